Source: an optimization exercise on an open RTL-to-GDS flow (aim: small area, a short achievable clock period and few clock cycles). Production flows keep margins and buffers that such runs may drop.
Where RTL was checked, it was by simulation tests only, not by an equivalence proof against the original.
The runs stand in the order in which they began. Some may have run side by side, so a run need not build on the results above it, and the first need not be the original design.
The series may have gaps, and a smaller design here may also do less where the tests do not look.
Only the layout flow was run in runs 5 to 9, 12, 14, 18, 19, 23, 24, 27 and 29; the RTL was not checked for function there.
Power figures rest on the tool's default switching activity, not on a simulated workload.

**flow/config.mk**
```make
export PLATFORM = sky130hd
export DESIGN_NAME = sparse_fmap_loader
export DESIGN_NICKNAME = sparse_fmap_loader
export VERILOG_FILES = /design/flow/design.v
export SDC_FILE = /design/flow/constraint.sdc
export NUM_CORES = 4
export LEC_CHECK = 0
export CAP_MARGIN = 20
export CORE_MARGIN = 2
export CORE_UTILIZATION = 40
export SLEW_MARGIN = 20
```
**flow/constraint.sdc**
```tcl
create_clock -name core_clock -period 5.5 [get_ports {clk}]
set_input_delay 1.1000 -clock core_clock [delete_from_list [all_inputs] [get_ports {clk}]]
set_output_delay 1.1000 -clock core_clock [all_outputs]
set_load 0.01 [all_outputs]
```
**flow/design.v**
```verilog
package fmap_pkg;
    localparam int PIXEL_W    = 16;
    localparam int MAP_W      = 16;
    localparam int SEG_PIXELS = 16;   
    localparam int MEM_ADDR_W = 32;
    localparam int MEM_DATA_W = 32;
    localparam int PX_ADDR_W  = 20;
    localparam int LEN_W      = 4;    
    typedef logic [PIXEL_W-1:0]    pixel_t;
    typedef logic [MEM_DATA_W-1:0] mem_word_t;
    typedef logic [MEM_ADDR_W-1:0] mem_addr_t;
    typedef logic [PX_ADDR_W-1:0]  px_addr_t;
    typedef logic [MAP_W-1:0]      sparsity_map_t;
    typedef logic [4:0] pop_count_t;
    typedef logic [8:0] dim_t;
    typedef logic [9:0] fmap_cnt_t;
endpackage
`timescale 1ns/100ps
module sparse_fmap_loader (
    input  logic                         clk,
    input  logic                         rst_n,
    input  logic                         start,
    input  fmap_pkg::mem_addr_t          cfg_read_addr,
    input  fmap_pkg::dim_t               cfg_width,
    input  fmap_pkg::dim_t               cfg_height,
    input  fmap_pkg::fmap_cnt_t          cfg_num_fmap,
    output logic                         mem_req,
    output fmap_pkg::mem_addr_t          mem_addr,
    output logic [fmap_pkg::LEN_W-1:0]   mem_len,
    input  logic                         mem_grant,
    input  fmap_pkg::mem_word_t          mem_din,
    input  logic                         mem_vld,
    input  logic                         mem_fin,
    output logic                         px_req,
    input  logic                         px_grant,
    output fmap_pkg::px_addr_t           px_addr,
    output logic                         px_wr_vld,
    output fmap_pkg::pixel_t             px_dout,
    output logic                         track_write,
    output fmap_pkg::px_addr_t           track_din,
    output logic                         busy,
    output logic                         done
);
    logic [4:0] cseg_m1;    
    logic [9:0] cfm_m1;     
    logic [4:0] fcol;       
    logic [9:0] ffm;        
    logic [8:0] frow;       
    logic       f_last_row;
    logic       f_last_frame;
    assign f_last_row   = (fcol == 5'd0) && (ffm == 10'd0);
    assign f_last_frame = f_last_row && (frow == 9'd0);
    typedef enum logic [2:0] {I_IDLE, I_MAP, I_MWAIT, I_PIX, I_SLOT} istate_t;
    istate_t istate;
    logic    accept;
    logic        n_valid;    
    logic        n_have;     
    logic        n_ready;    
    logic        n_lr;       
    logic        n_lf;       
    logic [15:0] n_map;
    logic [4:0]  n_w;
    logic [3:0]  n_len;
    logic        ret_pix;
    logic [31:0] wbuf [8];
    logic [2:0]  wp;
    logic [2:0]  rp;
    logic [3:0]  freec;
    logic        wr;
    logic        adv;
    typedef enum logic [1:0] {B_EMPTY, B_REQ, B_BURST} bstate_t;
    bstate_t     bstate;
    logic [15:0] b_map;      
    logic        b_lr;
    logic        b_lf;
    logic [3:0]  beat;
    logic        half;       
    logic [4:0]  zleft;      
    logic        bit_set;
    logic        last_beat;
    logic        move;
    logic        half_n;
    logic        can_pix;
    logic [15:0] seg_cnt;    
    always_comb begin
        n_w = '0;
        for (int i = 0; i < 16; i++) n_w = n_w + 5'(n_map[i]);
    end
    assign n_len = 4'((n_w + 5'd1) >> 1);
    assign accept    = mem_req && mem_grant;
    assign wr        = mem_vld && ret_pix;
    assign bit_set   = b_map[15];
    assign last_beat = (bstate == B_BURST) && (beat == 4'd15);
    assign move      = n_ready && ((bstate == B_EMPTY) || last_beat);
    assign half_n = bit_set ? ~half : half;
    assign adv    = (bstate == B_BURST) && ((bit_set && half) || (last_beat && half_n));
    assign can_pix = ({1'b0, n_len} <= freec) ||
                     ((bstate == B_BURST) &&
                      ({1'b0, zleft} + {2'b00, n_len} <= {1'b0, freec, half} + 6'd2));
    assign px_dout = bit_set ? (half ? wbuf[rp][31:16] : wbuf[rp][15:0]) : 16'h0000;
    assign px_wr_vld = (bstate == B_BURST);
    assign px_addr   = {seg_cnt, 4'b0000};
    assign track_din = {seg_cnt, 4'b0000};
    always_ff @(posedge clk) begin
        if (wr) wbuf[wp] <= mem_din;
    end
    always_ff @(posedge clk) begin
        if (start) begin
            cseg_m1 <= 5'((cfg_width - 9'd1) >> 4);
            cfm_m1  <= cfg_num_fmap - 10'd1;
        end
    end
    always_ff @(posedge clk or negedge rst_n) begin
        if (!rst_n) begin
            fcol <= '0;
            ffm  <= '0;
            frow <= '0;
        end else if (start) begin
            fcol <= 5'((cfg_width - 9'd1) >> 4);
            ffm  <= cfg_num_fmap - 10'd1;
            frow <= cfg_height - 9'd1;
        end else if (accept && (istate == I_MAP)) begin
            if (fcol != 5'd0) begin
                fcol <= fcol - 5'd1;
            end else begin
                fcol <= cseg_m1;
                if (ffm != 10'd0) begin
                    ffm <= ffm - 10'd1;
                end else begin
                    ffm  <= cfm_m1;
                    frow <= frow - 9'd1;
                end
            end
        end
    end
    always_ff @(posedge clk or negedge rst_n) begin
        if (!rst_n) begin
            istate   <= I_IDLE;
            mem_req  <= 1'b0;
            mem_addr <= '0;
            mem_len  <= '0;
        end else begin
            if (accept) mem_addr <= mem_addr + {26'd0, mem_len, 2'b00};
            case (istate)
                I_IDLE: if (start) begin
                    mem_addr <= cfg_read_addr;
                    mem_len  <= 4'd1;
                    mem_req  <= 1'b1;
                    istate   <= I_MAP;
                end
                I_MAP: if (mem_grant) begin
                    mem_req <= 1'b0;
                    istate  <= I_MWAIT;
                end
                I_MWAIT: if (n_have) begin
                    if (n_w == 5'd0) begin
                        istate <= n_lf ? I_IDLE : I_SLOT;
                    end else if (can_pix) begin
                        mem_len <= n_len;
                        mem_req <= 1'b1;
                        istate  <= I_PIX;
                    end
                end
                I_PIX: if (mem_grant) begin
                    mem_req <= 1'b0;
                    istate  <= n_lf ? I_IDLE : I_SLOT;
                end
                I_SLOT: if (!n_valid || move) begin
                    mem_len <= 4'd1;
                    mem_req <= 1'b1;
                    istate  <= I_MAP;
                end
                default: istate <= I_IDLE;
            endcase
        end
    end
    always_ff @(posedge clk or negedge rst_n) begin
        if (!rst_n) begin
            n_valid <= 1'b0;
            n_have  <= 1'b0;
            n_ready <= 1'b0;
            n_lr    <= 1'b0;
            n_lf    <= 1'b0;
            ret_pix <= 1'b0;
        end else begin
            if (move) begin
                n_valid <= 1'b0;
                n_have  <= 1'b0;
                n_ready <= 1'b0;
            end
            if (accept && (istate == I_MAP)) begin
                n_valid <= 1'b1;
                n_lr    <= f_last_row;
                n_lf    <= f_last_frame;
            end
            if (mem_vld) begin
                if (!ret_pix) begin
                    n_have  <= 1'b1;
                    n_ready <= (mem_din[31:16] == 16'h0000);
                    ret_pix <= (mem_din[31:16] != 16'h0000);
                end else if (mem_fin) begin
                    n_ready <= 1'b1;
                    ret_pix <= 1'b0;
                end
            end
        end
    end
    always_ff @(posedge clk) begin
        if (mem_vld && !ret_pix) n_map <= mem_din[31:16];
    end
    always_ff @(posedge clk or negedge rst_n) begin
        if (!rst_n) begin
            wp    <= '0;
            rp    <= '0;
            freec <= 4'd8;
        end else begin
            if (wr) wp <= wp + 3'd1;
            if (adv) rp <= rp + 3'd1;
            freec <= freec - 4'(wr) + 4'(adv);
        end
    end
    always_ff @(posedge clk) begin
        if (move) begin
            b_map <= n_map;
            b_lr  <= n_lr;
            b_lf  <= n_lf;
        end else if (bstate == B_BURST) begin
            b_map <= {b_map[14:0], 1'b1};
        end
    end
    always_ff @(posedge clk or negedge rst_n) begin
        if (!rst_n) begin
            bstate      <= B_EMPTY;
            px_req      <= 1'b0;
            beat        <= '0;
            half        <= 1'b0;
            zleft       <= '0;
            seg_cnt     <= '0;
            track_write <= 1'b0;
            done        <= 1'b0;
            busy        <= 1'b0;
        end else begin
            track_write <= last_beat && b_lr;
            done        <= last_beat && b_lf;
            if (start) busy <= 1'b1;
            else if (done) busy <= 1'b0;
            if (start) seg_cnt <= '0;
            else if (last_beat) seg_cnt <= seg_cnt + 16'd1;
            case (bstate)
                B_REQ: if (px_grant) begin
                    px_req <= 1'b0;
                    bstate <= B_BURST;
                end
                B_BURST: begin
                    beat <= beat + 4'd1;
                    half <= last_beat ? 1'b0 : half_n;
                    if (!bit_set) zleft <= zleft - 5'd1;
                    if (last_beat) bstate <= B_EMPTY;
                end
                default: ;
            endcase
            if (move) begin
                bstate <= B_REQ;
                px_req <= 1'b1;
                zleft  <= 5'd16 - n_w;
            end
        end
    end
endmodule
```
**flow/run.sh**
```bash
#!/bin/bash
# synth_recipe.tcl (not shown) runs the flow's synth.tcl, then flattens the netlist and writes it again
# the make line also repeats each setting of config.mk as NAME=value (left out here)
make -C /OpenROAD-flow-scripts/flow DESIGN_CONFIG=/design/flow/config.mk WORK_HOME=/design/flow/orfs CLKGATE_MAP_FILE= SYNTH_SCRIPT=/design/flow/synth_recipe.tcl finish
```
==> run summary, run 1 <==
* Worst hold slack at 0.451 ns
* CTS max path bufs at 3
* Power per cell area at 602 nW/um2
* Tcrit/Tclk final at 108%
* Die Area at 49000 um2
* Post-route setup slack at -0.445 ns
* Drt total wl at 44200 um
* Starting Density at 40.6%
* DR pass1 iterations at 5
* CTS tree: built
* Tot GR Track Use at 18.1%
* Met3 Routed Length at 2580 um
* Layout area overhead at 23.6%
* Setup WS pre-CTS at -0.553 ns
* Fin area at 23400 um2
* Most common cell after layout, fill and taps aside: edfxtp_1
* DR WL/cell at 20.4 um
* Worst clock skew at 0.0388 ns
* Synthesized area at 18900 um2
* Ys flop type: edfxtp_1
* Synth top area share at 48.4%
* Top cells by area, synth: edfxtp_1 (48%), dfrtp_1 (15%), mux4_2 (9.5%)
* DPL Wire Length at 29100 um
* Worst EP arrival at 6.40 ns
* WP data required at 5.96 ns
* Die W at 221 um
* Switching part of the total power at 34.2%
* Die height at 221 um
* Fail Reasons: negative setup slack
* Vias per cell at 5.28
* Row cnt at 79
* Sw power at 4.82 mW
* Post-synthesis sequential area ratio at 63.3%
* Max Cap Viol at 0
* Port bufs at 188
* Peak supply drop at 636 uV
* Area leader, netlist: edfxtp_1
* Number of global-route vias before repair at 11600
* Placed Area at 21700 um2
* 1st-iter DRT viols at 817
* Worst R2R Start: n_map[15]
* Ys async rst share at 26.9%
* First-pass GRT wire length at 69200 um
* Mapped Cells at 1305
* Via count at 11400
* Initial antenna violation count at 1
* FMAX at 168 MHz
* Crit path capture type: register
* Pint at 9.25 mW
* Mean Syn Cell Area at 14.5 um2
* Clock sinks at 417
* Grt ovf at 0
* Final hold vios at 0
* H-tree levels at 2
* Worst R2R End: mem_len[3]
* Worst Reg-to-Reg Cells at 23
* Post-DRT Antenna Nets at 0
* Root buf cell: clkbuf_16
* Run status: failed layout checks
* M1 WL at 19900 um
* Clock Latency Late Sink at 0.60 ns
* Final setup violation count at 6
* Post-layout util at 50.2%
* Largest net degree at the start of global routing at 62
* DR top layer: met5
* Post-Place Cells at 2075
* Total CTS buffers at 46
* Post-layout min period at 5.95 ns
* Ports at 197
* RSZ-0062 raised after global routing: true
* DR DRC count at 0
* Antenna Cells at 0
* DR WL met2 at 20800 um
* Startpoint Class: register
* Worst Hold Launch: n_lr
* Synth Warn # at 1
* Worst rel slew slack at 32.6%
* Synth Register Bits at 417
* Crit Path Max Fanout at 4
* Hold WC Path Type: register to register
* Gpl congestion at 0.840
* Reg clk slew, reported paths at 0.06 ns
* Comb power frac at 46.1%
* Static leakage at 8.35 nW
* Hold endpoint: b_lr
* Clock Power Share at 21.9%
* Hold Buf Count CTS at 0
* Post-synth cell types at 60
* Share of layout cells above drive strength 1 at 16.4%
* Hold Crit Depth at 0
* Crit Path Class: register to register
* Commonest non-fill, non-tap cells in the layout: edfxtp_1 (305), clkdlybuf4s50_1 (186), dfrtp_1 (109)
* Number of synthesized flops with an enable pin at 305
* Core box area at 46600 um2
* Slew Viols, Final at 0
* Final Non-Filler Cells at 2167
* Worst Max-Slew Pin Slew at 1.01 ns
* # nets final at 1678
* Seq pwr share at 32.0%
* Setup slack, reg-to-reg at -0.45 ns
synth_stat cells, drive strengths merged, types with 9 or more instances:
cell,number
dfrtp,111
ha,44
a21oi,41
inv,66
nor3,35
nand3,14
buf,34
nand2b,12
nand2,101
nor2b,9
xnor2,55
and2,20
edfxtp,305
mux2,21
and3,9
nor4,12
nand4,11
o21ai,61
nor2,76
mux2i,10
fa,13
xor2,40
clkbuf,38
mux4,80
cell type report:
type / count / area (um2)
clock buffer: 59 / 1240
clock inverter: 27 / 294
fill: 3972 / 23200
inverter: 66 / 248
multi-input combinational: 757 / 6620
sequential: 417 / 12000
tap: 607 / 759
timing repair buffer: 234 / 2240
flip-flops by register name (all words and copies together), names as in the netlist, 2 cells and up:
signal and count:
cseg_m1 5, freec 4, istate 3, wbuf 256, b_map 16, mem_addr 32
n_map 16, bstate 2, seg_cnt 16, beat 4, fcol 5, wp 3
rp 3, ffm 10, zleft 5, mem_len 4, cfm_m1 10, frow 9
worst max-delay path, cell delays in order (launching register included):
cell and delay (ns):
edfxtp_1 0.41, fa_1 0.54, inv_1 0.05, fa_1 0.48
inv_1 0.05, fa_1 0.47, inv_1 0.05, fa_1 0.50
inv_2 0.05, ha_4 0.16, fa_2 0.57, ha_4 0.19
nand2_2 0.07, o221ai_4 0.27, ha_4 0.26, a21oi_2 0.11
nand2_1 0.07, xor2_1 0.14, ha_1 0.29, and4_1 0.21
nand4_1 0.11, o221a_2 0.32, a21bo_4 0.22, a22o_1 0.20
metal layers:
metal	track usage (%)	vias up
met4	4.68	2
met5	0	-
li1	-	5249
met3	3.12	61
met1	25.6	5797
met2	29.0	330
power by group through the flow:
stage               sequential (mW)  combinational [mW]  clock, mW
floorplan                      4.35                4.00          0
global placement               4.54                5.99          0
finish                         4.50                6.49       3.08
CTS                            4.51                6.28       3.16
global route                   4.58                7.23       3.29
detailed placement             4.56                6.10          0
worst max path at each step:
stage,cells after the start,endpoint,start
2_1_floorplan,23,mem_len[3],n_map[15]
3_3_place_gp,23,mem_len[3],n_map[15]
3_5_place_dp,23,mem_len[3],n_map[15]
4_1_cts,23,mem_len[3],n_map[15]
5_1_grt,23,mem_len[1],n_map[15]
6_report,23,mem_len[3],n_map[15]
cells by family after synthesis:
| logic type | Yosys count | synth area share (%) |
|---|---|---|
| AND/OR/NAND/NOR | 334 | 8.63 |
| XOR/XNOR | 95 | 4.40 |
| adder cells (fa/ha/maj) | 57 | 4.29 |
| flip-flops | 417 | 63.3 |
| other | 1 | 0.0198 |
| buffers and inverters | 138 | 3.26 |
| AO/OA/AOI/OAI | 152 | 4.81 |
| multiplexers | 111 | 11.3 |
what timing repair did:
item | 4_1_cts | 5_1_grt
setup buffers | 3 | 3
gates resized for setup | 5 | 9
pin swaps | 10 | 4
setup endpoints to repair | 6 | 6
through the flow:
step | setup TNS, ns | power, mW
2_1_floorplan | -0.975 | 8.35
3_3_place_gp | -2.21 | 10.5
3_5_place_dp | -2.91 | 10.7
4_1_cts | -2.24 | 13.9
5_1_grt | -3.62 | 15.1
6_report | -2.27 | 14.1
Testbench counts, summed over its fixed seeds: cycles 41,133.
==> run 2, diff against run 1 <==
==> flow/design.v (replaced) <==
package fmap_pkg;
    localparam int PIXEL_W    = 16;
    localparam int MAP_W      = 16;
    localparam int SEG_PIXELS = 16;   
    localparam int MEM_ADDR_W = 32;
    localparam int MEM_DATA_W = 32;
    localparam int PX_ADDR_W  = 20;
    localparam int LEN_W      = 4;    
    typedef logic [PIXEL_W-1:0]    pixel_t;
    typedef logic [MEM_DATA_W-1:0] mem_word_t;
    typedef logic [MEM_ADDR_W-1:0] mem_addr_t;
    typedef logic [PX_ADDR_W-1:0]  px_addr_t;
    typedef logic [MAP_W-1:0]      sparsity_map_t;
    typedef logic [4:0] pop_count_t;
    typedef logic [8:0] dim_t;
    typedef logic [9:0] fmap_cnt_t;
endpackage
`timescale 1ns/100ps
module sparse_fmap_loader (
    input  logic                         clk,
    input  logic                         rst_n,
    input  logic                         start,
    input  fmap_pkg::mem_addr_t          cfg_read_addr,
    input  fmap_pkg::dim_t               cfg_width,
    input  fmap_pkg::dim_t               cfg_height,
    input  fmap_pkg::fmap_cnt_t          cfg_num_fmap,
    output logic                         mem_req,
    output fmap_pkg::mem_addr_t          mem_addr,
    output logic [fmap_pkg::LEN_W-1:0]   mem_len,
    input  logic                         mem_grant,
    input  fmap_pkg::mem_word_t          mem_din,
    input  logic                         mem_vld,
    input  logic                         mem_fin,
    output logic                         px_req,
    input  logic                         px_grant,
    output fmap_pkg::px_addr_t           px_addr,
    output logic                         px_wr_vld,
    output fmap_pkg::pixel_t             px_dout,
    output logic                         track_write,
    output fmap_pkg::px_addr_t           track_din,
    output logic                         busy,
    output logic                         done
);
    logic [4:0] cseg_m1;    
    logic [9:0] cfm_m1;     
    logic [4:0] fcol;       
    logic [9:0] ffm;        
    logic [8:0] frow;       
    logic       f_last_row;
    logic       f_last_frame;
    assign f_last_row   = (fcol == 5'd0) && (ffm == 10'd0);
    assign f_last_frame = f_last_row && (frow == 9'd0);
    typedef enum logic [2:0] {I_IDLE, I_MAP, I_MWAIT, I_PIX, I_SLOT} istate_t;
    istate_t istate;
    logic    accept;
    logic    map_acc;
    logic    map_in;     
    logic    map_zero;   
    logic        n_valid;    
    logic        n_have;     
    logic        n_wv;       
    logic        n_ready;    
    logic        n_lr;       
    logic        n_lf;       
    logic [15:0] n_map;
    logic [4:0]  n_w;
    logic [3:0]  n_len;
    logic        ret_pix;
    logic [31:0] wbuf [8];
    logic [2:0]  wp;
    logic [7:0]  rp1;        
    logic [7:0]  rp1_d;
    logic [3:0]  freec;
    logic        wr;
    logic        adv;
    typedef enum logic [1:0] {B_EMPTY, B_REQ, B_BURST} bstate_t;
    bstate_t     bstate;
    logic        bursting;
    logic [15:0] b_map;      
    logic        b_lr;
    logic        b_lf;
    logic [3:0]  beat;
    logic        half;       
    logic        half_d;
    logic [4:0]  zleft;      
    logic        bit_set;
    logic        bit_d;
    logic        last_beat;
    logic        move;
    logic        half_n;
    logic        can_pix;
    logic [15:0] seg_cnt;    
    logic [15:0] px_d;
    function automatic logic [2:0] ones4(input logic [3:0] n);
        ones4 = 3'(n[0]) + 3'(n[1]) + 3'(n[2]) + 3'(n[3]);
    endfunction
    assign n_len     = 4'((n_w + 5'd1) >> 1);
    assign accept    = mem_req && mem_grant;
    assign map_in    = mem_vld && !ret_pix;
    assign map_zero  = (mem_din[31:16] == 16'h0000);
    assign map_acc   = accept && (istate == I_MAP);
    assign wr        = mem_vld && ret_pix;
    assign bursting  = (bstate == B_BURST);
    assign bit_set   = b_map[15];
    assign last_beat = bursting && (beat == 4'd15);
    assign move      = (n_ready || (wr && mem_fin)) && ((bstate == B_EMPTY) || last_beat);
    assign half_n = bit_set ? ~half : half;
    assign adv    = bursting && ((bit_set && half) || (last_beat && half_n));
    assign rp1_d  = adv ? {rp1[6:0], rp1[7]} : rp1;
    assign half_d = bursting ? (half_n && !last_beat) : half;
    assign bit_d  = bursting ? b_map[14] : b_map[15];
    assign can_pix = ({1'b0, n_len} <= freec) ||
                     (bursting && ({1'b0, zleft} + {2'b00, n_len} <= {1'b0, freec, half} + 6'd2));
    always_comb begin
        px_d = 16'h0000;
        for (int i = 0; i < 8; i++) begin
            px_d = px_d | ({16{bit_d && rp1_d[i] && !half_d}} & wbuf[i][15:0])
                        | ({16{bit_d && rp1_d[i] &&  half_d}} & wbuf[i][31:16]);
        end
    end
    assign px_wr_vld = bursting;
    assign px_addr   = {seg_cnt, 4'b0000};
    assign track_din = {seg_cnt, 4'b0000};
    always_ff @(posedge clk) begin
        if (wr) wbuf[wp] <= mem_din;
        px_dout <= px_d;
        n_w     <= 5'({2'b00, ones4(n_map[15:12])} + {2'b00, ones4(n_map[11:8])}) +
                   5'({2'b00, ones4(n_map[7:4])}   + {2'b00, ones4(n_map[3:0])});
    end
    always_ff @(posedge clk) begin
        if (start) begin
            cseg_m1 <= 5'((cfg_width - 9'd1) >> 4);
            cfm_m1  <= cfg_num_fmap - 10'd1;
        end
        if (start) begin
            fcol <= 5'((cfg_width - 9'd1) >> 4);
            ffm  <= cfg_num_fmap - 10'd1;
            frow <= cfg_height - 9'd1;
        end else if (map_acc) begin
            if (fcol != 5'd0) begin
                fcol <= fcol - 5'd1;
            end else begin
                fcol <= cseg_m1;
                if (ffm != 10'd0) begin
                    ffm <= ffm - 10'd1;
                end else begin
                    ffm  <= cfm_m1;
                    frow <= frow - 9'd1;
                end
            end
        end
        if (map_acc) begin
            n_lr <= f_last_row;
            n_lf <= f_last_frame;
        end
    end
    always_ff @(posedge clk or negedge rst_n) begin
        if (!rst_n) begin
            istate  <= I_IDLE;
            mem_req <= 1'b0;
        end else begin
            case (istate)
                I_IDLE: if (start) begin
                    mem_req <= 1'b1;
                    istate  <= I_MAP;
                end
                I_MAP: if (mem_grant) begin
                    mem_req <= 1'b0;
                    istate  <= I_MWAIT;
                end
                I_MWAIT: if (map_in && map_zero) begin
                    istate <= n_lf ? I_IDLE : I_SLOT;
                end else if (n_wv && can_pix) begin
                    mem_req <= 1'b1;
                    istate  <= I_PIX;
                end
                I_PIX: if (mem_grant) begin
                    mem_req <= 1'b0;
                    istate  <= n_lf ? I_IDLE : I_SLOT;
                end
                I_SLOT: if (!n_valid || move) begin
                    mem_req <= 1'b1;
                    istate  <= I_MAP;
                end
                default: istate <= I_IDLE;
            endcase
        end
    end
    always_ff @(posedge clk) begin
        if (start && (istate == I_IDLE)) begin
            mem_addr <= cfg_read_addr;
        end else if (accept) begin
            mem_addr <= mem_addr + {26'd0, mem_len, 2'b00};
        end
        if (istate == I_MWAIT) mem_len <= n_len;
        else if (istate != I_PIX) mem_len <= 4'd1;
    end
    always_ff @(posedge clk or negedge rst_n) begin
        if (!rst_n) begin
            n_valid <= 1'b0;
            n_have  <= 1'b0;
            n_wv    <= 1'b0;
            n_ready <= 1'b0;
            ret_pix <= 1'b0;
        end else begin
            n_wv <= n_have && !move;
            if (map_acc) n_valid <= 1'b1;
            if (mem_vld) begin
                if (!ret_pix) begin
                    n_have  <= 1'b1;
                    n_ready <= map_zero;
                    ret_pix <= !map_zero;
                end else if (mem_fin) begin
                    n_ready <= 1'b1;
                    ret_pix <= 1'b0;
                end
            end
            if (move) begin
                n_valid <= 1'b0;
                n_have  <= 1'b0;
                n_ready <= 1'b0;
            end
        end
    end
    always_ff @(posedge clk) begin
        if (map_in) n_map <= mem_din[31:16];
    end
    always_ff @(posedge clk or negedge rst_n) begin
        if (!rst_n) begin
            wp    <= '0;
            rp1   <= 8'd1;
            half  <= 1'b0;
            freec <= 4'd8;
        end else begin
            if (wr) wp <= wp + 3'd1;
            rp1   <= rp1_d;
            half  <= half_d;
            freec <= freec - 4'(wr) + 4'(adv);
        end
    end
    always_ff @(posedge clk) begin
        if (start) seg_cnt <= '0;
        else if (last_beat) seg_cnt <= seg_cnt + 16'd1;
        if (move) zleft <= 5'd16 - n_w;
        else if (bursting && !bit_set) zleft <= zleft - 5'd1;
        if (move) begin
            b_map <= n_map;
            b_lr  <= n_lr;
            b_lf  <= n_lf;
        end else if (bursting) begin
            b_map <= {b_map[14:0], 1'b1};
        end
    end
    always_ff @(posedge clk or negedge rst_n) begin
        if (!rst_n) begin
            bstate      <= B_EMPTY;
            px_req      <= 1'b0;
            beat        <= '0;
            track_write <= 1'b0;
            done        <= 1'b0;
            busy        <= 1'b0;
        end else begin
            track_write <= last_beat && b_lr;
            done        <= last_beat && b_lf;
            if (start) busy <= 1'b1;
            else if (done) busy <= 1'b0;
            if (bursting) beat <= beat + 4'd1;
            case (bstate)
                B_REQ: if (px_grant) begin
                    px_req <= 1'b0;
                    bstate <= B_BURST;
                end
                B_BURST: if (last_beat) bstate <= B_EMPTY;
                default: ;
            endcase
            if (move) begin
                bstate <= B_REQ;
                px_req <= 1'b1;
            end
        end
    end
endmodule
==> run summary, run 2 <==
* Total CTS buffers at 49 (was 46)
* Ports at 197 (unchanged)
* Adder-Cell Fraction of Synth Area at 4.04% (was 4.29%)
* WP data required at 4.40 ns (was 5.96 ns)
* Mapped Cells at 1412 (was 1305)
* Max reg flops at 256 (unchanged)
* Crit-path cells: nand2b_1 -> buf_4 -> inv_2 -> clkdlybuf4s50_1 (was fa_1 -> inv_1 -> fa_1 -> inv_1 -> fa_1 -> inv_1 -> fa_1 -> inv_2 -> ha_4 -> fa_2 -> ha_4 -> nand2_2 -> o221ai_4 -> ha_4 -> a21oi_2 -> nand2_1 -> xor2_1 -> ha_1 -> and4_1 -> nand4_1 -> o221a_2 -> a21bo_4 -> a22o_1)
* Mux contribution to synthesized area at 0.988% (was 11.3%)
* PostCTS Resize Cnt at 0 (was 5)
* Static leakage at 8.13 nW (was 8.35 nW)
* Area leader, netlist: edfxtp_1 (unchanged)
* Share of layout cells above drive strength 1 at 8.68% (was 16.4%)
* Starting Density at 40.3% (was 40.6%)
* Final setup TNS at 0 ns (was -2.27 ns)
* Clock Latency Late Sink at 0.60 ns (about the same)
* # nets final at 1761 (was 1678)
* Post-synthesis sequential area ratio at 66.9% (was 63.3%)
* Grt ovf at 0 (unchanged)
* Post-route setup slack at 1.95 ns (was -0.445 ns)
* Post-layout min period at 3.55 ns (was 5.95 ns)
* Worst R2R Start: bstate[0] (was n_map[15])
* Setup WS pre-CTS at 1.60 ns (was -0.553 ns)
* Top flop regs: wbuf (256), mem_addr (32) (unchanged)
* Fin area at 23400 um2 (about the same)
* Post-CTS Setup Inserts at 0 (was 3)
* Crit path capture type: output port (was register)
* Initial antenna violation count at 1 (unchanged)
* Worst clock skew at 0.0173 ns (was 0.0388 ns)
* Simple-gate portion of the synthesized area at 9.41% (was 8.63%)
* Number of global-route vias before repair at 12400 (was 11600)
* Peak supply drop at 283 uV (was 636 uV)
* Synth top area share at 58.4% (was 48.4%)
* Commonest non-fill, non-tap cells in the layout: edfxtp_1 (372), clkdlybuf4s50_1 (186), nand2_1 (118) (was edfxtp_1 (305), clkdlybuf4s50_1 (186), dfrtp_1 (109))
* Final setup violation count at 0 (was 6)
* RSZ-0062 raised after global routing: false (was true)
* FMAX at 282 MHz (was 168 MHz)
* Power per cell area at 475 nW/um2 (was 602 nW/um2)
* Startpoint Class: register (unchanged)
* Die Area at 49600 um2 (was 49000 um2)
* Ys flop type: edfxtp_1 (unchanged)
* Critical-path top delay cell: clkdlybuf4s50_1 (was fa_2)
* Top cells by count, synth: edfxtp_1 (372), nand2_1 (118), nor2_1 (78) (was edfxtp_1 (305), dfrtp_1 (111), nand2_1 (101))
* Row cnt at 80 (was 79)
* Most flops, register: wbuf (unchanged)
* First-pass GRT wire length at 73900 um (was 69200 um)
* Most common cell after layout, fill and taps aside: edfxtp_1 (unchanged)
* Post-DRT Antenna Nets at 0 (unchanged)
* Run status: timing/DRC/antenna clean (was failed layout checks)
* Xor/xnor cell area share of the yosys netlist at 4.08% (was 4.40%)
* Synth Register Bits at 444 (was 417)
* Hold Crit Depth at 0 (unchanged)
* Synth Warn # at 1 (unchanged)
* Largest family of logic cells by synthesized area: compound AO/OA/AOI/OAI gates (was multiplexers)
* Tot GR Track Use at 19.5% (was 18.1%)
* Slowest stage delay, CP at 0.70 ns (was 0.57 ns)
* Die W at 223 um (was 221 um)
* Mean Syn Cell Area at 13.5 um2 (was 14.5 um2)
* CTS max path bufs at 3 (unchanged)
* Tcrit/Tclk final at 64.5% (was 108%)
* Worst Hold Launch: n_lr (unchanged)
* Fraction of the mapped netlist area in compound gates at 11.2% (was 4.81%)
* Gpl congestion at 0.809 (was 0.840)
* 1st-iter DRT viols at 1197 (was 817)
* Worst Max-Slew Pin Slew at 1.06 ns (was 1.01 ns)
* DPL Wire Length at 31800 um (was 29100 um)
* Number of synthesized flops with an enable pin at 372 (was 305)
* Vias per cell at 5.46 (was 5.28)
* DR WL/cell at 21.4 um (was 20.4 um)
* Reg clk slew, reported paths at 0.06 ns (about the same)
* Fillers at 4201 (was 3972)
* Top cells by area, synth: edfxtp_1 (58%), dfrtp_1 (4.3%), dfxtp_1 (3.9%) (was edfxtp_1 (48%), dfrtp_1 (15%), mux4_2 (9.5%))
* Crit Path Class: register to output port (was register to register)
* Layout area overhead at 22.1% (was 23.6%)
* DR pass1 iterations at 5 (unchanged)
* Crit Path Max Fanout at 22 (was 4)
* Setup slack, reg-to-reg at 2.05 ns (was -0.45 ns)
* Placed Area at 21700 um2 (about the same)
* Worst rel slew slack at 29.2% (was 32.6%)
* Worst Reg-to-Reg Cells at 9 (was 23)
* DR DRC count at 0 (unchanged)
* Synthesized area at 19100 um2 (was 18900 um2)
* Post-synth cell types at 73 (was 60)
* Slew Viols, Final at 0 (unchanged)
* Drt total wl at 48600 um (was 44200 um)
* Root buf cell: clkbuf_16 (unchanged)
* Core box area at 47400 um2 (was 46600 um2)
* Hold WC Path Type: register to register (unchanged)
* CTS tree: built (unchanged)
* Top-count cell post-synth: edfxtp_1 (unchanged)
* Port bufs at 188 (unchanged)
* Ys async rst share at 7.88% (was 26.9%)
* Hold endpoint: b_lr (unchanged)
* Hold Buf Count CTS at 0 (unchanged)
* Worst R2R End: px_dout[4] (was mem_len[3])
* Worst EP arrival at 2.45 ns (was 6.40 ns)
* Largest net degree at the start of global routing at 73 (was 62)
* Clock sinks at 444 (was 417)
* H-tree levels at 2 (unchanged)
* Final hold vios at 0 (unchanged)
* Max Cap Viol at 0 (unchanged)
* Via count at 12400 (was 11400)
* Die height at 223 um (was 221 um)
==> run 2: changes by cell type after synthesis, sizes merged, moves of 27 or more <==
cell    delta
a32oi     +27
a22oi     +44
dfrtp     -78
edfxtp    +67
mux4      -80
dfxtp     +37
==> run 2: kinds of logic after synthesis <==
| logic type | Yosys count |
|---|---|
| adders and majority gates | 54 |
| DFF | 444 |
| other | 1 |
| xor gates and xnor gates | 89 |
| buffers and inverters | 145 |
| AOI/OAI and AO/OA | 295 |
| and+or+nand+nor | 367 |
| muxes | 17 |
==> run 2: worst max path at each step <==
stage                 endpoint  slack (ns)  cells past startpoint      start
finish               px_wr_vld        1.95                      4  bstate[0]
global route        px_dout[8]        1.80                      9  bstate[0]
CTS                  px_wr_vld        1.94                      4  bstate[0]
detailed placement    zleft[4]        1.60                      5    mem_vld
global placement      zleft[0]        1.70                      5    mem_vld
floorplan           wbuf[1][0]        1.23                      4    mem_vld
==> run 2: final cells by class <==
| type | instances | area (um2) | area share (%) |
|---|---|---|---|
| diodes | 2 | 5.00 | 0.0214 |
| clock inverters | 22 | 245 | 1.05 |
| flip-flops and latches | 444 | 12800 | 54.8 |
| inverters | 68 | 255 | 1.09 |
| clock buffers | 69 | 1380 | 5.91 |
| well taps | 615 | 769 | 3.29 |
| multi-input cells | 830 | 5830 | 24.9 |
| repair buffers | 215 | 2090 | 8.93 |
==> run 2: power breakdown <==
group          internal (mW)  leakage, nW  switching, mW  total, mW
sequential              4.41         4.17          0.423       4.83
clock                   1.95        0.791           1.35       3.29
combinational           1.23         3.17           1.75       2.98
==> run 2: critical path, delay by kind of cell, from the launching register on <==
| family | cells | cell delay (ns) |
|---|---|---|
| buffers and inverters | 3 | 1.23 |
| DFF | 1 | 0.45 |
| and+or+nand+nor | 1 | 0.18 |
==> run 2: layer usage <==
layer,routed length (um),vias to the layer above,GRT usage (%)
met2,23400,467,32.8
met3,3190,86,2.91
met1,20500,6080,25.7
li1,-,5725,-
met5,0,-,0
met4,1510,0,6.95
==> run 2: per-stage QoR <==
stage          util, %  power (mW)  hold slack [ns]  instances
2_1_floorplan        -        6.75            0.400       1419
3_3_place_gp      45.7        7.77            0.435       2171
3_5_place_dp      45.8        7.88            0.433       2171
4_1_cts           49.2        11.2            0.448       2262
5_1_grt           49.2        11.7            0.459       2263
6_report          49.2        11.1            0.434       2265
Testbench counts for the RTL of run 2, summed over its fixed seeds: cycles 40,763.
==> run 3, diff against run 2 <==
--- a/flow/config.mk
+++ b/flow/config.mk
@@ -5,7 +5,9 @@
 export SDC_FILE = /design/flow/constraint.sdc
 export NUM_CORES = 4
 export LEC_CHECK = 0
+export ABC_CLOCK_PERIOD_IN_PS = 2800
 export CAP_MARGIN = 20
 export CORE_MARGIN = 2
 export CORE_UTILIZATION = 40
+export SETUP_SLACK_MARGIN = 2.5
 export SLEW_MARGIN = 20
==> run summary, run 3 <==
* Run status: timing/DRC/antenna clean (unchanged)
* Ys flop type: edfxtp_1 (unchanged)
* RSZ-0062 raised after global routing: true (was false)
* Crit Path Class: register to register (was register to output port)
* Worst R2R Start: n_map[11] (was bstate[0])
* First-pass GRT wire length at 75200 um (was 73900 um)
* Hold WC Path Type: register to register (unchanged)
* Die W at 223 um (unchanged)
* Top flop regs: wbuf (256), mem_addr (32) (unchanged)
* Peak supply drop at 273 uV (was 283 uV)
* Area leader, netlist: edfxtp_1 (unchanged)
* Most flops, register: wbuf (unchanged)
* Port bufs at 188 (unchanged)
* Top-count cell post-synth: edfxtp_1 (unchanged)
* Die Area at 49600 um2 (unchanged)
* Commonest non-fill, non-tap cells in the layout: edfxtp_1 (372), clkdlybuf4s50_1 (185), nand2_1 (117) (was edfxtp_1 (372), clkdlybuf4s50_1 (186), nand2_1 (118))
* Mean Syn Cell Area at 13.5 um2 (unchanged)
* Fillers at 4127 (was 4201)
* Worst Max-Slew Pin Slew at 0.944 ns (was 1.06 ns)
* Clock sinks at 444 (unchanged)
* Post-synthesis sequential area ratio at 66.9% (unchanged)
* Top cells by count, synth: edfxtp_1 (372), nand2_1 (118), nor2_1 (78) (unchanged)
* CTS max path bufs at 3 (unchanged)
* Final setup violation count at 0 (unchanged)
* Vias per cell at 5.49 (was 5.46)
* Drt total wl at 49700 um (was 48600 um)
* Worst clock skew at 0.0251 ns (was 0.0173 ns)
* Gpl congestion at 0.800 (was 0.809)
* FMAX at 294 MHz (was 282 MHz)
* Top cells by area, synth: edfxtp_1 (58%), dfrtp_1 (4.3%), dfxtp_1 (3.9%) (unchanged)
* Number of global-route vias before repair at 12600 (was 12400)
* H-tree levels at 2 (unchanged)
* Layout area overhead at 24.2% (was 22.1%)
* Number of synthesized flops with an enable pin at 372 (unchanged)
* Power per cell area at 477 nW/um2 (was 475 nW/um2)
* Root buf cell: clkbuf_16 (unchanged)
* Setup WS pre-CTS at 1.39 ns (was 1.60 ns)
* Row cnt at 80 (unchanged)
* Reg clk slew, reported paths at 0.06 ns (about the same)
* Synth top area share at 58.4% (unchanged)
* Post-DRT Antenna Nets at 0 (unchanged)
* Crit path capture type: register (was output port)
* Worst Hold Launch: n_lr (unchanged)
* Post-synth cell types at 73 (unchanged)
* 1st-iter DRT viols at 998 (was 1197)
* Share of layout cells above drive strength 1 at 12.5% (was 8.68%)
* Synthesized area at 19100 um2 (unchanged)
* Final hold vios at 0 (unchanged)
* Post-route setup slack at 2.10 ns (was 1.95 ns)
* DR DRC count at 0 (unchanged)
* DR pass1 iterations at 5 (unchanged)
* Clock Latency Late Sink at 0.59 ns (was 0.60 ns)
* Largest net degree at the start of global routing at 73 (unchanged)
* Ys async rst share at 7.88% (unchanged)
* Mapped Cells at 1412 (unchanged)
* Grt ovf at 0 (unchanged)
* CTS tree: built (unchanged)
* Via count at 12500 (was 12400)
* Initial antenna violation count at 4 (was 1)
* Slew Viols, Final at 0 (unchanged)
* Crit Path Max Fanout at 2 (was 22)
* DPL Wire Length at 31900 um (was 31800 um)
* Most common cell after layout, fill and taps aside: edfxtp_1 (unchanged)
* DR WL/cell at 21.7 um (was 21.4 um)
* Post-layout min period at 3.40 ns (was 3.55 ns)
* Tcrit/Tclk final at 61.8% (was 64.5%)
* # nets final at 1785 (was 1761)
* Max Cap Viol at 0 (unchanged)
* Die height at 223 um (unchanged)
* Post-layout util at 50.1% (was 49.2%)
* Worst rel slew slack at 36.5% (was 29.2%)
* Synth Register Bits at 444 (unchanged)
* Total CTS buffers at 47 (was 49)
* Final setup TNS at 0 ns (unchanged)
* Starting Density at 40.3% (unchanged)
* Tot GR Track Use at 19.9% (was 19.5%)
* WP data required at 6.02 ns (was 4.40 ns)
* Core box area at 47400 um2 (unchanged)
* Static leakage at 8.27 nW (was 8.13 nW)
* Worst Setup SP: n_map[11] (was bstate[0])
* Ports at 197 (unchanged)
* Startpoint Class: register (unchanged)
* Max reg flops at 256 (unchanged)
* Worst EP arrival at 3.92 ns (was 2.45 ns)
* Synth Warn # at 1 (unchanged)
==> run 3: routing by layer <==
| layer | vias to the layer above | global-route usage [%] | share of wire (%) |
|---|---|---|---|
| li1 | 5759 | - | - |
| met1 | 6243 | 25.6 | 42 |
| met2 | 446 | 33.4 | 49 |
| met3 | 85 | 4.30 | 6.5 |
| met4 | 6 | 6.78 | 2.6 |
| met5 | - | 0 | 0.064 |
==> run 3: path summary, 6_finish.rpt <==
kind                               end  slack, ns  depth (start not counted)
worst max-delay path            n_w[4]       2.10                         11
worst min-delay path              b_lr       0.43                          0
worst max register to register  n_w[4]       2.10                         11
worst min register to register    b_lr       0.43                          0
max in group asynchronous       rp1[4]       4.30                          1
min in group asynchronous         busy       0.62                          1
==> run 3: per-stage QoR <==
step | hold slack (ns) | total power [mW] | instances | area, um2
after CTS | 0.441 | 11.3 | 2279 | 23500
after global routing | 0.445 | 11.9 | 2284 | 23700
final | 0.427 | 11.3 | 2285 | 23700
after global placement | 0.445 | 7.82 | 2172 | 21700
after detailed placement | 0.425 | 7.90 | 2172 | 21700
after floorplan | 0.400 | 6.76 | 1419 | 19200
==> run 3: layout make-up <==
class / count / area, um2 / area share, %
Antenna cell: 1 / 2.50 / 0.0105
Clock buffer: 63 / 1300 / 5.46
Clock inverter: 23 / 229 / 0.964
Inverter: 68 / 265 / 1.12
Multi-Input combinational cell: 832 / 6100 / 25.7
Sequential cell: 444 / 12800 / 53.9
Tap cell: 615 / 769 / 3.24
Timing Repair Buffer: 239 / 2290 / 9.64
==> run 3: logic make-up (layout without fill, tap and decap cells) <==
| logic type | after synthesis | count (layout) | share of synthesized area [%] |
|---|---|---|---|
| flip-flops | 444 | 444 | 66.9 |
| other | 1 | 9 | 0.0196 |
| AND/OR/NAND/NOR | 367 | 369 | 9.41 |
| AO/OA/AOI/OAI | 295 | 295 | 11.2 |
| adder cells (fa/ha/maj) | 54 | 54 | 4.04 |
| XOR/XNOR | 89 | 89 | 4.08 |
| multiplexers | 17 | 17 | 0.988 |
| buffers and inverters | 145 | 393 | 3.44 |
==> run 3: power by group <==
group | internal [mW] | leakage (nW) | switching (mW) | total [mW]
sequential | 4.41 | 4.17 | 0.428 | 4.84
combinational | 1.42 | 3.35 | 1.94 | 3.36
clock | 1.81 | 0.754 | 1.32 | 3.13
total | 7.64 | 8.27 | 3.69 | 11.3
==> run 3: repair_timing <==
item | in CTS | in global routing
hold buffers | 0 | 0
pin swaps | 12 | 9
gates cloned | 2 | 0
setup endpoints to repair | 173 | 137
resized for setup | 28 | 35
setup buffers | 19 | 4
==> run 3: worst max-delay path, stage by stage, from the launching register on <==
cell and delay (ns):
edfxtp_1 0.43, fa_1 0.51, fa_1 0.56, inv_2 0.05, fa_1 0.52, fa_2 0.44
inv_2 0.08, ha_4 0.12, inv_2 0.03, fa_2 0.34, nor2b_1 0.12, o21a_1 0.13
==> run 4, diff against run 3 <==
--- a/flow/config.mk
+++ b/flow/config.mk
@@ -5,7 +5,6 @@
 export SDC_FILE = /design/flow/constraint.sdc
 export NUM_CORES = 4
 export LEC_CHECK = 0
-export ABC_CLOCK_PERIOD_IN_PS = 2800
 export CAP_MARGIN = 20
 export CORE_MARGIN = 2
 export CORE_UTILIZATION = 40
==> run summary, run 4 <==
* WP data required at 6.02 ns (about the same)
* Final setup violation count at 0 (unchanged)
* Most flops, register: wbuf (unchanged)
* Number of synthesized flops with an enable pin at 372 (unchanged)
* Post-synthesis sequential area ratio at 66.9% (unchanged)
* Synth Register Bits at 444 (unchanged)
* Die Area at 49600 um2 (unchanged)
* Static leakage at 8.27 nW (unchanged)
* Starting Density at 40.3% (unchanged)
* H-tree levels at 2 (unchanged)
* Worst hold slack at 0.427 ns (unchanged)
* CTS tree: built (unchanged)
* Worst rel slew slack at 36.5% (unchanged)
* Worst R2R End: n_w[4] (unchanged)
* Worst EP arrival at 3.92 ns (about the same)
* Share of layout cells above drive strength 1 at 12.5% (unchanged)
* # nets final at 1785 (unchanged)
* Area leader, netlist: edfxtp_1 (unchanged)
* Worst Reg-to-Reg Cells at 11 (unchanged)
* 1st-iter DRT viols at 998 (unchanged)
* Max reg flops at 256 (unchanged)
* Peak supply drop at 273 uV (unchanged)
* Hold WC Path Type: register to register (unchanged)
* Run status: timing/DRC/antenna clean (unchanged)
* Critical-path top delay cell: fa_1 (unchanged)
* Mean Syn Cell Area at 13.5 um2 (unchanged)
* Final hold vios at 0 (unchanged)
* Largest family of logic cells by synthesized area: compound AO/OA/AOI/OAI gates (unchanged)
* Top cells by area, synth: edfxtp_1 (58%), dfrtp_1 (4.3%), dfxtp_1 (3.9%) (unchanged)
* Slew Viols, Final at 0 (unchanged)
* Crit-path cells: fa_1 -> fa_1 -> inv_2 -> fa_1 -> fa_2 -> inv_2 -> ha_4 -> inv_2 -> fa_2 -> nor2b_1 -> o21a_1 (unchanged)
* Comb power frac at 29.7% (about the same)
* Ys async rst share at 7.88% (unchanged)
* DR WL/cell at 21.7 um (unchanged)
* Startpoint Class: register (unchanged)
* Row cnt at 80 (unchanged)
* Fin area at 23700 um2 (unchanged)
* DR DRC count at 0 (unchanged)
* Switching part of the total power at 32.6% (unchanged)
* Pint at 7.64 mW (unchanged)
* Layout area overhead at 24.2% (unchanged)
* Setup WS pre-CTS at 1.39 ns (unchanged)
* Die height at 223 um (unchanged)
* Max Cap Viol at 0 (unchanged)
* Root buf cell: clkbuf_16 (unchanged)
* Ys flop type: edfxtp_1 (unchanged)
* Post-route setup slack at 2.10 ns (unchanged)
* Commonest non-fill, non-tap cells in the layout: edfxtp_1 (372), clkdlybuf4s50_1 (185), nand2_1 (117) (unchanged)
* Via count at 12500 (unchanged)
* Post-layout util at 50.1% (unchanged)
* Core box area at 47400 um2 (unchanged)
* Hold Crit Depth at 0 (unchanged)
* Fillers at 4127 (unchanged)
* Xor/xnor cell area share of the yosys netlist at 4.08% (unchanged)
* Ports at 197 (unchanged)
* Power per cell area at 477 nW/um2 (unchanged)
* Reg clk slew, reported paths at 0.06 ns (about the same)
* Die W at 223 um (unchanged)
* DPL Wire Length at 31900 um (unchanged)
* Tot GR Track Use at 19.9% (unchanged)
* CTS max path bufs at 3 (unchanged)
* Top flop regs: wbuf (256), mem_addr (32) (unchanged)
* Final setup TNS at 0 ns (unchanged)
* Clock Power Share at 27.7% (about the same)
* Hold endpoint: b_lr (unchanged)
* Crit Path Max Fanout at 2 (unchanged)
* Initial antenna violation count at 4 (unchanged)
* Worst Hold Launch: n_lr (unchanged)
* Worst clock skew at 0.0251 ns (unchanged)
* Top-count cell post-synth: edfxtp_1 (unchanged)
* Mux contribution to synthesized area at 0.988% (unchanged)
* Grt ovf at 0 (unchanged)
* Crit Path Class: register to register (unchanged)
* Worst Max-Slew Pin Slew at 0.944 ns (unchanged)
* Placed Area at 21700 um2 (unchanged)
* DR pass1 iterations at 5 (unchanged)
* Simple-gate portion of the synthesized area at 9.41% (unchanged)
* Drt total wl at 49700 um (unchanged)
* Post-DRT Antenna Nets at 0 (unchanged)
* Setup slack, reg-to-reg at 2.10 ns (about the same)
* First-pass GRT wire length at 75200 um (unchanged)
* Synthesized area at 19100 um2 (unchanged)
* Synth top area share at 58.4% (unchanged)
* Post-layout min period at 3.40 ns (unchanged)
* Fraction of the mapped netlist area in compound gates at 11.2% (unchanged)
* Slowest stage delay, CP at 0.56 ns (about the same)
* Most common cell after layout, fill and taps aside: edfxtp_1 (unchanged)
* Largest net degree at the start of global routing at 73 (unchanged)
* RSZ-0062 raised after global routing: true (unchanged)
* Top cells by count, synth: edfxtp_1 (372), nand2_1 (118), nor2_1 (78) (unchanged)
* Worst Setup SP: n_map[11] (unchanged)
* Crit path capture type: register (unchanged)
* Sw power at 3.69 mW (unchanged)
* Hold Buf Count CTS at 0 (unchanged)
* Synth Warn # at 1 (unchanged)
* Mapped Cells at 1412 (unchanged)
* Tcrit/Tclk final at 61.8% (unchanged)
* Worst R2R Start: n_map[11] (unchanged)
* Clock sinks at 444 (unchanged)
* FMAX at 294 MHz (unchanged)
* Gpl congestion at 0.800 (unchanged)
* Port bufs at 188 (unchanged)
* Adder-Cell Fraction of Synth Area at 4.04% (unchanged)
* Vias per cell at 5.49 (unchanged)
* Post-synth cell types at 73 (unchanged)
* Clock Latency Late Sink at 0.59 ns (about the same)
* Total CTS buffers at 47 (unchanged)
* Seq pwr share at 42.7% (about the same)
* Number of global-route vias before repair at 12600 (unchanged)
-- run 4: cell type report --
cell class                      count  area (um2)  share of cell area [%]
Antenna cell                        1        2.50                  0.0105
Clock buffer                       63        1300                    5.46
Clock inverter                     23         229                   0.964
Inverter                           68         265                    1.12
Multi-Input combinational cell    832        6100                    25.7
Sequential cell                   444       12800                    53.9
Tap cell                          615         769                    3.24
Timing Repair Buffer              239        2290                    9.64
-- run 4: timing repair --
item	4_1_cts	5_1_grt
pin swaps	12	9
gates resized for setup	28	35
cloned	2	0
setup buffers	19	4
endpoints found under the hold margin	0	0
endpoints found under the setup margin	173	137
-- run 4: worst max-delay path, delay by kind of cell (launching register included) --
family,cells,cell delay [ns]
simple gates,1,0.12
buf+inv,3,0.16
compound gates,1,0.13
fa+ha+maj,6,2.49
flops,1,0.43
-- run 4: worst max-delay path by stage --
stage                            end  slack [ns]  cells after the start
after global placement     istate[1]        1.52                      9
final                         n_w[4]        2.10                     11
after detailed placement   istate[1]        1.39                      9
after CTS                     n_w[4]        2.10                     11
after floorplan           wbuf[7][0]        2.08                      4
after global routing          n_w[4]        2.02                     11
-- run 4: cell families (layout without fill, tap and decap cells) --
family / Yosys count / after routing
adder cells (fa/ha/maj): 54 / 54
AO/OA/AOI/OAI: 295 / 295
buffers and inverters: 145 / 393
AND/OR/NAND/NOR: 367 / 369
flip-flops: 444 / 444
multiplexers: 17 / 17
XOR/XNOR: 89 / 89
other: 1 / 9
-- run 4: power by group through the flow --
stage / registers (mW) / clock network (mW) / logic [mW]
floorplan: 4.82 / 0 / 1.94
detailed placement: 4.89 / 0 / 3.01
CTS: 4.83 / 3.20 / 3.24
global route: 4.91 / 3.32 / 3.72
global placement: 4.87 / 0 / 2.95
finish: 4.84 / 3.13 / 3.36
-- run 4: routing by layer --
metal / vias up / track usage [%] / routed length (um)
li1: 5759 / - / -
met5: - / 0 / 32
met3: 85 / 4.30 / 3230
met1: 6243 / 25.6 / 21000
met2: 446 / 33.4 / 24200
met4: 6 / 6.78 / 1310
-- run 4: metrics by stage --
stage	instances	power (mW)
2_1_floorplan	1419	6.76
3_3_place_gp	2172	7.82
3_5_place_dp	2172	7.90
4_1_cts	2279	11.3
5_1_grt	2284	11.9
6_report	2285	11.3
==> run 5, diff against run 4 <==
--- a/flow/design.v
+++ b/flow/design.v
@@ -67,9 +67,14 @@
     logic [3:0]  n_len;
     logic        ret_pix;
     logic [31:0] wbuf [8];
-    logic [2:0]  wp;
-    logic [7:0]  rp1;        
-    logic [7:0]  rp1_d;
+    logic [7:0]  wq;         
+    logic [7:0]  pq;         
+    logic        hq;         
+    logic [7:0]  pq_rot;
+    logic        step_bit;
+    logic        step_en;
+    logic [11:0] nib;        
+    logic        map_in_q;
     logic [3:0]  freec;
     logic        wr;
     logic        adv;
@@ -81,11 +86,11 @@
     logic        b_lf;
     logic [3:0]  beat;
     logic        half;       
-    logic        half_d;
     logic [4:0]  zleft;      
     logic        bit_set;
     logic        bit_d;
-    logic        last_beat;
+    logic        last_beat;  
+    logic        b_load;
     logic        move;
     logic        half_n;
     logic        can_pix;
@@ -102,30 +107,35 @@
     assign wr        = mem_vld && ret_pix;
     assign bursting  = (bstate == B_BURST);
     assign bit_set   = b_map[15];
-    assign last_beat = bursting && (beat == 4'd15);
+    assign b_load    = (bstate == B_EMPTY) || last_beat;
     assign move      = (n_ready || (wr && mem_fin)) && ((bstate == B_EMPTY) || last_beat);
     assign half_n = bit_set ? ~half : half;
     assign adv    = bursting && ((bit_set && half) || (last_beat && half_n));
-    assign rp1_d  = adv ? {rp1[6:0], rp1[7]} : rp1;
-    assign half_d = bursting ? (half_n && !last_beat) : half;
     assign bit_d  = bursting ? b_map[14] : b_map[15];
+    assign pq_rot = {pq[6:0], pq[7]};
+    assign step_en  = bursting || ((bstate == B_REQ) && px_grant);
+    assign step_bit = bursting ? b_map[14] : b_map[15];
     assign can_pix = ({1'b0, n_len} <= freec) ||
                      (bursting && ({1'b0, zleft} + {2'b00, n_len} <= {1'b0, freec, half} + 6'd2));
     always_comb begin
         px_d = 16'h0000;
         for (int i = 0; i < 8; i++) begin
-            px_d = px_d | ({16{bit_d && rp1_d[i] && !half_d}} & wbuf[i][15:0])
-                        | ({16{bit_d && rp1_d[i] &&  half_d}} & wbuf[i][31:16]);
+            px_d = px_d | ({16{bit_d && pq[i] && !hq}} & wbuf[i][15:0])
+                        | ({16{bit_d && pq[i] &&  hq}} & wbuf[i][31:16]);
         end
     end
     assign px_wr_vld = bursting;
     assign px_addr   = {seg_cnt, 4'b0000};
     assign track_din = {seg_cnt, 4'b0000};
     always_ff @(posedge clk) begin
-        if (wr) wbuf[wp] <= mem_din;
+        for (int i = 0; i < 8; i++) begin
+            if (wr && wq[i]) wbuf[i] <= mem_din;
+        end
         px_dout <= px_d;
-        n_w     <= 5'({2'b00, ones4(n_map[15:12])} + {2'b00, ones4(n_map[11:8])}) +
-                   5'({2'b00, ones4(n_map[7:4])}   + {2'b00, ones4(n_map[3:0])});
+        nib     <= {ones4(mem_din[31:28]), ones4(mem_din[27:24]),
+                    ones4(mem_din[23:20]), ones4(mem_din[19:16])};
+        if (map_in_q) n_w <= 5'({2'b00, nib[11:9]} + {2'b00, nib[8:6]}) +
+                             5'({2'b00, nib[5:3]}  + {2'b00, nib[2:0]});
     end
     always_ff @(posedge clk) begin
         if (start) begin
@@ -168,7 +178,7 @@
                     mem_req <= 1'b0;
                     istate  <= I_MWAIT;
                 end
-                I_MWAIT: if (map_in && map_zero) begin
+                I_MWAIT: if (n_ready) begin
                     istate <= n_lf ? I_IDLE : I_SLOT;
                 end else if (n_wv && can_pix) begin
                     mem_req <= 1'b1;
@@ -202,8 +212,10 @@
             n_wv    <= 1'b0;
             n_ready <= 1'b0;
             ret_pix <= 1'b0;
+            map_in_q <= 1'b0;
         end else begin
-            n_wv <= n_have && !move;
+            map_in_q <= map_in;
+            n_wv     <= (map_in_q || n_wv) && !move;
             if (map_acc) n_valid <= 1'b1;
             if (mem_vld) begin
                 if (!ret_pix) begin
@@ -227,23 +239,30 @@
     end
     always_ff @(posedge clk or negedge rst_n) begin
         if (!rst_n) begin
-            wp    <= '0;
-            rp1   <= 8'd1;
+            wq    <= 8'd1;
+            pq    <= 8'd1;
+            hq    <= 1'b0;
             half  <= 1'b0;
             freec <= 4'd8;
         end else begin
-            if (wr) wp <= wp + 3'd1;
-            rp1   <= rp1_d;
-            half  <= half_d;
+            if (wr) wq <= {wq[6:0], wq[7]};
+            if (last_beat) begin
+                if (hq) pq <= pq_rot;
+                hq <= 1'b0;
+            end else if (step_en && step_bit) begin
+                if (hq) pq <= pq_rot;
+                hq <= !hq;
+            end
+            if (bursting) half <= half_n && !last_beat;
             freec <= freec - 4'(wr) + 4'(adv);
         end
     end
     always_ff @(posedge clk) begin
         if (start) seg_cnt <= '0;
         else if (last_beat) seg_cnt <= seg_cnt + 16'd1;
-        if (move) zleft <= 5'd16 - n_w;
+        if (b_load) zleft <= 5'd16 - n_w;
         else if (bursting && !bit_set) zleft <= zleft - 5'd1;
-        if (move) begin
+        if (b_load) begin
             b_map <= n_map;
             b_lr  <= n_lr;
             b_lf  <= n_lf;
@@ -256,6 +275,7 @@
             bstate      <= B_EMPTY;
             px_req      <= 1'b0;
             beat        <= '0;
+            last_beat   <= 1'b0;
             track_write <= 1'b0;
             done        <= 1'b0;
             busy        <= 1'b0;
@@ -265,6 +285,7 @@
             if (start) busy <= 1'b1;
             else if (done) busy <= 1'b0;
             if (bursting) beat <= beat + 4'd1;
+            last_beat <= bursting && (beat == 4'd14);
             case (bstate)
                 B_REQ: if (px_grant) begin
                     px_req <= 1'b0;
==> flow/flow/run.sh (new file) <==
#!/bin/bash
set -euo pipefail
echo 'export BUFFER_PORTS_ARGS = -buffer_cell sky130_fd_sc_hd__buf_1' >> config.mk
bash standard.sh > standard.log 2>&1
==> flow/standard.sh (new file) <==
#!/bin/bash
# synth_recipe.tcl (not shown) runs the flow's synth.tcl, then flattens the netlist and writes it again
# the make line also repeats each setting of config.mk as NAME=value (left out here)
make -C /OpenROAD-flow-scripts/flow DESIGN_CONFIG=/design/flow/config.mk WORK_HOME=/design/flow/orfs CLKGATE_MAP_FILE= SYNTH_SCRIPT=/design/flow/synth_recipe.tcl "${@:-finish}"
--- a/flow/config.mk
+++ b/flow/config.mk
@@ -10,3 +10,4 @@
 export CORE_UTILIZATION = 40
 export SETUP_SLACK_MARGIN = 2.5
 export SLEW_MARGIN = 20
+export BUFFER_PORTS_ARGS = -buffer_cell sky130_fd_sc_hd__buf_1
removed: flow/run.sh
==> run summary, run 5 <==
* Initial antenna violation count at 1 (was 4)
* Worst R2R Start: n_w[1] (was n_map[11])
* Port bufs at 188 (unchanged)
* Share of layout cells above drive strength 1 at 11.2% (was 12.5%)
* Slowest stage delay, CP at 0.44 ns (was 0.56 ns)
* Top cells by count, synth: edfxtp_1 (377), nand2_1 (136), inv_1 (69) (was edfxtp_1 (372), nand2_1 (118), nor2_1 (78))
* Ports at 197 (unchanged)
* Top-count cell post-synth: edfxtp_1 (unchanged)
* Final hold vios at 0 (unchanged)
* CTS max path bufs at 3 (unchanged)
* Worst Hold Launch: n_lr (unchanged)
* Gpl congestion at 0.789 (was 0.800)
* Ys async rst share at 9.07% (was 7.88%)
* Worst Reg-to-Reg Cells at 14 (was 11)
* Setup slack, reg-to-reg at 2.51 ns (was 2.10 ns)
* Synth Warn # at 2 (was 1)
* Peak supply drop at 275 uV (was 273 uV)
* WP data required at 5.98 ns (was 6.02 ns)
* Post-DRT Antenna Nets at 0 (unchanged)
* Post-synthesis sequential area ratio at 67.4% (was 66.9%)
* Worst EP arrival at 3.47 ns (was 3.92 ns)
* Tot GR Track Use at 18.8% (was 19.9%)
* H-tree levels at 2 (unchanged)
* Worst clock skew at 0.0526 ns (was 0.0251 ns)
* Top cells by area, synth: edfxtp_1 (58%), dfrtp_1 (5.0%), dfxtp_1 (4.5%) (was edfxtp_1 (58%), dfrtp_1 (4.3%), dfxtp_1 (3.9%))
* Mean Syn Cell Area at 13.9 um2 (was 13.5 um2)
* Clock Latency Late Sink at 0.61 ns (was 0.59 ns)
* Hold endpoint: b_lr (unchanged)
* Drt total wl at 48200 um (was 49700 um)
* Hold Crit Depth at 0 (unchanged)
* Starting Density at 40.3% (about the same)
* Post-route setup slack at 2.51 ns (was 2.10 ns)
* Synth Register Bits at 463 (was 444)
* First-pass GRT wire length at 72100 um (was 75200 um)
* CP top delay family: compound AO/OA/AOI/OAI gates (was adder cells)
* RSZ-0062 raised after global routing: true (unchanged)
* Largest net degree at the start of global routing at 75 (was 73)
* Die Area at 50900 um2 (was 49600 um2)
* Worst Max-Slew Pin Slew at 1.14 ns (was 0.944 ns)
* DPL Wire Length at 29600 um (was 31900 um)
* Run status: timing/DRC/antenna clean (unchanged)
* Crit path buf inv count at 0 (was 3)
* Worst hold slack at 0.432 ns (was 0.427 ns)
* Row cnt at 81 (was 80)
* Die height at 226 um (was 223 um)
* DR WL/cell at 20.7 um (was 21.7 um)
* Top flop regs: wbuf (256), mem_addr (32) (unchanged)
* Crit Path Max Fanout at 4 (was 2)
* Number of synthesized flops with an enable pin at 377 (was 372)
* Max reg flops at 256 (unchanged)
* Crit Path Class: register to register (unchanged)
* Synth top area share at 57.6% (was 58.4%)
* Setup WS pre-CTS at 2.20 ns (was 1.39 ns)
* Commonest non-fill, non-tap cells in the layout: edfxtp_1 (377), buf_1 (186), nand2_1 (136) (was edfxtp_1 (372), clkdlybuf4s50_1 (185), nand2_1 (117))
* Via count at 12500 (about the same)
* Critical-path top delay cell: edfxtp_1 (was fa_1)
* Design Power at 10.5 mW (was 11.3 mW)
* Post-layout min period at 2.99 ns (was 3.40 ns)
* 1st-iter DRT viols at 980 (was 998)
* Crit path capture type: register (unchanged)
* Static leakage at 8.21 nW (was 8.27 nW)
* Total CTS buffers at 48 (was 47)
* CTS tree: built (unchanged)
* Worst rel slew slack at 23.4% (was 36.5%)
* Root buf cell: clkbuf_16 (unchanged)
* Post-synth cell types at 71 (was 73)
* # nets final at 1790 (was 1785)
* Final setup TNS at 0 ns (unchanged)
* Mapped Cells at 1415 (was 1412)
* Most flops, register: wbuf (unchanged)
* DR DRC count at 0 (unchanged)
* FMAX at 334 MHz (was 294 MHz)
* Worst R2R End: istate[0] (was n_w[4])
* Most common cell after layout, fill and taps aside: edfxtp_1 (unchanged)
* Vias per cell at 5.36 (was 5.49)
* Reg clk slew, reported paths at 0.06 ns (about the same)
* Area leader, netlist: edfxtp_1 (unchanged)
* Number of global-route vias before repair at 12000 (was 12600)
* Clock sinks at 463 (was 444)
* Max Cap Viol at 0 (unchanged)
* Slew Viols, Final at 0 (unchanged)
* Ys flop type: edfxtp_1 (unchanged)
* Antenna Cells at 0 (was 1)
* Hold WC Path Type: register to register (unchanged)
* Layout area overhead at 17.0% (was 24.2%)
* Core box area at 48700 um2 (was 47400 um2)
* Grt ovf at 0 (unchanged)
* Final setup violation count at 0 (unchanged)
* Power per cell area at 456 nW/um2 (was 477 nW/um2)
* DR pass1 iterations at 5 (unchanged)
* Crit-path cells: ha_2 -> xor2_2 -> ha_1 -> a21o_1 -> a21oi_2 -> nor2b_1 -> o21a_1 -> ha_4 -> and4_4 -> o21ai_2 -> a32oi_1 -> o211ai_1 -> a211oi_1 -> nor2_1 (was fa_1 -> fa_1 -> inv_2 -> fa_1 -> fa_2 -> inv_2 -> ha_4 -> inv_2 -> fa_2 -> nor2b_1 -> o21a_1)
* Tcrit/Tclk final at 54.4% (was 61.8%)
* Die W at 226 um (was 223 um)
* Startpoint Class: register (unchanged)
* Synthesized area at 19700 um2 (was 19100 um2)
==> run 5: cell types whose count changed in the layout (fill, tap and decap cells not counted), moves of 9 or more <==
| cell | delta |
|---|---|
| xnor2_1 | -12 |
| buf_4 | -15 |
| a221oi_1 | +42 |
| a32o_1 | +19 |
| nand2_1 | +19 |
| ha_1 | +10 |
| a22oi_1 | -35 |
| o2bb2ai_1 | -14 |
| a22o_1 | +16 |
| dfxtp_1 | +10 |
| buf_1 | +186 |
| nor4_1 | -9 |
| a32oi_1 | -22 |
| clkdlybuf4s50_1 | -185 |
==> run 5: worst max-delay path by stage <==
stage          startpoint           end  slack (ns)  cells after the start
3_3_place_gp        start       frow[8]        2.26                      8
4_1_cts            n_w[0]     istate[0]        2.41                     14
5_1_grt            n_w[2]     istate[0]        2.36                     13
6_report           n_w[1]     istate[0]        2.51                     14
2_1_floorplan       start  mem_addr[10]        2.54                      5
3_5_place_dp        start       frow[8]        2.20                      8
==> run 5: area by class of cell <==
type	count	area (um2)
Timing Repair Buffer	228	1070
Clock buffer	62	1300
Fill cell	4282	25700
Clock inverter	28	304
Inverter	73	277
Sequential cell	463	13300
Tap cell	664	831
Multi-Input combinational cell	811	5970
==> run 5: timing repair <==
action / 4_1_cts / 5_1_grt
setup buffers: 7 / 5
gates resized for setup: 4 / 16
hold buffers: 0 / 0
endpoints found under the setup margin: 12 / 14
pin swaps: 0 / 16
==> run 5: through the flow <==
stage / std cells / utilization (%) / cell area, um2
after floorplan: 1422 / - / 19700
after global placement: 2224 / 43.3 / 21100
after detailed placement: 2226 / 43.4 / 21200
after CTS: 2323 / 46.9 / 22900
after global routing: 2329 / 47.2 / 23000
final: 2329 / 47.2 / 23000
==> run 5: kinds of logic (layout without fill, tap and decap cells) <==
logic type | count (synthesis) | in the layout | share of synthesized area, %
other cells | 1 | 8 | 0.0191
fa+ha+maj | 66 | 66 | 4.70
flops | 463 | 463 | 67.4
mux | 22 | 22 | 1.23
simple gates | 369 | 369 | 9.57
compound gates | 261 | 261 | 9.74
buf+inv | 148 | 391 | 3.53
xor+xnor | 85 | 85 | 3.79
==> run 5: power breakdown <==
| group | internal [mW] | switching [mW] |
|---|---|---|
| clock network | 1.88 | 1.39 |
| registers | 4.35 | 0.399 |
| logic | 1.02 | 1.44 |
| total | 7.25 | 3.23 |
==> run 5: metal layers <==
metal / global-route usage (%) / routed length [um] / share of wire (%)
met1: 25.7 / 21100 / 44
met2: 29.8 / 22200 / 46
met3: 4.07 / 3670 / 7.6
met4: 5.94 / 1200 / 2.5
met5: 0 / 13 / 0.027
==> run 6, diff against run 5 <==
==> flow/run.sh (new file) <==
#!/bin/bash
# synth_recipe.tcl (not shown) runs the flow's synth.tcl, then flattens the netlist and writes it again
# the make line also repeats each setting of config.mk as NAME=value (left out here)
make -C /OpenROAD-flow-scripts/flow DESIGN_CONFIG=/design/flow/config.mk WORK_HOME=/design/flow/orfs CLKGATE_MAP_FILE= SYNTH_SCRIPT=/design/flow/synth_recipe.tcl finish
--- a/flow/config.mk
+++ b/flow/config.mk
@@ -10,4 +10,3 @@
 export CORE_UTILIZATION = 40
 export SETUP_SLACK_MARGIN = 2.5
 export SLEW_MARGIN = 20
-export BUFFER_PORTS_ARGS = -buffer_cell sky130_fd_sc_hd__buf_1
removed: flow/flow/run.sh
removed: flow/standard.sh
==> run summary, run 6 <==
* Run status: timing/DRC/antenna clean (unchanged)
* Clock sinks at 463 (unchanged)
* Synth top area share at 57.6% (unchanged)
* Tcrit/Tclk final at 55.0% (was 54.4%)
* Design Power at 10.7 mW (was 10.5 mW)
* Final setup violation count at 0 (unchanged)
* Layout area overhead at 22.7% (was 17.0%)
* Hold Buf Count CTS at 0 (unchanged)
* Ports at 197 (unchanged)
* Crit Path Max Fanout at 4 (unchanged)
* Static leakage at 8.67 nW (was 8.21 nW)
* Row cnt at 81 (unchanged)
* First-pass GRT wire length at 74800 um (was 72100 um)
* Initial antenna violation count at 1 (unchanged)
* Setup WS pre-CTS at 2.07 ns (was 2.20 ns)
* Ys flop type: edfxtp_1 (unchanged)
* Reg clk slew, reported paths at 0.06 ns (about the same)
* Synthesized area at 19700 um2 (unchanged)
* Comb power frac at 24.8% (was 23.5%)
* Number of global-route vias before repair at 12300 (was 12000)
* Slowest stage delay, CP at 0.44 ns (about the same)
* GR Util met1 at 26.9% (was 25.7%)
* Hold WC Path Type: register to register (unchanged)
* Antenna Cells at 0 (unchanged)
* Port bufs at 188 (unchanged)
* Post-Place Cells at 2224 (was 2226)
* Worst Max-Slew Pin Slew at 1.08 ns (was 1.14 ns)
* Ys async rst share at 9.07% (unchanged)
* Vias per cell at 5.38 (was 5.36)
* Met2 GRT Util at 31.7% (was 29.8%)
* FMAX at 331 MHz (was 334 MHz)
* Top flop regs: wbuf (256), mem_addr (32) (unchanged)
* WP data required at 5.96 ns (was 5.98 ns)
* Top-count cell post-synth: edfxtp_1 (unchanged)
* Final hold vios at 0 (unchanged)
* Top cells by area, synth: edfxtp_1 (58%), dfrtp_1 (5.0%), dfxtp_1 (4.5%) (unchanged)
* Crit Path Class: register to register (unchanged)
* Post-layout util at 49.5% (was 47.2%)
* Post-synth cell types at 71 (unchanged)
* CTS max path bufs at 3 (unchanged)
* DPL Wire Length at 30700 um (was 29600 um)
* Tot GR Track Use at 19.5% (was 18.8%)
* Crit path capture type: register (unchanged)
* Layer with the highest usage: met2 (unchanged)
* Number of synthesized flops with an enable pin at 377 (unchanged)
* Slew Viols, Final at 0 (unchanged)
* Most flops, register: wbuf (unchanged)
* Post-layout min period at 3.02 ns (was 2.99 ns)
* Worst rel slew slack at 27.5% (was 23.4%)
* Final setup TNS at 0 ns (unchanged)
* Final Non-Filler Cells at 2326 (was 2329)
* Most common cell after layout, fill and taps aside: edfxtp_1 (unchanged)
* Fin area at 24100 um2 (was 23000 um2)
* H-tree levels at 2 (unchanged)
* RSZ-0062 raised after global routing: true (unchanged)
* Register area at 13300 um2 (unchanged)
* Gpl congestion at 0.817 (was 0.789)
* Post-DRT Antenna Nets at 0 (unchanged)
* Mean Syn Cell Area at 13.9 um2 (unchanged)
* Root buf cell: clkbuf_16 (unchanged)
* Mapped Cells at 1415 (unchanged)
* Die W at 226 um (unchanged)
* Post-synthesis sequential area ratio at 67.4% (unchanged)
* Crit-path cells: ha_2 -> xor2_2 -> ha_1 -> a21o_1 -> a21oi_2 -> nor2b_1 -> o21a_1 -> ha_4 -> and4_4 -> o21ai_2 -> a32oi_2 -> o211ai_1 -> a211oi_2 -> nor2_1 (was ha_2 -> xor2_2 -> ha_1 -> a21o_1 -> a21oi_2 -> nor2b_1 -> o21a_1 -> ha_4 -> and4_4 -> o21ai_2 -> a32oi_1 -> o211ai_1 -> a211oi_1 -> nor2_1)
* Power per cell area at 445 nW/um2 (was 456 nW/um2)
* Total CTS buffers at 48 (unchanged)
* Max Cap Viol at 0 (unchanged)
* Via count at 12500 (about the same)
* Largest net degree at the start of global routing at 75 (unchanged)
* Core box area at 48700 um2 (unchanged)
* Area leader, netlist: edfxtp_1 (unchanged)
* Multi-input combinational cell area at 5950 um2 (was 5970 um2)
* Fillers at 4201 (was 4282)
* Worst EP arrival at 3.49 ns (was 3.47 ns)
* Worst clock skew at 0.0329 ns (was 0.0526 ns)
* Post-route setup slack at 2.48 ns (was 2.51 ns)
* 1st-iter DRT viols at 1104 (was 980)
* DR WL/cell at 21.3 um (was 20.7 um)
* Switching part of the total power at 30.0% (was 30.8%)
* Starting Density at 40.3% (unchanged)
* CTS tree: built (unchanged)
* Peak supply drop at 223 uV (was 275 uV)
* Grt ovf at 0 (unchanged)
* Clock Latency Late Sink at 0.60 ns (was 0.61 ns)
* Sw power at 3.22 mW (was 3.23 mW)
* Synth Warn # at 2 (unchanged)
* Top cells by count, synth: edfxtp_1 (377), nand2_1 (136), inv_1 (69) (unchanged)
* DR DRC count at 0 (unchanged)
* Share of layout cells above drive strength 1 at 10.2% (was 11.2%)
* Startpoint Class: register (unchanged)
* Critical-path top delay cell: edfxtp_1 (unchanged)
* Die Area at 50900 um2 (unchanged)
* Pint at 7.52 mW (was 7.25 mW)
* Max reg flops at 256 (unchanged)
* Synth Register Bits at 463 (unchanged)
* Met3 usage at 3.46% (was 4.07%)
* Die height at 226 um (unchanged)
* Drt total wl at 49600 um (was 48200 um)
* Seq pwr share at 44.2% (was 45.3%)
* DR pass1 iterations at 5 (unchanged)
* Commonest non-fill, non-tap cells in the layout: edfxtp_1 (377), clkdlybuf4s50_1 (185), nand2_1 (136) (was edfxtp_1 (377), buf_1 (186), nand2_1 (136))
* # nets final at 1787 (was 1790)
* Clock Power Share at 31.0% (was 31.2%)
* Worst hold slack at 0.431 ns (was 0.432 ns)
* Placed Area at 22300 um2 (was 21200 um2)
run 6: cell counts after synthesis:
Identical to the previous run, type by type.
run 6: logic make-up after synthesis:
family | after synthesis | synth area share (%)
AOI/OAI and AO/OA | 261 | 9.74
and+or+nand+nor | 369 | 9.57
xor gates and xnor gates | 85 | 3.79
DFF | 463 | 67.4
buffers and inverters | 148 | 3.53
other | 1 | 0.0191
adders and majority gates | 66 | 4.70
muxes | 22 | 1.23
run 6: final cells by class:
type / instances / share of cell area, %
inverter: 73 / 1.15
multi-input combinational: 811 / 24.7
clock buffer: 73 / 5.66
sequential: 463 / 55.0
tap: 664 / 3.44
timing repair buffer: 225 / 9.02
clock inverter: 17 / 1.10
run 6: timing repair:
action                     in CTS  in global routing
setup endpoints to repair      14                 14
setup buffers                  10                  2
pin swaps                       8                 14
gates resized for setup        12                  8
run 6: final timing paths:
path                        start         to  slack (ns)  cells after the start
min                          n_lr       b_lr        0.43                      0
max                        n_w[1]  istate[0]        2.48                     14
min reg2reg                  n_lr       b_lr        0.43                      0
max in group asynchronous   rst_n      wq[0]        4.59                      1
max reg2reg                n_w[1]  istate[0]        2.48                     14
min in group asynchronous   rst_n     px_req        0.50                      1
run 6: power by group through the flow:
| stage | clock [mW] | combinational, mW | sequential [mW] |
|---|---|---|---|
| after global routing | 3.52 | 3.00 | 4.80 |
| after global placement | 0 | 2.40 | 4.79 |
| after floorplan | 0 | 1.60 | 4.71 |
| after detailed placement | 0 | 2.46 | 4.81 |
| final | 3.33 | 2.66 | 4.75 |
| after CTS | 3.40 | 2.61 | 4.74 |
run 6: layer usage:
metal	vias to the layer above	wire length (um)	part of all wire, %
met4	2	1070	2.2
li1	5722	-	-
met3	80	3170	6.4
met2	432	23300	47
met5	-	13	0.026
met1	6279	22000	44
run 6: worst max-delay path: cells and delay by family (launching register included):
family | cells | cell delay (ns)
AO/OA/AOI/OAI | 7 | 1.17
adder cells (fa/ha/maj) | 3 | 0.81
flip-flops | 1 | 0.44
AND/OR/NAND/NOR | 3 | 0.34
XOR/XNOR | 1 | 0.15
==> run 7, diff against run 6 <==
--- a/flow/design.v
+++ b/flow/design.v
@@ -46,14 +46,18 @@
     logic [4:0] fcol;       
     logic [9:0] ffm;        
     logic [8:0] frow;       
+    logic       fcol_z;     
+    logic       ffm_z;      
+    logic       frow_z;     
     logic       f_last_row;
     logic       f_last_frame;
-    assign f_last_row   = (fcol == 5'd0) && (ffm == 10'd0);
-    assign f_last_frame = f_last_row && (frow == 9'd0);
+    assign f_last_row   = fcol_z && ffm_z;
+    assign f_last_frame = f_last_row && frow_z;
     typedef enum logic [2:0] {I_IDLE, I_MAP, I_MWAIT, I_PIX, I_SLOT} istate_t;
     istate_t istate;
     logic    accept;
     logic    map_acc;
+    logic    a_carry;    
     logic    map_in;     
     logic    map_zero;   
     logic        n_valid;    
@@ -71,16 +75,16 @@
     logic [7:0]  pq;         
     logic        hq;         
     logic [7:0]  pq_rot;
-    logic        step_bit;
     logic        step_en;
     logic [11:0] nib;        
+    logic [4:0]  nib_sum;    
+    logic [3:0]  len_q;      
     logic        map_in_q;
     logic [3:0]  freec;
     logic        wr;
     logic        adv;
-    typedef enum logic [1:0] {B_EMPTY, B_REQ, B_BURST} bstate_t;
-    bstate_t     bstate;
-    logic        bursting;
+    logic        bursting;   
+    logic        b_empty;
     logic [15:0] b_map;      
     logic        b_lr;
     logic        b_lf;
@@ -88,7 +92,7 @@
     logic        half;       
     logic [4:0]  zleft;      
     logic        bit_set;
-    logic        bit_d;
+    logic        bit_d;      
     logic        last_beat;  
     logic        b_load;
     logic        move;
@@ -99,22 +103,22 @@
     function automatic logic [2:0] ones4(input logic [3:0] n);
         ones4 = 3'(n[0]) + 3'(n[1]) + 3'(n[2]) + 3'(n[3]);
     endfunction
-    assign n_len     = 4'((n_w + 5'd1) >> 1);
+    assign nib_sum   = 5'({2'b00, nib[11:9]} + {2'b00, nib[8:6]}) +
+                       5'({2'b00, nib[5:3]}  + {2'b00, nib[2:0]});
+    assign len_q     = 4'((nib_sum + 5'd1) >> 1);
     assign accept    = mem_req && mem_grant;
     assign map_in    = mem_vld && !ret_pix;
     assign map_zero  = (mem_din[31:16] == 16'h0000);
     assign map_acc   = accept && (istate == I_MAP);
     assign wr        = mem_vld && ret_pix;
-    assign bursting  = (bstate == B_BURST);
+    assign b_empty   = !bursting && !px_req;
     assign bit_set   = b_map[15];
-    assign b_load    = (bstate == B_EMPTY) || last_beat;
-    assign move      = (n_ready || (wr && mem_fin)) && ((bstate == B_EMPTY) || last_beat);
+    assign b_load    = b_empty || last_beat;
+    assign move      = (n_ready || (wr && mem_fin)) && b_load;
     assign half_n = bit_set ? ~half : half;
     assign adv    = bursting && ((bit_set && half) || (last_beat && half_n));
-    assign bit_d  = bursting ? b_map[14] : b_map[15];
     assign pq_rot = {pq[6:0], pq[7]};
-    assign step_en  = bursting || ((bstate == B_REQ) && px_grant);
-    assign step_bit = bursting ? b_map[14] : b_map[15];
+    assign step_en  = bursting || (px_req && px_grant);
     assign can_pix = ({1'b0, n_len} <= freec) ||
                      (bursting && ({1'b0, zleft} + {2'b00, n_len} <= {1'b0, freec, half} + 6'd2));
     always_comb begin
@@ -134,8 +138,10 @@
         px_dout <= px_d;
         nib     <= {ones4(mem_din[31:28]), ones4(mem_din[27:24]),
                     ones4(mem_din[23:20]), ones4(mem_din[19:16])};
-        if (map_in_q) n_w <= 5'({2'b00, nib[11:9]} + {2'b00, nib[8:6]}) +
-                             5'({2'b00, nib[5:3]}  + {2'b00, nib[2:0]});
+        if (map_in_q) begin
+            n_w   <= nib_sum;
+            n_len <= len_q;
+        end
     end
     always_ff @(posedge clk) begin
         if (start) begin
@@ -143,19 +149,27 @@
             cfm_m1  <= cfg_num_fmap - 10'd1;
         end
         if (start) begin
-            fcol <= 5'((cfg_width - 9'd1) >> 4);
-            ffm  <= cfg_num_fmap - 10'd1;
-            frow <= cfg_height - 9'd1;
+            fcol   <= 5'((cfg_width - 9'd1) >> 4);
+            ffm    <= cfg_num_fmap - 10'd1;
+            frow   <= cfg_height - 9'd1;
+            fcol_z <= (cfg_width <= 9'd16);
+            ffm_z  <= (cfg_num_fmap == 10'd1);
+            frow_z <= (cfg_height == 9'd1);
         end else if (map_acc) begin
-            if (fcol != 5'd0) begin
-                fcol <= fcol - 5'd1;
+            if (!fcol_z) begin
+                fcol   <= fcol - 5'd1;
+                fcol_z <= (fcol == 5'd1);
             end else begin
-                fcol <= cseg_m1;
-                if (ffm != 10'd0) begin
-                    ffm <= ffm - 10'd1;
+                fcol   <= cseg_m1;
+                fcol_z <= (cseg_m1 == 5'd0);
+                if (!ffm_z) begin
+                    ffm   <= ffm - 10'd1;
+                    ffm_z <= (ffm == 10'd1);
                 end else begin
-                    ffm  <= cfm_m1;
-                    frow <= frow - 9'd1;
+                    ffm    <= cfm_m1;
+                    ffm_z  <= (cfm_m1 == 10'd0);
+                    frow   <= frow - 9'd1;
+                    frow_z <= (frow == 9'd1);
                 end
             end
         end
@@ -180,7 +194,7 @@
                 end
                 I_MWAIT: if (n_ready) begin
                     istate <= n_lf ? I_IDLE : I_SLOT;
-                end else if (n_wv && can_pix) begin
+                end else if ((map_in_q && (freec == 4'd8)) || (n_wv && can_pix)) begin
                     mem_req <= 1'b1;
                     istate  <= I_PIX;
                 end
@@ -199,10 +213,13 @@
     always_ff @(posedge clk) begin
         if (start && (istate == I_IDLE)) begin
             mem_addr <= cfg_read_addr;
-        end else if (accept) begin
-            mem_addr <= mem_addr + {26'd0, mem_len, 2'b00};
+            a_carry  <= 1'b0;
+        end else begin
+            if (accept) {a_carry, mem_addr[7:2]} <= {1'b0, mem_addr[7:2]} + {3'b000, mem_len};
+            else a_carry <= 1'b0;
+            if (a_carry) mem_addr[31:8] <= mem_addr[31:8] + 24'd1;
         end
-        if (istate == I_MWAIT) mem_len <= n_len;
+        if (istate == I_MWAIT) mem_len <= map_in_q ? len_q : n_len;
         else if (istate != I_PIX) mem_len <= 4'd1;
     end
     always_ff @(posedge clk or negedge rst_n) begin
@@ -249,7 +266,7 @@
             if (last_beat) begin
                 if (hq) pq <= pq_rot;
                 hq <= 1'b0;
-            end else if (step_en && step_bit) begin
+            end else if (step_en && bit_d) begin
                 if (hq) pq <= pq_rot;
                 hq <= !hq;
             end
@@ -262,6 +279,9 @@
         else if (last_beat) seg_cnt <= seg_cnt + 16'd1;
         if (b_load) zleft <= 5'd16 - n_w;
         else if (bursting && !bit_set) zleft <= zleft - 5'd1;
+        if (b_load) bit_d <= n_map[15];
+        else if (px_req) bit_d <= px_grant ? b_map[14] : b_map[15];
+        else bit_d <= b_map[13];
         if (b_load) begin
             b_map <= n_map;
             b_lr  <= n_lr;
@@ -272,7 +292,7 @@
     end
     always_ff @(posedge clk or negedge rst_n) begin
         if (!rst_n) begin
-            bstate      <= B_EMPTY;
+            bursting    <= 1'b0;
             px_req      <= 1'b0;
             beat        <= '0;
             last_beat   <= 1'b0;
@@ -286,18 +306,12 @@
             else if (done) busy <= 1'b0;
             if (bursting) beat <= beat + 4'd1;
             last_beat <= bursting && (beat == 4'd14);
-            case (bstate)
-                B_REQ: if (px_grant) begin
-                    px_req <= 1'b0;
-                    bstate <= B_BURST;
-                end
-                B_BURST: if (last_beat) bstate <= B_EMPTY;
-                default: ;
-            endcase
-            if (move) begin
-                bstate <= B_REQ;
-                px_req <= 1'b1;
+            if (px_req && px_grant) begin
+                px_req   <= 1'b0;
+                bursting <= 1'b1;
             end
+            if (last_beat) bursting <= 1'b0;
+            if (move) px_req <= 1'b1;
         end
     end
 endmodule
==> flow/flow/run.sh (new file) <==
#!/bin/bash
set -euo pipefail
echo 'export BUFFER_PORTS_ARGS = -buffer_cell sky130_fd_sc_hd__buf_1' >> config.mk
bash standard.sh > standard.log 2>&1
==> flow/standard.sh (new file) <==
#!/bin/bash
# synth_recipe.tcl (not shown) runs the flow's synth.tcl, then flattens the netlist and writes it again
# the make line also repeats each setting of config.mk as NAME=value (left out here)
make -C /OpenROAD-flow-scripts/flow DESIGN_CONFIG=/design/flow/config.mk WORK_HOME=/design/flow/orfs CLKGATE_MAP_FILE= SYNTH_SCRIPT=/design/flow/synth_recipe.tcl "${@:-finish}"
--- a/flow/config.mk
+++ b/flow/config.mk
@@ -8,5 +8,6 @@
 export CAP_MARGIN = 20
 export CORE_MARGIN = 2
 export CORE_UTILIZATION = 40
-export SETUP_SLACK_MARGIN = 2.5
+export SETUP_SLACK_MARGIN = 3.0
 export SLEW_MARGIN = 20
+export BUFFER_PORTS_ARGS = -buffer_cell sky130_fd_sc_hd__buf_1
removed: flow/run.sh
==> run summary, run 7 <==
* Worst Max-Slew Pin Slew at 1.06 ns (was 1.08 ns)
* Final hold vios at 0 (unchanged)
* Placed Area at 21400 um2 (was 22300 um2)
* Layout area overhead at 15.2% (was 22.7%)
* Synth Warn # at 2 (unchanged)
* Top-count cell post-synth: edfxtp_1 (unchanged)
* Post-layout util at 46.4% (was 49.5%)
* Crit path capture type: register (unchanged)
* DR pass1 iterations at 6 (was 5)
* Worst EP arrival at 3.29 ns (was 3.49 ns)
* Die height at 228 um (was 226 um)
* RSZ-0062 raised after global routing: true (unchanged)
* Crit Path Class: register to register (unchanged)
* 1st-iter DRT viols at 910 (was 1104)
* Setup WS pre-CTS at 2.48 ns (was 2.07 ns)
* Startpoint Class: register (unchanged)
* Final setup violation count at 0 (unchanged)
* Clock sinks at 471 (was 463)
* Port bufs at 188 (unchanged)
* Worst clock skew at 0.0363 ns (was 0.0329 ns)
* H-tree levels at 2 (unchanged)
* Ys flop type: edfxtp_1 (unchanged)
* Initial antenna violation count at 2 (was 1)
* Number of global-route vias before repair at 12300 (about the same)
* Antenna Cells at 0 (unchanged)
* Die Area at 52000 um2 (was 50900 um2)
* Root buf cell: clkbuf_16 (unchanged)
* Ys async rst share at 8.70% (was 9.07%)
* Hold WC Path Type: register to register (unchanged)
* Most flops, register: wbuf (unchanged)
* Synthesized area at 20100 um2 (was 19700 um2)
* DR DRC count at 0 (unchanged)
* Most common cell after layout, fill and taps aside: edfxtp_1 (unchanged)
* Crit Path Max Fanout at 4 (unchanged)
* Drt total wl at 45300 um (was 49600 um)
* Tot GR Track Use at 17.2% (was 19.5%)
* Hold Buf Count CTS at 0 (unchanged)
* Post-route setup slack at 2.56 ns (was 2.48 ns)
* Max Cap Viol at 0 (unchanged)
* Final setup TNS at 0 ns (unchanged)
* Static leakage at 8.07 nW (was 8.67 nW)
* Reg clk slew, reported paths at 0.06 ns (about the same)
* Clock Latency Late Sink at 0.61 ns (was 0.60 ns)
* Starting Density at 40.2% (was 40.3%)
* Core box area at 49900 um2 (was 48700 um2)
* CTS max path bufs at 3 (unchanged)
* Post-DRT Antenna Nets at 0 (unchanged)
* Worst hold slack at 0.443 ns (was 0.431 ns)
* Power per cell area at 458 nW/um2 (was 445 nW/um2)
* Run status: timing/DRC/antenna clean (unchanged)
* DPL Wire Length at 26900 um (was 30700 um)
* Area leader, netlist: edfxtp_1 (unchanged)
* Top cells by count, synth: edfxtp_1 (380), nand2_1 (93), nor2_1 (67) (was edfxtp_1 (377), nand2_1 (136), inv_1 (69))
* Mean Syn Cell Area at 13.8 um2 (was 13.9 um2)
* Peak supply drop at 257 uV (was 223 uV)
* Largest net degree at the start of global routing at 87 (was 75)
* Ports at 197 (unchanged)
* Grt ovf at 0 (unchanged)
* Gpl congestion at 0.779 (was 0.817)
* Via count at 12300 (was 12500)
* Die W at 228 um (was 226 um)
* Top flop regs: wbuf (256), mem_addr (32) (unchanged)
* Post-synth cell types at 63 (was 71)
* WP data required at 5.84 ns (was 5.96 ns)
* CTS tree: built (unchanged)
* Post-layout min period at 2.94 ns (was 3.02 ns)
* FMAX at 340 MHz (was 331 MHz)
* Synth Register Bits at 471 (was 463)
* Number of synthesized flops with an enable pin at 380 (was 377)
* Fillers at 4449 (was 4201)
* Fin area at 23100 um2 (was 24100 um2)
* Vias per cell at 5.25 (was 5.38)
* Row cnt at 82 (was 81)
* Total CTS buffers at 48 (unchanged)
* Synth top area share at 56.9% (was 57.6%)
* Worst rel slew slack at 29.2% (was 27.5%)
* Post-synthesis sequential area ratio at 67.0% (was 67.4%)
* Max reg flops at 256 (unchanged)
* Share of layout cells above drive strength 1 at 11.0% (was 10.2%)
* Mapped Cells at 1453 (was 1415)
* DR WL/cell at 19.3 um (was 21.3 um)
* First-pass GRT wire length at 70300 um (was 74800 um)
* Slew Viols, Final at 0 (unchanged)
* # nets final at 1802 (was 1787)
* Top cells by area, synth: edfxtp_1 (57%), dfxtp_1 (5.0%), dfrtp_1 (4.7%) (was edfxtp_1 (58%), dfrtp_1 (5.0%), dfxtp_1 (4.5%))
* Commonest non-fill, non-tap cells in the layout: edfxtp_1 (380), buf_1 (186), nand2_1 (92) (was edfxtp_1 (377), clkdlybuf4s50_1 (185), nand2_1 (136))
* Tcrit/Tclk final at 53.5% (was 55.0%)
==> run 7: changes by cell type after synthesis, sizes merged, moves of 13 or more <==
cell and change:
a21oi +15, a221oi -44, a222oi +19, a22o -27
a22oi +55, a31oi +13, a32o -20, clkbuf +22
mux2 +30, nand2 -44, nand3 +13, nor3 -15
==> run 7: final cells by class <==
class	instances	area (um2)	share of cell area (%)
well taps	672	841	3.64
flip-flops and latches	471	13500	58.2
repair buffers	207	855	3.70
clock buffers	68	1340	5.78
multi-input cells	835	6130	26.5
inverters	66	248	1.07
clock inverters	21	254	1.10
==> run 7: metal layers <==
metal / track usage, % / vias up / part of all wire [%]
li1: - / 5801 / -
met5: 0 / - / 0.057
met2: 29.4 / 358 / 49
met4: 4.13 / 4 / 1.6
met1: 22.6 / 6071 / 43
met3: 3.59 / 61 / 6.3
==> run 7: path summary, 6_finish.rpt <==
| kind | slack [ns] | startpoint | cells past startpoint | to |
|---|---|---|---|---|
| min | 0.44 | n_lr | 0 | b_lr |
| max in group asynchronous | 4.48 | rst_n | 2 | pq[6] |
| max reg2reg | 2.56 | nib[7] | 8 | mem_len[3] |
| min in group asynchronous | 0.59 | rst_n | 2 | busy |
| min reg2reg | 0.44 | n_lr | 0 | b_lr |
| max | 2.56 | nib[7] | 8 | mem_len[3] |
==> run 7: worst max-delay path, cell delays in order, from the launching register on <==
cell and delay, ns:
dfxtp_2 0.32, fa_1 0.56, fa_1 0.42, ha_2 0.20, fa_2 0.57, nand3_1 0.09, xnor2_1 0.14, mux2_4 0.26
and2_1 0.13
==> run 7: what timing repair did <==
item,4_1_cts,5_1_grt
setup buffers,6,2
hold endpoints to repair,0,0
setup endpoints to repair,10,9
pin swaps,2,12
gates resized for setup,20,7
==> run 7: logic make-up after synthesis <==
kind of cell    count (synthesis)  synth area share, %
other cells                     1               0.0187
mux                            45                 2.48
fa+ha+maj                      74                 5.10
buf+inv                       154                 3.33
simple gates                  328                 8.30
flops                         471                 67.0
compound gates                289                 9.75
xor+xnor                       91                 4.01
==> run 7: power breakdown <==
part / leakage, nW / internal [mW] / switching, mW
combinational: 2.89 / 1.15 / 1.38
clock: 0.767 / 1.85 / 1.40
sequential: 4.42 / 4.40 / 0.403
==> run 7: metrics by stage <==
| stage | total power [mW] | std cells |
|---|---|---|
| 2_1_floorplan | 6.42 | 1460 |
| 3_3_place_gp | 7.05 | 2243 |
| 3_5_place_dp | 7.13 | 2243 |
| 4_1_cts | 10.6 | 2338 |
| 5_1_grt | 11.2 | 2340 |
| 6_report | 10.6 | 2340 |
==> run 8, diff against run 7 <==
--- a/flow/config.mk
+++ b/flow/config.mk
@@ -8,6 +8,6 @@
 export CAP_MARGIN = 20
 export CORE_MARGIN = 2
 export CORE_UTILIZATION = 40
-export SETUP_SLACK_MARGIN = 3.0
+export SETUP_SLACK_MARGIN = 2.7
 export SLEW_MARGIN = 20
 export BUFFER_PORTS_ARGS = -buffer_cell sky130_fd_sc_hd__buf_1
==> run summary, run 8 <==
* Design Power at 10.5 mW (was 10.6 mW)
* Worst R2R Start: nib[7] (unchanged)
* H-tree levels at 2 (unchanged)
* Worst Hold Launch: n_lr (unchanged)
* RSZ-0062 raised after global routing: true (unchanged)
* Final setup violation count at 0 (unchanged)
* Top-count cell post-synth: edfxtp_1 (unchanged)
* Power per cell area at 456 nW/um2 (was 458 nW/um2)
* Hold Crit Depth at 0 (unchanged)
* # nets final at 1801 (was 1802)
* Starting Density at 40.2% (unchanged)
* Layout area overhead at 15.3% (was 15.2%)
* Tot GR Track Use at 17.2% (about the same)
* Worst rel slew slack at 30.1% (was 29.2%)
* Worst Max-Slew Pin Slew at 1.05 ns (was 1.06 ns)
* Met2 GRT Util at 28.9% (was 29.4%)
* Share of layout cells above drive strength 1 at 10.5% (was 11.0%)
* Ys flop type: edfxtp_1 (unchanged)
* Placed Area at 21400 um2 (about the same)
* Mean Syn Cell Area at 13.8 um2 (unchanged)
* Via count at 12200 (was 12300)
* Fin area at 23100 um2 (about the same)
* Port bufs at 188 (unchanged)
* Hold WC Path Type: register to register (unchanged)
* Commonest non-fill, non-tap cells in the layout: edfxtp_1 (380), buf_1 (186), nand2_1 (93) (was edfxtp_1 (380), buf_1 (186), nand2_1 (92))
* Post-layout min period at 2.95 ns (was 2.94 ns)
* CTS max path bufs at 3 (unchanged)
* Largest net degree at the start of global routing at 87 (unchanged)
* Total CTS buffers at 49 (was 48)
* FMAX at 339 MHz (was 340 MHz)
* Setup WS pre-CTS at 2.48 ns (about the same)
* DPL Wire Length at 27200 um (was 26900 um)
* Post-layout util at 46.4% (about the same)
* Synth Warn # at 2 (unchanged)
* Register area at 13500 um2 (about the same)
* Slew Viols, Final at 0 (unchanged)
* Run status: timing/DRC/antenna clean (unchanged)
* Post-synthesis sequential area ratio at 67.0% (unchanged)
* Top cells by count, synth: edfxtp_1 (380), nand2_1 (93), nor2_1 (67) (unchanged)
* Top flop regs: wbuf (256), mem_addr (32) (unchanged)
* Crit path capture type: register (unchanged)
* Ys async rst share at 8.70% (unchanged)
* Post-route setup slack at 2.55 ns (was 2.56 ns)
* Most common cell after layout, fill and taps aside: edfxtp_1 (unchanged)
* Tcrit/Tclk final at 53.6% (was 53.5%)
* Ports at 197 (unchanged)
* First-pass GRT wire length at 70000 um (was 70300 um)
* Post-DRT Antenna Nets at 0 (unchanged)
* GR Util met1 at 22.8% (was 22.6%)
* Worst R2R End: mem_len[2] (was mem_len[3])
* Worst EP arrival at 3.28 ns (was 3.29 ns)
* Clock sinks at 471 (unchanged)
* Drt total wl at 45100 um (was 45300 um)
* Max reg flops at 256 (unchanged)
* Synth top area share at 56.9% (unchanged)
* CTS tree: built (unchanged)
* Crit Path Class: register to register (unchanged)
* Top cells by area, synth: edfxtp_1 (57%), dfxtp_1 (5.0%), dfrtp_1 (4.7%) (unchanged)
* Grt ovf at 0 (unchanged)
* Die Area at 52000 um2 (unchanged)
* Final Non-Filler Cells at 2341 (was 2340)
* Worst clock skew at 0.0391 ns (was 0.0363 ns)
* Gpl congestion at 0.780 (was 0.779)
* Most flops, register: wbuf (unchanged)
* DR DRC count at 0 (unchanged)
* Setup slack, reg-to-reg at 2.55 ns (was 2.56 ns)
* Crit Path Max Fanout at 4 (unchanged)
* DR pass1 iterations at 7 (was 6)
* Mapped Cells at 1453 (unchanged)
* Post-synth cell types at 63 (unchanged)
* WP data required at 5.83 ns (was 5.84 ns)
* Peak supply drop at 234 uV (was 257 uV)
* Row cnt at 82 (unchanged)
* Worst hold slack at 0.434 ns (was 0.443 ns)
* Startpoint Class: register (unchanged)
* Number of global-route vias before repair at 12100 (was 12300)
* Max Cap Viol at 0 (unchanged)
* Area leader, netlist: edfxtp_1 (unchanged)
* Post-Place Cells at 2244 (was 2243)
* Core box area at 49900 um2 (unchanged)
* Hold endpoint: b_lr (unchanged)
* Final setup TNS at 0 ns (unchanged)
* Static leakage at 8.10 nW (was 8.07 nW)
* Met3 usage at 3.11% (was 3.59%)
* DR WL/cell at 19.3 um (about the same)
* Worst Reg-to-Reg Cells at 8 (unchanged)
* Clock Latency Late Sink at 0.62 ns (was 0.61 ns)
* Die height at 228 um (unchanged)
* Fillers at 4498 (was 4449)
* Reg clk slew, reported paths at 0.06 ns (about the same)
* Initial antenna violation count at 2 (unchanged)
* Layer with the highest usage: met2 (unchanged)
* Number of synthesized flops with an enable pin at 380 (unchanged)
* Die W at 228 um (unchanged)
* Vias per cell at 5.23 (was 5.25)
* Final hold vios at 0 (unchanged)
* 1st-iter DRT viols at 930 (was 910)
* Root buf cell: clkbuf_16 (unchanged)
* Synthesized area at 20100 um2 (unchanged)
* Multi-input combinational cell area at 6050 um2 (was 6130 um2)
* Synth Register Bits at 471 (unchanged)
* Antenna Cells at 0 (unchanged)
run 8: cell counts after synthesis:
Identical to the previous run, type by type.
run 8: what timing repair did:
action                                  4_1_cts  5_1_grt
pin swaps                                     1        3
resized for setup                             2        8
endpoints found under the setup margin        2        5
setup buffers                                 1        3
hold buffers                                  0        0
run 8: how the worst max path moves through the flow:
stage | startpoint | to | slack, ns | depth (start not counted)
finish | nib[7] | mem_len[2] | 2.55 | 8
global route | nib[7] | mem_len[3] | 2.46 | 9
CTS | nib[7] | mem_len[2] | 2.54 | 8
detailed placement | start | mem_addr[20] | 2.48 | 4
global placement | start | mem_addr[19] | 2.49 | 4
floorplan | nib[7] | mem_len[2] | 2.65 | 8
run 8: area by class of cell:
cell class / instances / area share [%]
sequential: 471 / 58.1
multi-input combinational: 835 / 26.1
clock buffer: 62 / 5.73
timing repair buffer: 205 / 3.67
tap: 672 / 3.63
clock inverter: 30 / 1.62
inverter: 66 / 1.07
run 8: critical path, stage by stage, from the launching register on:
cell	delay, ns
dfxtp_2	0.32
fa_1	0.55
fa_1	0.42
ha_2	0.20
fa_2	0.58
nand3_2	0.08
xnor2_1	0.12
mux2_2	0.27
and2_1	0.14
run 8: power breakdown:
part | switching, mW | total [mW] | internal, mW
registers | 0.410 | 4.81 | 4.40
clock network | 1.42 | 3.43 | 2.01
logic | 1.28 | 2.30 | 1.02
run 8: per-layer routing:
layer / vias to the layer above / share of wire (%)
met4: 4 / 1.8
met5: - / 0.062
met3: 52 / 5.7
li1: 5776 / -
met2: 347 / 49
met1: 6061 / 44
run 8: logic make-up after synthesis:
kind of cell | Yosys count | synth area share [%]
flip-flops | 471 | 67.0
AND/OR/NAND/NOR | 328 | 8.30
AO/OA/AOI/OAI | 289 | 9.75
buffers and inverters | 154 | 3.33
XOR/XNOR | 91 | 4.01
adder cells (fa/ha/maj) | 74 | 5.10
multiplexers | 45 | 2.48
other | 1 | 0.0187
==> run 9, diff against run 8 <==
--- a/flow/design.v
+++ b/flow/design.v
@@ -76,8 +76,11 @@
     logic        hq;         
     logic [7:0]  pq_rot;
     logic        step_en;
-    logic [11:0] nib;        
+    logic [3:0]  pc_hi;      
+    logic [3:0]  pc_lo;
     logic [4:0]  nib_sum;    
+    logic        c2_q;       
+    logic        n_wv_q;
     logic [3:0]  len_q;      
     logic        map_in_q;
     logic [3:0]  freec;
@@ -103,8 +106,10 @@
     function automatic logic [2:0] ones4(input logic [3:0] n);
         ones4 = 3'(n[0]) + 3'(n[1]) + 3'(n[2]) + 3'(n[3]);
     endfunction
-    assign nib_sum   = 5'({2'b00, nib[11:9]} + {2'b00, nib[8:6]}) +
-                       5'({2'b00, nib[5:3]}  + {2'b00, nib[2:0]});
+    function automatic logic [3:0] ones8(input logic [7:0] n);
+        ones8 = 4'(ones4(n[7:4])) + 4'(ones4(n[3:0]));
+    endfunction
+    assign nib_sum   = 5'(pc_hi) + 5'(pc_lo);
     assign len_q     = 4'((nib_sum + 5'd1) >> 1);
     assign accept    = mem_req && mem_grant;
     assign map_in    = mem_vld && !ret_pix;
@@ -119,8 +124,7 @@
     assign adv    = bursting && ((bit_set && half) || (last_beat && half_n));
     assign pq_rot = {pq[6:0], pq[7]};
     assign step_en  = bursting || (px_req && px_grant);
-    assign can_pix = ({1'b0, n_len} <= freec) ||
-                     (bursting && ({1'b0, zleft} + {2'b00, n_len} <= {1'b0, freec, half} + 6'd2));
+    assign can_pix = ({1'b0, n_len} <= freec) || (bursting && c2_q && n_wv_q);
     always_comb begin
         px_d = 16'h0000;
         for (int i = 0; i < 8; i++) begin
@@ -136,8 +140,9 @@
             if (wr && wq[i]) wbuf[i] <= mem_din;
         end
         px_dout <= px_d;
-        nib     <= {ones4(mem_din[31:28]), ones4(mem_din[27:24]),
-                    ones4(mem_din[23:20]), ones4(mem_din[19:16])};
+        pc_hi   <= ones8(mem_din[31:24]);
+        pc_lo   <= ones8(mem_din[23:16]);
+        c2_q    <= ({1'b0, zleft} + {2'b00, n_len} <= {1'b0, freec, half} + 6'd3);
         if (map_in_q) begin
             n_w   <= nib_sum;
             n_len <= len_q;
@@ -230,9 +235,11 @@
             n_ready <= 1'b0;
             ret_pix <= 1'b0;
             map_in_q <= 1'b0;
+            n_wv_q   <= 1'b0;
         end else begin
             map_in_q <= map_in;
             n_wv     <= (map_in_q || n_wv) && !move;
+            n_wv_q   <= n_wv && !move;
             if (map_acc) n_valid <= 1'b1;
             if (mem_vld) begin
                 if (!ret_pix) begin
@@ -271,7 +278,8 @@
                 hq <= !hq;
             end
             if (bursting) half <= half_n && !last_beat;
-            freec <= freec - 4'(wr) + 4'(adv);
+            if (wr && !adv) freec <= freec - 4'd1;
+            else if (adv && !wr) freec <= freec + 4'd1;
         end
     end
     always_ff @(posedge clk) begin
--- a/flow/config.mk
+++ b/flow/config.mk
@@ -8,6 +8,6 @@
 export CAP_MARGIN = 20
 export CORE_MARGIN = 2
 export CORE_UTILIZATION = 40
-export SETUP_SLACK_MARGIN = 2.7
+export SETUP_SLACK_MARGIN = 3.0
 export SLEW_MARGIN = 20
 export BUFFER_PORTS_ARGS = -buffer_cell sky130_fd_sc_hd__buf_1
==> run summary, run 9 <==
* Die height at 228 um (about the same)
* Multi-input combinational cell area at 6180 um2 (was 6050 um2)
* Most flops, register: wbuf (unchanged)
* Worst Reg-to-Reg Cells at 8 (unchanged)
* Worst rel slew slack at 23.7% (was 30.1%)
* Commonest non-fill, non-tap cells in the layout: edfxtp_1 (380), buf_1 (180), nand2_1 (94) (was edfxtp_1 (380), buf_1 (186), nand2_1 (93))
* Setup WS pre-CTS at 1.65 ns (was 2.48 ns)
* H-tree levels at 2 (unchanged)
* Number of global-route vias before repair at 12600 (was 12100)
* RSZ-0062 raised after global routing: true (unchanged)
* Hold endpoint: b_lr (unchanged)
* Max reg flops at 256 (unchanged)
* Tot GR Track Use at 17.8% (was 17.2%)
* Die Area at 52200 um2 (was 52000 um2)
* Area leader, netlist: edfxtp_1 (unchanged)
* Post-synth cell types at 70 (was 63)
* Synth Warn # at 2 (unchanged)
* Crit Path Class: primary input to register (was register to register)
* Synthesized area at 20200 um2 (was 20100 um2)
* Final setup TNS at 0 ns (unchanged)
* Initial antenna violation count at 1 (was 2)
* Worst Hold Launch: n_lr (unchanged)
* Port bufs at 188 (unchanged)
* Hold Crit Depth at 0 (unchanged)
* Row cnt at 82 (unchanged)
* Crit path capture type: register (unchanged)
* Peak supply drop at 200 uV (was 234 uV)
* Hold Buf Count CTS at 0 (unchanged)
* Slew Viols, Final at 0 (unchanged)
* First-pass GRT wire length at 72800 um (was 70000 um)
* Vias per cell at 5.28 (was 5.23)
* Grt ovf at 0 (unchanged)
* DR DRC count at 0 (unchanged)
* WP data required at 5.97 ns (was 5.83 ns)
* Mapped Cells at 1457 (was 1453)
* CTS max path bufs at 3 (unchanged)
* Top cells by area, synth: edfxtp_1 (57%), dfrtp_1 (4.8%), dfxtp_1 (4.7%) (was edfxtp_1 (57%), dfxtp_1 (5.0%), dfrtp_1 (4.7%))
* Clock sinks at 469 (was 471)
* Post-DRT Antenna Nets at 0 (unchanged)
* Via count at 12400 (was 12200)
* Static leakage at 8.16 nW (was 8.10 nW)
* Final Non-Filler Cells at 2349 (was 2341)
* Number of synthesized flops with an enable pin at 380 (unchanged)
* DR WL/cell at 19.9 um (was 19.3 um)
* Top cells by count, synth: edfxtp_1 (380), nand2_1 (95), nor2_1 (66) (was edfxtp_1 (380), nand2_1 (93), nor2_1 (67))
* Tcrit/Tclk final at 55.1% (was 53.6%)
* Post-route setup slack at 2.47 ns (was 2.55 ns)
* Share of layout cells above drive strength 1 at 11.7% (was 10.5%)
* Final setup violation count at 0 (unchanged)
* Worst hold slack at 0.418 ns (was 0.434 ns)
* Synth Register Bits at 469 (was 471)
* Reg clk slew, reported paths at 0.06 ns (about the same)
* Worst clock skew at 0.0171 ns (was 0.0391 ns)
* FMAX at 330 MHz (was 339 MHz)
* Worst R2R End: mem_len[3] (was mem_len[2])
* Core box area at 50000 um2 (was 49900 um2)
* Root buf cell: clkbuf_16 (unchanged)
* Clock Latency Late Sink at 0.59 ns (was 0.62 ns)
* Startpoint Class: primary input (was register)
* DPL Wire Length at 27400 um (was 27200 um)
* Ys async rst share at 8.96% (was 8.70%)
* Most common cell after layout, fill and taps aside: edfxtp_1 (unchanged)
* 1st-iter DRT viols at 970 (was 930)
* Ys flop type: edfxtp_1 (unchanged)
* Max Cap Viol at 0 (unchanged)
* Power per cell area at 451 nW/um2 (was 456 nW/um2)
* Hold WC Path Type: register to register (unchanged)
* Top-count cell post-synth: edfxtp_1 (unchanged)
* Die W at 228 um (about the same)
* Run status: timing/DRC/antenna clean (unchanged)
* Layout area overhead at 15.0% (was 15.3%)
* Post-Place Cells at 2248 (was 2244)
* Largest net degree at the start of global routing at 66 (was 87)
* CTS tree: built (unchanged)
* Drt total wl at 46600 um (was 45100 um)
* Starting Density at 40.3% (was 40.2%)
* Mean Syn Cell Area at 13.8 um2 (about the same)
* Crit Path Max Fanout at 2 (was 4)
* Final hold vios at 0 (unchanged)
* Worst Max-Slew Pin Slew at 1.14 ns (was 1.05 ns)
* Post-synthesis sequential area ratio at 66.5% (was 67.0%)
* Total CTS buffers at 51 (was 49)
* Fillers at 4501 (was 4498)
* Setup slack, reg-to-reg at 3.08 ns (was 2.55 ns)
* Worst R2R Start: pc_hi[0] (was nib[7])
* DR pass1 iterations at 5 (was 7)
* Gpl congestion at 0.804 (was 0.780)
* Synth top area share at 56.6% (was 56.9%)
* Post-layout min period at 3.03 ns (was 2.95 ns)
* Register area at 13400 um2 (was 13500 um2)
* Ports at 197 (unchanged)
* Worst EP arrival at 3.50 ns (was 3.28 ns)
* Post-layout util at 46.4% (about the same)
* Top flop regs: wbuf (256), mem_addr (32) (unchanged)
* # nets final at 1797 (was 1801)
[run 9: worst max path at each step]
| stage | startpoint | end | slack (ns) | cells past startpoint |
|---|---|---|---|---|
| after floorplan | mem_din[24] | pc_hi[2] | 2.13 | 8 |
| after global placement | mem_din[25] | pc_hi[2] | 1.70 | 9 |
| after detailed placement | mem_din[25] | pc_hi[2] | 1.65 | 9 |
| after CTS | mem_din[17] | pc_lo[2] | 2.48 | 10 |
| after global routing | mem_din[17] | pc_lo[2] | 2.41 | 10 |
| final | mem_din[17] | pc_lo[2] | 2.47 | 10 |
[run 9: layout make-up]
cell class / instances / share of cell area [%]
inverter: 63 / 1.02
sequential: 469 / 57.9
tap: 672 / 3.63
clock buffer: 64 / 5.93
clock inverter: 31 / 1.05
timing repair buffer: 205 / 3.83
multi-input combinational: 844 / 26.6
antenna: 1 / 0.0108
[run 9: cells by family after synthesis]
logic type / count (synthesis) / share of synthesized area [%]
AO/OA/AOI/OAI: 279 / 9.81
XOR/XNOR: 102 / 4.43
adder cells (fa/ha/maj): 64 / 4.42
buffers and inverters: 151 / 3.39
flip-flops: 469 / 66.5
multiplexers: 47 / 2.56
other: 1 / 0.0186
AND/OR/NAND/NOR: 344 / 8.84
[run 9: metal layers]
metal	wire length, um	track usage [%]
met5	0	0
met4	972	5.62
met3	2750	2.76
met2	22100	29.1
met1	20800	24.3
[run 9: power breakdown]
group,switching [mW],internal (mW)
Combinational,1.28,1.02
Sequential,0.447,4.40
Clock,1.40,1.91
[run 9: what timing repair did]
action,4_1_cts,5_1_grt
pin swaps,4,3
hold endpoints to repair,0,0
gates resized for setup,14,13
setup buffers,3,2
endpoints found under the setup margin,39,63
[run 9: metrics by stage]
step / instance area, um2 / total power, mW
after floorplan: 20200 / 6.49
after global placement: 21400 / 7.13
after detailed placement: 21400 / 7.21
after CTS: 23100 / 10.6
after global routing: 23200 / 11.0
final: 23200 / 10.5
[run 9: critical path, cell delays in order]
cell    delay (ns)
buf_6         0.09
buf_6         0.12
fa_1          0.52
inv_2         0.04
fa_1          0.45
fa_1          0.50
inv_2         0.05
ha_4          0.15
fa_2          0.33
xor2_1        0.14
==> run 10, diff against run 9 <==
--- a/flow/design.v
+++ b/flow/design.v
@@ -76,8 +76,10 @@
     logic        hq;         
     logic [7:0]  pq_rot;
     logic        step_en;
+    logic [11:0] nib;        
     logic [3:0]  pc_hi;      
     logic [3:0]  pc_lo;
+    logic        map_in_q2;
     logic [4:0]  nib_sum;    
     logic        c2_q;       
     logic        n_wv_q;
@@ -106,9 +108,6 @@
     function automatic logic [2:0] ones4(input logic [3:0] n);
         ones4 = 3'(n[0]) + 3'(n[1]) + 3'(n[2]) + 3'(n[3]);
     endfunction
-    function automatic logic [3:0] ones8(input logic [7:0] n);
-        ones8 = 4'(ones4(n[7:4])) + 4'(ones4(n[3:0]));
-    endfunction
     assign nib_sum   = 5'(pc_hi) + 5'(pc_lo);
     assign len_q     = 4'((nib_sum + 5'd1) >> 1);
     assign accept    = mem_req && mem_grant;
@@ -140,10 +139,12 @@
             if (wr && wq[i]) wbuf[i] <= mem_din;
         end
         px_dout <= px_d;
-        pc_hi   <= ones8(mem_din[31:24]);
-        pc_lo   <= ones8(mem_din[23:16]);
+        nib     <= {ones4(mem_din[31:28]), ones4(mem_din[27:24]),
+                    ones4(mem_din[23:20]), ones4(mem_din[19:16])};
+        pc_hi   <= 4'(nib[11:9]) + 4'(nib[8:6]);
+        pc_lo   <= 4'(nib[5:3]) + 4'(nib[2:0]);
         c2_q    <= ({1'b0, zleft} + {2'b00, n_len} <= {1'b0, freec, half} + 6'd3);
-        if (map_in_q) begin
+        if (map_in_q2) begin
             n_w   <= nib_sum;
             n_len <= len_q;
         end
@@ -199,7 +200,7 @@
                 end
                 I_MWAIT: if (n_ready) begin
                     istate <= n_lf ? I_IDLE : I_SLOT;
-                end else if ((map_in_q && (freec == 4'd8)) || (n_wv && can_pix)) begin
+                end else if ((map_in_q2 && (freec == 4'd8)) || (n_wv && can_pix)) begin
                     mem_req <= 1'b1;
                     istate  <= I_PIX;
                 end
@@ -224,7 +225,7 @@
             else a_carry <= 1'b0;
             if (a_carry) mem_addr[31:8] <= mem_addr[31:8] + 24'd1;
         end
-        if (istate == I_MWAIT) mem_len <= map_in_q ? len_q : n_len;
+        if (istate == I_MWAIT) mem_len <= map_in_q2 ? len_q : n_len;
         else if (istate != I_PIX) mem_len <= 4'd1;
     end
     always_ff @(posedge clk or negedge rst_n) begin
@@ -235,10 +236,12 @@
             n_ready <= 1'b0;
             ret_pix <= 1'b0;
             map_in_q <= 1'b0;
+            map_in_q2 <= 1'b0;
             n_wv_q   <= 1'b0;
         end else begin
-            map_in_q <= map_in;
-            n_wv     <= (map_in_q || n_wv) && !move;
+            map_in_q  <= map_in;
+            map_in_q2 <= map_in_q;
+            n_wv      <= ((map_in_q2 && n_have) || n_wv) && !move;
             n_wv_q   <= n_wv && !move;
             if (map_acc) n_valid <= 1'b1;
             if (mem_vld) begin
--- a/flow/config.mk
+++ b/flow/config.mk
@@ -7,7 +7,9 @@
 export LEC_CHECK = 0
 export CAP_MARGIN = 20
 export CORE_MARGIN = 2
-export CORE_UTILIZATION = 40
+export CORE_UTILIZATION = 60
+export CTS_CLUSTER_DIAMETER = 70
+export CTS_CLUSTER_SIZE = 30
 export SETUP_SLACK_MARGIN = 3.0
 export SLEW_MARGIN = 20
 export BUFFER_PORTS_ARGS = -buffer_cell sky130_fd_sc_hd__buf_1
==> run summary, run 10 <==
* Fillers at 2486 (was 4501)
* Critical-path top delay cell: dfrtp_4 (was fa_1)
* Die Area at 35700 um2 (was 52200 um2)
* Ports at 197 (unchanged)
* RSZ-0062 raised after global routing: false (was true)
* Number of global-route vias before repair at 12200 (was 12600)
* Grt ovf at 0 (unchanged)
* Tot GR Track Use at 24.4% (was 17.8%)
* Slew Viols, Final at 0 (unchanged)
* Area leader, netlist: edfxtp_1 (unchanged)
* Layout area overhead at 10.0% (was 15.0%)
* Layer with the highest usage: met2 (unchanged)
* Ys flop type: edfxtp_1 (unchanged)
* Clock sinks at 483 (was 469)
* Row cnt at 67 (was 82)
* Number of synthesized flops with an enable pin at 380 (unchanged)
* Hold WC Path Type: register to register (unchanged)
* Final hold vios at 0 (unchanged)
* Startpoint Class: register (was primary input)
* Post-synth cell types at 75 (was 70)
* Max reg flops at 256 (unchanged)
* Peak supply drop at 261 uV (was 200 uV)
* Port bufs at 188 (unchanged)
* Via count at 12600 (was 12400)
* Top-count cell post-synth: edfxtp_1 (unchanged)
* Synthesized area at 20500 um2 (was 20200 um2)
* Run status: timing/DRC/antenna clean (unchanged)
* Core box area at 33600 um2 (was 50000 um2)
* Post-synthesis sequential area ratio at 66.7% (was 66.5%)
* DR DRC count at 0 (unchanged)
* Worst clock skew at 0.0187 ns (was 0.0171 ns)
* FMAX at 409 MHz (was 330 MHz)
* Most common cell after layout, fill and taps aside: edfxtp_1 (unchanged)
* Hold Buf Count CTS at 0 (unchanged)
* Tcrit/Tclk final at 44.4% (was 55.1%)
* Post-layout min period at 2.44 ns (was 3.03 ns)
* Slowest stage delay, CP at 0.59 ns (was 0.52 ns)
* Pint at 6.71 mW (was 7.34 mW)
* Clock Latency Late Sink at 0.59 ns (about the same)
* DR WL/cell at 20.5 um (was 19.9 um)
* # nets final at 1833 (was 1797)
* Switching part of the total power at 31.8% (was 29.9%)
* Sw power at 3.13 mW (about the same)
* Mean Syn Cell Area at 13.6 um2 (was 13.8 um2)
* Top cells by count, synth: edfxtp_1 (380), nand2_1 (107), nor2_1 (76) (was edfxtp_1 (380), nand2_1 (95), nor2_1 (66))
* DPL Wire Length at 26200 um (was 27400 um)
* Crit path capture type: output port (was register)
* Met2 GRT Util at 41.3% (was 29.1%)
* Initial antenna violation count at 1 (unchanged)
* Synth Warn # at 2 (unchanged)
* Crit path buf inv count at 1 (was 4)
* Multi-input combinational cell area at 6170 um2 (was 6180 um2)
* Gpl congestion at 0.808 (was 0.804)
* Mapped Cells at 1512 (was 1457)
* Register area at 13700 um2 (was 13400 um2)
* Worst rel slew slack at 31.0% (was 23.7%)
* Worst Max-Slew Pin Slew at 1.03 ns (was 1.14 ns)
* Crit Path Class: register to output port (was primary input to register)
* Post-Place Cells at 2078 (was 2248)
* Largest net degree at the start of global routing at 84 (was 66)
* Die height at 189 um (was 228 um)
* Most flops, register: wbuf (unchanged)
* CTS tree: built (unchanged)
* Starting Density at 61.1% (was 40.3%)
* Max Cap Viol at 0 (unchanged)
* Share of layout cells above drive strength 1 at 7.24% (was 11.7%)
* Commonest non-fill, non-tap cells in the layout: edfxtp_1 (380), buf_1 (186), nand2_1 (106) (was edfxtp_1 (380), buf_1 (180), nand2_1 (94))
* Crit Path Max Fanout at 15 (was 2)
* H-tree levels at 1 (was 2)
* Top flop regs: wbuf (256), mem_addr (32) (unchanged)
* 1st-iter DRT viols at 898 (was 970)
* Root buf cell: clkbuf_16 (unchanged)
* Top cells by area, synth: edfxtp_1 (56%), dfxtp_1 (5.8%), dfrtp_1 (5.0%) (was edfxtp_1 (57%), dfrtp_1 (4.8%), dfxtp_1 (4.7%))
* Synth top area share at 55.6% (was 56.6%)
* Final setup TNS at 0 ns (unchanged)
* Worst EP arrival at 1.34 ns (was 3.50 ns)
* Met3 usage at 2.82% (was 2.76%)
* Total CTS buffers at 29 (was 51)
* Reg clk slew, reported paths at 0.10 ns (was 0.06 ns)
* Final setup violation count at 0 (unchanged)
* Post-DRT Antenna Nets at 0 (unchanged)
* Ys async rst share at 9.11% (was 8.96%)
* Synth Register Bits at 483 (was 469)
* Vias per cell at 5.92 (was 5.28)
* First-pass GRT wire length at 67700 um (was 72800 um)
* Final Non-Filler Cells at 2134 (was 2349)
* Comb power frac at 25.1% (was 22.0%)
* DR pass1 iterations at 7 (was 5)
* CTS max path bufs at 3 (unchanged)
* GR Util met1 at 34.5% (was 24.3%)
* Power per cell area at 436 nW/um2 (was 451 nW/um2)
* Static leakage at 8.06 nW (was 8.16 nW)
* Seq pwr share at 49.7% (was 46.4%)
* WP data required at 4.40 ns (was 5.97 ns)
* CP top delay family: flip-flops (was adder cells)
* Die W at 189 um (was 228 um)
* Clock Power Share at 25.2% (was 31.6%)
* Crit-path cells: buf_1 (was buf_6 -> buf_6 -> fa_1 -> inv_2 -> fa_1 -> fa_1 -> inv_2 -> ha_4 -> fa_2 -> xor2_1)
* Drt total wl at 43700 um (was 46600 um)
-- run 10: cell count changes in the layout (fill, tap and decap cells not counted), moves of 13 or more --
| cell | delta |
|---|---|
| ha_1 | +13 |
| o21ai_0 | -30 |
| mux2_2 | -14 |
| a21oi_1 | +22 |
| inv_1 | +15 |
| clkbuf_16 | -22 |
| nand4_1 | -13 |
| a22oi_1 | -13 |
| o21ai_1 | +18 |
-- run 10: per-stage QoR --
stage	hold slack (ns)	total power, mW	area (um2)	worst slack [ns]	util (%)
6_report	0.360	9.85	22600	3.06	67.2
4_1_cts	0.365	9.90	22600	3.00	67.1
3_5_place_dp	0.338	7.43	21500	2.46	64.0
5_1_grt	0.373	10.4	22600	3.00	67.2
2_1_floorplan	0.331	6.67	20600	2.88	-
3_3_place_gp	0.332	7.35	21500	2.54	64.0
-- run 10: final timing paths --
| path | start | to | slack [ns] | cells past startpoint |
|---|---|---|---|---|
| setup / recovery | bursting | px_wr_vld | 3.06 | 1 |
| hold / removal | map_in_q | map_in_q2 | 0.36 | 0 |
| setup reg to reg | pc_hi[0] | mem_len[3] | 3.18 | 7 |
| hold reg to reg | map_in_q | map_in_q2 | 0.36 | 0 |
| max in group asynchronous | rst_n | pq[4] | 4.47 | 2 |
| min in group asynchronous | rst_n | wq[2] | 0.59 | 2 |
-- run 10: kinds of logic (layout without fill, tap and decap cells) --
group                      after synthesis  count (layout)  share of synthesized area, %
AOI/OAI and AO/OA                      299             299                          10.0
adders and majority gates               72              72                          4.75
DFF                                    483             483                          66.7
and+or+nand+nor                        358             358                          8.81
xor gates and xnor gates                98              98                          4.22
buffers and inverters                  164             330                          3.49
other                                    1               9                        0.0183
muxes                                   37              37                          1.99
-- run 10: cell type report --
| class | instances | area share [%] |
|---|---|---|
| Sequential cell | 483 | 60.7 |
| Multi-Input combinational cell | 872 | 27.3 |
| Timing Repair Buffer | 201 | 3.57 |
| Clock buffer | 30 | 3.23 |
| Tap cell | 448 | 2.48 |
| Clock inverter | 24 | 1.46 |
| Inverter | 75 | 1.26 |
| Antenna cell | 1 | 0.0111 |
-- run 10: repair_timing --
item / CTS / global route
endpoints found under the setup margin: 25 / 9
resized for setup: 2 / 4
setup buffers: 0 / 1
pin swaps: 0 / 0
endpoints found under the hold margin: 0 / 0
-- run 10: layer usage --
metal,up-vias,part of all wire [%]
met3,61,5.8
met5,-,0
met4,0,1.6
li1,5912,-
met2,425,48
met1,6244,44
-- run 10: power groups by stage --
| stage | combinational (mW) | sequential (mW) | clock (mW) |
|---|---|---|---|
| floorplan | 1.76 | 4.91 | 0 |
| global placement | 2.38 | 4.96 | 0 |
| detailed placement | 2.45 | 4.98 | 0 |
| CTS | 2.48 | 4.90 | 2.53 |
| global route | 2.80 | 4.96 | 2.64 |
| finish | 2.47 | 4.89 | 2.48 |
Testbench counts for the RTL of run 10, summed over its fixed seeds: cycles 40,856.
==> run 11, diff against run 10 <==
--- a/flow/config.mk
+++ b/flow/config.mk
@@ -8,8 +8,8 @@
 export CAP_MARGIN = 20
 export CORE_MARGIN = 2
 export CORE_UTILIZATION = 60
-export CTS_CLUSTER_DIAMETER = 70
-export CTS_CLUSTER_SIZE = 30
+export CTS_CLUSTER_DIAMETER = 100
+export CTS_CLUSTER_SIZE = 25
 export SETUP_SLACK_MARGIN = 3.0
 export SLEW_MARGIN = 20
 export BUFFER_PORTS_ARGS = -buffer_cell sky130_fd_sc_hd__buf_1
==> run summary, run 11 <==
* Run status: timing/DRC/antenna clean (unchanged)
* Ports at 197 (unchanged)
* Number of global-route vias before repair at 12100 (was 12200)
* DPL Wire Length at 26200 um (unchanged)
* Commonest non-fill, non-tap cells in the layout: edfxtp_1 (380), buf_1 (184), nand2_1 (106) (was edfxtp_1 (380), buf_1 (186), nand2_1 (106))
* Power per cell area at 418 nW/um2 (was 436 nW/um2)
* Ys flop type: edfxtp_1 (unchanged)
* Post-synthesis sequential area ratio at 66.7% (unchanged)
* Top-count cell post-synth: edfxtp_1 (unchanged)
* Worst EP arrival at 1.33 ns (was 1.34 ns)
* RSZ-0062 raised after global routing: false (unchanged)
* Setup slack, reg-to-reg at 3.17 ns (was 3.18 ns)
* Worst Reg-to-Reg Cells at 7 (unchanged)
* DR DRC count at 0 (unchanged)
* Most common cell after layout, fill and taps aside: edfxtp_1 (unchanged)
* Crit path buf inv count at 1 (unchanged)
* Die height at 189 um (unchanged)
* Antenna Cells at 0 (was 1)
* Initial antenna violation count at 0 (was 1)
* Reg clk slew, reported paths at 0.09 ns (was 0.10 ns)
* Number of synthesized flops with an enable pin at 380 (unchanged)
* H-tree levels at 1 (unchanged)
* Die Area at 35700 um2 (unchanged)
* Hold endpoint: map_in_q2 (unchanged)
* Ys async rst share at 9.11% (unchanged)
* Row cnt at 67 (unchanged)
* Vias per cell at 5.89 (was 5.92)
* Total CTS buffers at 23 (was 29)
* Pint at 6.37 mW (was 6.71 mW)
* Setup WS pre-CTS at 2.46 ns (unchanged)
* Register area at 13700 um2 (about the same)
* CP top delay family: flip-flops (unchanged)
* Max Cap Viol at 0 (unchanged)
* Core box area at 33600 um2 (unchanged)
* Seq pwr share at 52.7% (was 49.7%)
* Startpoint Class: register (unchanged)
* Synth top area share at 55.6% (unchanged)
* Worst Hold Launch: map_in_q (unchanged)
* Largest net degree at the start of global routing at 84 (unchanged)
* # nets final at 1827 (was 1833)
* Worst Max-Slew Pin Slew at 1.03 ns (about the same)
* Slew Viols, Final at 0 (unchanged)
* DR WL/cell at 20.5 um (about the same)
* WP data required at 4.40 ns (about the same)
* Worst clock skew at 0.0159 ns (was 0.0187 ns)
* Worst R2R End: mem_len[3] (unchanged)
* Grt ovf at 0 (unchanged)
* Adder-Cell Fraction of Synth Area at 4.75% (unchanged)
* Most flops, register: wbuf (unchanged)
* Final hold vios at 0 (unchanged)
* DR pass1 iterations at 6 (was 7)
* Switching part of the total power at 31.3% (was 31.8%)
* Top cells by area, synth: edfxtp_1 (56%), dfxtp_1 (5.8%), dfrtp_1 (5.0%) (unchanged)
* Comb power frac at 26.6% (was 25.1%)
* First-pass GRT wire length at 67500 um (was 67700 um)
* Post-layout util at 66.1% (was 67.2%)
* Sw power at 2.91 mW (was 3.13 mW)
* Fillers at 2517 (was 2486)
* Clock sinks at 483 (unchanged)
* Crit-path cells: buf_1 (unchanged)
* Clock Latency Late Sink at 0.57 ns (was 0.59 ns)
* Mean Syn Cell Area at 13.6 um2 (unchanged)
* Crit Path Class: register to output port (unchanged)
* Slowest stage delay, CP at 0.58 ns (was 0.59 ns)
* Design Power at 9.28 mW (was 9.85 mW)
* Hold Buf Count CTS at 0 (unchanged)
* Max reg flops at 256 (unchanged)
* Critical-path top delay cell: dfrtp_2 (was dfrtp_4)
* Largest family of logic cells by synthesized area: compound AO/OA/AOI/OAI gates (unchanged)
* Die W at 189 um (unchanged)
* Peak supply drop at 252 uV (was 261 uV)
* Share of layout cells above drive strength 1 at 5.74% (was 7.24%)
* Tcrit/Tclk final at 44.3% (was 44.4%)
* Tot GR Track Use at 24.3% (was 24.4%)
* Post-synth cell types at 75 (unchanged)
* Gpl congestion at 0.808 (unchanged)
* Levels on crit path at 1 (unchanged)
* 1st-iter DRT viols at 1055 (was 898)
* Root buf cell: clkbuf_16 (unchanged)
* CTS tree: built (unchanged)
* Drt total wl at 43500 um (was 43700 um)
* Synthesized area at 20500 um2 (unchanged)
* Simple-gate portion of the synthesized area at 8.81% (unchanged)
* Static leakage at 7.89 nW (was 8.06 nW)
* Synth Warn # at 2 (unchanged)
* Worst hold slack at 0.364 ns (was 0.360 ns)
* Post-DRT Antenna Nets at 0 (unchanged)
* Top flop regs: wbuf (256), mem_addr (32) (unchanged)
* Post-layout min period at 2.43 ns (was 2.44 ns)
* Worst rel slew slack at 31.1% (was 31.0%)
* Via count at 12500 (was 12600)
* Top cells by count, synth: edfxtp_1 (380), nand2_1 (107), nor2_1 (76) (unchanged)
* Area leader, netlist: edfxtp_1 (unchanged)
* Worst R2R Start: pc_hi[0] (unchanged)
* Final setup TNS at 0 ns (unchanged)
* CTS max path bufs at 3 (unchanged)
* FMAX at 411 MHz (was 409 MHz)
* Post-route setup slack at 3.07 ns (was 3.06 ns)
* Crit Path Max Fanout at 15 (unchanged)
* Mapped Cells at 1512 (unchanged)
* Xor/xnor cell area share of the yosys netlist at 4.22% (unchanged)
* Fraction of the mapped netlist area in compound gates at 10.0% (unchanged)
* Port bufs at 188 (unchanged)
* Hold Crit Depth at 0 (unchanged)
* Hold WC Path Type: register to register (unchanged)
* Synth Register Bits at 483 (unchanged)
* Mux contribution to synthesized area at 1.99% (unchanged)
* Starting Density at 61.1% (unchanged)
* Clock Power Share at 20.6% (was 25.2%)
* Layout area overhead at 8.14% (was 10.0%)
* Final setup violation count at 0 (unchanged)
* Multi-input combinational cell area at 6170 um2 (unchanged)
* Crit path capture type: output port (unchanged)
run 11: cell counts after synthesis:
No cell type changed its count.
run 11: what timing repair did:
action / CTS / global route
setup buffers: 0 / 1
resized for setup: 2 / 5
setup endpoints to repair: 25 / 8
run 11: logic make-up after synthesis:
group	count (synthesis)
AO/OA/AOI/OAI	299
adder cells (fa/ha/maj)	72
other	1
XOR/XNOR	98
multiplexers	37
flip-flops	483
AND/OR/NAND/NOR	358
buffers and inverters	164
run 11: cell type report:
| type | count | share of cell area (%) |
|---|---|---|
| Tap cell | 448 | 2.52 |
| Multi-Input combinational cell | 872 | 27.8 |
| Inverter | 75 | 1.28 |
| Sequential cell | 483 | 61.7 |
| Clock inverter | 2 | 0.180 |
| Clock buffer | 40 | 2.88 |
| Timing Repair Buffer | 201 | 3.64 |
run 11: worst reg2reg max path: cells and delay by family (launching register included):
kind	cells	cell delay, ns
AOI/OAI and AO/OA	4	0.93
adders and majority gates	2	0.69
DFF	1	0.32
and+or+nand+nor	1	0.22
run 11: worst max-delay path by stage:
stage / start / endpoint / slack [ns]
final: bursting / px_wr_vld / 3.07
after detailed placement: start / mem_addr[22] / 2.46
after CTS: bursting / px_wr_vld / 3.04
after global routing: pc_hi[0] / mem_len[3] / 3.00
after floorplan: cfg_height[5] / frow[8] / 2.88
after global placement: start / mem_addr[20] / 2.54
run 11: power groups by stage:
stage          clock (mW)  combinational, mW  sequential, mW
2_1_floorplan           0               1.76            4.91
3_3_place_gp            0               2.38            4.96
3_5_place_dp            0               2.45            4.98
4_1_cts              1.96               2.48            4.90
5_1_grt              2.07               2.80            4.96
6_report             1.91               2.47            4.89
run 11: stage by stage:
step / instances / instance area [um2]
after CTS: 2120 / 22200
after global placement: 2078 / 21500
after detailed placement: 2078 / 21500
after floorplan: 1519 / 20600
after global routing: 2121 / 22200
final: 2121 / 22200
run 11: metal layers:
| metal | vias up | GRT usage [%] | part of all wire (%) |
|---|---|---|---|
| li1 | 5893 | - | - |
| met1 | 6147 | 34.7 | 44 |
| met2 | 408 | 41.4 | 48 |
| met3 | 44 | 2.41 | 6.0 |
| met4 | 0 | 4.24 | 1.7 |
| met5 | - | 0 | 0 |
==> run 12, diff against run 11 <==
--- a/flow/design.v
+++ b/flow/design.v
@@ -131,7 +131,6 @@
                         | ({16{bit_d && pq[i] &&  hq}} & wbuf[i][31:16]);
         end
     end
-    assign px_wr_vld = bursting;
     assign px_addr   = {seg_cnt, 4'b0000};
     assign track_din = {seg_cnt, 4'b0000};
     always_ff @(posedge clk) begin
@@ -304,6 +303,7 @@
     always_ff @(posedge clk or negedge rst_n) begin
         if (!rst_n) begin
             bursting    <= 1'b0;
+            px_wr_vld   <= 1'b0;
             px_req      <= 1'b0;
             beat        <= '0;
             last_beat   <= 1'b0;
@@ -322,6 +322,7 @@
                 bursting <= 1'b1;
             end
             if (last_beat) bursting <= 1'b0;
+            px_wr_vld <= (px_req && px_grant) || (px_wr_vld && (beat != 4'd15));
             if (move) px_req <= 1'b1;
         end
     end
--- a/flow/config.mk
+++ b/flow/config.mk
@@ -10,6 +10,6 @@
 export CORE_UTILIZATION = 60
 export CTS_CLUSTER_DIAMETER = 100
 export CTS_CLUSTER_SIZE = 25
-export SETUP_SLACK_MARGIN = 3.0
+export SETUP_SLACK_MARGIN = 3.5
 export SLEW_MARGIN = 20
 export BUFFER_PORTS_ARGS = -buffer_cell sky130_fd_sc_hd__buf_1
==> run summary, run 12 <==
* Slowest stage delay, CP at 0.45 ns (was 0.58 ns)
* RSZ-0062 raised after global routing: true (was false)
* Top cells by area, synth: edfxtp_1 (56%), dfxtp_1 (5.7%), dfrtp_1 (5.1%) (was edfxtp_1 (56%), dfxtp_1 (5.8%), dfrtp_1 (5.0%))
* Max Cap Viol at 0 (unchanged)
* Top cells by count, synth: edfxtp_1 (380), nand2_1 (104), inv_1 (70), nor2_1 (70), ha_1 (62) (was edfxtp_1 (380), nand2_1 (107), nor2_1 (76))
* Crit path capture type: output port (unchanged)
* Die height at 189 um (about the same)
* Startpoint Class: register (unchanged)
* Vias per cell at 5.92 (was 5.89)
* Number of global-route vias before repair at 12900 (was 12100)
* Worst Max-Slew Pin Slew at 0.841 ns (was 1.03 ns)
* CTS max path bufs at 3 (unchanged)
* Max reg flops at 256 (unchanged)
* Starting Density at 61.1% (about the same)
* DR pass1 iterations at 8 (was 6)
* Synth top area share at 55.5% (was 55.6%)
* Top-count cell post-synth: edfxtp_1 (unchanged)
* Worst hold slack at 0.366 ns (was 0.364 ns)
* Crit Path Class: register to output port (unchanged)
* Power per cell area at 424 nW/um2 (was 418 nW/um2)
* Hold Buf Count CTS at 0 (unchanged)
* DR WL/cell at 21.0 um (was 20.5 um)
* Met3 usage at 3.39% (was 2.41%)
* Clock Latency Late Sink at 0.57 ns (about the same)
* Ports at 197 (unchanged)
* Post-synth cell types at 74 (was 75)
* WP data required at 4.40 ns (about the same)
* First-pass GRT wire length at 70900 um (was 67500 um)
* Root buf cell: clkbuf_16 (unchanged)
* Post-synthesis sequential area ratio at 66.8% (was 66.7%)
* Reg clk slew, reported paths at 0.10 ns (was 0.09 ns)
* # nets final at 1912 (was 1827)
* Tot GR Track Use at 25.3% (was 24.3%)
* DPL Wire Length at 27300 um (was 26200 um)
* Largest net degree at the start of global routing at 85 (was 84)
* Via count at 13100 (was 12500)
* Post-layout min period at 2.28 ns (was 2.43 ns)
* Final setup violation count at 0 (unchanged)
* Final hold vios at 0 (unchanged)
* Share of layout cells above drive strength 1 at 22.8% (was 5.74%)
* Slew Viols, Final at 0 (unchanged)
* Total CTS buffers at 23 (unchanged)
* Die Area at 35800 um2 (was 35700 um2)
* Ys flop type: edfxtp_1 (unchanged)
* Core box area at 33600 um2 (unchanged)
* Hold WC Path Type: register to register (unchanged)
* Crit-path cells: buf_1 (unchanged)
* Mapped Cells at 1500 (was 1512)
* Worst clock skew at 0.0206 ns (was 0.0159 ns)
* FMAX at 439 MHz (was 411 MHz)
* Worst EP arrival at 1.18 ns (was 1.33 ns)
* Synthesized area at 20600 um2 (was 20500 um2)
* Ys async rst share at 9.30% (was 9.11%)
* Fin area at 24100 um2 (was 22200 um2)
* CP top delay family: flip-flops (unchanged)
* Synth Register Bits at 484 (was 483)
* Initial antenna violation count at 1 (was 0)
* Gpl congestion at 0.810 (was 0.808)
* 1st-iter DRT viols at 1144 (was 1055)
* Crit Path Max Fanout at 2 (was 15)
* Peak supply drop at 295 uV (was 252 uV)
* Area leader, netlist: edfxtp_1 (unchanged)
* Die W at 189 um (about the same)
* Clock sinks at 484 (was 483)
* Row cnt at 67 (unchanged)
* Most flops, register: wbuf (unchanged)
* Top flop regs: wbuf (256), mem_addr (32) (unchanged)
* Met2 GRT Util at 42.5% (was 41.4%)
* Final setup TNS at 0 ns (unchanged)
* Tcrit/Tclk final at 41.4% (was 44.3%)
* Synth Warn # at 2 (unchanged)
* CTS tree: built (unchanged)
* Placed Area at 21900 um2 (was 21500 um2)
* Number of synthesized flops with an enable pin at 380 (unchanged)
* Critical-path top delay cell: edfxtp_1 (was dfrtp_2)
* DR DRC count at 0 (unchanged)
* Antenna Cells at 0 (unchanged)
* Grt ovf at 0 (unchanged)
* Run status: timing/DRC/antenna clean (unchanged)
* Mean Syn Cell Area at 13.7 um2 (was 13.6 um2)
* Most common cell after layout, fill and taps aside: edfxtp_1 (unchanged)
* Layer with the highest usage: met2 (unchanged)
* GR Util met1 at 35.9% (was 34.7%)
* H-tree levels at 1 (unchanged)
* Static leakage at 8.87 nW (was 7.89 nW)
* Crit path buf inv count at 1 (unchanged)
* Commonest non-fill, non-tap cells in the layout: edfxtp_1 (380), nand2_1 (99), buf_1 (95) (was edfxtp_1 (380), buf_1 (184), nand2_1 (106))
* Port bufs at 188 (unchanged)
* Drt total wl at 46400 um (was 43500 um)
* Worst rel slew slack at 43.9% (was 31.1%)
* Layout area overhead at 17.5% (was 8.14%)
* Post-DRT Antenna Nets at 0 (unchanged)
## run 12: cell count changes in the layout (fill, tap and decap cells not counted), moves of 21 or more
cell	previous run	this run
clkbuf_2	4	31
buf_2	0	21
buf_6	0	51
buf_4	13	93
buf_1	184	95
dfxtp_1	59	35
## run 12: cells by family (layout without fill, tap and decap cells)
logic type	Yosys count	in the layout	share of synthesized area, %
compound gates	286	286	9.80
xor+xnor	98	98	4.18
fa+ha+maj	72	72	4.75
buf+inv	158	407	3.42
flops	484	484	66.8
mux	37	37	1.98
other cells	1	8	0.0182
simple gates	364	366	9.09
## run 12: final timing paths
kind,from,to,slack (ns),cells after the start
min in group asynchronous,rst_n,wq[7],0.63,2
worst max-delay path,mem_len[0],mem_len[0],3.22,1
worst min-delay path,map_in_q,map_in_q2,0.37,0
max in group asynchronous,rst_n,pq[5],4.40,2
worst max register to register,zleft[0],c2_q,3.27,10
worst min register to register,map_in_q,map_in_q2,0.37,0
## run 12: power breakdown
part | total [mW] | switching [mW] | internal, mW | leakage [nW]
clock network | 1.93 | 1.12 | 0.812 | 0.323
logic | 3.39 | 1.76 | 1.63 | 4.00
registers | 4.92 | 0.382 | 4.54 | 4.55
total | 10.2 | 3.26 | 6.98 | 8.87
## run 12: layer usage
metal  vias to the layer above  wire length [um]
li1                       6075                 -
met1                      6476             20100
met2                       456             22500
met3                        61              3070
met4                         2               801
met5                         -                13
## run 12: metrics by stage
step | util, % | power [mW] | worst slack (ns) | instances
2_1_floorplan | - | 6.82 | 3.13 | 1507
3_3_place_gp | 65.3 | 7.47 | 2.14 | 2073
3_5_place_dp | 65.3 | 7.56 | 2.03 | 2073
4_1_cts | 70.3 | 9.91 | 3.21 | 2183
5_1_grt | 71.8 | 10.8 | 3.15 | 2206
6_report | 71.8 | 10.2 | 3.22 | 2206
## run 12: timing repair
item / in CTS / in global routing
endpoints found under the setup margin: 474 / 140
pin swaps: 28 / 33
setup buffers: 65 / 22
gates resized for setup: 163 / 85
cloned: 3 / 1
hold endpoints to repair: 0 / 0
## run 12: final cells by class
type                            instances  area [um2]
Sequential cell                       484       13800
Fill cell                            2326        9470
Multi-Input combinational cell        867        6820
Timing Repair Buffer                  294        1970
Clock buffer                           39         636
Tap cell                              448         561
Inverter                               70         317
Clock inverter                          3        41.3
Timing Repair inverter                  1        7.51
==> run 13, diff against run 12 <==
--- a/flow/design.v
+++ b/flow/design.v
@@ -131,6 +131,7 @@
                         | ({16{bit_d && pq[i] &&  hq}} & wbuf[i][31:16]);
         end
     end
+    assign px_wr_vld = bursting;
     assign px_addr   = {seg_cnt, 4'b0000};
     assign track_din = {seg_cnt, 4'b0000};
     always_ff @(posedge clk) begin
@@ -303,7 +304,6 @@
     always_ff @(posedge clk or negedge rst_n) begin
         if (!rst_n) begin
             bursting    <= 1'b0;
-            px_wr_vld   <= 1'b0;
             px_req      <= 1'b0;
             beat        <= '0;
             last_beat   <= 1'b0;
@@ -322,7 +322,6 @@
                 bursting <= 1'b1;
             end
             if (last_beat) bursting <= 1'b0;
-            px_wr_vld <= (px_req && px_grant) || (px_wr_vld && (beat != 4'd15));
             if (move) px_req <= 1'b1;
         end
     end
--- a/flow/config.mk
+++ b/flow/config.mk
@@ -10,6 +10,6 @@
 export CORE_UTILIZATION = 60
 export CTS_CLUSTER_DIAMETER = 100
 export CTS_CLUSTER_SIZE = 25
-export SETUP_SLACK_MARGIN = 3.5
+export SETUP_SLACK_MARGIN = 3.3
 export SLEW_MARGIN = 20
 export BUFFER_PORTS_ARGS = -buffer_cell sky130_fd_sc_hd__buf_1
==> run summary, run 13 <==
* Synthesized area at 20500 um2 (was 20600 um2)
* Mean Syn Cell Area at 13.6 um2 (was 13.7 um2)
* Post-synthesis sequential area ratio at 66.7% (was 66.8%)
* Hold Buf Count CTS at 0 (unchanged)
* Static leakage at 8.52 nW (was 8.87 nW)
* Core box area at 33600 um2 (unchanged)
* Die W at 189 um (about the same)
* CTS tree: built (unchanged)
* Synth Register Bits at 483 (was 484)
* Ys flop type: edfxtp_1 (unchanged)
* Via count at 12700 (was 13100)
* Crit path buf inv count at 1 (unchanged)
* Row cnt at 67 (unchanged)
* Layout area overhead at 12.7% (was 17.5%)
* Total CTS buffers at 23 (unchanged)
* Top flop regs: wbuf (256), mem_addr (32) (unchanged)
* Post-DRT Antenna Nets at 0 (unchanged)
* Crit Path Class: register to output port (unchanged)
* 1st-iter DRT viols at 875 (was 1144)
* Worst rel slew slack at 31.3% (was 43.9%)
* Synth Warn # at 2 (unchanged)
* DR WL/cell at 19.9 um (was 21.0 um)
* Worst Hold Launch: map_in_q (unchanged)
* Synth top area share at 55.6% (was 55.5%)
* H-tree levels at 1 (unchanged)
* Crit path capture type: output port (unchanged)
* Grt ovf at 0 (unchanged)
* Area leader, netlist: edfxtp_1 (unchanged)
* Multi-input combinational cell area at 6370 um2 (was 6820 um2)
* Final Non-Filler Cells at 2190 (was 2206)
* Final setup TNS at 0 ns (unchanged)
* DPL Wire Length at 26100 um (was 27300 um)
* Post-route setup slack at 3.25 ns (was 3.22 ns)
* Ys async rst share at 9.11% (was 9.30%)
* Max Cap Viol at 0 (unchanged)
* Number of synthesized flops with an enable pin at 380 (unchanged)
* Tot GR Track Use at 24.0% (was 25.3%)
* Post-layout min period at 2.25 ns (was 2.28 ns)
* Run status: timing/DRC/antenna clean (unchanged)
* WP data required at 4.40 ns (about the same)
* RSZ-0062 raised after global routing: true (unchanged)
* Largest net degree at the start of global routing at 58 (was 85)
* Crit Path Max Fanout at 2 (unchanged)
* Power per cell area at 417 nW/um2 (was 424 nW/um2)
* Hold WC Path Type: register to register (unchanged)
* Reg clk slew, reported paths at 0.10 ns (about the same)
* Worst clock skew at 0.0240 ns (was 0.0206 ns)
* Top cells by count, synth: edfxtp_1 (380), nand2_1 (107), nor2_1 (76) (was edfxtp_1 (380), nand2_1 (104), inv_1 (70), nor2_1 (70), ha_1 (62))
* Post-synth cell types at 75 (was 74)
* Most common cell after layout, fill and taps aside: edfxtp_1 (unchanged)
* # nets final at 1896 (was 1912)
* Die height at 189 um (about the same)
* Post-Place Cells at 2076 (was 2073)
* Final hold vios at 0 (unchanged)
* DR pass1 iterations at 7 (was 8)
* Tcrit/Tclk final at 40.9% (was 41.4%)
* Clock sinks at 483 (was 484)
* Worst Setup SP: mem_addr[30] (was mem_len[0])
* CTS max path bufs at 3 (unchanged)
* FMAX at 445 MHz (was 439 MHz)
* Peak supply drop at 368 uV (was 295 uV)
* Final setup violation count at 0 (unchanged)
* Clock Latency Late Sink at 0.57 ns (about the same)
* Critical-path top delay cell: edfxtp_1 (unchanged)
* Worst hold slack at 0.355 ns (was 0.366 ns)
* Slowest stage delay, CP at 0.44 ns (was 0.45 ns)
* Crit-path cells: clkbuf_2 (was buf_1)
* Number of global-route vias before repair at 12300 (was 12900)
* DR DRC count at 0 (unchanged)
* Most flops, register: wbuf (unchanged)
* Vias per cell at 5.82 (was 5.92)
* Gpl congestion at 0.799 (was 0.810)
* Top cells by area, synth: edfxtp_1 (56%), dfxtp_1 (5.8%), dfrtp_1 (5.0%) (was edfxtp_1 (56%), dfxtp_1 (5.7%), dfrtp_1 (5.1%))
* Mapped Cells at 1512 (was 1500)
* Max reg flops at 256 (unchanged)
* Share of layout cells above drive strength 1 at 16.9% (was 22.8%)
* Root buf cell: clkbuf_16 (unchanged)
* Die Area at 35700 um2 (was 35800 um2)
* Startpoint Class: register (unchanged)
* Slew Viols, Final at 0 (unchanged)
* Antenna Cells at 0 (unchanged)
* Worst EP arrival at 1.15 ns (was 1.18 ns)
* Register area at 13800 um2 (about the same)
* Commonest non-fill, non-tap cells in the layout: edfxtp_1 (380), buf_1 (112), nand2_1 (104) (was edfxtp_1 (380), nand2_1 (99), buf_1 (95))
* Initial antenna violation count at 0 (was 1)
* Starting Density at 61.1% (about the same)
* Worst Max-Slew Pin Slew at 1.03 ns (was 0.841 ns)
* Ports at 197 (unchanged)
* Fillers at 2454 (was 2326)
* Port bufs at 188 (unchanged)
* Drt total wl at 43600 um (was 46400 um)
* Worst R2R Start: zleft[0] (unchanged)
* First-pass GRT wire length at 67400 um (was 70900 um)
* Top-count cell post-synth: edfxtp_1 (unchanged)
* CP top delay family: flip-flops (unchanged)
* Setup WS pre-CTS at 2.29 ns (was 2.03 ns)
==> run 13: cell families after synthesis <==
| group | count (synthesis) | share of synthesized area [%] |
|---|---|---|
| mux | 37 | 1.99 |
| xor+xnor | 98 | 4.22 |
| fa+ha+maj | 72 | 4.75 |
| simple gates | 358 | 8.81 |
| flops | 483 | 66.7 |
| compound gates | 299 | 10.0 |
| buf+inv | 164 | 3.49 |
| other cells | 1 | 0.0183 |
==> run 13: through the flow <==
step	util (%)	instance area [um2]	total power, mW
after CTS	67.6	22700	9.53
after detailed placement	64.2	21600	7.42
final	68.8	23100	9.66
after global routing	68.8	23100	10.2
after global placement	64.2	21600	7.35
after floorplan	-	20700	6.70
==> run 13: routing by layer <==
layer	up-vias	part of all wire, %	track usage (%)
met5	-	0	0
met4	0	1.9	4.90
met3	46	5.3	2.50
met2	389	50	41.6
met1	6273	43	33.2
li1	6035	-	-
==> run 13: what timing repair did <==
action,4_1_cts,5_1_grt
endpoints found under the setup margin,424,115
resized for setup,73,69
setup buffers,40,32
pin swaps,2,16
==> run 13: final timing paths <==
check | endpoint | slack, ns | cells after the start
max | mem_addr[30] | 3.25 | 1
min | map_in_q2 | 0.36 | 0
max reg2reg | c2_q | 3.32 | 9
min reg2reg | map_in_q2 | 0.36 | 0
max in group asynchronous | bursting | 4.42 | 2
min in group asynchronous | wq[7] | 0.63 | 2
==> run 13: where the power goes <==
| group | internal (mW) | switching, mW |
|---|---|---|
| registers | 4.51 | 0.305 |
| logic | 1.31 | 1.58 |
| clock network | 0.840 | 1.11 |
==> run 13: final cells by class <==
class	instances	share of cell area [%]
Sequential cell	483	59.5
Multi-Input combinational cell	872	27.5
Timing Repair Buffer	270	6.31
Clock buffer	40	2.86
Tap cell	448	2.42
Inverter	75	1.26
Clock inverter	2	0.157
Testbench counts for the RTL of run 13, summed over its fixed seeds: cycles 40,856.
==> run 14, diff against run 13 <==
--- a/flow/design.v
+++ b/flow/design.v
@@ -131,7 +131,6 @@
                         | ({16{bit_d && pq[i] &&  hq}} & wbuf[i][31:16]);
         end
     end
-    assign px_wr_vld = bursting;
     assign px_addr   = {seg_cnt, 4'b0000};
     assign track_din = {seg_cnt, 4'b0000};
     always_ff @(posedge clk) begin
@@ -304,6 +303,7 @@
     always_ff @(posedge clk or negedge rst_n) begin
         if (!rst_n) begin
             bursting    <= 1'b0;
+            px_wr_vld   <= 1'b0;
             px_req      <= 1'b0;
             beat        <= '0;
             last_beat   <= 1'b0;
@@ -322,6 +322,7 @@
                 bursting <= 1'b1;
             end
             if (last_beat) bursting <= 1'b0;
+            px_wr_vld <= (px_req && px_grant) || (px_wr_vld && (beat != 4'd15));
             if (move) px_req <= 1'b1;
         end
     end
==> run summary, run 14 <==
* Crit path buf inv count at 1 (unchanged)
* Largest family of logic cells by synthesized area: compound AO/OA/AOI/OAI gates (unchanged)
* Crit-path cells: ha_4 -> fa_2 -> a21o_1 -> a21oi_2 -> xnor2_1 -> ha_1 -> nand2_2 -> buf_6 -> o22a_1 -> o31ai_2 (was clkbuf_2)
* CTS tree: built (unchanged)
* Worst EP arrival at 2.79 ns (was 1.15 ns)
* Worst rel slew slack at 29.6% (was 31.3%)
* FMAX at 430 MHz (was 445 MHz)
* Commonest non-fill, non-tap cells in the layout: edfxtp_1 (380), buf_1 (105), nand2_1 (101) (was edfxtp_1 (380), buf_1 (112), nand2_1 (104))
* Post-Place Cells at 2071 (was 2076)
* Worst Setup SP: zleft[0] (was mem_addr[30])
* Worst Max-Slew Pin Slew at 1.06 ns (was 1.03 ns)
* Synth Warn # at 2 (unchanged)
* Max reg flops at 256 (unchanged)
* Tot GR Track Use at 25.2% (was 24.0%)
* Die W at 189 um (about the same)
* Most common cell after layout, fill and taps aside: edfxtp_1 (unchanged)
* Area leader, netlist: edfxtp_1 (unchanged)
* Row cnt at 67 (unchanged)
* Final hold vios at 0 (unchanged)
* Ys flop type: edfxtp_1 (unchanged)
* Post-DRT Antenna Nets at 0 (unchanged)
* Ports at 197 (unchanged)
* Run status: timing/DRC/antenna clean (unchanged)
* Xor/xnor cell area share of the yosys netlist at 4.18% (was 4.22%)
* Reg clk slew, reported paths at 0.10 ns (about the same)
* Mux contribution to synthesized area at 1.98% (was 1.99%)
* Core box area at 33600 um2 (unchanged)
* Gpl congestion at 0.779 (was 0.799)
* Die height at 189 um (about the same)
* Hold WC Path Type: register to register (unchanged)
* Switching part of the total power at 31.7% (was 31.0%)
* Peak supply drop at 331 uV (was 368 uV)
* Post-layout util at 69.3% (was 68.8%)
* Clock Latency Late Sink at 0.56 ns (was 0.57 ns)
* Root buf cell: clkbuf_16 (unchanged)
* Static leakage at 8.63 nW (was 8.52 nW)
* Final setup violation count at 0 (unchanged)
* Die Area at 35800 um2 (was 35700 um2)
* Total CTS buffers at 23 (unchanged)
* Antenna Cells at 0 (unchanged)
* Post-layout min period at 2.33 ns (was 2.25 ns)
* CP top delay family: adder cells (was flip-flops)
* Slew Viols, Final at 0 (unchanged)
* Synthesized area at 20600 um2 (was 20500 um2)
* Crit Path Class: register to register (was register to output port)
* Clock Power Share at 19.4% (was 20.2%)
* Top cells by area, synth: edfxtp_1 (56%), dfxtp_1 (5.7%), dfrtp_1 (5.1%) (was edfxtp_1 (56%), dfxtp_1 (5.8%), dfrtp_1 (5.0%))
* Port bufs at 188 (unchanged)
* Post-synth cell types at 74 (was 75)
* Largest net degree at the start of global routing at 53 (was 58)
* Initial antenna violation count at 0 (unchanged)
* Crit path capture type: register (was output port)
* Worst R2R Start: zleft[0] (unchanged)
* First-pass GRT wire length at 69900 um (was 67400 um)
* H-tree levels at 1 (unchanged)
* Comb power frac at 30.8% (was 29.9%)
* # nets final at 1887 (was 1896)
* DR DRC count at 0 (unchanged)
* Pint at 6.74 mW (was 6.67 mW)
* Top flop regs: wbuf (256), mem_addr (32) (unchanged)
* Most flops, register: wbuf (unchanged)
* Slowest stage delay, CP at 0.47 ns (was 0.44 ns)
* Final setup TNS at 0 ns (unchanged)
* Worst clock skew at 0.0137 ns (was 0.0240 ns)
* DPL Wire Length at 27000 um (was 26100 um)
* Ys async rst share at 9.30% (was 9.11%)
* Mapped Cells at 1500 (was 1512)
* Layout area overhead at 13.3% (was 12.7%)
* Post-synthesis sequential area ratio at 66.8% (was 66.7%)
* DR pass1 iterations at 6 (was 7)
* Power per cell area at 424 nW/um2 (was 417 nW/um2)
* Synth top area share at 55.5% (was 55.6%)
* Critical-path top delay cell: edfxtp_1 (unchanged)
* Number of synthesized flops with an enable pin at 380 (unchanged)
* Hold Buf Count CTS at 0 (unchanged)
* Drt total wl at 45200 um (was 43600 um)
* Seq pwr share at 49.8% (was 49.9%)
* Top cells by count, synth: edfxtp_1 (380), nand2_1 (104), inv_1 (70), nor2_1 (70), ha_1 (62) (was edfxtp_1 (380), nand2_1 (107), nor2_1 (76))
* Final Non-Filler Cells at 2181 (was 2190)
* Share of layout cells above drive strength 1 at 18.4% (was 16.9%)
* Tcrit/Tclk final at 42.3% (was 40.9%)
* Startpoint Class: register (unchanged)
* Number of global-route vias before repair at 12600 (was 12300)
* Mean Syn Cell Area at 13.7 um2 (was 13.6 um2)
* Fraction of the mapped netlist area in compound gates at 9.80% (was 10.0%)
* Worst Hold Launch: map_in_q (unchanged)
* Synth Register Bits at 484 (was 483)
* Starting Density at 61.1% (about the same)
* Vias per cell at 5.82 (about the same)
* Adder-Cell Fraction of Synth Area at 4.75% (about the same)
* Grt ovf at 0 (unchanged)
* Top-count cell post-synth: edfxtp_1 (unchanged)
* Sw power at 3.13 mW (was 2.99 mW)
* DR WL/cell at 20.7 um (was 19.9 um)
* 1st-iter DRT viols at 1069 (was 875)
* Max Cap Viol at 0 (unchanged)
* CTS max path bufs at 3 (unchanged)
* Simple-gate portion of the synthesized area at 9.09% (was 8.81%)
* Via count at 12700 (about the same)
* WP data required at 5.96 ns (was 4.40 ns)
* RSZ-0062 raised after global routing: true (unchanged)
* Clock sinks at 484 (was 483)
* Crit Path Max Fanout at 2 (unchanged)
-- run 14: cell types whose count changed in the layout (fill, tap and decap cells not counted), sizes merged, moves of 6 or more --
cell / delta
nor2: -6
a31oi: -9
nand4: +7
a21oi: -8
and3: +7
o21ai: +8
a22o: +13
a22oi: -18
o21a: -7
-- run 14: power groups by stage --
stage / combinational, mW / sequential [mW] / clock (mW)
detailed placement: 2.46 / 5.03 / 0
floorplan: 1.77 / 4.95 / 0
CTS: 2.83 / 4.89 / 1.94
finish: 3.04 / 4.91 / 1.91
global placement: 2.39 / 5.02 / 0
global route: 3.40 / 4.97 / 2.07
-- run 14: cell type report --
cell class,count,area [um2]
clock buffer,39,636
multi-input combinational,866,6480
timing repair buffer,271,1550
tap,448,561
sequential,484,13800
fill,2417,10300
clock inverter,3,28.8
inverter,70,265
-- run 14: kinds of logic (layout without fill, tap and decap cells) --
logic type,Yosys count,after routing
flip-flops,484,484
AND/OR/NAND/NOR,364,365
AO/OA/AOI/OAI,286,286
buffers and inverters,158,383
XOR/XNOR,98,98
adder cells (fa/ha/maj),72,72
multiplexers,37,37
other,1,8
-- run 14: worst paths after layout --
path	slack [ns]	end	cells after the start
worst max-delay path	3.17	c2_q	10
worst min-delay path	0.36	map_in_q2	0
worst max register to register	3.17	c2_q	10
worst min register to register	0.36	map_in_q2	0
max in group asynchronous	4.40	pq[3]	2
min in group asynchronous	0.62	map_in_q2	2
-- run 14: routing by layer --
metal	global-route usage (%)	up-vias	wire length (um)
met4	5.77	0	861
met3	3.54	59	2860
met5	0	-	0
li1	-	6014	-
met1	36.0	6249	19900
met2	41.4	374	21600
-- run 14: repair_timing --
item | 4_1_cts | 5_1_grt
setup endpoints to repair | 447 | 114
resized for setup | 102 | 72
cloned | 1 | 0
setup buffers | 47 | 20
pin swaps | 12 | 17
-- run 14: stage by stage --
step                      hold WS [ns]  setup WS (ns)  power, mW  area [um2]
after floorplan                  0.331           3.07       6.72       20800
after global placement           0.346           1.99       7.42       21700
after detailed placement         0.336           1.88       7.50       21700
after CTS                        0.359           3.18       9.66       22900
after global routing             0.377           3.08       10.5       23300
final                            0.357           3.17       9.87       23300
==> run 15, diff against run 14 <==
--- a/flow/design.v
+++ b/flow/design.v
@@ -131,6 +131,7 @@
                         | ({16{bit_d && pq[i] &&  hq}} & wbuf[i][31:16]);
         end
     end
+    assign px_wr_vld = bursting;
     assign px_addr   = {seg_cnt, 4'b0000};
     assign track_din = {seg_cnt, 4'b0000};
     always_ff @(posedge clk) begin
@@ -303,7 +304,6 @@
     always_ff @(posedge clk or negedge rst_n) begin
         if (!rst_n) begin
             bursting    <= 1'b0;
-            px_wr_vld   <= 1'b0;
             px_req      <= 1'b0;
             beat        <= '0;
             last_beat   <= 1'b0;
@@ -322,7 +322,6 @@
                 bursting <= 1'b1;
             end
             if (last_beat) bursting <= 1'b0;
-            px_wr_vld <= (px_req && px_grant) || (px_wr_vld && (beat != 4'd15));
             if (move) px_req <= 1'b1;
         end
     end
--- a/flow/config.mk
+++ b/flow/config.mk
@@ -7,7 +7,7 @@
 export LEC_CHECK = 0
 export CAP_MARGIN = 20
 export CORE_MARGIN = 2
-export CORE_UTILIZATION = 60
+export CORE_UTILIZATION = 75
 export CTS_CLUSTER_DIAMETER = 100
 export CTS_CLUSTER_SIZE = 25
 export SETUP_SLACK_MARGIN = 3.3
==> run summary, run 15 <==
* Layout area overhead at 11.6% (was 13.3%)
* Slew Viols, Final at 0 (unchanged)
* Starting Density at 76.2% (was 61.1%)
* Initial antenna violation count at 1 (was 0)
* Design Power at 9.62 mW (was 9.87 mW)
* End point of the critical path: mem_addr[18] (was c2_q)
* Final setup TNS at 0 ns (unchanged)
* Setup slack, reg-to-reg at 3.31 ns (was 3.17 ns)
* Gpl congestion at 0.816 (was 0.779)
* Row cnt at 60 (was 67)
* Crit Path Max Fanout at 4 (was 2)
* DR WL/cell at 21.4 um (was 20.7 um)
* Final Non-Filler Cells at 2077 (was 2181)
* Top flop regs: wbuf (256), mem_addr (32) (unchanged)
* Crit path capture type: output port (was register)
* Ys async rst share at 9.11% (was 9.30%)
* Reg clk slew, reported paths at 0.10 ns (about the same)
* Tot GR Track Use at 30.3% (was 25.2%)
* Crit-path cells: clkbuf_2 (was ha_4 -> fa_2 -> a21o_1 -> a21oi_2 -> xnor2_1 -> ha_1 -> nand2_2 -> buf_6 -> o22a_1 -> o31ai_2)
* Total CTS buffers at 23 (unchanged)
* Vias per cell at 6.38 (was 5.82)
* Peak supply drop at 314 uV (was 331 uV)
* Max reg flops at 256 (unchanged)
* DPL Wire Length at 26000 um (was 27000 um)
* Post-synthesis sequential area ratio at 66.7% (was 66.8%)
* Run status: timing/DRC/antenna clean (unchanged)
* Levels on crit path at 1 (was 10)
* Die height at 169 um (was 189 um)
* Largest net degree at the start of global routing at 59 (was 53)
* H-tree levels at 1 (unchanged)
* Synth Warn # at 2 (unchanged)
* Synth Register Bits at 483 (was 484)
* Core box area at 27000 um2 (was 33600 um2)
* Most common cell after layout, fill and taps aside: edfxtp_1 (unchanged)
* Max Cap Viol at 0 (unchanged)
* Die Area at 28700 um2 (was 35800 um2)
* Post-DRT Antenna Nets at 0 (unchanged)
* Ys flop type: edfxtp_1 (unchanged)
* Grt ovf at 0 (unchanged)
* Hold Buf Count CTS at 0 (unchanged)
* Clock sinks at 483 (was 484)
* Final setup violation count at 0 (unchanged)
* RSZ-0062 raised after global routing: true (unchanged)
* DR DRC count at 0 (unchanged)
* Mean Syn Cell Area at 13.6 um2 (was 13.7 um2)
* Top cells by count, synth: edfxtp_1 (380), nand2_1 (107), nor2_1 (76) (was edfxtp_1 (380), nand2_1 (104), inv_1 (70), nor2_1 (70), ha_1 (62))
* # nets final at 1889 (was 1887)
* Top-count cell post-synth: edfxtp_1 (unchanged)
* Via count at 13200 (was 12700)
* First-pass GRT wire length at 67300 um (was 69900 um)
* Critical-path top delay cell: edfxtp_1 (unchanged)
* Final hold vios at 0 (unchanged)
* Post-synth cell types at 75 (was 74)
* Number of synthesized flops with an enable pin at 380 (unchanged)
* Most flops, register: wbuf (unchanged)
* Fillers at 1398 (was 2417)
* Hold WC Path Type: register to register (unchanged)
* Power per cell area at 420 nW/um2 (was 424 nW/um2)
* Worst Reg-to-Reg Cells at 9 (was 10)
* Worst rel slew slack at 32.6% (was 29.6%)
* Area leader, netlist: edfxtp_1 (unchanged)
* CTS max path bufs at 3 (unchanged)
* Tcrit/Tclk final at 40.9% (was 42.3%)
* Crit path buf inv count at 1 (unchanged)
* Synthesized area at 20500 um2 (was 20600 um2)
* Post-Place Cells at 1974 (was 2071)
* Startpoint Class: register (unchanged)
* Commonest non-fill, non-tap cells in the layout: edfxtp_1 (380), buf_1 (109), nand2_1 (104) (was edfxtp_1 (380), buf_1 (105), nand2_1 (101))
* Worst Setup SP: mem_addr[18] (was zleft[0])
* DR pass1 iterations at 6 (unchanged)
* FMAX at 445 MHz (was 430 MHz)
* Die W at 169 um (was 189 um)
* WP data required at 4.40 ns (was 5.96 ns)
* Slowest stage delay, CP at 0.45 ns (was 0.47 ns)
* Number of global-route vias before repair at 12900 (was 12600)
* Crit Path Class: register to output port (was register to register)
* Worst EP arrival at 1.15 ns (was 2.79 ns)
* Share of layout cells above drive strength 1 at 16.1% (was 18.4%)
* CTS tree: built (unchanged)
* Worst Max-Slew Pin Slew at 1.01 ns (was 1.06 ns)
* Mapped Cells at 1512 (was 1500)
* Port bufs at 188 (unchanged)
* Drt total wl at 44600 um (was 45200 um)
* Post-layout min period at 2.25 ns (was 2.33 ns)
* Clock Latency Late Sink at 0.56 ns (about the same)
* Worst clock skew at 0.0211 ns (was 0.0137 ns)
* Synth top area share at 55.6% (was 55.5%)
* CP top delay family: flip-flops (was adder cells)
* Root buf cell: clkbuf_16 (unchanged)
* Worst R2R End: c2_q (unchanged)
* Top cells by area, synth: edfxtp_1 (56%), dfxtp_1 (5.8%), dfrtp_1 (5.0%) (was edfxtp_1 (56%), dfxtp_1 (5.7%), dfrtp_1 (5.1%))
* Static leakage at 8.48 nW (was 8.63 nW)
* Ports at 197 (unchanged)
* Worst R2R Start: zleft[0] (unchanged)
* 1st-iter DRT viols at 1630 (was 1069)
-- run 15: cell count changes in the layout (fill, tap and decap cells not counted), moves of 9 or more --
cell      delta
o21ai_0     -24
a22oi_1     +18
o21ai_1     +16
a22o_1      -13
clkbuf_2    +11
a31oi_1      +9
buf_2        -9
buf_6        -9
-- run 15: power breakdown --
group	internal, mW	switching, mW
clock	0.812	1.08
sequential	4.51	0.320
combinational	1.28	1.61
-- run 15: worst min-delay path by stage --
stage                     startpoint         to  slack [ns]  cells after the start
final                       map_in_q  map_in_q2        0.37                      0
after global routing        map_in_q  map_in_q2        0.37                      0
after CTS                   map_in_q  map_in_q2        0.37                      0
after detailed placement    map_in_q  map_in_q2        0.35                      0
after global placement      map_in_q  map_in_q2        0.33                      0
after floorplan             map_in_q  map_in_q2        0.33                      0
-- run 15: kinds of logic after synthesis --
group	after synthesis	synth area share, %
other	1	0.0183
xor gates and xnor gates	98	4.22
AOI/OAI and AO/OA	299	10.0
DFF	483	66.7
and+or+nand+nor	358	8.81
muxes	37	1.99
buffers and inverters	164	3.49
adders and majority gates	72	4.75
-- run 15: area by class of cell --
| cell class | count | area [um2] | area share [%] |
|---|---|---|---|
| multi-input cells | 872 | 6350 | 27.7 |
| repair buffers | 263 | 1410 | 6.15 |
| well taps | 341 | 427 | 1.86 |
| flip-flops and latches | 483 | 13800 | 60.1 |
| inverters | 75 | 292 | 1.27 |
| clock buffers | 40 | 639 | 2.79 |
| diodes | 1 | 2.50 | 0.0109 |
| clock inverters | 2 | 28.8 | 0.126 |
-- run 15: through the flow --
step | util, % | worst slack, ns | cell area (um2) | hold slack [ns]
after floorplan | - | 2.88 | 20700 | 0.331
after global placement | 79.8 | 2.35 | 21500 | 0.333
after detailed placement | 79.8 | 2.33 | 21500 | 0.351
after global routing | 85.0 | 3.22 | 22900 | 0.374
after CTS | 83.6 | 3.22 | 22500 | 0.373
final | 85.0 | 3.25 | 22900 | 0.370
-- run 15: what timing repair did --
item | in CTS | in global routing
setup endpoints to repair | 421 | 122
cloned | 0 | 0
setup buffers | 35 | 25
pin swaps | 2 | 7
resized for setup | 60 | 82
hold endpoints to repair | 0 | 0
-- run 15: metal layers --
layer  GRT usage [%]  wire (um)  vias to the layer above
met1            40.2      16800                     6439
met3            3.94       3560                      117
met4            11.2       1400                        0
met2            52.2      22800                      665
met5               0          0                        -
li1                -          -                     6027
Testbench counts for the RTL of run 15, summed over its fixed seeds: cycles 40,856.
==> run 16, diff against run 15 <==
--- a/flow/design.v
+++ b/flow/design.v
@@ -67,7 +67,7 @@
     logic        n_lr;       
     logic        n_lf;       
     logic [15:0] n_map;
-    logic [4:0]  n_w;
+    logic        n_odd;      
     logic [3:0]  n_len;
     logic        ret_pix;
     logic [31:0] wbuf [8];
@@ -81,8 +81,6 @@
     logic [3:0]  pc_lo;
     logic        map_in_q2;
     logic [4:0]  nib_sum;    
-    logic        c2_q;       
-    logic        n_wv_q;
     logic [3:0]  len_q;      
     logic        map_in_q;
     logic [3:0]  freec;
@@ -95,7 +93,7 @@
     logic        b_lf;
     logic [3:0]  beat;
     logic        half;       
-    logic [4:0]  zleft;      
+    logic        b_odd;      
     logic        bit_set;
     logic        bit_d;      
     logic        last_beat;  
@@ -123,7 +121,8 @@
     assign adv    = bursting && ((bit_set && half) || (last_beat && half_n));
     assign pq_rot = {pq[6:0], pq[7]};
     assign step_en  = bursting || (px_req && px_grant);
-    assign can_pix = ({1'b0, n_len} <= freec) || (bursting && c2_q && n_wv_q);
+    assign can_pix = ({1'b0, n_len} <= freec) ||
+                     (bursting && ({1'b0, n_len} + {4'd0, b_odd} <= {1'b0, beat} + 5'd3));
     always_comb begin
         px_d = 16'h0000;
         for (int i = 0; i < 8; i++) begin
@@ -143,9 +142,8 @@
                     ones4(mem_din[23:20]), ones4(mem_din[19:16])};
         pc_hi   <= 4'(nib[11:9]) + 4'(nib[8:6]);
         pc_lo   <= 4'(nib[5:3]) + 4'(nib[2:0]);
-        c2_q    <= ({1'b0, zleft} + {2'b00, n_len} <= {1'b0, freec, half} + 6'd3);
         if (map_in_q2) begin
-            n_w   <= nib_sum;
+            n_odd <= nib_sum[0];
             n_len <= len_q;
         end
     end
@@ -237,12 +235,10 @@
             ret_pix <= 1'b0;
             map_in_q <= 1'b0;
             map_in_q2 <= 1'b0;
-            n_wv_q   <= 1'b0;
         end else begin
             map_in_q  <= map_in;
             map_in_q2 <= map_in_q;
             n_wv      <= ((map_in_q2 && n_have) || n_wv) && !move;
-            n_wv_q   <= n_wv && !move;
             if (map_acc) n_valid <= 1'b1;
             if (mem_vld) begin
                 if (!ret_pix) begin
@@ -288,8 +284,7 @@
     always_ff @(posedge clk) begin
         if (start) seg_cnt <= '0;
         else if (last_beat) seg_cnt <= seg_cnt + 16'd1;
-        if (b_load) zleft <= 5'd16 - n_w;
-        else if (bursting && !bit_set) zleft <= zleft - 5'd1;
+        if (b_load) b_odd <= n_odd;
         if (b_load) bit_d <= n_map[15];
         else if (px_req) bit_d <= px_grant ? b_map[14] : b_map[15];
         else bit_d <= b_map[13];
==> run summary, run 16 <==
* Die height at 167 um (was 169 um)
* Mux contribution to synthesized area at 2.54% (was 1.99%)
* Antenna Cells at 0 (was 1)
* DR pass1 iterations at 5 (was 6)
* Ports at 197 (unchanged)
* Root buf cell: clkbuf_16 (unchanged)
* Startpoint Class: register (unchanged)
* Grt ovf at 0 (unchanged)
* Clock Latency Late Sink at 0.57 ns (was 0.56 ns)
* Port bufs at 188 (unchanged)
* Placed Area at 20800 um2 (was 21500 um2)
* Top-count cell post-synth: edfxtp_1 (unchanged)
* Largest net degree at the start of global routing at 87 (was 59)
* CTS tree: built (unchanged)
* Synth Register Bits at 473 (was 483)
* Commonest non-fill, non-tap cells in the layout: edfxtp_1 (372), buf_1 (106), nand2_1 (92) (was edfxtp_1 (380), buf_1 (109), nand2_1 (104))
* Slew Viols, Final at 0 (unchanged)
* Simple-gate portion of the synthesized area at 8.84% (was 8.81%)
* Area leader, netlist: edfxtp_1 (unchanged)
* Reg clk slew, reported paths at 0.10 ns (about the same)
* Post-synthesis sequential area ratio at 67.5% (was 66.7%)
* Top cells by area, synth: edfxtp_1 (56%), dfxtp_1 (5.8%), dfrtp_1 (5.0%) (unchanged)
* Post-synth cell types at 64 (was 75)
* H-tree levels at 1 (unchanged)
* Worst clock skew at 0.0304 ns (was 0.0211 ns)
* DPL Wire Length at 25400 um (was 26000 um)
* Most common cell after layout, fill and taps aside: edfxtp_1 (unchanged)
* Most flops, register: wbuf (unchanged)
* Via count at 12700 (was 13200)
* Core box area at 26100 um2 (was 27000 um2)
* WP data required at 4.40 ns (about the same)
* Mean Syn Cell Area at 13.9 um2 (was 13.6 um2)
* RSZ-0062 raised after global routing: true (unchanged)
* # nets final at 1810 (was 1889)
* Max reg flops at 256 (unchanged)
* Tot GR Track Use at 30.0% (was 30.3%)
* Tcrit/Tclk final at 41.7% (was 40.9%)
* Worst EP arrival at 1.19 ns (was 1.15 ns)
* Gpl congestion at 0.801 (was 0.816)
* Layout area overhead at 12.7% (was 11.6%)
* Fraction of the mapped netlist area in compound gates at 9.42% (was 10.0%)
* Crit path capture type: output port (unchanged)
* Worst rel slew slack at 30.2% (was 32.6%)
* Run status: timing/DRC/antenna clean (unchanged)
* Post-layout min period at 2.29 ns (was 2.25 ns)
* Xor/xnor cell area share of the yosys netlist at 3.92% (was 4.22%)
* Initial antenna violation count at 0 (was 1)
* Ys async rst share at 9.09% (was 9.11%)
* Peak supply drop at 446 uV (was 314 uV)
* Die Area at 27800 um2 (was 28700 um2)
* Fin area at 22400 um2 (was 22900 um2)
* Critical-path top delay cell: dfrtp_2 (was edfxtp_1)
* Ys flop type: edfxtp_1 (unchanged)
* Synth Warn # at 2 (unchanged)
* Starting Density at 76.3% (was 76.2%)
* Drt total wl at 44000 um (was 44600 um)
* Top flop regs: wbuf (256), mem_addr (32) (unchanged)
* Crit path buf inv count at 1 (unchanged)
* Crit Path Class: register to output port (unchanged)
* Final setup violation count at 0 (unchanged)
* Total CTS buffers at 22 (was 23)
* Final hold vios at 0 (unchanged)
* First-pass GRT wire length at 65600 um (was 67300 um)
* Post-DRT Antenna Nets at 0 (unchanged)
* Worst Max-Slew Pin Slew at 1.05 ns (was 1.01 ns)
* Crit-path cells: buf_6 (was clkbuf_2)
* Synth top area share at 56.2% (was 55.6%)
* DR DRC count at 0 (unchanged)
* Clock sinks at 473 (was 483)
* FMAX at 436 MHz (was 445 MHz)
* Number of global-route vias before repair at 12600 (was 12900)
* Top cells by count, synth: edfxtp_1 (372), nand2_1 (95), nor2_1 (61), o21ai_0 (61), inv_1 (60) (was edfxtp_1 (380), nand2_1 (107), nor2_1 (76))
* Synthesized area at 19900 um2 (was 20500 um2)
* Post-layout util at 86.0% (was 85.0%)
* Row cnt at 59 (was 60)
* Vias per cell at 6.35 (was 6.38)
* Power per cell area at 406 nW/um2 (was 420 nW/um2)
* CTS max path bufs at 3 (unchanged)
* Number of synthesized flops with an enable pin at 372 (was 380)
* Share of layout cells above drive strength 1 at 19.2% (was 16.1%)
* Die W at 167 um (was 169 um)
* 1st-iter DRT viols at 1382 (was 1630)
* Max Cap Viol at 0 (unchanged)
* CP top delay family: flip-flops (unchanged)
* Largest family of logic cells by synthesized area: compound AO/OA/AOI/OAI gates (unchanged)
* Crit Path Max Fanout at 8 (was 4)
* DR WL/cell at 22.1 um (was 21.4 um)
* Static leakage at 8.27 nW (was 8.48 nW)
* Slowest stage delay, CP at 0.48 ns (was 0.45 ns)
* Adder-Cell Fraction of Synth Area at 4.49% (was 4.75%)
* Mapped Cells at 1427 (was 1512)
* Hold WC Path Type: register to register (unchanged)
* Final setup TNS at 0 ns (unchanged)
==> run 16: cell types whose count changed in the layout (fill, tap and decap cells not counted), sizes merged, moves of 8 or more <==
cell	delta
a31oi	-8
nor2	-15
nand2	-12
a21oi	-15
inv	-17
nand4	+8
buf	+8
edfxtp	-8
xnor2	-9
==> run 16: per-stage QoR <==
stage | setup slack (ns) | total power [mW] | cells | hold WS [ns]
floorplan | 3.05 | 6.19 | 1434 | 0.331
global placement | 2.50 | 6.70 | 1880 | 0.367
detailed placement | 2.49 | 6.82 | 1880 | 0.362
CTS | 3.07 | 8.82 | 1957 | 0.374
global route | 3.17 | 9.50 | 1996 | 0.383
finish | 3.21 | 9.09 | 1996 | 0.359
==> run 16: what timing repair did <==
item                                    4_1_cts  5_1_grt
hold buffers                                  0        0
setup buffers                                37       39
pin swaps                                    10       10
resized for setup                            69       87
endpoints found under the setup margin      357      124
==> run 16: cell type report <==
type	instances	area, um2
Multi-Input combinational cell	815	6130
Sequential cell	473	13500
Inverter	60	228
Clock buffer	39	624
Clock inverter	1	30.0
Timing Repair Buffer	273	1500
Tap cell	335	419
Fill cell	1227	3650
==> run 16: where the power goes <==
part | leakage (nW) | switching, mW | internal (mW)
logic | 3.51 | 1.37 | 1.17
registers | 4.44 | 0.332 | 4.37
clock network | 0.309 | 1.06 | 0.787
total | 8.27 | 2.76 | 6.33
==> run 16: metal layers <==
| metal | global-route usage, % | share of wire (%) | vias to the layer above |
|---|---|---|---|
| met5 | 0 | 0 | - |
| met4 | 9.97 | 2.7 | 0 |
| met3 | 3.59 | 7.3 | 85 |
| met2 | 52.6 | 52 | 610 |
| met1 | 39.8 | 38 | 6224 |
| li1 | - | - | 5752 |
==> run 16: kinds of logic (layout without fill, tap and decap cells) <==
logic type,Yosys count,in the layout
other,1,8
muxes,46,46
and+or+nand+nor,338,338
AOI/OAI and AO/OA,268,268
xor gates and xnor gates,89,89
DFF,473,473
adders and majority gates,66,66
buffers and inverters,146,373
==> run 16: final timing paths <==
path	slack, ns	startpoint	to	depth (start not counted)
max in group asynchronous	4.42	rst_n	pq[4]	2
worst max register to register	3.33	mem_addr[2]	mem_addr[7]	8
worst min register to register	0.36	map_in_q	map_in_q2	0
worst min-delay path	0.36	map_in_q	map_in_q2	0
min in group asynchronous	0.60	rst_n	wq[5]	2
worst max-delay path	3.21	bursting	px_wr_vld	1
Testbench counts for the RTL of run 16, summed over its fixed seeds: cycles 40,504.
==> run 17, diff against run 16 <==
--- a/flow/config.mk
+++ b/flow/config.mk
@@ -7,7 +7,7 @@
 export LEC_CHECK = 0
 export CAP_MARGIN = 20
 export CORE_MARGIN = 2
-export CORE_UTILIZATION = 75
+export CORE_UTILIZATION = 60
 export CTS_CLUSTER_DIAMETER = 100
 export CTS_CLUSTER_SIZE = 25
 export SETUP_SLACK_MARGIN = 3.3
==> run summary, run 17 <==
* Crit path buf inv count at 1 (unchanged)
* Top cells by count, synth: edfxtp_1 (372), nand2_1 (95), nor2_1 (61), o21ai_0 (61), inv_1 (60) (unchanged)
* Commonest non-fill, non-tap cells in the layout: edfxtp_1 (372), buf_1 (107), nand2_1 (92) (was edfxtp_1 (372), buf_1 (106), nand2_1 (92))
* Grt ovf at 0 (unchanged)
* Share of layout cells above drive strength 1 at 18.2% (was 19.2%)
* Hold WC Path Type: register to register (unchanged)
* Most common cell after layout, fill and taps aside: edfxtp_1 (unchanged)
* Mean Syn Cell Area at 13.9 um2 (unchanged)
* DR pass1 iterations at 5 (unchanged)
* Synth Register Bits at 473 (unchanged)
* Gpl congestion at 0.797 (was 0.801)
* Design Power at 8.95 mW (was 9.09 mW)
* Top cells by area, synth: edfxtp_1 (56%), dfxtp_1 (5.8%), dfrtp_1 (5.0%) (unchanged)
* Post-Place Cells at 1990 (was 1880)
* Crit path capture type: output port (unchanged)
* Row cnt at 66 (was 59)
* Worst rel slew slack at 33.4% (was 30.2%)
* DR WL/cell at 20.0 um (was 22.1 um)
* Max reg flops at 256 (unchanged)
* Layout area overhead at 12.9% (was 12.7%)
* Clock Latency Late Sink at 0.54 ns (was 0.57 ns)
* Power per cell area at 399 nW/um2 (was 406 nW/um2)
* Ys flop type: edfxtp_1 (unchanged)
* Final hold vios at 0 (unchanged)
* Largest net degree at the start of global routing at 67 (was 87)
* Post-synth cell types at 64 (unchanged)
* Synth Warn # at 2 (unchanged)
* Post-synthesis sequential area ratio at 67.5% (unchanged)
* Core box area at 32600 um2 (was 26100 um2)
* Placed Area at 21000 um2 (was 20800 um2)
* Fin area at 22400 um2 (about the same)
* Post-layout util at 68.8% (was 86.0%)
* Top flop regs: wbuf (256), mem_addr (32) (unchanged)
* Total CTS buffers at 22 (unchanged)
* Clock sinks at 473 (unchanged)
* Post-layout min period at 2.24 ns (was 2.29 ns)
* Final setup violation count at 0 (unchanged)
* Drt total wl at 41800 um (was 44000 um)
* Top-count cell post-synth: edfxtp_1 (unchanged)
* CP top delay family: flip-flops (unchanged)
* Post-route setup slack at 3.26 ns (was 3.21 ns)
* Synth top area share at 56.2% (unchanged)
* CTS tree: built (unchanged)
* Die height at 186 um (was 167 um)
* Static leakage at 8.19 nW (was 8.27 nW)
* Worst clock skew at 0.0154 ns (was 0.0304 ns)
* RSZ-0062 raised after global routing: true (unchanged)
* Worst Max-Slew Pin Slew at 0.998 ns (was 1.05 ns)
* Die Area at 34600 um2 (was 27800 um2)
* Ys async rst share at 9.09% (unchanged)
* Post-DRT Antenna Nets at 0 (unchanged)
* First-pass GRT wire length at 64200 um (was 65600 um)
* Setup slack, reg-to-reg at 3.36 ns (was 3.33 ns)
* Run status: timing/DRC/antenna clean (unchanged)
* Peak supply drop at 366 uV (was 446 uV)
* Via count at 12100 (was 12700)
* Die W at 186 um (was 167 um)
* Mapped Cells at 1427 (unchanged)
* Most flops, register: wbuf (unchanged)
* Synthesized area at 19900 um2 (unchanged)
* DPL Wire Length at 25100 um (was 25400 um)
* Root buf cell: clkbuf_16 (unchanged)
* Final Non-Filler Cells at 2089 (was 1996)
* Tcrit/Tclk final at 40.8% (was 41.7%)
* H-tree levels at 1 (unchanged)
* Antenna Cells at 0 (unchanged)
* Max Cap Viol at 0 (unchanged)
* # nets final at 1796 (was 1810)
* Crit Path Class: register to output port (unchanged)
* Setup WS pre-CTS at 2.33 ns (was 2.49 ns)
* Port bufs at 188 (unchanged)
* Starting Density at 60.9% (was 76.3%)
* Area leader, netlist: edfxtp_1 (unchanged)
* Crit Path Max Fanout at 2 (was 8)
* Tot GR Track Use at 24.2% (was 30.0%)
* Vias per cell at 5.81 (was 6.35)
* WP data required at 4.40 ns (about the same)
* Final setup TNS at 0 ns (unchanged)
* Ports at 197 (unchanged)
* Slowest stage delay, CP at 0.44 ns (was 0.48 ns)
* Worst hold slack at 0.365 ns (was 0.359 ns)
* Reg clk slew, reported paths at 0.10 ns (about the same)
* Worst EP arrival at 1.14 ns (was 1.19 ns)
* Number of global-route vias before repair at 11700 (was 12600)
* Initial antenna violation count at 2 (was 0)
* FMAX at 446 MHz (was 436 MHz)
* DR DRC count at 0 (unchanged)
* Critical-path top delay cell: edfxtp_1 (was dfrtp_2)
* CTS max path bufs at 3 (unchanged)
* Slew Viols, Final at 0 (unchanged)
* 1st-iter DRT viols at 949 (was 1382)
* Crit-path cells: buf_2 (was buf_6)
* Startpoint Class: register (unchanged)
* Number of synthesized flops with an enable pin at 372 (unchanged)
[run 17: changes by cell type in the layout (fill, tap and decap cells not counted), sizes merged]
cell / previous run / this run
clkinv: 1 / 0
buf: 222 / 213
clkbuf: 90 / 85
or2: 4 / 5
[run 17: kinds of logic after synthesis]
logic type	after synthesis	share of synthesized area (%)
other	1	0.0189
xor gates and xnor gates	89	3.92
buffers and inverters	146	3.30
adders and majority gates	66	4.49
AOI/OAI and AO/OA	268	9.42
muxes	46	2.54
DFF	473	67.5
and+or+nand+nor	338	8.84
[run 17: cell type report]
cell class / instances / area [um2]
Fill cell: 2313 / 10200
Multi-Input combinational cell: 816 / 6150
Timing Repair Buffer: 258 / 1390
Inverter: 60 / 228
Sequential cell: 473 / 13500
Tap cell: 442 / 553
Clock buffer: 40 / 649
[run 17: layer usage]
layer	vias to the layer above	global-route usage (%)	part of all wire (%)
li1	5737	-	-
met1	5961	32.1	42
met2	365	42.8	50
met3	63	2.95	6.1
met4	4	5.80	2.0
met5	-	0	0.065
[run 17: worst paths after layout]
kind | startpoint | end | cells past startpoint
setup / recovery | mem_len[1] | mem_len[1] | 1
hold / removal | map_in_q | map_in_q2 | 0
setup reg to reg | b_odd | mem_req | 9
hold reg to reg | map_in_q | map_in_q2 | 0
max in group asynchronous | rst_n | bursting | 2
min in group asynchronous | rst_n | wq[6] | 2
[run 17: timing repair]
action                     in CTS  in global routing
cloned                          1                  0
setup endpoints to repair     429                207
pin swaps                       8                  9
gates resized for setup        72                 89
hold buffers                    0                  0
setup buffers                  40                 18
[run 17: power by group]
group	internal, mW	switching (mW)	total [mW]
registers	4.37	0.314	4.68
clock network	0.809	1.05	1.86
logic	1.12	1.29	2.41
total	6.29	2.65	8.95
==> run 18, diff against run 17 <==
--- a/flow/design.v
+++ b/flow/design.v
@@ -61,7 +61,6 @@
     logic    map_in;     
     logic    map_zero;   
     logic        n_valid;    
-    logic        n_have;     
     logic        n_wv;       
     logic        n_ready;    
     logic        n_lr;       
@@ -92,14 +91,12 @@
     logic        b_lr;
     logic        b_lf;
     logic [3:0]  beat;
-    logic        half;       
     logic        b_odd;      
     logic        bit_set;
     logic        bit_d;      
     logic        last_beat;  
     logic        b_load;
     logic        move;
-    logic        half_n;
     logic        can_pix;
     logic [15:0] seg_cnt;    
     logic [15:0] px_d;
@@ -117,8 +114,7 @@
     assign bit_set   = b_map[15];
     assign b_load    = b_empty || last_beat;
     assign move      = (n_ready || (wr && mem_fin)) && b_load;
-    assign half_n = bit_set ? ~half : half;
-    assign adv    = bursting && ((bit_set && half) || (last_beat && half_n));
+    assign adv    = bursting && ((bit_set && !hq) || (last_beat && hq));
     assign pq_rot = {pq[6:0], pq[7]};
     assign step_en  = bursting || (px_req && px_grant);
     assign can_pix = ({1'b0, n_len} <= freec) ||
@@ -229,7 +225,6 @@
     always_ff @(posedge clk or negedge rst_n) begin
         if (!rst_n) begin
             n_valid <= 1'b0;
-            n_have  <= 1'b0;
             n_wv    <= 1'b0;
             n_ready <= 1'b0;
             ret_pix <= 1'b0;
@@ -238,11 +233,10 @@
         end else begin
             map_in_q  <= map_in;
             map_in_q2 <= map_in_q;
-            n_wv      <= ((map_in_q2 && n_have) || n_wv) && !move;
+            n_wv      <= ((map_in_q2 && n_valid) || n_wv) && !move;
             if (map_acc) n_valid <= 1'b1;
             if (mem_vld) begin
                 if (!ret_pix) begin
-                    n_have  <= 1'b1;
                     n_ready <= map_zero;
                     ret_pix <= !map_zero;
                 end else if (mem_fin) begin
@@ -252,7 +246,6 @@
             end
             if (move) begin
                 n_valid <= 1'b0;
-                n_have  <= 1'b0;
                 n_ready <= 1'b0;
             end
         end
@@ -265,7 +258,6 @@
             wq    <= 8'd1;
             pq    <= 8'd1;
             hq    <= 1'b0;
-            half  <= 1'b0;
             freec <= 4'd8;
         end else begin
             if (wr) wq <= {wq[6:0], wq[7]};
@@ -276,7 +268,6 @@
                 if (hq) pq <= pq_rot;
                 hq <= !hq;
             end
-            if (bursting) half <= half_n && !last_beat;
             if (wr && !adv) freec <= freec - 4'd1;
             else if (adv && !wr) freec <= freec + 4'd1;
         end
==> run summary, run 18 <==
* Run status: timing/DRC/antenna clean (unchanged)
* Worst rel slew slack at 31.1% (was 33.4%)
* Max Cap Viol at 0 (unchanged)
* Synthesized area at 19800 um2 (was 19900 um2)
* DR DRC count at 0 (unchanged)
* Startpoint Class: register (unchanged)
* Register area at 13400 um2 (was 13500 um2)
* Root buf cell: clkbuf_16 (unchanged)
* DR WL/cell at 20.3 um (was 20.0 um)
* Design Power at 8.97 mW (was 8.95 mW)
* CP top delay family: flip-flops (unchanged)
* CTS max path bufs at 3 (unchanged)
* Ys async rst share at 8.70% (was 9.09%)
* Tcrit/Tclk final at 41.6% (was 40.8%)
* First-pass GRT wire length at 64700 um (was 64200 um)
* Vias per cell at 5.81 (about the same)
* Static leakage at 8.33 nW (was 8.19 nW)
* Top-count cell post-synth: edfxtp_1 (unchanged)
* Post-layout min period at 2.29 ns (was 2.24 ns)
* DPL Wire Length at 25400 um (was 25100 um)
* Area leader, netlist: edfxtp_1 (unchanged)
* Most common cell after layout, fill and taps aside: edfxtp_1 (unchanged)
* Final hold vios at 0 (unchanged)
* Multi-input combinational cell area at 6050 um2 (was 6150 um2)
* Worst EP arrival at 1.19 ns (was 1.14 ns)
* Top flop regs: wbuf (256), mem_addr (32) (unchanged)
* Die W at 186 um (about the same)
* Gpl congestion at 0.775 (was 0.797)
* Crit path capture type: output port (unchanged)
* Fin area at 22500 um2 (was 22400 um2)
* Drt total wl at 43000 um (was 41800 um)
* Worst hold slack at 0.376 ns (was 0.365 ns)
* Post-synth cell types at 74 (was 64)
* Clock Latency Late Sink at 0.56 ns (was 0.54 ns)
* Top cells by area, synth: edfxtp_1 (56%), dfxtp_1 (5.9%), dfrtp_1 (4.8%) (was edfxtp_1 (56%), dfxtp_1 (5.8%), dfrtp_1 (5.0%))
* Placed Area at 20900 um2 (was 21000 um2)
* Final setup violation count at 0 (unchanged)
* Post-synthesis sequential area ratio at 67.4% (was 67.5%)
* Worst Max-Slew Pin Slew at 1.03 ns (was 0.998 ns)
* DR pass1 iterations at 5 (unchanged)
* Synth Register Bits at 471 (was 473)
* Share of layout cells above drive strength 1 at 17.5% (was 18.2%)
* Tot GR Track Use at 24.6% (was 24.2%)
* Post-layout util at 69.1% (was 68.8%)
* Fillers at 2355 (was 2313)
* Slowest stage delay, CP at 0.48 ns (was 0.44 ns)
* Crit-path cells: clkbuf_2 (was buf_2)
* Mapped Cells at 1451 (was 1427)
* Synth top area share at 56.3% (was 56.2%)
* FMAX at 437 MHz (was 446 MHz)
* CTS tree: built (unchanged)
* Commonest non-fill, non-tap cells in the layout: edfxtp_1 (372), nand2_1 (140), buf_1 (100) (was edfxtp_1 (372), buf_1 (107), nand2_1 (92))
* Grt ovf at 0 (unchanged)
* Total CTS buffers at 22 (unchanged)
* Synth Warn # at 2 (unchanged)
* Ports at 197 (unchanged)
* Number of global-route vias before repair at 11700 (about the same)
* H-tree levels at 1 (unchanged)
* Crit path buf inv count at 1 (unchanged)
* Initial antenna violation count at 0 (was 2)
* Slew Viols, Final at 0 (unchanged)
* Row cnt at 66 (unchanged)
* 1st-iter DRT viols at 950 (was 949)
* Peak supply drop at 283 uV (was 366 uV)
* # nets final at 1825 (was 1796)
* Reg clk slew, reported paths at 0.10 ns (about the same)
* Most flops, register: wbuf (unchanged)
* Critical-path top delay cell: edfxtp_1 (unchanged)
* Number of synthesized flops with an enable pin at 372 (unchanged)
* Final setup TNS at 0 ns (unchanged)
* Mean Syn Cell Area at 13.7 um2 (was 13.9 um2)
* Starting Density at 60.9% (about the same)
* Crit Path Max Fanout at 2 (unchanged)
* Largest net degree at the start of global routing at 67 (unchanged)
* Via count at 12300 (was 12100)
* WP data required at 4.40 ns (about the same)
* Post-DRT Antenna Nets at 0 (unchanged)
* Power per cell area at 399 nW/um2 (about the same)
* Hold Buf Count CTS at 0 (unchanged)
* Antenna Cells at 0 (unchanged)
* Crit Path Class: register to output port (unchanged)
* Top cells by count, synth: edfxtp_1 (372), nand2_1 (142), a22oi_1 (65) (was edfxtp_1 (372), nand2_1 (95), nor2_1 (61), o21ai_0 (61), inv_1 (60))
* Port bufs at 188 (unchanged)
* Layout area overhead at 13.3% (was 12.9%)
* Max reg flops at 256 (unchanged)
* Worst clock skew at 0.0231 ns (was 0.0154 ns)
* RSZ-0062 raised after global routing: true (unchanged)
* Ys flop type: edfxtp_1 (unchanged)
* Hold WC Path Type: register to register (unchanged)
* Core box area at 32500 um2 (was 32600 um2)
* Die Area at 34500 um2 (was 34600 um2)
* Clock sinks at 471 (was 473)
* Die height at 186 um (about the same)
run 18: changes by cell type after synthesis, moves of 8 or more:
| cell | change |
|---|---|
| nand2_1 | +47 |
| a22oi_1 | +20 |
| o21ai_0 | -16 |
| mux2_2 | -14 |
| a221oi_1 | -12 |
| a22o_1 | -12 |
| o21ai_1 | +12 |
| mux2i_1 | +9 |
| nor2b_1 | -8 |
run 18: layout make-up:
cell class	count	share of cell area (%)
Clock buffer	40	2.94
Inverter	62	1.06
Multi-Input combinational cell	840	26.9
Sequential cell	471	59.7
Tap cell	442	2.46
Timing Repair Buffer	264	6.90
run 18: power breakdown:
part           internal [mW]  total (mW)  leakage, nW  switching [mW]
registers               4.36        4.65         4.43           0.298
logic                   1.08        2.45         3.58            1.37
clock network          0.823        1.86        0.315            1.04
total                   6.25        8.97         8.33            2.71
run 18: path summary, 6_finish.rpt:
check                                 from    endpoint  slack, ns  cells after the start
worst max-delay path            mem_len[0]  mem_len[0]       3.21                      1
worst min-delay path              map_in_q   map_in_q2       0.38                      0
worst max register to register       b_odd   istate[0]       3.34                      9
worst min register to register    map_in_q   map_in_q2       0.38                      0
max in group asynchronous            rst_n    bursting       4.47                      2
min in group asynchronous            rst_n       pq[3]       0.62                      2
run 18: kinds of logic after synthesis:
family / count (synthesis) / synth area share (%)
AO/OA/AOI/OAI: 278 / 9.73
XOR/XNOR: 90 / 4.01
adder cells (fa/ha/maj): 65 / 4.44
buffers and inverters: 148 / 3.36
flip-flops: 471 / 67.4
multiplexers: 42 / 2.26
other: 1 / 0.0189
AND/OR/NAND/NOR: 356 / 8.80
run 18: per-layer routing:
layer | track usage (%) | part of all wire (%) | vias up
li1 | - | - | 5805
met1 | 33.2 | 43 | 6078
met2 | 42.6 | 49 | 385
met3 | 2.88 | 5.8 | 51
met4 | 6.39 | 2.4 | 0
met5 | 0 | 0 | -
run 18: timing repair:
| action | in CTS | in global routing |
|---|---|---|
| setup endpoints to repair | 457 | 244 |
| pin swaps | 4 | 8 |
| setup buffers | 38 | 25 |
| resized for setup | 76 | 109 |
| cloned | 1 | 1 |
run 18: metrics by stage:
step                      std cells  setup slack, ns
after global routing           2119             3.18
final                          2119             3.21
after CTS                      2093             3.19
after detailed placement       2014             2.12
after global placement         2014             2.13
after floorplan                1458             2.88
==> run 19, diff against run 18 <==
--- a/flow/config.mk
+++ b/flow/config.mk
@@ -9,7 +9,7 @@
 export CORE_MARGIN = 2
 export CORE_UTILIZATION = 60
 export CTS_CLUSTER_DIAMETER = 100
-export CTS_CLUSTER_SIZE = 25
+export CTS_CLUSTER_SIZE = 30
 export SETUP_SLACK_MARGIN = 3.3
 export SLEW_MARGIN = 20
 export BUFFER_PORTS_ARGS = -buffer_cell sky130_fd_sc_hd__buf_1
==> run summary, run 19 <==
* Post-DRT Antenna Nets at 0 (unchanged)
* Mapped Cells at 1451 (unchanged)
* Ports at 197 (unchanged)
* Grt ovf at 0 (unchanged)
* Worst clock skew at 0.0229 ns (was 0.0231 ns)
* DR WL/cell at 20.4 um (was 20.3 um)
* First-pass GRT wire length at 64200 um (was 64700 um)
* Number of synthesized flops with an enable pin at 372 (unchanged)
* Initial antenna violation count at 0 (unchanged)
* 1st-iter DRT viols at 962 (was 950)
* Worst R2R Start: b_odd (unchanged)
* Number of global-route vias before repair at 11600 (was 11700)
* Worst EP arrival at 1.18 ns (was 1.19 ns)
* Port bufs at 188 (unchanged)
* DR pass1 iterations at 6 (was 5)
* Worst Reg-to-Reg Cells at 9 (unchanged)
* Total CTS buffers at 19 (was 22)
* Ys flop type: edfxtp_1 (unchanged)
* Crit Path Max Fanout at 2 (unchanged)
* Starting Density at 60.9% (unchanged)
* RSZ-0062 raised after global routing: true (unchanged)
* Final setup violation count at 0 (unchanged)
* Die Area at 34500 um2 (unchanged)
* Largest net degree at the start of global routing at 67 (unchanged)
* Tot GR Track Use at 24.5% (was 24.6%)
* Run status: timing/DRC/antenna clean (unchanged)
* Tcrit/Tclk final at 41.4% (was 41.6%)
* Vias per cell at 5.82 (was 5.81)
* H-tree levels at 1 (unchanged)
* Final hold vios at 0 (unchanged)
* Startpoint Class: register (unchanged)
* Final setup TNS at 0 ns (unchanged)
* Root buf cell: clkbuf_16 (unchanged)
* Critical-path top delay cell: edfxtp_1 (unchanged)
* Synthesized area at 19800 um2 (unchanged)
* Static leakage at 8.21 nW (was 8.33 nW)
* Hold endpoint: map_in_q2 (unchanged)
* Peak supply drop at 329 uV (was 283 uV)
* Commonest non-fill, non-tap cells in the layout: edfxtp_1 (372), nand2_1 (140), buf_1 (105) (was edfxtp_1 (372), nand2_1 (140), buf_1 (100))
* Die height at 186 um (unchanged)
* Max Cap Viol at 0 (unchanged)
* Post-synth cell types at 74 (unchanged)
* Worst Max-Slew Pin Slew at 1.05 ns (was 1.03 ns)
* Post-synthesis sequential area ratio at 67.4% (unchanged)
* Worst Setup SP: mem_len[0] (unchanged)
* WP data required at 4.40 ns (about the same)
* Ys async rst share at 8.70% (unchanged)
* # nets final at 1817 (was 1825)
* Most common cell after layout, fill and taps aside: edfxtp_1 (unchanged)
* Area leader, netlist: edfxtp_1 (unchanged)
* Top-count cell post-synth: edfxtp_1 (unchanged)
* Synth Warn # at 2 (unchanged)
* Worst rel slew slack at 29.9% (was 31.1%)
* Crit path buf inv count at 1 (unchanged)
* Design Power at 8.79 mW (was 8.97 mW)
* Hold Crit Depth at 0 (unchanged)
* Crit Path Class: register to output port (unchanged)
* Clock Latency Late Sink at 0.55 ns (was 0.56 ns)
* Setup slack, reg-to-reg at 3.32 ns (was 3.34 ns)
* CTS max path bufs at 3 (unchanged)
* Drt total wl at 43000 um (about the same)
* Most flops, register: wbuf (unchanged)
* Synth top area share at 56.3% (unchanged)
* Die W at 186 um (unchanged)
* Max reg flops at 256 (unchanged)
* Mean Syn Cell Area at 13.7 um2 (unchanged)
* Via count at 12300 (about the same)
* FMAX at 439 MHz (was 437 MHz)
* DR DRC count at 0 (unchanged)
* Top cells by count, synth: edfxtp_1 (372), nand2_1 (142), a22oi_1 (65) (unchanged)
* Core box area at 32500 um2 (unchanged)
* Power per cell area at 395 nW/um2 (was 399 nW/um2)
* CTS tree: built (unchanged)
* Post-layout min period at 2.28 ns (was 2.29 ns)
* Row cnt at 66 (unchanged)
* Gpl congestion at 0.775 (unchanged)
* Reg clk slew, reported paths at 0.11 ns (was 0.10 ns)
* Share of layout cells above drive strength 1 at 16.7% (was 17.5%)
* Top cells by area, synth: edfxtp_1 (56%), dfxtp_1 (5.9%), dfrtp_1 (4.8%) (unchanged)
* Crit path capture type: output port (unchanged)
* Crit-path cells: clkbuf_2 (unchanged)
* Slowest stage delay, CP at 0.48 ns (about the same)
* Synth Register Bits at 471 (unchanged)
* CP top delay family: flip-flops (unchanged)
* Clock sinks at 471 (unchanged)
* Worst Hold Launch: map_in_q (unchanged)
* Worst R2R End: mem_req (was istate[0])
* DPL Wire Length at 25400 um (unchanged)
* Antenna Cells at 0 (unchanged)
* Layout area overhead at 12.1% (was 13.3%)
* Hold WC Path Type: register to register (unchanged)
* Top flop regs: wbuf (256), mem_addr (32) (unchanged)
* Slew Viols, Final at 0 (unchanged)
run 19: what timing repair did:
item,in CTS,in global routing
setup endpoints to repair,459,218
hold endpoints to repair,0,0
cloned,1,1
hold buffers,0,0
pin swaps,6,9
gates resized for setup,67,90
setup buffers,38,20
run 19: power by group:
group | switching, mW | internal [mW]
registers | 0.296 | 4.36
logic | 1.37 | 1.07
clock network | 1.02 | 0.673
total | 2.69 | 6.10
run 19: kinds of logic after synthesis:
kind of cell,Yosys count,share of synthesized area (%)
AO/OA/AOI/OAI,278,9.73
XOR/XNOR,90,4.01
adder cells (fa/ha/maj),65,4.44
buffers and inverters,148,3.36
flip-flops,471,67.4
multiplexers,42,2.26
other,1,0.0189
AND/OR/NAND/NOR,356,8.80
run 19: area by class of cell:
type / count / area [um2]
clock buffers: 32 / 524
flip-flops and latches: 471 / 13400
clock inverters: 2 / 20.0
fillers: 2393 / 10300
repair buffers: 259 / 1430
well taps: 442 / 553
inverters: 62 / 236
multi-input cells: 840 / 6050
run 19: per-stage QoR:
| step | util (%) | hold slack (ns) | std cells | instance area, um2 | setup WS (ns) |
|---|---|---|---|---|---|
| after floorplan | - | 0.331 | 1458 | 20000 | 2.88 |
| after global placement | 64.2 | 0.334 | 2014 | 20900 | 2.13 |
| after detailed placement | 64.2 | 0.343 | 2014 | 20900 | 2.12 |
| after CTS | 67.2 | 0.378 | 2087 | 21900 | 3.21 |
| after global routing | 68.3 | 0.390 | 2108 | 22200 | 3.19 |
| final | 68.3 | 0.377 | 2108 | 22200 | 3.22 |
run 19: worst max-delay path by stage:
stage,endpoint,slack (ns),cells past startpoint
2_1_floorplan,fcol[2],2.88,6
3_5_place_dp,mem_addr[19],2.12,4
6_report,mem_len[0],3.22,1
5_1_grt,mem_len[0],3.19,1
3_3_place_gp,mem_addr[21],2.13,4
4_1_cts,mem_len[0],3.21,1
run 19: routing by layer:
metal	share of wire (%)	vias to the layer above	track usage, %
met2	49	321	42.7
met5	0	-	0
met1	44	6125	33.4
met3	4.8	42	2.92
li1	-	5780	-
met4	1.9	0	4.88
==> run 20, diff against run 19 <==
--- a/flow/design.v
+++ b/flow/design.v
@@ -42,17 +42,18 @@
     output logic                         done
 );
     logic [4:0] cseg_m1;    
-    logic [9:0] cfm_m1;     
+    logic [9:0] cfm;        
     logic [4:0] fcol;       
     logic [9:0] ffm;        
     logic [8:0] frow;       
-    logic       fcol_z;     
-    logic       ffm_z;      
-    logic       frow_z;     
+    logic       fcol_z;
+    logic       ffm_1;
     logic       f_last_row;
     logic       f_last_frame;
-    assign f_last_row   = fcol_z && ffm_z;
-    assign f_last_frame = f_last_row && frow_z;
+    assign fcol_z       = (fcol == 5'd0);
+    assign ffm_1        = (ffm == 10'd1);
+    assign f_last_row   = fcol_z && ffm_1;
+    assign f_last_frame = f_last_row && (frow == 9'd1);
     typedef enum logic [2:0] {I_IDLE, I_MAP, I_MWAIT, I_PIX, I_SLOT} istate_t;
     istate_t istate;
     logic    accept;
@@ -145,31 +146,23 @@
     end
     always_ff @(posedge clk) begin
         if (start) begin
-            cseg_m1 <= 5'((cfg_width - 9'd1) >> 4);
-            cfm_m1  <= cfg_num_fmap - 10'd1;
+            cseg_m1 <= cfg_width[8:4] - {4'd0, cfg_width[3:0] == 4'd0};
+            cfm     <= cfg_num_fmap;
         end
         if (start) begin
-            fcol   <= 5'((cfg_width - 9'd1) >> 4);
-            ffm    <= cfg_num_fmap - 10'd1;
-            frow   <= cfg_height - 9'd1;
-            fcol_z <= (cfg_width <= 9'd16);
-            ffm_z  <= (cfg_num_fmap == 10'd1);
-            frow_z <= (cfg_height == 9'd1);
+            fcol <= cfg_width[8:4] - {4'd0, cfg_width[3:0] == 4'd0};
+            ffm  <= cfg_num_fmap;
+            frow <= cfg_height;
         end else if (map_acc) begin
             if (!fcol_z) begin
-                fcol   <= fcol - 5'd1;
-                fcol_z <= (fcol == 5'd1);
+                fcol <= fcol - 5'd1;
             end else begin
-                fcol   <= cseg_m1;
-                fcol_z <= (cseg_m1 == 5'd0);
-                if (!ffm_z) begin
-                    ffm   <= ffm - 10'd1;
-                    ffm_z <= (ffm == 10'd1);
+                fcol <= cseg_m1;
+                if (!ffm_1) begin
+                    ffm <= ffm - 10'd1;
                 end else begin
-                    ffm    <= cfm_m1;
-                    ffm_z  <= (cfm_m1 == 10'd0);
-                    frow   <= frow - 9'd1;
-                    frow_z <= (frow == 9'd1);
+                    ffm  <= cfm;
+                    frow <= frow - 9'd1;
                 end
             end
         end
--- a/flow/config.mk
+++ b/flow/config.mk
@@ -9,7 +9,7 @@
 export CORE_MARGIN = 2
 export CORE_UTILIZATION = 60
 export CTS_CLUSTER_DIAMETER = 100
-export CTS_CLUSTER_SIZE = 30
+export CTS_CLUSTER_SIZE = 25
 export SETUP_SLACK_MARGIN = 3.3
 export SLEW_MARGIN = 20
 export BUFFER_PORTS_ARGS = -buffer_cell sky130_fd_sc_hd__buf_1
==> run summary, run 20 <==
* Run status: timing/DRC/antenna clean (unchanged)
* Sw power at 2.72 mW (was 2.69 mW)
* First-pass GRT wire length at 63400 um (was 64200 um)
* Ports at 197 (unchanged)
* RSZ-0062 raised after global routing: true (unchanged)
* Power per cell area at 410 nW/um2 (was 395 nW/um2)
* Largest net degree at the start of global routing at 77 (was 67)
* Worst rel slew slack at 32.1% (was 29.9%)
* Synthesized area at 19400 um2 (was 19800 um2)
* Mux contribution to synthesized area at 2.29% (was 2.26%)
* Startpoint Class: register (unchanged)
* Tcrit/Tclk final at 41.6% (was 41.4%)
* Mean Syn Cell Area at 14.1 um2 (was 13.7 um2)
* Critical-path top delay cell: edfxtp_1 (unchanged)
* Top-count cell post-synth: edfxtp_1 (unchanged)
* Vias per cell at 5.88 (was 5.82)
* Most common cell after layout, fill and taps aside: edfxtp_1 (unchanged)
* Post-synthesis sequential area ratio at 68.5% (was 67.4%)
* Final setup violation count at 0 (unchanged)
* Initial antenna violation count at 0 (unchanged)
* Fin area at 22000 um2 (was 22200 um2)
* Via count at 11700 (was 12300)
* Ys async rst share at 8.76% (was 8.70%)
* DR pass1 iterations at 5 (was 6)
* Clock Latency Late Sink at 0.56 ns (was 0.55 ns)
* Worst clock skew at 0.0242 ns (was 0.0229 ns)
* Slowest stage delay, CP at 0.47 ns (was 0.48 ns)
* Number of global-route vias before repair at 11200 (was 11600)
* FMAX at 437 MHz (was 439 MHz)
* Gpl congestion at 0.784 (was 0.775)
* Worst Reg-to-Reg Cells at 7 (was 9)
* Crit-path cells: buf_1 (was clkbuf_2)
* Root buf cell: clkbuf_16 (unchanged)
* Levels on crit path at 1 (unchanged)
* Ys flop type: edfxtp_1 (unchanged)
* Crit Path Max Fanout at 5 (was 2)
* 1st-iter DRT viols at 1078 (was 962)
* Port bufs at 188 (unchanged)
* Number of synthesized flops with an enable pin at 369 (was 372)
* Die height at 184 um (was 186 um)
* Pint at 6.30 mW (was 6.10 mW)
* Starting Density at 61.1% (was 60.9%)
* Switching part of the total power at 30.2% (was 30.6%)
* # nets final at 1737 (was 1817)
* Crit path capture type: output port (unchanged)
* Synth Register Bits at 468 (was 471)
* Fraction of the mapped netlist area in compound gates at 9.97% (was 9.73%)
* Post-layout min period at 2.29 ns (was 2.28 ns)
* Synth top area share at 57.2% (was 56.3%)
* Largest family of logic cells by synthesized area: compound AO/OA/AOI/OAI gates (unchanged)
* Final hold vios at 0 (unchanged)
* DR DRC count at 0 (unchanged)
* Post-synth cell types at 69 (was 74)
* Share of layout cells above drive strength 1 at 19.5% (was 16.7%)
* CTS tree: built (unchanged)
* DPL Wire Length at 24500 um (was 25400 um)
* Top flop regs: wbuf (256), mem_addr (32) (unchanged)
* Hold WC Path Type: register to register (unchanged)
* Mapped Cells at 1371 (was 1451)
* Core box area at 31700 um2 (was 32500 um2)
* H-tree levels at 1 (unchanged)
* Commonest non-fill, non-tap cells in the layout: edfxtp_1 (369), buf_1 (105), nand2_1 (96) (was edfxtp_1 (372), nand2_1 (140), buf_1 (105))
* Crit Path Class: register to output port (unchanged)
* Worst EP arrival at 1.19 ns (was 1.18 ns)
* Final setup TNS at 0 ns (unchanged)
* Xor/xnor cell area share of the yosys netlist at 3.16% (was 4.01%)
* Layout area overhead at 13.4% (was 12.1%)
* CP top delay family: flip-flops (unchanged)
* Max Cap Viol at 0 (unchanged)
* Reg clk slew, reported paths at 0.10 ns (was 0.11 ns)
* Placed Area at 20400 um2 (was 20900 um2)
* Top cells by count, synth: edfxtp_1 (369), nand2_1 (98), o21ai_0 (59) (was edfxtp_1 (372), nand2_1 (142), a22oi_1 (65))
* DR WL/cell at 21.3 um (was 20.4 um)
* Die Area at 33700 um2 (was 34500 um2)
* Antenna Cells at 0 (unchanged)
* Post-DRT Antenna Nets at 0 (unchanged)
* Tot GR Track Use at 24.6% (was 24.5%)
* Grt ovf at 0 (unchanged)
* Simple-gate portion of the synthesized area at 8.30% (was 8.80%)
* Clock sinks at 468 (was 471)
* Total CTS buffers at 22 (was 19)
* Top cells by area, synth: edfxtp_1 (57%), dfxtp_1 (6.0%), dfrtp_1 (4.9%) (was edfxtp_1 (56%), dfxtp_1 (5.9%), dfrtp_1 (4.8%))
* WP data required at 4.40 ns (about the same)
* Adder-Cell Fraction of Synth Area at 4.35% (was 4.44%)
* Fillers at 2277 (was 2393)
* Clock Power Share at 20.7% (was 19.3%)
* Die W at 184 um (was 186 um)
* Area leader, netlist: edfxtp_1 (unchanged)
* Peak supply drop at 316 uV (was 329 uV)
* Seq pwr share at 51.5% (was 52.9%)
* CTS max path bufs at 3 (unchanged)
* Most flops, register: wbuf (unchanged)
* Synth Warn # at 2 (unchanged)
* Static leakage at 8.10 nW (was 8.21 nW)
* Comb power frac at 27.8% (about the same)
* Hold Crit Depth at 0 (unchanged)
* Max reg flops at 256 (unchanged)
* Drt total wl at 42500 um (was 43000 um)
* Worst Max-Slew Pin Slew at 1.02 ns (was 1.05 ns)
* Crit path buf inv count at 1 (unchanged)
* Slew Viols, Final at 0 (unchanged)
* Row cnt at 65 (was 66)
==> run 20: cell count changes in the layout (fill, tap and decap cells not counted), sizes merged, moves of 7 or more <==
cell / previous run / this run
xnor2: 39 / 31
a21oi: 39 / 47
mux2: 22 / 32
buf: 205 / 217
nand2: 142 / 99
nand2b: 13 / 6
xor2: 51 / 39
a22oi: 65 / 41
a22o: 6 / 17
mux2i: 20 / 8
nor2: 55 / 45
a221oi: 10 / 22
and3: 15 / 25
==> run 20: power groups by stage <==
| stage | clock (mW) | combinational [mW] | sequential (mW) |
|---|---|---|---|
| finish | 1.87 | 2.51 | 4.64 |
| global route | 2.02 | 2.78 | 4.69 |
| CTS | 1.90 | 2.38 | 4.64 |
| detailed placement | 0 | 2.02 | 4.78 |
| global placement | 0 | 1.99 | 4.76 |
| floorplan | 0 | 1.44 | 4.69 |
==> run 20: worst paths after layout <==
path                         startpoint  slack, ns      endpoint
max in group asynchronous         rst_n       4.44         pq[1]
min reg2reg                    map_in_q       0.35     map_in_q2
max                        mem_addr[26]       3.21  mem_addr[26]
min                            map_in_q       0.35     map_in_q2
min in group asynchronous         rst_n       0.59          busy
max reg2reg                    pc_lo[0]       3.33    mem_len[3]
==> run 20: logic make-up after synthesis <==
kind of cell	count (synthesis)
DFF	468
AOI/OAI and AO/OA	279
xor gates and xnor gates	70
other	1
and+or+nand+nor	303
buffers and inverters	148
muxes	40
adders and majority gates	62
==> run 20: cell type report <==
class                   instances  area, um2  area share (%)
clock buffers                  39        636            2.89
clock inverters                 1       8.76          0.0399
inverters                      59        231            1.05
multi-input cells             764       5690            25.9
flip-flops and latches        468      13300            60.7
well taps                     402        503            2.29
repair buffers                261       1560            7.10
==> run 20: per-layer routing <==
metal | track usage [%] | wire length (um) | up-vias
met3 | 3.17 | 2640 | 36
met2 | 42.6 | 21100 | 358
li1 | - | - | 5535
met4 | 5.44 | 760 | 0
met5 | 0 | 0 | -
met1 | 33.7 | 18000 | 5789
==> run 20: through the flow <==
| step | std cells | power [mW] | hold slack (ns) | setup slack [ns] | util [%] |
|---|---|---|---|---|---|
| 2_1_floorplan | 1378 | 6.13 | 0.331 | 3.05 | - |
| 3_3_place_gp | 1886 | 6.75 | 0.334 | 2.58 | 64.2 |
| 3_5_place_dp | 1886 | 6.80 | 0.338 | 2.56 | 64.2 |
| 4_1_cts | 1966 | 8.91 | 0.348 | 3.13 | 67.9 |
| 5_1_grt | 1994 | 9.48 | 0.356 | 3.16 | 69.3 |
| 6_report | 1994 | 9.02 | 0.347 | 3.21 | 69.3 |
==> run 20: timing repair <==
| item | in CTS | in global routing |
|---|---|---|
| gates resized for setup | 79 | 86 |
| endpoints found under the setup margin | 398 | 416 |
| setup buffers | 38 | 26 |
| pin swaps | 4 | 3 |
| hold buffers | 0 | 0 |
| gates cloned | 2 | 2 |
Testbench counts for the RTL of run 20, summed over its fixed seeds: cycles 40,504.
==> run 21, diff against run 20 <==
--- a/flow/config.mk
+++ b/flow/config.mk
@@ -9,7 +9,7 @@
 export CORE_MARGIN = 2
 export CORE_UTILIZATION = 60
 export CTS_CLUSTER_DIAMETER = 100
-export CTS_CLUSTER_SIZE = 25
-export SETUP_SLACK_MARGIN = 3.3
+export CTS_CLUSTER_SIZE = 30
+export SETUP_SLACK_MARGIN = 3.4
 export SLEW_MARGIN = 20
 export BUFFER_PORTS_ARGS = -buffer_cell sky130_fd_sc_hd__buf_1
==> run summary, run 21 <==
* Run status: timing/DRC/antenna clean (unchanged)
* Ys flop type: edfxtp_1 (unchanged)
* Drt total wl at 44000 um (was 42500 um)
* Multi-input combinational cell area at 5840 um2 (was 5690 um2)
* Peak supply drop at 338 uV (was 316 uV)
* Post-layout min period at 2.24 ns (was 2.29 ns)
* Crit path buf inv count at 1 (unchanged)
* Largest family of logic cells by synthesized area: compound AO/OA/AOI/OAI gates (unchanged)
* Hold WC Path Type: register to register (unchanged)
* Post-synthesis sequential area ratio at 68.5% (unchanged)
* 1st-iter DRT viols at 1048 (was 1078)
* Ports at 197 (unchanged)
* CTS tree: built (unchanged)
* Hold endpoint: map_in_q2 (unchanged)
* Power per cell area at 403 nW/um2 (was 410 nW/um2)
* Worst Max-Slew Pin Slew at 0.908 ns (was 1.02 ns)
* Mux contribution to synthesized area at 2.29% (unchanged)
* Register area at 13300 um2 (about the same)
* Final setup violation count at 0 (unchanged)
* Setup slack, reg-to-reg at 3.38 ns (was 3.33 ns)
* Grt ovf at 0 (unchanged)
* Worst R2R Start: b_odd (was pc_lo[0])
* Worst hold slack at 0.358 ns (was 0.347 ns)
* Die W at 184 um (unchanged)
* Clock Latency Late Sink at 0.54 ns (was 0.56 ns)
* Hold Buf Count CTS at 0 (unchanged)
* Total CTS buffers at 19 (was 22)
* DR pass1 iterations at 5 (unchanged)
* Layout area overhead at 16.4% (was 13.4%)
* Post-synth cell types at 69 (unchanged)
* Core box area at 31700 um2 (unchanged)
* Slowest stage delay, CP at 0.45 ns (was 0.47 ns)
* Simple-gate portion of the synthesized area at 8.30% (unchanged)
* Final hold vios at 0 (unchanged)
* Worst EP arrival at 1.14 ns (was 1.19 ns)
* Top cells by count, synth: edfxtp_1 (369), nand2_1 (98), o21ai_0 (59) (unchanged)
* Synthesized area at 19400 um2 (unchanged)
* First-pass GRT wire length at 66200 um (was 63400 um)
* Top-count cell post-synth: edfxtp_1 (unchanged)
* Hold Crit Depth at 0 (unchanged)
* Crit Path Class: register to output port (unchanged)
* Most common cell after layout, fill and taps aside: edfxtp_1 (unchanged)
* # nets final at 1769 (was 1737)
* Max Cap Viol at 0 (unchanged)
* Gpl congestion at 0.796 (was 0.784)
* Ys async rst share at 8.76% (unchanged)
* Static leakage at 8.34 nW (was 8.10 nW)
* Worst R2R End: mem_req (was mem_len[3])
* Most flops, register: wbuf (unchanged)
* Synth Register Bits at 468 (unchanged)
* Reg clk slew, reported paths at 0.11 ns (was 0.10 ns)
* Final setup TNS at 0 ns (unchanged)
* Worst clock skew at 0.0133 ns (was 0.0242 ns)
* Row cnt at 65 (unchanged)
* Number of synthesized flops with an enable pin at 369 (unchanged)
* WP data required at 4.40 ns (about the same)
* DR WL/cell at 21.7 um (was 21.3 um)
* CTS max path bufs at 3 (unchanged)
* Root buf cell: clkbuf_16 (unchanged)
* Die height at 184 um (unchanged)
* Max reg flops at 256 (unchanged)
* H-tree levels at 1 (unchanged)
* CP top delay family: flip-flops (unchanged)
* Worst rel slew slack at 39.5% (was 32.1%)
* Area leader, netlist: edfxtp_1 (unchanged)
* Setup WS pre-CTS at 2.22 ns (was 2.56 ns)
* Initial antenna violation count at 1 (was 0)
* Xor/xnor cell area share of the yosys netlist at 3.16% (unchanged)
* Adder-Cell Fraction of Synth Area at 4.35% (unchanged)
* Antenna Cells at 0 (unchanged)
* Worst Reg-to-Reg Cells at 9 (was 7)
* FMAX at 447 MHz (was 437 MHz)
* DPL Wire Length at 24500 um (about the same)
* Top flop regs: wbuf (256), mem_addr (32) (unchanged)
* Number of global-route vias before repair at 11800 (was 11200)
* Mapped Cells at 1371 (unchanged)
* Synth Warn # at 2 (unchanged)
* Post-Place Cells at 1887 (was 1886)
* Clock sinks at 468 (unchanged)
* Starting Density at 61.1% (unchanged)
* Fillers at 2136 (was 2277)
* Fraction of the mapped netlist area in compound gates at 9.97% (unchanged)
* Port bufs at 188 (unchanged)
* Final Non-Filler Cells at 2023 (was 1994)
* Startpoint Class: register (unchanged)
* Tot GR Track Use at 25.5% (was 24.6%)
* Synth top area share at 57.2% (unchanged)
* Tcrit/Tclk final at 40.7% (was 41.6%)
* Design Power at 9.09 mW (was 9.02 mW)
* DR DRC count at 0 (unchanged)
* RSZ-0062 raised after global routing: true (unchanged)
* Worst Hold Launch: map_in_q (unchanged)
* Post-route setup slack at 3.26 ns (was 3.21 ns)
* Commonest non-fill, non-tap cells in the layout: edfxtp_1 (369), buf_4 (97), nand2_1 (95) (was edfxtp_1 (369), buf_1 (105), nand2_1 (96))
* Post-DRT Antenna Nets at 0 (unchanged)
* Slew Viols, Final at 0 (unchanged)
* Via count at 12200 (was 11700)
* Largest net degree at the start of global routing at 42 (was 77)
* Top cells by area, synth: edfxtp_1 (57%), dfxtp_1 (6.0%), dfrtp_1 (4.9%) (unchanged)
* Mean Syn Cell Area at 14.1 um2 (unchanged)
* Share of layout cells above drive strength 1 at 24.2% (was 19.5%)
* Critical-path top delay cell: edfxtp_1 (unchanged)
* Vias per cell at 6.01 (was 5.88)
* Crit Path Max Fanout at 2 (was 5)
* Crit path capture type: output port (unchanged)
* Crit-path cells: buf_1 (unchanged)
* Die Area at 33700 um2 (unchanged)
[run 21: worst max-delay path by stage]
stage                 start            to  slack, ns  depth (start not counted)
3_5_place_dp          start  mem_addr[21]       2.22                          7
5_1_grt         mem_addr[6]   mem_addr[6]       3.23                          1
2_1_floorplan         start  mem_addr[10]       3.05                          5
6_report       mem_addr[14]  mem_addr[14]       3.26                          1
3_3_place_gp          start  mem_addr[14]       2.29                          7
4_1_cts        mem_addr[14]  mem_addr[14]       3.24                          1
[run 21: routing by layer]
metal	global-route usage, %	up-vias	part of all wire (%)
met5	0	-	0.030
met4	8.38	2	3.2
met3	3.39	74	6.0
met2	44.0	436	50
met1	33.9	6050	41
li1	-	5597	-
[run 21: power by group]
group          internal [mW]  leakage, nW  switching, mW
clock                  0.671        0.261           1.02
sequential              4.33         4.39          0.315
combinational           1.34         3.69           1.42
total                   6.34         8.34           2.75
[run 21: logic make-up after synthesis]
group | Yosys count
other | 1
adder cells (fa/ha/maj) | 62
AO/OA/AOI/OAI | 279
XOR/XNOR | 70
buffers and inverters | 148
AND/OR/NAND/NOR | 303
multiplexers | 40
flip-flops | 468
[run 21: final cells by class]
type,count,share of cell area (%)
Sequential cell,468,59.2
Multi-Input combinational cell,764,25.9
Timing Repair Buffer,296,9.28
Clock buffer,31,2.31
Tap cell,402,2.23
Inverter,59,1.03
Clock inverter,3,0.116
[run 21: per-stage QoR]
| stage | util [%] | area [um2] |
|---|---|---|
| 2_1_floorplan | - | 19600 |
| 3_3_place_gp | 64.4 | 20400 |
| 3_5_place_dp | 64.4 | 20400 |
| 4_1_cts | 69.7 | 22100 |
| 5_1_grt | 71.1 | 22600 |
| 6_report | 71.1 | 22600 |
[run 21: worst reg2reg max path: cells and delay by family, from the launching register on]
family | cells | cell delay [ns]
and+or+nand+nor | 1 | 0.14
DFF | 1 | 0.41
xor gates and xnor gates | 1 | 0.14
adders and majority gates | 3 | 0.67
AOI/OAI and AO/OA | 4 | 0.66
[run 21: repair_timing]
item                       in CTS  in global routing
setup endpoints to repair     475                200
gates cloned                    6                  2
setup buffers                  65                 29
gates resized for setup       180                 69
pin swaps                      15                 14
==> run 22, diff against run 21 <==
--- a/flow/config.mk
+++ b/flow/config.mk
@@ -10,6 +10,6 @@
 export CORE_UTILIZATION = 60
 export CTS_CLUSTER_DIAMETER = 100
 export CTS_CLUSTER_SIZE = 30
-export SETUP_SLACK_MARGIN = 3.4
+export SETUP_SLACK_MARGIN = 3.3
 export SLEW_MARGIN = 20
 export BUFFER_PORTS_ARGS = -buffer_cell sky130_fd_sc_hd__buf_1
==> run summary, run 22 <==
* Run status: timing/DRC/antenna clean (unchanged)
* Top flop regs: wbuf (256), mem_addr (32) (unchanged)
* Post-layout util at 68.8% (was 71.1%)
* Commonest non-fill, non-tap cells in the layout: edfxtp_1 (369), buf_1 (106), nand2_1 (96) (was edfxtp_1 (369), buf_4 (97), nand2_1 (95))
* Levels on crit path at 1 (unchanged)
* Layer with the highest usage: met2 (unchanged)
* Crit Path Class: register to output port (unchanged)
* Max Cap Viol at 0 (unchanged)
* DR pass1 iterations at 6 (was 5)
* Area leader, netlist: edfxtp_1 (unchanged)
* Number of synthesized flops with an enable pin at 369 (unchanged)
* Static leakage at 8.02 nW (was 8.34 nW)
* Worst rel slew slack at 30.1% (was 39.5%)
* Most flops, register: wbuf (unchanged)
* Power per cell area at 406 nW/um2 (was 403 nW/um2)
* Root buf cell: clkbuf_16 (unchanged)
* Met3 usage at 2.71% (was 3.39%)
* Hold Buf Count CTS at 0 (unchanged)
* Slew Viols, Final at 0 (unchanged)
* Post-synthesis sequential area ratio at 68.5% (unchanged)
* Row cnt at 65 (unchanged)
* Die height at 184 um (unchanged)
* RSZ-0062 raised after global routing: true (unchanged)
* Largest net degree at the start of global routing at 77 (was 42)
* Most common cell after layout, fill and taps aside: edfxtp_1 (unchanged)
* Crit Path Max Fanout at 5 (was 2)
* Crit path buf inv count at 1 (unchanged)
* CTS tree: built (unchanged)
* Worst Max-Slew Pin Slew at 1.05 ns (was 0.908 ns)
* DPL Wire Length at 24500 um (about the same)
* Starting Density at 61.1% (unchanged)
* Clock sinks at 468 (unchanged)
* Clock Power Share at 19.2% (was 18.6%)
* Tot GR Track Use at 24.4% (was 25.5%)
* Worst Reg-to-Reg Cells at 7 (was 9)
* Final setup violation count at 0 (unchanged)
* Peak supply drop at 295 uV (was 338 uV)
* Vias per cell at 5.88 (was 6.01)
* Max reg flops at 256 (unchanged)
* Die W at 184 um (unchanged)
* GR Util met1 at 33.6% (was 33.9%)
* Post-synth cell types at 69 (unchanged)
* Port bufs at 188 (unchanged)
* Core box area at 31700 um2 (unchanged)
* Startpoint Class: register (unchanged)
* CTS max path bufs at 3 (unchanged)
* Final setup TNS at 0 ns (unchanged)
* Met2 GRT Util at 42.3% (was 44.0%)
* Top cells by area, synth: edfxtp_1 (57%), dfxtp_1 (6.0%), dfrtp_1 (4.9%) (unchanged)
* H-tree levels at 1 (unchanged)
* Mapped Cells at 1371 (unchanged)
* Ys flop type: edfxtp_1 (unchanged)
* Via count at 11700 (was 12200)
* Share of layout cells above drive strength 1 at 19.3% (was 24.2%)
* Antenna Cells at 0 (unchanged)
* Sw power at 2.68 mW (was 2.75 mW)
* CP top delay family: flip-flops (unchanged)
* Ys async rst share at 8.76% (unchanged)
* Synth Warn # at 2 (unchanged)
* WP data required at 4.40 ns (about the same)
* Reg clk slew, reported paths at 0.12 ns (was 0.11 ns)
* Top cells by count, synth: edfxtp_1 (369), nand2_1 (98), o21ai_0 (59) (unchanged)
* Switching part of the total power at 30.3% (was 30.2%)
* Final hold vios at 0 (unchanged)
* Grt ovf at 0 (unchanged)
* Crit path capture type: output port (unchanged)
* Setup WS pre-CTS at 2.56 ns (was 2.22 ns)
* Hold WC Path Type: register to register (unchanged)
* FMAX at 439 MHz (was 447 MHz)
* Layout area overhead at 12.6% (was 16.4%)
* Gpl congestion at 0.784 (was 0.796)
* Pint at 6.18 mW (was 6.34 mW)
* Worst clock skew at 0.0222 ns (was 0.0133 ns)
* Critical-path top delay cell: edfxtp_1 (unchanged)
* Initial antenna violation count at 0 (was 1)
* Clock Latency Late Sink at 0.55 ns (was 0.54 ns)
* Synthesized area at 19400 um2 (unchanged)
* Total CTS buffers at 19 (unchanged)
* Top-count cell post-synth: edfxtp_1 (unchanged)
* # nets final at 1733 (was 1769)
* Ports at 197 (unchanged)
* Synth top area share at 57.2% (unchanged)
* Drt total wl at 41900 um (was 44000 um)
* Slowest stage delay, CP at 0.48 ns (was 0.45 ns)
* DR DRC count at 0 (unchanged)
* Worst hold slack at 0.365 ns (was 0.358 ns)
* Tcrit/Tclk final at 41.5% (was 40.7%)
* Seq pwr share at 52.4% (was 51.1%)
* First-pass GRT wire length at 62900 um (was 66200 um)
* Hold Crit Depth at 0 (unchanged)
* Worst EP arrival at 1.18 ns (was 1.14 ns)
* Die Area at 33700 um2 (unchanged)
* Post-route setup slack at 3.22 ns (was 3.26 ns)
* Crit-path cells: buf_1 (unchanged)
* Number of global-route vias before repair at 11200 (was 11800)
* Comb power frac at 28.4% (was 30.3%)
* Synth Register Bits at 468 (unchanged)
* 1st-iter DRT viols at 982 (was 1048)
* DR WL/cell at 21.1 um (was 21.7 um)
* Mean Syn Cell Area at 14.1 um2 (unchanged)
* Post-layout min period at 2.28 ns (was 2.24 ns)
* Post-DRT Antenna Nets at 0 (unchanged)
run 22: what timing repair did:
| action | CTS | global route |
|---|---|---|
| pin swaps | 4 | 3 |
| setup endpoints to repair | 379 | 140 |
| setup buffers | 37 | 26 |
| gates cloned | 2 | 2 |
| resized for setup | 59 | 102 |
run 22: routing by layer:
metal  vias up  routed length [um]
met2       352               20700
met1      5771               17900
met4         0                 853
met3        40                2380
met5         -                   0
li1       5526                   -
run 22: logic make-up after synthesis:
| group | count (synthesis) | share of synthesized area [%] |
|---|---|---|
| and+or+nand+nor | 303 | 8.30 |
| other | 1 | 0.0194 |
| muxes | 40 | 2.29 |
| adders and majority gates | 62 | 4.35 |
| DFF | 468 | 68.5 |
| xor gates and xnor gates | 70 | 3.16 |
| buffers and inverters | 148 | 3.42 |
| AOI/OAI and AO/OA | 279 | 9.97 |
run 22: final cells by class:
cell class,count,area (um2)
Multi-Input combinational cell,764,5690
Timing Repair Buffer,260,1500
Inverter,59,231
Tap cell,402,503
Sequential cell,468,13300
Clock inverter,3,25.0
Clock buffer,31,520
Fill cell,2299,9910
run 22: final timing paths:
check,from,end,slack (ns)
worst max-delay path,mem_addr[26],mem_addr[26],3.22
worst min-delay path,map_in_q,map_in_q2,0.37
worst max register to register,pc_lo[0],mem_len[3],3.32
worst min register to register,map_in_q,map_in_q2,0.37
max in group asynchronous,rst_n,bursting,4.46
min in group asynchronous,rst_n,busy,0.62
run 22: power groups by stage:
stage	clock, mW	combinational, mW	sequential, mW
after global placement	0	1.99	4.76
after detailed placement	0	2.02	4.78
final	1.70	2.52	4.64
after floorplan	0	1.44	4.69
after CTS	1.73	2.37	4.64
after global routing	1.85	2.78	4.69
run 22: metrics by stage:
step	std cells	instance area (um2)	total power [mW]
finish	1987	21800	8.86
global route	1987	21800	9.32
CTS	1959	21400	8.74
detailed placement	1886	20400	6.80
global placement	1886	20400	6.75
floorplan	1378	19600	6.13
==> run 23, diff against run 22 <==
--- a/flow/design.v
+++ b/flow/design.v
@@ -187,7 +187,7 @@
                 end
                 I_MWAIT: if (n_ready) begin
                     istate <= n_lf ? I_IDLE : I_SLOT;
-                end else if ((map_in_q2 && (freec == 4'd8)) || (n_wv && can_pix)) begin
+                end else if (n_wv && can_pix) begin
                     mem_req <= 1'b1;
                     istate  <= I_PIX;
                 end
@@ -212,7 +212,7 @@
             else a_carry <= 1'b0;
             if (a_carry) mem_addr[31:8] <= mem_addr[31:8] + 24'd1;
         end
-        if (istate == I_MWAIT) mem_len <= map_in_q2 ? len_q : n_len;
+        if (istate == I_MWAIT) mem_len <= n_len;
         else if (istate != I_PIX) mem_len <= 4'd1;
     end
     always_ff @(posedge clk or negedge rst_n) begin
==> run summary, run 23 <==
* Top flop regs: wbuf (256), mem_addr (32) (unchanged)
* WP data required at 5.94 ns (was 4.40 ns)
* Crit path capture type: register (was output port)
* CTS tree: built (unchanged)
* Post-Place Cells at 1889 (was 1886)
* Final setup TNS at 0 ns (unchanged)
* Commonest non-fill, non-tap cells in the layout: edfxtp_1 (373), buf_1 (112), nand2_1 (96) (was edfxtp_1 (369), buf_1 (106), nand2_1 (96))
* Tcrit/Tclk final at 42.0% (was 41.5%)
* DR WL/cell at 20.4 um (was 21.1 um)
* Port bufs at 188 (unchanged)
* Slew Viols, Final at 0 (unchanged)
* Share of layout cells above drive strength 1 at 17.3% (was 19.3%)
* Mean Syn Cell Area at 14.1 um2 (about the same)
* Ys flop type: edfxtp_1 (unchanged)
* Hold WC Path Type: register to register (unchanged)
* Top-count cell post-synth: edfxtp_1 (unchanged)
* Static leakage at 7.84 nW (was 8.02 nW)
* First-pass GRT wire length at 61800 um (was 62900 um)
* Top cells by count, synth: edfxtp_1 (373), nand2_1 (98), a22oi_1 (67) (was edfxtp_1 (369), nand2_1 (98), o21ai_0 (59))
* Row cnt at 65 (unchanged)
* Grt ovf at 0 (unchanged)
* Final hold vios at 0 (unchanged)
* Ports at 197 (unchanged)
* Final Non-Filler Cells at 1984 (was 1987)
* Slowest stage delay, CP at 0.43 ns (was 0.48 ns)
* Critical-path top delay cell: edfxtp_1 (unchanged)
* Crit Path Max Fanout at 2 (was 5)
* Layout area overhead at 12.1% (was 12.6%)
* Reg clk slew, reported paths at 0.11 ns (was 0.12 ns)
* RSZ-0062 raised after global routing: true (unchanged)
* Fillers at 2271 (was 2299)
* Crit Path Class: register to register (was register to output port)
* Core box area at 31500 um2 (was 31700 um2)
* DPL Wire Length at 23600 um (was 24500 um)
* Post-DRT Antenna Nets at 0 (unchanged)
* Post-synth cell types at 62 (was 69)
* Tot GR Track Use at 23.9% (was 24.4%)
* Ys async rst share at 8.76% (unchanged)
* Synth Register Bits at 468 (unchanged)
* Vias per cell at 5.80 (was 5.88)
* Startpoint Class: register (unchanged)
* Most flops, register: wbuf (unchanged)
* 1st-iter DRT viols at 948 (was 982)
* Max Cap Viol at 0 (unchanged)
* Crit path buf inv count at 0 (was 1)
* Hold Buf Count CTS at 0 (unchanged)
* Power per cell area at 398 nW/um2 (was 406 nW/um2)
* Run status: timing/DRC/antenna clean (unchanged)
* Clock sinks at 468 (unchanged)
* H-tree levels at 1 (unchanged)
* # nets final at 1731 (was 1733)
* Final setup violation count at 0 (unchanged)
* Worst rel slew slack at 32.1% (was 30.1%)
* Antenna Cells at 0 (unchanged)
* Clock Latency Late Sink at 0.54 ns (was 0.55 ns)
* Die W at 183 um (was 184 um)
* Die Area at 33400 um2 (was 33700 um2)
* Synth top area share at 58.5% (was 57.2%)
* Post-layout min period at 2.31 ns (was 2.28 ns)
* Most common cell after layout, fill and taps aside: edfxtp_1 (unchanged)
* Worst clock skew at 0.0220 ns (was 0.0222 ns)
* Via count at 11500 (was 11700)
* Post-layout util at 68.2% (was 68.8%)
* Total CTS buffers at 19 (unchanged)
* Root buf cell: clkbuf_16 (unchanged)
* Number of global-route vias before repair at 11300 (was 11200)
* Die height at 183 um (was 184 um)
* Synth Warn # at 2 (unchanged)
* Top cells by area, synth: edfxtp_1 (58%), dfxtp_1 (5.6%), dfrtp_1 (5.0%) (was edfxtp_1 (57%), dfxtp_1 (6.0%), dfrtp_1 (4.9%))
* DR pass1 iterations at 5 (was 6)
* Synthesized area at 19100 um2 (was 19400 um2)
* Post-synthesis sequential area ratio at 69.5% (was 68.5%)
* Max reg flops at 256 (unchanged)
* DR DRC count at 0 (unchanged)
* Area leader, netlist: edfxtp_1 (unchanged)
* Mapped Cells at 1362 (was 1371)
* Drt total wl at 40400 um (was 41900 um)
* Largest net degree at the start of global routing at 83 (was 77)
* Gpl congestion at 0.792 (was 0.784)
* Peak supply drop at 316 uV (was 295 uV)
* Number of synthesized flops with an enable pin at 373 (was 369)
* Worst Max-Slew Pin Slew at 1.02 ns (was 1.05 ns)
* Starting Density at 60.8% (was 61.1%)
* Crit-path cells: ha_2 -> ha_4 -> xor2_1 -> ha_1 -> nand4_1 -> nor2_1 -> a2111oi_2 -> a221o_1 -> a21oi_1 -> o22ai_1 (was buf_1)
* Worst EP arrival at 2.75 ns (was 1.18 ns)
* CP top delay family: adder cells (was flip-flops)
* CTS max path bufs at 3 (unchanged)
* FMAX at 433 MHz (was 439 MHz)
* Initial antenna violation count at 0 (unchanged)
-- run 23: power breakdown --
| part | switching [mW] | total (mW) | internal (mW) |
|---|---|---|---|
| sequential | 0.246 | 4.58 | 4.33 |
| clock | 1.02 | 1.74 | 0.714 |
| combinational | 1.24 | 2.23 | 0.988 |
| total | 2.51 | 8.55 | 6.03 |
-- run 23: cell type report --
class                      count  area [um2]  share of cell area (%)
clock inverter                 2        38.8                   0.181
sequential                   468       13400                    62.3
multi-input combinational    754        5400                    25.1
tap                          402         503                    2.34
clock buffer                  31         522                    2.43
timing repair buffer         261        1370                    6.39
inverter                      65         253                    1.18
timing repair inverter         1        5.00                  0.0233
-- run 23: final timing paths --
check,from,endpoint,slack (ns),cells after the start
max in group asynchronous,rst_n,pq[2],4.41,2
min,map_in_q,map_in_q2,0.36,0
max reg2reg,n_len[0],istate[0],3.19,10
min reg2reg,map_in_q,map_in_q2,0.36,0
min in group asynchronous,rst_n,busy,0.62,2
max,n_len[0],istate[0],3.19,10
-- run 23: metrics by stage --
stage          hold slack [ns]  area [um2]  total power [mW]  worst slack [ns]
4_1_cts                  0.359       21200              8.52              3.17
6_report                 0.360       21500              8.55              3.19
3_3_place_gp             0.335       20200              6.55              2.54
3_5_place_dp             0.335       20200              6.62              2.48
2_1_floorplan            0.331       19300              6.02              3.07
5_1_grt                  0.396       21500              9.01              3.09
-- run 23: logic make-up after synthesis --
family	Yosys count	synth area share (%)
buffers and inverters	148	3.44
other	1	0.0196
flip-flops	468	69.5
AO/OA/AOI/OAI	276	9.70
multiplexers	35	2.03
AND/OR/NAND/NOR	297	7.47
adder cells (fa/ha/maj)	62	4.40
XOR/XNOR	75	3.43
-- run 23: metal layers --
metal,share of wire [%],vias up,track usage (%)
met5,0,-,0
met4,1.9,0,5.32
met3,5.9,48,3.15
met2,50,340,41.3
met1,42,5655,32.6
li1,-,5468,-
-- run 23: what timing repair did --
item	in CTS	in global routing
setup buffers	41	19
gates resized for setup	75	53
endpoints found under the setup margin	410	92
pin swaps	9	7
gates cloned	1	1
==> run 24, diff against run 23 <==
--- a/flow/design.v
+++ b/flow/design.v
@@ -208,12 +208,11 @@
             mem_addr <= cfg_read_addr;
             a_carry  <= 1'b0;
         end else begin
-            if (accept) {a_carry, mem_addr[7:2]} <= {1'b0, mem_addr[7:2]} + {3'b000, mem_len};
-            else a_carry <= 1'b0;
-            if (a_carry) mem_addr[31:8] <= mem_addr[31:8] + 24'd1;
+            {a_carry, mem_addr[7:2]} <= {1'b0, mem_addr[7:2]} + {3'b000, accept ? mem_len : 4'd0};
+            mem_addr[31:8] <= mem_addr[31:8] + {23'd0, a_carry};
         end
-        if (istate == I_MWAIT) mem_len <= n_len;
-        else if (istate != I_PIX) mem_len <= 4'd1;
+        if ((istate == I_MWAIT) || (istate == I_PIX)) mem_len <= n_len;
+        else mem_len <= 4'd1;
     end
     always_ff @(posedge clk or negedge rst_n) begin
         if (!rst_n) begin
==> run summary, run 24 <==
* Commonest non-fill, non-tap cells in the layout: edfxtp_1 (339), buf_1 (110), nand2_1 (100) (was edfxtp_1 (373), buf_1 (112), nand2_1 (96))
* Reg clk slew, reported paths at 0.11 ns (about the same)
* Final setup TNS at 0 ns (unchanged)
* First-pass GRT wire length at 61200 um (was 61800 um)
* Crit Path Class: register to register (unchanged)
* Post-synthesis sequential area ratio at 68.7% (was 69.5%)
* Layer with the highest usage: met2 (unchanged)
* Sw power at 2.53 mW (was 2.51 mW)
* Synth Warn # at 2 (unchanged)
* Max Cap Viol at 0 (unchanged)
* Post-layout util at 68.9% (was 68.2%)
* Die Area at 32900 um2 (was 33400 um2)
* Peak supply drop at 313 uV (was 316 uV)
* GR Util met1 at 34.9% (was 32.6%)
* Clock Latency Late Sink at 0.54 ns (about the same)
* Number of global-route vias before repair at 11000 (was 11300)
* DR pass1 iterations at 5 (unchanged)
* Grt ovf at 0 (unchanged)
* Met3 usage at 2.79% (was 3.15%)
* Gpl congestion at 0.795 (was 0.792)
* Tcrit/Tclk final at 41.8% (was 42.0%)
* Ys async rst share at 8.76% (unchanged)
* Placed Area at 20000 um2 (was 20200 um2)
* Largest net degree at the start of global routing at 78 (was 83)
* Die W at 181 um (was 183 um)
* Worst R2R End: ffm[0] (was istate[0])
* Synth Register Bits at 468 (unchanged)
* Initial antenna violation count at 0 (unchanged)
* Post-layout min period at 2.30 ns (was 2.31 ns)
* Ports at 197 (unchanged)
* Vias per cell at 5.91 (was 5.80)
* Layout area overhead at 12.3% (was 12.1%)
* Row cnt at 64 (was 65)
* Mean Syn Cell Area at 14.0 um2 (was 14.1 um2)
* Clock Power Share at 19.9% (was 20.3%)
* Final setup violation count at 0 (unchanged)
* Most flops, register: wbuf (unchanged)
* Antenna Cells at 0 (unchanged)
* Setup slack, reg-to-reg at 3.20 ns (was 3.19 ns)
* Worst Reg-to-Reg Cells at 7 (was 10)
* CTS max path bufs at 3 (unchanged)
* Met2 GRT Util at 38.7% (was 41.3%)
* Synthesized area at 18900 um2 (was 19100 um2)
* Mapped Cells at 1352 (was 1362)
* Post-synth cell types at 68 (was 62)
* Switching part of the total power at 29.8% (was 29.4%)
* Crit Path Max Fanout at 8 (was 2)
* Worst EP arrival at 2.59 ns (was 2.75 ns)
* Clock sinks at 468 (unchanged)
* Share of layout cells above drive strength 1 at 19.6% (was 17.3%)
* # nets final at 1686 (was 1731)
* Startpoint Class: register (unchanged)
* Fin area at 21200 um2 (was 21500 um2)
* Area leader, netlist: edfxtp_1 (unchanged)
* Worst rel slew slack at 33.1% (was 32.1%)
* Top-count cell post-synth: edfxtp_1 (unchanged)
* DR WL/cell at 20.2 um (was 20.4 um)
* Top flop regs: wbuf (256), mem_addr (32) (unchanged)
* Drt total wl at 39100 um (was 40400 um)
* Core box area at 30700 um2 (was 31500 um2)
* Total CTS buffers at 19 (unchanged)
* Via count at 11400 (was 11500)
* Final hold vios at 0 (unchanged)
* Number of synthesized flops with an enable pin at 339 (was 373)
* H-tree levels at 1 (unchanged)
* Worst R2R Start: ffm[1] (was n_len[0])
* Slew Viols, Final at 0 (unchanged)
* Top cells by area, synth: edfxtp_1 (54%), dfxtp_1 (9.3%), dfrtp_1 (5.0%) (was edfxtp_1 (58%), dfxtp_1 (5.6%), dfrtp_1 (5.0%))
* Crit path capture type: register (unchanged)
* Most common cell after layout, fill and taps aside: edfxtp_1 (unchanged)
* Hold Crit Depth at 0 (unchanged)
* Static leakage at 7.75 nW (was 7.84 nW)
* Ys flop type: edfxtp_1 (unchanged)
* CTS tree: built (unchanged)
* Max reg flops at 256 (unchanged)
* Worst Max-Slew Pin Slew at 1.00 ns (was 1.02 ns)
* Post-DRT Antenna Nets at 0 (unchanged)
* Hold endpoint: map_in_q2 (unchanged)
* Power per cell area at 401 nW/um2 (was 398 nW/um2)
* Root buf cell: clkbuf_16 (unchanged)
* Synth top area share at 53.9% (was 58.5%)
* 1st-iter DRT viols at 939 (was 948)
* Run status: timing/DRC/antenna clean (unchanged)
* Hold WC Path Type: register to register (unchanged)
* Seq pwr share at 55.2% (was 53.6%)
* Port bufs at 188 (unchanged)
* Worst Hold Launch: map_in_q (unchanged)
* Top cells by count, synth: edfxtp_1 (339), nand2_1 (103), dfxtp_1 (88) (was edfxtp_1 (373), nand2_1 (98), a22oi_1 (67))
* Hold Buf Count CTS at 0 (unchanged)
* Comb power frac at 24.9% (was 26.1%)
* Starting Density at 61.4% (was 60.8%)
* Worst clock skew at 0.0168 ns (was 0.0220 ns)
* WP data required at 5.79 ns (was 5.94 ns)
* Tot GR Track Use at 23.7% (was 23.9%)
* FMAX at 435 MHz (was 433 MHz)
* Pint at 5.97 mW (was 6.03 mW)
* DPL Wire Length at 22700 um (was 23600 um)
* DR DRC count at 0 (unchanged)
* Die height at 181 um (was 183 um)
* RSZ-0062 raised after global routing: true (unchanged)
==> run 24: cell count changes after synthesis, moves of 5 or more <==
cell      previous run  this run
nand3_1             36        29
inv_1               63        58
a31oi_1              4         9
dfxtp_1             54        88
a22o_1               4        17
nand2_1             98       103
edfxtp_1           373       339
a221oi_1             5        22
nand4_1             19        26
nor2_1              66        50
xnor2_1             34        29
a22oi_1             67        40
a21oi_1             55        45
xor2_1              41        46
==> run 24: logic make-up after synthesis <==
family,Yosys count,share of synthesized area (%)
AOI/OAI and AO/OA,266,9.74
xor gates and xnor gates,75,3.48
and+or+nand+nor,300,8.05
adders and majority gates,63,4.53
muxes,35,2.06
other,1,0.0199
buffers and inverters,144,3.41
DFF,468,68.7
==> run 24: critical path, cell delays in order (launching register included) <==
cell,delay [ns]
edfxtp_1,0.43
inv_2,0.10
ha_4,0.12
or4b_4,0.45
or4_4,0.54
nor2_4,0.14
a21oi_2,0.03
mux2_4,0.24
==> run 24: worst max-delay path by stage <==
stage | cells past startpoint | start | slack [ns] | to
detailed placement | 2 | mem_vld | 2.47 | wbuf[7][20]
CTS | 9 | n_len[0] | 3.09 | mem_req
global route | 7 | ffm[1] | 3.13 | ffm[9]
finish | 7 | ffm[1] | 3.20 | ffm[0]
global placement | 2 | mem_vld | 2.50 | wbuf[6][11]
floorplan | 10 | mem_vld | 3.12 | freec[3]
==> run 24: power groups by stage <==
| stage | clock, mW | combinational [mW] | sequential, mW |
|---|---|---|---|
| 6_report | 1.69 | 2.12 | 4.69 |
| 5_1_grt | 1.84 | 2.39 | 4.75 |
| 4_1_cts | 1.74 | 2.03 | 4.67 |
| 2_1_floorplan | 0 | 1.35 | 4.69 |
| 3_3_place_gp | 0 | 1.85 | 4.74 |
| 3_5_place_dp | 0 | 1.90 | 4.75 |
==> run 24: per-layer routing <==
metal	wire length, um	share of wire (%)
met1	17600	45
met2	18400	47
met3	2360	6.0
met4	728	1.9
met5	0	0
==> run 24: final cells by class <==
type                            count  area [um2]
Clock buffer                       31         531
Clock inverter                      3        22.5
Fill cell                        2246        9560
Inverter                           58         220
Multi-Input combinational cell    748        5670
Sequential cell                   468       13100
Tap cell                          396         495
Timing Repair Buffer              229        1160
==> run 24: timing repair <==
action,CTS,global route
setup buffers,13,21
cloned,1,0
gates resized for setup,98,93
pin swaps,8,12
endpoints found under the setup margin,368,180
==> run 24: stage by stage <==
step                      std cells  total power [mW]  setup slack, ns  hold slack, ns
final                          1933              8.50             3.20           0.367
after CTS                      1912              8.44             3.09           0.373
after global placement         1864              6.60             2.50           0.342
after detailed placement       1864              6.65             2.47           0.345
after global routing           1933              8.98             3.13           0.379
after floorplan                1359              6.04             3.12           0.331
==> run 25, diff against run 24 <==
--- a/flow/design.v
+++ b/flow/design.v
@@ -187,7 +187,7 @@
                 end
                 I_MWAIT: if (n_ready) begin
                     istate <= n_lf ? I_IDLE : I_SLOT;
-                end else if (n_wv && can_pix) begin
+                end else if ((map_in_q2 && (freec == 4'd8)) || (n_wv && can_pix)) begin
                     mem_req <= 1'b1;
                     istate  <= I_PIX;
                 end
@@ -211,7 +211,8 @@
             {a_carry, mem_addr[7:2]} <= {1'b0, mem_addr[7:2]} + {3'b000, accept ? mem_len : 4'd0};
             mem_addr[31:8] <= mem_addr[31:8] + {23'd0, a_carry};
         end
-        if ((istate == I_MWAIT) || (istate == I_PIX)) mem_len <= n_len;
+        if (istate == I_MWAIT) mem_len <= map_in_q2 ? len_q : n_len;
+        else if (istate == I_PIX) mem_len <= n_len;
         else mem_len <= 4'd1;
     end
     always_ff @(posedge clk or negedge rst_n) begin
==> run summary, run 25 <==
* Run status: timing/DRC/antenna clean (unchanged)
* CP top delay family: adder cells (was simple AND/OR/NAND/NOR gates)
* Post-synthesis sequential area ratio at 67.5% (was 68.7%)
* Tcrit/Tclk final at 40.2% (was 41.8%)
* Via count at 11700 (was 11400)
* Clock sinks at 468 (unchanged)
* Ys flop type: edfxtp_1 (unchanged)
* Final setup TNS at 0 ns (unchanged)
* Ports at 197 (unchanged)
* Peak supply drop at 285 uV (was 313 uV)
* Largest net degree at the start of global routing at 63 (was 78)
* Slew Viols, Final at 0 (unchanged)
* Slowest stage delay, CP at 0.47 ns (was 0.54 ns)
* Area leader, netlist: edfxtp_1 (unchanged)
* Root buf cell: clkbuf_16 (unchanged)
* Max Cap Viol at 0 (unchanged)
* Worst Hold Launch: map_in_q (unchanged)
* Most flops, register: wbuf (unchanged)
* Synthesized area at 19200 um2 (was 18900 um2)
* Ys async rst share at 8.76% (unchanged)
* H-tree levels at 1 (unchanged)
* Crit path capture type: register (unchanged)
* Setup WS pre-CTS at 2.54 ns (was 2.47 ns)
* Die W at 183 um (was 181 um)
* DR WL/cell at 21.0 um (was 20.2 um)
* Vias per cell at 5.94 (was 5.91)
* Number of global-route vias before repair at 11400 (was 11000)
* Starting Density at 60.9% (was 61.4%)
* Max reg flops at 256 (unchanged)
* Total CTS buffers at 19 (unchanged)
* Number of synthesized flops with an enable pin at 335 (was 339)
* RSZ-0062 raised after global routing: true (unchanged)
* Grt ovf at 0 (unchanged)
* Reg clk slew, reported paths at 0.11 ns (about the same)
* Top flop regs: wbuf (256), mem_addr (32) (unchanged)
* Crit Path Class: register to register (unchanged)
* Hold WC Path Type: register to register (unchanged)
* 1st-iter DRT viols at 1028 (was 939)
* # nets final at 1722 (was 1686)
* Die height at 183 um (was 181 um)
* Post-synth cell types at 72 (was 68)
* Worst rel slew slack at 28.2% (was 33.1%)
* Top cells by area, synth: edfxtp_1 (52%), dfxtp_1 (9.6%), dfrtp_1 (5.0%) (was edfxtp_1 (54%), dfxtp_1 (9.3%), dfrtp_1 (5.0%))
* Worst clock skew at 0.0200 ns (was 0.0168 ns)
* Synth Warn # at 2 (unchanged)
* Startpoint Class: register (unchanged)
* DR pass1 iterations at 5 (unchanged)
* Post-DRT Antenna Nets at 0 (unchanged)
* Final hold vios at 0 (unchanged)
* Port bufs at 188 (unchanged)
* Worst Max-Slew Pin Slew at 1.08 ns (was 1.00 ns)
* Share of layout cells above drive strength 1 at 18.1% (was 19.6%)
* Layout area overhead at 11.5% (was 12.3%)
* CTS max path bufs at 3 (unchanged)
* Die Area at 33400 um2 (was 32900 um2)
* Top cells by count, synth: edfxtp_1 (335), nand2_1 (107), dfxtp_1 (92) (was edfxtp_1 (339), nand2_1 (103), dfxtp_1 (88))
* Worst R2R Start: pc_hi[0] (was ffm[1])
* Critical-path top delay cell: fa_2 (was or4_4)
* DR DRC count at 0 (unchanged)
* Hold Buf Count CTS at 0 (unchanged)
* Antenna Cells at 0 (unchanged)
* Most common cell after layout, fill and taps aside: edfxtp_1 (unchanged)
* Core box area at 31500 um2 (was 30700 um2)
* Crit path buf inv count at 0 (was 1)
* Commonest non-fill, non-tap cells in the layout: edfxtp_1 (335), buf_1 (110), nand2_1 (106) (was edfxtp_1 (339), buf_1 (110), nand2_1 (100))
* Synth top area share at 52.5% (was 53.9%)
* Post-route setup slack at 3.29 ns (was 3.20 ns)
* Crit Path Max Fanout at 4 (was 8)
* WP data required at 5.94 ns (was 5.79 ns)
* Mapped Cells at 1401 (was 1352)
* CTS tree: built (unchanged)
* Mean Syn Cell Area at 13.7 um2 (was 14.0 um2)
* Worst Setup SP: pc_hi[0] (was ffm[1])
* Tot GR Track Use at 24.6% (was 23.7%)
* Top-count cell post-synth: edfxtp_1 (unchanged)
* Worst EP arrival at 2.66 ns (was 2.59 ns)
* Power per cell area at 412 nW/um2 (was 401 nW/um2)
* Drt total wl at 41500 um (was 39100 um)
* First-pass GRT wire length at 63800 um (was 61200 um)
* DPL Wire Length at 24800 um (was 22700 um)
* Static leakage at 7.80 nW (was 7.75 nW)
* Row cnt at 65 (was 64)
* Most used cell, CP: ha_4
* Initial antenna violation count at 1 (was 0)
* Final setup violation count at 0 (unchanged)
* Clock Latency Late Sink at 0.56 ns (was 0.54 ns)
* Gpl congestion at 0.774 (was 0.795)
* Crit-path cells: ha_4 -> fa_2 -> ha_4 -> and4b_1 -> mux2i_2 -> nand2_1 -> xnor2_1 -> mux2_2 (was inv_2 -> ha_4 -> or4b_4 -> or4_4 -> nor2_4 -> a21oi_2 -> mux2_4)
* Post-layout min period at 2.21 ns (was 2.30 ns)
* FMAX at 452 MHz (was 435 MHz)
* Synth Register Bits at 468 (unchanged)
## run 25: kinds of logic (layout without fill, tap and decap cells)
family                   Yosys count  count (layout)  synth area share (%)
flip-flops                       468             468                  67.5
AND/OR/NAND/NOR                  316             316                  8.51
AO/OA/AOI/OAI                    280             280                  10.0
buffers and inverters            156             321                  3.68
XOR/XNOR                          72              72                  3.29
adder cells (fa/ha/maj)           63              63                  4.47
multiplexers                      45              45                  2.55
other                              1               8                0.0196
## run 25: where the power goes
part / leakage (nW) / switching, mW / internal [mW]
Clock: 0.269 / 1.04 / 0.687
Sequential: 4.35 / 0.371 / 4.28
Combinational: 3.17 / 1.28 / 1.15
Total: 7.80 / 2.69 / 6.12
## run 25: repair_timing
action / 4_1_cts / 5_1_grt
resized for setup: 109 / 80
gates cloned: 1 / 1
pin swaps: 10 / 3
setup buffers: 11 / 12
endpoints found under the setup margin: 362 / 104
## run 25: final timing paths
kind | end | slack [ns] | depth (start not counted)
worst min register to register | map_in_q2 | 0.36 | 0
worst min-delay path | map_in_q2 | 0.36 | 0
worst max register to register | n_len[3] | 3.29 | 8
worst max-delay path | n_len[3] | 3.29 | 8
max in group asynchronous | last_beat | 4.49 | 2
min in group asynchronous | busy | 0.61 | 2
## run 25: layer usage
metal / vias to the layer above / part of all wire, % / wire [um] / global-route usage (%)
li1: 5509 / - / - / -
met1: 5807 / 43 / 17900 / 34.6
met2: 371 / 49 / 20300 / 41.9
met3: 53 / 5.8 / 2420 / 2.69
met4: 0 / 2.1 / 874 / 5.35
met5: - / 0 / 0 / 0
## run 25: through the flow
stage	util, %	hold WS (ns)	std cells	cell area (um2)	power (mW)
4_1_cts	67.0	0.368	1962	21100	8.74
5_1_grt	67.9	0.377	1975	21400	9.29
3_3_place_gp	64.1	0.335	1916	20200	6.75
2_1_floorplan	-	0.331	1408	19400	6.14
6_report	67.9	0.363	1975	21400	8.81
3_5_place_dp	64.1	0.342	1916	20200	6.80
## run 25: cell type report
class	instances	area (um2)
clock inverters	2	20.0
well taps	402	503
flip-flops and latches	468	13000
repair buffers	223	1180
clock buffers	32	536
multi-input cells	784	5830
inverters	64	250
fillers	2328	10100
Testbench counts for the RTL of run 25, summed over its fixed seeds: cycles 40,504.
==> run 26, diff against run 25 <==
--- a/flow/config.mk
+++ b/flow/config.mk
@@ -10,6 +10,6 @@
 export CORE_UTILIZATION = 60
 export CTS_CLUSTER_DIAMETER = 100
 export CTS_CLUSTER_SIZE = 30
-export SETUP_SLACK_MARGIN = 3.3
+export SETUP_SLACK_MARGIN = 3.2
 export SLEW_MARGIN = 20
 export BUFFER_PORTS_ARGS = -buffer_cell sky130_fd_sc_hd__buf_1
==> run summary, run 26 <==
* WP data required at 5.94 ns (about the same)
* Most common cell after layout, fill and taps aside: edfxtp_1 (unchanged)
* Register area at 13000 um2 (about the same)
* Peak supply drop at 306 uV (was 285 uV)
* Crit Path Max Fanout at 10 (was 4)
* Number of global-route vias before repair at 11200 (was 11400)
* Antenna Cells at 0 (unchanged)
* Comb power frac at 24.8% (was 27.6%)
* Sw power at 2.60 mW (was 2.69 mW)
* Fillers at 2360 (was 2328)
* CTS max path bufs at 3 (unchanged)
* Setup slack, reg-to-reg at 3.28 ns (was 3.29 ns)
* Tot GR Track Use at 24.4% (was 24.6%)
* Clock sinks at 468 (unchanged)
* Via count at 11600 (was 11700)
* Worst clock skew at 0.0168 ns (was 0.0200 ns)
* Post-layout util at 66.2% (was 67.9%)
* Layout area overhead at 8.80% (was 11.5%)
* 1st-iter DRT viols at 1042 (was 1028)
* Clock Latency Late Sink at 0.56 ns (about the same)
* DR DRC count at 0 (unchanged)
* Switching part of the total power at 30.7% (was 30.5%)
* Die Area at 33400 um2 (unchanged)
* Hold Crit Depth at 0 (unchanged)
* Clock Power Share at 20.4% (was 19.5%)
* Reg clk slew, reported paths at 0.11 ns (about the same)
* Placed Area at 20100 um2 (was 20200 um2)
* Gpl congestion at 0.764 (was 0.774)
* Synth top area share at 52.5% (unchanged)
* Pint at 5.88 mW (was 6.12 mW)
* Design Power at 8.47 mW (was 8.81 mW)
* Vias per cell at 5.94 (about the same)
* Hold Buf Count CTS at 0 (unchanged)
* Area leader, netlist: edfxtp_1 (unchanged)
* Crit path capture type: register (unchanged)
* Final hold vios at 0 (unchanged)
* RSZ-0062 raised after global routing: true (unchanged)
* Hold WC Path Type: register to register (unchanged)
* Mapped Cells at 1401 (unchanged)
* Post-layout min period at 2.25 ns (was 2.21 ns)
* CTS tree: built (unchanged)
* Initial antenna violation count at 0 (was 1)
* Root buf cell: clkbuf_16 (unchanged)
* Worst Max-Slew Pin Slew at 1.05 ns (was 1.08 ns)
* Ports at 197 (unchanged)
* Grt ovf at 0 (unchanged)
* Fin area at 20900 um2 (was 21400 um2)
* Worst R2R End: freec[3] (was n_len[3])
* Slew Viols, Final at 0 (unchanged)
* Tcrit/Tclk final at 41.0% (was 40.2%)
* Worst Hold Launch: map_in_q (unchanged)
* Synth Warn # at 2 (unchanged)
* DPL Wire Length at 24300 um (was 24800 um)
* Number of synthesized flops with an enable pin at 335 (unchanged)
* H-tree levels at 1 (unchanged)
* Max Cap Viol at 0 (unchanged)
* DR pass1 iterations at 7 (was 5)
* Most flops, register: wbuf (unchanged)
* Share of layout cells above drive strength 1 at 9.90% (was 18.1%)
* Synthesized area at 19200 um2 (unchanged)
* Post-route setup slack at 3.25 ns (was 3.29 ns)
* Seq pwr share at 54.8% (was 52.8%)
* Drt total wl at 40700 um (was 41500 um)
* Worst Reg-to-Reg Cells at 9 (was 8)
* DR WL/cell at 20.8 um (was 21.0 um)
* Row cnt at 65 (unchanged)
* Post-synthesis sequential area ratio at 67.5% (unchanged)
* Die height at 183 um (unchanged)
* Post-synth cell types at 72 (unchanged)
* FMAX at 444 MHz (was 452 MHz)
* Multi-input combinational cell area at 5710 um2 (was 5830 um2)
* Commonest non-fill, non-tap cells in the layout: edfxtp_1 (335), buf_1 (182), nand2_1 (106) (was edfxtp_1 (335), buf_1 (110), nand2_1 (106))
* Power per cell area at 406 nW/um2 (was 412 nW/um2)
* Final setup violation count at 0 (unchanged)
* Hold endpoint: map_in_q2 (unchanged)
* Top flop regs: wbuf (256), mem_addr (32) (unchanged)
* Top-count cell post-synth: edfxtp_1 (unchanged)
* Crit Path Class: primary input to register (was register to register)
* Post-DRT Antenna Nets at 0 (unchanged)
* Max reg flops at 256 (unchanged)
* Startpoint Class: primary input (was register)
* First-pass GRT wire length at 63100 um (was 63800 um)
* Mean Syn Cell Area at 13.7 um2 (unchanged)
* Worst EP arrival at 2.69 ns (was 2.66 ns)
* Ys async rst share at 8.76% (unchanged)
* Run status: timing/DRC/antenna clean (unchanged)
* # nets final at 1705 (was 1722)
* Largest net degree at the start of global routing at 77 (was 63)
* Synth Register Bits at 468 (unchanged)
* Core box area at 31500 um2 (unchanged)
* Total CTS buffers at 19 (unchanged)
* Worst R2R Start: hq (was pc_hi[0])
* Top cells by count, synth: edfxtp_1 (335), nand2_1 (107), dfxtp_1 (92) (unchanged)
* Die W at 183 um (unchanged)
* Port bufs at 188 (unchanged)
* Final setup TNS at 0 ns (unchanged)
* Static leakage at 7.41 nW (was 7.80 nW)
* Worst rel slew slack at 29.8% (was 28.2%)
* Ys flop type: edfxtp_1 (unchanged)
* Setup WS pre-CTS at 2.48 ns (was 2.54 ns)
* Starting Density at 60.9% (unchanged)
* Top cells by area, synth: edfxtp_1 (52%), dfxtp_1 (9.6%), dfrtp_1 (5.0%) (unchanged)
## run 26: cell types whose count changed in the layout (fill, tap and decap cells not counted), sizes merged
cell,delta
inv,+1
clkbuf,-42
buf,+25
bufbuf,-1
## run 26: power groups by stage
| stage | registers [mW] | logic (mW) | clock network, mW |
|---|---|---|---|
| floorplan | 4.64 | 1.45 | 0 |
| global placement | 4.71 | 1.99 | 0 |
| detailed placement | 4.72 | 2.04 | 0 |
| CTS | 4.63 | 2.10 | 1.76 |
| global route | 4.71 | 2.39 | 1.87 |
| finish | 4.64 | 2.10 | 1.73 |
## run 26: kinds of logic after synthesis
| group | share of synthesized area (%) |
|---|---|
| flops | 67.5 |
| simple gates | 8.51 |
| compound gates | 10.0 |
| buf+inv | 3.68 |
| xor+xnor | 3.29 |
| fa+ha+maj | 4.47 |
| mux | 2.55 |
| other cells | 0.0196 |
## run 26: per-stage QoR
stage / hold WS [ns] / cells
floorplan: 0.331 / 1408
global placement: 0.332 / 1917
finish: 0.361 / 1958
CTS: 0.365 / 1955
detailed placement: 0.340 / 1917
global route: 0.384 / 1958
## run 26: routing by layer
layer	global-route usage, %	vias to the layer above	part of all wire [%]
li1	-	5472	-
met1	35.0	5770	44
met2	41.0	361	48
met3	2.73	36	6.2
met4	5.10	0	2.0
met5	0	-	0
## run 26: worst max path at each step
| stage | start | to | slack [ns] | cells past startpoint |
|---|---|---|---|---|
| 3_3_place_gp | start | mem_addr[8] | 2.51 | 5 |
| 3_5_place_dp | start | mem_addr[9] | 2.48 | 5 |
| 6_report | mem_din[20] | nib[4] | 3.25 | 6 |
| 4_1_cts | mem_vld | wbuf[0][30] | 3.14 | 2 |
| 5_1_grt | hq | freec[3] | 3.12 | 9 |
| 2_1_floorplan | mem_vld | freec[3] | 3.03 | 10 |
## run 26: area by class of cell
cell class,instances,area share (%)
clock buffer,31,2.56
clock inverter,3,0.102
inverter,64,1.16
multi-input combinational,784,27.4
sequential,468,62.2
tap,402,2.41
timing repair buffer,206,4.15
## run 26: worst max-delay path: stages
cell	delay [ns]
buf_1	0.37
inv_1	0.16
fa_1	0.56
inv_1	0.05
ha_1	0.18
ha_1	0.27
## run 26: repair_timing
action                     in CTS  in global routing
setup endpoints to repair     304                275
gates cloned                    0                  0
gates resized for setup        15                 30
pin swaps                       2                  3
setup buffers                   4                  3
==> run 27, diff against run 26 <==
--- a/flow/design.v
+++ b/flow/design.v
@@ -187,7 +187,7 @@
                 end
                 I_MWAIT: if (n_ready) begin
                     istate <= n_lf ? I_IDLE : I_SLOT;
-                end else if ((map_in_q2 && (freec == 4'd8)) || (n_wv && can_pix)) begin
+                end else if (n_wv && can_pix) begin
                     mem_req <= 1'b1;
                     istate  <= I_PIX;
                 end
@@ -211,8 +211,7 @@
             {a_carry, mem_addr[7:2]} <= {1'b0, mem_addr[7:2]} + {3'b000, accept ? mem_len : 4'd0};
             mem_addr[31:8] <= mem_addr[31:8] + {23'd0, a_carry};
         end
-        if (istate == I_MWAIT) mem_len <= map_in_q2 ? len_q : n_len;
-        else if (istate == I_PIX) mem_len <= n_len;
+        if ((istate == I_MWAIT) || (istate == I_PIX)) mem_len <= n_len;
         else mem_len <= 4'd1;
     end
     always_ff @(posedge clk or negedge rst_n) begin
==> run summary, run 27 <==
* Clock Latency Late Sink at 0.54 ns (was 0.56 ns)
* Top flop regs: wbuf (256), mem_addr (32) (unchanged)
* H-tree levels at 1 (unchanged)
* Antenna Cells at 0 (unchanged)
* DR WL/cell at 21.1 um (was 20.8 um)
* Hold WC Path Type: register to register (unchanged)
* Crit path capture type: register (unchanged)
* Critical-path top delay cell: buf_8 (was fa_1)
* Initial antenna violation count at 0 (unchanged)
* Clock sinks at 468 (unchanged)
* Post-layout min period at 2.27 ns (was 2.25 ns)
* Number of global-route vias before repair at 11000 (was 11200)
* Top cells by area, synth: edfxtp_1 (54%), dfxtp_1 (9.3%), dfrtp_1 (5.0%) (was edfxtp_1 (52%), dfxtp_1 (9.6%), dfrtp_1 (5.0%))
* Grt ovf at 0 (unchanged)
* Switching part of the total power at 30.2% (was 30.7%)
* Synth Register Bits at 468 (unchanged)
* Fillers at 2319 (was 2360)
* Port bufs at 188 (unchanged)
* Final setup violation count at 0 (unchanged)
* Post-synthesis sequential area ratio at 68.7% (was 67.5%)
* Root buf cell: clkbuf_16 (unchanged)
* Mean Syn Cell Area at 14.0 um2 (was 13.7 um2)
* Final setup TNS at 0 ns (unchanged)
* Starting Density at 61.4% (was 60.9%)
* Largest net degree at the start of global routing at 79 (was 77)
* Worst EP arrival at 2.70 ns (was 2.69 ns)
* Worst rel slew slack at 26.2% (was 29.8%)
* CP top delay family: buffers and inverters (was adder cells)
* Synth top area share at 53.9% (was 52.5%)
* Core box area at 30700 um2 (was 31500 um2)
* Max reg flops at 256 (unchanged)
* Most common cell after layout, fill and taps aside: edfxtp_1 (unchanged)
* Run status: timing/DRC/antenna clean (unchanged)
* # nets final at 1675 (was 1705)
* Tcrit/Tclk final at 41.2% (was 41.0%)
* FMAX at 441 MHz (was 444 MHz)
* Crit path buf inv count at 4 (was 3)
* Top-count cell post-synth: edfxtp_1 (unchanged)
* Pint at 5.88 mW (about the same)
* Crit Path Class: primary input to register (unchanged)
* Via count at 11400 (was 11600)
* Die W at 181 um (was 183 um)
* DR pass1 iterations at 5 (was 7)
* Setup slack, reg-to-reg at 3.28 ns (about the same)
* Top cells by count, synth: edfxtp_1 (339), nand2_1 (103), dfxtp_1 (88) (was edfxtp_1 (335), nand2_1 (107), dfxtp_1 (92))
* Synth Warn # at 2 (unchanged)
* Commonest non-fill, non-tap cells in the layout: edfxtp_1 (339), buf_1 (181), nand2_1 (100) (was edfxtp_1 (335), buf_1 (182), nand2_1 (106))
* Layout area overhead at 10.3% (was 8.80%)
* Clock Power Share at 19.9% (was 20.4%)
* Static leakage at 7.45 nW (was 7.41 nW)
* Ys async rst share at 8.76% (unchanged)
* Max Cap Viol at 0 (unchanged)
* Slowest stage delay, CP at 0.30 ns (was 0.56 ns)
* Die height at 181 um (was 183 um)
* Seq pwr share at 55.2% (was 54.8%)
* Worst Max-Slew Pin Slew at 1.11 ns (was 1.05 ns)
* Total CTS buffers at 19 (unchanged)
* Startpoint Class: primary input (unchanged)
* Synthesized area at 18900 um2 (was 19200 um2)
* Mapped Cells at 1352 (was 1401)
* Die Area at 32900 um2 (was 33400 um2)
* Final hold vios at 0 (unchanged)
* CTS tree: built (unchanged)
* RSZ-0062 raised after global routing: true (unchanged)
* WP data required at 5.94 ns (about the same)
* Drt total wl at 40500 um (was 40700 um)
* 1st-iter DRT viols at 1074 (was 1042)
* First-pass GRT wire length at 61600 um (was 63100 um)
* CTS max path bufs at 3 (unchanged)
* Gpl congestion at 0.781 (was 0.764)
* Post-DRT Antenna Nets at 0 (unchanged)
* Reg clk slew, reported paths at 0.11 ns (about the same)
* Post-synth cell types at 68 (was 72)
* Number of synthesized flops with an enable pin at 339 (was 335)
* Share of layout cells above drive strength 1 at 10.9% (was 9.90%)
* Most flops, register: wbuf (unchanged)
* Worst clock skew at 0.0140 ns (was 0.0168 ns)
* Comb power frac at 24.9% (was 24.8%)
* Ys flop type: edfxtp_1 (unchanged)
* Power per cell area at 405 nW/um2 (was 406 nW/um2)
* Vias per cell at 5.95 (was 5.94)
* Hold Buf Count CTS at 0 (unchanged)
* Area leader, netlist: edfxtp_1 (unchanged)
* Row cnt at 64 (was 65)
* Sw power at 2.54 mW (was 2.60 mW)
* Slew Viols, Final at 0 (unchanged)
* DPL Wire Length at 23400 um (was 24300 um)
* Crit-path cells: clkbuf_2 -> buf_12 -> inv_2 -> nor3_4 -> buf_8 -> a21oi_1 -> a21o_1 -> a211o_1 (was buf_1 -> inv_1 -> fa_1 -> inv_1 -> ha_1 -> ha_1)
* DR DRC count at 0 (unchanged)
* Peak supply drop at 286 uV (was 306 uV)
* Crit Path Max Fanout at 78 (was 10)
* Worst hold slack at 0.380 ns (was 0.361 ns)
* Ports at 197 (unchanged)
* Tot GR Track Use at 24.0% (was 24.4%)
-- run 27: final cells by class --
cell class / instances / area, um2 / share of cell area, %
flip-flops and latches: 468 / 13000 / 62.4
clock buffers: 30 / 517 / 2.48
repair buffers: 218 / 1020 / 4.92
multi-input cells: 748 / 5540 / 26.6
inverters: 58 / 220 / 1.06
clock inverters: 3 / 18.8 / 0.0901
well taps: 396 / 495 / 2.38
-- run 27: final timing paths --
check                         start          end  cells after the start
max                           start  mem_addr[7]                      8
min                        map_in_q    map_in_q2                      0
max reg2reg                  ffm[1]       ffm[9]                      7
min reg2reg                map_in_q    map_in_q2                      0
max in group asynchronous     rst_n      mem_req                      2
min in group asynchronous     rst_n        wq[3]                      2
-- run 27: per-stage QoR --
step / setup slack [ns] / total power, mW / utilization [%] / cell area, um2 / instances
floorplan: 3.12 / 6.00 / - / 19100 / 1359
global placement: 2.23 / 6.54 / 64.8 / 19900 / 1868
detailed placement: 2.16 / 6.60 / 64.8 / 19900 / 1868
CTS: 3.09 / 8.31 / 67.0 / 20600 / 1911
global route: 3.09 / 8.89 / 67.7 / 20800 / 1921
finish: 3.23 / 8.43 / 67.7 / 20800 / 1921
-- run 27: logic make-up (layout without fill, tap and decap cells) --
kind of cell	count (synthesis)	after routing	share of synthesized area [%]
xor gates and xnor gates	75	75	3.48
buffers and inverters	144	309	3.41
other	1	8	0.0199
and+or+nand+nor	300	301	8.05
AOI/OAI and AO/OA	266	266	9.74
muxes	35	35	2.06
adders and majority gates	63	63	4.53
DFF	468	468	68.7
-- run 27: per-layer routing --
metal,GRT usage [%],vias up,wire [um]
li1,-,5331,-
met1,33.5,5634,17100
met2,41.2,400,19900
met3,2.95,59,2870
met4,4.88,0,695
met5,0,-,0
-- run 27: worst register-to-register path, stage by stage (launching register included) --
cell and delay (ns):
edfxtp_1 0.42, inv_2 0.08, ha_1 0.13, or4b_4 0.46, or4_4 0.49, buf_6 0.17
mux2i_1 0.16, o21ai_1 0.07
-- run 27: repair_timing --
item	CTS	global route
endpoints found under the setup margin	333	57
pin swaps	4	8
setup buffers	9	8
cloned	1	2
gates resized for setup	28	25
-- run 27: power by group through the flow --
stage,Combinational (mW),Sequential (mW),Clock (mW)
global route,2.36,4.71,1.82
finish,2.10,4.65,1.67
global placement,1.82,4.72,0
floorplan,1.32,4.68,0
CTS,1.94,4.65,1.72
detailed placement,1.87,4.73,0
==> run 28, diff against run 27 <==
--- a/flow/design.v
+++ b/flow/design.v
@@ -187,7 +187,7 @@
                 end
                 I_MWAIT: if (n_ready) begin
                     istate <= n_lf ? I_IDLE : I_SLOT;
-                end else if (n_wv && can_pix) begin
+                end else if ((map_in_q2 && (freec == 4'd8)) || (n_wv && can_pix)) begin
                     mem_req <= 1'b1;
                     istate  <= I_PIX;
                 end
@@ -211,7 +211,8 @@
             {a_carry, mem_addr[7:2]} <= {1'b0, mem_addr[7:2]} + {3'b000, accept ? mem_len : 4'd0};
             mem_addr[31:8] <= mem_addr[31:8] + {23'd0, a_carry};
         end
-        if ((istate == I_MWAIT) || (istate == I_PIX)) mem_len <= n_len;
+        if (istate == I_MWAIT) mem_len <= map_in_q2 ? len_q : n_len;
+        else if (istate == I_PIX) mem_len <= n_len;
         else mem_len <= 4'd1;
     end
     always_ff @(posedge clk or negedge rst_n) begin
--- a/flow/config.mk
+++ b/flow/config.mk
@@ -7,9 +7,9 @@
 export LEC_CHECK = 0
 export CAP_MARGIN = 20
 export CORE_MARGIN = 2
-export CORE_UTILIZATION = 60
+export CORE_UTILIZATION = 65
 export CTS_CLUSTER_DIAMETER = 100
 export CTS_CLUSTER_SIZE = 30
-export SETUP_SLACK_MARGIN = 3.2
+export SETUP_SLACK_MARGIN = 3.3
 export SLEW_MARGIN = 20
 export BUFFER_PORTS_ARGS = -buffer_cell sky130_fd_sc_hd__buf_1
==> run summary, run 28 <==
* Crit path buf inv count at 1 (was 4)
* Hold Buf Count CTS at 0 (unchanged)
* Crit Path Max Fanout at 2 (was 78)
* Hold WC Path Type: register to register (unchanged)
* Post-layout min period at 2.23 ns (was 2.27 ns)
* Initial antenna violation count at 1 (was 0)
* Most common cell after layout, fill and taps aside: edfxtp_1 (unchanged)
* Antenna Cells at 0 (unchanged)
* Final setup TNS at 0 ns (unchanged)
* Tot GR Track Use at 26.4% (was 24.0%)
* Post-synth cell types at 72 (was 68)
* Clock Latency Late Sink at 0.53 ns (was 0.54 ns)
* Worst clock skew at 0.0187 ns (was 0.0140 ns)
* Share of layout cells above drive strength 1 at 18.5% (was 10.9%)
* Synth Warn # at 2 (unchanged)
* Post-Place Cells at 1897 (was 1868)
* Mean Syn Cell Area at 13.7 um2 (was 14.0 um2)
* Top cells by count, synth: edfxtp_1 (335), nand2_1 (107), dfxtp_1 (92) (was edfxtp_1 (339), nand2_1 (103), dfxtp_1 (88))
* 1st-iter DRT viols at 1002 (was 1074)
* Worst Max-Slew Pin Slew at 1.06 ns (was 1.11 ns)
* Ys flop type: edfxtp_1 (unchanged)
* # nets final at 1724 (was 1675)
* First-pass GRT wire length at 62800 um (was 61600 um)
* Max reg flops at 256 (unchanged)
* Row cnt at 62 (was 64)
* FMAX at 449 MHz (was 441 MHz)
* Post-DRT Antenna Nets at 0 (unchanged)
* Max Cap Viol at 0 (unchanged)
* Crit-path cells: buf_2 (was clkbuf_2 -> buf_12 -> inv_2 -> nor3_4 -> buf_8 -> a21oi_1 -> a21o_1 -> a211o_1)
* Reg clk slew, reported paths at 0.11 ns (about the same)
* CTS max path bufs at 3 (unchanged)
* Fin area at 21400 um2 (was 20800 um2)
* Top flop regs: wbuf (256), mem_addr (32) (unchanged)
* Die Area at 30900 um2 (was 32900 um2)
* Synthesized area at 19200 um2 (was 18900 um2)
* Run status: timing/DRC/antenna clean (unchanged)
* DR WL/cell at 21.1 um (about the same)
* WP data required at 4.40 ns (was 5.94 ns)
* RSZ-0062 raised after global routing: true (unchanged)
* Crit path capture type: output port (was register)
* Area leader, netlist: edfxtp_1 (unchanged)
* Peak supply drop at 290 uV (was 286 uV)
* Starting Density at 66.4% (was 61.4%)
* Layout area overhead at 11.8% (was 10.3%)
* Startpoint Class: register (was primary input)
* Post-synthesis sequential area ratio at 67.5% (was 68.7%)
* H-tree levels at 1 (unchanged)
* Crit Path Class: register to output port (was primary input to register)
* Worst rel slew slack at 29.6% (was 26.2%)
* Drt total wl at 41300 um (was 40500 um)
* DR pass1 iterations at 5 (unchanged)
* Vias per cell at 6.03 (was 5.95)
* Tcrit/Tclk final at 40.5% (was 41.2%)
* Static leakage at 7.81 nW (was 7.45 nW)
* Top-count cell post-synth: edfxtp_1 (unchanged)
* Gpl congestion at 0.809 (was 0.781)
* Slew Viols, Final at 0 (unchanged)
* Post-route setup slack at 3.27 ns (was 3.23 ns)
* DPL Wire Length at 24200 um (was 23400 um)
* Synth top area share at 52.5% (was 53.9%)
* Clock sinks at 468 (unchanged)
* Mapped Cells at 1401 (was 1352)
* Largest net degree at the start of global routing at 76 (was 79)
* Ys async rst share at 8.76% (unchanged)
* Number of global-route vias before repair at 11400 (was 11000)
* CP top delay family: flip-flops (was buffers and inverters)
* Final setup violation count at 0 (unchanged)
* Port bufs at 188 (unchanged)
* Top cells by area, synth: edfxtp_1 (52%), dfxtp_1 (9.6%), dfrtp_1 (5.0%) (was edfxtp_1 (54%), dfxtp_1 (9.3%), dfrtp_1 (5.0%))
* Grt ovf at 0 (unchanged)
* Final hold vios at 0 (unchanged)
* Worst EP arrival at 1.13 ns (was 2.70 ns)
* Setup WS pre-CTS at 2.52 ns (was 2.16 ns)
* Synth Register Bits at 468 (unchanged)
* Placed Area at 20200 um2 (was 19900 um2)
* Critical-path top delay cell: dfrtp_1 (was buf_8)
* Ports at 197 (unchanged)
* Via count at 11800 (was 11400)
* Worst hold slack at 0.359 ns (was 0.380 ns)
* Root buf cell: clkbuf_16 (unchanged)
* Die height at 176 um (was 181 um)
* Commonest non-fill, non-tap cells in the layout: edfxtp_1 (335), buf_1 (107), nand2_1 (105) (was edfxtp_1 (339), buf_1 (181), nand2_1 (100))
* Core box area at 28900 um2 (was 30700 um2)
* Slowest stage delay, CP at 0.44 ns (was 0.30 ns)
* DR DRC count at 0 (unchanged)
* Number of synthesized flops with an enable pin at 335 (was 339)
* CTS tree: built (unchanged)
* Die W at 176 um (was 181 um)
* Most flops, register: wbuf (unchanged)
* Power per cell area at 411 nW/um2 (was 405 nW/um2)
* Total CTS buffers at 19 (unchanged)
* Final Non-Filler Cells at 1959 (was 1921)
## run 28: timing repair
item | in CTS | in global routing
setup buffers | 13 | 12
cloned | 1 | 2
endpoints found under the setup margin | 378 | 90
gates resized for setup | 107 | 96
pin swaps | 10 | 9
## run 28: cell type report
cell class                      count  area [um2]
Multi-Input combinational cell    785        5870
Clock inverter                      2        25.0
Fill cell                        1928        7440
Timing Repair Buffer              224        1230
Sequential cell                   468       13000
Clock buffer                       32         524
Tap cell                          384         480
Inverter                           64         250
## run 28: path summary, 6_finish.rpt
path	startpoint	endpoint	slack, ns	cells past startpoint
hold reg to reg	map_in_q	map_in_q2	0.36	0
setup / recovery	busy	busy	3.27	1
hold / removal	map_in_q	map_in_q2	0.36	0
min in group asynchronous	rst_n	freec[0]	0.69	1
max in group asynchronous	rst_n	istate[0]	4.18	1
setup reg to reg	b_odd	mem_req	3.29	9
## run 28: cells by family after synthesis
kind of cell	count (synthesis)	synth area share [%]
flip-flops	468	67.5
buffers and inverters	156	3.68
other	1	0.0196
XOR/XNOR	72	3.29
multiplexers	45	2.55
AO/OA/AOI/OAI	280	10.0
adder cells (fa/ha/maj)	63	4.47
AND/OR/NAND/NOR	316	8.51
## run 28: power by group
group	internal [mW]	total [mW]	switching (mW)	leakage, nW
sequential	4.28	4.64	0.364	4.35
combinational	1.16	2.50	1.34	3.20
clock	0.673	1.67	1.00	0.261
total	6.11	8.81	2.70	7.81
## run 28: per-stage QoR
stage          utilization (%)  total power, mW
4_1_cts                   73.0             8.69
5_1_grt                   74.2             9.29
3_3_place_gp              69.9             6.73
2_1_floorplan                -             6.14
3_5_place_dp              69.9             6.82
6_report                  74.2             8.81
## run 28: layer usage
metal,GRT usage [%],vias to the layer above,share of wire (%)
li1,-,5523,-
met1,36.5,5749,41
met5,0,-,0.031
met2,45.2,493,50
met3,3.05,50,7.2
met4,6.78,2,1.7
Testbench counts for the RTL of run 28, summed over its fixed seeds: cycles 40,504.
==> run 29, diff against run 28 <==
--- a/flow/design.v
+++ b/flow/design.v
@@ -59,6 +59,7 @@
     logic    accept;
     logic    map_acc;
     logic    a_carry;    
+    logic    macc_q;     
     logic    map_in;     
     logic    map_zero;   
     logic        n_valid;    
@@ -153,18 +154,12 @@
             fcol <= cfg_width[8:4] - {4'd0, cfg_width[3:0] == 4'd0};
             ffm  <= cfg_num_fmap;
             frow <= cfg_height;
-        end else if (map_acc) begin
-            if (!fcol_z) begin
-                fcol <= fcol - 5'd1;
-            end else begin
-                fcol <= cseg_m1;
-                if (!ffm_1) begin
-                    ffm <= ffm - 10'd1;
-                end else begin
-                    ffm  <= cfm;
-                    frow <= frow - 9'd1;
-                end
-            end
+        end else begin
+            if (macc_q && fcol_z) fcol <= cseg_m1;
+            else fcol <= fcol - {4'd0, macc_q};
+            if (macc_q && fcol_z && ffm_1) ffm <= cfm;
+            else ffm <= ffm - {9'd0, macc_q && fcol_z};
+            frow <= frow - {8'd0, macc_q && fcol_z && ffm_1};
         end
         if (map_acc) begin
             n_lr <= f_last_row;
@@ -175,7 +170,9 @@
         if (!rst_n) begin
             istate  <= I_IDLE;
             mem_req <= 1'b0;
+            macc_q  <= 1'b0;
         end else begin
+            macc_q  <= map_acc;
             case (istate)
                 I_IDLE: if (start) begin
                     mem_req <= 1'b1;
@@ -267,7 +264,7 @@
     end
     always_ff @(posedge clk) begin
         if (start) seg_cnt <= '0;
-        else if (last_beat) seg_cnt <= seg_cnt + 16'd1;
+        else seg_cnt <= seg_cnt + {15'd0, last_beat};
         if (b_load) b_odd <= n_odd;
         if (b_load) bit_d <= n_map[15];
         else if (px_req) bit_d <= px_grant ? b_map[14] : b_map[15];
@@ -294,7 +291,7 @@
             done        <= last_beat && b_lf;
             if (start) busy <= 1'b1;
             else if (done) busy <= 1'b0;
-            if (bursting) beat <= beat + 4'd1;
+            beat <= beat + {3'd0, bursting};
             last_beat <= bursting && (beat == 4'd14);
             if (px_req && px_grant) begin
                 px_req   <= 1'b0;
--- a/flow/config.mk
+++ b/flow/config.mk
@@ -7,7 +7,7 @@
 export LEC_CHECK = 0
 export CAP_MARGIN = 20
 export CORE_MARGIN = 2
-export CORE_UTILIZATION = 65
+export CORE_UTILIZATION = 60
 export CTS_CLUSTER_DIAMETER = 100
 export CTS_CLUSTER_SIZE = 30
 export SETUP_SLACK_MARGIN = 3.3
==> run summary, run 29 <==
* Post-synth cell types at 71 (was 72)
* Tcrit/Tclk final at 42.2% (was 40.5%)
* Crit path capture type: register (was output port)
* Core box area at 31400 um2 (was 28900 um2)
* Die height at 182 um (was 176 um)
* Post-Place Cells at 1942 (was 1897)
* Post-synthesis sequential area ratio at 66.8% (was 67.5%)
* Ports at 197 (unchanged)
* Area leader, netlist: edfxtp_1 (unchanged)
* Tot GR Track Use at 25.2% (was 26.4%)
* RSZ-0062 raised after global routing: true (unchanged)
* Clock sinks at 469 (was 468)
* Share of layout cells above drive strength 1 at 18.7% (was 18.5%)
* Static leakage at 7.91 nW (was 7.81 nW)
* Via count at 11800 (about the same)
* Layer with the highest usage: met2 (unchanged)
* Met2 GRT Util at 42.1% (was 45.2%)
* Vias per cell at 5.88 (was 6.03)
* Worst hold slack at 0.357 ns (was 0.359 ns)
* Grt ovf at 0 (unchanged)
* Slew Viols, Final at 0 (unchanged)
* Die Area at 33100 um2 (was 30900 um2)
* FMAX at 431 MHz (was 449 MHz)
* Layout area overhead at 12.4% (was 11.8%)
* Worst rel slew slack at 31.7% (was 29.6%)
* Synthesized area at 19000 um2 (was 19200 um2)
* Gpl congestion at 0.821 (was 0.809)
* DR WL/cell at 21.0 um (was 21.1 um)
* Mean Syn Cell Area at 13.4 um2 (was 13.7 um2)
* Number of global-route vias before repair at 11300 (was 11400)
* Ys async rst share at 8.96% (was 8.76%)
* # nets final at 1758 (was 1724)
* Reg clk slew, reported paths at 0.11 ns (about the same)
* Worst Max-Slew Pin Slew at 1.02 ns (was 1.06 ns)
* Worst clock skew at 0.0237 ns (was 0.0187 ns)
* Crit Path Max Fanout at 4 (was 2)
* Commonest non-fill, non-tap cells in the layout: edfxtp_1 (311), nand2_1 (152), buf_1 (109) (was edfxtp_1 (335), buf_1 (107), nand2_1 (105))
* Top cells by area, synth: edfxtp_1 (49%), dfxtp_1 (12%), dfrtp_1 (5.1%) (was edfxtp_1 (52%), dfxtp_1 (9.6%), dfrtp_1 (5.0%))
* Run status: timing/DRC/antenna clean (unchanged)
* DR DRC count at 0 (unchanged)
* 1st-iter DRT viols at 858 (was 1002)
* Top-count cell post-synth: edfxtp_1 (unchanged)
* Starting Density at 60.6% (was 66.4%)
* Ys flop type: edfxtp_1 (unchanged)
* DR pass1 iterations at 5 (unchanged)
* CTS tree: built (unchanged)
* Top flop regs: wbuf (256), mem_addr (32) (unchanged)
* Max reg flops at 256 (unchanged)
* Max Cap Viol at 0 (unchanged)
* Crit Path Class: register to register (was register to output port)
* Synth top area share at 49.1% (was 52.5%)
* DPL Wire Length at 25100 um (was 24200 um)
* Post-DRT Antenna Nets at 0 (unchanged)
* Root buf cell: clkbuf_16 (unchanged)
* Power per cell area at 416 nW/um2 (was 411 nW/um2)
* First-pass GRT wire length at 64600 um (was 62800 um)
* Row cnt at 65 (was 62)
* Top cells by count, synth: edfxtp_1 (311), nand2_1 (154), dfxtp_1 (116) (was edfxtp_1 (335), nand2_1 (107), dfxtp_1 (92))
* H-tree levels at 1 (unchanged)
* WP data required at 5.94 ns (was 4.40 ns)
* Final Non-Filler Cells at 2009 (was 1959)
* GR Util met1 at 35.5% (was 36.5%)
* Die W at 182 um (was 176 um)
* CTS max path bufs at 3 (unchanged)
* Largest net degree at the start of global routing at 78 (was 76)
* Total CTS buffers at 19 (unchanged)
* Startpoint Class: register (unchanged)
* Synth Warn # at 2 (unchanged)
* Fillers at 2318 (was 1928)
* Final setup violation count at 0 (unchanged)
* Most flops, register: wbuf (unchanged)
* Post-layout min period at 2.32 ns (was 2.23 ns)
* Initial antenna violation count at 1 (unchanged)
* Drt total wl at 42200 um (was 41300 um)
* Peak supply drop at 364 uV (was 290 uV)
* Final setup TNS at 0 ns (unchanged)
* Most common cell after layout, fill and taps aside: edfxtp_1 (unchanged)
* Number of synthesized flops with an enable pin at 311 (was 335)
* Hold WC Path Type: register to register (unchanged)
* Clock Latency Late Sink at 0.55 ns (was 0.53 ns)
* Met3 usage at 3.29% (was 3.05%)
* Mapped Cells at 1423 (was 1401)
* Worst EP arrival at 2.76 ns (was 1.13 ns)
* Final hold vios at 0 (unchanged)
* Port bufs at 188 (unchanged)
* Synth Register Bits at 469 (was 468)
## run 29: cell families after synthesis
group,Yosys count,synth area share (%)
and+or+nand+nor,352,9.36
DFF,469,66.8
AOI/OAI and AO/OA,266,9.77
other,1,0.0197
buffers and inverters,154,3.64
xor gates and xnor gates,76,3.50
adders and majority gates,66,4.70
muxes,39,2.18
## run 29: metal layers
metal,vias to the layer above,part of all wire [%]
met5,-,0
met2,406,48
met3,54,6.4
met4,0,2.2
li1,5556,-
met1,5791,43
## run 29: what timing repair did
action	in CTS	in global routing
hold buffers	0	0
cloned	0	0
setup buffers	12	20
pin swaps	20	13
resized for setup	127	86
setup endpoints to repair	417	85
## run 29: per-stage QoR
| step | total power [mW] | setup WS (ns) | instance area [um2] | util [%] |
|---|---|---|---|---|
| after global routing | 9.42 | 3.11 | 21400 | 68.1 |
| after detailed placement | 6.85 | 2.50 | 20100 | 63.9 |
| after floorplan | 6.15 | 2.99 | 19300 | - |
| after CTS | 8.76 | 3.14 | 21000 | 66.8 |
| after global placement | 6.79 | 2.55 | 20100 | 63.9 |
| final | 8.90 | 3.18 | 21400 | 68.1 |
## run 29: path summary, 6_finish.rpt
kind	start	to	slack (ns)	depth (start not counted)
max in group asynchronous	rst_n	hq	4.44	2
min in group asynchronous	rst_n	freec[2]	0.61	2
worst min register to register	map_in_q	map_in_q2	0.36	0
worst max-delay path	pc_hi[0]	n_len[3]	3.18	9
worst min-delay path	map_in_q	map_in_q2	0.36	0
worst max register to register	pc_hi[0]	n_len[3]	3.18	9
## run 29: area by class of cell
class | instances | area [um2] | area share (%)
Antenna cell | 1 | 2.50 | 0.0117
Clock buffer | 31 | 520 | 2.43
Clock inverter | 3 | 22.5 | 0.105
Inverter | 67 | 255 | 1.19
Multi-Input combinational cell | 807 | 6080 | 28.4
Sequential cell | 469 | 12800 | 60.0
Tap cell | 402 | 503 | 2.35
Timing Repair Buffer | 229 | 1170 | 5.45
## run 29: report_power, final
group	switching (mW)	total [mW]	internal, mW
Sequential	0.372	4.64	4.27
Clock	1.03	1.70	0.671
Combinational	1.44	2.56	1.12
## run 29: critical path: stages, from the launching register on
cell      delay, ns
dfxtp_2        0.35
ha_4           0.16
fa_1           0.54
ha_4           0.16
buf_4          0.10
nand3b_1       0.08
or3_1          0.33
a21oi_2        0.17
a211oi_1       0.06
mux2_2         0.26

## separate check: timing with driven ports
The flow's constraints put no driver on any port. The routed layouts listed below were extracted and timed again, unchanged, in two steps. Step 1 (the two cells are an assumption about what drives the block):
set clk [get_ports {clk}]
set_driving_cell -lib_cell sky130_fd_sc_hd__clkbuf_16 $clk
set_driving_cell -lib_cell sky130_fd_sc_hd__buf_2 [delete_from_list [all_inputs] $clk]
Step 2, shift: input delay + t, output delay - t, t = (earliest + latest rising clock arrival at the registers) / 2. This alone moves slack from input paths to output paths. a / b / c = ideal / step 1 / step 2; a / b = the first two.
| run | shift t [ns] | slack for setup (ns) | worst data-port slew with drivers (ns) |
|---|---|---|---|
| run 1 | 0.632 | -0.445 / -0.445 / -0.445 | 0.08 |
| run 2 | 0.637 | 1.952 / 1.898 / 1.513 | 0.10 |
| run 3 | 0.633 | 2.101 / 2.101 / 1.909 | 0.09 |
| run 4 | 0.633 | 2.101 / 2.101 / 1.909 | 0.09 |
| run 5 | 0.639 | 2.510 / 2.510 / 2.193 | 0.09 |
| run 6 | 0.639 | 2.475 / 2.475 / 1.990 | 0.09 |
| run 7 | 0.651 | 2.555 / 2.555 / 2.460 | 0.09 |
| run 8 | 0.655 | 2.554 / 2.554 / 2.445 | 0.09 |
| run 9 | 0.639 | 2.472 / 2.478 / 1.840 | 0.09 |
| run 10 | 0.633 | 3.056 / 3.001 / 2.519 | 0.08 |
| run 11 | 0.613 | 3.065 / 3.013 / 2.582 | 0.07 |
| run 12 | 0.611 | 3.220 / 3.165 / 2.880 | 0.09 |
| run 13 | 0.610 | 3.251 / 3.200 / 2.720 | 0.06 |
| run 14 | 0.611 | 3.174 / 3.154 / 2.716 | 0.08 |
| run 15 | 0.599 | 3.253 / 3.199 / 2.716 | 0.07 |
| run 16 | 0.611 | 3.207 / 3.156 / 2.730 | 0.06 |
| run 17 | 0.590 | 3.255 / 3.202 / 2.768 | 0.08 |
| run 18 | 0.597 | 3.210 / 3.156 / 2.732 | 0.06 |
| run 19 | 0.591 | 3.224 / 3.168 / 2.729 | 0.06 |
| run 20 | 0.604 | 3.214 / 3.157 / 2.733 | 0.07 |
| run 21 | 0.588 | 3.264 / 3.210 / 2.886 | 0.08 |
| run 22 | 0.589 | 3.220 / 3.167 / 2.761 | 0.08 |
| run 23 | 0.587 | 3.189 / 3.189 / 2.734 | 0.08 |
| run 24 | 0.586 | 3.200 / 3.200 / 2.766 | 0.08 |
| run 25 | 0.601 | 3.286 / 3.232 / 2.775 | 0.07 |
| run 26 | 0.599 | 3.247 / 3.196 / 2.679 | 0.08 |
| run 27 | 0.585 | 3.234 / 3.203 / 2.677 | 0.07 |
| run 28 | 0.579 | 3.272 / 3.219 / 2.782 | 0.07 |
| run 29 | 0.592 | 3.180 / 3.180 / 2.786 | 0.07 |
The setup slack of run 9, which loses most, moves by +0.006 ns with the drivers and by -0.632 ns with both steps.
